Context: an optimization exercise on an open-source flow, tuned for a short achievable clock period and few clock cycles per item. The choices shown serve that exercise and are no tape-out recipe. RTL that was checked went through simulation tests only; none was proved equivalent to the original. Runs are listed by start time; runs that overlapped did not see each other's results, and the first one shown may already differ from the original design. Some runs may be left out. An edit can pass the tests and still lose a function that they never use. Function not checked in runs 4, 6, 10, 11, 13 to 15 and 17: the RTL went through the layout flow alone. The clock cells of runs 8 to 23 come from the design's own scripts or RTL, not from TritonCTS. The clock port is modelled as an ideal driver, which makes a skipped or thinned clock tree look cheaper than it is; a real chip needs a root buffer or a tree. No activity file was given, so power comes from the tool's default toggle rates.

[design/flow/run.sh]
#!/bin/bash
# synth_recipe.tcl (not shown) runs the flow's synth.tcl, then flattens the netlist and writes it again
# the make line also repeats each setting of config.mk as NAME=value (left out here)
make -C /OpenROAD-flow-scripts/flow DESIGN_CONFIG=/design/flow/config.mk WORK_HOME=/design/flow/orfs CLKGATE_MAP_FILE= SYNTH_SCRIPT=/design/flow/synth_recipe.tcl finish
[design/flow/config.mk]
export PLATFORM = sky130hd
export DESIGN_NAME = exe_top
export DESIGN_NICKNAME = exe_top
export VERILOG_FILES = /design/flow/design.v
export SDC_FILE = /design/flow/constraint.sdc
export NUM_CORES = 4
export LEC_CHECK = 0
export CAP_MARGIN = 20
export CORE_MARGIN = 2
export CORE_UTILIZATION = 40
export SLEW_MARGIN = 20
[design/flow/constraint.sdc]
create_clock -name core_clock -period 7.0 [get_ports {clk}]
set_input_delay 1.4000 -clock core_clock [delete_from_list [all_inputs] [get_ports {clk}]]
set_output_delay 1.4000 -clock core_clock [all_outputs]
set_load 0.01 [all_outputs]
[design/flow/design.v]
package exe_pkg;
        localparam int XLEN       = 32;
        localparam int REG_ADDR_W = 5;
        localparam logic [6:0] OPC_OP     = 7'b0110011;
        localparam logic [6:0] OPC_OP_IMM = 7'b0010011;
        localparam logic [6:0] OPC_BRANCH = 7'b1100011;
        localparam logic [6:0] OPC_LUI    = 7'b0110111;
        localparam logic [6:0] OPC_AUIPC  = 7'b0010111;
        typedef enum logic [2:0] {
                ALU_ADD_SUB = 3'b000,
                ALU_SLL     = 3'b001,
                ALU_SLT     = 3'b010,
                ALU_SLTU    = 3'b011,
                ALU_XOR     = 3'b100,
                ALU_SRL_SRA = 3'b101,
                ALU_OR      = 3'b110,
                ALU_AND     = 3'b111
        } alu_f3_t;
        typedef enum logic [2:0] {
                BR_BEQ  = 3'b000,
                BR_BNE  = 3'b001,
                BR_BLT  = 3'b100,
                BR_BGE  = 3'b101,
                BR_BLTU = 3'b110,
                BR_BGEU = 3'b111
        } br_f3_t;
        typedef enum logic [1:0] {
                KIND_ALU    = 2'd0,
                KIND_BRANCH = 2'd1,
                KIND_UPPER  = 2'd2,
                KIND_NONE   = 2'd3
        } op_kind_t;
        typedef struct packed {
                op_kind_t                kind;
                logic [2:0]              funct3;
                logic                    alt;      
                logic [XLEN-1:0]         x;        
                logic [XLEN-1:0]         y;        
                logic [XLEN-1:0]         upper;    
                logic [XLEN-1:0]         target;   
                logic [REG_ADDR_W-1:0]   rd;
        } op_rec_t;
endpackage
`timescale 1ns/100ps
module operand_decode (
        input  logic                        clk,
        input  logic                        reset_n,
        input  logic                        in_req_i,
        input  logic [31:0]                 instr_i,
        input  logic [exe_pkg::XLEN-1:0]    pc_i,
        input  logic [exe_pkg::XLEN-1:0]    rs1_i,
        input  logic [exe_pkg::XLEN-1:0]    rs2_i,
        output logic                        in_ack_o,
        input  logic                        fifo_full_i,
        output logic                        push_o,
        output exe_pkg::op_rec_t            rec_o
);
        logic [6:0]                 opcode;
        logic [2:0]                 funct3;
        logic [exe_pkg::XLEN-1:0]   imm_i;
        logic [exe_pkg::XLEN-1:0]   imm_b;
        logic [exe_pkg::XLEN-1:0]   imm_u;
        logic                       is_op;
        logic                       is_op_imm;
        assign push_o = in_req_i & ~in_ack_o & ~fifo_full_i;
        always_ff @(posedge clk or negedge reset_n) begin
                if (!reset_n) begin
                        in_ack_o <= 1'b0;
                end else if (push_o) begin
                        in_ack_o <= 1'b1;
                end else if (!in_req_i) begin
                        in_ack_o <= 1'b0;
                end
        end
        assign opcode = instr_i[6:0];
        assign funct3 = instr_i[14:12];
        assign imm_i = {{20{instr_i[31]}}, instr_i[31:20]};
        assign imm_b = {{20{instr_i[31]}}, instr_i[7], instr_i[30:25], instr_i[11:8], 1'b0};
        assign imm_u = {instr_i[31:12], 12'd0};
        assign is_op     = (opcode == exe_pkg::OPC_OP);
        assign is_op_imm = (opcode == exe_pkg::OPC_OP_IMM);
        always_comb begin
                if (is_op || is_op_imm) begin
                        rec_o.kind = exe_pkg::KIND_ALU;
                end else if (opcode == exe_pkg::OPC_BRANCH) begin
                        rec_o.kind = exe_pkg::KIND_BRANCH;
                end else if (opcode == exe_pkg::OPC_LUI || opcode == exe_pkg::OPC_AUIPC) begin
                        rec_o.kind = exe_pkg::KIND_UPPER;
                end else begin
                        rec_o.kind = exe_pkg::KIND_NONE;
                end
                rec_o.funct3 = funct3;
                rec_o.alt    = instr_i[30] & (is_op |
                               (is_op_imm & (funct3 == exe_pkg::ALU_SRL_SRA)));
                rec_o.x      = rs1_i;
                rec_o.y      = is_op_imm ? imm_i : rs2_i;
                rec_o.upper  = (opcode == exe_pkg::OPC_AUIPC) ? pc_i + imm_u : imm_u;
                rec_o.target = pc_i + imm_b;
                rec_o.rd     = instr_i[11:7];
        end
endmodule
`timescale 1ns/100ps
module op_fifo #(
        parameter int DEPTH = 4
) (
        input  logic                clk,
        input  logic                reset_n,
        input  logic                push_i,
        input  exe_pkg::op_rec_t    wdata_i,
        input  logic                pop_i,
        output exe_pkg::op_rec_t    rdata_o,
        output logic                full_o,
        output logic                empty_o
);
        localparam int AW = $clog2(DEPTH);
        localparam int W  = $bits(wdata_i);
        logic [W-1:0]       mem [DEPTH];
        logic [AW-1:0]      wr_ptr;
        logic [AW-1:0]      rd_ptr;
        logic [AW:0]        count;
        assign full_o  = (count == (AW+1)'(DEPTH));
        assign empty_o = (count == '0);
        assign rdata_o = mem[rd_ptr];
        always_ff @(posedge clk) begin
                if (push_i) begin
                        mem[wr_ptr] <= wdata_i;
                end
        end
        always_ff @(posedge clk or negedge reset_n) begin
                if (!reset_n) begin
                        wr_ptr <= '0;
                        rd_ptr <= '0;
                        count  <= '0;
                end else begin
                        if (push_i) begin
                                wr_ptr <= wr_ptr + 1'b1;
                        end
                        if (pop_i) begin
                                rd_ptr <= rd_ptr + 1'b1;
                        end
                        if (push_i && !pop_i) begin
                                count <= count + 1'b1;
                        end else if (pop_i && !push_i) begin
                                count <= count - 1'b1;
                        end
                end
        end
endmodule
`timescale 1ns/100ps
module alu_branch_exec (
        input  logic                                clk,
        input  logic                                reset_n,
        input  logic                                empty_i,
        input  exe_pkg::op_rec_t                    rec_i,
        output logic                                pop_o,
        output logic                                res_req_o,
        input  logic                                res_ack_i,
        output logic [exe_pkg::REG_ADDR_W-1:0]      rd_addr_o,
        output logic                                write_rd_o,
        output logic [exe_pkg::XLEN-1:0]            result_o,
        output logic                                branch_taken_o,
        output logic [exe_pkg::XLEN-1:0]            branch_target_o
);
        typedef enum logic [1:0] {
                OUT_IDLE,
                OUT_REQ,
                OUT_RELEASE
        } out_state_t;
        out_state_t                 state;
        logic [4:0]                 shamt;
        logic                       eq;
        logic                       lt;
        logic                       ltu;
        logic [exe_pkg::XLEN-1:0]   sra_out;
        logic [exe_pkg::XLEN-1:0]   alu_out;
        logic                       br_taken;
        logic [exe_pkg::XLEN-1:0]   res_d;
        logic                       wr_d;
        assign shamt = rec_i.y[4:0];
        assign eq    = (rec_i.x == rec_i.y);
        assign lt    = ($signed(rec_i.x) < $signed(rec_i.y));
        assign ltu   = (rec_i.x < rec_i.y);
        assign sra_out = $signed(rec_i.x) >>> shamt;
        always_comb begin
                case (rec_i.funct3)
                        exe_pkg::ALU_ADD_SUB: alu_out = rec_i.alt ? rec_i.x - rec_i.y
                                                                  : rec_i.x + rec_i.y;
                        exe_pkg::ALU_SLL:     alu_out = rec_i.x << shamt;
                        exe_pkg::ALU_SLT:     alu_out = {31'd0, lt};
                        exe_pkg::ALU_SLTU:    alu_out = {31'd0, ltu};
                        exe_pkg::ALU_XOR:     alu_out = rec_i.x ^ rec_i.y;
                        exe_pkg::ALU_SRL_SRA: alu_out = rec_i.alt ? sra_out
                                                                  : rec_i.x >> shamt;
                        exe_pkg::ALU_OR:      alu_out = rec_i.x | rec_i.y;
                        default:              alu_out = rec_i.x & rec_i.y;
                endcase
        end
        always_comb begin
                case (rec_i.funct3)
                        exe_pkg::BR_BEQ:  br_taken = eq;
                        exe_pkg::BR_BNE:  br_taken = ~eq;
                        exe_pkg::BR_BLT:  br_taken = lt;
                        exe_pkg::BR_BGE:  br_taken = ~lt;
                        exe_pkg::BR_BLTU: br_taken = ltu;
                        exe_pkg::BR_BGEU: br_taken = ~ltu;
                        default:          br_taken = 1'b0;
                endcase
        end
        always_comb begin
                case (rec_i.kind)
                        exe_pkg::KIND_ALU:   res_d = alu_out;
                        exe_pkg::KIND_UPPER: res_d = rec_i.upper;
                        default:             res_d = '0;
                endcase
                wr_d = (rec_i.kind == exe_pkg::KIND_ALU) || (rec_i.kind == exe_pkg::KIND_UPPER);
        end
        assign pop_o = (state == OUT_IDLE) & ~empty_i;
        always_ff @(posedge clk or negedge reset_n) begin
                if (!reset_n) begin
                        state           <= OUT_IDLE;
                        res_req_o       <= 1'b0;
                        rd_addr_o       <= '0;
                        write_rd_o      <= 1'b0;
                        result_o        <= '0;
                        branch_taken_o  <= 1'b0;
                        branch_target_o <= '0;
                end else begin
                        case (state)
                                OUT_IDLE: begin
                                        if (pop_o) begin
                                                state           <= OUT_REQ;
                                                res_req_o       <= 1'b1;
                                                rd_addr_o       <= wr_d ? rec_i.rd : '0;
                                                write_rd_o      <= wr_d;
                                                result_o        <= res_d;
                                                branch_taken_o  <= (rec_i.kind == exe_pkg::KIND_BRANCH)
                                                                   & br_taken;
                                                branch_target_o <= (rec_i.kind == exe_pkg::KIND_BRANCH)
                                                                   ? rec_i.target : '0;
                                        end
                                end
                                OUT_REQ: begin
                                        if (res_ack_i) begin
                                                state     <= OUT_RELEASE;
                                                res_req_o <= 1'b0;
                                        end
                                end
                                default: begin
                                        if (!res_ack_i) begin
                                                state <= OUT_IDLE;
                                        end
                                end
                        endcase
                end
        end
endmodule
`timescale 1ns/100ps
module exe_top #(
        parameter int DEPTH = 4
) (
        input  logic                                clk,
        input  logic                                reset_n,
        input  logic                                in_req_i,
        output logic                                in_ack_o,
        input  logic [31:0]                         instr_i,
        input  logic [exe_pkg::XLEN-1:0]            pc_i,
        input  logic [exe_pkg::XLEN-1:0]            rs1_i,
        input  logic [exe_pkg::XLEN-1:0]            rs2_i,
        output logic                                res_req_o,
        input  logic                                res_ack_i,
        output logic [exe_pkg::REG_ADDR_W-1:0]      rd_addr_o,
        output logic                                write_rd_o,
        output logic [exe_pkg::XLEN-1:0]            result_o,
        output logic                                branch_taken_o,
        output logic [exe_pkg::XLEN-1:0]            branch_target_o
);
        logic               push;
        logic               pop;
        logic               fifo_full;
        logic               fifo_empty;
        exe_pkg::op_rec_t   push_rec;
        exe_pkg::op_rec_t   head_rec;
        operand_decode u_decode (
                .clk         (clk),
                .reset_n     (reset_n),
                .in_req_i    (in_req_i),
                .instr_i     (instr_i),
                .pc_i        (pc_i),
                .rs1_i       (rs1_i),
                .rs2_i       (rs2_i),
                .in_ack_o    (in_ack_o),
                .fifo_full_i (fifo_full),
                .push_o      (push),
                .rec_o       (push_rec)
        );
        op_fifo #(
                .DEPTH (DEPTH)
        ) u_fifo (
                .clk     (clk),
                .reset_n (reset_n),
                .push_i  (push),
                .wdata_i (push_rec),
                .pop_i   (pop),
                .rdata_o (head_rec),
                .full_o  (fifo_full),
                .empty_o (fifo_empty)
        );
        alu_branch_exec u_exec (
                .clk             (clk),
                .reset_n         (reset_n),
                .empty_i         (fifo_empty),
                .rec_i           (head_rec),
                .pop_o           (pop),
                .res_req_o       (res_req_o),
                .res_ack_i       (res_ack_i),
                .rd_addr_o       (rd_addr_o),
                .write_rd_o      (write_rd_o),
                .result_o        (result_o),
                .branch_taken_o  (branch_taken_o),
                .branch_target_o (branch_target_o)
        );
endmodule
==> impl_metrics.tcl, run 1 <==
set metrics [dict create \
    ys_warn_count 3 \
    diodes 0 \
    ir_worst_vdd_mv 0.256 \
    synth_edf_count 556 \
    hold_viol 0 \
    place_congestion 1.02 \
    multi_input_area_mm2 0.0150 \
    period_minus_slack_ns 5.44 \
    cts-hold-fix-buffers 0 \
    postLayoutCellArea_mm2 0.0406 \
    dr.pass1.iters 8 \
    synthAdderAreaFrac_pct 5.69 \
    synth_top_flop_cell "edfxtp_1" \
    hold_slack_ns 0.477 \
    grt_pass1_wl_um 177000 \
    cts_max_path_buffers 3 \
    gr-usage-met2_pct 42.8 \
    grt_use_total_pct 26.8 \
    wirelength_um 122000 \
    dieArea_mm2 0.0897 \
    grt_pass1_vias 26000 \
    port-buffer-count 204 \
    setup_viol 0 \
    clk_root_buffer_cell "clkbuf_16" \
    worst_pin_slew_ns 1.06 \
    cts_resized 0 \
    hp-start "u_exec.rd_addr_o[3]$_DFFE_PN0P_" \
    synth.most_common_cell "edfxtp_1" \
    core-area_mm2 0.0866 \
    synth_area_leader_cell "edfxtp_1" \
    p_leak_uw 0.0148 \
    cts_buffers 72 \
    std_cell_rows 108 \
    busiest_layer "met2" \
    nets 3294 \
    clock-sinks 638 \
    synth_area_mm2 0.0349 \
    syn_area_per_cell_um2 12.3 \
    path_class "flip-flop to flip-flop" \
    rsz0062_at_grt "no" \
    yosys.area_share.simple_pct 8.31 \
    cp.arrival_ns 5.91 \
    start_util_pct 40.3 \
    layout.cells.non_filler 4220 \
    fmax_mhz 184 \
    r2r_start "u_fifo.rd_ptr[0]$_DFFE_PN0P_" \
    critPathMaxFanout 38 \
    place_area_mm2 0.0382 \
    drv_cap 0 \
    status "finished clean" \
    die_y_um 300 \
    power_density_mw_per_mm2 530 \
    met3_usage_pct 4.81 \
    drt-wirelength-per-cell_um 28.9 \
    synth_comb_area_leader "compound AO/OA/AOI/OAI gates" \
    vias 25900 \
    grt.overflow.total 0 \
    fillCellCount 7749 \
    drv_slew 0 \
    cp.required_ns 7.47 \
    yosysUniqueCellTypes 88 \
    finalCritPeriodShare_pct 77.8 \
    dp.final_hpwl_um 87300 \
    ant_nets 0 \
    synth_commonest_cells "edfxtp_1 (556), nand2_1 (232), a21oi_1 (210), nor2_1 (185), o21ai_0 (164)" \
    register_area_mm2 0.0188 \
    grt_max_degree 109 \
    syn_nets 3125 \
    antenna_found_initial 2 \
    drive_above_1_share_pct 12.4 \
    grtUsageMet1_pct 36.5 \
    yosysSeqAreaShare_pct 53.7 \
    critPathLaunch "u_fifo.rd_ptr[0]$_DFFE_PN0P_" \
    maxSlewHeadroom_pct 27.5 \
    io_pins 205 \
    avgViaCountPerCell 6.14 \
    insertion_delay_ns 0.64 \
    cp-start-kind "flip-flop" \
    synth_xor_area_share_pct 1.86 \
    power_uw 21500 \
    synthMuxAreaShare_pct 11.9 \
    synthArstFlopShare_pct 12.9 \
    ys_top_cells_by_area "edfxtp_1 (48%), mux4_2 (8.5%), dfrtp_1 (5.9%)" \
    netlist_instances 2837 \
    clk_pin_slew_ns 0.06 \
    htree_levels 3 \
    hold_class "flip-flop to flip-flop" \
    drt_iter0_markers 3205 \
    drc 0 \
    synth_compound_area_share_pct 15.1 \
    yosys.area.top_type_share_pct 47.8 \
    cts_tree "done" \
    endpoint_kind "flip-flop" \
    fin_tns_setup_ns 0 \
    area_growth_pct 16.2 \
    cts_setup_buffers 0 \
    finClkSkew_ns 0.0315 \
    die_w_um 300 \
    synth-seq-cells 638 \
    dp.cells 4087 \
]
## area by class of cell
type	instances	area share, %
clock buffer	91	4.79
clock inverter	42	1.02
inverter	118	1.09
multi-input combinational	1915	37.1
sequential	638	46.2
tap	1155	3.56
timing repair buffer	261	6.26
## registers in the layout, summed over array words and instances, names as in the netlist
register,cells
u_fifo.count,3
u_fifo.rd_ptr,2
u_exec.write_rd_o,1
u_fifo.mem,556
u_exec.res_req_o,1
u_exec.branch_target_o,32
u_exec.result_o,32
u_exec.branch_taken_o,1
u_exec.rd_addr_o,5
u_fifo.wr_ptr,2
u_exec.state,2
u_decode.in_ack_o,1
## power breakdown
part           switching (uW)  internal [uW]  total [uW]
registers                 217           4750        4960
logic                    8570           4230       12800
clock network            1600           2140        3750
## path summary, 6_finish.rpt
check | end | slack, ns | cells past startpoint
min in group asynchronous | u_exec.branch_target_o[6]$_DFFE_PN0P_ | 0.80 | 1
max in group asynchronous | u_fifo.rd_ptr[0]$_DFFE_PN0P_ | 4.85 | 2
worst max-delay path | u_exec.result_o[0]$_DFFE_PN0P_ | 1.56 | 14
worst min-delay path | u_exec.rd_addr_o[3]$_DFFE_PN0P_ | 0.48 | 2
worst max register to register | u_exec.result_o[0]$_DFFE_PN0P_ | 1.56 | 14
worst min register to register | u_exec.rd_addr_o[3]$_DFFE_PN0P_ | 0.48 | 2
## worst max-delay path: stages, from the launching register on
cell and delay, ns:
dfrtp_4 0.60, buf_12 0.29, mux4_2 0.71, inv_1 0.16, ha_1 0.36, or2_2 0.38
nor4_1 0.60, a21boi_0 0.24, o21ba_2 0.24, and2_1 0.18, o211ai_1 0.21, o221a_2 0.33
a221oi_2 0.11, xnor2_1 0.54, o211ai_1 0.16
## routing by layer
metal  routed length [um]  part of all wire [%]
met5                   22                 0.018
met4                 4840                   4.0
met3                10000                   8.2
met2                56300                    46
met1                50700                    42
## cell families after synthesis
| group | count (synthesis) |
|---|---|
| compound gates | 803 |
| xor+xnor | 74 |
| fa+ha+maj | 156 |
| buf+inv | 284 |
| flops | 638 |
| mux | 241 |
| simple gates | 641 |
## placed cells by master (no fill, tap or decap), drive strengths merged, types with 41 or more instances in the layout
cell type and instances:
xnor2 42, nand2 232, edfxtp 556, clkbuf 91
mux4 134, o211ai 46, ha 151, o21ai 180
a21o 52, nor2 189, dfrtp 82, buf 58
mux2i 70, nor3 46, clkdlybuf4s50 203, a21oi 212
inv 120, nand3 41
## metrics by stage
| stage | util, % | setup WS [ns] |
|---|---|---|
| after floorplan | - | 1.30 |
| after global placement | 44.1 | 1.55 |
| after detailed placement | 44.1 | 1.54 |
| after CTS | 46.9 | 1.48 |
| after global routing | 46.9 | 1.30 |
| final | 46.9 | 1.56 |
Testbench counts, summed over its fixed seeds: cycles 54,000, items 18,000.
==> inputs of run 2 (changes only) <==
==> design/flow/design.v (replaced) <==
package exe_pkg;
        localparam int XLEN       = 32;
        localparam int REG_ADDR_W = 5;
        localparam logic [6:0] OPC_OP     = 7'b0110011;
        localparam logic [6:0] OPC_OP_IMM = 7'b0010011;
        localparam logic [6:0] OPC_BRANCH = 7'b1100011;
        localparam logic [6:0] OPC_LUI    = 7'b0110111;
        localparam logic [6:0] OPC_AUIPC  = 7'b0010111;
        localparam logic [2:0] ALU_ADD_SUB = 3'b000;
        localparam logic [2:0] ALU_SLL     = 3'b001;
        localparam logic [2:0] ALU_SLT     = 3'b010;
        localparam logic [2:0] ALU_SLTU    = 3'b011;
        localparam logic [2:0] ALU_XOR     = 3'b100;
        localparam logic [2:0] ALU_SRL_SRA = 3'b101;
        localparam logic [2:0] ALU_OR      = 3'b110;
        localparam logic [2:0] ALU_AND     = 3'b111;
        localparam logic [2:0] BR_BEQ  = 3'b000;
        localparam logic [2:0] BR_BNE  = 3'b001;
        localparam logic [2:0] BR_BLT  = 3'b100;
        localparam logic [2:0] BR_BGE  = 3'b101;
        localparam logic [2:0] BR_BLTU = 3'b110;
        localparam logic [2:0] BR_BGEU = 3'b111;
        typedef struct packed {
                logic [31:0]             instr;
                logic [XLEN-1:0]         pc;
                logic [XLEN-1:0]         rs1;
                logic [XLEN-1:0]         rs2;
        } raw_rec_t;
        typedef struct packed {
                logic                    is_alu;
                logic                    is_br;
                logic                    is_up;
                logic [2:0]              funct3;
                logic                    alt;      
                logic [XLEN-1:0]         x;        
                logic [XLEN-1:0]         y;        
                logic [XLEN-1:0]         upper;    
                logic [XLEN-1:0]         target;   
                logic [REG_ADDR_W-1:0]   rd;
        } dec_rec_t;
        typedef struct packed {
                logic                    is_alu;
                logic                    is_br;
                logic                    is_up;
                logic [2:0]              funct3;
                logic                    alt;
                logic [XLEN-1:0]         sum;      
                logic [XLEN-1:0]         diff;     
                logic [XLEN-1:0]         sll;
                logic [XLEN-1:0]         sr;       
                logic [XLEN-1:0]         lg;       
                logic                    eq;
                logic                    lt;
                logic                    ltu;
                logic [XLEN-1:0]         upper;
                logic [XLEN-1:0]         target;
                logic [REG_ADDR_W-1:0]   rd;
        } ex_rec_t;
        typedef struct packed {
                logic [REG_ADDR_W-1:0]   rd;
                logic                    wr;
                logic [XLEN-1:0]         result;
                logic                    taken;
                logic [XLEN-1:0]         target;
        } out_rec_t;
endpackage
`timescale 1ns/100ps
module operand_decode (
        input  exe_pkg::raw_rec_t   raw_i,
        output exe_pkg::dec_rec_t   rec_o
);
        logic [6:0]                 opcode;
        logic [2:0]                 funct3;
        logic [exe_pkg::XLEN-1:0]   imm_i;
        logic [exe_pkg::XLEN-1:0]   imm_b;
        logic [exe_pkg::XLEN-1:0]   imm_u;
        logic                       is_op;
        logic                       is_op_imm;
        assign opcode = raw_i.instr[6:0];
        assign funct3 = raw_i.instr[14:12];
        assign imm_i = {{20{raw_i.instr[31]}}, raw_i.instr[31:20]};
        assign imm_b = {{20{raw_i.instr[31]}}, raw_i.instr[7], raw_i.instr[30:25],
                        raw_i.instr[11:8], 1'b0};
        assign imm_u = {raw_i.instr[31:12], 12'd0};
        assign is_op     = (opcode == exe_pkg::OPC_OP);
        assign is_op_imm = (opcode == exe_pkg::OPC_OP_IMM);
        always_comb begin
                rec_o.is_alu = is_op | is_op_imm;
                rec_o.is_br  = (opcode == exe_pkg::OPC_BRANCH);
                rec_o.is_up  = (opcode == exe_pkg::OPC_LUI) || (opcode == exe_pkg::OPC_AUIPC);
                rec_o.funct3 = funct3;
                rec_o.alt    = raw_i.instr[30] & (is_op |
                               (is_op_imm & (funct3 == exe_pkg::ALU_SRL_SRA)));
                rec_o.x      = raw_i.rs1;
                rec_o.y      = is_op_imm ? imm_i : raw_i.rs2;
                rec_o.upper  = (opcode == exe_pkg::OPC_AUIPC)
                               ? {raw_i.pc[31:12] + raw_i.instr[31:12], raw_i.pc[11:0]}
                               : imm_u;
                rec_o.target = raw_i.pc + imm_b;
                rec_o.rd     = raw_i.instr[11:7];
        end
endmodule
`timescale 1ns/100ps
module pipe_slot #(
        parameter int W = 8
) (
        input  logic            clk,
        input  logic            reset_n,
        input  logic            prev_valid_i,    
        input  logic [W-1:0]    data_i,          
        input  logic            next_valid_i,    
        output logic            valid_o,
        output logic [W-1:0]    data_o
);
        always_ff @(posedge clk or negedge reset_n) begin
                if (!reset_n) begin
                        valid_o <= 1'b0;
                end else begin
                        valid_o <= valid_o ? next_valid_i : prev_valid_i;
                end
        end
        always_ff @(posedge clk) begin
                if (!valid_o) begin
                        data_o <= data_i;
                end
        end
endmodule
`timescale 1ns/100ps
module alu_raw (
        input  exe_pkg::dec_rec_t   rec_i,
        output exe_pkg::ex_rec_t    rec_o
);
        logic [4:0]     shamt;
        logic [32:0]    diff;
        logic signed [32:0] sr_in;
        logic signed [32:0] sr_out;
        assign shamt = rec_i.y[4:0];
        assign diff  = {1'b0, rec_i.x} - {1'b0, rec_i.y};
        assign sr_in  = {rec_i.alt & rec_i.x[31], rec_i.x};
        assign sr_out = sr_in >>> shamt;
        always_comb begin
                rec_o.is_alu = rec_i.is_alu;
                rec_o.is_br  = rec_i.is_br;
                rec_o.is_up  = rec_i.is_up;
                rec_o.funct3 = rec_i.funct3;
                rec_o.alt    = rec_i.alt;
                rec_o.sum    = rec_i.x + rec_i.y;
                rec_o.diff   = diff[31:0];
                rec_o.sll    = rec_i.x << shamt;
                rec_o.sr     = sr_out[31:0];
                case (rec_i.funct3)
                        exe_pkg::ALU_XOR: rec_o.lg = rec_i.x ^ rec_i.y;
                        exe_pkg::ALU_OR:  rec_o.lg = rec_i.x | rec_i.y;
                        default:          rec_o.lg = rec_i.x & rec_i.y;
                endcase
                rec_o.eq     = (rec_i.x == rec_i.y);
                rec_o.ltu    = diff[32];
                rec_o.lt     = (rec_i.x[31] ^ rec_i.y[31]) ? rec_i.x[31] : diff[31];
                rec_o.upper  = rec_i.upper;
                rec_o.target = rec_i.target;
                rec_o.rd     = rec_i.rd;
        end
endmodule
module alu_select (
        input  exe_pkg::ex_rec_t    rec_i,
        output exe_pkg::out_rec_t   rec_o
);
        logic [exe_pkg::XLEN-1:0]   alu_out;
        logic                       br_taken;
        always_comb begin
                case (rec_i.funct3)
                        exe_pkg::ALU_ADD_SUB: alu_out = rec_i.alt ? rec_i.diff : rec_i.sum;
                        exe_pkg::ALU_SLL:     alu_out = rec_i.sll;
                        exe_pkg::ALU_SLT:     alu_out = {31'd0, rec_i.lt};
                        exe_pkg::ALU_SLTU:    alu_out = {31'd0, rec_i.ltu};
                        exe_pkg::ALU_SRL_SRA: alu_out = rec_i.sr;
                        default:              alu_out = rec_i.lg;
                endcase
        end
        always_comb begin
                case (rec_i.funct3)
                        exe_pkg::BR_BEQ:  br_taken = rec_i.eq;
                        exe_pkg::BR_BNE:  br_taken = ~rec_i.eq;
                        exe_pkg::BR_BLT:  br_taken = rec_i.lt;
                        exe_pkg::BR_BGE:  br_taken = ~rec_i.lt;
                        exe_pkg::BR_BLTU: br_taken = rec_i.ltu;
                        exe_pkg::BR_BGEU: br_taken = ~rec_i.ltu;
                        default:          br_taken = 1'b0;
                endcase
        end
        always_comb begin
                rec_o.wr     = rec_i.is_alu | rec_i.is_up;
                rec_o.rd     = (rec_i.is_alu | rec_i.is_up) ? rec_i.rd : '0;
                rec_o.result = rec_i.is_alu ? alu_out :
                               rec_i.is_up  ? rec_i.upper : '0;
                rec_o.taken  = rec_i.is_br & br_taken;
                rec_o.target = rec_i.is_br ? rec_i.target : '0;
        end
endmodule
`timescale 1ns/100ps
module exe_top (
        input  logic                                clk,
        input  logic                                reset_n,
        input  logic                                in_req_i,
        output logic                                in_ack_o,
        input  logic [31:0]                         instr_i,
        input  logic [exe_pkg::XLEN-1:0]            pc_i,
        input  logic [exe_pkg::XLEN-1:0]            rs1_i,
        input  logic [exe_pkg::XLEN-1:0]            rs2_i,
        output logic                                res_req_o,
        input  logic                                res_ack_i,
        output logic [exe_pkg::REG_ADDR_W-1:0]      rd_addr_o,
        output logic                                write_rd_o,
        output logic [exe_pkg::XLEN-1:0]            result_o,
        output logic                                branch_taken_o,
        output logic [exe_pkg::XLEN-1:0]            branch_target_o
);
        logic                   v0, v1, v2, v3;
        logic                   out_v;           
        exe_pkg::raw_rec_t      raw_in;
        exe_pkg::raw_rec_t      s0;
        exe_pkg::dec_rec_t      dec_d, s1;
        exe_pkg::ex_rec_t       ex_d, s2;
        exe_pkg::out_rec_t      out_d, s3, out_q;
        localparam int DEC_W = $bits(s1);
        localparam int EX_W  = $bits(s2);
        localparam int OUT_W = $bits(s3);
        always_ff @(posedge clk or negedge reset_n) begin
                if (!reset_n) begin
                        in_ack_o <= 1'b0;
                        v0       <= 1'b0;
                end else begin
                        in_ack_o <= in_ack_o ? in_req_i : (in_req_i & ~v0);
                        v0       <= v0 ? v1 : (in_req_i & ~in_ack_o);
                end
        end
        assign raw_in.instr = instr_i;
        assign raw_in.pc    = pc_i;
        assign raw_in.rs1   = rs1_i;
        assign raw_in.rs2   = rs2_i;
        always_ff @(posedge clk) begin
                if (!v0) begin
                        s0 <= raw_in;
                end
        end
        operand_decode u_decode (
                .raw_i (s0),
                .rec_o (dec_d)
        );
        pipe_slot #(.W(DEC_W)) u_s1 (
                .clk          (clk),
                .reset_n      (reset_n),
                .prev_valid_i (v0),
                .data_i       (dec_d),
                .next_valid_i (v2),
                .valid_o      (v1),
                .data_o       (s1)
        );
        alu_raw u_alu (
                .rec_i (s1),
                .rec_o (ex_d)
        );
        pipe_slot #(.W(EX_W)) u_s2 (
                .clk          (clk),
                .reset_n      (reset_n),
                .prev_valid_i (v1),
                .data_i       (ex_d),
                .next_valid_i (v3),
                .valid_o      (v2),
                .data_o       (s2)
        );
        alu_select u_sel (
                .rec_i (s2),
                .rec_o (out_d)
        );
        pipe_slot #(.W(OUT_W)) u_s3 (
                .clk          (clk),
                .reset_n      (reset_n),
                .prev_valid_i (v2),
                .data_i       (out_d),
                .next_valid_i (out_v),
                .valid_o      (v3),
                .data_o       (s3)
        );
        always_ff @(posedge clk or negedge reset_n) begin
                if (!reset_n) begin
                        out_v     <= 1'b0;
                        res_req_o <= 1'b0;
                end else begin
                        if (res_req_o) begin
                                if (res_ack_i) begin
                                        out_v     <= 1'b0;
                                        res_req_o <= 1'b0;
                                end
                        end else begin
                                out_v     <= out_v | v3;
                                res_req_o <= (out_v | v3) & ~res_ack_i;
                        end
                end
        end
        always_ff @(posedge clk) begin
                if (!out_v) begin
                        out_q <= s3;
                end
        end
        assign rd_addr_o       = out_q.rd;
        assign write_rd_o      = out_q.wr;
        assign result_o        = out_q.result;
        assign branch_taken_o  = out_q.taken;
        assign branch_target_o = out_q.target;
endmodule
==> impl_metrics.tcl, run 2 <==
set metrics [dict create \
    dr.pass1.iters 6 \
    drv_cap 0 \
    path_class "flip-flop to flip-flop" \
    synthAdderAreaFrac_pct 5.93 \
    antenna_found_initial 4 \
    regMostFlops "u_s2.data_o" \
    cts-hold-fix-buffers 0 \
    io_pins 205 \
    rsz0062_at_grt "no" \
    clock-sinks 655 \
    grt.overflow.total 0 \
    synth_edf_count 648 \
    layout_commonest_cell "edfxtp_1" \
    core-area_mm2 0.0804 \
    synth_area_mm2 0.0325 \
    die_y_um 289 \
    drt-wirelength-per-cell_um 26.1 \
    place_area_mm2 0.0356 \
    cp.required_ns 7.36 \
    synth-seq-cells 655 \
    switching_share_pct 40.9 \
    nets 3101 \
    synth_xor_area_share_pct 2.64 \
    maxSlewHeadroom_pct 30.6 \
    cts_buffers 73 \
    ys_top_cells_by_area "edfxtp_1 (60%), ha_1 (5.6%), o21ai_0 (3.0%)" \
    synthMuxAreaShare_pct 4.96 \
    endpoint_kind "flip-flop" \
    clk_pin_slew_ns 0.06 \
    power_density_mw_per_mm2 534 \
    syn_area_per_cell_um2 12.2 \
    worst_pin_slew_ns 1.04 \
    drc 0 \
    start_util_pct 40.4 \
    cp.arrival_ns 4.48 \
    largest_register_ff_count 238 \
    fillCellCount 7211 \
    cts_tree "done" \
    std_cell_rows 104 \
    yosys.area_share.simple_pct 8.97 \
    die_w_um 289 \
    status "finished clean" \
    htree_levels 3 \
    clk_root_buffer_cell "clkbuf_16" \
    p_leak_uw 0.0144 \
    grt_max_degree 160 \
    synth_top_flop_cell "edfxtp_1" \
    critPathMaxFanout 44 \
    yosysSeqAreaShare_pct 60.4 \
    cts_resized 0 \
    syn_nets 2940 \
    avgViaCountPerCell 5.69 \
    ys_warn_count 7 \
    synth_compound_area_share_pct 13.9 \
    ant_nets 0 \
    grt_pass1_wl_um 148000 \
    finClkSkew_ns 0.0304 \
    synthArstFlopShare_pct 1.07 \
    insertion_delay_ns 0.63 \
    postLayoutCellArea_mm2 0.0379 \
    grt_pass1_vias 21500 \
    layout_common_cells "edfxtp_1 (648), nor2_1 (249), clkdlybuf4s50_1 (204), o21ai_0 (198), a21oi_1 (181)" \
    wirelength_um 103000 \
    yosysUniqueCellTypes 77 \
    pwr-share-clk_pct 18.9 \
    cts_setup_buffers 0 \
    synth_comb_area_leader "compound AO/OA/AOI/OAI gates" \
    synth.most_common_cell "edfxtp_1" \
    top_regs "u_s2.data_o x238, u_s1.data_o x140, s0 x128" \
    synth_area_leader_cell "edfxtp_1" \
    cp-start-kind "flip-flop" \
    area_growth_pct 16.8 \
    ir_worst_vdd_mv 0.236 \
    netlist_instances 2657 \
    grt_use_total_pct 24.5 \
    p_switching_uw 8290 \
    cts_max_path_buffers 3 \
    synth_commonest_cells "edfxtp_1 (648), nor2_1 (249), o21ai_0 (198), a21oi_1 (181), nand2_1 (173)" \
    ff2ff_setup_slack_ns 2.88 \
    setup_viol 0 \
    place_congestion 0.965 \
    vias 22400 \
    intPower_uw 12000 \
    p_seq_share_pct 37.6 \
    comb_power_share_pct 43.5 \
    drv_slew 0 \
    finalCritPeriodShare_pct 58.9 \
    period_minus_slack_ns 4.12 \
    hold_class "flip-flop to flip-flop" \
    port-buffer-count 204 \
    hold_viol 0 \
    dieArea_mm2 0.0835 \
    drive_above_1_share_pct 7.20 \
    dp.final_hpwl_um 76100 \
    fmax_mhz 243 \
    fin_tns_setup_ns 0 \
    yosys.area.top_type_share_pct 59.9 \
    drt_iter0_markers 2373 \
]
run 2: cell count changes after synthesis, sizes merged, moves of 31 or more:
cell,delta
nor2,+60
and2,+31
buf,-48
mux4,-112
edfxtp,+92
nand2,-59
clkbuf,+31
dfrtp,-75
run 2: logic make-up (layout without fill, tap and decap cells):
kind of cell	after synthesis	count (layout)
XOR/XNOR	98	98
multiplexers	130	130
adder cells (fa/ha/maj)	151	151
AND/OR/NAND/NOR	637	637
flip-flops	655	655
buffers and inverters	273	490
AO/OA/AOI/OAI	713	713
other	0	1
run 2: power groups by stage:
stage                     Combinational (uW)  Clock, uW  Sequential (uW)
after floorplan                         5370          0             7550
after global placement                  8700          0             7660
after detailed placement                8690          0             7700
after CTS                               8730       3920             7630
after global routing                    9520       4060             7760
final                                   8810       3830             7610
run 2: metrics by stage:
stage,hold slack (ns),worst slack (ns),power [uW],utilization [%],instances
detailed placement,0.405,2.94,16400,44.2,3802
finish,0.414,2.88,20300,47.2,3935
global placement,0.401,3.02,16400,44.2,3802
floorplan,0.400,1.16,12900,-,2657
CTS,0.409,2.93,20300,47.2,3933
global route,0.415,2.72,21300,47.2,3934
run 2: cell type report:
| class | instances | area, um^2 | share of cell area (%) |
|---|---|---|---|
| antenna | 1 | 2.50 | 0.00659 |
| clock buffer | 94 | 1920 | 5.05 |
| clock inverter | 37 | 460 | 1.21 |
| inverter | 124 | 483 | 1.27 |
| multi-input combinational | 1729 | 11800 | 31.2 |
| sequential | 655 | 19600 | 51.7 |
| tap | 1060 | 1330 | 3.50 |
| timing repair buffer | 235 | 2290 | 6.05 |
run 2: worst paths after layout:
path                                                from                         end  cells past startpoint
setup / recovery               u_s1.data_o[70]$_DFFE_PN_  u_s2.data_o[199]$_DFFE_PN_                     12
hold / removal             u_s3.data_o[27]$_SDFFCE_PN0N_         out_q[27]$_DFFE_PN_                      0
setup reg to reg               u_s1.data_o[70]$_DFFE_PN_  u_s2.data_o[199]$_DFFE_PN_                     12
hold reg to reg            u_s3.data_o[27]$_SDFFCE_PN0N_         out_q[27]$_DFFE_PN_                      0
max in group asynchronous                        reset_n          in_ack_o$_DFF_PN0_                      1
min in group asynchronous                        reset_n                v0$_DFF_PN0_                      1
run 2: metal layers:
metal,global-route usage (%),wire [um],vias up,part of all wire (%)
met2,37.2,45900,822,45
li1,-,-,10200,-
met5,0,0,-,0
met1,35.3,46500,11200,45
met3,3.14,5950,177,5.8
met4,10.4,4430,0,4.3
run 2: critical path: stages (launching register included):
cell      delay [ns]
edfxtp_1        0.32
buf_4           0.46
clkinv_1        0.26
ha_1            0.26
or2_2           0.27
o221ai_1        0.31
a31oi_1         0.28
o211ai_1        0.33
o211ai_1        0.18
a211oi_1        0.33
o31ai_1         0.12
a211o_1         0.33
fa_1            0.42
Testbench counts for the RTL of run 2, summed over its fixed seeds: cycles 36,048, items 18,000.
==> inputs of run 3 (changes only) <==
--- a/design/flow/design.v
+++ b/design/flow/design.v
@@ -34,26 +34,45 @@
                 logic                    alt;      
+                logic [REG_ADDR_W-1:0]   rd;
+        } ctl_t;
+        typedef struct packed {
+                ctl_t                    ctl;
                 logic [XLEN-1:0]         x;        
                 logic [XLEN-1:0]         y;        
-                logic [XLEN-1:0]         upper;    
-                logic [XLEN-1:0]         target;   
-                logic [REG_ADDR_W-1:0]   rd;
+                logic [15:0]             tg_lo;    
+                logic                    tg_c;     
+                logic                    tg_s;     
+                logic [15:0]             pc_hi;
+                logic [15:0]             up_lo;    
+                logic                    up_c;
+                logic [15:0]             up_a;     
+                logic [15:0]             up_b;     
         } dec_rec_t;
         typedef struct packed {
-                logic                    is_alu;
-                logic                    is_br;
-                logic                    is_up;
-                logic [2:0]              funct3;
-                logic                    alt;
-                logic [XLEN-1:0]         sum;      
-                logic [XLEN-1:0]         diff;     
-                logic [XLEN-1:0]         sll;
-                logic [XLEN-1:0]         sr;       
+                ctl_t                    ctl;
+                logic [15:0]             x_hi;
+                logic [15:0]             y_hi;
+                logic [16:0]             sum_lo;   
+                logic [16:0]             dif_lo;   
+                logic [XLEN-1:0]         sll1;     
+                logic [XLEN-1:0]         sr1;      
+                logic                    fill;     
+                logic [2:0]              sh_lo;    
                 logic [XLEN-1:0]         lg;       
                 logic                    eq;
+                logic [XLEN-1:0]         target;
+                logic [XLEN-1:0]         upper;
+        } ex1_rec_t;
+        typedef struct packed {
+                ctl_t                    ctl;
+                logic [XLEN-1:0]         sum;
+                logic [XLEN-1:0]         dif;
+                logic [XLEN-1:0]         sll;
+                logic [XLEN-1:0]         sr;
+                logic [XLEN-1:0]         lg;
+                logic                    eq;
                 logic                    lt;
                 logic                    ltu;
-                logic [XLEN-1:0]         upper;
                 logic [XLEN-1:0]         target;
-                logic [REG_ADDR_W-1:0]   rd;
-        } ex_rec_t;
+                logic [XLEN-1:0]         upper;
+        } ex2_rec_t;
         typedef struct packed {
@@ -75,5 +94,6 @@
         logic [exe_pkg::XLEN-1:0]   imm_b;
-        logic [exe_pkg::XLEN-1:0]   imm_u;
         logic                       is_op;
         logic                       is_op_imm;
+        logic                       is_auipc;
+        logic [15:0]                up_base_lo;
         assign opcode = raw_i.instr[6:0];
@@ -83,19 +103,24 @@
                         raw_i.instr[11:8], 1'b0};
-        assign imm_u = {raw_i.instr[31:12], 12'd0};
         assign is_op     = (opcode == exe_pkg::OPC_OP);
         assign is_op_imm = (opcode == exe_pkg::OPC_OP_IMM);
+        assign is_auipc  = (opcode == exe_pkg::OPC_AUIPC);
+        assign up_base_lo = is_auipc ? raw_i.pc[15:0] : 16'd0;
         always_comb begin
-                rec_o.is_alu = is_op | is_op_imm;
-                rec_o.is_br  = (opcode == exe_pkg::OPC_BRANCH);
-                rec_o.is_up  = (opcode == exe_pkg::OPC_LUI) || (opcode == exe_pkg::OPC_AUIPC);
-                rec_o.funct3 = funct3;
-                rec_o.alt    = raw_i.instr[30] & (is_op |
-                               (is_op_imm & (funct3 == exe_pkg::ALU_SRL_SRA)));
-                rec_o.x      = raw_i.rs1;
-                rec_o.y      = is_op_imm ? imm_i : raw_i.rs2;
-                rec_o.upper  = (opcode == exe_pkg::OPC_AUIPC)
-                               ? {raw_i.pc[31:12] + raw_i.instr[31:12], raw_i.pc[11:0]}
-                               : imm_u;
-                rec_o.target = raw_i.pc + imm_b;
-                rec_o.rd     = raw_i.instr[11:7];
+                rec_o.ctl.is_alu = is_op | is_op_imm;
+                rec_o.ctl.is_br  = (opcode == exe_pkg::OPC_BRANCH);
+                rec_o.ctl.is_up  = (opcode == exe_pkg::OPC_LUI) || is_auipc;
+                rec_o.ctl.funct3 = funct3;
+                rec_o.ctl.alt    = raw_i.instr[30] & (is_op |
+                                   (is_op_imm & (funct3 == exe_pkg::ALU_SRL_SRA)));
+                rec_o.ctl.rd     = raw_i.instr[11:7];
+                rec_o.x          = raw_i.rs1;
+                rec_o.y          = is_op_imm ? imm_i : raw_i.rs2;
+                {rec_o.tg_c, rec_o.tg_lo} = {1'b0, raw_i.pc[15:0]} + {1'b0, imm_b[15:0]};
+                rec_o.tg_s       = raw_i.instr[31];
+                rec_o.pc_hi      = raw_i.pc[31:16];
+                {rec_o.up_c, rec_o.up_lo[15:12]} = {1'b0, up_base_lo[15:12]} +
+                                                   {1'b0, raw_i.instr[15:12]};
+                rec_o.up_lo[11:0] = up_base_lo[11:0];
+                rec_o.up_a       = is_auipc ? raw_i.pc[31:16] : 16'd0;
+                rec_o.up_b       = raw_i.instr[31:16];
         end
@@ -128,35 +153,69 @@
 `timescale 1ns/100ps
-module alu_raw (
+module alu_lo (
         input  exe_pkg::dec_rec_t   rec_i,
-        output exe_pkg::ex_rec_t    rec_o
+        output exe_pkg::ex1_rec_t   rec_o
 );
-        logic [4:0]     shamt;
-        logic [32:0]    diff;
-        logic signed [32:0] sr_in;
-        logic signed [32:0] sr_out;
-        assign shamt = rec_i.y[4:0];
-        assign diff  = {1'b0, rec_i.x} - {1'b0, rec_i.y};
-        assign sr_in  = {rec_i.alt & rec_i.x[31], rec_i.x};
-        assign sr_out = sr_in >>> shamt;
+        logic [1:0]             sh_hi;
+        logic                   fill;
+        logic [31:0]            x;
+        logic [31:0]            y;
+        assign x     = rec_i.x;
+        assign y     = rec_i.y;
+        assign sh_hi = y[4:3];
+        assign fill  = rec_i.ctl.alt & x[31];
         always_comb begin
-                rec_o.is_alu = rec_i.is_alu;
-                rec_o.is_br  = rec_i.is_br;
-                rec_o.is_up  = rec_i.is_up;
-                rec_o.funct3 = rec_i.funct3;
-                rec_o.alt    = rec_i.alt;
-                rec_o.sum    = rec_i.x + rec_i.y;
-                rec_o.diff   = diff[31:0];
-                rec_o.sll    = rec_i.x << shamt;
-                rec_o.sr     = sr_out[31:0];
-                case (rec_i.funct3)
-                        exe_pkg::ALU_XOR: rec_o.lg = rec_i.x ^ rec_i.y;
-                        exe_pkg::ALU_OR:  rec_o.lg = rec_i.x | rec_i.y;
-                        default:          rec_o.lg = rec_i.x & rec_i.y;
+                rec_o.ctl    = rec_i.ctl;
+                rec_o.x_hi   = x[31:16];
+                rec_o.y_hi   = y[31:16];
+                rec_o.sum_lo = {1'b0, x[15:0]} + {1'b0, y[15:0]};
+                rec_o.dif_lo = {1'b1, x[15:0]} - {1'b0, y[15:0]};
+                case (sh_hi)
+                        2'd0: rec_o.sll1 = x;
+                        2'd1: rec_o.sll1 = {x[23:0], 8'd0};
+                        2'd2: rec_o.sll1 = {x[15:0], 16'd0};
+                        default: rec_o.sll1 = {x[7:0], 24'd0};
                 endcase
-                rec_o.eq     = (rec_i.x == rec_i.y);
-                rec_o.ltu    = diff[32];
-                rec_o.lt     = (rec_i.x[31] ^ rec_i.y[31]) ? rec_i.x[31] : diff[31];
-                rec_o.upper  = rec_i.upper;
+                case (sh_hi)
+                        2'd0: rec_o.sr1 = x;
+                        2'd1: rec_o.sr1 = {{8{fill}}, x[31:8]};
+                        2'd2: rec_o.sr1 = {{16{fill}}, x[31:16]};
+                        default: rec_o.sr1 = {{24{fill}}, x[31:24]};
+                endcase
+                rec_o.fill   = fill;
+                rec_o.sh_lo  = y[2:0];
+                case (rec_i.ctl.funct3)
+                        exe_pkg::ALU_XOR: rec_o.lg = x ^ y;
+                        exe_pkg::ALU_OR:  rec_o.lg = x | y;
+                        default:          rec_o.lg = x & y;
+                endcase
+                rec_o.eq     = (x == y);
+                rec_o.target = {rec_i.pc_hi + {16{rec_i.tg_s}} + {15'd0, rec_i.tg_c},
+                                rec_i.tg_lo};
+                rec_o.upper  = {rec_i.up_a + rec_i.up_b + {15'd0, rec_i.up_c},
+                                rec_i.up_lo};
+        end
+endmodule
+module alu_hi (
+        input  exe_pkg::ex1_rec_t   rec_i,
+        output exe_pkg::ex2_rec_t   rec_o
+);
+        logic [16:0]            dif_hi;
+        logic signed [32:0]     sr_in;
+        logic signed [32:0]     sr_out;
+        assign dif_hi = {1'b1, rec_i.x_hi} - {1'b0, rec_i.y_hi} - {16'd0, ~rec_i.dif_lo[16]};
+        assign sr_in  = {rec_i.fill, rec_i.sr1};
+        assign sr_out = sr_in >>> rec_i.sh_lo;
+        always_comb begin
+                rec_o.ctl    = rec_i.ctl;
+                rec_o.sum    = {rec_i.x_hi + rec_i.y_hi + {15'd0, rec_i.sum_lo[16]},
+                                rec_i.sum_lo[15:0]};
+                rec_o.dif    = {dif_hi[15:0], rec_i.dif_lo[15:0]};
+                rec_o.ltu    = ~dif_hi[16];
+                rec_o.lt     = (rec_i.x_hi[15] ^ rec_i.y_hi[15]) ? rec_i.x_hi[15] : dif_hi[15];
+                rec_o.sll    = rec_i.sll1 << rec_i.sh_lo;
+                rec_o.sr     = sr_out[31:0];
+                rec_o.lg     = rec_i.lg;
+                rec_o.eq     = rec_i.eq;
                 rec_o.target = rec_i.target;
-                rec_o.rd     = rec_i.rd;
+                rec_o.upper  = rec_i.upper;
         end
@@ -164,3 +223,3 @@
 module alu_select (
-        input  exe_pkg::ex_rec_t    rec_i,
+        input  exe_pkg::ex2_rec_t   rec_i,
         output exe_pkg::out_rec_t   rec_o
@@ -170,4 +229,4 @@
         always_comb begin
-                case (rec_i.funct3)
-                        exe_pkg::ALU_ADD_SUB: alu_out = rec_i.alt ? rec_i.diff : rec_i.sum;
+                case (rec_i.ctl.funct3)
+                        exe_pkg::ALU_ADD_SUB: alu_out = rec_i.ctl.alt ? rec_i.dif : rec_i.sum;
                         exe_pkg::ALU_SLL:     alu_out = rec_i.sll;
@@ -180,3 +239,3 @@
         always_comb begin
-                case (rec_i.funct3)
+                case (rec_i.ctl.funct3)
                         exe_pkg::BR_BEQ:  br_taken = rec_i.eq;
@@ -191,8 +250,8 @@
         always_comb begin
-                rec_o.wr     = rec_i.is_alu | rec_i.is_up;
-                rec_o.rd     = (rec_i.is_alu | rec_i.is_up) ? rec_i.rd : '0;
-                rec_o.result = rec_i.is_alu ? alu_out :
-                               rec_i.is_up  ? rec_i.upper : '0;
-                rec_o.taken  = rec_i.is_br & br_taken;
-                rec_o.target = rec_i.is_br ? rec_i.target : '0;
+                rec_o.wr     = rec_i.ctl.is_alu | rec_i.ctl.is_up;
+                rec_o.rd     = (rec_i.ctl.is_alu | rec_i.ctl.is_up) ? rec_i.ctl.rd : '0;
+                rec_o.result = rec_i.ctl.is_alu ? alu_out :
+                               rec_i.ctl.is_up  ? rec_i.upper : '0;
+                rec_o.taken  = rec_i.ctl.is_br & br_taken;
+                rec_o.target = rec_i.ctl.is_br ? rec_i.target : '0;
         end
@@ -217,3 +276,3 @@
 );
-        logic                   v0, v1, v2, v3;
+        logic                   v0, v1, v2, v3, v4;
         logic                   out_v;           
@@ -222,7 +281,9 @@
         exe_pkg::dec_rec_t      dec_d, s1;
-        exe_pkg::ex_rec_t       ex_d, s2;
-        exe_pkg::out_rec_t      out_d, s3, out_q;
+        exe_pkg::ex1_rec_t      ex1_d, s2;
+        exe_pkg::ex2_rec_t      ex2_d, s3;
+        exe_pkg::out_rec_t      out_d, s4, out_q;
         localparam int DEC_W = $bits(s1);
-        localparam int EX_W  = $bits(s2);
-        localparam int OUT_W = $bits(s3);
+        localparam int EX1_W = $bits(s2);
+        localparam int EX2_W = $bits(s3);
+        localparam int OUT_W = $bits(s4);
         always_ff @(posedge clk or negedge reset_n) begin
@@ -258,7 +319,7 @@
         );
-        alu_raw u_alu (
+        alu_lo u_alu_lo (
                 .rec_i (s1),
-                .rec_o (ex_d)
+                .rec_o (ex1_d)
         );
-        pipe_slot #(.W(EX_W)) u_s2 (
+        pipe_slot #(.W(EX1_W)) u_s2 (
                 .clk          (clk),
@@ -266,3 +327,3 @@
                 .prev_valid_i (v1),
-                .data_i       (ex_d),
+                .data_i       (ex1_d),
                 .next_valid_i (v3),
@@ -271,7 +332,7 @@
         );
-        alu_select u_sel (
+        alu_hi u_alu_hi (
                 .rec_i (s2),
-                .rec_o (out_d)
+                .rec_o (ex2_d)
         );
-        pipe_slot #(.W(OUT_W)) u_s3 (
+        pipe_slot #(.W(EX2_W)) u_s3 (
                 .clk          (clk),
@@ -279,4 +340,4 @@
                 .prev_valid_i (v2),
-                .data_i       (out_d),
-                .next_valid_i (out_v),
+                .data_i       (ex2_d),
+                .next_valid_i (v4),
                 .valid_o      (v3),
@@ -284,2 +345,15 @@
         );
+        alu_select u_sel (
+                .rec_i (s3),
+                .rec_o (out_d)
+        );
+        pipe_slot #(.W(OUT_W)) u_s4 (
+                .clk          (clk),
+                .reset_n      (reset_n),
+                .prev_valid_i (v3),
+                .data_i       (out_d),
+                .next_valid_i (out_v),
+                .valid_o      (v4),
+                .data_o       (s4)
+        );
         always_ff @(posedge clk or negedge reset_n) begin
@@ -295,4 +369,4 @@
                         end else begin
-                                out_v     <= out_v | v3;
-                                res_req_o <= (out_v | v3) & ~res_ack_i;
+                                out_v     <= out_v | v4;
+                                res_req_o <= (out_v | v4) & ~res_ack_i;
                         end
@@ -302,3 +376,3 @@
                 if (!out_v) begin
-                        out_q <= s3;
+                        out_q <= s4;
                 end
==> impl_metrics.tcl, run 3 <==
set metrics [dict create \
    p_leak_uw 0.0180 \
    status "finished clean" \
    cts-hold-fix-buffers 0 \
    area_growth_pct 16.5 \
    synth.most_common_cell "edfxtp_1" \
    antenna_found_initial 0 \
    grt.overflow.total 0 \
    power_density_mw_per_mm2 552 \
    dieArea_mm2 0.104 \
    layout_common_cells "edfxtp_1 (908), clkdlybuf4s50_1 (204), inv_1 (176), ha_1 (171), nor2_1 (154)" \
    die_y_um 322 \
    synth_area_mm2 0.0406 \
    crit_family "buffers and inverters" \
    power_uw 26100 \
    synth_edf_count 908 \
    grt_pass1_wl_um 155000 \
    synthArstFlopShare_pct 0.873 \
    syn_nets 3130 \
    grt_max_degree 103 \
    finalCritPeriodShare_pct 59.6 \
    layout_commonest_cell "edfxtp_1" \
    rsz0062_at_grt "no" \
    fmax_mhz 240 \
    max_stage_delay_ns 0.76 \
    slowest_stage "clkinv_1" \
    drc 0 \
    fin_tns_setup_ns 0 \
    clk_root_buffer_cell "clkbuf_16" \
    routed.top_layer "met4" \
    maxSlewHeadroom_pct 21.9 \
    ir_worst_vdd_mv 0.299 \
    clock-sinks 916 \
    critPathMaxFanout 75 \
    start_util_pct 40.5 \
    cp_cell_sequence "buf_4 -> clkinv_1 -> ha_1 -> inv_1 -> a311oi_1 -> o21bai_1 -> nand3_1 -> o311ai_0 -> o211ai_1" \
    top_regs "u_s2.data_o x242, u_s3.data_o x238, u_s1.data_o x158" \
    clk_pin_slew_ns 0.06 \
    dp.final_hpwl_um 74300 \
    worst_pin_slew_ns 1.16 \
    period_minus_slack_ns 4.17 \
    netlist_instances 2815 \
    synth_top_flop_cell "edfxtp_1" \
    cts_tree "done" \
    synth_area_leader_cell "edfxtp_1" \
    regMostFlops "u_s2.data_o" \
    endpoint_kind "flip-flop" \
    drive_above_1_share_pct 9.18 \
    yosysSeqAreaShare_pct 67.7 \
    grt_use_total_pct 20.2 \
    io_pins 205 \
    core-area_mm2 0.100 \
    place_congestion 0.942 \
    yosysUniqueCellTypes 75 \
    hold_viol 0 \
    cp_num_buf_inv 3 \
    dr.pass1.iters 6 \
    yosys.area.top_type_share_pct 67.2 \
    syn_area_per_cell_um2 14.4 \
    port-buffer-count 204 \
    ant_nets 0 \
    ys_warn_count 9 \
    cp.arrival_ns 4.59 \
    finClkSkew_ns 0.0581 \
    met3_length_um 6840 \
    drv_cap 0 \
    layout.cells.non_filler 4476 \
    htree_levels 3 \
    met2WireLength_um 48500 \
    cp-start-kind "flip-flop" \
    hold_class "flip-flop to flip-flop" \
    cts_setup_buffers 0 \
    insertion_delay_ns 0.69 \
    setup_viol 0 \
    drt_iter0_markers 2390 \
    nets 3349 \
    drt-wirelength-per-cell_um 23.4 \
    vias 24000 \
    ys_top_cells_by_area "edfxtp_1 (67%), ha_1 (5.3%), mux2i_1 (1.9%)" \
    cts_resized 0 \
    synth_commonest_cells "edfxtp_1 (908), inv_1 (182), ha_1 (171), nor2_1 (154), a21oi_1 (149)" \
    cts_buffers 98 \
    wl_met1_um 47400 \
    largest_register_ff_count 242 \
    fillCellCount 8705 \
    path_class "flip-flop to flip-flop" \
    avgViaCountPerCell 5.35 \
    std_cell_rows 116 \
    die_w_um 322 \
    dp.cells 4291 \
    cp.required_ns 7.41 \
    grt_pass1_vias 23800 \
    wirelength_um 105000 \
    drv_slew 0 \
    cts_max_path_buffers 3 \
    synth-seq-cells 916 \
]
## run 3: report_power, final
| group | total (uW) | switching (uW) | internal, uW |
|---|---|---|---|
| combinational | 9880 | 6210 | 3680 |
| clock | 5050 | 2170 | 2880 |
| sequential | 11100 | 1310 | 9830 |
## run 3: layout make-up
cell class,count,area (um^2),share of cell area (%)
Antenna cell,3,7.51,0.0159
Clock buffer,114,2510,5.32
Clock inverter,68,636,1.34
Inverter,187,727,1.54
Multi-Input combinational cell,1597,12000,25.3
Sequential cell,916,27500,58.1
Tap cell,1357,1700,3.59
Timing Repair Buffer,234,2270,4.80
## run 3: worst paths after layout
check	start	to	slack, ns	cells after the start
max in group asynchronous	reset_n	u_s4.valid_o$_DFF_PN0_	5.66	1
max reg2reg	u_s1.data_o[86]$_DFFE_PN_	u_s2.data_o[179]$_DFFE_PN_	2.83	9
max	u_s1.data_o[86]$_DFFE_PN_	u_s2.data_o[179]$_DFFE_PN_	2.83	9
min in group asynchronous	reset_n	u_s1.valid_o$_DFF_PN0_	1.03	1
min reg2reg	u_s2.data_o[92]$_DFFE_PN_	u_s3.data_o[94]$_DFFE_PN_	0.38	0
min	u_s2.data_o[92]$_DFFE_PN_	u_s3.data_o[94]$_DFFE_PN_	0.38	0
## run 3: kinds of logic after synthesis
family | after synthesis | share of synthesized area [%]
DFF | 916 | 67.7
xor gates and xnor gates | 78 | 1.68
muxes | 168 | 5.28
AOI/OAI and AO/OA | 622 | 10.1
buffers and inverters | 302 | 2.88
adders and majority gates | 183 | 5.87
and+or+nand+nor | 546 | 6.54
## run 3: worst reg2reg max path: stages (launching register included)
cell and delay (ns):
edfxtp_1 0.32, buf_4 0.64, clkinv_1 0.77, ha_1 0.59, inv_1 0.16, a311oi_1 0.13
o21bai_1 0.51, nand3_1 0.23, o311ai_0 0.39, o211ai_1 0.15
## run 3: routing by layer
layer / GRT usage (%) / vias to the layer above
li1: - / 11100
met1: 29.1 / 12000
met2: 31.7 / 765
met3: 3.50 / 129
met4: 5.09 / 0
met5: 0 / -
## run 3: metrics by stage
step,util (%),hold slack (ns),instance area (um^2),setup slack (ns)
after floorplan,-,0.400,40600,1.07
after CTS,47.1,0.384,47300,2.85
after global placement,44.0,0.401,44100,2.95
final,47.1,0.377,47300,2.83
after global routing,47.1,0.382,47300,2.56
after detailed placement,44.0,0.405,44100,2.88
Testbench counts for the RTL of run 3, summed over its fixed seeds: cycles 36,060, items 18,000.
==> inputs of run 4 (changes only) <==
==> design/flow/design.v (replaced) <==
package exe_pkg;
        localparam int XLEN       = 32;
        localparam int REG_ADDR_W = 5;
        localparam logic [6:0] OPC_OP     = 7'b0110011;
        localparam logic [6:0] OPC_OP_IMM = 7'b0010011;
        localparam logic [6:0] OPC_BRANCH = 7'b1100011;
        localparam logic [6:0] OPC_LUI    = 7'b0110111;
        localparam logic [6:0] OPC_AUIPC  = 7'b0010111;
        localparam logic [2:0] ALU_ADD_SUB = 3'b000;
        localparam logic [2:0] ALU_SLL     = 3'b001;
        localparam logic [2:0] ALU_SLT     = 3'b010;
        localparam logic [2:0] ALU_SLTU    = 3'b011;
        localparam logic [2:0] ALU_XOR     = 3'b100;
        localparam logic [2:0] ALU_SRL_SRA = 3'b101;
        localparam logic [2:0] ALU_OR      = 3'b110;
        localparam logic [2:0] ALU_AND     = 3'b111;
        localparam logic [2:0] BR_BEQ  = 3'b000;
        localparam logic [2:0] BR_BNE  = 3'b001;
        localparam logic [2:0] BR_BLT  = 3'b100;
        localparam logic [2:0] BR_BGE  = 3'b101;
        localparam logic [2:0] BR_BLTU = 3'b110;
        localparam logic [2:0] BR_BGEU = 3'b111;
        typedef struct packed {
                logic [31:0]             instr;
                logic [XLEN-1:0]         pc;
                logic [XLEN-1:0]         rs1;
                logic [XLEN-1:0]         rs2;
        } raw_rec_t;
        typedef struct packed {
                logic                    is_alu;
                logic                    is_br;
                logic                    is_up;
                logic [2:0]              funct3;
                logic                    alt;      
                logic [REG_ADDR_W-1:0]   rd;
        } ctl_t;
        typedef struct packed {
                ctl_t                    ctl;
                logic                    sub;      
                logic [XLEN-1:0]         x;        
                logic [XLEN-1:0]         y;        
                logic [XLEN-1:0]         pcsum;    
        } dec_rec_t;
        typedef struct packed {
                ctl_t                    ctl;
                logic [XLEN-1:0]         arith;    
                logic [XLEN-1:0]         other;    
                logic                    eq;
                logic                    lt;
                logic                    ltu;
                logic [XLEN-1:0]         pcsum;
        } ex_rec_t;
        typedef struct packed {
                logic [REG_ADDR_W-1:0]   rd;
                logic                    wr;
                logic [XLEN-1:0]         result;
                logic                    taken;
                logic [XLEN-1:0]         target;
        } out_rec_t;
endpackage
`timescale 1ns/100ps
module operand_decode (
        input  exe_pkg::raw_rec_t   raw_i,
        output exe_pkg::dec_rec_t   rec_o
);
        logic [6:0]                 opcode;
        logic [2:0]                 funct3;
        logic [exe_pkg::XLEN-1:0]   imm_i;
        logic [exe_pkg::XLEN-1:0]   imm_b;
        logic                       is_op;
        logic                       is_op_imm;
        logic                       is_br;
        logic                       is_auipc;
        logic [exe_pkg::XLEN-1:0]   target;
        logic [19:0]                auipc_hi;
        assign opcode = raw_i.instr[6:0];
        assign funct3 = raw_i.instr[14:12];
        assign imm_i = {{20{raw_i.instr[31]}}, raw_i.instr[31:20]};
        assign imm_b = {{20{raw_i.instr[31]}}, raw_i.instr[7], raw_i.instr[30:25],
                        raw_i.instr[11:8], 1'b0};
        assign is_op     = (opcode == exe_pkg::OPC_OP);
        assign is_op_imm = (opcode == exe_pkg::OPC_OP_IMM);
        assign is_br     = (opcode == exe_pkg::OPC_BRANCH);
        assign is_auipc  = (opcode == exe_pkg::OPC_AUIPC);
        prefix_add #(.W(32)) u_target (
                .a_i   (raw_i.pc),
                .b_i   (imm_b),
                .cin_i (1'b0),
                .sum_o (target),
                .cout_o()
        );
        prefix_add #(.W(20)) u_auipc (
                .a_i   (raw_i.pc[31:12]),
                .b_i   (raw_i.instr[31:12]),
                .cin_i (1'b0),
                .sum_o (auipc_hi),
                .cout_o()
        );
        always_comb begin
                rec_o.ctl.is_alu = is_op | is_op_imm;
                rec_o.ctl.is_br  = is_br;
                rec_o.ctl.is_up  = (opcode == exe_pkg::OPC_LUI) || is_auipc;
                rec_o.ctl.funct3 = funct3;
                rec_o.ctl.alt    = raw_i.instr[30] & (is_op |
                                   (is_op_imm & (funct3 == exe_pkg::ALU_SRL_SRA)));
                rec_o.ctl.rd     = raw_i.instr[11:7];
                rec_o.sub        = is_br | (raw_i.instr[30] & is_op) | (funct3[2:1] == 2'b01);
                rec_o.x          = raw_i.rs1;
                rec_o.y          = is_op_imm ? imm_i : raw_i.rs2;
                if (is_br) begin
                        rec_o.pcsum = target;
                end else if (is_auipc) begin
                        rec_o.pcsum = {auipc_hi, raw_i.pc[11:0]};
                end else begin
                        rec_o.pcsum = {raw_i.instr[31:12], 12'd0};
                end
        end
endmodule
`timescale 1ns/100ps
module pipe_slot #(
        parameter int W = 8
) (
        input  logic            clk,
        input  logic            reset_n,
        input  logic            prev_valid_i,    
        input  logic [W-1:0]    data_i,          
        input  logic            next_valid_i,    
        output logic            valid_o,
        output logic [W-1:0]    data_o
);
        always_ff @(posedge clk or negedge reset_n) begin
                if (!reset_n) begin
                        valid_o <= 1'b0;
                end else begin
                        valid_o <= valid_o ? next_valid_i : prev_valid_i;
                end
        end
        always_ff @(posedge clk) begin
                if (!valid_o) begin
                        data_o <= data_i;
                end
        end
endmodule
`timescale 1ns/100ps
module prefix_add #(
        parameter int W = 32
) (
        input  logic [W-1:0]    a_i,
        input  logic [W-1:0]    b_i,
        input  logic            cin_i,
        output logic [W-1:0]    sum_o,
        output logic            cout_o
);
        localparam int L = $clog2(W);
        logic [W-1:0]   p0;
        logic [L:0][W-1:0]  g;
        logic [L:0][W-1:0]  p;
        assign p0 = a_i ^ b_i;
        always_comb begin
                g[0] = a_i & b_i;
                g[0][0] = (a_i[0] & b_i[0]) | (p0[0] & cin_i);
                p[0] = p0;
                for (int l = 0; l < L; l++) begin
                        for (int i = 0; i < W; i++) begin
                                if (i >= (1 << l)) begin
                                        g[l+1][i] = g[l][i] | (p[l][i] & g[l][i - (1 << l)]);
                                        p[l+1][i] = p[l][i] & p[l][i - (1 << l)];
                                end else begin
                                        g[l+1][i] = g[l][i];
                                        p[l+1][i] = p[l][i];
                                end
                        end
                end
        end
        assign sum_o  = p0 ^ {g[L][W-2:0], cin_i};
        assign cout_o = g[L][W-1];
endmodule
module alu_exec (
        input  exe_pkg::dec_rec_t   rec_i,
        output exe_pkg::ex_rec_t    rec_o
);
        logic [4:0]                 shamt;
        logic [exe_pkg::XLEN-1:0]   x;
        logic [exe_pkg::XLEN-1:0]   y;
        logic [exe_pkg::XLEN-1:0]   arith;
        logic                       cout;
        logic signed [32:0]         sr_in;
        logic signed [32:0]         sr_out;
        logic [exe_pkg::XLEN-1:0]   sll;
        assign x     = rec_i.x;
        assign y     = rec_i.y;
        assign shamt = y[4:0];
        prefix_add #(.W(32)) u_add (
                .a_i   (x),
                .b_i   (y ^ {32{rec_i.sub}}),
                .cin_i (rec_i.sub),
                .sum_o (arith),
                .cout_o(cout)
        );
        assign sr_in  = {rec_i.ctl.alt & x[31], x};
        assign sr_out = sr_in >>> shamt;
        assign sll    = x << shamt;
        always_comb begin
                rec_o.ctl   = rec_i.ctl;
                rec_o.arith = arith;
                case (rec_i.ctl.funct3)
                        exe_pkg::ALU_SLL:     rec_o.other = sll;
                        exe_pkg::ALU_SRL_SRA: rec_o.other = sr_out[31:0];
                        exe_pkg::ALU_XOR:     rec_o.other = x ^ y;
                        exe_pkg::ALU_OR:      rec_o.other = x | y;
                        default:              rec_o.other = x & y;
                endcase
                rec_o.eq    = (x == y);
                rec_o.ltu   = ~cout;
                rec_o.lt    = (x[31] ^ y[31]) ? x[31] : arith[31];
                rec_o.pcsum = rec_i.pcsum;
        end
endmodule
module alu_select (
        input  exe_pkg::ex_rec_t    rec_i,
        output exe_pkg::out_rec_t   rec_o
);
        logic [exe_pkg::XLEN-1:0]   alu_out;
        logic                       br_taken;
        always_comb begin
                case (rec_i.ctl.funct3)
                        exe_pkg::ALU_ADD_SUB: alu_out = rec_i.arith;
                        exe_pkg::ALU_SLT:     alu_out = {31'd0, rec_i.lt};
                        exe_pkg::ALU_SLTU:    alu_out = {31'd0, rec_i.ltu};
                        default:              alu_out = rec_i.other;
                endcase
        end
        always_comb begin
                case (rec_i.ctl.funct3)
                        exe_pkg::BR_BEQ:  br_taken = rec_i.eq;
                        exe_pkg::BR_BNE:  br_taken = ~rec_i.eq;
                        exe_pkg::BR_BLT:  br_taken = rec_i.lt;
                        exe_pkg::BR_BGE:  br_taken = ~rec_i.lt;
                        exe_pkg::BR_BLTU: br_taken = rec_i.ltu;
                        exe_pkg::BR_BGEU: br_taken = ~rec_i.ltu;
                        default:          br_taken = 1'b0;
                endcase
        end
        always_comb begin
                rec_o.wr     = rec_i.ctl.is_alu | rec_i.ctl.is_up;
                rec_o.rd     = (rec_i.ctl.is_alu | rec_i.ctl.is_up) ? rec_i.ctl.rd : '0;
                rec_o.result = rec_i.ctl.is_alu ? alu_out :
                               rec_i.ctl.is_up  ? rec_i.pcsum : '0;
                rec_o.taken  = rec_i.ctl.is_br & br_taken;
                rec_o.target = rec_i.ctl.is_br ? rec_i.pcsum : '0;
        end
endmodule
`timescale 1ns/100ps
module exe_top (
        input  logic                                clk,
        input  logic                                reset_n,
        input  logic                                in_req_i,
        output logic                                in_ack_o,
        input  logic [31:0]                         instr_i,
        input  logic [exe_pkg::XLEN-1:0]            pc_i,
        input  logic [exe_pkg::XLEN-1:0]            rs1_i,
        input  logic [exe_pkg::XLEN-1:0]            rs2_i,
        output logic                                res_req_o,
        input  logic                                res_ack_i,
        output logic [exe_pkg::REG_ADDR_W-1:0]      rd_addr_o,
        output logic                                write_rd_o,
        output logic [exe_pkg::XLEN-1:0]            result_o,
        output logic                                branch_taken_o,
        output logic [exe_pkg::XLEN-1:0]            branch_target_o
);
        logic                   v0, v1, v2;
        logic                   out_v;           
        exe_pkg::raw_rec_t      raw_in;
        exe_pkg::raw_rec_t      s0;
        exe_pkg::dec_rec_t      dec_d, s1;
        exe_pkg::ex_rec_t       ex_d, s2;
        exe_pkg::out_rec_t      out_d, out_q;
        localparam int DEC_W = $bits(s1);
        localparam int EX_W  = $bits(s2);
        always_ff @(posedge clk or negedge reset_n) begin
                if (!reset_n) begin
                        in_ack_o <= 1'b0;
                        v0       <= 1'b0;
                end else begin
                        in_ack_o <= in_ack_o ? in_req_i : (in_req_i & ~v0);
                        v0       <= v0 ? v1 : (in_req_i & ~in_ack_o);
                end
        end
        assign raw_in.instr = instr_i;
        assign raw_in.pc    = pc_i;
        assign raw_in.rs1   = rs1_i;
        assign raw_in.rs2   = rs2_i;
        always_ff @(posedge clk) begin
                if (!v0) begin
                        s0 <= raw_in;
                end
        end
        operand_decode u_decode (
                .raw_i (s0),
                .rec_o (dec_d)
        );
        pipe_slot #(.W(DEC_W)) u_s1 (
                .clk          (clk),
                .reset_n      (reset_n),
                .prev_valid_i (v0),
                .data_i       (dec_d),
                .next_valid_i (v2),
                .valid_o      (v1),
                .data_o       (s1)
        );
        alu_exec u_alu (
                .rec_i (s1),
                .rec_o (ex_d)
        );
        pipe_slot #(.W(EX_W)) u_s2 (
                .clk          (clk),
                .reset_n      (reset_n),
                .prev_valid_i (v1),
                .data_i       (ex_d),
                .next_valid_i (out_v),
                .valid_o      (v2),
                .data_o       (s2)
        );
        alu_select u_sel (
                .rec_i (s2),
                .rec_o (out_d)
        );
        always_ff @(posedge clk or negedge reset_n) begin
                if (!reset_n) begin
                        out_v     <= 1'b0;
                        res_req_o <= 1'b0;
                end else begin
                        if (res_req_o) begin
                                if (res_ack_i) begin
                                        out_v     <= 1'b0;
                                        res_req_o <= 1'b0;
                                end
                        end else begin
                                out_v     <= out_v | v2;
                                res_req_o <= (out_v | v2) & ~res_ack_i;
                        end
                end
        end
        always_ff @(posedge clk) begin
                if (!out_v) begin
                        out_q <= out_d;
                end
        end
        assign rd_addr_o       = out_q.rd;
        assign write_rd_o      = out_q.wr;
        assign result_o        = out_q.result;
        assign branch_taken_o  = out_q.taken;
        assign branch_target_o = out_q.target;
endmodule
--- a/design/flow/config.mk
+++ b/design/flow/config.mk
@@ -7,2 +7,3 @@
 export LEC_CHECK = 0
+export ABC_CLOCK_PERIOD_IN_PS = 1500
 export CAP_MARGIN = 20
@@ -10,2 +11,4 @@
 export CORE_UTILIZATION = 40
+export SETUP_SLACK_MARGIN = 4.8
 export SLEW_MARGIN = 20
+export TNS_END_PERCENT = 100
==> impl_metrics.tcl, run 4 <==
set metrics [dict create \
    die_w_um 250 \
    yosysSeqAreaShare_pct 52.3 \
    die_y_um 250 \
    critPathMaxFanout 16 \
    rsz0062_at_grt "yes" \
    crit-reg2reg-capture "u_s2.data_o[95]$_DFFE_PN_" \
    synth.most_common_cell "edfxtp_1" \
    syn_nets 2333 \
    place_congestion 0.985 \
    grt_pass1_wl_um 129000 \
    synth_area_leader_cell "edfxtp_1" \
    ys_top_cells_by_area "edfxtp_1 (52%), ha_1 (7.5%), mux4_2 (4.9%)" \
    ff2ff_setup_slack_ns 3.73 \
    clk_pin_slew_ns 0.06 \
    std_cell_rows 90 \
    layout_common_cells "edfxtp_1 (418), buf_4 (158), nor2_1 (141), clkdlybuf4s50_1 (131), ha_1 (111)" \
    port-buffer-count 204 \
    postLayoutCellArea_mm2 0.0327 \
    regMostFlops "s0" \
    nets 2717 \
    synth_edf_count 418 \
    setup_viol 0 \
    dieArea_mm2 0.0627 \
    p_leak_uw 0.0127 \
    place_area_mm2 0.0274 \
    power_uw 17600 \
    grt_use_total_pct 27.7 \
    clock-sinks 424 \
    dr.pass1.iters 5 \
    fillCellCount 5065 \
    synth_area_mm2 0.0243 \
    cts_tree "done" \
    worst_pin_slew_ns 1.05 \
    period_minus_slack_ns 3.27 \
    drv_cap 0 \
    cp-start-kind "flip-flop" \
    hold_viol 0 \
    start_util_pct 40.3 \
    cts_max_path_buffers 3 \
    rr_worst_depth 13 \
    ir_worst_vdd_mv 0.248 \
    syn_area_per_cell_um2 11.8 \
    min_to "u_s1.data_o[76]$_DFFE_PN_" \
    wirelength_um 89500 \
    grt.overflow.total 0 \
    diodes 0 \
    synth_top_flop_cell "edfxtp_1" \
    grt_pass1_vias 19000 \
    finalCritPeriodShare_pct 46.7 \
    insertion_delay_ns 0.61 \
    status "finished clean" \
    avgViaCountPerCell 6.00 \
    drc 0 \
    grtUsageMet1_pct 37.8 \
    drive_above_1_share_pct 31.4 \
    yosysUniqueCellTypes 84 \
    fmax_mhz 306 \
    path_class "flip-flop to flip-flop" \
    power_density_mw_per_mm2 538 \
    htree_levels 2 \
    gr-usage-met2_pct 43.2 \
    busiest_layer "met2" \
    cts-hold-fix-buffers 0 \
    drv_slew 0 \
    layout_commonest_cell "edfxtp_1" \
    vias 19500 \
    antenna_found_initial 4 \
    synthArstFlopShare_pct 1.42 \
    cp.required_ns 7.35 \
    finClkSkew_ns 0.0257 \
    synth-seq-cells 424 \
    ys_warn_count 8 \
    largest_register_ff_count 128 \
    fin_tns_setup_ns 0 \
    drt-wirelength-per-cell_um 27.5 \
    area_growth_pct 34.5 \
    hp-start "s0[44]$_DFFE_PN_" \
    core-area_mm2 0.0602 \
    io_pins 205 \
    grt_max_degree 72 \
    drt_iter0_markers 1984 \
    clk_root_buffer_cell "clkbuf_16" \
    maxSlewHeadroom_pct 29.8 \
    met3_usage_pct 5.78 \
    ant_nets 0 \
    yosys.area.top_type_share_pct 51.7 \
    holdPathStages 0 \
    cts_buffers 45 \
    synth_commonest_cells "edfxtp_1 (418), nor2_1 (175), ha_1 (145), a21oi_1 (141), o21ai_0 (130)" \
    r2r_start "u_s1.data_o[96]$_DFFE_PN_" \
    netlist_instances 2053 \
    endpoint_kind "flip-flop" \
    cp.arrival_ns 3.62 \
    hold_class "flip-flop to flip-flop" \
    dp.final_hpwl_um 57900 \
    top_regs "s0 x128, u_s2.data_o x110, u_s1.data_o x109" \
]
[run 4: report_power, final]
group          switching (uW)  internal [uW]
Combinational            5670           4450
Clock                    1050           1310
Sequential                824           4280
Total                    7540          10000
[run 4: kinds of logic after synthesis]
kind of cell | Yosys count | synth area share (%)
AOI/OAI and AO/OA | 570 | 15.8
xor gates and xnor gates | 102 | 3.68
buffers and inverters | 216 | 3.57
and+or+nand+nor | 479 | 9.36
muxes | 114 | 7.56
adders and majority gates | 148 | 7.72
DFF | 424 | 52.3
[run 4: worst max path at each step]
stage,from,slack (ns),to,depth (start not counted)
floorplan,u_s1.data_o[36]$_DFFE_PN_,3.82,u_s2.data_o[97]$_DFFE_PN_,13
global placement,u_s1.data_o[103]$_DFFE_PN_,3.23,u_s2.data_o[54]$_DFFE_PN_,8
detailed placement,u_s1.data_o[32]$_DFFE_PN_,3.17,u_s2.data_o[59]$_DFFE_PN_,9
CTS,u_s1.data_o[96]$_DFFE_PN_,3.77,u_s2.data_o[95]$_DFFE_PN_,13
global route,u_s1.data_o[96]$_DFFE_PN_,3.56,u_s2.data_o[95]$_DFFE_PN_,13
finish,u_s1.data_o[96]$_DFFE_PN_,3.73,u_s2.data_o[95]$_DFFE_PN_,13
[run 4: worst max-delay path, cell delays in order (launching register included)]
cell and delay, ns:
edfxtp_1 0.43, buf_12 0.19, xor2_1 0.17, ha_1 0.33
a21oi_2 0.18, and2_4 0.18, o21ai_4 0.07, a221oi_4 0.32
o31ai_4 0.13, a2111oi_4 0.35, buf_4 0.20, o21bai_2 0.08
a211oi_2 0.27, xnor2_1 0.10
[run 4: per-layer routing]
layer	wire length (um)	share of wire, %
met1	36600	41
met2	40700	45
met3	8170	9.1
met4	4050	4.5
met5	34	0.038
[run 4: timing repair]
action / CTS / global route
setup endpoints to repair: 306 / 214
gates resized for setup: 606 / 170
gates cloned: 19 / 3
setup buffers: 136 / 52
pin swaps: 120 / 116
[run 4: cell type report]
| cell class | count | area (um^2) | area share [%] |
|---|---|---|---|
| multi-input combinational | 1414 | 12700 | 38.8 |
| tap | 782 | 978 | 2.99 |
| clock inverter | 30 | 298 | 0.911 |
| timing repair buffer | 445 | 4440 | 13.6 |
| clock buffer | 50 | 1140 | 3.50 |
| timing repair inverter | 1 | 5.00 | 0.0153 |
| sequential | 424 | 12700 | 38.9 |
| inverter | 106 | 437 | 1.34 |
[run 4: per-stage QoR]
step / utilization, % / setup slack, ns / hold WS, ns / instances
6_report: 54.2 / 3.73 / 0.413 / 3252
5_1_grt: 54.2 / 3.56 / 0.426 / 3252
4_1_cts: 52.2 / 3.77 / 0.418 / 3197
3_5_place_dp: 45.4 / 3.17 / 0.405 / 2962
3_3_place_gp: 45.4 / 3.23 / 0.400 / 2962
2_1_floorplan: - / 3.82 / 0.400 / 2053
==> inputs of run 5 (changes only) <==
==> design/flow/design.v: back to that of run 3 <==
--- a/design/flow/config.mk
+++ b/design/flow/config.mk
@@ -11,3 +11,3 @@
 export CORE_UTILIZATION = 40
-export SETUP_SLACK_MARGIN = 4.8
+export SETUP_SLACK_MARGIN = 4.6
 export SLEW_MARGIN = 20
==> impl_metrics.tcl, run 5 <==
set metrics [dict create \
    synth-seq-cells 916 \
    nets 3495 \
    layout_common_cells "edfxtp_1 (908), inv_1 (150), nor2_1 (147), a21oi_1 (135), ha_1 (135)" \
    rsz0062_at_grt "yes" \
    insertion_delay_ns 0.71 \
    pre_cts_ws_ns 3.49 \
    yosysUniqueCellTypes 75 \
    critPathMaxFanout 3 \
    cp.required_ns 7.45 \
    worst_pin_slew_ns 1.03 \
    ys_top_cells_by_area "edfxtp_1 (67%), ha_1 (5.3%), mux2i_1 (1.9%)" \
    avgViaCountPerCell 5.40 \
    synth_edf_count 908 \
    cp_cell_sequence "inv_2 -> fa_2 -> inv_2 -> fa_2 -> nand2b_4 -> a221oi_4 -> o2111ai_2 -> a21oi_2 -> mux2_4 -> a2111oi_4" \
    rr_worst_depth 10 \
    cp-start-kind "flip-flop" \
    clk_pin_slew_ns 0.06 \
    dp.final_hpwl_um 74600 \
    drt-wirelength-per-cell_um 24.0 \
    grt_use_total_pct 21.0 \
    yosys.area_share.simple_pct 6.54 \
    yosysSeqAreaShare_pct 67.7 \
    ff2ff_setup_slack_ns 4.28 \
    synth_area_leader_cell "edfxtp_1" \
    synth_comb_area_leader "compound AO/OA/AOI/OAI gates" \
    fmax_mhz 368 \
    yosys.area.top_type_share_pct 67.2 \
    power_density_mw_per_mm2 562 \
    synth_area_mm2 0.0406 \
    synthMuxAreaShare_pct 5.28 \
    htree_levels 3 \
    wirelength_um 111000 \
    die_w_um 322 \
    cp_num_buf_inv 2 \
    synthAdderAreaFrac_pct 5.87 \
    crit-reg2reg-capture "u_s3.data_o[223]$_DFFE_PN_" \
    endpoint_kind "flip-flop" \
    ys_warn_count 9 \
    maxSlewHeadroom_pct 31.6 \
    synthArstFlopShare_pct 0.873 \
    fin_tns_setup_ns 0 \
    core-area_mm2 0.100 \
    dieArea_mm2 0.104 \
    top_regs "u_s2.data_o x242, u_s3.data_o x238, u_s1.data_o x158" \
    holdPathStages 0 \
    drive_above_1_share_pct 21.0 \
    slowest_stage "fa_2" \
    die_y_um 322 \
    period_minus_slack_ns 2.72 \
    antenna_found_initial 7 \
    finClkSkew_ns 0.0749 \
    cts_tree "done" \
    synth_xor_area_share_pct 1.68 \
    layout_commonest_cell "edfxtp_1" \
    hold_class "flip-flop to flip-flop" \
    grt_pass1_vias 24300 \
    vias 24900 \
    cts_buffers 96 \
    largest_register_ff_count 242 \
    ir_worst_vdd_mv 0.278 \
    fillCellCount 8608 \
    crit_family "compound AO/OA/AOI/OAI gates" \
    port-buffer-count 204 \
    drv_cap 0 \
    synth_commonest_cells "edfxtp_1 (908), inv_1 (182), ha_1 (171), nor2_1 (154), a21oi_1 (149)" \
    min_to "out_q[9]$_DFFE_PN_" \
    p_leak_uw 0.0190 \
    path_class "flip-flop to flip-flop" \
    cts_max_path_buffers 3 \
    setup_viol 0 \
    hp-start "u_s4.data_o[9]$_SDFFCE_PN0N_" \
    hold_slack_ns 0.401 \
    syn_area_per_cell_um2 14.4 \
    clk_root_buffer_cell "clkbuf_16" \
    syn_nets 3130 \
    netlist_instances 2815 \
    synth_compound_area_share_pct 10.1 \
    area_growth_pct 22.1 \
    finalCritPeriodShare_pct 38.8 \
    grt_max_degree 140 \
    status "finished clean" \
    ant_nets 0 \
    r2r_start "u_s2.data_o[199]$_DFFE_PN_" \
    hold_viol 0 \
    synth.most_common_cell "edfxtp_1" \
    setup_slack_ns 4.28 \
    drv_slew 0 \
    grt.overflow.total 0 \
    max_stage_delay_ns 0.42 \
    io_pins 205 \
    start_util_pct 40.5 \
    power_uw 27800 \
    regMostFlops "u_s2.data_o" \
    drt_iter0_markers 2652 \
    dr.pass1.iters 6 \
    synth_top_flop_cell "edfxtp_1" \
    postLayoutCellArea_mm2 0.0495 \
    clock-sinks 916 \
    std_cell_rows 116 \
    place_area_mm2 0.0442 \
    cp.arrival_ns 3.16 \
    grt_pass1_wl_um 160000 \
    drc 0 \
    place_congestion 0.905 \
    cts-hold-fix-buffers 0 \
]
==> run 5: cell families after synthesis <==
| kind of cell | after synthesis |
|---|---|
| buffers and inverters | 302 |
| muxes | 168 |
| xor gates and xnor gates | 78 |
| and+or+nand+nor | 546 |
| adders and majority gates | 183 |
| DFF | 916 |
| AOI/OAI and AO/OA | 622 |
==> run 5: through the flow <==
step           instances  utilization (%)
2_1_floorplan       2815                -
3_3_place_gp        4289             44.1
3_5_place_dp        4289             44.1
4_1_cts             4562             48.5
5_1_grt             4615             49.4
6_report            4617             49.4
==> run 5: cell type report <==
cell class / instances / area (um^2) / area share, %
timing repair buffer: 379 / 3360 / 6.78
clock inverter: 61 / 636 / 1.28
clock buffer: 115 / 2470 / 4.99
sequential: 916 / 27500 / 55.4
inverter: 187 / 759 / 1.53
multi-input combinational: 1598 / 13100 / 26.5
timing repair inverter: 2 / 10.0 / 0.0202
antenna: 2 / 5.00 / 0.0101
tap: 1357 / 1700 / 3.43
==> run 5: repair_timing <==
item	CTS	global route
setup buffers	91	49
resized for setup	472	108
pin swaps	72	75
setup endpoints to repair	522	465
gates cloned	6	3
==> run 5: per-layer routing <==
layer	routed length [um]	GRT usage, %	part of all wire [%]	vias to the layer above
li1	-	-	-	11300
met1	49500	30.5	45	12500
met2	50500	31.9	46	905
met3	8050	3.70	7.3	145
met4	2930	7.19	2.6	0
met5	0	0	0	-
==> run 5: worst max-delay path by stage <==
stage	slack, ns	endpoint	depth (start not counted)	startpoint
after floorplan	2.59	u_s2.data_o[0]$_DFFE_PN_	1	u_s2.valid_o$_DFF_PN0_
after global placement	3.49	u_s2.data_o[180]$_DFFE_PN_	9	u_s1.data_o[86]$_DFFE_PN_
after detailed placement	3.49	u_s2.data_o[180]$_DFFE_PN_	9	u_s1.data_o[86]$_DFFE_PN_
after CTS	4.25	u_s3.data_o[223]$_DFFE_PN_	10	u_s2.data_o[199]$_DFFE_PN_
after global routing	4.14	u_s3.data_o[223]$_DFFE_PN_	10	u_s2.data_o[199]$_DFFE_PN_
final	4.28	u_s3.data_o[223]$_DFFE_PN_	10	u_s2.data_o[199]$_DFFE_PN_
==> run 5: power breakdown <==
part           switching [uW]  internal (uW)
registers                1280           9830
clock network            2210           2820
logic                    7000           4680
Testbench counts for the RTL of run 5, summed over its fixed seeds: cycles 36,060, items 18,000.
==> inputs of run 6 (changes only) <==
--- a/design/flow/design.v
+++ b/design/flow/design.v
@@ -22,2 +22,4 @@
         localparam logic [2:0] BR_BGEU = 3'b111;
+        localparam int C1 = 11;
+        localparam int C2 = 22;
         typedef struct packed {
@@ -38,12 +40,7 @@
                 ctl_t                    ctl;
+                logic                    sub;      
                 logic [XLEN-1:0]         x;        
-                logic [XLEN-1:0]         y;        
-                logic [15:0]             tg_lo;    
-                logic                    tg_c;     
-                logic                    tg_s;     
-                logic [15:0]             pc_hi;
-                logic [15:0]             up_lo;    
-                logic                    up_c;
-                logic [15:0]             up_a;     
-                logic [15:0]             up_b;     
+                logic [XLEN-1:0]         yx;       
+                logic [XLEN-1:0]         pa;       
+                logic [XLEN-1:0]         pb;       
         } dec_rec_t;
@@ -51,14 +48,12 @@
                 ctl_t                    ctl;
-                logic [15:0]             x_hi;
-                logic [15:0]             y_hi;
-                logic [16:0]             sum_lo;   
-                logic [16:0]             dif_lo;   
-                logic [XLEN-1:0]         sll1;     
-                logic [XLEN-1:0]         sr1;      
+                logic [C1:0]             a_lo;     
+                logic [C1:0]             p_lo;
+                logic [31:C1]            x_hi;
+                logic [31:C1]            yx_hi;
+                logic [31:C1]            pa_hi;
+                logic [31:C1]            pb_hi;
+                logic [XLEN-1:0]         other;    
                 logic                    fill;     
                 logic [2:0]              sh_lo;    
-                logic [XLEN-1:0]         lg;       
                 logic                    eq;
-                logic [XLEN-1:0]         target;
-                logic [XLEN-1:0]         upper;
         } ex1_rec_t;
@@ -66,7 +61,15 @@
                 ctl_t                    ctl;
-                logic [XLEN-1:0]         sum;
-                logic [XLEN-1:0]         dif;
-                logic [XLEN-1:0]         sll;
-                logic [XLEN-1:0]         sr;
-                logic [XLEN-1:0]         lg;
+                logic [C2:0]             a_lo;
+                logic [C2:0]             p_lo;
+                logic [31:C2]            x_hi;
+                logic [31:C2]            yx_hi;
+                logic [31:C2]            pa_hi;
+                logic [31:C2]            pb_hi;
+                logic [XLEN-1:0]         other;    
+                logic                    eq;
+        } ex2_rec_t;
+        typedef struct packed {
+                ctl_t                    ctl;
+                logic [XLEN-1:0]         arith;    
+                logic [XLEN-1:0]         other;
                 logic                    eq;
@@ -74,5 +77,4 @@
                 logic                    ltu;
-                logic [XLEN-1:0]         target;
-                logic [XLEN-1:0]         upper;
-        } ex2_rec_t;
+                logic [XLEN-1:0]         pcsum;    
+        } ex3_rec_t;
         typedef struct packed {
@@ -94,6 +96,10 @@
         logic [exe_pkg::XLEN-1:0]   imm_b;
+        logic [exe_pkg::XLEN-1:0]   imm_u;
+        logic [exe_pkg::XLEN-1:0]   y;
+        logic [exe_pkg::XLEN-1:0]   x_rev;
         logic                       is_op;
         logic                       is_op_imm;
+        logic                       is_br;
         logic                       is_auipc;
-        logic [15:0]                up_base_lo;
+        logic                       sub;
         assign opcode = raw_i.instr[6:0];
@@ -103,9 +109,19 @@
                         raw_i.instr[11:8], 1'b0};
+        assign imm_u = {raw_i.instr[31:12], 12'd0};
         assign is_op     = (opcode == exe_pkg::OPC_OP);
         assign is_op_imm = (opcode == exe_pkg::OPC_OP_IMM);
+        assign is_br     = (opcode == exe_pkg::OPC_BRANCH);
         assign is_auipc  = (opcode == exe_pkg::OPC_AUIPC);
-        assign up_base_lo = is_auipc ? raw_i.pc[15:0] : 16'd0;
+        assign y   = is_op_imm ? imm_i : raw_i.rs2;
+        assign sub = is_br | ((is_op | is_op_imm) &
+                     ((is_op & raw_i.instr[30] & (funct3 == exe_pkg::ALU_ADD_SUB)) |
+                      (funct3[2:1] == 2'b01)));
+        always_comb begin
+                for (int i = 0; i < 32; i++) begin
+                        x_rev[i] = raw_i.rs1[31-i];
+                end
+        end
         always_comb begin
                 rec_o.ctl.is_alu = is_op | is_op_imm;
-                rec_o.ctl.is_br  = (opcode == exe_pkg::OPC_BRANCH);
+                rec_o.ctl.is_br  = is_br;
                 rec_o.ctl.is_up  = (opcode == exe_pkg::OPC_LUI) || is_auipc;
@@ -115,12 +131,8 @@
                 rec_o.ctl.rd     = raw_i.instr[11:7];
-                rec_o.x          = raw_i.rs1;
-                rec_o.y          = is_op_imm ? imm_i : raw_i.rs2;
-                {rec_o.tg_c, rec_o.tg_lo} = {1'b0, raw_i.pc[15:0]} + {1'b0, imm_b[15:0]};
-                rec_o.tg_s       = raw_i.instr[31];
-                rec_o.pc_hi      = raw_i.pc[31:16];
-                {rec_o.up_c, rec_o.up_lo[15:12]} = {1'b0, up_base_lo[15:12]} +
-                                                   {1'b0, raw_i.instr[15:12]};
-                rec_o.up_lo[11:0] = up_base_lo[11:0];
-                rec_o.up_a       = is_auipc ? raw_i.pc[31:16] : 16'd0;
-                rec_o.up_b       = raw_i.instr[31:16];
+                rec_o.sub        = sub;
+                rec_o.x          = ((is_op | is_op_imm) & (funct3 == exe_pkg::ALU_SLL))
+                                   ? x_rev : raw_i.rs1;
+                rec_o.yx         = y ^ {32{sub}};
+                rec_o.pa         = (is_br | is_auipc) ? raw_i.pc : 32'd0;
+                rec_o.pb         = is_br ? imm_b : imm_u;
         end
@@ -153,3 +165,3 @@
 `timescale 1ns/100ps
-module alu_lo (
+module alu_stage1 (
         input  exe_pkg::dec_rec_t   rec_i,
@@ -157,43 +169,45 @@
 );
-        logic [1:0]             sh_hi;
-        logic                   fill;
-        logic [31:0]            x;
-        logic [31:0]            y;
-        assign x     = rec_i.x;
-        assign y     = rec_i.y;
-        assign sh_hi = y[4:3];
-        assign fill  = rec_i.ctl.alt & x[31];
+        localparam int C1 = exe_pkg::C1;
+        logic [exe_pkg::XLEN-1:0]   x;
+        logic [exe_pkg::XLEN-1:0]   y;
+        logic [1:0]                 sh_hi;
+        logic                       fill;
+        logic                       is_shift;
+        logic [exe_pkg::XLEN-1:0]   sh1;
+        assign x        = rec_i.x;
+        assign y        = rec_i.yx;          
+        assign sh_hi    = y[4:3];
+        assign fill     = rec_i.ctl.alt & rec_i.ctl.funct3[2] & x[31];
+        assign is_shift = (rec_i.ctl.funct3[1:0] == 2'b01);
         always_comb begin
-                rec_o.ctl    = rec_i.ctl;
-                rec_o.x_hi   = x[31:16];
-                rec_o.y_hi   = y[31:16];
-                rec_o.sum_lo = {1'b0, x[15:0]} + {1'b0, y[15:0]};
-                rec_o.dif_lo = {1'b1, x[15:0]} - {1'b0, y[15:0]};
                 case (sh_hi)
-                        2'd0: rec_o.sll1 = x;
-                        2'd1: rec_o.sll1 = {x[23:0], 8'd0};
-                        2'd2: rec_o.sll1 = {x[15:0], 16'd0};
-                        default: rec_o.sll1 = {x[7:0], 24'd0};
+                        2'd0:    sh1 = x;
+                        2'd1:    sh1 = {{8{fill}}, x[31:8]};
+                        2'd2:    sh1 = {{16{fill}}, x[31:16]};
+                        default: sh1 = {{24{fill}}, x[31:24]};
                 endcase
-                case (sh_hi)
-                        2'd0: rec_o.sr1 = x;
-                        2'd1: rec_o.sr1 = {{8{fill}}, x[31:8]};
-                        2'd2: rec_o.sr1 = {{16{fill}}, x[31:16]};
-                        default: rec_o.sr1 = {{24{fill}}, x[31:24]};
-                endcase
-                rec_o.fill   = fill;
-                rec_o.sh_lo  = y[2:0];
-                case (rec_i.ctl.funct3)
-                        exe_pkg::ALU_XOR: rec_o.lg = x ^ y;
-                        exe_pkg::ALU_OR:  rec_o.lg = x | y;
-                        default:          rec_o.lg = x & y;
-                endcase
-                rec_o.eq     = (x == y);
-                rec_o.target = {rec_i.pc_hi + {16{rec_i.tg_s}} + {15'd0, rec_i.tg_c},
-                                rec_i.tg_lo};
-                rec_o.upper  = {rec_i.up_a + rec_i.up_b + {15'd0, rec_i.up_c},
-                                rec_i.up_lo};
+        end
+        always_comb begin
+                rec_o.ctl   = rec_i.ctl;
+                rec_o.a_lo  = {1'b0, x[C1-1:0]} + {1'b0, y[C1-1:0]} + {{C1{1'b0}}, rec_i.sub};
+                rec_o.p_lo  = {1'b0, rec_i.pa[C1-1:0]} + {1'b0, rec_i.pb[C1-1:0]};
+                rec_o.x_hi  = x[31:C1];
+                rec_o.yx_hi = y[31:C1];
+                rec_o.pa_hi = rec_i.pa[31:C1];
+                rec_o.pb_hi = rec_i.pb[31:C1];
+                if (is_shift) begin
+                        rec_o.other = sh1;
+                end else begin
+                        case (rec_i.ctl.funct3)
+                                exe_pkg::ALU_XOR: rec_o.other = x ^ y;
+                                exe_pkg::ALU_OR:  rec_o.other = x | y;
+                                default:          rec_o.other = x & y;
+                        endcase
+                end
+                rec_o.fill  = fill;
+                rec_o.sh_lo = y[2:0];
+                rec_o.eq    = &(x ^ y);
         end
 endmodule
-module alu_hi (
+module alu_stage2 (
         input  exe_pkg::ex1_rec_t   rec_i,
@@ -201,27 +215,51 @@
 );
-        logic [16:0]            dif_hi;
-        logic signed [32:0]     sr_in;
-        logic signed [32:0]     sr_out;
-        assign dif_hi = {1'b1, rec_i.x_hi} - {1'b0, rec_i.y_hi} - {16'd0, ~rec_i.dif_lo[16]};
-        assign sr_in  = {rec_i.fill, rec_i.sr1};
-        assign sr_out = sr_in >>> rec_i.sh_lo;
+        localparam int C1 = exe_pkg::C1;
+        localparam int C2 = exe_pkg::C2;
+        logic                       is_shift;
+        logic signed [32:0]         sr_in;
+        logic signed [32:0]         sr_out;
+        assign is_shift = (rec_i.ctl.funct3[1:0] == 2'b01);
+        assign sr_in    = {rec_i.fill, rec_i.other};
+        assign sr_out   = sr_in >>> rec_i.sh_lo;
         always_comb begin
-                rec_o.ctl    = rec_i.ctl;
-                rec_o.sum    = {rec_i.x_hi + rec_i.y_hi + {15'd0, rec_i.sum_lo[16]},
-                                rec_i.sum_lo[15:0]};
-                rec_o.dif    = {dif_hi[15:0], rec_i.dif_lo[15:0]};
-                rec_o.ltu    = ~dif_hi[16];
-                rec_o.lt     = (rec_i.x_hi[15] ^ rec_i.y_hi[15]) ? rec_i.x_hi[15] : dif_hi[15];
-                rec_o.sll    = rec_i.sll1 << rec_i.sh_lo;
-                rec_o.sr     = sr_out[31:0];
-                rec_o.lg     = rec_i.lg;
-                rec_o.eq     = rec_i.eq;
-                rec_o.target = rec_i.target;
-                rec_o.upper  = rec_i.upper;
+                rec_o.ctl   = rec_i.ctl;
+                rec_o.a_lo  = {{1'b0, rec_i.x_hi[C2-1:C1]} + {1'b0, rec_i.yx_hi[C2-1:C1]}
+                               + {{(C2-C1){1'b0}}, rec_i.a_lo[C1]},
+                               rec_i.a_lo[C1-1:0]};
+                rec_o.p_lo  = {{1'b0, rec_i.pa_hi[C2-1:C1]} + {1'b0, rec_i.pb_hi[C2-1:C1]}
+                               + {{(C2-C1){1'b0}}, rec_i.p_lo[C1]},
+                               rec_i.p_lo[C1-1:0]};
+                rec_o.x_hi  = rec_i.x_hi[31:C2];
+                rec_o.yx_hi = rec_i.yx_hi[31:C2];
+                rec_o.pa_hi = rec_i.pa_hi[31:C2];
+                rec_o.pb_hi = rec_i.pb_hi[31:C2];
+                rec_o.other = is_shift ? sr_out[31:0] : rec_i.other;
+                rec_o.eq    = rec_i.eq;
         end
 endmodule
-module alu_select (
+module alu_stage3 (
         input  exe_pkg::ex2_rec_t   rec_i,
+        output exe_pkg::ex3_rec_t   rec_o
+);
+        localparam int C2 = exe_pkg::C2;
+        logic [32-C2:0]             a_hi;
+        logic [32-C2:0]             p_hi;
+        assign a_hi = {1'b0, rec_i.x_hi} + {1'b0, rec_i.yx_hi} + {{(32-C2){1'b0}}, rec_i.a_lo[C2]};
+        assign p_hi = {1'b0, rec_i.pa_hi} + {1'b0, rec_i.pb_hi} + {{(32-C2){1'b0}}, rec_i.p_lo[C2]};
+        always_comb begin
+                rec_o.ctl   = rec_i.ctl;
+                rec_o.arith = {a_hi[31-C2:0], rec_i.a_lo[C2-1:0]};
+                rec_o.pcsum = {p_hi[31-C2:0], rec_i.p_lo[C2-1:0]};
+                rec_o.other = rec_i.other;
+                rec_o.eq    = rec_i.eq;
+                rec_o.ltu   = ~a_hi[32-C2];
+                rec_o.lt    = (rec_i.x_hi[31] == rec_i.yx_hi[31]) ? rec_i.x_hi[31]
+                                                                  : a_hi[31-C2];
+        end
+endmodule
+module alu_select (
+        input  exe_pkg::ex3_rec_t   rec_i,
         output exe_pkg::out_rec_t   rec_o
 );
+        logic [exe_pkg::XLEN-1:0]   other_rev;
         logic [exe_pkg::XLEN-1:0]   alu_out;
@@ -229,9 +267,13 @@
         always_comb begin
+                for (int i = 0; i < 32; i++) begin
+                        other_rev[i] = rec_i.other[31-i];
+                end
+        end
+        always_comb begin
                 case (rec_i.ctl.funct3)
-                        exe_pkg::ALU_ADD_SUB: alu_out = rec_i.ctl.alt ? rec_i.dif : rec_i.sum;
-                        exe_pkg::ALU_SLL:     alu_out = rec_i.sll;
+                        exe_pkg::ALU_ADD_SUB: alu_out = rec_i.arith;
+                        exe_pkg::ALU_SLL:     alu_out = other_rev;
                         exe_pkg::ALU_SLT:     alu_out = {31'd0, rec_i.lt};
                         exe_pkg::ALU_SLTU:    alu_out = {31'd0, rec_i.ltu};
-                        exe_pkg::ALU_SRL_SRA: alu_out = rec_i.sr;
-                        default:              alu_out = rec_i.lg;
+                        default:              alu_out = rec_i.other;
                 endcase
@@ -253,5 +295,5 @@
                 rec_o.result = rec_i.ctl.is_alu ? alu_out :
-                               rec_i.ctl.is_up  ? rec_i.upper : '0;
+                               rec_i.ctl.is_up  ? rec_i.pcsum : '0;
                 rec_o.taken  = rec_i.ctl.is_br & br_taken;
-                rec_o.target = rec_i.ctl.is_br ? rec_i.target : '0;
+                rec_o.target = rec_i.ctl.is_br ? rec_i.pcsum : '0;
         end
@@ -277,3 +319,4 @@
         logic                   v0, v1, v2, v3, v4;
-        logic                   out_v;           
+        logic                   done;            
+        logic                   load4;           
         exe_pkg::raw_rec_t      raw_in;
@@ -283,3 +326,4 @@
         exe_pkg::ex2_rec_t      ex2_d, s3;
-        exe_pkg::out_rec_t      out_d, s4, out_q;
+        exe_pkg::ex3_rec_t      ex3_d, s4;
+        exe_pkg::out_rec_t      out_d, out_q;
         localparam int DEC_W = $bits(s1);
@@ -287,3 +331,2 @@
         localparam int EX2_W = $bits(s3);
-        localparam int OUT_W = $bits(s4);
         always_ff @(posedge clk or negedge reset_n) begin
@@ -319,3 +362,3 @@
         );
-        alu_lo u_alu_lo (
+        alu_stage1 u_alu1 (
                 .rec_i (s1),
@@ -332,3 +375,3 @@
         );
-        alu_hi u_alu_hi (
+        alu_stage2 u_alu2 (
                 .rec_i (s2),
@@ -341,3 +384,3 @@
                 .data_i       (ex2_d),
-                .next_valid_i (v4),
+                .next_valid_i (v4 & ~done),
                 .valid_o      (v3),
@@ -345,29 +388,15 @@
         );
-        alu_select u_sel (
+        alu_stage3 u_alu3 (
                 .rec_i (s3),
-                .rec_o (out_d)
-        );
-        pipe_slot #(.W(OUT_W)) u_s4 (
-                .clk          (clk),
-                .reset_n      (reset_n),
-                .prev_valid_i (v3),
-                .data_i       (out_d),
-                .next_valid_i (out_v),
-                .valid_o      (v4),
-                .data_o       (s4)
+                .rec_o (ex3_d)
         );
+        assign done  = res_req_o & res_ack_i;
+        assign load4 = v3 & (~v4 | done);
         always_ff @(posedge clk or negedge reset_n) begin
                 if (!reset_n) begin
-                        out_v     <= 1'b0;
+                        v4        <= 1'b0;
                         res_req_o <= 1'b0;
                 end else begin
-                        if (res_req_o) begin
-                                if (res_ack_i) begin
-                                        out_v     <= 1'b0;
-                                        res_req_o <= 1'b0;
-                                end
-                        end else begin
-                                out_v     <= out_v | v4;
-                                res_req_o <= (out_v | v4) & ~res_ack_i;
-                        end
+                        v4        <= load4 | (v4 & ~done);
+                        res_req_o <= res_req_o ? ~res_ack_i : (v4 & ~res_ack_i);
                 end
@@ -375,6 +404,13 @@
         always_ff @(posedge clk) begin
-                if (!out_v) begin
-                        out_q <= s4;
+                if (load4) begin
+                        s4 <= ex3_d;
                 end
         end
+        alu_select u_sel (
+                .rec_i (s4),
+                .rec_o (out_d)
+        );
+        always_ff @(posedge clk) begin
+                out_q <= out_d;
+        end
         assign rd_addr_o       = out_q.rd;
--- a/design/flow/config.mk
+++ b/design/flow/config.mk
@@ -11,3 +11,3 @@
 export CORE_UTILIZATION = 40
-export SETUP_SLACK_MARGIN = 4.6
+export SETUP_SLACK_MARGIN = 4.7
 export SLEW_MARGIN = 20
==> impl_metrics.tcl, run 6 <==
set metrics [dict create \
    port-buffer-count 204 \
    htree_levels 3 \
    hold_class "flip-flop to flip-flop" \
    grt_max_degree 120 \
    max_stage_delay_ns 0.39 \
    clk_root_buffer_cell "clkbuf_16" \
    fillCellCount 6667 \
    cts_max_path_buffers 3 \
    grt_pass1_vias 17500 \
    drc 0 \
    drt-wirelength-per-cell_um 21.1 \
    clk_pin_slew_ns 0.06 \
    place_congestion 0.858 \
    status "finished clean" \
    vias 17500 \
    power_density_mw_per_mm2 507 \
    diodes 0 \
    synthArstFlopShare_pct 0.943 \
    syn_area_per_cell_um2 14.6 \
    pre_cts_ws_ns 3.51 \
    dieArea_mm2 0.0803 \
    core-area_mm2 0.0773 \
    io_pins 205 \
    crit_family "flip-flops" \
    layout_common_cells "edfxtp_1 (664), mux2i_1 (142), clkdlybuf4s50_1 (131), a21oi_1 (128), inv_1 (115)" \
    synth_xor_area_share_pct 2.05 \
    ys_warn_count 9 \
    fin_tns_setup_ns 0 \
    drt_iter0_markers 1584 \
    cp-start-kind "flip-flop" \
    cts_buffers 77 \
    avgViaCountPerCell 5.04 \
    dr.pass1.iters 5 \
    netlist_instances 2138 \
    drv_slew 0 \
    setup_viol 0 \
    regMostFlops "u_s2.data_o" \
    synth_top_flop_cell "edfxtp_1" \
    start_util_pct 40.3 \
    synth_compound_area_share_pct 7.75 \
    top_regs "u_s2.data_o x156, u_s1.data_o x140, u_s3.data_o x130" \
    grt.overflow.total 0 \
    die_w_um 283 \
    synthMuxAreaShare_pct 6.87 \
    multi_input_area_mm2 0.00902 \
    synth_commonest_cells "edfxtp_1 (664), mux2i_1 (142), a21oi_1 (132), inv_1 (124), ha_1 (111)" \
    hold_viol 0 \
    synth_area_mm2 0.0312 \
    r2r_start "u_s2.data_o[37]$_DFFE_PN_" \
    cp.arrival_ns 1.15 \
    power_uw 19000 \
    rr_worst_depth 8 \
    critPathMaxFanout 2 \
    drive_above_1_share_pct 15.8 \
    period_minus_slack_ns 2.55 \
    cp_cell_sequence "buf_6" \
    cts_tree "done" \
    worst_pin_slew_ns 0.938 \
    ir_worst_vdd_mv 0.233 \
    register_area_mm2 0.0216 \
    insertion_delay_ns 0.63 \
    fmax_mhz 393 \
    ff2ff_setup_slack_ns 4.67 \
    largest_register_ff_count 156 \
    std_cell_rows 102 \
    yosysSeqAreaShare_pct 69.0 \
    finalCritPeriodShare_pct 36.4 \
    yosysUniqueCellTypes 67 \
    synth-seq-cells 742 \
    layout_commonest_cell "edfxtp_1" \
    ys_top_cells_by_area "edfxtp_1 (64%), dfxtp_1 (4.6%), mux2i_1 (4.6%)" \
    slowest_stage "dfrtp_1" \
    path_class "flip-flop to output port" \
    yosys.area.top_type_share_pct 63.9 \
    cp.required_ns 5.60 \
    grt_use_total_pct 18.1 \
    nets 2632 \
    crit_path_end "in_ack_o" \
    syn_nets 2392 \
    antenna_found_initial 10 \
    endpoint_kind "output port" \
    area_growth_pct 19.9 \
    setup_slack_ns 4.45 \
    synth_comb_area_leader "compound AO/OA/AOI/OAI gates" \
    rsz0062_at_grt "yes" \
    critPathLaunch "in_ack_o$_DFF_PN0_" \
    clock-sinks 742 \
    cp_num_buf_inv 1 \
    p_leak_uw 0.0147 \
    cp.depth 1 \
    synth.most_common_cell "edfxtp_1" \
    maxSlewHeadroom_pct 37.1 \
    wirelength_um 73400 \
    die_y_um 283 \
    synthAdderAreaFrac_pct 5.16 \
    synth_edf_count 664 \
    crit-reg2reg-capture "u_s3.data_o[94]$_DFFE_PN_" \
    grt_pass1_wl_um 110000 \
    dp.final_hpwl_um 52700 \
    ant_nets 0 \
    synth_area_leader_cell "edfxtp_1" \
    finClkSkew_ns 0.0318 \
    drv_cap 0 \
    yosys.area_share.simple_pct 6.32 \
]
==> run 6: how the worst min path moves through the flow <==
stage,start,endpoint,cells after the start,slack [ns]
2_1_floorplan,u_s3.data_o[73]$_DFFE_PN_,s4[0]$_DFFE_PP_,0,0.40
3_3_place_gp,u_s3.data_o[129]$_DFFE_PN_,s4[109]$_DFFE_PP_,0,0.40
3_5_place_dp,u_s3.data_o[77]$_DFFE_PN_,s4[4]$_DFFE_PP_,0,0.40
4_1_cts,u_s3.data_o[96]$_DFFE_PN_,s4[67]$_DFFE_PP_,0,0.41
5_1_grt,u_s3.data_o[96]$_DFFE_PN_,s4[67]$_DFFE_PP_,0,0.41
6_report,u_s3.data_o[22]$_DFFE_PN_,s4[56]$_DFFE_PP_,0,0.40
==> run 6: where the power goes <==
part           switching (uW)  total (uW)  internal, uW
Clock                    1690        4080          2380
Sequential               1080        8530          7450
Combinational            3870        6380          2520
==> run 6: cells by family after synthesis <==
| family | count (synthesis) |
|---|---|
| adder cells (fa/ha/maj) | 122 |
| AO/OA/AOI/OAI | 398 |
| AND/OR/NAND/NOR | 399 |
| multiplexers | 191 |
| flip-flops | 742 |
| buffers and inverters | 213 |
| XOR/XNOR | 73 |
==> run 6: cell type report <==
| class | count | share of cell area [%] |
|---|---|---|
| repair buffers | 246 | 6.48 |
| clock buffers | 100 | 5.66 |
| well taps | 1040 | 3.48 |
| clock inverters | 37 | 1.23 |
| repair inverters | 2 | 0.0268 |
| inverters | 125 | 1.32 |
| multi-input cells | 1184 | 24.1 |
| flip-flops and latches | 742 | 57.7 |
==> run 6: repair_timing <==
action | 4_1_cts | 5_1_grt
setup endpoints to repair | 472 | 374
gates resized for setup | 382 | 80
hold buffers | 0 | 0
setup buffers | 9 | 6
pin swaps | 7 | 13
cloned | 3 | 2
==> run 6: stage by stage <==
stage | utilization [%] | instance area (um^2) | std cells | hold slack, ns
after CTS | 47.9 | 37100 | 3468 | 0.406
final | 48.4 | 37400 | 3476 | 0.402
after global routing | 48.4 | 37400 | 3476 | 0.406
after global placement | 44.4 | 34400 | 3319 | 0.401
after floorplan | - | 31200 | 2138 | 0.400
after detailed placement | 44.4 | 34400 | 3319 | 0.405
==> run 6: layer usage <==
layer / vias to the layer above / track usage [%] / wire [um]
li1: 8357 / - / -
met1: 8610 / 25.3 / 33300
met2: 430 / 29.1 / 34600
met3: 107 / 2.67 / 3520
met4: 0 / 6.16 / 1990
met5: - / 0 / 0
==> inputs of run 7 (changes only) <==
--- a/design/flow/design.v
+++ b/design/flow/design.v
@@ -320,3 +320,6 @@
         logic                   done;            
-        logic                   load4;           
+        logic [1:0]             q_v;             
+        logic                   q_wp;
+        logic                   q_rp;
+        logic                   q_full;          
         exe_pkg::raw_rec_t      raw_in;
@@ -328,2 +331,3 @@
         exe_pkg::out_rec_t      out_d, out_q;
+        exe_pkg::out_rec_t      q_mem0, q_mem1;
         localparam int DEC_W = $bits(s1);
@@ -331,2 +335,3 @@
         localparam int EX2_W = $bits(s3);
+        localparam int EX3_W = $bits(s4);
         always_ff @(posedge clk or negedge reset_n) begin
@@ -384,3 +389,3 @@
                 .data_i       (ex2_d),
-                .next_valid_i (v4 & ~done),
+                .next_valid_i (v4),
                 .valid_o      (v3),
@@ -392,11 +397,41 @@
         );
-        assign done  = res_req_o & res_ack_i;
-        assign load4 = v3 & (~v4 | done);
+        pipe_slot #(.W(EX3_W)) u_s4 (
+                .clk          (clk),
+                .reset_n      (reset_n),
+                .prev_valid_i (v3),
+                .data_i       (ex3_d),
+                .next_valid_i (q_full),
+                .valid_o      (v4),
+                .data_o       (s4)
+        );
+        alu_select u_sel (
+                .rec_i (s4),
+                .rec_o (out_d)
+        );
+        assign q_full = q_v[q_wp];
+        assign done   = res_req_o & res_ack_i;
         always_ff @(posedge clk or negedge reset_n) begin
                 if (!reset_n) begin
-                        v4        <= 1'b0;
+                        q_v       <= 2'b00;
+                        q_wp      <= 1'b0;
+                        q_rp      <= 1'b0;
                         res_req_o <= 1'b0;
                 end else begin
-                        v4        <= load4 | (v4 & ~done);
-                        res_req_o <= res_req_o ? ~res_ack_i : (v4 & ~res_ack_i);
+                        if (v4 && !q_v[0] && !q_wp) begin
+                                q_v[0] <= 1'b1;
+                        end else if (done && !q_rp) begin
+                                q_v[0] <= 1'b0;
+                        end
+                        if (v4 && !q_v[1] && q_wp) begin
+                                q_v[1] <= 1'b1;
+                        end else if (done && q_rp) begin
+                                q_v[1] <= 1'b0;
+                        end
+                        if (v4 && !q_v[q_wp]) begin
+                                q_wp <= ~q_wp;
+                        end
+                        if (done) begin
+                                q_rp <= ~q_rp;
+                        end
+                        res_req_o <= res_req_o ? ~res_ack_i : (q_v[q_rp] & ~res_ack_i);
                 end
@@ -404,12 +439,11 @@
         always_ff @(posedge clk) begin
-                if (load4) begin
-                        s4 <= ex3_d;
+                if (!q_v[0] && !q_wp) begin
+                        q_mem0 <= out_d;
+                end
+                if (!q_v[1] && q_wp) begin
+                        q_mem1 <= out_d;
                 end
         end
-        alu_select u_sel (
-                .rec_i (s4),
-                .rec_o (out_d)
-        );
         always_ff @(posedge clk) begin
-                out_q <= out_d;
+                out_q <= q_rp ? q_mem1 : q_mem0;
         end
==> impl_metrics.tcl, run 7 <==
set metrics [dict create \
    path_class "flip-flop to output port" \
    yosysSeqAreaShare_pct 71.0 \
    dp.final_hpwl_um 57100 \
    cts_tree "done" \
    die_w_um 306 \
    grt_use_total_pct 17.4 \
    drv_slew 0 \
    finalCritPeriodShare_pct 37.1 \
    ir_worst_vdd_mv 0.318 \
    comb_power_share_pct 32.5 \
    p_switching_uw 7740 \
    insertion_delay_ns 0.68 \
    endpoint_kind "output port" \
    syn_nets 2626 \
    drv_cap 0 \
    regMostFlops "u_s2.data_o" \
    pre_cts_ws_ns 4.20 \
    p_seq_share_pct 46.3 \
    yosys.area.top_type_share_pct 66.4 \
    dr.pass1.iters 5 \
    status "finished clean" \
    crit-reg2reg-capture "u_s1.data_o[96]$_DFFE_PN_" \
    avgViaCountPerCell 5.06 \
    grt.overflow.total 0 \
    cp.depth 1 \
    ff2ff_setup_slack_ns 4.74 \
    nets 2872 \
    drc 0 \
    max_stage_delay_ns 0.38 \
    fin_tns_setup_ns 0 \
    dieArea_mm2 0.0936 \
    drt-wirelength-per-cell_um 21.2 \
    place_area_mm2 0.0398 \
    synth.most_common_cell "edfxtp_1" \
    intPower_uw 14900 \
    io_pins 205 \
    ys_top_cells_by_area "edfxtp_1 (66%), dfxtp_1 (3.9%), mux2i_1 (3.8%)" \
    synth_commonest_cells "edfxtp_1 (806), a21oi_1 (140), mux2i_1 (139), inv_1 (126), nand2_1 (112)" \
    maxSlewHeadroom_pct 30.3 \
    grt_pass1_vias 19600 \
    grt_pass1_wl_um 123000 \
    setup_viol 0 \
    cp.required_ns 5.60 \
    std_cell_rows 110 \
    synth_top_flop_cell "edfxtp_1" \
    postLayoutCellArea_mm2 0.0432 \
    layout_commonest_cell "edfxtp_1" \
    hold_class "flip-flop to flip-flop" \
    finClkSkew_ns 0.0437 \
    critPathLaunch "in_ack_o$_DFF_PN0_" \
    start_util_pct 40.4 \
    synth-seq-cells 888 \
    synth_area_mm2 0.0365 \
    period_minus_slack_ns 2.60 \
    layout_common_cells "edfxtp_1 (806), mux2i_1 (139), a21oi_1 (134), clkdlybuf4s50_1 (131), inv_1 (117)" \
    crit_path_end "in_ack_o" \
    synth_edf_count 806 \
    cp-start-kind "flip-flop" \
    clk_pin_slew_ns 0.06 \
    critPathMaxFanout 2 \
    port-buffer-count 204 \
    fmax_mhz 385 \
    cts_buffers 93 \
    ant_nets 0 \
    cp_num_buf_inv 1 \
    drt_iter0_markers 1303 \
    switching_share_pct 34.3 \
    r2r_start "s0[102]$_DFFE_PN_" \
    hold_slack_ns 0.390 \
    cts_max_path_buffers 3 \
    setup_slack_ns 4.40 \
    largest_register_ff_count 156 \
    wirelength_um 82200 \
    top_regs "u_s2.data_o x156, u_s1.data_o x140, u_s3.data_o x130" \
    netlist_instances 2372 \
    place_congestion 0.878 \
    hold_viol 0 \
    htree_levels 3 \
    vias 19600 \
    grt_max_degree 142 \
    pwr-share-clk_pct 21.2 \
    layout.cells.non_filler 3872 \
    dp.cells 3680 \
    rsz0062_at_grt "yes" \
    synthArstFlopShare_pct 1.24 \
    worst_pin_slew_ns 1.05 \
    core-area_mm2 0.0901 \
    antenna_found_initial 2 \
    crit_family "flip-flops" \
    p_leak_uw 0.0167 \
    cp.arrival_ns 1.20 \
    syn_area_per_cell_um2 15.4 \
    slowest_stage "dfrtp_1" \
    area_growth_pct 18.6 \
    power_density_mw_per_mm2 523 \
    rr_worst_depth 5 \
    ys_warn_count 10 \
    yosysUniqueCellTypes 68 \
    clock-sinks 888 \
    clk_root_buffer_cell "clkbuf_16" \
    synth_area_leader_cell "edfxtp_1" \
    die_y_um 306 \
    cp_cell_sequence "buf_2" \
    drive_above_1_share_pct 17.4 \
]
run 7: metrics by stage:
| stage | util (%) | power (uW) |
|---|---|---|
| 4_1_cts | 47.5 | 22500 |
| 5_1_grt | 48.0 | 23900 |
| 3_3_place_gp | 44.1 | 17500 |
| 3_5_place_dp | 44.1 | 17700 |
| 2_1_floorplan | - | 14800 |
| 6_report | 48.0 | 22600 |
run 7: timing repair:
action,CTS,global route
hold buffers,0,0
cloned,2,2
setup buffers,7,8
gates resized for setup,362,77
pin swaps,5,18
endpoints found under the setup margin,485,314
endpoints found under the hold margin,0,0
run 7: worst register-to-register path, cell delays in order, from the launching register on:
cell	delay (ns)
edfxtp_1	0.40
or2b_1	0.27
or2_4	0.28
or4_4	0.53
buf_12	0.20
mux2_4	0.34
run 7: metal layers:
| metal | vias to the layer above | share of wire, % | GRT usage [%] |
|---|---|---|---|
| li1 | 9332 | - | - |
| met1 | 9602 | 45 | 24.4 |
| met2 | 537 | 48 | 28.0 |
| met3 | 128 | 4.3 | 2.38 |
| met4 | 0 | 2.6 | 5.45 |
| met5 | - | 0 | 0 |
run 7: cell type report:
cell class	count	area, um^2
fillers	7629	46900
flip-flops and latches	888	25900
multi-input cells	1259	9910
clock buffers	136	2700
repair buffers	248	2340
well taps	1176	1470
inverters	127	498
clock inverters	36	363
repair inverters	1	5.00
diodes	1	2.50
run 7: power groups by stage:
stage          logic [uW]  clock network, uW  registers [uW]
2_1_floorplan        4770                  0            9990
3_3_place_gp         7010                  0           10500
3_5_place_dp         7160                  0           10600
4_1_cts              7150               4910           10500
5_1_grt              8090               5120           10700
6_report             7360               4780           10500
run 7: cell families after synthesis:
logic type | synth area share (%)
flops | 71.0
compound gates | 7.00
simple gates | 5.09
mux | 8.08
buf+inv | 2.57
fa+ha+maj | 4.41
xor+xnor | 1.83
run 7: worst min path at each step:
stage | from | end | slack, ns | depth (start not counted)
after floorplan | u_s1.data_o[32]$_SDFFCE_PN0N_ | u_s2.data_o[121]$_DFFE_PN_ | 0.40 | 0
after detailed placement | u_s1.data_o[132]$_DFFE_PN_ | u_s2.data_o[148]$_DFFE_PN_ | 0.40 | 0
final | u_s1.data_o[63]$_SDFFCE_PN0N_ | u_s2.data_o[78]$_DFFE_PN_ | 0.39 | 0
after CTS | u_s1.data_o[63]$_SDFFCE_PN0N_ | u_s2.data_o[78]$_DFFE_PN_ | 0.39 | 0
after global routing | u_s1.data_o[63]$_SDFFCE_PN0N_ | u_s2.data_o[78]$_DFFE_PN_ | 0.40 | 0
after global placement | u_s1.data_o[14]$_DFFE_PN_ | u_s2.data_o[40]$_DFFE_PN_ | 0.40 | 0
Testbench counts for the RTL of run 7, summed over its fixed seeds: cycles 36,072, items 18,000.
==> inputs of run 8 (changes only) <==
==> design/flow/flow/run.sh (new file) <==
#!/bin/bash
# The standard layout (standard.sh: ORFS synthesis to final), except
# that the clock tree comes from flow/ctree.tcl, hooked into ORFS's CTS
# step through PRE_CTS_TCL: the clock port feeds four root buffers, each
# root feeds a group of leaf buffers, each leaf about 22 flip-flops.
# standard.sh's own output goes to standard.log in this folder.
set -euo pipefail
here=$(pwd)
export PRE_CTS_TCL="$here/flow/pre_cts.tcl"
bash standard.sh > "$here/standard.log" 2>&1
==> design/flow/flow/ctree.tcl (new file) <==
# Two-level balanced clock tree: the clock port feeds NROOT root buffers, each
# root feeds a group of leaf buffers, each leaf feeds a compact group of
# about LEAF_SINKS flip-flop clock pins. Groups are cut from the sinks
# sorted into vertical strips, then along each strip, so they hold equal counts.

proc ctree_center {it} {
  set b [[$it getInst] getBBox]
  return [list [expr {([$b xMin] + [$b xMax]) / 2}] [expr {([$b yMin] + [$b yMax]) / 2}]]
}

# split items (each {x y payload}) into n groups of nearly equal size, compact
proc ctree_split {items n} {
  set cnt [llength $items]
  if {$n <= 1} { return [list $items] }
  set ns [expr {max(1, int(round(sqrt($n))))}]
  set per_strip [expr {int(ceil(double($n) / $ns))}]
  set ns [expr {int(ceil(double($n) / $per_strip))}]
  set byx [lsort -integer -index 0 $items]
  set groups {}
  set done 0
  set gdone 0
  for {set s 0} {$s < $ns} {incr s} {
    set gin [expr {min($per_strip, $n - $gdone)}]
    set take [expr {int(round(double($cnt) * ($gdone + $gin) / $n)) - $done}]
    set strip [lrange $byx $done [expr {$done + $take - 1}]]
    set strip [lsort -integer -index 1 $strip]
    set sd 0
    for {set g 0} {$g < $gin} {incr g} {
      set t [expr {int(round(double($take) * ($g + 1) / $gin)) - $sd}]
      lappend groups [lrange $strip $sd [expr {$sd + $t - 1}]]
      incr sd $t
    }
    incr done $take
    incr gdone $gin
  }
  return $groups
}

proc ctree_centroid {items} {
  set sx 0; set sy 0
  foreach i $items { set sx [expr {$sx + [lindex $i 0]}]; set sy [expr {$sy + [lindex $i 1]}] }
  set n [llength $items]
  return [list [expr {$sx / $n}] [expr {$sy / $n}]]
}

proc ctree_build {clk_name buf_name nroot leaf_sinks} {
  set db [ord::get_db]
  set block [ord::get_db_block]
  set master [$db findMaster $buf_name]
  set clk [$block findNet $clk_name]
  set sinks {}
  foreach it [$clk getITerms] {
    set c [ctree_center $it]
    lappend sinks [list [lindex $c 0] [lindex $c 1] $it]
  }
  set nleaf [expr {max($nroot, int(round(double([llength $sinks]) / $leaf_sinks)))}]
  # leaves per root as equal as possible: cut sinks into nroot regions first
  set regions [ctree_split $sinks $nroot]
  set li 0
  set ri 0
  foreach region $regions {
    set nl [expr {max(1, int(round(double([llength $region]) * $nleaf / [llength $sinks])))}]
    set leaves [ctree_split $region $nl]
    set leaf_pts {}
    foreach grp $leaves {
      lappend leaf_pts [concat [ctree_centroid $grp] [list $grp]]
    }
    set rc [ctree_centroid $leaf_pts]
    set root [odb::dbInst_create $block $master "clkroot_$ri"]
    $root setLocation [expr {int([lindex $rc 0])}] [expr {int([lindex $rc 1])}]
    $root setPlacementStatus PLACED
    set rnet [odb::dbNet_create $block "clknet_root_$ri"]
    $rnet setSigType CLOCK
    [$root findITerm A] connect $clk
    [$root findITerm X] connect $rnet
    foreach lp $leaf_pts {
      set leaf [odb::dbInst_create $block $master "clkleaf_$li"]
      $leaf setLocation [expr {int([lindex $lp 0])}] [expr {int([lindex $lp 1])}]
      $leaf setPlacementStatus PLACED
      set lnet [odb::dbNet_create $block "clknet_leaf_$li"]
      $lnet setSigType CLOCK
      [$leaf findITerm A] connect $rnet
      [$leaf findITerm X] connect $lnet
      foreach s [lindex $lp 2] {
        set it [lindex $s 2]
        $it disconnect
        $it connect $lnet
      }
      incr li
    }
    incr ri
  }
  puts "ctree: [llength $sinks] sinks, $ri roots, $li leaves"
}
==> design/flow/flow/pre_cts.tcl (new file) <==
# Sourced by ORFS's cts.tcl (PRE_CTS_TCL) right after it loads the placed
# design. Builds a two-level balanced clock tree (flow/ctree.tcl) and
# turns the clock_tree_synthesis call that follows into setting the
# clock as propagated, so the rest of cts.tcl (legalisation, timing
# repair) runs as usual on this tree.

source [file join [file dirname [info script]] ctree.tcl]

set_dont_use $::env(DONT_USE_CELLS)
ctree_build clk sky130_fd_sc_hd__clkbuf_16 4 22

proc clock_tree_synthesis { args } {
  puts "clock tree built by flow/ctree.tcl; clock_tree_synthesis $args not run"
  set_propagated_clock [all_clocks]
}
==> design/flow/standard.sh (new file) <==
#!/bin/bash
# synth_recipe.tcl (not shown) runs the flow's synth.tcl, then flattens the netlist and writes it again
# the make line also repeats each setting of config.mk as NAME=value (left out here)
make -C /OpenROAD-flow-scripts/flow DESIGN_CONFIG=/design/flow/config.mk WORK_HOME=/design/flow/orfs CLKGATE_MAP_FILE= SYNTH_SCRIPT=/design/flow/synth_recipe.tcl "${@:-finish}"
removed: design/flow/run.sh
==> impl_metrics.tcl, run 8 <==
set metrics [dict create \
    status "finished clean" \
    slowest_stage "dfrtp_1" \
    largest_register_ff_count 156 \
    yosysSeqAreaShare_pct 71.0 \
    hp-start "u_s3.data_o[8]$_DFFE_PN_" \
    dieArea_mm2 0.0936 \
    cp_num_buf_inv 1 \
    drv_cap 0 \
    power_density_mw_per_mm2 494 \
    grt_max_degree 142 \
    min_to "u_s4.data_o[42]$_DFFE_PN_" \
    finalCritPeriodShare_pct 33.2 \
    std_cell_rows 110 \
    dp.final_hpwl_um 57100 \
    die_w_um 306 \
    synth_top_flop_cell "edfxtp_1" \
    r2r_start "s0[98]$_DFFE_PN_" \
    synth_area_leader_cell "edfxtp_1" \
    layout_commonest_cell "edfxtp_1" \
    dr.pass1.iters 7 \
    synth_commonest_cells "edfxtp_1 (806), a21oi_1 (140), mux2i_1 (139), inv_1 (126), nand2_1 (112)" \
    synth-seq-cells 888 \
    nets 2826 \
    yosys.area.top_type_share_pct 66.4 \
    syn_area_per_cell_um2 15.4 \
    hold_class "flip-flop to flip-flop" \
    insertion_delay_ns 0.45 \
    cp.required_ns 5.60 \
    finClkSkew_ns 0.0573 \
    cp-start-kind "flip-flop" \
    synth_edf_count 806 \
    drt_iter0_markers 1520 \
    vias 19100 \
    clk_pin_slew_ns 0.09 \
    avgViaCountPerCell 5.09 \
    area_growth_pct 12.5 \
    netlist_instances 2372 \
    multi_input_area_mm2 0.00989 \
    place_congestion 0.878 \
    p_leak_uw 0.0157 \
    yosysUniqueCellTypes 68 \
    regMostFlops "u_s2.data_o" \
    dp.cells 3680 \
    period_minus_slack_ns 2.33 \
    core-area_mm2 0.0901 \
    cp.depth 1 \
    ir_worst_vdd_mv 0.322 \
    grt_pass1_vias 18900 \
    cp.arrival_ns 0.93 \
    synth.most_common_cell "edfxtp_1" \
    maxSlewHeadroom_pct 30.4 \
    rr_worst_depth 5 \
    rsz0062_at_grt "yes" \
    io_pins 205 \
    grt.overflow.total 0 \
    holdPathStages 0 \
    cts-hold-fix-buffers 0 \
    drt-wirelength-per-cell_um 21.5 \
    register_area_mm2 0.0259 \
    synthArstFlopShare_pct 1.24 \
    ys_top_cells_by_area "edfxtp_1 (66%), dfxtp_1 (3.9%), mux2i_1 (3.8%)" \
    ys_warn_count 10 \
    max_stage_delay_ns 0.39 \
    fillCellCount 7820 \
    port-buffer-count 204 \
    die_y_um 306 \
    wirelength_um 80600 \
    syn_nets 2626 \
    grt_use_total_pct 16.6 \
    critPathMaxFanout 2 \
    cp_cell_sequence "buf_2" \
    setup_viol 0 \
    path_class "flip-flop to output port" \
    crit_family "flip-flops" \
    crit-reg2reg-capture "u_s1.data_o[125]$_DFFE_PN_" \
    top_regs "u_s2.data_o x156, u_s1.data_o x140, u_s3.data_o x130" \
    drc 0 \
    hold_viol 0 \
    fin_tns_setup_ns 0 \
    layout.cells.non_filler 3746 \
    fmax_mhz 430 \
    synth_area_mm2 0.0365 \
    layout_common_cells "edfxtp_1 (806), mux2i_1 (139), a21oi_1 (134), clkdlybuf4s50_1 (131), inv_1 (116)" \
    diodes 0 \
    endpoint_kind "output port" \
    worst_pin_slew_ns 1.04 \
    start_util_pct 40.4 \
    antenna_found_initial 2 \
    ant_nets 0 \
    grt_pass1_wl_um 120000 \
    drive_above_1_share_pct 14.1 \
    ff2ff_setup_slack_ns 4.73 \
    drv_slew 0 \
]
[run 8: cell counts after synthesis]
Identical to the previous run, type by type.
[run 8: metrics by stage]
step	setup WS, ns	hold WS [ns]	power, uW	utilization [%]	area, um^2
finish	4.67	0.419	20300	45.5	41000
global route	4.63	0.424	21500	45.5	41000
CTS	4.63	0.424	20300	45.2	40700
detailed placement	4.20	0.405	17700	44.1	39800
global placement	4.27	0.401	17500	44.1	39800
floorplan	3.88	0.400	14800	-	36500
[run 8: final cells by class]
class                   count  share of cell area, %
multi-input cells        1259                   24.1
flip-flops and latches    888                   63.2
inverters                 127                   1.21
well taps                1176                   3.59
plain buffers              44                   2.68
repair buffers            252                   5.25
[run 8: kinds of logic after synthesis]
| logic type | share of synthesized area, % |
|---|---|
| AOI/OAI and AO/OA | 7.00 |
| xor gates and xnor gates | 1.83 |
| adders and majority gates | 4.41 |
| buffers and inverters | 2.57 |
| DFF | 71.0 |
| muxes | 8.08 |
| and+or+nand+nor | 5.09 |
[run 8: timing repair]
| item | 4_1_cts | 5_1_grt |
|---|---|---|
| gates cloned | 1 | 1 |
| resized for setup | 338 | 50 |
| setup buffers | 3 | 17 |
| pin swaps | 2 | 24 |
| setup endpoints to repair | 487 | 315 |
[run 8: power by group]
group / switching, uW / leakage [uW] / internal, uW
Clock: 1510 / 0.000542 / 1120
Sequential: 1260 / 0.00892 / 9150
Combinational: 4390 / 0.00625 / 2850
[run 8: layer usage]
| layer | routed length (um) | track usage [%] |
|---|---|---|
| met5 | 0 | 0 |
| met2 | 37800 | 27.3 |
| met1 | 37300 | 24.5 |
| met4 | 2150 | 3.12 |
| met3 | 3340 | 1.22 |
[run 8: worst max-delay path by stage]
stage                           start                   endpoint  slack [ns]
6_report           in_ack_o$_DFF_PN0_                   in_ack_o        4.67
3_3_place_gp         s0[98]$_DFFE_PN_  u_s1.data_o[93]$_DFFE_PN_        4.27
5_1_grt            in_ack_o$_DFF_PN0_                   in_ack_o        4.63
4_1_cts              s0[98]$_DFFE_PN_  u_s1.data_o[96]$_DFFE_PN_        4.63
2_1_floorplan  u_s2.valid_o$_DFF_PN0_   u_s2.data_o[0]$_DFFE_PN_        3.88
3_5_place_dp         s0[98]$_DFFE_PN_  u_s1.data_o[91]$_DFFE_PN_        4.20
==> inputs of run 9 (changes only) <==
--- a/design/flow/config.mk
+++ b/design/flow/config.mk
@@ -10,3 +10,3 @@
 export CORE_MARGIN = 2
-export CORE_UTILIZATION = 40
+export CORE_UTILIZATION = 55
 export SETUP_SLACK_MARGIN = 4.7
==> impl_metrics.tcl, run 9 <==
set metrics [dict create \
    rsz0062_at_grt "yes" \
    die_w_um 261 \
    drv_cap 0 \
    port-buffer-count 204 \
    yosys.area.top_type_share_pct 66.4 \
    ant_nets 0 \
    endpoint_kind "output port" \
    critPathMaxFanout 2 \
    register_area_mm2 0.0259 \
    setup_viol 0 \
    power_uw 20200 \
    hold_class "flip-flop to flip-flop" \
    multi_input_area_mm2 0.00986 \
    ir_worst_vdd_mv 0.246 \
    p_leak_uw 0.0157 \
    drt_iter0_markers 1757 \
    area_growth_pct 11.4 \
    cp-start-kind "flip-flop" \
    grt_max_degree 106 \
    power_density_mw_per_mm2 498 \
    layout_commonest_cell "edfxtp_1" \
    top_regs "u_s2.data_o x156, u_s1.data_o x140, u_s3.data_o x130" \
    vias 19200 \
    hold_viol 0 \
    core-area_mm2 0.0657 \
    synthArstFlopShare_pct 1.24 \
    ys_warn_count 10 \
    synth.most_common_cell "edfxtp_1" \
    status "finished clean" \
    yosysSeqAreaShare_pct 71.0 \
    maxSlewHeadroom_pct 29.8 \
    synth_area_mm2 0.0365 \
    grt_pass1_vias 18600 \
    holdPathStages 0 \
    clk_pin_slew_ns 0.09 \
    crit-reg2reg-capture "u_s1.data_o[103]$_DFFE_PN_" \
    synth_edf_count 806 \
    syn_nets 2626 \
    cp.required_ns 5.60 \
    dp.final_hpwl_um 55200 \
    avgViaCountPerCell 5.59 \
    synth_top_flop_cell "edfxtp_1" \
    rr_worst_depth 5 \
    grt_pass1_wl_um 116000 \
    drt-wirelength-per-cell_um 22.9 \
    start_util_pct 55.5 \
    finClkSkew_ns 0.0666 \
    layout_common_cells "edfxtp_1 (806), mux2i_1 (139), a21oi_1 (136), clkdlybuf4s50_1 (131), inv_1 (116)" \
    slowest_stage "dfrtp_1" \
    ys_top_cells_by_area "edfxtp_1 (66%), dfxtp_1 (3.9%), mux2i_1 (3.8%)" \
    grt.overflow.total 0 \
    fmax_mhz 431 \
    yosysUniqueCellTypes 68 \
    finalCritPeriodShare_pct 33.1 \
    nets 2827 \
    cp_num_buf_inv 1 \
    place_congestion 0.864 \
    dieArea_mm2 0.0684 \
    netlist_instances 2372 \
    cp.arrival_ns 0.92 \
    place_area_mm2 0.0394 \
    critPathLaunch "in_ack_o$_DFF_PN0_" \
    drive_above_1_share_pct 14.0 \
    ff2ff_setup_slack_ns 4.74 \
    io_pins 205 \
    grt_use_total_pct 22.5 \
    fin_tns_setup_ns 0 \
    dr.pass1.iters 5 \
    postLayoutCellArea_mm2 0.0406 \
    fillCellCount 4900 \
    path_class "flip-flop to output port" \
    regMostFlops "u_s2.data_o" \
    synth-seq-cells 888 \
    hp-start "u_s3.data_o[8]$_DFFE_PN_" \
    synth_area_leader_cell "edfxtp_1" \
    die_y_um 261 \
    insertion_delay_ns 0.45 \
    std_cell_rows 94 \
    crit_family "flip-flops" \
    synth_commonest_cells "edfxtp_1 (806), a21oi_1 (140), mux2i_1 (139), inv_1 (126), nand2_1 (112)" \
    drc 0 \
    diodes 0 \
    wirelength_um 78700 \
    min_to "u_s4.data_o[42]$_DFFE_PN_" \
    cp_cell_sequence "buf_6" \
    max_stage_delay_ns 0.40 \
    period_minus_slack_ns 2.32 \
    worst_pin_slew_ns 1.05 \
    syn_area_per_cell_um2 15.4 \
    antenna_found_initial 3 \
    r2r_start "s0[98]$_DFFE_PN_" \
    drv_slew 0 \
    largest_register_ff_count 156 \
]
[run 9: worst max-delay path by stage]
stage / end / slack, ns / cells past startpoint
2_1_floorplan: u_s2.data_o[0]$_DFFE_PN_ / 3.88 / 1
3_3_place_gp: u_s2.data_o[0]$_DFFE_PN_ / 4.44 / 7
3_5_place_dp: u_s2.data_o[0]$_DFFE_PN_ / 4.37 / 7
4_1_cts: res_req_o / 4.53 / 1
5_1_grt: u_s2.data_o[141]$_DFFE_PN_ / 4.64 / 9
6_report: in_ack_o / 4.68 / 1
[run 9: report_power, final]
part	switching (uW)	leakage (uW)	internal [uW]
combinational	4410	0.00625	2820
sequential	1240	0.00892	9150
clock	1480	0.000542	1120
total	7130	0.0157	13100
[run 9: repair_timing]
item,CTS,global route
pin swaps,1,12
hold buffers,0,0
setup buffers,5,10
cloned,2,3
resized for setup,330,54
setup endpoints to repair,455,269
[run 9: per-stage QoR]
step	util, %	setup WS [ns]	instances	hold slack, ns
after global routing	61.8	4.64	3435	0.430
final	61.8	4.68	3435	0.415
after global placement	60.0	4.44	3370	0.402
after detailed placement	60.0	4.37	3371	0.405
after CTS	61.3	4.53	3422	0.418
after floorplan	-	3.88	2372	0.400
[run 9: routing by layer]
layer	vias to the layer above	wire length (um)	global-route usage, %
met5	-	13	0
met4	2	1930	4.72
met3	90	3880	2.01
met2	543	36200	35.2
met1	9426	36700	34.7
li1	9138	-	-
[run 9: final cells by class]
type / count / area share [%]
Sequential cell: 888 / 63.8
Multi-Input combinational cell: 1258 / 24.3
Inverter: 127 / 1.23
Tap cell: 864 / 2.66
Buffer: 44 / 2.71
Timing Repair Buffer: 251 / 5.28
Timing Repair inverter: 3 / 0.0431
[run 9: cells by family after synthesis]
group                    count (synthesis)  synth area share (%)
flip-flops                             888                  71.0
AO/OA/AOI/OAI                          418                  7.00
AND/OR/NAND/NOR                        379                  5.09
multiplexers                           262                  8.08
buffers and inverters                  227                  2.57
adder cells (fa/ha/maj)                122                  4.41
XOR/XNOR                                76                  1.83
==> inputs of run 10 (changes only) <==
--- a/design/flow/design.v
+++ b/design/flow/design.v
@@ -25,2 +25,12 @@
         typedef struct packed {
+                logic                    is_op;
+                logic                    is_op_imm;
+                logic                    is_br;
+                logic                    is_lui;
+                logic                    is_auipc;
+                logic                    sub;      
+                logic                    rev;      
+        } pre_t;
+        typedef struct packed {
+                pre_t                    pre;
                 logic [31:0]             instr;
@@ -88,2 +98,22 @@
 `timescale 1ns/100ps
+module op_predecode (
+        input  logic [31:0]         instr_i,
+        output exe_pkg::pre_t       pre_o
+);
+        logic [6:0]                 opcode;
+        logic [2:0]                 funct3;
+        assign opcode = instr_i[6:0];
+        assign funct3 = instr_i[14:12];
+        always_comb begin
+                pre_o.is_op     = (opcode == exe_pkg::OPC_OP);
+                pre_o.is_op_imm = (opcode == exe_pkg::OPC_OP_IMM);
+                pre_o.is_br     = (opcode == exe_pkg::OPC_BRANCH);
+                pre_o.is_lui    = (opcode == exe_pkg::OPC_LUI);
+                pre_o.is_auipc  = (opcode == exe_pkg::OPC_AUIPC);
+                pre_o.sub       = pre_o.is_br | ((pre_o.is_op | pre_o.is_op_imm) &
+                                  ((pre_o.is_op & instr_i[30] & (funct3 == exe_pkg::ALU_ADD_SUB)) |
+                                   (funct3[2:1] == 2'b01)));
+                pre_o.rev       = (pre_o.is_op | pre_o.is_op_imm) & (funct3 == exe_pkg::ALU_SLL);
+        end
+endmodule
 module operand_decode (
@@ -110,10 +140,8 @@
         assign imm_u = {raw_i.instr[31:12], 12'd0};
-        assign is_op     = (opcode == exe_pkg::OPC_OP);
-        assign is_op_imm = (opcode == exe_pkg::OPC_OP_IMM);
-        assign is_br     = (opcode == exe_pkg::OPC_BRANCH);
-        assign is_auipc  = (opcode == exe_pkg::OPC_AUIPC);
+        assign is_op     = raw_i.pre.is_op;
+        assign is_op_imm = raw_i.pre.is_op_imm;
+        assign is_br     = raw_i.pre.is_br;
+        assign is_auipc  = raw_i.pre.is_auipc;
         assign y   = is_op_imm ? imm_i : raw_i.rs2;
-        assign sub = is_br | ((is_op | is_op_imm) &
-                     ((is_op & raw_i.instr[30] & (funct3 == exe_pkg::ALU_ADD_SUB)) |
-                      (funct3[2:1] == 2'b01)));
+        assign sub = raw_i.pre.sub;
         always_comb begin
@@ -126,3 +154,3 @@
                 rec_o.ctl.is_br  = is_br;
-                rec_o.ctl.is_up  = (opcode == exe_pkg::OPC_LUI) || is_auipc;
+                rec_o.ctl.is_up  = raw_i.pre.is_lui | is_auipc;
                 rec_o.ctl.funct3 = funct3;
@@ -132,4 +160,3 @@
                 rec_o.sub        = sub;
-                rec_o.x          = ((is_op | is_op_imm) & (funct3 == exe_pkg::ALU_SLL))
-                                   ? x_rev : raw_i.rs1;
+                rec_o.x          = raw_i.pre.rev ? x_rev : raw_i.rs1;
                 rec_o.yx         = y ^ {32{sub}};
@@ -319,2 +346,4 @@
         logic                   v0, v1, v2, v3, v4;
+        logic                   ack_q;           
+        logic                   req_q;           
         logic                   done;            
@@ -339,2 +368,3 @@
                         in_ack_o <= 1'b0;
+                        ack_q    <= 1'b0;
                         v0       <= 1'b0;
@@ -342,5 +372,10 @@
                         in_ack_o <= in_ack_o ? in_req_i : (in_req_i & ~v0);
-                        v0       <= v0 ? v1 : (in_req_i & ~in_ack_o);
+                        ack_q    <= ack_q ? in_req_i : (in_req_i & ~v0);
+                        v0       <= v0 ? v1 : (in_req_i & ~ack_q);
                 end
         end
+        op_predecode u_predecode (
+                .instr_i (instr_i),
+                .pre_o   (raw_in.pre)
+        );
         assign raw_in.instr = instr_i;
@@ -411,3 +446,3 @@
         assign q_full = q_v[q_wp];
-        assign done   = res_req_o & res_ack_i;
+        assign done   = req_q & res_ack_i;
         always_ff @(posedge clk or negedge reset_n) begin
@@ -418,2 +453,3 @@
                         res_req_o <= 1'b0;
+                        req_q     <= 1'b0;
                 end else begin
@@ -436,2 +472,3 @@
                         res_req_o <= res_req_o ? ~res_ack_i : (q_v[q_rp] & ~res_ack_i);
+                        req_q     <= req_q ? ~res_ack_i : (q_v[q_rp] & ~res_ack_i);
                 end
--- a/design/flow/config.mk
+++ b/design/flow/config.mk
@@ -10,3 +10,3 @@
 export CORE_MARGIN = 2
-export CORE_UTILIZATION = 55
+export CORE_UTILIZATION = 40
 export SETUP_SLACK_MARGIN = 4.7
==> impl_metrics.tcl, run 10 <==
set metrics [dict create \
    status "finished clean" \
    grt_max_degree 137 \
    ys_warn_count 11 \
    grt_use_total_pct 17.3 \
    nets 2866 \
    final_util_pct 45.4 \
    layout_common_cells "edfxtp_1 (806), mux2i_1 (138), inv_1 (132), clkdlybuf4s50_1 (130), a21oi_1 (128)" \
    finClkSkew_ns 0.0487 \
    drt_iter0_markers 1393 \
    netlist_instances 2421 \
    cp_cell_sequence "inv_1 -> fa_2 -> inv_1 -> fa_2 -> a211oi_2 -> o21bai_2 -> a2111oi_4 -> nor2_1 -> xor2_1" \
    top_regs "u_s2.data_o x156, u_s1.data_o x140, u_s3.data_o x130" \
    largest_register_ff_count 156 \
    cp-start-kind "flip-flop" \
    regMostFlops "u_s2.data_o" \
    yosysUniqueCellTypes 64 \
    synth_commonest_cells "edfxtp_1 (806), inv_1 (140), mux2i_1 (138), a21oi_1 (136), nor2_1 (127)" \
    io_pins 205 \
    antenna_found_initial 1 \
    path_class "flip-flop to flip-flop" \
    holdPathStages 0 \
    hp-start "u_s3.data_o[20]$_DFFE_PN_" \
    finalCritPeriodShare_pct 33.9 \
    maxSlewHeadroom_pct 33.7 \
    drv_cap 0 \
    ys_top_cells_by_area "edfxtp_1 (66%), dfxtp_1 (3.9%), ha_1 (3.8%)" \
    yosysSeqAreaShare_pct 71.2 \
    rr_worst_depth 9 \
    fillCellCount 7897 \
    cp.required_ns 7.17 \
    diodes 0 \
    cp_num_buf_inv 2 \
    crit-reg2reg-capture "u_s2.data_o[141]$_DFFE_PN_" \
    endpoint_kind "flip-flop" \
    layout_commonest_cell "edfxtp_1" \
    synth-seq-cells 890 \
    drc 0 \
    grt_pass1_wl_um 124000 \
    cts-hold-fix-buffers 0 \
    synth_area_leader_cell "edfxtp_1" \
    hold_class "flip-flop to flip-flop" \
    insertion_delay_ns 0.45 \
    std_cell_rows 110 \
    fin_tns_setup_ns 0 \
    slowest_stage "edfxtp_1" \
    syn_nets 2675 \
    register_area_mm2 0.0260 \
    max_stage_delay_ns 0.41 \
    area_growth_pct 12.4 \
    grt_pass1_vias 19500 \
    start_util_pct 40.4 \
    die_y_um 306 \
    yosys.area.top_type_share_pct 66.4 \
    vias 19300 \
    cp.depth 9 \
    synth_edf_count 806 \
    synth.most_common_cell "edfxtp_1" \
    dr.pass1.iters 7 \
    syn_area_per_cell_um2 15.1 \
    r2r_start "u_s1.data_o[64]$_DFFE_PN_" \
    fmax_mhz 421 \
    avgViaCountPerCell 5.09 \
    setup_viol 0 \
    synthArstFlopShare_pct 1.46 \
    period_minus_slack_ns 2.37 \
    drv_slew 0 \
    die_w_um 306 \
    rsz0062_at_grt "yes" \
    ir_worst_vdd_mv 0.249 \
    synth_top_flop_cell "edfxtp_1" \
    critPathMaxFanout 3 \
    grt.overflow.total 0 \
    drt-wirelength-per-cell_um 21.9 \
    multi_input_area_mm2 0.00980 \
    ff2ff_setup_slack_ns 4.63 \
    dieArea_mm2 0.0935 \
    crit_family "compound AO/OA/AOI/OAI gates" \
    ant_nets 0 \
    clk_pin_slew_ns 0.09 \
    place_congestion 0.889 \
    power_uw 21900 \
    core-area_mm2 0.0901 \
    p_leak_uw 0.0153 \
    min_to "u_s4.data_o[54]$_DFFE_PN_" \
    worst_pin_slew_ns 0.995 \
    drive_above_1_share_pct 13.8 \
    port-buffer-count 204 \
    dp.final_hpwl_um 59700 \
    cp.arrival_ns 2.54 \
    wirelength_um 82700 \
    synth_area_mm2 0.0364 \
    hold_viol 0 \
    power_density_mw_per_mm2 534 \
]
## run 10: per-layer routing
| layer | GRT usage (%) | wire, um | up-vias |
|---|---|---|---|
| met3 | 1.24 | 2520 | 79 |
| met5 | 0 | 0 | - |
| met2 | 28.1 | 38200 | 356 |
| met4 | 3.02 | 1710 | 0 |
| met1 | 25.8 | 40300 | 9596 |
| li1 | - | - | 9243 |
## run 10: repair_timing
action	4_1_cts	5_1_grt
pin swaps	8	13
gates cloned	0	1
gates resized for setup	344	37
setup endpoints to repair	367	110
setup buffers	6	4
## run 10: kinds of logic (layout without fill, tap and decap cells)
family	after synthesis	count (layout)	synth area share [%]
flops	890	890	71.2
simple gates	434	434	5.76
compound gates	401	401	6.53
mux	259	259	7.68
buf+inv	241	430	2.62
fa+ha+maj	122	122	4.41
xor+xnor	74	74	1.78
## run 10: stage by stage
| stage | instances | hold slack [ns] | worst slack (ns) | cell area (um^2) |
|---|---|---|---|---|
| after floorplan | 2421 | 0.400 | 3.88 | 36500 |
| after global placement | 3731 | 0.401 | 4.19 | 39800 |
| after detailed placement | 3731 | 0.405 | 4.23 | 39800 |
| after CTS | 3781 | 0.418 | 4.62 | 40800 |
| after global routing | 3786 | 0.423 | 4.50 | 41000 |
| final | 3786 | 0.418 | 4.63 | 41000 |
## run 10: worst max path at each step
stage,from,end,slack (ns)
floorplan,u_s2.valid_o$_DFF_PN0_,u_s2.data_o[0]$_DFFE_PN_,3.88
global placement,instr_i[3],s0[129]$_DFFE_PN_,4.19
detailed placement,instr_i[3],s0[129]$_DFFE_PN_,4.23
CTS,in_ack_o$_DFF_PN0_,in_ack_o,4.62
global route,u_s1.data_o[64]$_DFFE_PN_,u_s2.data_o[141]$_DFFE_PN_,4.50
finish,u_s1.data_o[64]$_DFFE_PN_,u_s2.data_o[141]$_DFFE_PN_,4.63
## run 10: area by class of cell
type | count | share of cell area [%]
flip-flops and latches | 890 | 63.4
plain buffers | 44 | 2.69
repair buffers | 243 | 5.00
multi-input cells | 1290 | 23.9
well taps | 1176 | 3.59
inverters | 143 | 1.37
## run 10: power by group
group / switching, uW / internal, uW
logic: 5180 / 3220
registers: 1420 / 9420
clock network: 1520 / 1120
==> inputs of run 11 (changes only) <==
--- a/design/flow/design.v
+++ b/design/flow/design.v
@@ -22,4 +22,4 @@
         localparam logic [2:0] BR_BGEU = 3'b111;
-        localparam int C1 = 11;
-        localparam int C2 = 22;
+        localparam int CHUNK  = 8;
+        localparam int NCHUNK = 4;
         typedef struct packed {
@@ -50,3 +50,6 @@
                 ctl_t                    ctl;
-                logic                    sub;      
+                logic [XLEN-1:0]         a;        
+                logic                    a_c;      
+                logic [XLEN-1:0]         p;        
+                logic                    p_c;
                 logic [XLEN-1:0]         x;        
@@ -55,11 +58,2 @@
                 logic [XLEN-1:0]         pb;       
-        } dec_rec_t;
-        typedef struct packed {
-                ctl_t                    ctl;
-                logic [C1:0]             a_lo;     
-                logic [C1:0]             p_lo;
-                logic [31:C1]            x_hi;
-                logic [31:C1]            yx_hi;
-                logic [31:C1]            pa_hi;
-                logic [31:C1]            pb_hi;
                 logic [XLEN-1:0]         other;    
@@ -68,23 +62,5 @@
                 logic                    eq;
-        } ex1_rec_t;
-        typedef struct packed {
-                ctl_t                    ctl;
-                logic [C2:0]             a_lo;
-                logic [C2:0]             p_lo;
-                logic [31:C2]            x_hi;
-                logic [31:C2]            yx_hi;
-                logic [31:C2]            pa_hi;
-                logic [31:C2]            pb_hi;
-                logic [XLEN-1:0]         other;    
-                logic                    eq;
-        } ex2_rec_t;
-        typedef struct packed {
-                ctl_t                    ctl;
-                logic [XLEN-1:0]         arith;    
-                logic [XLEN-1:0]         other;
-                logic                    eq;
                 logic                    lt;
                 logic                    ltu;
-                logic [XLEN-1:0]         pcsum;    
-        } ex3_rec_t;
+        } ex_rec_t;
         typedef struct packed {
@@ -120,3 +96,3 @@
         input  exe_pkg::raw_rec_t   raw_i,
-        output exe_pkg::dec_rec_t   rec_o
+        output exe_pkg::ex_rec_t    rec_o
 );
@@ -159,3 +135,6 @@
                 rec_o.ctl.rd     = raw_i.instr[11:7];
-                rec_o.sub        = sub;
+                rec_o.a          = '0;
+                rec_o.a_c        = sub;
+                rec_o.p          = '0;
+                rec_o.p_c        = 1'b0;
                 rec_o.x          = raw_i.pre.rev ? x_rev : raw_i.rs1;
@@ -164,2 +143,8 @@
                 rec_o.pb         = is_br ? imm_b : imm_u;
+                rec_o.other      = '0;
+                rec_o.fill       = rec_o.ctl.alt & funct3[2] & raw_i.rs1[31];
+                rec_o.sh_lo      = y[2:0];
+                rec_o.eq         = 1'b0;
+                rec_o.lt         = 1'b0;
+                rec_o.ltu        = 1'b0;
         end
@@ -192,94 +177,59 @@
 `timescale 1ns/100ps
-module alu_stage1 (
-        input  exe_pkg::dec_rec_t   rec_i,
-        output exe_pkg::ex1_rec_t   rec_o
+module alu_chunk #(
+        parameter int K = 0
+) (
+        input  exe_pkg::ex_rec_t    rec_i,
+        output exe_pkg::ex_rec_t    rec_o
 );
-        localparam int C1 = exe_pkg::C1;
-        logic [exe_pkg::XLEN-1:0]   x;
-        logic [exe_pkg::XLEN-1:0]   y;
+        localparam int LO = K * exe_pkg::CHUNK;
+        localparam int HI = LO + exe_pkg::CHUNK - 1;
+        logic [exe_pkg::CHUNK:0]    a_sum;
+        logic [exe_pkg::CHUNK:0]    p_sum;
         logic [1:0]                 sh_hi;
-        logic                       fill;
         logic                       is_shift;
         logic [exe_pkg::XLEN-1:0]   sh1;
-        assign x        = rec_i.x;
-        assign y        = rec_i.yx;          
-        assign sh_hi    = y[4:3];
-        assign fill     = rec_i.ctl.alt & rec_i.ctl.funct3[2] & x[31];
+        logic signed [32:0]         sr_in;
+        logic signed [32:0]         sr_out;
+        assign a_sum = {1'b0, rec_i.x[HI:LO]} + {1'b0, rec_i.yx[HI:LO]}
+                       + {{exe_pkg::CHUNK{1'b0}}, rec_i.a_c};
+        assign p_sum = {1'b0, rec_i.pa[HI:LO]} + {1'b0, rec_i.pb[HI:LO]}
+                       + {{exe_pkg::CHUNK{1'b0}}, rec_i.p_c};
         assign is_shift = (rec_i.ctl.funct3[1:0] == 2'b01);
+        assign sh_hi    = rec_i.yx[4:3];           
         always_comb begin
                 case (sh_hi)
-                        2'd0:    sh1 = x;
-                        2'd1:    sh1 = {{8{fill}}, x[31:8]};
-                        2'd2:    sh1 = {{16{fill}}, x[31:16]};
-                        default: sh1 = {{24{fill}}, x[31:24]};
+                        2'd0:    sh1 = rec_i.x;
+                        2'd1:    sh1 = {{8{rec_i.fill}}, rec_i.x[31:8]};
+                        2'd2:    sh1 = {{16{rec_i.fill}}, rec_i.x[31:16]};
+                        default: sh1 = {{24{rec_i.fill}}, rec_i.x[31:24]};
                 endcase
         end
+        assign sr_in  = {rec_i.fill, rec_i.other};
+        assign sr_out = sr_in >>> rec_i.sh_lo;
         always_comb begin
-                rec_o.ctl   = rec_i.ctl;
-                rec_o.a_lo  = {1'b0, x[C1-1:0]} + {1'b0, y[C1-1:0]} + {{C1{1'b0}}, rec_i.sub};
-                rec_o.p_lo  = {1'b0, rec_i.pa[C1-1:0]} + {1'b0, rec_i.pb[C1-1:0]};
-                rec_o.x_hi  = x[31:C1];
-                rec_o.yx_hi = y[31:C1];
-                rec_o.pa_hi = rec_i.pa[31:C1];
-                rec_o.pb_hi = rec_i.pb[31:C1];
-                if (is_shift) begin
-                        rec_o.other = sh1;
-                end else begin
-                        case (rec_i.ctl.funct3)
-                                exe_pkg::ALU_XOR: rec_o.other = x ^ y;
-                                exe_pkg::ALU_OR:  rec_o.other = x | y;
-                                default:          rec_o.other = x & y;
-                        endcase
+                rec_o          = rec_i;
+                rec_o.a[HI:LO] = a_sum[exe_pkg::CHUNK-1:0];
+                rec_o.a_c      = a_sum[exe_pkg::CHUNK];
+                rec_o.p[HI:LO] = p_sum[exe_pkg::CHUNK-1:0];
+                rec_o.p_c      = p_sum[exe_pkg::CHUNK];
+                if (K == 0) begin
+                        if (is_shift) begin
+                                rec_o.other = sh1;
+                        end else begin
+                                case (rec_i.ctl.funct3)
+                                        exe_pkg::ALU_XOR: rec_o.other = rec_i.x ^ rec_i.yx;
+                                        exe_pkg::ALU_OR:  rec_o.other = rec_i.x | rec_i.yx;
+                                        default:          rec_o.other = rec_i.x & rec_i.yx;
+                                endcase
+                        end
+                        rec_o.eq = &(rec_i.x ^ rec_i.yx);
+                end
+                if (K == 1) begin
+                        rec_o.other = is_shift ? sr_out[31:0] : rec_i.other;
+                end
+                if (K == exe_pkg::NCHUNK - 1) begin
+                        rec_o.ltu = ~a_sum[exe_pkg::CHUNK];
+                        rec_o.lt  = (rec_i.x[31] == rec_i.yx[31]) ? rec_i.x[31]
+                                                                  : a_sum[exe_pkg::CHUNK-1];
                 end
-                rec_o.fill  = fill;
-                rec_o.sh_lo = y[2:0];
-                rec_o.eq    = &(x ^ y);
-        end
-endmodule
-module alu_stage2 (
-        input  exe_pkg::ex1_rec_t   rec_i,
-        output exe_pkg::ex2_rec_t   rec_o
-);
-        localparam int C1 = exe_pkg::C1;
-        localparam int C2 = exe_pkg::C2;
-        logic                       is_shift;
-        logic signed [32:0]         sr_in;
-        logic signed [32:0]         sr_out;
-        assign is_shift = (rec_i.ctl.funct3[1:0] == 2'b01);
-        assign sr_in    = {rec_i.fill, rec_i.other};
-        assign sr_out   = sr_in >>> rec_i.sh_lo;
-        always_comb begin
-                rec_o.ctl   = rec_i.ctl;
-                rec_o.a_lo  = {{1'b0, rec_i.x_hi[C2-1:C1]} + {1'b0, rec_i.yx_hi[C2-1:C1]}
-                               + {{(C2-C1){1'b0}}, rec_i.a_lo[C1]},
-                               rec_i.a_lo[C1-1:0]};
-                rec_o.p_lo  = {{1'b0, rec_i.pa_hi[C2-1:C1]} + {1'b0, rec_i.pb_hi[C2-1:C1]}
-                               + {{(C2-C1){1'b0}}, rec_i.p_lo[C1]},
-                               rec_i.p_lo[C1-1:0]};
-                rec_o.x_hi  = rec_i.x_hi[31:C2];
-                rec_o.yx_hi = rec_i.yx_hi[31:C2];
-                rec_o.pa_hi = rec_i.pa_hi[31:C2];
-                rec_o.pb_hi = rec_i.pb_hi[31:C2];
-                rec_o.other = is_shift ? sr_out[31:0] : rec_i.other;
-                rec_o.eq    = rec_i.eq;
-        end
-endmodule
-module alu_stage3 (
-        input  exe_pkg::ex2_rec_t   rec_i,
-        output exe_pkg::ex3_rec_t   rec_o
-);
-        localparam int C2 = exe_pkg::C2;
-        logic [32-C2:0]             a_hi;
-        logic [32-C2:0]             p_hi;
-        assign a_hi = {1'b0, rec_i.x_hi} + {1'b0, rec_i.yx_hi} + {{(32-C2){1'b0}}, rec_i.a_lo[C2]};
-        assign p_hi = {1'b0, rec_i.pa_hi} + {1'b0, rec_i.pb_hi} + {{(32-C2){1'b0}}, rec_i.p_lo[C2]};
-        always_comb begin
-                rec_o.ctl   = rec_i.ctl;
-                rec_o.arith = {a_hi[31-C2:0], rec_i.a_lo[C2-1:0]};
-                rec_o.pcsum = {p_hi[31-C2:0], rec_i.p_lo[C2-1:0]};
-                rec_o.other = rec_i.other;
-                rec_o.eq    = rec_i.eq;
-                rec_o.ltu   = ~a_hi[32-C2];
-                rec_o.lt    = (rec_i.x_hi[31] == rec_i.yx_hi[31]) ? rec_i.x_hi[31]
-                                                                  : a_hi[31-C2];
         end
@@ -287,3 +237,3 @@
 module alu_select (
-        input  exe_pkg::ex3_rec_t   rec_i,
+        input  exe_pkg::ex_rec_t    rec_i,
         output exe_pkg::out_rec_t   rec_o
@@ -300,3 +250,3 @@
                 case (rec_i.ctl.funct3)
-                        exe_pkg::ALU_ADD_SUB: alu_out = rec_i.arith;
+                        exe_pkg::ALU_ADD_SUB: alu_out = rec_i.a;
                         exe_pkg::ALU_SLL:     alu_out = other_rev;
@@ -322,5 +272,5 @@
                 rec_o.result = rec_i.ctl.is_alu ? alu_out :
-                               rec_i.ctl.is_up  ? rec_i.pcsum : '0;
+                               rec_i.ctl.is_up  ? rec_i.p : '0;
                 rec_o.taken  = rec_i.ctl.is_br & br_taken;
-                rec_o.target = rec_i.ctl.is_br ? rec_i.pcsum : '0;
+                rec_o.target = rec_i.ctl.is_br ? rec_i.p : '0;
         end
@@ -345,5 +295,9 @@
 );
-        logic                   v0, v1, v2, v3, v4;
-        logic                   ack_q;           
-        logic                   req_q;           
+        localparam int NST = exe_pkg::NCHUNK + 1;    
+        logic                   v0;
+        logic [NST:1]           v;               
+        logic                   ack_n;           
+        logic                   req_n;           
+        logic                   ack_d;
+        logic                   req_d;
         logic                   done;            
@@ -355,12 +309,9 @@
         exe_pkg::raw_rec_t      s0;
-        exe_pkg::dec_rec_t      dec_d, s1;
-        exe_pkg::ex1_rec_t      ex1_d, s2;
-        exe_pkg::ex2_rec_t      ex2_d, s3;
-        exe_pkg::ex3_rec_t      ex3_d, s4;
+        exe_pkg::ex_rec_t       dec_d;           
         exe_pkg::out_rec_t      out_d, out_q;
         exe_pkg::out_rec_t      q_mem0, q_mem1;
-        localparam int DEC_W = $bits(s1);
-        localparam int EX1_W = $bits(s2);
-        localparam int EX2_W = $bits(s3);
-        localparam int EX3_W = $bits(s4);
+        localparam int EX_W = $bits(dec_d);
+        logic [NST:1][EX_W-1:0] st_d;            
+        logic [NST:1][EX_W-1:0] st_q;            
+        assign ack_d = in_req_i & (~ack_n | ~v0);
         always_ff @(posedge clk or negedge reset_n) begin
@@ -368,8 +319,8 @@
                         in_ack_o <= 1'b0;
-                        ack_q    <= 1'b0;
+                        ack_n    <= 1'b1;
                         v0       <= 1'b0;
                 end else begin
-                        in_ack_o <= in_ack_o ? in_req_i : (in_req_i & ~v0);
-                        ack_q    <= ack_q ? in_req_i : (in_req_i & ~v0);
-                        v0       <= v0 ? v1 : (in_req_i & ~ack_q);
+                        in_ack_o <= ack_d;
+                        ack_n    <= ~ack_d;
+                        v0       <= v0 ? v[1] : (in_req_i & ack_n);
                 end
@@ -393,52 +344,22 @@
         );
-        pipe_slot #(.W(DEC_W)) u_s1 (
-                .clk          (clk),
-                .reset_n      (reset_n),
-                .prev_valid_i (v0),
-                .data_i       (dec_d),
-                .next_valid_i (v2),
-                .valid_o      (v1),
-                .data_o       (s1)
-        );
-        alu_stage1 u_alu1 (
-                .rec_i (s1),
-                .rec_o (ex1_d)
-        );
-        pipe_slot #(.W(EX1_W)) u_s2 (
-                .clk          (clk),
-                .reset_n      (reset_n),
-                .prev_valid_i (v1),
-                .data_i       (ex1_d),
-                .next_valid_i (v3),
-                .valid_o      (v2),
-                .data_o       (s2)
-        );
-        alu_stage2 u_alu2 (
-                .rec_i (s2),
-                .rec_o (ex2_d)
-        );
-        pipe_slot #(.W(EX2_W)) u_s3 (
-                .clk          (clk),
-                .reset_n      (reset_n),
-                .prev_valid_i (v2),
-                .data_i       (ex2_d),
-                .next_valid_i (v4),
-                .valid_o      (v3),
-                .data_o       (s3)
-        );
-        alu_stage3 u_alu3 (
-                .rec_i (s3),
-                .rec_o (ex3_d)
-        );
-        pipe_slot #(.W(EX3_W)) u_s4 (
-                .clk          (clk),
-                .reset_n      (reset_n),
-                .prev_valid_i (v3),
-                .data_i       (ex3_d),
-                .next_valid_i (q_full),
-                .valid_o      (v4),
-                .data_o       (s4)
-        );
+        assign st_d[1] = dec_d;
+        for (genvar k = 0; k < exe_pkg::NCHUNK; k++) begin : g_chunk
+                alu_chunk #(.K(k)) u_chunk (
+                        .rec_i (st_q[k+1]),
+                        .rec_o (st_d[k+2])
+                );
+        end
+        for (genvar k = 1; k <= NST; k++) begin : g_stage
+                pipe_slot #(.W(EX_W)) u_s (
+                        .clk          (clk),
+                        .reset_n      (reset_n),
+                        .prev_valid_i ((k == 1) ? v0 : v[k-1]),
+                        .data_i       (st_d[k]),
+                        .next_valid_i ((k == NST) ? q_full : v[k+1]),
+                        .valid_o      (v[k]),
+                        .data_o       (st_q[k])
+                );
+        end
         alu_select u_sel (
-                .rec_i (s4),
+                .rec_i (st_q[NST]),
                 .rec_o (out_d)
@@ -446,3 +367,4 @@
         assign q_full = q_v[q_wp];
-        assign done   = req_q & res_ack_i;
+        assign done   = ~req_n & res_ack_i;
+        assign req_d  = ~res_ack_i & (~req_n | q_v[q_rp]);
         always_ff @(posedge clk or negedge reset_n) begin
@@ -453,5 +375,5 @@
                         res_req_o <= 1'b0;
-                        req_q     <= 1'b0;
+                        req_n     <= 1'b1;
                 end else begin
-                        if (v4 && !q_v[0] && !q_wp) begin
+                        if (v[NST] && !q_v[0] && !q_wp) begin
                                 q_v[0] <= 1'b1;
@@ -460,3 +382,3 @@
                         end
-                        if (v4 && !q_v[1] && q_wp) begin
+                        if (v[NST] && !q_v[1] && q_wp) begin
                                 q_v[1] <= 1'b1;
@@ -465,3 +387,3 @@
                         end
-                        if (v4 && !q_v[q_wp]) begin
+                        if (v[NST] && !q_v[q_wp]) begin
                                 q_wp <= ~q_wp;
@@ -471,4 +393,4 @@
                         end
-                        res_req_o <= res_req_o ? ~res_ack_i : (q_v[q_rp] & ~res_ack_i);
-                        req_q     <= req_q ? ~res_ack_i : (q_v[q_rp] & ~res_ack_i);
+                        res_req_o <= req_d;
+                        req_n     <= ~req_d;
                 end
==> impl_metrics.tcl, run 11 <==
set metrics [dict create \
    status "finished clean" \
    dr.pass1.iters 5 \
    port-buffer-count 204 \
    io_pins 205 \
    top_regs "g_stage.u_s.data_o x683, s0 x128" \
    rr_worst_depth 1 \
    holdPathStages 0 \
    synth-seq-cells 1038 \
    synth_edf_count 953 \
    synthArstFlopShare_pct 1.35 \
    slowest_stage "dfrtp_1" \
    grt_use_total_pct 16.8 \
    ant_nets 0 \
    insertion_delay_ns 0.47 \
    dp.cells 3954 \
    nets 2925 \
    grt_max_degree 148 \
    die_w_um 322 \
    r2r_start "g_stage[4].u_s.valid_o$_DFF_PN0_" \
    dp.final_hpwl_um 62300 \
    drt-wirelength-per-cell_um 22.2 \
    maxSlewHeadroom_pct 28.0 \
    cts-hold-fix-buffers 0 \
    setup_viol 0 \
    antenna_found_initial 4 \
    place_congestion 0.870 \
    critPathMaxFanout 1 \
    vias 20200 \
    hold_viol 0 \
    avgViaCountPerCell 5.02 \
    ff2ff_setup_slack_ns 4.69 \
    cp-start-kind "flip-flop" \
    crit_family "flip-flops" \
    drive_above_1_share_pct 13.7 \
    min_to "g_stage[3].u_s.data_o[99]$_DFFE_PN_" \
    worst_pin_slew_ns 1.08 \
    synth_top_flop_cell "edfxtp_1" \
    syn_area_per_cell_um2 16.5 \
    layout.cells.non_filler 4023 \
    layout_commonest_cell "edfxtp_1" \
    yosysUniqueCellTypes 58 \
    path_class "flip-flop to output port" \
    drt_iter0_markers 1672 \
    endpoint_kind "output port" \
    synth_commonest_cells "edfxtp_1 (953), nand2_1 (152), o21ai_0 (145), inv_1 (141), mux2i_1 (123)" \
    fin_tns_setup_ns 0 \
    drv_slew 0 \
    die_y_um 322 \
    max_stage_delay_ns 0.40 \
    synth_area_mm2 0.0406 \
    finalCritPeriodShare_pct 33.6 \
    hold_slack_ns 0.404 \
    syn_nets 2725 \
    netlist_instances 2466 \
    grt.overflow.total 0 \
    layout_common_cells "edfxtp_1 (953), nand2_1 (151), o21ai_0 (143), inv_1 (131), clkdlybuf4s50_1 (131)" \
    cp_num_buf_inv 1 \
    ys_top_cells_by_area "edfxtp_1 (71%), dfxtp_1 (3.5%), ha_1 (3.5%)" \
    cp_cell_sequence "buf_6" \
    drc 0 \
    setup_slack_ns 4.65 \
    finClkSkew_ns 0.0591 \
    area_growth_pct 12.4 \
    cp.arrival_ns 0.95 \
    grt_pass1_wl_um 132000 \
    synth.most_common_cell "edfxtp_1" \
    cp.required_ns 5.60 \
    ys_warn_count 9 \
    largest_register_ff_count 683 \
    grt_pass1_vias 20800 \
    std_cell_rows 116 \
    wirelength_um 89200 \
    core-area_mm2 0.100 \
    hp-start "g_stage[2].u_s.data_o[99]$_DFFE_PN_" \
    fmax_mhz 425 \
    power_density_mw_per_mm2 522 \
    rsz0062_at_grt "yes" \
    synth_area_leader_cell "edfxtp_1" \
    hold_class "flip-flop to flip-flop" \
    ir_worst_vdd_mv 0.293 \
    yosys.area.top_type_share_pct 70.5 \
    regMostFlops "g_stage.u_s.data_o" \
    p_leak_uw 0.0168 \
    drv_cap 0 \
    start_util_pct 40.5 \
    crit-reg2reg-capture "g_stage[4].u_s.data_o[187]$_DFFE_PN_" \
    yosysSeqAreaShare_pct 74.9 \
    dieArea_mm2 0.104 \
    pre_cts_ws_ns 3.93 \
    clk_pin_slew_ns 0.09 \
    period_minus_slack_ns 2.35 \
]
## run 11: cell count changes after synthesis, moves of 26 or more
| cell | before | now |
|---|---|---|
| nand2_1 | 113 | 152 |
| a221oi_1 | 0 | 26 |
| edfxtp_1 | 806 | 953 |
| o21ai_0 | 46 | 145 |
| nor2_1 | 127 | 44 |
| a21oi_1 | 136 | 68 |
| o21ai_1 | 83 | 3 |
## run 11: timing repair
item,CTS,global route
setup buffers,6,5
pin swaps,2,6
resized for setup,337,65
endpoints found under the setup margin,302,248
gates cloned,1,3
## run 11: cell type report
type / count / area [um^2]
Timing Repair Buffer: 240 / 2240
Inverter: 141 / 558
Sequential cell: 1038 / 30400
Antenna cell: 2 / 5.00
Timing Repair inverter: 3 / 15.0
Multi-Input combinational cell: 1190 / 9330
Fill cell: 8596 / 54700
Tap cell: 1357 / 1700
Buffer: 52 / 1300
## run 11: worst max-delay path by stage
stage / depth (start not counted) / start / endpoint / slack, ns
2_1_floorplan: 1 / g_stage[2].u_s.valid_o$_DFF_PN0_ / g_stage[2].u_s.data_o[100]$_DFFE_PN_ / 3.79
3_5_place_dp: 4 / g_stage[1].u_s.data_o[239]$_DFFE_PN_ / g_stage[2].u_s.data_o[8]$_DFFE_PN_ / 3.93
5_1_grt: 1 / res_req_o$_DFF_PN0_ / res_req_o / 4.60
4_1_cts: 1 / res_req_o$_DFF_PN0_ / res_req_o / 4.60
3_3_place_gp: 4 / g_stage[1].u_s.data_o[239]$_DFFE_PN_ / g_stage[2].u_s.data_o[8]$_DFFE_PN_ / 4.06
6_report: 1 / res_req_o$_DFF_PN0_ / res_req_o / 4.65
## run 11: logic make-up after synthesis
group                    after synthesis  share of synthesized area (%)
AO/OA/AOI/OAI                        373                           5.84
XOR/XNOR                              79                           1.71
adder cells (fa/ha/maj)              127                           4.19
buffers and inverters                238                           2.49
flip-flops                          1038                           74.9
multiplexers                         239                           6.39
AND/OR/NAND/NOR                      372                           4.46
## run 11: metal layers
layer	global-route usage [%]	wire [um]
met1	24.0	40500
met4	4.44	2860
met5	0	14
met2	27.8	42300
met3	1.36	3530
## run 11: through the flow
step | utilization [%] | cell area [um^2] | power, uW
after global placement | 44.0 | 44100 | 20600
after CTS | 45.1 | 45300 | 23800
after global routing | 45.4 | 45600 | 25200
final | 45.5 | 45600 | 23800
after floorplan | - | 40600 | 17300
after detailed placement | 44.0 | 44100 | 20800
## run 11: power by group
part           switching [uW]  internal (uW)
combinational            4830           3120
sequential               1660          11100
clock                    1750           1320
total                    8250          15500
==> inputs of run 12 (changes only) <==
==> design/flow/design.v: back to that of run 7 <==
--- a/design/flow/flow/run.sh
+++ b/design/flow/flow/run.sh
@@ -5,2 +5,4 @@
 # root feeds a group of leaf buffers, each leaf about 22 flip-flops.
+# Before that, flow/pull.tcl moves each register that drives an output
+# port next to the port's buffer.
 # standard.sh's own output goes to standard.log in this folder.
--- a/design/flow/flow/pre_cts.tcl
+++ b/design/flow/flow/pre_cts.tcl
@@ -1,3 +1,5 @@
 # Sourced by ORFS's cts.tcl (PRE_CTS_TCL) right after it loads the placed
-# design. Builds a two-level balanced clock tree (flow/ctree.tcl) and
+# design. Moves the registers that drive output ports next to their port
+# buffers (flow/pull.tcl), builds a two-level balanced clock tree
+# (flow/ctree.tcl) and
 # turns the clock_tree_synthesis call that follows into setting the
@@ -7,4 +9,6 @@
 source [file join [file dirname [info script]] ctree.tcl]
+source [file join [file dirname [info script]] pull.tcl]
 
 set_dont_use $::env(DONT_USE_CELLS)
+pull_output_flops
 ctree_build clk sky130_fd_sc_hd__clkbuf_16 4 22
==> design/flow/flow/pull.tcl (new file) <==
# Moves each flip-flop that drives an output port's buffer onto that
# buffer, so the register-to-port wire is short; the detailed placement
# that follows in cts.tcl makes the placement legal again.

proc pull_output_flops {} {
  set block [ord::get_db_block]
  set moved 0
  foreach bt [$block getBTerms] {
    if {[$bt getIoType] ne "OUTPUT"} continue
    set net [$bt getNet]
    if {$net eq "NULL"} continue
    set buf ""
    foreach it [$net getITerms] { if {[$it isOutputSignal]} { set buf [$it getInst] } }
    if {$buf eq ""} continue
    set drv ""
    foreach it [$buf getITerms] {
      if {[$it isInputSignal] && [$it getNet] ne "NULL"} {
        foreach jt [[$it getNet] getITerms] { if {[$jt isOutputSignal]} { set drv [$jt getInst] } }
      }
    }
    if {$drv eq "" || ![string match "sky130_fd_sc_hd__df*" [[$drv getMaster] getName]]} continue
    set loc [$buf getLocation]
    $drv setLocation [lindex $loc 0] [lindex $loc 1]
    incr moved
  }
  puts "pull_output_flops: moved $moved flip-flops to their output buffers"
}
==> impl_metrics.tcl, run 12 <==
set metrics [dict create \
    status "finished clean" \
    synth.most_common_cell "edfxtp_1" \
    diodes 0 \
    yosysUniqueCellTypes 68 \
    synth_top_flop_cell "edfxtp_1" \
    avgViaCountPerCell 5.11 \
    crit_family "flip-flops" \
    insertion_delay_ns 0.45 \
    port-buffer-count 204 \
    p_leak_uw 0.0157 \
    start_util_pct 40.4 \
    nets 2826 \
    r2r_start "s0[98]$_DFFE_PN_" \
    synth_edf_count 806 \
    layout_common_cells "edfxtp_1 (806), mux2i_1 (139), a21oi_1 (134), clkdlybuf4s50_1 (131), inv_1 (116)" \
    core-area_mm2 0.0901 \
    cp.arrival_ns 0.93 \
    regMostFlops "u_s2.data_o" \
    slowest_stage "dfrtp_1" \
    drc 0 \
    place_area_mm2 0.0398 \
    io_pins 205 \
    setup_viol 0 \
    rsz0062_at_grt "yes" \
    grt_max_degree 142 \
    dp.final_hpwl_um 57100 \
    cp.required_ns 5.60 \
    hold_class "flip-flop to flip-flop" \
    critPathMaxFanout 2 \
    path_class "flip-flop to output port" \
    synth_comb_area_leader "multiplexers" \
    netlist_instances 2372 \
    drive_above_1_share_pct 14.0 \
    yosysSeqAreaShare_pct 71.0 \
    synthMuxAreaShare_pct 8.08 \
    place_congestion 0.878 \
    cp-start-kind "flip-flop" \
    hold_viol 0 \
    synthArstFlopShare_pct 1.24 \
    maxSlewHeadroom_pct 30.8 \
    dr.pass1.iters 5 \
    drt_iter0_markers 1539 \
    clk_pin_slew_ns 0.09 \
    yosys.area.top_type_share_pct 66.4 \
    die_y_um 306 \
    fillCellCount 7774 \
    grt_pass1_vias 19000 \
    power_density_mw_per_mm2 495 \
    critPathLaunch "in_ack_o$_DFF_PN0_" \
    dieArea_mm2 0.0936 \
    antenna_found_initial 2 \
    largest_register_ff_count 156 \
    hp-start "u_s3.data_o[8]$_DFFE_PN_" \
    drt-wirelength-per-cell_um 21.9 \
    layout_commonest_cell "edfxtp_1" \
    ys_warn_count 10 \
    drv_cap 0 \
    grt.overflow.total 0 \
    cp_cell_sequence "buf_2" \
    fmax_mhz 429 \
    period_minus_slack_ns 2.33 \
    finClkSkew_ns 0.0517 \
    postLayoutCellArea_mm2 0.0410 \
    wirelength_um 82000 \
    top_regs "u_s2.data_o x156, u_s1.data_o x140, u_s3.data_o x130" \
    syn_area_per_cell_um2 15.4 \
    synth_xor_area_share_pct 1.83 \
    grt_use_total_pct 16.9 \
    synth_compound_area_share_pct 7.00 \
    worst_pin_slew_ns 1.04 \
    ir_worst_vdd_mv 0.326 \
    cts-hold-fix-buffers 0 \
    fin_tns_setup_ns 0 \
    synth_area_leader_cell "edfxtp_1" \
    area_growth_pct 12.5 \
    grt_pass1_wl_um 121000 \
    die_w_um 306 \
    synthAdderAreaFrac_pct 4.41 \
    ant_nets 0 \
    endpoint_kind "output port" \
    synth-seq-cells 888 \
    synth_commonest_cells "edfxtp_1 (806), a21oi_1 (140), mux2i_1 (139), inv_1 (126), nand2_1 (112)" \
    drv_slew 0 \
    syn_nets 2626 \
    cp_num_buf_inv 1 \
    vias 19100 \
    ys_top_cells_by_area "edfxtp_1 (66%), dfxtp_1 (3.9%), mux2i_1 (3.8%)" \
    yosys.area_share.simple_pct 5.09 \
    max_stage_delay_ns 0.39 \
    synth_area_mm2 0.0365 \
    finalCritPeriodShare_pct 33.3 \
    std_cell_rows 110 \
]
[run 12: per-stage QoR]
step / total power (uW) / setup slack (ns) / hold slack, ns / std cells / util [%]
after floorplan: 14800 / 3.88 / 0.400 / 2372 / -
after global placement: 17500 / 4.27 / 0.401 / 3680 / 44.1
after detailed placement: 17700 / 4.20 / 0.405 / 3680 / 44.1
after CTS: 20300 / 4.63 / 0.424 / 3728 / 45.2
after global routing: 21600 / 4.63 / 0.424 / 3746 / 45.5
final: 20300 / 4.67 / 0.418 / 3746 / 45.5
[run 12: layout make-up]
cell class | instances | area [um^2] | area share (%)
Buffer | 44 | 1100 | 2.68
Inverter | 127 | 498 | 1.21
Multi-Input combinational cell | 1259 | 9890 | 24.1
Sequential cell | 888 | 25900 | 63.2
Tap cell | 1176 | 1470 | 3.59
Timing Repair Buffer | 252 | 2150 | 5.24
[run 12: path summary, 6_finish.rpt]
kind                                               to  slack (ns)  cells after the start
min                         u_s4.data_o[42]$_DFFE_PN_        0.42                      0
min reg2reg                 u_s4.data_o[42]$_DFFE_PN_        0.42                      0
min in group asynchronous            q_wp$_DFFE_PN0P_        1.35                      1
max in group asynchronous            q_rp$_DFFE_PN0P_        5.26                      1
max reg2reg                u_s1.data_o[125]$_DFFE_PN_        4.73                      5
max                                          in_ack_o        4.67                      1
[run 12: routing by layer]
layer	share of wire (%)	routed length (um)	GRT usage, %
met5	0	0	0
met4	2.5	2080	2.90
met3	4.5	3700	1.40
met2	47	38200	27.6
met1	46	38000	24.9
[run 12: what timing repair did]
item / CTS / global route
pin swaps: 2 / 24
endpoints found under the setup margin: 487 / 313
endpoints found under the hold margin: 0 / 0
resized for setup: 334 / 49
gates cloned: 1 / 1
setup buffers: 3 / 17
[run 12: cell families after synthesis]
family,after synthesis
simple gates,379
flops,888
mux,262
buf+inv,227
compound gates,418
fa+ha+maj,122
xor+xnor,76
[run 12: power breakdown]
group	leakage, uW	internal (uW)	switching, uW
Combinational	0.00625	2850	4450
Sequential	0.00892	9140	1260
Clock	0.000542	1120	1500
Total	0.0157	13100	7210
Testbench counts for the RTL of run 12, summed over its fixed seeds: cycles 36,072, items 18,000.
==> inputs of run 13 (changes only) <==
==> design/flow/design.v: back to that of run 11 <==
==> impl_metrics.tcl, run 13 <==
set metrics [dict create \
    core-area_mm2 0.100 \
    status "finished clean" \
    synth_commonest_cells "edfxtp_1 (953), nand2_1 (152), o21ai_0 (145), inv_1 (141), mux2i_1 (123)" \
    synth_area_mm2 0.0406 \
    fmax_mhz 428 \
    layout.cells.non_filler 4022 \
    hold_viol 0 \
    syn_nets 2725 \
    critPathMaxFanout 1 \
    cp.required_ns 5.60 \
    nets 2926 \
    ys_top_cells_by_area "edfxtp_1 (71%), dfxtp_1 (3.5%), ha_1 (3.5%)" \
    holdPathStages 0 \
    fin_tns_setup_ns 0 \
    drive_above_1_share_pct 14.1 \
    diodes 0 \
    setup_slack_ns 4.66 \
    finClkSkew_ns 0.0633 \
    grt_max_degree 148 \
    start_util_pct 40.5 \
    insertion_delay_ns 0.47 \
    synth_area_leader_cell "edfxtp_1" \
    hp-start "g_stage[4].u_s.data_o[203]$_DFFE_PN_" \
    grt_use_total_pct 17.1 \
    ff2ff_setup_slack_ns 4.71 \
    yosysUniqueCellTypes 58 \
    maxSlewHeadroom_pct 28.6 \
    crit_family "flip-flops" \
    port-buffer-count 204 \
    cp.arrival_ns 0.94 \
    grt_pass1_wl_um 134000 \
    vias 20300 \
    drt_iter0_markers 1684 \
    dr.pass1.iters 5 \
    worst_pin_slew_ns 1.07 \
    drc 0 \
    finalCritPeriodShare_pct 33.4 \
    grt_pass1_vias 20800 \
    dp.final_hpwl_um 62300 \
    synth_top_flop_cell "edfxtp_1" \
    cp_cell_sequence "buf_2" \
    place_area_mm2 0.0441 \
    setup_viol 0 \
    cp_num_buf_inv 1 \
    drv_cap 0 \
    synth-seq-cells 1038 \
    slowest_stage "dfrtp_1" \
    power_density_mw_per_mm2 523 \
    drv_slew 0 \
    p_leak_uw 0.0168 \
    yosysSeqAreaShare_pct 74.9 \
    pre_cts_ws_ns 3.93 \
    io_pins 205 \
    endpoint_kind "output port" \
    dieArea_mm2 0.104 \
    synth.most_common_cell "edfxtp_1" \
    wirelength_um 90300 \
    grt.overflow.total 0 \
    rsz0062_at_grt "yes" \
    postLayoutCellArea_mm2 0.0457 \
    ant_nets 0 \
    ir_worst_vdd_mv 0.291 \
    synth_edf_count 953 \
    hold_slack_ns 0.407 \
    layout_common_cells "edfxtp_1 (953), nand2_1 (151), o21ai_0 (143), inv_1 (131), clkdlybuf4s50_1 (131)" \
    die_w_um 322 \
    avgViaCountPerCell 5.04 \
    syn_area_per_cell_um2 16.5 \
    antenna_found_initial 5 \
    drt-wirelength-per-cell_um 22.5 \
    dp.cells 3954 \
    layout_commonest_cell "edfxtp_1" \
    yosys.area.top_type_share_pct 70.5 \
    largest_register_ff_count 683 \
    min_to "g_stage[5].u_s.data_o[203]$_DFFE_PN_" \
    std_cell_rows 116 \
    r2r_start "g_stage[4].u_s.valid_o$_DFF_PN0_" \
    period_minus_slack_ns 2.34 \
    top_regs "g_stage.u_s.data_o x683, s0 x128" \
    max_stage_delay_ns 0.37 \
    netlist_instances 2466 \
    path_class "flip-flop to output port" \
    die_y_um 322 \
    place_congestion 0.870 \
    ys_warn_count 9 \
    rr_worst_depth 1 \
    hold_class "flip-flop to flip-flop" \
    area_growth_pct 12.6 \
    regMostFlops "g_stage.u_s.data_o" \
    clk_pin_slew_ns 0.10 \
    synthArstFlopShare_pct 1.35 \
    cp-start-kind "flip-flop" \
    crit-reg2reg-capture "g_stage[4].u_s.data_o[95]$_DFFE_PN_" \
]
[run 13: routing by layer]
layer	vias to the layer above	wire length, um	global-route usage, %
met4	2	2590	4.09
met2	505	43100	28.3
met5	-	14	0
met1	10100	41100	24.5
li1	9536	-	-
met3	109	3510	1.34
[run 13: area by class of cell]
type / instances / area, um^2
Buffer: 52 / 1300
Fill cell: 8583 / 54600
Inverter: 141 / 558
Multi-Input combinational cell: 1190 / 9330
Sequential cell: 1038 / 30400
Tap cell: 1357 / 1700
Timing Repair Buffer: 241 / 2320
Timing Repair inverter: 3 / 15.0
[run 13: cell families (layout without fill, tap and decap cells)]
group | Yosys count | after routing | share of synthesized area (%)
XOR/XNOR | 79 | 79 | 1.71
AO/OA/AOI/OAI | 373 | 373 | 5.84
multiplexers | 239 | 239 | 6.39
flip-flops | 1038 | 1038 | 74.9
AND/OR/NAND/NOR | 372 | 372 | 4.46
buffers and inverters | 238 | 437 | 2.49
adder cells (fa/ha/maj) | 127 | 127 | 4.19
[run 13: how the worst max path moves through the flow]
stage | depth (start not counted) | endpoint | slack [ns] | startpoint
2_1_floorplan | 1 | g_stage[2].u_s.data_o[100]$_DFFE_PN_ | 3.79 | g_stage[2].u_s.valid_o$_DFF_PN0_
3_3_place_gp | 4 | g_stage[2].u_s.data_o[8]$_DFFE_PN_ | 4.06 | g_stage[1].u_s.data_o[239]$_DFFE_PN_
3_5_place_dp | 4 | g_stage[2].u_s.data_o[8]$_DFFE_PN_ | 3.93 | g_stage[1].u_s.data_o[239]$_DFFE_PN_
4_1_cts | 1 | res_req_o | 4.62 | res_req_o$_DFF_PN0_
5_1_grt | 1 | in_ack_o | 4.61 | in_ack_o$_DFF_PN0_
6_report | 1 | in_ack_o | 4.66 | in_ack_o$_DFF_PN0_
[run 13: where the power goes]
part           internal (uW)  switching (uW)  total, uW
Clock                   1320            1760       3080
Combinational           3160            4880       8040
Sequential             11100            1660      12800
[run 13: metrics by stage]
step,utilization [%],power [uW]
floorplan,-,17300
global placement,44.0,20600
detailed placement,44.0,20800
CTS,45.2,23900
global route,45.5,25400
finish,45.5,23900
[run 13: repair_timing]
item | CTS | global route
pin swaps | 2 | 6
gates cloned | 1 | 3
resized for setup | 342 | 80
hold buffers | 0 | 0
setup endpoints to repair | 302 | 252
setup buffers | 6 | 6
==> inputs of run 14 (changes only) <==
--- a/design/flow/design.v
+++ b/design/flow/design.v
@@ -22,4 +22,4 @@
         localparam logic [2:0] BR_BGEU = 3'b111;
-        localparam int CHUNK  = 8;
-        localparam int NCHUNK = 4;
+        localparam int C1 = 11;
+        localparam int C2 = 22;
         typedef struct packed {
@@ -50,6 +50,3 @@
                 ctl_t                    ctl;
-                logic [XLEN-1:0]         a;        
-                logic                    a_c;      
-                logic [XLEN-1:0]         p;        
-                logic                    p_c;
+                logic                    sub;      
                 logic [XLEN-1:0]         x;        
@@ -58,2 +55,11 @@
                 logic [XLEN-1:0]         pb;       
+        } dec_rec_t;
+        typedef struct packed {
+                ctl_t                    ctl;
+                logic [C1:0]             a_lo;     
+                logic [C1:0]             p_lo;
+                logic [31:C1]            x_hi;
+                logic [31:C1]            yx_hi;
+                logic [31:C1]            pa_hi;
+                logic [31:C1]            pb_hi;
                 logic [XLEN-1:0]         other;    
@@ -62,5 +68,23 @@
                 logic                    eq;
+        } ex1_rec_t;
+        typedef struct packed {
+                ctl_t                    ctl;
+                logic [C2:0]             a_lo;
+                logic [C2:0]             p_lo;
+                logic [31:C2]            x_hi;
+                logic [31:C2]            yx_hi;
+                logic [31:C2]            pa_hi;
+                logic [31:C2]            pb_hi;
+                logic [XLEN-1:0]         other;    
+                logic                    eq;
+        } ex2_rec_t;
+        typedef struct packed {
+                ctl_t                    ctl;
+                logic [XLEN-1:0]         arith;    
+                logic [XLEN-1:0]         other;
+                logic                    eq;
                 logic                    lt;
                 logic                    ltu;
-        } ex_rec_t;
+                logic [XLEN-1:0]         pcsum;    
+        } ex3_rec_t;
         typedef struct packed {
@@ -96,3 +120,3 @@
         input  exe_pkg::raw_rec_t   raw_i,
-        output exe_pkg::ex_rec_t    rec_o
+        output exe_pkg::dec_rec_t   rec_o
 );
@@ -135,6 +159,3 @@
                 rec_o.ctl.rd     = raw_i.instr[11:7];
-                rec_o.a          = '0;
-                rec_o.a_c        = sub;
-                rec_o.p          = '0;
-                rec_o.p_c        = 1'b0;
+                rec_o.sub        = sub;
                 rec_o.x          = raw_i.pre.rev ? x_rev : raw_i.rs1;
@@ -143,8 +164,2 @@
                 rec_o.pb         = is_br ? imm_b : imm_u;
-                rec_o.other      = '0;
-                rec_o.fill       = rec_o.ctl.alt & funct3[2] & raw_i.rs1[31];
-                rec_o.sh_lo      = y[2:0];
-                rec_o.eq         = 1'b0;
-                rec_o.lt         = 1'b0;
-                rec_o.ltu        = 1'b0;
         end
@@ -177,59 +192,94 @@
 `timescale 1ns/100ps
-module alu_chunk #(
-        parameter int K = 0
-) (
-        input  exe_pkg::ex_rec_t    rec_i,
-        output exe_pkg::ex_rec_t    rec_o
+module alu_stage1 (
+        input  exe_pkg::dec_rec_t   rec_i,
+        output exe_pkg::ex1_rec_t   rec_o
 );
-        localparam int LO = K * exe_pkg::CHUNK;
-        localparam int HI = LO + exe_pkg::CHUNK - 1;
-        logic [exe_pkg::CHUNK:0]    a_sum;
-        logic [exe_pkg::CHUNK:0]    p_sum;
+        localparam int C1 = exe_pkg::C1;
+        logic [exe_pkg::XLEN-1:0]   x;
+        logic [exe_pkg::XLEN-1:0]   y;
         logic [1:0]                 sh_hi;
+        logic                       fill;
         logic                       is_shift;
         logic [exe_pkg::XLEN-1:0]   sh1;
-        logic signed [32:0]         sr_in;
-        logic signed [32:0]         sr_out;
-        assign a_sum = {1'b0, rec_i.x[HI:LO]} + {1'b0, rec_i.yx[HI:LO]}
-                       + {{exe_pkg::CHUNK{1'b0}}, rec_i.a_c};
-        assign p_sum = {1'b0, rec_i.pa[HI:LO]} + {1'b0, rec_i.pb[HI:LO]}
-                       + {{exe_pkg::CHUNK{1'b0}}, rec_i.p_c};
+        assign x        = rec_i.x;
+        assign y        = rec_i.yx;          
+        assign sh_hi    = y[4:3];
+        assign fill     = rec_i.ctl.alt & rec_i.ctl.funct3[2] & x[31];
         assign is_shift = (rec_i.ctl.funct3[1:0] == 2'b01);
-        assign sh_hi    = rec_i.yx[4:3];           
         always_comb begin
                 case (sh_hi)
-                        2'd0:    sh1 = rec_i.x;
-                        2'd1:    sh1 = {{8{rec_i.fill}}, rec_i.x[31:8]};
-                        2'd2:    sh1 = {{16{rec_i.fill}}, rec_i.x[31:16]};
-                        default: sh1 = {{24{rec_i.fill}}, rec_i.x[31:24]};
+                        2'd0:    sh1 = x;
+                        2'd1:    sh1 = {{8{fill}}, x[31:8]};
+                        2'd2:    sh1 = {{16{fill}}, x[31:16]};
+                        default: sh1 = {{24{fill}}, x[31:24]};
                 endcase
         end
-        assign sr_in  = {rec_i.fill, rec_i.other};
-        assign sr_out = sr_in >>> rec_i.sh_lo;
         always_comb begin
-                rec_o          = rec_i;
-                rec_o.a[HI:LO] = a_sum[exe_pkg::CHUNK-1:0];
-                rec_o.a_c      = a_sum[exe_pkg::CHUNK];
-                rec_o.p[HI:LO] = p_sum[exe_pkg::CHUNK-1:0];
-                rec_o.p_c      = p_sum[exe_pkg::CHUNK];
-                if (K == 0) begin
-                        if (is_shift) begin
-                                rec_o.other = sh1;
-                        end else begin
-                                case (rec_i.ctl.funct3)
-                                        exe_pkg::ALU_XOR: rec_o.other = rec_i.x ^ rec_i.yx;
-                                        exe_pkg::ALU_OR:  rec_o.other = rec_i.x | rec_i.yx;
-                                        default:          rec_o.other = rec_i.x & rec_i.yx;
-                                endcase
-                        end
-                        rec_o.eq = &(rec_i.x ^ rec_i.yx);
-                end
-                if (K == 1) begin
-                        rec_o.other = is_shift ? sr_out[31:0] : rec_i.other;
-                end
-                if (K == exe_pkg::NCHUNK - 1) begin
-                        rec_o.ltu = ~a_sum[exe_pkg::CHUNK];
-                        rec_o.lt  = (rec_i.x[31] == rec_i.yx[31]) ? rec_i.x[31]
-                                                                  : a_sum[exe_pkg::CHUNK-1];
+                rec_o.ctl   = rec_i.ctl;
+                rec_o.a_lo  = {1'b0, x[C1-1:0]} + {1'b0, y[C1-1:0]} + {{C1{1'b0}}, rec_i.sub};
+                rec_o.p_lo  = {1'b0, rec_i.pa[C1-1:0]} + {1'b0, rec_i.pb[C1-1:0]};
+                rec_o.x_hi  = x[31:C1];
+                rec_o.yx_hi = y[31:C1];
+                rec_o.pa_hi = rec_i.pa[31:C1];
+                rec_o.pb_hi = rec_i.pb[31:C1];
+                if (is_shift) begin
+                        rec_o.other = sh1;
+                end else begin
+                        case (rec_i.ctl.funct3)
+                                exe_pkg::ALU_XOR: rec_o.other = x ^ y;
+                                exe_pkg::ALU_OR:  rec_o.other = x | y;
+                                default:          rec_o.other = x & y;
+                        endcase
                 end
+                rec_o.fill  = fill;
+                rec_o.sh_lo = y[2:0];
+                rec_o.eq    = &(x ^ y);
+        end
+endmodule
+module alu_stage2 (
+        input  exe_pkg::ex1_rec_t   rec_i,
+        output exe_pkg::ex2_rec_t   rec_o
+);
+        localparam int C1 = exe_pkg::C1;
+        localparam int C2 = exe_pkg::C2;
+        logic                       is_shift;
+        logic signed [32:0]         sr_in;
+        logic signed [32:0]         sr_out;
+        assign is_shift = (rec_i.ctl.funct3[1:0] == 2'b01);
+        assign sr_in    = {rec_i.fill, rec_i.other};
+        assign sr_out   = sr_in >>> rec_i.sh_lo;
+        always_comb begin
+                rec_o.ctl   = rec_i.ctl;
+                rec_o.a_lo  = {{1'b0, rec_i.x_hi[C2-1:C1]} + {1'b0, rec_i.yx_hi[C2-1:C1]}
+                               + {{(C2-C1){1'b0}}, rec_i.a_lo[C1]},
+                               rec_i.a_lo[C1-1:0]};
+                rec_o.p_lo  = {{1'b0, rec_i.pa_hi[C2-1:C1]} + {1'b0, rec_i.pb_hi[C2-1:C1]}
+                               + {{(C2-C1){1'b0}}, rec_i.p_lo[C1]},
+                               rec_i.p_lo[C1-1:0]};
+                rec_o.x_hi  = rec_i.x_hi[31:C2];
+                rec_o.yx_hi = rec_i.yx_hi[31:C2];
+                rec_o.pa_hi = rec_i.pa_hi[31:C2];
+                rec_o.pb_hi = rec_i.pb_hi[31:C2];
+                rec_o.other = is_shift ? sr_out[31:0] : rec_i.other;
+                rec_o.eq    = rec_i.eq;
+        end
+endmodule
+module alu_stage3 (
+        input  exe_pkg::ex2_rec_t   rec_i,
+        output exe_pkg::ex3_rec_t   rec_o
+);
+        localparam int C2 = exe_pkg::C2;
+        logic [32-C2:0]             a_hi;
+        logic [32-C2:0]             p_hi;
+        assign a_hi = {1'b0, rec_i.x_hi} + {1'b0, rec_i.yx_hi} + {{(32-C2){1'b0}}, rec_i.a_lo[C2]};
+        assign p_hi = {1'b0, rec_i.pa_hi} + {1'b0, rec_i.pb_hi} + {{(32-C2){1'b0}}, rec_i.p_lo[C2]};
+        always_comb begin
+                rec_o.ctl   = rec_i.ctl;
+                rec_o.arith = {a_hi[31-C2:0], rec_i.a_lo[C2-1:0]};
+                rec_o.pcsum = {p_hi[31-C2:0], rec_i.p_lo[C2-1:0]};
+                rec_o.other = rec_i.other;
+                rec_o.eq    = rec_i.eq;
+                rec_o.ltu   = ~a_hi[32-C2];
+                rec_o.lt    = (rec_i.x_hi[31] == rec_i.yx_hi[31]) ? rec_i.x_hi[31]
+                                                                  : a_hi[31-C2];
         end
@@ -237,3 +287,3 @@
 module alu_select (
-        input  exe_pkg::ex_rec_t    rec_i,
+        input  exe_pkg::ex3_rec_t   rec_i,
         output exe_pkg::out_rec_t   rec_o
@@ -250,3 +300,3 @@
                 case (rec_i.ctl.funct3)
-                        exe_pkg::ALU_ADD_SUB: alu_out = rec_i.a;
+                        exe_pkg::ALU_ADD_SUB: alu_out = rec_i.arith;
                         exe_pkg::ALU_SLL:     alu_out = other_rev;
@@ -272,5 +322,5 @@
                 rec_o.result = rec_i.ctl.is_alu ? alu_out :
-                               rec_i.ctl.is_up  ? rec_i.p : '0;
+                               rec_i.ctl.is_up  ? rec_i.pcsum : '0;
                 rec_o.taken  = rec_i.ctl.is_br & br_taken;
-                rec_o.target = rec_i.ctl.is_br ? rec_i.p : '0;
+                rec_o.target = rec_i.ctl.is_br ? rec_i.pcsum : '0;
         end
@@ -295,5 +345,3 @@
 );
-        localparam int NST = exe_pkg::NCHUNK + 1;    
-        logic                   v0;
-        logic [NST:1]           v;               
+        logic                   v0, v1, v2, v3, v4;
         logic                   ack_n;           
@@ -309,8 +357,12 @@
         exe_pkg::raw_rec_t      s0;
-        exe_pkg::ex_rec_t       dec_d;           
+        exe_pkg::dec_rec_t      dec_d, s1;
+        exe_pkg::ex1_rec_t      ex1_d, s2;
+        exe_pkg::ex2_rec_t      ex2_d, s3;
+        exe_pkg::ex3_rec_t      ex3_d, s4;
         exe_pkg::out_rec_t      out_d, out_q;
         exe_pkg::out_rec_t      q_mem0, q_mem1;
-        localparam int EX_W = $bits(dec_d);
-        logic [NST:1][EX_W-1:0] st_d;            
-        logic [NST:1][EX_W-1:0] st_q;            
+        localparam int DEC_W = $bits(s1);
+        localparam int EX1_W = $bits(s2);
+        localparam int EX2_W = $bits(s3);
+        localparam int EX3_W = $bits(s4);
         assign ack_d = in_req_i & (~ack_n | ~v0);
@@ -324,3 +376,3 @@
                         ack_n    <= ~ack_d;
-                        v0       <= v0 ? v[1] : (in_req_i & ack_n);
+                        v0       <= v0 ? v1 : (in_req_i & ack_n);
                 end
@@ -344,22 +396,52 @@
         );
-        assign st_d[1] = dec_d;
-        for (genvar k = 0; k < exe_pkg::NCHUNK; k++) begin : g_chunk
-                alu_chunk #(.K(k)) u_chunk (
-                        .rec_i (st_q[k+1]),
-                        .rec_o (st_d[k+2])
-                );
-        end
-        for (genvar k = 1; k <= NST; k++) begin : g_stage
-                pipe_slot #(.W(EX_W)) u_s (
-                        .clk          (clk),
-                        .reset_n      (reset_n),
-                        .prev_valid_i ((k == 1) ? v0 : v[k-1]),
-                        .data_i       (st_d[k]),
-                        .next_valid_i ((k == NST) ? q_full : v[k+1]),
-                        .valid_o      (v[k]),
-                        .data_o       (st_q[k])
-                );
-        end
+        pipe_slot #(.W(DEC_W)) u_s1 (
+                .clk          (clk),
+                .reset_n      (reset_n),
+                .prev_valid_i (v0),
+                .data_i       (dec_d),
+                .next_valid_i (v2),
+                .valid_o      (v1),
+                .data_o       (s1)
+        );
+        alu_stage1 u_alu1 (
+                .rec_i (s1),
+                .rec_o (ex1_d)
+        );
+        pipe_slot #(.W(EX1_W)) u_s2 (
+                .clk          (clk),
+                .reset_n      (reset_n),
+                .prev_valid_i (v1),
+                .data_i       (ex1_d),
+                .next_valid_i (v3),
+                .valid_o      (v2),
+                .data_o       (s2)
+        );
+        alu_stage2 u_alu2 (
+                .rec_i (s2),
+                .rec_o (ex2_d)
+        );
+        pipe_slot #(.W(EX2_W)) u_s3 (
+                .clk          (clk),
+                .reset_n      (reset_n),
+                .prev_valid_i (v2),
+                .data_i       (ex2_d),
+                .next_valid_i (v4),
+                .valid_o      (v3),
+                .data_o       (s3)
+        );
+        alu_stage3 u_alu3 (
+                .rec_i (s3),
+                .rec_o (ex3_d)
+        );
+        pipe_slot #(.W(EX3_W)) u_s4 (
+                .clk          (clk),
+                .reset_n      (reset_n),
+                .prev_valid_i (v3),
+                .data_i       (ex3_d),
+                .next_valid_i (q_full),
+                .valid_o      (v4),
+                .data_o       (s4)
+        );
         alu_select u_sel (
-                .rec_i (st_q[NST]),
+                .rec_i (s4),
                 .rec_o (out_d)
@@ -377,3 +459,3 @@
                 end else begin
-                        if (v[NST] && !q_v[0] && !q_wp) begin
+                        if (v4 && !q_v[0] && !q_wp) begin
                                 q_v[0] <= 1'b1;
@@ -382,3 +464,3 @@
                         end
-                        if (v[NST] && !q_v[1] && q_wp) begin
+                        if (v4 && !q_v[1] && q_wp) begin
                                 q_v[1] <= 1'b1;
@@ -387,3 +469,3 @@
                         end
-                        if (v[NST] && !q_v[q_wp]) begin
+                        if (v4 && !q_v[q_wp]) begin
                                 q_wp <= ~q_wp;
==> impl_metrics.tcl, run 14 <==
set metrics [dict create \
    wirelength_um 84300 \
    dieArea_mm2 0.0936 \
    max_stage_delay_ns 0.42 \
    regMostFlops "u_s2.data_o" \
    ant_nets 0 \
    vias 19400 \
    endpoint_kind "flip-flop" \
    clk_pin_slew_ns 0.09 \
    layout_commonest_cell "edfxtp_1" \
    hold_class "flip-flop to flip-flop" \
    synthArstFlopShare_pct 1.46 \
    finClkSkew_ns 0.0353 \
    grt_max_degree 81 \
    cp_num_buf_inv 2 \
    fin_tns_setup_ns 0 \
    cp.arrival_ns 2.46 \
    drt_iter0_markers 1593 \
    syn_area_per_cell_um2 15.0 \
    antenna_found_initial 1 \
    maxSlewHeadroom_pct 31.5 \
    dp.cells 3734 \
    power_density_mw_per_mm2 536 \
    drive_above_1_share_pct 14.6 \
    wl_met1_um 39500 \
    path_class "flip-flop to flip-flop" \
    die_w_um 306 \
    cp.required_ns 7.15 \
    core-area_mm2 0.0901 \
    netlist_instances 2426 \
    yosys.area.top_type_share_pct 66.4 \
    hold_viol 0 \
    crit_family "compound AO/OA/AOI/OAI gates" \
    port-buffer-count 204 \
    grt_use_total_pct 17.6 \
    place_congestion 0.868 \
    largest_register_ff_count 156 \
    synth.most_common_cell "edfxtp_1" \
    fillCellCount 7835 \
    io_pins 205 \
    diodes 0 \
    routed.top_layer "met5" \
    syn_nets 2680 \
    dp.final_hpwl_um 60400 \
    ys_top_cells_by_area "edfxtp_1 (66%), dfxtp_1 (3.9%), ha_1 (3.8%)" \
    layout_common_cells "edfxtp_1 (806), mux2i_1 (137), inv_1 (133), clkdlybuf4s50_1 (127), a21oi_1 (124)" \
    cp-start-kind "flip-flop" \
    synth_commonest_cells "edfxtp_1 (806), inv_1 (142), mux2i_1 (137), a21oi_1 (130)" \
    grt_pass1_wl_um 125000 \
    avgViaCountPerCell 5.10 \
    worst_pin_slew_ns 1.02 \
    cts-hold-fix-buffers 0 \
    layout.cells.non_filler 3809 \
    finalCritPeriodShare_pct 33.1 \
    status "finished clean" \
    start_util_pct 40.5 \
    grt_pass1_vias 19700 \
    synth_area_mm2 0.0365 \
    dr.pass1.iters 5 \
    std_cell_rows 110 \
    drt-wirelength-per-cell_um 22.1 \
    critPathMaxFanout 2 \
    drc 0 \
    yosysUniqueCellTypes 64 \
    ys_warn_count 11 \
    drv_slew 0 \
    insertion_delay_ns 0.43 \
    synth-seq-cells 890 \
    p_leak_uw 0.0155 \
    fmax_mhz 432 \
    nets 2889 \
    slowest_stage "edfxtp_1" \
    area_growth_pct 12.9 \
    cp_cell_sequence "inv_2 -> fa_2 -> inv_1 -> fa_2 -> a211oi_2 -> o21bai_2 -> a2111oi_2 -> nor2_1 -> xor2_1" \
    setup_viol 0 \
    synth_top_flop_cell "edfxtp_1" \
    yosysSeqAreaShare_pct 71.2 \
    period_minus_slack_ns 2.32 \
    path_common_cell "fa_2" \
    synth_edf_count 806 \
    top_regs "u_s2.data_o x156, u_s1.data_o x140, u_s3.data_o x130" \
    die_y_um 306 \
    grt.overflow.total 0 \
    rsz0062_at_grt "yes" \
    drv_cap 0 \
    ir_worst_vdd_mv 0.229 \
    met3_length_um 3630 \
    synth_area_leader_cell "edfxtp_1" \
    final_util_pct 45.7 \
    met2WireLength_um 39200 \
]
[run 14: cell count changes in the layout (fill, tap and decap cells not counted), moves of 27 or more]
cell,previous run,this run
buf_6,47,12
dfxtp_2,42,15
edfxtp_1,953,806
a21oi_1,63,124
buf_2,31,70
o21ai_0,143,53
nand2_1,151,118
nor2_1,39,119
dfxtp_1,29,56
o21ai_1,5,75
[run 14: final timing paths]
check / from / to / slack (ns) / cells past startpoint
min: u_s3.data_o[86]$_DFFE_PN_ / u_s4.data_o[13]$_DFFE_PN_ / 0.41 / 0
min reg2reg: u_s3.data_o[86]$_DFFE_PN_ / u_s4.data_o[13]$_DFFE_PN_ / 0.41 / 0
max: u_s1.data_o[96]$_DFFE_PN_ / u_s2.data_o[141]$_DFFE_PN_ / 4.68 / 9
max reg2reg: u_s1.data_o[96]$_DFFE_PN_ / u_s2.data_o[141]$_DFFE_PN_ / 4.68 / 9
max in group asynchronous: reset_n / q_rp$_DFFE_PN0P_ / 5.12 / 1
min in group asynchronous: reset_n / q_v[0]$_DFFE_PN0P_ / 1.41 / 1
[run 14: through the flow]
step	hold WS (ns)	setup WS (ns)	power, uW	area (um^2)
finish	0.414	4.68	22100	41200
global route	0.427	4.50	23500	41200
CTS	0.417	4.63	22000	40800
detailed placement	0.405	4.20	19400	39800
global placement	0.401	4.19	19200	39800
floorplan	0.400	3.88	15800	36500
[run 14: metal layers]
layer | GRT usage (%) | vias up
li1 | - | 9287
met1 | 25.7 | 9590
met2 | 28.6 | 475
met3 | 1.75 | 84
met4 | 3.59 | 2
met5 | 0 | -
[run 14: repair_timing]
item / CTS / global route
setup endpoints to repair: 440 / 301
setup buffers: 9 / 18
cloned: 1 / 3
pin swaps: 13 / 21
resized for setup: 348 / 47
[run 14: cells by family (layout without fill, tap and decap cells)]
logic type                 count (synthesis)  after routing  synth area share, %
muxes                                    256            256                 7.59
buffers and inverters                    244            451                 2.66
adders and majority gates                122            122                 4.41
xor gates and xnor gates                  74             74                 1.78
and+or+nand+nor                          442            442                 5.89
AOI/OAI and AO/OA                        398            398                 6.50
DFF                                      890            890                 71.2
[run 14: where the power goes]
group / switching (uW) / leakage, uW / internal [uW]
combinational: 5180 / 0.00599 / 3340
sequential: 1540 / 0.00894 / 9430
clock: 1480 / 0.000542 / 1120
[run 14: final cells by class]
| cell class | instances | area, um^2 | area share (%) |
|---|---|---|---|
| plain buffers | 44 | 1100 | 2.67 |
| inverters | 145 | 572 | 1.39 |
| multi-input cells | 1292 | 9790 | 23.8 |
| flip-flops and latches | 890 | 26000 | 63.1 |
| well taps | 1176 | 1470 | 3.57 |
| repair buffers | 261 | 2270 | 5.52 |
| repair inverters | 1 | 5.00 | 0.0122 |
[run 14: worst register-to-register path, cell delays in order, from the launching register on]
cell and delay (ns):
edfxtp_1 0.42, inv_2 0.10, fa_2 0.21, inv_1 0.06
fa_2 0.38, a211oi_2 0.23, o21bai_2 0.11, a2111oi_2 0.31
nor2_1 0.09, xor2_1 0.15
==> inputs of run 15 (changes only) <==
--- a/design/flow/design.v
+++ b/design/flow/design.v
@@ -25,12 +25,2 @@
         typedef struct packed {
-                logic                    is_op;
-                logic                    is_op_imm;
-                logic                    is_br;
-                logic                    is_lui;
-                logic                    is_auipc;
-                logic                    sub;      
-                logic                    rev;      
-        } pre_t;
-        typedef struct packed {
-                pre_t                    pre;
                 logic [31:0]             instr;
@@ -51,2 +41,3 @@
                 logic                    sub;      
+                logic                    rev;      
                 logic [XLEN-1:0]         x;        
@@ -98,22 +89,2 @@
 `timescale 1ns/100ps
-module op_predecode (
-        input  logic [31:0]         instr_i,
-        output exe_pkg::pre_t       pre_o
-);
-        logic [6:0]                 opcode;
-        logic [2:0]                 funct3;
-        assign opcode = instr_i[6:0];
-        assign funct3 = instr_i[14:12];
-        always_comb begin
-                pre_o.is_op     = (opcode == exe_pkg::OPC_OP);
-                pre_o.is_op_imm = (opcode == exe_pkg::OPC_OP_IMM);
-                pre_o.is_br     = (opcode == exe_pkg::OPC_BRANCH);
-                pre_o.is_lui    = (opcode == exe_pkg::OPC_LUI);
-                pre_o.is_auipc  = (opcode == exe_pkg::OPC_AUIPC);
-                pre_o.sub       = pre_o.is_br | ((pre_o.is_op | pre_o.is_op_imm) &
-                                  ((pre_o.is_op & instr_i[30] & (funct3 == exe_pkg::ALU_ADD_SUB)) |
-                                   (funct3[2:1] == 2'b01)));
-                pre_o.rev       = (pre_o.is_op | pre_o.is_op_imm) & (funct3 == exe_pkg::ALU_SLL);
-        end
-endmodule
 module operand_decode (
@@ -128,3 +99,2 @@
         logic [exe_pkg::XLEN-1:0]   y;
-        logic [exe_pkg::XLEN-1:0]   x_rev;
         logic                       is_op;
@@ -140,13 +110,10 @@
         assign imm_u = {raw_i.instr[31:12], 12'd0};
-        assign is_op     = raw_i.pre.is_op;
-        assign is_op_imm = raw_i.pre.is_op_imm;
-        assign is_br     = raw_i.pre.is_br;
-        assign is_auipc  = raw_i.pre.is_auipc;
+        assign is_op     = (opcode == exe_pkg::OPC_OP);
+        assign is_op_imm = (opcode == exe_pkg::OPC_OP_IMM);
+        assign is_br     = (opcode == exe_pkg::OPC_BRANCH);
+        assign is_auipc  = (opcode == exe_pkg::OPC_AUIPC);
         assign y   = is_op_imm ? imm_i : raw_i.rs2;
-        assign sub = raw_i.pre.sub;
-        always_comb begin
-                for (int i = 0; i < 32; i++) begin
-                        x_rev[i] = raw_i.rs1[31-i];
-                end
-        end
+        assign sub = is_br | ((is_op | is_op_imm) &
+                     ((is_op & raw_i.instr[30] & (funct3 == exe_pkg::ALU_ADD_SUB)) |
+                      (funct3[2:1] == 2'b01)));
         always_comb begin
@@ -154,3 +121,3 @@
                 rec_o.ctl.is_br  = is_br;
-                rec_o.ctl.is_up  = raw_i.pre.is_lui | is_auipc;
+                rec_o.ctl.is_up  = (opcode == exe_pkg::OPC_LUI) || is_auipc;
                 rec_o.ctl.funct3 = funct3;
@@ -160,3 +127,4 @@
                 rec_o.sub        = sub;
-                rec_o.x          = raw_i.pre.rev ? x_rev : raw_i.rs1;
+                rec_o.rev        = (is_op | is_op_imm) & (funct3 == exe_pkg::ALU_SLL);
+                rec_o.x          = raw_i.rs1;
                 rec_o.yx         = y ^ {32{sub}};
@@ -198,2 +166,3 @@
         logic [exe_pkg::XLEN-1:0]   x;
+        logic [exe_pkg::XLEN-1:0]   xs;              
         logic [exe_pkg::XLEN-1:0]   y;
@@ -207,2 +176,7 @@
         assign fill     = rec_i.ctl.alt & rec_i.ctl.funct3[2] & x[31];
+        always_comb begin
+                for (int i = 0; i < 32; i++) begin
+                        xs[i] = rec_i.rev ? x[31-i] : x[i];
+                end
+        end
         assign is_shift = (rec_i.ctl.funct3[1:0] == 2'b01);
@@ -210,6 +184,6 @@
                 case (sh_hi)
-                        2'd0:    sh1 = x;
-                        2'd1:    sh1 = {{8{fill}}, x[31:8]};
-                        2'd2:    sh1 = {{16{fill}}, x[31:16]};
-                        default: sh1 = {{24{fill}}, x[31:24]};
+                        2'd0:    sh1 = xs;
+                        2'd1:    sh1 = {{8{fill}}, xs[31:8]};
+                        2'd2:    sh1 = {{16{fill}}, xs[31:16]};
+                        default: sh1 = {{24{fill}}, xs[31:24]};
                 endcase
@@ -379,6 +353,2 @@
         end
-        op_predecode u_predecode (
-                .instr_i (instr_i),
-                .pre_o   (raw_in.pre)
-        );
         assign raw_in.instr = instr_i;
--- a/design/flow/flow/run.sh
+++ b/design/flow/flow/run.sh
@@ -3,4 +3,4 @@
 # that the clock tree comes from flow/ctree.tcl, hooked into ORFS's CTS
-# step through PRE_CTS_TCL: the clock port feeds four root buffers, each
-# root feeds a group of leaf buffers, each leaf about 22 flip-flops.
+# step through PRE_CTS_TCL: the clock port feeds four root inverters, each
+# root feeds a group of leaf inverters, each leaf about 36 flip-flops.
 # Before that, flow/pull.tcl moves each register that drives an output
--- a/design/flow/flow/ctree.tcl
+++ b/design/flow/flow/ctree.tcl
@@ -1,4 +1,5 @@
-# Two-level balanced clock tree: the clock port feeds NROOT root buffers, each
-# root feeds a group of leaf buffers, each leaf feeds a compact group of
-# about LEAF_SINKS flip-flop clock pins. Groups are cut from the sinks
+# Two-level balanced clock tree: the clock port feeds NROOT root cells, each
+# root feeds a group of leaf cells, each leaf feeds a compact group of
+# about LEAF_SINKS flip-flop clock pins. With inverters at both levels the
+# clock reaches the flip-flops uninverted. Groups are cut from the sinks
 # sorted into vertical strips, then along each strip, so they hold equal counts.
@@ -45,3 +46,13 @@
 
-proc ctree_build {clk_name buf_name nroot leaf_sinks} {
+proc ctree_pins {master} {
+  set in ""; set out ""
+  foreach mt [$master getMTerms] {
+    if {[$mt getSigType] ne "SIGNAL"} continue
+    if {[$mt getIoType] eq "INPUT"} { set in [$mt getName] }
+    if {[$mt getIoType] eq "OUTPUT"} { set out [$mt getName] }
+  }
+  return [list $in $out]
+}
+
+proc ctree_build {clk_name buf_name nroot leaf_sinks {leaf_name ""}} {
   set db [ord::get_db]
@@ -49,2 +60,6 @@
   set master [$db findMaster $buf_name]
+  if {$leaf_name eq ""} { set leaf_name $buf_name }
+  set lmaster [$db findMaster $leaf_name]
+  lassign [ctree_pins $master] rin rout
+  lassign [ctree_pins $lmaster] lin lout
   set clk [$block findNet $clk_name]
@@ -73,6 +88,6 @@
     $rnet setSigType CLOCK
-    [$root findITerm A] connect $clk
-    [$root findITerm X] connect $rnet
+    [$root findITerm $rin] connect $clk
+    [$root findITerm $rout] connect $rnet
     foreach lp $leaf_pts {
-      set leaf [odb::dbInst_create $block $master "clkleaf_$li"]
+      set leaf [odb::dbInst_create $block $lmaster "clkleaf_$li"]
       $leaf setLocation [expr {int([lindex $lp 0])}] [expr {int([lindex $lp 1])}]
@@ -81,4 +96,4 @@
       $lnet setSigType CLOCK
-      [$leaf findITerm A] connect $rnet
-      [$leaf findITerm X] connect $lnet
+      [$leaf findITerm $lin] connect $rnet
+      [$leaf findITerm $lout] connect $lnet
       foreach s [lindex $lp 2] {
==> design/flow/flow/pre_cts.tcl (replaced) <==
# Sourced by ORFS's cts.tcl (PRE_CTS_TCL) right after it loads the placed
# design. It replaces the clock_tree_synthesis call that cts.tcl makes
# later (after repair_clock_inverters) with: move the registers that drive
# output ports next to their port buffers (flow/pull.tcl), build a
# two-level balanced clock tree of inverters (flow/ctree.tcl) and set the
# clock as propagated. The rest of cts.tcl (legalisation, timing repair)
# runs as usual on this tree.

source [file join [file dirname [info script]] ctree.tcl]
source [file join [file dirname [info script]] pull.tcl]

proc clock_tree_synthesis { args } {
  puts "clock tree built by flow/ctree.tcl in place of clock_tree_synthesis $args"
  pull_output_flops
  ctree_build clk sky130_fd_sc_hd__clkinv_16 4 36 sky130_fd_sc_hd__clkinv_16
  set_propagated_clock [all_clocks]
}
==> impl_metrics.tcl, run 15 <==
set metrics [dict create \
    synth_edf_count 807 \
    place_congestion 0.892 \
    synth_comb_area_leader "multiplexers" \
    yosys.area.top_type_share_pct 66.5 \
    hold_viol 0 \
    start_util_pct 40.4 \
    grt_max_degree 130 \
    p_seq_share_pct 51.0 \
    syn_nets 2642 \
    ant_nets 0 \
    ys_top_cells_by_area "edfxtp_1 (67%), dfxtp_1 (3.9%), ha_1 (3.8%)" \
    antenna_found_initial 5 \
    endpoint_kind "flip-flop" \
    fmax_mhz 429 \
    cp.required_ns 7.07 \
    synth_compound_area_share_pct 6.86 \
    setup_slack_ns 4.67 \
    die_w_um 306 \
    synth-seq-cells 891 \
    grt_pass1_vias 19600 \
    yosysUniqueCellTypes 66 \
    drt-wirelength-per-cell_um 22.7 \
    port-buffer-count 204 \
    clk_pin_slew_ns 0.11 \
    top_regs "u_s2.data_o x156, u_s1.data_o x141, u_s3.data_o x130" \
    hold_class "flip-flop to flip-flop" \
    synthMuxAreaShare_pct 7.27 \
    drive_above_1_share_pct 12.2 \
    drt_iter0_markers 1704 \
    core-area_mm2 0.0901 \
    insertion_delay_ns 0.31 \
    dr.pass1.iters 5 \
    die_y_um 306 \
    ir_worst_vdd_mv 0.310 \
    finClkSkew_ns 0.0277 \
    syn_area_per_cell_um2 15.3 \
    drv_slew 0 \
    yosys.area_share.simple_pct 5.95 \
    cp.arrival_ns 2.40 \
    synthArstFlopShare_pct 1.46 \
    dieArea_mm2 0.0935 \
    synth_commonest_cells "edfxtp_1 (807), mux2i_1 (134), a21oi_1 (121), nand2_1 (121), o21ai_0 (119)" \
    comb_power_share_pct 38.9 \
    synth_top_flop_cell "edfxtp_1" \
    drv_cap 0 \
    drc 0 \
    p_leak_uw 0.0153 \
    wirelength_um 85000 \
    ys_warn_count 10 \
    critPathMaxFanout 3 \
    netlist_instances 2388 \
    maxSlewHeadroom_pct 29.1 \
    yosysSeqAreaShare_pct 71.3 \
    vias 19400 \
    status "finished clean" \
    dp.final_hpwl_um 59300 \
    setup_viol 0 \
    area_growth_pct 12.3 \
    synth_area_mm2 0.0364 \
    fin_tns_setup_ns 0 \
    synth_area_leader_cell "edfxtp_1" \
    pre_cts_ws_ns 3.97 \
    grt.overflow.total 0 \
    switching_share_pct 38.6 \
    rsz0062_at_grt "yes" \
    synth_xor_area_share_pct 1.78 \
    grt_use_total_pct 17.6 \
    largest_register_ff_count 156 \
    cp-start-kind "flip-flop" \
    synth.most_common_cell "edfxtp_1" \
    regMostFlops "u_s2.data_o" \
    diodes 0 \
    synthAdderAreaFrac_pct 4.42 \
    worst_pin_slew_ns 1.06 \
    avgViaCountPerCell 5.19 \
    p_switching_uw 7940 \
    period_minus_slack_ns 2.33 \
    grt_pass1_wl_um 126000 \
    layout_commonest_cell "edfxtp_1" \
    finalCritPeriodShare_pct 33.3 \
    pwr-share-clk_pct 10.0 \
    std_cell_rows 110 \
    io_pins 205 \
    layout_common_cells "edfxtp_1 (807), mux2i_1 (133), clkdlybuf4s50_1 (131), nand2_1 (121), a21oi_1 (113)" \
    intPower_uw 12600 \
    cts-hold-fix-buffers 0 \
    path_class "flip-flop to flip-flop" \
    power_density_mw_per_mm2 503 \
    nets 2826 \
]
-- run 15: path summary, 6_finish.rpt --
| path | depth (start not counted) | slack (ns) | to | from |
|---|---|---|---|---|
| max in group asynchronous | 1 | 5.05 | q_rp$_DFFE_PN0P_ | reset_n |
| worst max-delay path | 9 | 4.67 | u_s2.data_o[141]$_DFFE_PN_ | u_s1.data_o[96]$_DFFE_PN_ |
| worst min register to register | 0 | 0.42 | u_s3.data_o[48]$_DFFE_PN_ | u_s2.data_o[74]$_DFFE_PN_ |
| worst max register to register | 9 | 4.67 | u_s2.data_o[141]$_DFFE_PN_ | u_s1.data_o[96]$_DFFE_PN_ |
| min in group asynchronous | 1 | 1.49 | u_s3.valid_o$_DFF_PN0_ | reset_n |
| worst min-delay path | 0 | 0.42 | u_s3.data_o[48]$_DFFE_PN_ | u_s2.data_o[74]$_DFFE_PN_ |
-- run 15: repair_timing --
item	CTS	global route
setup buffers	6	11
endpoints found under the setup margin	409	270
pin swaps	9	19
cloned	2	2
resized for setup	159	117
-- run 15: metal layers --
layer,global-route usage (%),vias to the layer above,share of wire (%)
met4,3.47,2,2.4
met2,29.1,467,47
met5,0,-,0.014
met1,25.9,9753,47
met3,1.19,84,3.4
li1,-,9138,-
-- run 15: final cells by class --
cell class,instances,area (um^2)
sequential,891,26000
inverter,144,1310
timing repair buffer,248,2260
fill,7846,49200
tap,1176,1470
timing repair inverter,3,17.5
multi-input combinational,1284,9870
-- run 15: critical path: stages (launching register included) --
cell	delay, ns
edfxtp_1	0.46
inv_2	0.11
fa_2	0.23
inv_2	0.04
fa_2	0.36
a211oi_2	0.21
o21bai_2	0.10
a2111oi_2	0.30
nor2_1	0.11
xor2_1	0.16
-- run 15: through the flow --
stage	area [um^2]	total power (uW)	util, %	instances	hold WS, ns
after CTS	40800	20600	45.2	3733	0.422
after global placement	39800	18300	44.1	3695	0.400
after floorplan	36500	15200	-	2388	0.400
final	40900	20600	45.4	3746	0.420
after detailed placement	39800	18400	44.1	3697	0.405
after global routing	40900	21900	45.4	3746	0.433
-- run 15: cell families (layout without fill, tap and decap cells) --
family                   count (synthesis)  after routing
multiplexers                           243            243
XOR/XNOR                                74             74
adder cells (fa/ha/maj)                122            122
AO/OA/AOI/OAI                          406            406
flip-flops                             891            891
buffers and inverters                  214            395
AND/OR/NAND/NOR                        438            439
-- run 15: power by group through the flow --
| stage | combinational, uW | clock, uW | sequential (uW) |
|---|---|---|---|
| global route | 8840 | 2330 | 10700 |
| global placement | 7660 | 0 | 10600 |
| floorplan | 5080 | 0 | 10100 |
| detailed placement | 7770 | 0 | 10600 |
| finish | 8010 | 2060 | 10500 |
| CTS | 7900 | 2160 | 10500 |
==> inputs of run 16 (changes only) <==
==> design/flow/design.v: back to that of run 7 <==
==> impl_metrics.tcl, run 16 <==
set metrics [dict create \
    power_density_mw_per_mm2 484 \
    netlist_instances 2372 \
    synth_top_flop_cell "edfxtp_1" \
    fillCellCount 7752 \
    place_congestion 0.878 \
    start_util_pct 40.4 \
    dp.final_hpwl_um 57100 \
    place_area_mm2 0.0398 \
    cp-start-kind "flip-flop" \
    ff2ff_setup_slack_ns 4.70 \
    regMostFlops "u_s2.data_o" \
    yosysUniqueCellTypes 68 \
    vias 19100 \
    period_minus_slack_ns 2.30 \
    cp.required_ns 7.06 \
    drc 0 \
    synthArstFlopShare_pct 1.24 \
    crit-reg2reg-capture "u_s1.data_o[96]$_DFFE_PN_" \
    clk_pin_slew_ns 0.10 \
    path_class "flip-flop to flip-flop" \
    drive_above_1_share_pct 11.5 \
    synth-seq-cells 888 \
    nets 2808 \
    fmax_mhz 435 \
    antenna_found_initial 3 \
    maxSlewHeadroom_pct 31.1 \
    rsz0062_at_grt "yes" \
    rr_worst_depth 5 \
    synth_area_leader_cell "edfxtp_1" \
    finClkSkew_ns 0.0250 \
    die_y_um 306 \
    r2r_start "s0[98]$_DFFE_PN_" \
    finalCritPeriodShare_pct 32.8 \
    grt_pass1_vias 18900 \
    worst_pin_slew_ns 1.03 \
    synth_area_mm2 0.0365 \
    ir_worst_vdd_mv 0.324 \
    hold_viol 0 \
    ys_top_cells_by_area "edfxtp_1 (66%), dfxtp_1 (3.9%), mux2i_1 (3.8%)" \
    p_leak_uw 0.0155 \
    grt.overflow.total 0 \
    hp-start "u_s3.data_o[4]$_DFFE_PN_" \
    fin_tns_setup_ns 0 \
    final_util_pct 45.4 \
    hold_class "flip-flop to flip-flop" \
    layout_commonest_cell "edfxtp_1" \
    drv_slew 0 \
    insertion_delay_ns 0.31 \
    syn_nets 2626 \
    dr.pass1.iters 5 \
    synth_edf_count 806 \
    drt_iter0_markers 1600 \
    grt_use_total_pct 16.7 \
    wirelength_um 81100 \
    grt_pass1_wl_um 120000 \
    synth.most_common_cell "edfxtp_1" \
    avgViaCountPerCell 5.12 \
    postLayoutCellArea_mm2 0.0409 \
    port-buffer-count 204 \
    drv_cap 0 \
    largest_register_ff_count 156 \
    setup_viol 0 \
    yosys.area.top_type_share_pct 66.4 \
    holdPathStages 0 \
    yosysSeqAreaShare_pct 71.0 \
    diodes 0 \
    grt_max_degree 142 \
    min_to "u_s4.data_o[38]$_DFFE_PN_" \
    dp.cells 3680 \
    layout.cells.non_filler 3728 \
    dieArea_mm2 0.0936 \
    critPathMaxFanout 16 \
    die_w_um 306 \
    area_growth_pct 12.2 \
    syn_area_per_cell_um2 15.4 \
    std_cell_rows 110 \
    top_regs "u_s2.data_o x156, u_s1.data_o x140, u_s3.data_o x130" \
    drt-wirelength-per-cell_um 21.7 \
    ys_warn_count 10 \
    ant_nets 0 \
    synth_commonest_cells "edfxtp_1 (806), a21oi_1 (140), mux2i_1 (139), inv_1 (126), nand2_1 (112)" \
    cts-hold-fix-buffers 0 \
    io_pins 205 \
    cp.arrival_ns 2.36 \
    layout_common_cells "edfxtp_1 (806), mux2i_1 (139), a21oi_1 (134), clkdlybuf4s50_1 (131), inv_1 (118)" \
    endpoint_kind "flip-flop" \
    status "finished clean" \
    core-area_mm2 0.0901 \
]
-- run 16: changes by cell type after synthesis, moves of 9 or more --
cell     change
mux2_2      -14
nand2_1      -9
a21oi_1     +19
mux2_4      +30
inv_1       +13
nor2_1      -11
a21o_1      +13
buf_2       -10
nor2b_1     -14
o21ai_0     -11
-- run 16: cell families (layout without fill, tap and decap cells) --
family	count (synthesis)	count (layout)	synth area share, %
muxes	262	262	8.08
adders and majority gates	122	122	4.41
and+or+nand+nor	379	381	5.09
AOI/OAI and AO/OA	418	418	7.00
buffers and inverters	227	405	2.57
DFF	888	888	71.0
xor gates and xnor gates	76	76	1.83
-- run 16: critical path, cell delays in order (launching register included) --
cell and delay, ns:
edfxtp_1 0.43, nand4bb_4 0.25, or2_4 0.31, or4_4 0.54, buf_12 0.17, mux2_2 0.33
-- run 16: final cells by class --
| cell class | instances | area (um^2) | area share, % |
|---|---|---|---|
| Multi-Input combinational cell | 1259 | 9890 | 24.2 |
| Tap cell | 1176 | 1470 | 3.60 |
| Timing Repair Buffer | 250 | 2310 | 5.65 |
| Inverter | 155 | 1340 | 3.27 |
| Sequential cell | 888 | 25900 | 63.3 |
-- run 16: timing repair --
action,in CTS,in global routing
pin swaps,4,18
hold endpoints to repair,0,0
setup buffers,5,13
resized for setup,136,125
gates cloned,1,1
setup endpoints to repair,486,377
-- run 16: how the worst max path moves through the flow --
stage / startpoint / to / slack (ns)
2_1_floorplan: u_s2.valid_o$_DFF_PN0_ / u_s2.data_o[0]$_DFFE_PN_ / 3.88
3_3_place_gp: s0[98]$_DFFE_PN_ / u_s1.data_o[93]$_DFFE_PN_ / 4.27
3_5_place_dp: s0[98]$_DFFE_PN_ / u_s1.data_o[91]$_DFFE_PN_ / 4.20
4_1_cts: s0[98]$_DFFE_PN_ / u_s1.data_o[96]$_DFFE_PN_ / 4.61
5_1_grt: s0[102]$_DFFE_PN_ / u_s1.data_o[96]$_DFFE_PN_ / 4.67
6_report: s0[98]$_DFFE_PN_ / u_s1.data_o[96]$_DFFE_PN_ / 4.70
-- run 16: through the flow --
| stage | hold slack [ns] | total power [uW] | worst slack (ns) |
|---|---|---|---|
| 6_report | 0.419 | 19800 | 4.70 |
| 2_1_floorplan | 0.400 | 14800 | 3.88 |
| 3_3_place_gp | 0.401 | 17500 | 4.27 |
| 3_5_place_dp | 0.405 | 17700 | 4.20 |
| 5_1_grt | 0.433 | 21000 | 4.67 |
| 4_1_cts | 0.422 | 19800 | 4.61 |
-- run 16: power by group --
part           switching, uW  leakage [uW]  internal, uW  total (uW)
clock                   1760      0.000320           301        2060
combinational           4440       0.00626          2890        7330
sequential              1260       0.00891          9130       10400
total                   7470        0.0155         12300       19800
-- run 16: per-layer routing --
metal	up-vias	track usage (%)	wire length (um)
met5	-	0	13
li1	9082	-	-
met4	2	2.94	1890
met3	95	1.03	2880
met1	9457	24.7	38100
met2	446	27.6	38200
Testbench counts for the RTL of run 16, summed over its fixed seeds: cycles 36,072, items 18,000.
==> inputs of run 17 (changes only) <==
--- a/design/flow/design.v
+++ b/design/flow/design.v
@@ -41,2 +41,3 @@
                 logic                    sub;      
+                logic                    rev;      
                 logic [XLEN-1:0]         x;        
@@ -98,3 +99,2 @@
         logic [exe_pkg::XLEN-1:0]   y;
-        logic [exe_pkg::XLEN-1:0]   x_rev;
         logic                       is_op;
@@ -119,7 +119,2 @@
         always_comb begin
-                for (int i = 0; i < 32; i++) begin
-                        x_rev[i] = raw_i.rs1[31-i];
-                end
-        end
-        always_comb begin
                 rec_o.ctl.is_alu = is_op | is_op_imm;
@@ -132,4 +127,4 @@
                 rec_o.sub        = sub;
-                rec_o.x          = ((is_op | is_op_imm) & (funct3 == exe_pkg::ALU_SLL))
-                                   ? x_rev : raw_i.rs1;
+                rec_o.rev        = (is_op | is_op_imm) & (funct3 == exe_pkg::ALU_SLL);
+                rec_o.x          = raw_i.rs1;
                 rec_o.yx         = y ^ {32{sub}};
@@ -140,18 +135,48 @@
 `timescale 1ns/100ps
-module pipe_slot #(
-        parameter int W = 8
+module outcome_queue #(
+        parameter int DEPTH = 4
 ) (
-        input  logic            clk,
-        input  logic            reset_n,
-        input  logic            prev_valid_i,    
-        input  logic [W-1:0]    data_i,          
-        input  logic            next_valid_i,    
-        output logic            valid_o,
-        output logic [W-1:0]    data_o
+        input  logic                    clk,
+        input  logic                    reset_n,
+        input  logic                    wr_i,            
+        input  exe_pkg::out_rec_t       wdata_i,
+        input  logic                    res_ack_i,
+        output logic                    res_req_o,
+        output logic                    done_o,          
+        output exe_pkg::out_rec_t       out_o
 );
+        localparam int AW = $clog2(DEPTH);
+        localparam int W  = $bits(wdata_i);
+        logic [W-1:0]       mem [DEPTH];
+        logic [DEPTH-1:0]   full;
+        logic [AW-1:0]      wp;
+        logic [AW-1:0]      rp;
+        logic               req_n;           
+        logic               req_d;
+        logic [W-1:0]       out_q;
+        assign done_o = ~req_n & res_ack_i;
+        assign req_d  = ~res_ack_i & (~req_n | full[rp]);
         always_ff @(posedge clk or negedge reset_n) begin
                 if (!reset_n) begin
-                        valid_o <= 1'b0;
+                        full      <= '0;
+                        wp        <= '0;
+                        rp        <= '0;
+                        res_req_o <= 1'b0;
+                        req_n     <= 1'b1;
                 end else begin
-                        valid_o <= valid_o ? next_valid_i : prev_valid_i;
+                        for (int i = 0; i < DEPTH; i++) begin
+                                if (wr_i && (wp == AW'(i))) begin
+                                        full[i] <= 1'b1;
+                                end else if (done_o && (rp == AW'(i))) begin
+                                        full[i] <= 1'b0;
+                                end
+                        end
+                        if (wr_i) begin
+                                wp <= wp + 1'b1;
+                        end
+                        if (done_o) begin
+                                rp <= rp + 1'b1;
+                        end
+                        res_req_o <= req_d;
+                        req_n     <= ~req_d;
                 end
@@ -159,6 +184,12 @@
         always_ff @(posedge clk) begin
-                if (!valid_o) begin
-                        data_o <= data_i;
+                for (int i = 0; i < DEPTH; i++) begin
+                        if (wr_i && (wp == AW'(i))) begin
+                                mem[i] <= wdata_i;
+                        end
                 end
         end
+        always_ff @(posedge clk) begin
+                out_q <= mem[rp];
+        end
+        assign out_o = out_q;
 endmodule
@@ -171,2 +202,3 @@
         logic [exe_pkg::XLEN-1:0]   x;
+        logic [exe_pkg::XLEN-1:0]   xs;              
         logic [exe_pkg::XLEN-1:0]   y;
@@ -180,2 +212,7 @@
         assign fill     = rec_i.ctl.alt & rec_i.ctl.funct3[2] & x[31];
+        always_comb begin
+                for (int i = 0; i < 32; i++) begin
+                        xs[i] = rec_i.rev ? x[31-i] : x[i];
+                end
+        end
         assign is_shift = (rec_i.ctl.funct3[1:0] == 2'b01);
@@ -183,6 +220,6 @@
                 case (sh_hi)
-                        2'd0:    sh1 = x;
-                        2'd1:    sh1 = {{8{fill}}, x[31:8]};
-                        2'd2:    sh1 = {{16{fill}}, x[31:16]};
-                        default: sh1 = {{24{fill}}, x[31:24]};
+                        2'd0:    sh1 = xs;
+                        2'd1:    sh1 = {{8{fill}}, xs[31:8]};
+                        2'd2:    sh1 = {{16{fill}}, xs[31:16]};
+                        default: sh1 = {{24{fill}}, xs[31:24]};
                 endcase
@@ -318,8 +355,10 @@
 );
+        localparam int QDEPTH = 4;
         logic                   v0, v1, v2, v3, v4;
+        logic                   ack_n;           
+        logic                   ack_d;
+        logic                   accept;          
         logic                   done;            
-        logic [1:0]             q_v;             
-        logic                   q_wp;
-        logic                   q_rp;
-        logic                   q_full;          
+        logic [2:0]             cnt;             
+        logic                   room;
         exe_pkg::raw_rec_t      raw_in;
@@ -331,7 +370,5 @@
         exe_pkg::out_rec_t      out_d, out_q;
-        exe_pkg::out_rec_t      q_mem0, q_mem1;
-        localparam int DEC_W = $bits(s1);
-        localparam int EX1_W = $bits(s2);
-        localparam int EX2_W = $bits(s3);
-        localparam int EX3_W = $bits(s4);
+        assign room   = (cnt != 3'(QDEPTH));
+        assign accept = in_req_i & ack_n & room;
+        assign ack_d  = in_req_i & (~ack_n | room);
         always_ff @(posedge clk or negedge reset_n) begin
@@ -339,6 +376,22 @@
                         in_ack_o <= 1'b0;
+                        ack_n    <= 1'b1;
+                        cnt      <= '0;
                         v0       <= 1'b0;
+                        v1       <= 1'b0;
+                        v2       <= 1'b0;
+                        v3       <= 1'b0;
+                        v4       <= 1'b0;
                 end else begin
-                        in_ack_o <= in_ack_o ? in_req_i : (in_req_i & ~v0);
-                        v0       <= v0 ? v1 : (in_req_i & ~in_ack_o);
+                        in_ack_o <= ack_d;
+                        ack_n    <= ~ack_d;
+                        if (accept && !done) begin
+                                cnt <= cnt + 1'b1;
+                        end else if (done && !accept) begin
+                                cnt <= cnt - 1'b1;
+                        end
+                        v0       <= accept;
+                        v1       <= v0;
+                        v2       <= v1;
+                        v3       <= v2;
+                        v4       <= v3;
                 end
@@ -349,7 +402,2 @@
         assign raw_in.rs2   = rs2_i;
-        always_ff @(posedge clk) begin
-                if (!v0) begin
-                        s0 <= raw_in;
-                end
-        end
         operand_decode u_decode (
@@ -358,11 +406,2 @@
         );
-        pipe_slot #(.W(DEC_W)) u_s1 (
-                .clk          (clk),
-                .reset_n      (reset_n),
-                .prev_valid_i (v0),
-                .data_i       (dec_d),
-                .next_valid_i (v2),
-                .valid_o      (v1),
-                .data_o       (s1)
-        );
         alu_stage1 u_alu1 (
@@ -371,11 +410,2 @@
         );
-        pipe_slot #(.W(EX1_W)) u_s2 (
-                .clk          (clk),
-                .reset_n      (reset_n),
-                .prev_valid_i (v1),
-                .data_i       (ex1_d),
-                .next_valid_i (v3),
-                .valid_o      (v2),
-                .data_o       (s2)
-        );
         alu_stage2 u_alu2 (
@@ -384,11 +414,2 @@
         );
-        pipe_slot #(.W(EX2_W)) u_s3 (
-                .clk          (clk),
-                .reset_n      (reset_n),
-                .prev_valid_i (v2),
-                .data_i       (ex2_d),
-                .next_valid_i (v4),
-                .valid_o      (v3),
-                .data_o       (s3)
-        );
         alu_stage3 u_alu3 (
@@ -397,11 +418,9 @@
         );
-        pipe_slot #(.W(EX3_W)) u_s4 (
-                .clk          (clk),
-                .reset_n      (reset_n),
-                .prev_valid_i (v3),
-                .data_i       (ex3_d),
-                .next_valid_i (q_full),
-                .valid_o      (v4),
-                .data_o       (s4)
-        );
+        always_ff @(posedge clk) begin
+                s0 <= raw_in;
+                s1 <= dec_d;
+                s2 <= ex1_d;
+                s3 <= ex2_d;
+                s4 <= ex3_d;
+        end
         alu_select u_sel (
@@ -410,41 +429,14 @@
         );
-        assign q_full = q_v[q_wp];
-        assign done   = res_req_o & res_ack_i;
-        always_ff @(posedge clk or negedge reset_n) begin
-                if (!reset_n) begin
-                        q_v       <= 2'b00;
-                        q_wp      <= 1'b0;
-                        q_rp      <= 1'b0;
-                        res_req_o <= 1'b0;
-                end else begin
-                        if (v4 && !q_v[0] && !q_wp) begin
-                                q_v[0] <= 1'b1;
-                        end else if (done && !q_rp) begin
-                                q_v[0] <= 1'b0;
-                        end
-                        if (v4 && !q_v[1] && q_wp) begin
-                                q_v[1] <= 1'b1;
-                        end else if (done && q_rp) begin
-                                q_v[1] <= 1'b0;
-                        end
-                        if (v4 && !q_v[q_wp]) begin
-                                q_wp <= ~q_wp;
-                        end
-                        if (done) begin
-                                q_rp <= ~q_rp;
-                        end
-                        res_req_o <= res_req_o ? ~res_ack_i : (q_v[q_rp] & ~res_ack_i);
-                end
-        end
-        always_ff @(posedge clk) begin
-                if (!q_v[0] && !q_wp) begin
-                        q_mem0 <= out_d;
-                end
-                if (!q_v[1] && q_wp) begin
-                        q_mem1 <= out_d;
-                end
-        end
-        always_ff @(posedge clk) begin
-                out_q <= q_rp ? q_mem1 : q_mem0;
-        end
+        outcome_queue #(
+                .DEPTH (QDEPTH)
+        ) u_queue (
+                .clk       (clk),
+                .reset_n   (reset_n),
+                .wr_i      (v4),
+                .wdata_i   (out_d),
+                .res_ack_i (res_ack_i),
+                .res_req_o (res_req_o),
+                .done_o    (done),
+                .out_o     (out_q)
+        );
         assign rd_addr_o       = out_q.rd;
==> impl_metrics.tcl, run 17 <==
set metrics [dict create \
    status "finished clean" \
    syn_area_per_cell_um2 13.2 \
    syn_nets 2945 \
    synth_commonest_cells "dfxtp_1 (736), edfxtp_1 (284), mux2i_1 (215), inv_1 (189), a21oi_1 (122)" \
    pre_cts_ws_ns 3.41 \
    power_density_mw_per_mm2 310 \
    endpoint_kind "flip-flop" \
    cp.arrival_ns 2.58 \
    netlist_instances 2680 \
    synthArstFlopShare_pct 1.92 \
    dr.pass1.iters 8 \
    layout.cells.non_filler 3985 \
    drive_above_1_share_pct 9.37 \
    wirelength_um 83300 \
    ant_nets 0 \
    ys_top_cells_by_area "dfxtp_1 (42%), edfxtp_1 (24%), mux2i_1 (6.1%)" \
    ys_warn_count 8 \
    yosysSeqAreaShare_pct 67.3 \
    maxSlewHeadroom_pct 31.3 \
    cp-start-kind "input pin" \
    path_common_cell "xor2_1" \
    synth-seq-cells 1040 \
    fmax_mhz 422 \
    critPathMaxFanout 2 \
    core-area_mm2 0.0872 \
    setup_viol 0 \
    grt_use_total_pct 17.7 \
    dp.final_hpwl_um 59000 \
    yosys.area.top_type_share_pct 41.7 \
    die_y_um 301 \
    synth_area_mm2 0.0353 \
    cp_cell_sequence "buf_6 -> nand2_2 -> a21oi_4 -> ha_4 -> inv_2 -> fa_2 -> xor2_1 -> nor2_1 -> xor2_1" \
    nets 3096 \
    dieArea_mm2 0.0906 \
    drt_iter0_markers 1670 \
    drc 0 \
    synth_area_leader_cell "dfxtp_1" \
    dp.cells 3937 \
    grt_pass1_vias 19800 \
    hold_viol 0 \
    layout_commonest_cell "dfxtp_1" \
    grt_pass1_wl_um 124000 \
    setup_slack_ns 4.63 \
    cp.required_ns 7.20 \
    drv_slew 0 \
    synth.most_common_cell "dfxtp_1" \
    slowest_stage "fa_2" \
    clk_pin_slew_ns 0.11 \
    yosysUniqueCellTypes 72 \
    cp_num_buf_inv 2 \
    rsz0062_at_grt "yes" \
    hold_slack_ns 0.318 \
    p_leak_uw 0.0157 \
    hold_class "flip-flop to flip-flop" \
    finalCritPeriodShare_pct 33.9 \
    fin_tns_setup_ns 0 \
    drt-wirelength-per-cell_um 20.9 \
    place_congestion 0.873 \
    antenna_found_initial 4 \
    io_pins 205 \
    port-buffer-count 204 \
    crit_family "adder cells" \
    start_util_pct 40.5 \
    synth_top_flop_cell "dfxtp_1" \
    ir_worst_vdd_mv 0.269 \
    finClkSkew_ns 0.0317 \
    regMostFlops "u_queue.mem" \
    vias 19800 \
    max_stage_delay_ns 0.32 \
    path_class "input pin to flip-flop" \
    layout_common_cells "dfxtp_1 (709), edfxtp_1 (284), mux2i_1 (215), inv_1 (185), clkdlybuf4s50_1 (129)" \
    cts-hold-fix-buffers 0 \
    synth_edf_count 284 \
    drv_cap 0 \
    die_w_um 301 \
    grt_max_degree 73 \
    grt.overflow.total 0 \
    avgViaCountPerCell 4.98 \
    insertion_delay_ns 0.34 \
    largest_register_ff_count 284 \
    period_minus_slack_ns 2.37 \
    std_cell_rows 108 \
    worst_pin_slew_ns 1.03 \
    area_growth_pct 11.5 \
    top_regs "u_queue.mem x284, s2 x156, s1 x141" \
]
run 17: changes by cell type after synthesis, sizes merged, moves of 10 or more:
cell | previous run | this run
edfxtp | 806 | 284
dfxtp | 71 | 736
xor2 | 14 | 27
mux2i | 139 | 215
nor2 | 100 | 88
ha | 111 | 121
a21oi | 141 | 122
clkbuf | 65 | 91
mux2 | 118 | 39
a222oi | 0 | 71
inv | 126 | 190
run 17: path summary, 6_finish.rpt:
path / cells after the start / startpoint / slack [ns] / endpoint
setup / recovery: 9 / in_req_i / 4.63 / cnt[2]$_DFFE_PN0P_
max in group asynchronous: 1 / reset_n / 4.87 / u_queue.res_req_o$_DFF_PN0_
setup reg to reg: 8 / s1[68]$_DFF_P_ / 4.73 / s2[141]$_DFF_P_
hold / removal: 0 / s3[108]$_DFF_P_ / 0.32 / s4[79]$_DFF_P_
hold reg to reg: 0 / s3[108]$_DFF_P_ / 0.32 / s4[79]$_DFF_P_
min in group asynchronous: 1 / reset_n / 1.57 / u_queue.wp[1]$_DFFE_PN0P_
run 17: final cells by class:
| type | count | area (um^2) |
|---|---|---|
| Fill cell | 7812 | 47800 |
| Sequential cell | 1040 | 23800 |
| Multi-Input combinational cell | 1326 | 10400 |
| Timing Repair Buffer | 239 | 2000 |
| Inverter | 223 | 1690 |
| Tap cell | 1155 | 1450 |
| Timing Repair inverter | 1 | 5.00 |
| Antenna cell | 1 | 2.50 |
run 17: metrics by stage:
| step | utilization, % | total power (uW) | cell area (um^2) |
|---|---|---|---|
| floorplan | - | 8840 | 35300 |
| global placement | 44.1 | 10100 | 38500 |
| detailed placement | 44.1 | 10100 | 38500 |
| CTS | 45.4 | 12500 | 39600 |
| global route | 45.2 | 12800 | 39400 |
| finish | 45.2 | 12200 | 39400 |
run 17: logic make-up after synthesis:
logic type / after synthesis / share of synthesized area (%)
DFF: 1040 / 67.3
muxes: 261 / 7.79
buffers and inverters: 314 / 3.53
adders and majority gates: 133 / 4.97
AOI/OAI and AO/OA: 475 / 9.09
xor gates and xnor gates: 81 / 2.01
and+or+nand+nor: 376 / 5.29
run 17: timing repair:
item                                    4_1_cts  5_1_grt
endpoints found under the setup margin      432      209
setup buffers                                 8        6
pin swaps                                     6        4
gates cloned                                  1        0
gates resized for setup                     230      105
run 17: where the power goes:
| group | leakage [uW] | switching (uW) | internal (uW) |
|---|---|---|---|
| clock network | 0.000365 | 2010 | 337 |
| registers | 0.00879 | 347 | 7000 |
| logic | 0.00656 | 1510 | 1010 |
| total | 0.0157 | 3870 | 8350 |
run 17: layer usage:
layer / vias to the layer above / global-route usage, % / wire (um)
met2: 535 / 29.7 / 39100
met3: 59 / 0.879 / 3180
li1: 9610 / - / -
met1: 9638 / 25.8 / 39300
met5: - / 0 / 0
met4: 0 / 3.01 / 1610
==> inputs of run 18 (changes only) <==
--- a/design/flow/design.v
+++ b/design/flow/design.v
@@ -42,2 +42,3 @@
                 logic                    rev;      
+                logic [4:0]              shamt;    
                 logic [XLEN-1:0]         x;        
@@ -129,2 +130,3 @@
                 rec_o.x          = raw_i.rs1;
+                rec_o.shamt      = y[4:0];
                 rec_o.yx         = y ^ {32{sub}};
@@ -210,3 +212,3 @@
         assign y        = rec_i.yx;          
-        assign sh_hi    = y[4:3];
+        assign sh_hi    = rec_i.shamt[4:3];
         assign fill     = rec_i.ctl.alt & rec_i.ctl.funct3[2] & x[31];
@@ -244,3 +246,3 @@
                 rec_o.fill  = fill;
-                rec_o.sh_lo = y[2:0];
+                rec_o.sh_lo = rec_i.shamt[2:0];
                 rec_o.eq    = &(x ^ y);
@@ -361,2 +363,4 @@
         logic                   done;            
+        logic [2:0]             n_acc;           
+        logic [2:0]             n_done;          
         logic [2:0]             cnt;             
@@ -370,2 +374,3 @@
         exe_pkg::out_rec_t      out_d, out_q;
+        assign cnt    = n_acc - n_done;
         assign room   = (cnt != 3'(QDEPTH));
@@ -377,3 +382,4 @@
                         ack_n    <= 1'b1;
-                        cnt      <= '0;
+                        n_acc    <= '0;
+                        n_done   <= '0;
                         v0       <= 1'b0;
@@ -386,6 +392,7 @@
                         ack_n    <= ~ack_d;
-                        if (accept && !done) begin
-                                cnt <= cnt + 1'b1;
-                        end else if (done && !accept) begin
-                                cnt <= cnt - 1'b1;
+                        if (accept) begin
+                                n_acc <= n_acc + 1'b1;
+                        end
+                        if (done) begin
+                                n_done <= n_done + 1'b1;
                         end
--- a/design/flow/config.mk
+++ b/design/flow/config.mk
@@ -11,3 +11,3 @@
 export CORE_UTILIZATION = 40
-export SETUP_SLACK_MARGIN = 4.7
+export SETUP_SLACK_MARGIN = 4.9
 export SLEW_MARGIN = 20
==> impl_metrics.tcl, run 18 <==
set metrics [dict create \
    max_stage_delay_ns 0.38 \
    drt_iter0_markers 1786 \
    cp.arrival_ns 0.85 \
    grt_pass1_vias 19800 \
    fillCellCount 7790 \
    clk_pin_slew_ns 0.10 \
    r2r_start "s1[96]$_DFF_P_" \
    antenna_found_initial 10 \
    die_y_um 302 \
    status "finished clean" \
    crit_family "flip-flops" \
    drv_slew 0 \
    synth_edf_count 284 \
    yosysSeqAreaShare_pct 67.2 \
    synth_area_leader_cell "dfxtp_1" \
    power_uw 12400 \
    cp.required_ns 5.60 \
    cp_cell_sequence "buf_2" \
    layout_common_cells "dfxtp_1 (676), edfxtp_1 (284), mux2i_1 (211), inv_1 (186), o21ai_0 (129)" \
    ys_warn_count 8 \
    die_w_um 302 \
    start_util_pct 40.3 \
    dp.cells 3959 \
    switching_share_pct 31.5 \
    area_growth_pct 13.2 \
    comb_power_share_pct 21.4 \
    grt_use_total_pct 18.4 \
    ys_top_cells_by_area "dfxtp_1 (42%), edfxtp_1 (24%), mux2i_1 (6.1%)" \
    synth-seq-cells 1048 \
    synthArstFlopShare_pct 2.19 \
    insertion_delay_ns 0.34 \
    slowest_stage "dfrtp_1" \
    regMostFlops "u_queue.mem" \
    critPathMaxFanout 1 \
    dieArea_mm2 0.0914 \
    grt_max_degree 66 \
    layout_commonest_cell "dfxtp_1" \
    place_congestion 0.850 \
    drt-wirelength-per-cell_um 21.7 \
    wirelength_um 87100 \
    layout.cells.non_filler 4007 \
    largest_register_ff_count 284 \
    std_cell_rows 109 \
    drv_cap 0 \
    io_pins 205 \
    synth_top_flop_cell "dfxtp_1" \
    critPathLaunch "in_ack_o$_DFF_PN0_" \
    maxSlewHeadroom_pct 45.8 \
    finalCritPeriodShare_pct 32.1 \
    p_switching_uw 3920 \
    core-area_mm2 0.0884 \
    fin_tns_setup_ns 0 \
    finClkSkew_ns 0.0307 \
    hp-start "s3[77]$_DFF_P_" \
    endpoint_kind "output port" \
    syn_area_per_cell_um2 13.2 \
    final_util_pct 45.6 \
    pwr-share-clk_pct 19.0 \
    rsz0062_at_grt "yes" \
    hold_class "flip-flop to flip-flop" \
    cp-start-kind "flip-flop" \
    p_seq_share_pct 59.7 \
    synth_commonest_cells "dfxtp_1 (741), edfxtp_1 (284), mux2i_1 (216), inv_1 (189), o21ai_0 (131)" \
    yosysUniqueCellTypes 66 \
    drc 0 \
    nets 3111 \
    ant_nets 0 \
    hold_slack_ns 0.323 \
    top_regs "u_queue.mem x284, s2 x156, s1 x146" \
    cp_num_buf_inv 1 \
    netlist_instances 2693 \
    p_leak_uw 0.0164 \
    vias 20100 \
    fmax_mhz 445 \
    setup_viol 0 \
    dp.final_hpwl_um 60900 \
    synth.most_common_cell "dfxtp_1" \
    ir_worst_vdd_mv 0.415 \
    port-buffer-count 204 \
    hold_viol 0 \
    yosys.area.top_type_share_pct 41.7 \
    worst_pin_slew_ns 0.810 \
    diodes 0 \
    grt_pass1_wl_um 127000 \
    period_minus_slack_ns 2.25 \
    dr.pass1.iters 6 \
    synth_area_mm2 0.0356 \
    intPower_uw 8520 \
    avgViaCountPerCell 5.03 \
    grt.overflow.total 0 \
    syn_nets 2960 \
    path_class "flip-flop to output port" \
    power_density_mw_per_mm2 309 \
    drive_above_1_share_pct 10.7 \
]
run 18: cell count changes after synthesis, moves of 10 or more:
cell / delta
o21ai_0: +15
a21oi_1: -40
a211oi_1: +27
mux2_2: -29
nor2_1: -17
nor2b_1: +10
a221oi_1: +11
run 18: cell families after synthesis:
kind of cell	Yosys count	synth area share, %
AO/OA/AOI/OAI	476	9.26
AND/OR/NAND/NOR	398	5.69
XOR/XNOR	81	2.01
flip-flops	1048	67.2
buffers and inverters	315	3.59
multiplexers	240	7.25
adder cells (fa/ha/maj)	135	4.97
run 18: layout make-up:
type                       count  area, um^2  share of cell area, %
sequential                  1048       24000                   59.6
multi-input combinational   1332       10700                   26.5
timing repair buffer         240        2430                   6.03
inverter                     222        1680                   4.18
tap                         1165        1460                   3.62
run 18: routing by layer:
layer	part of all wire, %	global-route usage (%)
met1	46	26.3
met4	2.5	4.30
met3	4.1	1.48
met5	0	0
met2	47	30.5
run 18: final timing paths:
| kind | slack, ns | to | cells past startpoint |
|---|---|---|---|
| min in group asynchronous | 1.03 | v2$_DFF_PN0_ | 1 |
| worst min-delay path | 0.32 | s4[4]$_DFF_P_ | 0 |
| max in group asynchronous | 5.59 | u_queue.req_n$_DFF_PN1_ | 1 |
| worst max-delay path | 4.75 | in_ack_o | 1 |
| worst max register to register | 4.81 | s2[141]$_DFF_P_ | 9 |
| worst min register to register | 0.32 | s4[4]$_DFF_P_ | 0 |
run 18: timing repair:
| action | 4_1_cts | 5_1_grt |
|---|---|---|
| hold buffers | 0 | 0 |
| endpoints found under the setup margin | 452 | 348 |
| pin swaps | 14 | 14 |
| setup buffers | 8 | 4 |
| gates resized for setup | 419 | 83 |
| gates cloned | 2 | 2 |
run 18: per-stage QoR:
step	worst slack, ns	cell area, um^2
final	4.75	40300
after global routing	4.72	40300
after CTS	4.74	39900
after detailed placement	4.01	38800
after global placement	4.01	38800
after floorplan	4.91	35600
run 18: power groups by stage:
stage,Clock [uW],Sequential [uW],Combinational (uW)
2_1_floorplan,0,7430,1320
3_3_place_gp,0,7570,2360
3_5_place_dp,0,7580,2390
4_1_cts,2470,7410,2610
5_1_grt,2680,7500,2880
6_report,2360,7430,2660
Testbench counts for the RTL of run 18, summed over its fixed seeds: cycles 36,072, items 18,000.
==> inputs of run 19 (changes only) <==
--- a/design/flow/flow/run.sh
+++ b/design/flow/flow/run.sh
@@ -4,3 +4,3 @@
 # step through PRE_CTS_TCL: the clock port feeds four root inverters, each
-# root feeds a group of leaf inverters, each leaf about 36 flip-flops.
+# root feeds a group of leaf inverters, each leaf about 44 flip-flops.
 # Before that, flow/pull.tcl moves each register that drives an output
--- a/design/flow/flow/pre_cts.tcl
+++ b/design/flow/flow/pre_cts.tcl
@@ -14,3 +14,3 @@
   pull_output_flops
-  ctree_build clk sky130_fd_sc_hd__clkinv_16 4 36 sky130_fd_sc_hd__clkinv_16
+  ctree_build clk sky130_fd_sc_hd__clkinv_16 4 44 sky130_fd_sc_hd__clkinv_16
   set_propagated_clock [all_clocks]
==> impl_metrics.tcl, run 19 <==
set metrics [dict create \
    yosys.area.top_type_share_pct 41.7 \
    synth_top_flop_cell "dfxtp_1" \
    netlist_instances 2693 \
    synth_commonest_cells "dfxtp_1 (741), edfxtp_1 (284), mux2i_1 (216), inv_1 (189), o21ai_0 (131)" \
    wirelength_um 87100 \
    cp.required_ns 5.60 \
    ys_top_cells_by_area "dfxtp_1 (42%), edfxtp_1 (24%), mux2i_1 (6.1%)" \
    insertion_delay_ns 0.33 \
    ys_warn_count 8 \
    clk_pin_slew_ns 0.11 \
    synth.most_common_cell "dfxtp_1" \
    regMostFlops "u_queue.mem" \
    grt_pass1_wl_um 127000 \
    hp-start "s3[119]$_DFF_P_" \
    vias 20100 \
    synth_area_mm2 0.0356 \
    ir_worst_vdd_mv 0.243 \
    maxSlewHeadroom_pct 42.6 \
    met2WireLength_um 41200 \
    io_pins 205 \
    grt_max_degree 66 \
    drv_slew 0 \
    critPathMaxFanout 1 \
    antenna_found_initial 10 \
    ant_nets 0 \
    rsz0062_at_grt "yes" \
    yosysUniqueCellTypes 66 \
    syn_nets 2960 \
    yosysSeqAreaShare_pct 67.2 \
    fmax_mhz 448 \
    fin_tns_setup_ns 0 \
    fillCellCount 7793 \
    synth_edf_count 284 \
    drive_above_1_share_pct 10.6 \
    layout_common_cells "dfxtp_1 (673), edfxtp_1 (284), mux2i_1 (212), inv_1 (186), o21ai_0 (129)" \
    p_leak_uw 0.0163 \
    hold_slack_ns 0.323 \
    dp.cells 3959 \
    final_util_pct 45.5 \
    r2r_start "s1[96]$_DFF_P_" \
    layout.cells.non_filler 4002 \
    power_density_mw_per_mm2 308 \
    die_w_um 302 \
    finClkSkew_ns 0.0336 \
    largest_register_ff_count 284 \
    crit_family "flip-flops" \
    die_y_um 302 \
    std_cell_rows 109 \
    top_regs "u_queue.mem x284, s2 x156, s1 x146" \
    dieArea_mm2 0.0914 \
    wl_met1_um 40400 \
    layout_commonest_cell "dfxtp_1" \
    diodes 0 \
    place_congestion 0.850 \
    drt_iter0_markers 1997 \
    drt-wirelength-per-cell_um 21.8 \
    port-buffer-count 204 \
    cp-start-kind "flip-flop" \
    nets 3106 \
    start_util_pct 40.3 \
    synth-seq-cells 1048 \
    status "finished clean" \
    area_growth_pct 12.9 \
    max_stage_delay_ns 0.39 \
    finalCritPeriodShare_pct 31.9 \
    ff2ff_setup_slack_ns 4.80 \
    synthArstFlopShare_pct 2.19 \
    dp.final_hpwl_um 60900 \
    cp_cell_sequence "buf_2" \
    pre_cts_ws_ns 4.01 \
    cp.arrival_ns 0.83 \
    met3_length_um 3270 \
    routed.top_layer "met4" \
    setup_slack_ns 4.77 \
    hold_class "flip-flop to flip-flop" \
    path_class "flip-flop to output port" \
    endpoint_kind "output port" \
    period_minus_slack_ns 2.23 \
    synth_area_leader_cell "dfxtp_1" \
    avgViaCountPerCell 5.02 \
    register_area_mm2 0.0240 \
    syn_area_per_cell_um2 13.2 \
    multi_input_area_mm2 0.0107 \
    worst_pin_slew_ns 0.857 \
    cts-hold-fix-buffers 0 \
    cp_num_buf_inv 1 \
    drc 0 \
    hold_viol 0 \
    grt.overflow.total 0 \
    grt_use_total_pct 18.4 \
    core-area_mm2 0.0884 \
    grt_pass1_vias 19800 \
    setup_viol 0 \
    dr.pass1.iters 6 \
    critPathLaunch "in_ack_o$_DFF_PN0_" \
    slowest_stage "dfrtp_1" \
    drv_cap 0 \
]
## run 19: cell types whose count changed in the layout (fill, tap and decap cells not counted), moves of 3 or more
cell | before | now
dfxtp_1 | 676 | 673
buf_2 | 23 | 20
dfxtp_2 | 62 | 66
clkinv_16 | 32 | 28
buf_6 | 55 | 58
## run 19: routing by layer
layer,vias up,global-route usage [%]
li1,9694,-
met2,491,30.6
met4,0,4.30
met5,-,0
met3,72,1.13
met1,9849,26.4
## run 19: worst paths after layout
check,end,cells past startpoint
setup / recovery,in_ack_o,1
hold / removal,s4[99]$_DFF_P_,0
setup reg to reg,s2[141]$_DFF_P_,9
hold reg to reg,s4[99]$_DFF_P_,0
max in group asynchronous,u_queue.req_n$_DFF_PN1_,1
min in group asynchronous,n_done[2]$_DFFE_PN0P_,1
## run 19: kinds of logic after synthesis
| family | share of synthesized area (%) |
|---|---|
| AO/OA/AOI/OAI | 9.26 |
| AND/OR/NAND/NOR | 5.69 |
| adder cells (fa/ha/maj) | 4.97 |
| XOR/XNOR | 2.01 |
| buffers and inverters | 3.59 |
| multiplexers | 7.25 |
| flip-flops | 67.2 |
## run 19: power breakdown
part           internal, uW  switching, uW  total (uW)
registers              7030            397        7430
logic                  1180           1510        2680
clock network           304           1960        2260
total                  8510           3860       12400
## run 19: what timing repair did
item / 4_1_cts / 5_1_grt
cloned: 1 / 2
pin swaps: 15 / 14
resized for setup: 417 / 89
setup buffers: 9 / 3
setup endpoints to repair: 452 / 342
## run 19: area by class of cell
| type | count | share of cell area [%] |
|---|---|---|
| inverters | 218 | 3.89 |
| multi-input cells | 1331 | 26.6 |
| flip-flops and latches | 1048 | 59.8 |
| well taps | 1165 | 3.63 |
| repair buffers | 240 | 6.13 |
## run 19: metrics by stage
stage          instance area [um^2]  power [uW]
2_1_floorplan                 35600        8750
3_5_place_dp                  38800        9970
5_1_grt                       40200       13000
4_1_cts                       39800       12400
3_3_place_gp                  38800        9930
6_report                      40200       12400
==> inputs of run 20 (changes only) <==
--- a/design/flow/design.v
+++ b/design/flow/design.v
@@ -22,4 +22,4 @@
         localparam logic [2:0] BR_BGEU = 3'b111;
-        localparam int C1 = 11;
-        localparam int C2 = 22;
+        localparam int C1 = 10;
+        localparam int C2 = 20;
         typedef struct packed {
@@ -84,2 +84,9 @@
                 logic                    wr;
+                logic                    taken;
+                logic                    is_br;
+                logic [XLEN-1:0]         value;    
+        } q_rec_t;
+        typedef struct packed {
+                logic [REG_ADDR_W-1:0]   rd;
+                logic                    wr;
                 logic [XLEN-1:0]         result;
@@ -143,3 +150,3 @@
         input  logic                    wr_i,            
-        input  exe_pkg::out_rec_t       wdata_i,
+        input  exe_pkg::q_rec_t         wdata_i,
         input  logic                    res_ack_i,
@@ -157,3 +164,5 @@
         logic               req_d;
-        logic [W-1:0]       out_q;
+        exe_pkg::q_rec_t    head;
+        exe_pkg::out_rec_t  out_d;
+        exe_pkg::out_rec_t  out_q;
         assign done_o = ~req_n & res_ack_i;
@@ -192,4 +201,10 @@
         end
+        assign head         = mem[rp];
+        assign out_d.rd     = head.rd;
+        assign out_d.wr     = head.wr;
+        assign out_d.taken  = head.taken;
+        assign out_d.result = head.is_br ? '0 : head.value;
+        assign out_d.target = head.is_br ? head.value : '0;
         always_ff @(posedge clk) begin
-                out_q <= mem[rp];
+                out_q <= out_d;
         end
@@ -300,3 +315,3 @@
         input  exe_pkg::ex3_rec_t   rec_i,
-        output exe_pkg::out_rec_t   rec_o
+        output exe_pkg::q_rec_t     rec_o
 );
@@ -333,6 +348,6 @@
                 rec_o.rd     = (rec_i.ctl.is_alu | rec_i.ctl.is_up) ? rec_i.ctl.rd : '0;
-                rec_o.result = rec_i.ctl.is_alu ? alu_out :
-                               rec_i.ctl.is_up  ? rec_i.pcsum : '0;
                 rec_o.taken  = rec_i.ctl.is_br & br_taken;
-                rec_o.target = rec_i.ctl.is_br ? rec_i.pcsum : '0;
+                rec_o.is_br  = rec_i.ctl.is_br;
+                rec_o.value  = (rec_i.ctl.is_br | rec_i.ctl.is_up) ? rec_i.pcsum :
+                               rec_i.ctl.is_alu ? alu_out : '0;
         end
@@ -373,3 +388,4 @@
         exe_pkg::ex3_rec_t      ex3_d, s4;
-        exe_pkg::out_rec_t      out_d, out_q;
+        exe_pkg::q_rec_t        out_d;
+        exe_pkg::out_rec_t      out_q;
         assign cnt    = n_acc - n_done;
==> impl_metrics.tcl, run 20 <==
set metrics [dict create \
    hp-start "s3[105]$_DFF_P_" \
    cp-start-kind "flip-flop" \
    cp_cell_sequence "buf_2" \
    vias 18400 \
    holdPathStages 0 \
    insertion_delay_ns 0.30 \
    drc 0 \
    endpoint_kind "output port" \
    drive_above_1_share_pct 12.8 \
    area_growth_pct 13.8 \
    nets 2948 \
    fillCellCount 7001 \
    drt-wirelength-per-cell_um 20.4 \
    yosysSeqAreaShare_pct 65.3 \
    antenna_found_initial 6 \
    port-buffer-count 204 \
    synth.most_common_cell "dfxtp_1" \
    syn_nets 2795 \
    drt_iter0_markers 1358 \
    place_congestion 0.826 \
    top_regs "u_queue.mem x160, s2 x158, s1 x146" \
    fmax_mhz 457 \
    worst_pin_slew_ns 0.677 \
    setup_viol 0 \
    syn_area_per_cell_um2 12.3 \
    synth_commonest_cells "dfxtp_1 (747), nand2_1 (161), edfxtp_1 (160), nor2_1 (148), o21ai_0 (148)" \
    min_to "s4[70]$_DFF_P_" \
    synth_area_leader_cell "dfxtp_1" \
    drv_cap 0 \
    ir_worst_vdd_mv 0.199 \
    synth_top_flop_cell "dfxtp_1" \
    finalCritPeriodShare_pct 31.3 \
    cp.arrival_ns 0.79 \
    power_density_mw_per_mm2 302 \
    place_area_mm2 0.0341 \
    synth-seq-cells 930 \
    ant_nets 0 \
    drv_slew 0 \
    crit_family "flip-flops" \
    status "finished clean" \
    finClkSkew_ns 0.0258 \
    cp_num_buf_inv 1 \
    grt.overflow.total 0 \
    std_cell_rows 102 \
    ff2ff_setup_slack_ns 4.81 \
    critPathMaxFanout 1 \
    maxSlewHeadroom_pct 54.4 \
    synthArstFlopShare_pct 2.47 \
    synth_area_mm2 0.0312 \
    multi_input_area_mm2 0.0102 \
    max_stage_delay_ns 0.37 \
    crit-reg2reg-capture "s4[97]$_DFF_P_" \
    start_util_pct 40.3 \
    rr_worst_depth 10 \
    grt_max_degree 84 \
    ys_warn_count 8 \
    die_w_um 283 \
    layout_commonest_cell "dfxtp_1" \
    p_leak_uw 0.0144 \
    io_pins 205 \
    hold_class "flip-flop to flip-flop" \
    core-area_mm2 0.0773 \
    fin_tns_setup_ns 0 \
    grt_use_total_pct 17.9 \
    largest_register_ff_count 160 \
    clk_pin_slew_ns 0.11 \
    netlist_instances 2527 \
    rsz0062_at_grt "yes" \
    grt_pass1_vias 18300 \
    yosys.area.top_type_share_pct 48.0 \
    period_minus_slack_ns 2.19 \
    regMostFlops "u_queue.mem" \
    register_area_mm2 0.0204 \
    cts-hold-fix-buffers 0 \
    dp.final_hpwl_um 52500 \
    avgViaCountPerCell 4.96 \
    cp.required_ns 5.60 \
    path_class "flip-flop to output port" \
    layout_common_cells "dfxtp_1 (689), edfxtp_1 (160), nand2_1 (158), nor2_1 (145), clkdlybuf4s50_1 (128)" \
    dieArea_mm2 0.0801 \
    synth_edf_count 160 \
    hold_viol 0 \
    postLayoutCellArea_mm2 0.0354 \
    r2r_start "s3[57]$_DFF_P_" \
    dr.pass1.iters 6 \
    wirelength_um 75800 \
    slowest_stage "dfrtp_1" \
    grt_pass1_wl_um 112000 \
    die_y_um 283 \
    yosysUniqueCellTypes 66 \
    ys_top_cells_by_area "dfxtp_1 (48%), edfxtp_1 (15%), ha_1 (5.0%)" \
]
-- run 20: cell count changes in the layout (fill, tap and decap cells not counted), moves of 42 or more --
cell / before / now
mux2i_1: 212 / 107
edfxtp_1: 284 / 160
nand2_1: 116 / 158
mux2_2: 9 / 54
inv_1: 186 / 119
nor2_1: 68 / 145
-- run 20: through the flow --
| step | power (uW) | utilization, % | cells | hold slack (ns) | setup slack (ns) |
|---|---|---|---|---|---|
| 2_1_floorplan | 7650 | - | 2527 | 0.310 | 4.91 |
| 3_3_place_gp | 8580 | 44.1 | 3665 | 0.310 | 4.03 |
| 3_5_place_dp | 8630 | 44.1 | 3665 | 0.312 | 4.04 |
| 4_1_cts | 10700 | 45.3 | 3704 | 0.324 | 4.75 |
| 5_1_grt | 11200 | 45.8 | 3718 | 0.336 | 4.73 |
| 6_report | 10700 | 45.8 | 3721 | 0.323 | 4.81 |
-- run 20: cells by family (layout without fill, tap and decap cells) --
family / count (synthesis) / after routing / synth area share [%]
multiplexers: 178 / 181 / 6.48
AND/OR/NAND/NOR: 471 / 473 / 7.00
adder cells (fa/ha/maj): 136 / 136 / 5.73
other: 0 / 3 / 0
buffers and inverters: 249 / 395 / 3.26
flip-flops: 930 / 930 / 65.3
XOR/XNOR: 80 / 80 / 2.27
AO/OA/AOI/OAI: 483 / 483 / 9.98
-- run 20: what timing repair did --
| action | in CTS | in global routing |
|---|---|---|
| pin swaps | 11 | 15 |
| setup endpoints to repair | 358 | 214 |
| gates cloned | 4 | 1 |
| gates resized for setup | 418 | 94 |
| setup buffers | 11 | 12 |
-- run 20: worst max-delay path by stage --
| stage | from | endpoint | slack [ns] | cells after the start |
|---|---|---|---|---|
| final | in_ack_o$_DFF_PN0_ | in_ack_o | 4.81 | 1 |
| after detailed placement | res_ack_i | u_queue.full[0]$_DFFE_PN0P_ | 4.04 | 4 |
| after global routing | s3[57]$_DFF_P_ | s4[32]$_DFF_P_ | 4.73 | 8 |
| after global placement | res_ack_i | u_queue.full[1]$_DFFE_PN0P_ | 4.03 | 4 |
| after floorplan | in_req_i | n_acc[1]$_DFFE_PN0P_ | 4.91 | 3 |
| after CTS | s1[142]$_DFF_P_ | s2[20]$_DFF_P_ | 4.75 | 7 |
-- run 20: per-layer routing --
metal / vias up / wire length [um] / global-route usage, %
li1: 9001 / - / -
met1: 8937 / 35000 / 25.4
met2: 427 / 35900 / 29.7
met3: 75 / 2820 / 1.51
met4: 0 / 2040 / 4.14
met5: - / 0 / 0
-- run 20: layout make-up --
| type | instances | share of cell area [%] |
|---|---|---|
| flip-flops and latches | 930 | 57.6 |
| multi-input cells | 1353 | 28.7 |
| repair buffers | 247 | 6.68 |
| well taps | 1040 | 3.67 |
| inverters | 148 | 3.37 |
| diodes | 3 | 0.0212 |
-- run 20: report_power, final --
| group | leakage [uW] | internal, uW | switching, uW | total [uW] |
|---|---|---|---|---|
| sequential | 0.00811 | 6110 | 331 | 6440 |
| clock | 0.000274 | 268 | 1710 | 1980 |
| combinational | 0.00606 | 953 | 1320 | 2280 |
Testbench counts for the RTL of run 20, summed over its fixed seeds: cycles 36,072, items 18,000.
==> inputs of run 21 (changes only) <==
--- a/design/flow/design.v
+++ b/design/flow/design.v
@@ -23,3 +23,3 @@
         localparam int C1 = 10;
-        localparam int C2 = 20;
+        localparam int C2 = 21;
         typedef struct packed {
==> impl_metrics.tcl, run 21 <==
set metrics [dict create \
    status "finished clean" \
    ys_top_cells_by_area "dfxtp_1 (48%), edfxtp_1 (15%), ha_1 (5.0%)" \
    place_congestion 0.909 \
    synth_area_mm2 0.0310 \
    nets 2913 \
    drive_above_1_share_pct 13.3 \
    cp_num_buf_inv 1 \
    cp.required_ns 5.60 \
    grt_max_degree 84 \
    synth_edf_count 160 \
    final_util_pct 45.8 \
    wirelength_um 75900 \
    cp.depth 1 \
    cp_cell_sequence "buf_2" \
    synth_commonest_cells "dfxtp_1 (745), nand2_1 (161), edfxtp_1 (160), o21ai_0 (159), nor2_1 (126)" \
    cts-hold-fix-buffers 0 \
    antenna_found_initial 1 \
    finClkSkew_ns 0.0382 \
    dieArea_mm2 0.0797 \
    busiest_layer "met2" \
    synthArstFlopShare_pct 2.48 \
    hp-start "s3[101]$_DFF_P_" \
    fillCellCount 7060 \
    std_cell_rows 102 \
    gr-usage-met2_pct 31.3 \
    dp.cells 3634 \
    hold_viol 0 \
    synth-seq-cells 928 \
    clk_pin_slew_ns 0.10 \
    max_stage_delay_ns 0.38 \
    start_util_pct 40.2 \
    synth_top_flop_cell "dfxtp_1" \
    synthMuxAreaShare_pct 5.94 \
    diodes 0 \
    cp.arrival_ns 0.78 \
    period_minus_slack_ns 2.18 \
    synth_xor_area_share_pct 2.48 \
    largest_register_ff_count 160 \
    netlist_instances 2493 \
    drc 0 \
    dr.pass1.iters 7 \
    setup_viol 0 \
    power_density_mw_per_mm2 304 \
    crit_family "flip-flops" \
    core-area_mm2 0.0771 \
    worst_pin_slew_ns 0.870 \
    synth_comb_area_leader "compound AO/OA/AOI/OAI gates" \
    syn_nets 2761 \
    fin_tns_setup_ns 0 \
    rsz0062_at_grt "yes" \
    maxSlewHeadroom_pct 41.9 \
    synthAdderAreaFrac_pct 5.76 \
    drv_slew 0 \
    grt_use_total_pct 18.4 \
    hold_class "flip-flop to flip-flop" \
    crit-reg2reg-capture "s4[33]$_DFF_P_" \
    endpoint_kind "output port" \
    yosysSeqAreaShare_pct 65.5 \
    slowest_stage "dfrtp_1" \
    yosys.area_share.simple_pct 6.69 \
    dp.final_hpwl_um 53700 \
    drt_iter0_markers 1464 \
    grt_pass1_vias 18100 \
    p_leak_uw 0.0144 \
    layout.cells.non_filler 3683 \
    die_w_um 282 \
    synth.most_common_cell "dfxtp_1" \
    vias 18400 \
    ant_nets 0 \
    multi_input_area_mm2 0.0100 \
    drt-wirelength-per-cell_um 20.6 \
    area_growth_pct 13.9 \
    path_class "flip-flop to output port" \
    cp-start-kind "flip-flop" \
    finalCritPeriodShare_pct 31.2 \
    ff2ff_setup_slack_ns 4.91 \
    crit_path_end "in_ack_o" \
    drv_cap 0 \
    register_area_mm2 0.0204 \
    avgViaCountPerCell 4.98 \
    critPathLaunch "in_ack_o$_DFF_PN0_" \
    layout_common_cells "dfxtp_1 (668), edfxtp_1 (160), nand2_1 (158), o21ai_0 (153), clkdlybuf4s50_1 (128)" \
    synth_compound_area_share_pct 10.5 \
    yosys.area.top_type_share_pct 48.1 \
    synth_area_leader_cell "dfxtp_1" \
    syn_area_per_cell_um2 12.4 \
    r2r_start "s3[66]$_DFF_P_" \
    layout_commonest_cell "dfxtp_1" \
    top_regs "u_queue.mem x160, s2 x158, s1 x146" \
    met3_usage_pct 1.36 \
    grt_pass1_wl_um 112000 \
    ir_worst_vdd_mv 0.228 \
    insertion_delay_ns 0.29 \
    critPathMaxFanout 1 \
    grt.overflow.total 0 \
    regMostFlops "u_queue.mem" \
    fmax_mhz 458 \
    rr_worst_depth 8 \
    port-buffer-count 204 \
    grtUsageMet1_pct 25.8 \
    yosysUniqueCellTypes 69 \
    ys_warn_count 8 \
    die_y_um 282 \
    io_pins 205 \
]
[run 21: cell types whose count changed after synthesis, moves of 7 or more]
cell      change
mux2_2        -9
nor2_1       -22
a221oi_1      -8
o22ai_1       -7
a21oi_2      +19
a21oi_1      -31
nand3_1       +8
o21ai_0      +11
a211oi_1     +10
[run 21: layout make-up]
cell class	instances	area share, %
inverter	142	3.32
multi-input combinational	1333	28.4
sequential	928	57.8
tap	1040	3.69
timing repair buffer	240	6.79
[run 21: worst min-delay path by stage]
| stage | endpoint | slack (ns) | cells after the start |
|---|---|---|---|
| 3_5_place_dp | s1[114]$_DFF_P_ | 0.31 | 0 |
| 5_1_grt | s2[37]$_DFF_P_ | 0.34 | 0 |
| 6_report | s4[69]$_DFF_P_ | 0.32 | 0 |
| 3_3_place_gp | s1[114]$_DFF_P_ | 0.31 | 0 |
| 2_1_floorplan | s1[100]$_DFF_P_ | 0.31 | 0 |
| 4_1_cts | s3[38]$_DFF_P_ | 0.33 | 0 |
[run 21: repair_timing]
action / CTS / global route
resized for setup: 418 / 90
gates cloned: 6 / 1
pin swaps: 6 / 13
setup buffers: 10 / 8
endpoints found under the setup margin: 366 / 301
[run 21: routing by layer]
layer / share of wire [%] / up-vias
met1: 46 / 8903
met5: 0 / -
met4: 2.2 / 0
met2: 47 / 466
li1: - / 8915
met3: 4.0 / 71
[run 21: logic make-up (layout without fill, tap and decap cells)]
group / Yosys count / count (layout)
XOR/XNOR: 87 / 87
flip-flops: 928 / 928
multiplexers: 165 / 169
AO/OA/AOI/OAI: 490 / 490
adder cells (fa/ha/maj): 136 / 136
buffers and inverters: 239 / 382
AND/OR/NAND/NOR: 448 / 451
[run 21: metrics by stage]
stage	power [uW]	setup slack, ns	cell area [um^2]	hold WS [ns]
floorplan	7640	4.91	31000	0.310
global placement	8580	4.06	34000	0.310
detailed placement	8630	4.04	34000	0.312
CTS	10700	4.80	34900	0.332
global route	11300	4.76	35300	0.337
finish	10700	4.82	35300	0.324
[run 21: power by group]
| part | leakage (uW) | switching (uW) | internal [uW] | total, uW |
|---|---|---|---|---|
| sequential | 0.00809 | 341 | 6100 | 6440 |
| clock | 0.000274 | 1700 | 268 | 1960 |
| combinational | 0.00603 | 1330 | 991 | 2320 |
Testbench counts for the RTL of run 21, summed over its fixed seeds: cycles 36,072, items 18,000.
==> inputs of run 22 (changes only) <==
--- a/design/flow/flow/run.sh
+++ b/design/flow/flow/run.sh
@@ -3,4 +3,5 @@
 # that the clock tree comes from flow/ctree.tcl, hooked into ORFS's CTS
-# step through PRE_CTS_TCL: the clock port feeds four root inverters, each
-# root feeds a group of leaf inverters, each leaf about 44 flip-flops.
+# step through PRE_CTS_TCL: the clock port feeds four root inverters (inv_16), each
+# root feeds a group of leaf inverters (clkinv_16), each leaf about 44
+# flip-flops.
 # Before that, flow/pull.tcl moves each register that drives an output
--- a/design/flow/flow/pre_cts.tcl
+++ b/design/flow/flow/pre_cts.tcl
@@ -14,3 +14,3 @@
   pull_output_flops
-  ctree_build clk sky130_fd_sc_hd__clkinv_16 4 44 sky130_fd_sc_hd__clkinv_16
+  ctree_build clk sky130_fd_sc_hd__inv_16 4 44 sky130_fd_sc_hd__clkinv_16
   set_propagated_clock [all_clocks]
==> impl_metrics.tcl, run 22 <==
set metrics [dict create \
    crit_family "flip-flops" \
    synth_edf_count 160 \
    critPathMaxFanout 1 \
    finClkSkew_ns 0.0287 \
    port-buffer-count 204 \
    grt_use_total_pct 18.4 \
    rr_worst_depth 3 \
    status "finished clean" \
    start_util_pct 40.2 \
    largest_register_ff_count 160 \
    p_leak_uw 0.0143 \
    cp-start-kind "flip-flop" \
    synth.most_common_cell "dfxtp_1" \
    die_y_um 282 \
    setup_viol 0 \
    synthArstFlopShare_pct 2.48 \
    yosysSeqAreaShare_pct 65.5 \
    grt_max_degree 84 \
    drc 0 \
    top_regs "u_queue.mem x160, s2 x158, s1 x146" \
    synth_area_leader_cell "dfxtp_1" \
    netlist_instances 2493 \
    drv_cap 0 \
    nets 2913 \
    vias 18400 \
    synthAdderAreaFrac_pct 5.76 \
    cp_cell_sequence "buf_2" \
    drt-wirelength-per-cell_um 20.6 \
    die_w_um 282 \
    layout_commonest_cell "dfxtp_1" \
    avgViaCountPerCell 4.98 \
    ys_top_cells_by_area "dfxtp_1 (48%), edfxtp_1 (15%), ha_1 (5.0%)" \
    dieArea_mm2 0.0797 \
    place_area_mm2 0.0340 \
    comb_power_share_pct 20.8 \
    place_congestion 0.909 \
    io_pins 205 \
    regMostFlops "u_queue.mem" \
    dr.pass1.iters 6 \
    synth_xor_area_share_pct 2.48 \
    postLayoutCellArea_mm2 0.0349 \
    maxSlewHeadroom_pct 41.8 \
    std_cell_rows 102 \
    p_switching_uw 3340 \
    hold_class "flip-flop to flip-flop" \
    antenna_found_initial 1 \
    cp.required_ns 5.60 \
    switching_share_pct 31.6 \
    synth_commonest_cells "dfxtp_1 (745), nand2_1 (161), edfxtp_1 (160), o21ai_0 (159), nor2_1 (126)" \
    path_class "flip-flop to output port" \
    p_seq_share_pct 60.6 \
    ir_worst_vdd_mv 0.224 \
    cp_num_buf_inv 1 \
    yosysUniqueCellTypes 69 \
    hold_viol 0 \
    grt_pass1_vias 18100 \
    cp.depth 1 \
    power_uw 10600 \
    finalCritPeriodShare_pct 30.1 \
    drive_above_1_share_pct 12.1 \
    synth_top_flop_cell "dfxtp_1" \
    cts-hold-fix-buffers 0 \
    synth_comb_area_leader "compound AO/OA/AOI/OAI gates" \
    worst_pin_slew_ns 0.871 \
    core-area_mm2 0.0771 \
    cp.arrival_ns 0.71 \
    drt_iter0_markers 1412 \
    yosys.area.top_type_share_pct 48.1 \
    syn_area_per_cell_um2 12.4 \
    synth_area_mm2 0.0310 \
    area_growth_pct 12.5 \
    max_stage_delay_ns 0.37 \
    power_density_mw_per_mm2 303 \
    drv_slew 0 \
    dp.final_hpwl_um 53700 \
    synth_compound_area_share_pct 10.5 \
    endpoint_kind "output port" \
    yosys.area_share.simple_pct 6.69 \
    ant_nets 0 \
    synthMuxAreaShare_pct 5.94 \
    wirelength_um 75900 \
    insertion_delay_ns 0.21 \
    intPower_uw 7220 \
    fin_tns_setup_ns 0 \
    clk_pin_slew_ns 0.10 \
    grt.overflow.total 0 \
    rsz0062_at_grt "yes" \
    synth-seq-cells 928 \
    holdPathStages 0 \
    pwr-share-clk_pct 18.5 \
    hold_slack_ns 0.326 \
    layout_common_cells "dfxtp_1 (700), edfxtp_1 (160), nand2_1 (158), o21ai_0 (155), clkdlybuf4s50_1 (128)" \
    grt_pass1_wl_um 112000 \
    slowest_stage "dfrtp_1" \
    fmax_mhz 475 \
    period_minus_slack_ns 2.11 \
    ys_warn_count 8 \
    syn_nets 2761 \
]
## run 22: repair_timing
action	4_1_cts	5_1_grt
endpoints found under the setup margin	366	241
pin swaps	6	13
setup buffers	11	7
cloned	6	1
gates resized for setup	369	53
## run 22: final timing paths
path,endpoint,slack (ns),start
max,in_ack_o,4.89,in_ack_o$_DFF_PN0_
max reg2reg,u_queue.mem[3][12]$_DFFE_PP_,4.92,s4[109]$_DFF_P_
min,s4[34]$_DFF_P_,0.33,s3[0]$_DFF_P_
min in group asynchronous,in_ack_o$_DFF_PN0_,1.27,reset_n
min reg2reg,s4[34]$_DFF_P_,0.33,s3[0]$_DFF_P_
max in group asynchronous,u_queue.rp[1]$_DFFE_PN0P_,5.31,reset_n
## run 22: cell type report
class | count | area, um^2
antenna | 2 | 5.00
multi-input combinational | 1333 | 10000
fill | 7131 | 42200
inverter | 142 | 1130
timing repair buffer | 240 | 2060
sequential | 928 | 20400
tap | 1040 | 1300
## run 22: through the flow
step / utilization (%) / setup WS, ns / std cells
after floorplan: - / 4.91 / 2493
after global placement: 44.1 / 4.06 / 3634
after detailed placement: 44.1 / 4.04 / 3634
after CTS: 45.0 / 4.84 / 3675
after global routing: 45.2 / 4.76 / 3683
final: 45.3 / 4.89 / 3685
## run 22: power groups by stage
stage	sequential, uW	clock (uW)	combinational (uW)
after detailed placement	6510	0	2110
final	6400	1960	2200
after floorplan	6430	0	1210
after global routing	6460	2220	2430
after CTS	6410	2040	2170
after global placement	6500	0	2080
## run 22: cells by family (layout without fill, tap and decap cells)
group           Yosys count  in the layout
compound gates          490            490
xor+xnor                 87             87
fa+ha+maj               136            136
buf+inv                 239            382
flops                   928            928
mux                     165            169
other cells               0              2
simple gates            448            451
## run 22: routing by layer
layer	track usage, %	wire length (um)	vias up
met5	0	0	-
met4	3.30	1680	0
met3	1.39	3070	69
met2	31.3	35800	438
met1	25.9	35300	8934
li1	-	-	8916
==> inputs of run 23 (changes only) <==
--- a/design/flow/config.mk
+++ b/design/flow/config.mk
@@ -11,3 +11,3 @@
 export CORE_UTILIZATION = 40
-export SETUP_SLACK_MARGIN = 4.9
+export SETUP_SLACK_MARGIN = 5.0
 export SLEW_MARGIN = 20
==> impl_metrics.tcl, run 23 <==
set metrics [dict create \
    drt-wirelength-per-cell_um 20.1 \
    worst_pin_slew_ns 0.647 \
    hold_class "flip-flop to flip-flop" \
    layout_common_cells "dfxtp_1 (671), edfxtp_1 (160), nand2_1 (156), o21ai_0 (142), clkdlybuf4s50_1 (128)" \
    grt.overflow.total 0 \
    nets 2934 \
    hold_slack_ns 0.317 \
    layout_commonest_cell "dfxtp_1" \
    synth_area_leader_cell "dfxtp_1" \
    cp-start-kind "flip-flop" \
    drt_iter0_markers 1521 \
    synthArstFlopShare_pct 2.48 \
    p_switching_uw 3350 \
    cp.required_ns 5.60 \
    grt_use_total_pct 18.0 \
    io_pins 205 \
    rr_worst_depth 8 \
    synth.most_common_cell "dfxtp_1" \
    endpoint_kind "output port" \
    maxSlewHeadroom_pct 56.9 \
    start_util_pct 40.2 \
    setup_slack_ns 4.89 \
    hold_viol 0 \
    core-area_mm2 0.0771 \
    insertion_delay_ns 0.22 \
    synth_area_mm2 0.0310 \
    grt_pass1_vias 18100 \
    ff2ff_setup_slack_ns 4.90 \
    ys_warn_count 8 \
    fillCellCount 6973 \
    cp_cell_sequence "buf_6" \
    power_uw 10700 \
    syn_nets 2761 \
    path_class "flip-flop to output port" \
    grt_max_degree 84 \
    status "finished clean" \
    drive_above_1_share_pct 15.0 \
    fin_tns_setup_ns 0 \
    pwr-share-clk_pct 18.1 \
    largest_register_ff_count 160 \
    cp.arrival_ns 0.71 \
    clk_pin_slew_ns 0.11 \
    holdPathStages 0 \
    pre_cts_ws_ns 4.32 \
    vias 18300 \
    synth_top_flop_cell "dfxtp_1" \
    area_growth_pct 14.8 \
    ir_worst_vdd_mv 0.201 \
    comb_power_share_pct 22.1 \
    synth-seq-cells 928 \
    period_minus_slack_ns 2.11 \
    max_stage_delay_ns 0.39 \
    top_regs "u_queue.mem x160, s2 x158, s1 x146" \
    critPathMaxFanout 1 \
    p_leak_uw 0.0145 \
    switching_share_pct 31.2 \
    port-buffer-count 204 \
    std_cell_rows 102 \
    drv_slew 0 \
    dr.pass1.iters 5 \
    drc 0 \
    die_w_um 282 \
    yosysUniqueCellTypes 69 \
    synth_commonest_cells "dfxtp_1 (745), nand2_1 (161), edfxtp_1 (160), o21ai_0 (159), nor2_1 (126)" \
    p_seq_share_pct 59.8 \
    dp.final_hpwl_um 52900 \
    regMostFlops "u_queue.mem" \
    ant_nets 0 \
    fmax_mhz 475 \
    cp.depth 1 \
    rsz0062_at_grt "yes" \
    finClkSkew_ns 0.0250 \
    syn_area_per_cell_um2 12.4 \
    intPower_uw 7370 \
    slowest_stage "dfrtp_1" \
    place_congestion 0.859 \
    finalCritPeriodShare_pct 30.1 \
    wirelength_um 74500 \
    ys_top_cells_by_area "dfxtp_1 (48%), edfxtp_1 (15%), ha_1 (5.0%)" \
    power_density_mw_per_mm2 301 \
    die_y_um 282 \
    diodes 0 \
    netlist_instances 2493 \
    antenna_found_initial 1 \
    yosys.area.top_type_share_pct 48.1 \
    yosysSeqAreaShare_pct 65.5 \
    cp_num_buf_inv 1 \
    dieArea_mm2 0.0797 \
    cts-hold-fix-buffers 0 \
    drv_cap 0 \
    grt_pass1_wl_um 110000 \
    avgViaCountPerCell 4.94 \
    synth_edf_count 160 \
    crit_family "flip-flops" \
    setup_viol 0 \
]
[run 23: cell count changes in the layout (fill, tap and decap cells not counted), moves of 5 or more]
cell	before	now
buf_2	67	19
buf_4	28	43
buf_6	9	65
dfxtp_1	700	671
dfxtp_2	40	69
nor2_1	121	116
o21ai_0	155	142
o21ai_1	4	17
[run 23: final cells by class]
cell class                      instances  area [um^2]  share of cell area (%)
Inverter                              142         1140                    3.21
Multi-Input combinational cell       1330        10200                    28.6
Timing Repair Buffer                  264         2590                    7.27
Tap cell                             1040         1300                    3.66
Sequential cell                       928        20400                    57.3
[run 23: metal layers]
layer / global-route usage [%] / part of all wire [%] / vias to the layer above / routed length, um
met3: 1.07 / 3.8 / 69 / 2850
li1: - / - / 8972 / -
met2: 30.1 / 47 / 466 / 34800
met4: 4.12 / 2.6 / 0 / 1950
met1: 25.7 / 47 / 8790 / 35000
met5: 0 / 0 / - / 0
[run 23: kinds of logic (layout without fill, tap and decap cells)]
group	count (synthesis)	in the layout	share of synthesized area (%)
simple gates	448	449	6.69
mux	165	168	5.94
xor+xnor	87	87	2.48
flops	928	928	65.5
buf+inv	239	406	3.13
fa+ha+maj	136	136	5.76
compound gates	490	490	10.5
[run 23: power by group through the flow]
stage	clock [uW]	combinational [uW]	sequential, uW
final	1950	2370	6410
after global routing	2220	2610	6470
after CTS	2020	2280	6390
after detailed placement	0	2110	6500
after global placement	0	2070	6480
after floorplan	0	1210	6430
[run 23: timing repair]
action | in CTS | in global routing
setup buffers | 19 | 20
resized for setup | 448 | 116
gates cloned | 4 | 1
endpoints found under the setup margin | 339 | 254
pin swaps | 17 | 22
[run 23: through the flow]
step,util [%],area [um^2],cells
floorplan,-,31000,2493
global placement,44.1,34000,3636
detailed placement,44.1,34000,3636
CTS,45.4,35000,3683
global route,46.2,35600,3704
finish,46.2,35600,3704
[run 23: path summary, 6_finish.rpt]
check                                                    to                from
min in group asynchronous       u_queue.full[3]$_DFFE_PN0P_             reset_n
worst min register to register               s4[45]$_DFF_P_      s3[11]$_DFF_P_
max in group asynchronous         u_queue.wp[1]$_DFFE_PN0P_             reset_n
worst max-delay path                               in_ack_o  in_ack_o$_DFF_PN0_
worst max register to register               s4[33]$_DFF_P_     s3[120]$_DFF_P_
worst min-delay path                         s4[45]$_DFF_P_      s3[11]$_DFF_P_

re-timing with driven ports:
In the flow no input, the clock included, has a driving cell. The finished layouts below were timed again as built, in two steps.
Step 1, drivers: a clkbuf_16 drives clk and a buf_2 each remaining input, both assumed.
Step 2 adds t to the input delays and takes it off the output delays; t is the mean of the earliest and latest rising clock arrival at the registers after step 1. Input paths then give back, and output paths get back, about the clock's delay inside the block.
Three values: no drivers, after step 1, after step 2; two values: the first two.
| run | t, ns | slack for setup (ns) | clock arrival spread, ns |
|---|---|---|---|
| run 1 | 0.695 | 1.556 / 1.556 / 1.556 | 0.031 / 0.031 |
| run 2 | 0.679 | 2.879 / 2.879 / 2.879 | 0.030 / 0.031 |
| run 3 | 0.736 | 2.825 / 2.825 / 2.825 | 0.061 / 0.061 |
| run 4 | 0.659 | 3.728 / 3.728 / 3.728 | 0.030 / 0.030 |
| run 5 | 0.744 | 4.282 / 4.276 / 4.282 | 0.077 / 0.077 |
| run 6 | 0.683 | 4.454 / 4.391 / 4.016 | 0.039 / 0.039 |
| run 7 | 0.718 | 4.402 / 4.342 / 4.648 | 0.049 / 0.049 |
| run 8 | 0.558 | 4.673 / 4.535 / 4.621 | 0.064 / 0.063 |
| run 9 | 0.550 | 4.682 / 4.548 / 4.629 | 0.069 / 0.069 |
| run 10 | 0.562 | 4.625 / 4.504 / 4.326 | 0.055 / 0.055 |
| run 11 | 0.584 | 4.646 / 4.504 / 4.271 | 0.066 / 0.066 |
| run 12 | 0.562 | 4.671 / 4.529 / 4.622 | 0.056 / 0.057 |
| run 13 | 0.580 | 4.662 / 4.523 / 4.272 | 0.068 / 0.068 |
| run 14 | 0.550 | 4.683 / 4.556 / 4.293 | 0.039 / 0.039 |
| run 15 | 0.569 | 4.671 / 4.458 / 4.510 | 0.029 / 0.030 |
| run 16 | 0.571 | 4.703 / 4.461 / 4.643 | 0.026 / 0.028 |
| run 17 | 0.583 | 4.629 / 4.479 / 4.269 | 0.036 / 0.037 |
| run 18 | 0.593 | 4.755 / 4.485 / 4.666 | 0.033 / 0.034 |
| run 19 | 0.575 | 4.768 / 4.502 / 4.669 | 0.037 / 0.038 |
| run 20 | 0.545 | 4.812 / 4.546 / 4.688 | 0.036 / 0.038 |
| run 21 | 0.532 | 4.818 / 4.558 / 4.661 | 0.041 / 0.041 |
| run 22 | 0.428 | 4.894 / 4.663 / 4.691 | 0.031 / 0.033 |
| run 23 | 0.428 | 4.893 / 4.665 / 4.804 | 0.034 / 0.034 |
After both steps every run listed still meets setup and hold. The setup slack of run 6, which loses most, moves by -0.063 ns with the drivers and by -0.438 ns with both steps.
